From an optimization exercise on the open Yosys and OpenROAD flow, aimed at small area, a short achievable clock period and few clock cycles per item; shortcuts taken in it are not production practice.
RTL that was checked went through simulation tests only; none was proved equivalent to the original.
Runs are listed by start time; runs that overlapped did not see each other's results, and the first one shown may already differ from the original design.
Some runs may be left out. An edit can pass the tests and still lose a function that they never use.
Function not checked in runs 6 to 9, 19 and 30: the RTL went through the layout flow alone.
Power figures rest on the tool's default switching activity, not on a simulated workload.

**design/flow/design.v**
```verilog
package dmme_data_pkg;
    localparam int unsigned elem_w = 8;
    localparam int unsigned acc_w = 18;
    localparam int unsigned dim = 2;
    typedef logic [elem_w-1:0] elem_t;
    typedef logic [acc_w-1:0]  acc_t;
endpackage
package dmme_ctrl_pkg;
    typedef enum logic [1:0] {
        idle = 2'd0,
        mac  = 2'd1,
        done = 2'd2
    } ctrl_state_t;
    localparam int unsigned mac_cycles = 2 + 2 - 1 + 1;
endpackage
`timescale 1ns/1ps
module dmme_top (
    input  logic  clk_in,
    input  logic  rst,
    input  logic  req,
    output logic  ack,
    input  dmme_data_pkg::elem_t a00,
    input  dmme_data_pkg::elem_t a01,
    input  dmme_data_pkg::elem_t a10,
    input  dmme_data_pkg::elem_t a11,
    input  dmme_data_pkg::elem_t b00,
    input  dmme_data_pkg::elem_t b01,
    input  dmme_data_pkg::elem_t b10,
    input  dmme_data_pkg::elem_t b11,
    output dmme_data_pkg::acc_t  c00,
    output dmme_data_pkg::acc_t  c01,
    output dmme_data_pkg::acc_t  c10,
    output dmme_data_pkg::acc_t  c11
);
    dmme_data_pkg::elem_t a00_q, a01_q, a10_q, a11_q;
    dmme_data_pkg::elem_t b00_q, b01_q, b10_q, b11_q;
    always_ff @(posedge clk_in or negedge rst) begin
        if (!rst) begin
            ack <= 1'b0;
        end else begin
            ack <= req;
        end
    end
    always_ff @(posedge clk_in) begin
        a00_q <= a00;
        a01_q <= a01;
        a10_q <= a10;
        a11_q <= a11;
        b00_q <= b00;
        b01_q <= b01;
        b10_q <= b10;
        b11_q <= b11;
    end
    assign c00 = dmme_data_pkg::acc_t'(a00_q) * dmme_data_pkg::acc_t'(b00_q)
               + dmme_data_pkg::acc_t'(a01_q) * dmme_data_pkg::acc_t'(b10_q);
    assign c01 = dmme_data_pkg::acc_t'(a00_q) * dmme_data_pkg::acc_t'(b01_q)
               + dmme_data_pkg::acc_t'(a01_q) * dmme_data_pkg::acc_t'(b11_q);
    assign c10 = dmme_data_pkg::acc_t'(a10_q) * dmme_data_pkg::acc_t'(b00_q)
               + dmme_data_pkg::acc_t'(a11_q) * dmme_data_pkg::acc_t'(b10_q);
    assign c11 = dmme_data_pkg::acc_t'(a10_q) * dmme_data_pkg::acc_t'(b01_q)
               + dmme_data_pkg::acc_t'(a11_q) * dmme_data_pkg::acc_t'(b11_q);
endmodule
```
**design/flow/run.sh**
```bash
#!/bin/bash
# synth_recipe.tcl (not shown) runs the flow's synth.tcl, then flattens the netlist and writes it again
# the make line also repeats each setting of config.mk as NAME=value (left out here)
make -C /OpenROAD-flow-scripts/flow DESIGN_CONFIG=/design/flow/config.mk WORK_HOME=/design/flow/orfs CLKGATE_MAP_FILE= SYNTH_SCRIPT=/design/flow/synth_recipe.tcl finish
```
**design/flow/config.mk**
```make
export PLATFORM = sky130hd
export DESIGN_NAME = dmme_top
export DESIGN_NICKNAME = dmme_top
export VERILOG_FILES = /design/flow/design.v
export SDC_FILE = /design/flow/constraint.sdc
export NUM_CORES = 4
export LEC_CHECK = 0
export CAP_MARGIN = 20
export CORE_MARGIN = 2
export CORE_UTILIZATION = 40
export PLACE_DENSITY = 0.6
export SLEW_MARGIN = 20
```
**design/flow/constraint.sdc**
```tcl
create_clock -name core_clock -period 7.0 [get_ports {clk_in}]
set_input_delay 1.4000 -clock core_clock [delete_from_list [all_inputs] [get_ports {clk_in}]]
set_output_delay 1.4000 -clock core_clock [all_outputs]
set_load 0.01 [all_outputs]
```
==> results.txt, run 1 <==
- Total die area: roughly 49,000 µm²
- Yosys reg bits: between 60 and 70
- Final GP Congestion: 0.848
- Synth area leaders: fa_1, ha_1, and2_1
- Fraction of layout cells with a size suffix above 1: 23.8%
- Vert. Die Dim: 222 µm
- Iter 0 DRT Violations: 523
- Remaining Overflow, GRT: 0
- Clock tree buffer depth: 2
- CP Max Fanout: 6
- Detailed-route wire length per cell: 15.8 µm
- Critical Path Source Type: flip-flop
- Synthesis-to-layout area growth: 29.7%
- Final Max Tran Viols: 0
- IO buf count: 135
- Area leader, netlist: fa_1
- Synthesized cell area: 19,000 µm²
- Worst Setup End Kind: primary output
- Post-DP HPWL: 40,100 µm
- Root Buffer: clkbuf_16
- Dpl cells: 2,984
- DRC Markers: 0
- Non-filler cells, final: 3,057
- Most used cell, CP: fa_1
- Layout Nets: 3,159
- Vias in the first global route: 16,600
- CTS tree: done
- F_max: 140 MHz
- Critical-path cell list: buf_8, nand2_4, fa_1, fa_1, fa_1, inv_1, fa_1, fa_1, fa_1, ha_4, a211o_1, a21oi_2, o31ai_2, buf_4, a221o_1, a21oi_2, xnor2_1, buf_2
- Initial antenna violation count: 1
- Die W: 222 µm
- Setup WS post-layout: -0.137 ns
- Final core utilization: between 50% and 60%
- Status: failed layout checks
- Final min period: between 7 and 8 ns
- Antenna Nets Post-Route: 0
- Endpoints failing hold: 0
- Family with the most delay on the worst path: adder cells
- First-pass iteration count of the detailed router: 17
- Yosys top cell area share: 41.0%
- Slew HR: 54.9%
- Slowest CP cell: fa_1
- # H-tree levels: 3
- Most common cell in the netlist: inv_1
- Post-place setup slack: -0.413 ns
- Total track usage: approximately a fifth
- DR vias/cell: 4.77
- Detailed Route WL: 48,300 µm
- Layout Check Fails: negative setup slack
- Max incr delay on CP: 0.55 ns
- Starting Density: 40.6%
- Register area share after synthesis: 6.89%
- Setup crit start: a10_q[3]$_DFF_P_
- Synthesized instance count: 2,073
- # clock sinks: 65
- Core area: 46,700 µm²
- Count of final setup violators: 13
- Measured slew at the worst slew-check pin: 0.676 ns
- Worst EP required: 5.60 ns
- YS warnings: 1
- Largest net degree at the start of global routing: 17
- Multi-input logic area: 16,300 µm²
- Async SR Flop Fraction: 1.54%
- Fillcell total: around 4,300
- Period utilisation layout: 102%
- Clock Pin Slew Worst Setup and Hold Paths: 0.08 ns
- Distinct cells, synth: 46
- Hold Crit Class: in -> async
- Row Count: 79
- IO Count: 140
- Synthesized area per cell: 9.15 µm²
- Number of synthesized flops with an enable pin: 0
- Num CTS Buffers: 9
- Setup CP Type: reg -> out
- First-pass GRT wire length: 81,300 µm
- Buf/Inv on CP: 4
- Top_reg_cell synth: dfxtp_1
- Unrepaired setup endpoints after global routing: true
- Via Count: 14,600
- Arr. time, crit path: 5.74 ns
- Max_cap viols: 0
- FF+latch area: around 1500 µm²
- Synth top cells by count: inv_1, fa_1, and2_1
-- flip-flops by register name, summed over array words and instances (netlist names) --
name   count
b01_q      8
b00_q      8
ack        1
a00_q      8
b10_q      8
b11_q      8
a11_q      8
a01_q      8
a10_q      8
-- layout make-up --
type,count,share of cell area [%]
timing repair buffer,427,15.1
clock buffer,10,0.931
tap,607,3.09
inverter,536,8.19
multi-input combinational,1405,66.2
sequential,65,6.00
clock inverter,6,0.473
antenna,1,0.0102
-- placed cells by master (no fill, tap or decap), types with 28 or more instances in the layout --
cell and n:
dfxtp_4 41, fa_1 373, buf_2 32, buf_6 41
ha_1 236, and2_1 311, nand2_1 180, inv_1 504
xnor2_1 30, and2_4 28, buf_4 234, inv_2 31
clkdlybuf4s50_1 95
-- metrics by stage --
step	hold WS, ns	cell area, µm²	TNS (ns)
6_report	1.13	24600	-0.605
3_5_place_dp	1.56	22800	-8.61
5_1_grt	1.12	24600	-5.13
4_1_cts	1.11	24000	-1.52
2_1_floorplan	1.10	19000	0
3_3_place_gp	1.55	22800	-6.91
-- worst paths after layout --
check                                   end  slack, ns  cells after the start
max                                 c11[13]      -0.14                     18
min                           ack$_DFF_PN0_       1.13                      1
max in group asynchronous     ack$_DFF_PN0_       5.77                      1
min in group core_clock    a10_q[0]$_DFF_P_       1.43                      1
-- per-layer routing --
layer  GRT usage (%)  routed length (µm)
met3            3.76                2180
met5               0                   0
met4            5.82                1080
met1            25.1               19800
met2            37.9               25300
-- kinds of logic (layout without fill, tap and decap cells) --
group | count (synthesis) | after routing | share of synthesized area (%)
xor+xnor | 52 | 52 | 2.40
fa+ha+maj | 648 | 648 | 58.1
other cells | 1 | 5 | 0.0198
buf+inv | 606 | 979 | 12.1
compound gates | 123 | 123 | 4.11
simple gates | 577 | 577 | 16.3
mux | 1 | 1 | 0.0528
flops | 65 | 65 | 6.89
-- repair_timing --
item / CTS / global route
setup buffers: 41 / 18
setup endpoints to repair: 42 / 38
gates resized for setup: 370 / 153
hold buffers: 0 / 0
pin swaps: 110 / 102
Testbench counts, summed over its fixed seeds: cycles 3,200, jobs 1,600.
Power of run 1 is not shown: default switching activity piles up to over one toggle a cycle in this logic, so the estimate is an artifact.
==> inputs of run 2 (changes only) <==
==> design/flow/design.v (replaced) <==
package dmme_data_pkg;
    localparam int unsigned elem_w = 8;
    localparam int unsigned acc_w = 18;
    localparam int unsigned dim = 2;
    typedef logic [elem_w-1:0] elem_t;
    typedef logic [acc_w-1:0]  acc_t;
endpackage
package dmme_ctrl_pkg;
    typedef enum logic [1:0] {
        idle = 2'd0,
        mac  = 2'd1,
        done = 2'd2
    } ctrl_state_t;
    localparam int unsigned mac_cycles = 2 + 2 - 1 + 1;
endpackage
`timescale 1ns/1ps
module dmme_top (
    input  logic  clk_in,
    input  logic  rst,
    input  logic  req,
    output logic  ack,
    input  dmme_data_pkg::elem_t a00,
    input  dmme_data_pkg::elem_t a01,
    input  dmme_data_pkg::elem_t a10,
    input  dmme_data_pkg::elem_t a11,
    input  dmme_data_pkg::elem_t b00,
    input  dmme_data_pkg::elem_t b01,
    input  dmme_data_pkg::elem_t b10,
    input  dmme_data_pkg::elem_t b11,
    output dmme_data_pkg::acc_t  c00,
    output dmme_data_pkg::acc_t  c01,
    output dmme_data_pkg::acc_t  c10,
    output dmme_data_pkg::acc_t  c11
);
    logic ph;   
    always_ff @(posedge clk_in or negedge rst) begin
        if (!rst) begin
            ph  <= 1'b0;
            ack <= 1'b0;
        end else begin
            ph  <= req & ~ph & ~ack;
            ack <= req & (ph | ack);
        end
    end
    dmme_data_pkg::elem_t ar0, ar1, bc0, bc1;
    always_comb begin
        ar0 = ack ? '0 : (ph ? a01 : a00);
        ar1 = ack ? '0 : (ph ? a11 : a10);
        bc0 = ph ? b10 : b00;
        bc1 = ph ? b11 : b01;
    end
    logic keep;
    assign keep = ph | ack;
    logic [16:0] acc00, acc01, acc10, acc11;
    always_ff @(posedge clk_in) begin
        acc00 <= (keep ? acc00 : 17'd0) + 17'(ar0) * 17'(bc0);
        acc01 <= (keep ? acc01 : 17'd0) + 17'(ar0) * 17'(bc1);
        acc10 <= (keep ? acc10 : 17'd0) + 17'(ar1) * 17'(bc0);
        acc11 <= (keep ? acc11 : 17'd0) + 17'(ar1) * 17'(bc1);
    end
    assign c00 = {1'b0, acc00};
    assign c01 = {1'b0, acc01};
    assign c10 = {1'b0, acc10};
    assign c11 = {1'b0, acc11};
endmodule
==> run 2 against run 1 <==
The run now finishes clean. Die area decreased by 34%. Cell count decreased by 35%. Worst setup slack improved by 1.0 ns. Fmax increased by 17%. Via count decreased by 33%. Synthesized area decreased by 34%. Non-clock buffer count decreased by 266. Core utilization decreased by 5.0 points. Synthesized cell count decreased by 29%. Routed wire length decreased by 35%. Final area decreased by 41%. Critical path type is now in -> reg. Largest cell class unchanged.
==> results.txt, run 2 <==
- DR vias/cell: 4.92
- First-pass GRT wire length: roughly 52,000 µm
- CTS tree: done
- Core area: 30,600 µm²
- Antenna Nets Post-Route: 0
- Number of synthesized flops with an enable pin: 0
- Via Count: 9,842
- Iter 0 DRT Violations: 594
- R2R depth: 19
- Final Max Tran Viols: 0
- Fraction of layout cells with a size suffix above 1: 5.24%
- Vias in the first global route: around 10,000
- Family with the most delay on the worst path: adder cells
- Arr. time, crit path: 6.33 ns
- CTS Hold Bufs: 0
- First-pass iteration count of the detailed router: 8
- Postcts setup bufs: 0
- Hold path startpoint: acc00[0]$_DFF_P_
- Hold Crit Class: reg -> reg
- Worst Setup End Kind: flip-flop
- IO Count: 140
- # H-tree levels: 3
- Num CTS Buffers: 9
- YS warnings: 1
- R2R Path Start: ph$_DFF_PN0_
- Post-DP HPWL: about 26,000 µm
- Register area share after synthesis: 11.4%
- Layout Nets: between 2,000 and 2,500
- Final setup TNS: 0 ns
- Top_reg_cell synth: dfxtp_1
- Detailed Route WL: 31,400 µm
- Period utilisation layout: 87.0%
- Synthesis-to-layout area growth: 17.3%
- Critical Path End: acc11[16]$_DFF_P_
- CP Max Fanout: 9
- Largest net degree at the start of global routing: 46
- Total die area: approximately 33,000 µm²
- Max incr delay on CP: 0.53 ns
- Starting Density: around two fifths
- # clock sinks: 70
- Status: timing/DRC/antenna clean
- Clock tree buffer depth: 2
- Row Count: 64
- Distinct cells, synth: 63
- Unrepaired setup endpoints after global routing: false
- Initial antenna violation count: 1
- Synthesized cell area: 12,400 µm²
- Levels on crit path: 19
- Buf/Inv on CP: 5
- Detailed-route wire length per cell: 15.7 µm
- Final core utilization: a little under half
- Critical-path cell list: clkdlybuf4s50_1, mux2i_1, or2_2, nor2_1, fa_1, inv_1, fa_1, inv_1, fa_1, inv_1, fa_1, inv_1, ha_1, nand3_1, o22ai_1, o2111ai_1, a21oi_1, nor4b_1, a311o_1
- Clock Pin Slew Worst Setup and Hold Paths: 0.06 ns
- Critical Path Source Type: input pin
- Slew HR: 47.9%
- Synth top cells by count: inv_1, fa_1, nor2_1
- CTS resizes: 0
- Worst EP required: 7.24 ns
- F_max: 164 MHz
- Synth area leaders: fa_1, ha_1, dfxtp_1
- Most common cell after layout, fill and taps aside: inv_1
- Setup CP Type: in -> reg
- Root Buffer: clkbuf_16
- Synthesized area per cell: 8.44 µm²
- Async SR Flop Fraction: 2.86%
- Critical R2R Capture: acc01[16]$_DFF_P_
- Synthesized instance count: roughly 1,500
- Max_cap viols: 0
- Most common cell in the netlist: inv_1
- Commonest cells after routing, fill and taps aside: inv_1, fa_1, nor2_1
- Die W: 180 µm
- R2r setup slk: 1.41 ns
- Count of final setup violators: 0
- Yosys reg bits: 70
- Worst skew pair latency: 0.35 ns
- IO buf count: 135
- Total track usage: 20.3%
- Measured slew at the worst slew-check pin: 0.782 ns
- Yosys top cell area share: between 30 and 40%
- Final min period: 6.09 ns
- Vert. Die Dim: 180 µm
- Remaining Overflow, GRT: 0
- Final GP Congestion: around 0.9
- Slowest CP cell: fa_1
- Area leader, netlist: fa_1
- Clock skew: 0.00730 ns
- DRC Markers: 0
- Setup crit start: a11[4]
- Endpoints failing hold: 0
-- run 2: changes by cell type after synthesis, moves of 13 or more --
cell,before,now
clkbuf_1,66,32
inv_1,536,350
or3_1,0,15
fa_1,388,200
nand2_1,194,155
nor2_1,8,188
or2_2,4,17
mux2i_1,1,28
ha_1,260,152
and2_1,339,38
-- run 2: worst min path at each step --
stage / to / slack, ns / cells after the start
finish: acc00[0]$_DFF_P_ / 0.58 / 2
floorplan: acc00[16]$_DFF_P_ / 0.60 / 3
CTS: acc11[0]$_DFF_P_ / 0.59 / 2
global placement: acc01[0]$_DFF_P_ / 0.56 / 2
global route: acc11[0]$_DFF_P_ / 0.61 / 2
detailed placement: acc01[0]$_DFF_P_ / 0.57 / 2
-- run 2: cell families after synthesis --
| family | after synthesis | share of synthesized area [%] |
|---|---|---|
| AO/OA/AOI/OAI | 107 | 6.00 |
| XOR/XNOR | 50 | 3.58 |
| adder cells (fa/ha/maj) | 352 | 47.5 |
| buffers and inverters | 400 | 12.3 |
| flip-flops | 70 | 11.4 |
| multiplexers | 38 | 3.16 |
| other | 1 | 0.0302 |
| AND/OR/NAND/NOR | 456 | 16.0 |
-- run 2: through the flow --
stage	cells	hold WS, ns	area (µm²)	worst slack (ns)
after floorplan	1477	0.599	12400	1.31
after global placement	1984	0.557	14300	0.638
after detailed placement	1984	0.567	14300	0.561
after CTS	2000	0.586	14600	0.939
after global routing	2000	0.611	14600	0.698
final	2001	0.580	14600	0.911
-- run 2: area by class of cell --
| type | count | area (µm²) |
|---|---|---|
| Multi-Input combinational cell | 1007 | 9500 |
| Clock buffer | 12 | 256 |
| Clock inverter | 4 | 45.0 |
| Sequential cell | 70 | 1410 |
| Tap cell | 396 | 495 |
| Antenna cell | 1 | 2.50 |
| Fill cell | 3022 | 16000 |
| Timing Repair Buffer | 161 | 1560 |
| Inverter | 350 | 1310 |
-- run 2: layer usage --
metal	global-route usage [%]	share of wire, %	wire length [µm]
met1	28.1	46	14300
met2	33.3	47	14700
met3	3.48	6.1	1920
met4	4.39	1.5	472
met5	0	0	0
-- run 2: worst register-to-register path, delay by kind of cell, from the launching register on --
family | cells | cell delay, ns
AND/OR/NAND/NOR | 2 | 0.39
flip-flops | 1 | 0.56
XOR/XNOR | 1 | 0.14
buffers and inverters | 5 | 0.47
adder cells (fa/ha/maj) | 5 | 2.38
multiplexers | 1 | 0.60
AO/OA/AOI/OAI | 5 | 0.93
Testbench counts for the RTL of run 2, summed over its fixed seeds: cycles 4,800, jobs 1,600.
Power of run 2 is not shown: the default activity estimate is doubtful for this run.
## Run 3: large edit since run 2, in outline
design/flow/design.v: 65 -> 1966 lines; modules unchanged: 0
  dmme_fa: new, 10 lines
  dmme_ha: new, 9 lines
  dmme_top: edited, 49 -> 1930 lines, shown in part
  code outside the modules changed too, not shown
==> module dmme_fa as of run 3 <==
module dmme_fa (
    input  logic a,
    input  logic b,
    input  logic c,
    output logic s,
    output logic co
);
    assign s  = a ^ b ^ c;
    assign co = (a & b) | (a & c) | (b & c);
endmodule
==> module dmme_ha as of run 3 <==
module dmme_ha (
    input  logic a,
    input  logic b,
    output logic s,
    output logic co
);
    assign s  = a ^ b;
    assign co = a & b;
endmodule
==> module dmme_top, changes in run 3, first 38 of 1937 lines <==
@@ -16,34 +16,1915 @@
     output dmme_data_pkg::acc_t  c10,
     output dmme_data_pkg::acc_t  c11
 );
-    logic ph;   
     always_ff @(posedge clk_in or negedge rst) begin
         if (!rst) begin
-            ph  <= 1'b0;
             ack <= 1'b0;
         end else begin
-            ph  <= req & ~ph & ~ack;
-            ack <= req & (ph | ack);
+            ack <= req;
         end
     end
-    dmme_data_pkg::elem_t ar0, ar1, bc0, bc1;
-    always_comb begin
-        ar0 = ack ? '0 : (ph ? a01 : a00);
-        ar1 = ack ? '0 : (ph ? a11 : a10);
-        bc0 = ph ? b10 : b00;
-        bc1 = ph ? b11 : b01;
+    wire t00_1, t00_2;
+    dmme_ha u_t00_1 (.a((a00[0] & b00[6])), .b((a00[1] & b00[5])), .s(t00_1), .co(t00_2));
+    wire t00_3, t00_4;
+    dmme_fa u_t00_3 (.a((a00[0] & b00[7])), .b((a00[1] & b00[6])), .c((a00[2] & b00[5])), .s(t00_3), .co(t00_4));
+    wire t00_5, t00_6;
+    dmme_fa u_t00_5 (.a((a00[3] & b00[4])), .b((a00[4] & b00[3])), .c((a00[5] & b00[2])), .s(t00_5), .co(t00_6));
+    wire t00_7, t00_8;
+    dmme_fa u_t00_7 (.a((a00[1] & b00[7])), .b((a00[2] & b00[6])), .c((a00[3] & b00[5])), .s(t00_7), .co(t00_8));
+    wire t00_9, t00_10;
+    dmme_ha u_t00_9 (.a((a00[4] & b00[4])), .b((a00[5] & b00[3])), .s(t00_9), .co(t00_10));
+    wire t00_11, t00_12;
+    dmme_ha u_t00_11 (.a((a00[2] & b00[7])), .b((a00[3] & b00[6])), .s(t00_11), .co(t00_12));
+    wire t00_13, t00_14;
+    dmme_ha u_t00_13 (.a((a00[0] & b00[4])), .b((a00[1] & b00[3])), .s(t00_13), .co(t00_14));
+    wire t00_15, t00_16;
+    dmme_fa u_t00_15 (.a((a00[0] & b00[5])), .b((a00[1] & b00[4])), .c((a00[2] & b00[3])), .s(t00_15), .co(t00_16));
+    wire t00_17, t00_18;
--- a/design/flow/config.mk
+++ b/design/flow/config.mk
@@ -10,3 +10,5 @@
 export CORE_UTILIZATION = 40
 export PLACE_DENSITY = 0.6
 export SLEW_MARGIN = 20
+export SYNTH_HIERARCHICAL = 1
+export SYNTH_MINIMUM_KEEP_SIZE = 0
==> run 3 against run 2 <==
Still clean. Final area increased by 34%. Via count grew 15%. First-iteration DRC count up 16%. Fmax up 21%. Global-route usage grew 1.9 points. Die area grew 36%. Routed wire length rose by 49%. Count of clock-buffer cells in the layout is 8 higher. Non-clock buffer count decreased by 17. Largest cell class unchanged. Highest routed layer unchanged.
==> results.txt, run 3 <==
- Setup CP Type: reg -> out
- Total track usage: 22.2%
- Die W: ~210 µm
- Max_cap viols: 0
- Logic pwr share: ~70%
- Layout Nets: ~2,200
- Post-place setup slack: 1.57 ns
- Sequential share of power: 16.2%
- Worst VDD drop: between 0.3 and 0.4 mV
- Antenna Cells: 0
- Post-DP HPWL: 34,900 µm
- Row Count: 75
- Async SR Flop Fraction: 0.775%
- Synthesized area per cell: between 10 and 15 µm²
- Antenna Nets Post-Route: 0
- FF+latch area: 2590 µm²
- DR vias/cell: 5.26
- Period utilisation layout: 71.6%
- Iter 0 DRT Violations: 687
- Sw Share: 41.4%
- Worst Setup End Kind: primary output
- Yosys top cell area share: roughly 46%
- Synthesis-to-layout area growth: 14.3%
- # H-tree levels: 4
- # clock sinks: about 130
- Clock Pin Slew Worst Setup and Hold Paths: 0.06 ns
- Hold Crit Class: in -> async
- CTS resizes: 0
- First-pass iteration count of the detailed router: 5
- Area leader, netlist: fa_1
- Final GP Congestion: 0.846
- Postcts setup bufs: 0
- F_max: 199 MHz
- CTS tree: done
- Via Count: around 11,000
- Detailed Route WL: 46,900 µm
- Hold Worst Slack: 1.10 ns
- Synth area leaders: fa_1, and2_1, dfxtp_1
- Unrepaired setup endpoints after global routing: false
- Synthesized instance count: 1,517
- Pwr dens: 369 nW/µm²
- DP Area: 18,800 µm²
- Final min period: 5.01 ns
- Starting Density: just over 40%
- Clock tree buffer depth: 2
- Pint: 4210 µW
- First-pass GRT wire length: 73,300 µm
- Critical Path Source Type: flip-flop
- Yosys reg bits: 129
- Worst EP required: 5.60 ns
- Number of synthesized flops with an enable pin: 0
- Distinct cells, synth: 49
- Measured slew at the worst slew-check pin: 0.931 ns
- Setup WS post-layout: 1.99 ns
- Most common cell after layout, fill and taps aside: and2_1
- CP Max Fanout: 4
- Final Max Tran Viols: 0
- DRC Markers: 0
- Register area share after synthesis: 15.2%
- IO Count: 140
- CTS Hold Bufs: 0
- Total die area: 44,300 µm²
- Psw: approximately 3000 µW
- Synthesized cell area: 17,000 µm²
- Vias in the first global route: 12,600
- IO buf count: 135
- Largest net degree at the start of global routing: 17
- Final Cell Area: 19,500 µm²
- Arr. time, crit path: 3.61 ns
- Slew HR: 37.8%
- Most common cell in the netlist: and2_1
- Tot Pwr: between 7000 and 8000 µW
- Synth top cells by count: and2_1, fa_1, dfxtp_1
- Vert. Die Dim: 210 µm
- Clock share of power: 14.0%
- Leak: 0.00858 µW
- Count of final setup violators: 0
- Num CTS Buffers: 17
- Commonest cells after routing, fill and taps aside: and2_1, fa_1, clkdlybuf4s50_1
- Final setup TNS: 0 ns
- Core area: 42,000 µm²
- YS warnings: 15
- Fillcell total: 3,863
- Top_reg_cell synth: dfxtp_1
- Fraction of layout cells with a size suffix above 1: 2.53%
- Remaining Overflow, GRT: 0
- Multi-input logic area: approximately 14,000 µm²
- Initial antenna violation count: 1
- Root Buffer: clkbuf_16
- Endpoints failing hold: 0
- Status: timing/DRC/antenna clean
- Detailed-route wire length per cell: 21.7 µm
## run 3: cell types whose count changed in the layout (fill, tap and decap cells not counted), sizes merged, moves of 52 or more
cell,delta
and2,+477
dfxtp,+60
fa,+188
ha,-52
inv,-337
nand2,-124
nor2,-167
## run 3: how the worst max path moves through the flow
stage	slack (ns)	start	end	cells after the start
2_1_floorplan	2.51	b01[7]	y01_q[9]$_DFF_P_	8
3_3_place_gp	1.63	b00[7]	y10_q[9]$_DFF_P_	8
3_5_place_dp	1.57	a10[4]	y10_q[9]$_DFF_P_	8
4_1_cts	1.93	x01_q[0]$_DFF_P_	c01[14]	9
5_1_grt	1.84	x01_q[0]$_DFF_P_	c01[14]	9
6_report	1.99	x01_q[0]$_DFF_P_	c01[14]	9
## run 3: metrics by stage
step           util (%)  std cells
2_1_floorplan         -       1520
3_3_place_gp       44.8       2128
3_5_place_dp       44.8       2128
4_1_cts            46.4       2160
5_1_grt            46.4       2160
6_report           46.4       2160
## run 3: critical path, cell delays in order (launching register included)
cell and delay [ns]:
dfxtp_1 0.30, ha_1 0.24, fa_1 0.42, a21o_1 0.21
a211o_1 0.32, and2_4 0.18, a211o_1 0.37, or4b_1 0.49
o211ai_1 0.09, clkdlybuf4s50_1 0.56
## run 3: logic make-up (layout without fill, tap and decap cells)
group	Yosys count	count (layout)	share of synthesized area [%]
buf+inv	86	187	2.07
xor+xnor	49	49	2.52
fa+ha+maj	488	488	52.9
simple gates	609	609	21.5
other cells	1	4	0.0220
compound gates	153	153	5.65
mux	2	2	0.117
flops	129	129	15.2
## run 3: power by group through the flow
| stage | logic, µW | registers [µW] | clock network, µW |
|---|---|---|---|
| floorplan | 3100 | 1140 | 0 |
| global placement | 4960 | 1180 | 0 |
| detailed placement | 5000 | 1180 | 0 |
| global route | 5610 | 1190 | 1060 |
| CTS | 5050 | 1170 | 1030 |
| finish | 5020 | 1160 | 1010 |
## run 3: final cells by class
cell class                      count  share of cell area (%)
Timing Repair Buffer              144                    7.28
Multi-Input combinational cell   1305                    72.4
Inverter                           11                   0.212
Tap cell                          539                    3.46
Clock buffer                       20                    2.29
Sequential cell                   129                    13.3
Clock inverter                     12                    1.05
## run 3: layer usage
metal  routed length, µm  vias up  global-route usage (%)  share of wire, %
li1                    -     5021                       -                 -
met5                   0        -                       0                 0
met2               21600      335                    34.5                46
met4                1150        0                    6.87               2.4
met3                2630       45                    4.98               5.6
met1               21600     5964                    31.1                46
## run 3: per-module statistics from Yosys (local to each module, per instance)
module / cells / times used / area (µm²) / flip-flops and latches
dmme_top: 1097 / 1 / 8910 / 129
dmme_fa: 1 / 384 / 20.0 / 0
dmme_ha: 1 / 36 / 12.5 / 0
Testbench counts for the RTL of run 3, summed over its fixed seeds: cycles 3,200, jobs 1,600.
==> inputs of run 4 (changes only) <==
--- a/design/flow/config.mk
+++ b/design/flow/config.mk
@@ -9,6 +9,7 @@
 export CORE_MARGIN = 2
 export CORE_UTILIZATION = 40
 export PLACE_DENSITY = 0.6
+export SETUP_SLACK_MARGIN = 2.5
 export SLEW_MARGIN = 20
 export SYNTH_HIERARCHICAL = 1
 export SYNTH_MINIMUM_KEEP_SIZE = 0
==> run 4 against run 3 <==
Cell count up 0.74%. Synthesized cell count unchanged. Via count increased by 0.62%. Non-clock buffer count up 16. Final area up 0.73%. Routed wire length up 1.9%. Still clean. Clock power hardly changed. Synthesized area is the same. Hold slack improved by 0.0017 ns.
==> results.txt, run 4 <==
- Status: timing/DRC/antenna clean
- Detailed Route WL: 47,800 µm
- Max_cap viols: 0
- Final setup TNS: 0 ns
- Count of final setup violators: 0
- Remaining Overflow, GRT: 0
- IO buf count: about 140
- Setup WS post-layout: 2.55 ns
- Worst Setup End Kind: flip-flop
- Synth area leaders: fa_1, and2_1, dfxtp_1
- Iter 0 DRT Violations: between 600 and 700
- Synthesized area per cell: 11.2 µm²
- Yosys top cell area share: 45.6%
- CP Max Fanout: 16
- Total track usage: 22.4%
- Top Metal Used: met4
- DRC Markers: 0
- Layout Nets: 2,179
- M1 WL: ~22,000 µm
- Antenna Nets Post-Route: 0
- Final Max Tran Viols: 0
- # clock sinks: 129
- Async SR Flop Fraction: 0.775%
- Measured slew at the worst slew-check pin: 0.867 ns
- CTS tree: done
- Synthesized cell area: 17,000 µm²
- Met3 WL: approximately 2700 µm
- Critical Path Source Type: input pin
- Clock Pin Slew Worst Setup and Hold Paths: approximately 0.060 ns
- Register area share after synthesis: 15.2%
- Num CTS Buffers: 17
- Core area: roughly 42,000 µm²
- Fraction of layout cells with a size suffix above 1: roughly 7.3%
- Post-DP HPWL: roughly 35,000 µm
- Leak: 0.00880 µW
- Unrepaired setup endpoints after global routing: true
- Top_reg_cell synth: dfxtp_1
- Hold Crit Class: in -> async
- # H-tree levels: 4
- Arr. time, crit path: roughly 4.8 ns
- Die W: 210 µm
- Slowest CP cell: fa_1
- Final GP Congestion: 0.846
- Pwr dens: 369 nW/µm²
- Distinct cells, synth: 49
- Clock tree buffer depth: 2
- Synthesis-to-layout area growth: 15.2%
- Worst VDD drop: approximately 0.39 mV
- Vias in the first global route: 12,700
- Post-place setup slack: 1.57 ns
- Most common cell after layout, fill and taps aside: and2_1
- Vert. Die Dim: 210 µm
- Max incr delay on CP: 0.54 ns
- Slew HR: a little over two fifths
- Endpoints failing hold: 0
- YS warnings: 15
- Via Count: 11,400
- Final min period: about 4.4 ns
- Critical-path cell list: clkdlybuf4s15_2, and2_1, fa_1, fa_1, fa_1, fa_1, fa_1, fa_1
- F_max: 225 MHz
- Antenna Cells: 0
- DR vias/cell: 5.26
- Row Count: 75
- IO Count: 140
- Number of synthesized flops with an enable pin: 0
- Most used cell, CP: fa_1
- Setup CP Type: in -> reg
- Area leader, netlist: fa_1
- Worst EP required: ~7.3 ns
- Largest net degree at the start of global routing: 17
- Starting Density: just over 40%
- Detailed-route wire length per cell: 22.0 µm
- Most common cell in the netlist: and2_1
- Yosys reg bits: 129
- Synthesized instance count: 1,517
- Synth top cells by count: and2_1, fa_1, dfxtp_1
- Met2 WL: between 20,000 and 25,000 µm
- Commonest cells after routing, fill and taps aside: and2_1, fa_1, dfxtp_1
- Root Buffer: clkbuf_16
- First-pass iteration count of the detailed router: 5
- Period utilisation layout: 63.5%
- First-pass GRT wire length: 73,700 µm
- Initial antenna violation count: 1
- Total die area: around 44,000 µm²
-- run 4: worst paths after layout --
path | end | cells after the start | start
worst max-delay path | y11_q[9]$_DFF_P_ | 8 | b01[6]
worst min-delay path | ack$_DFF_PN0_ | 1 | rst
max in group asynchronous | ack$_DFF_PN0_ | 1 | rst
min in group core_clock | ack$_DFF_PN0_ | 1 | req
-- run 4: through the flow --
step | instance area [µm²] | hold WS, ns | cells | power, µW | utilization, %
global route | 19600 | 1.09 | 2176 | 7910 | 46.7
floorplan | 17100 | 1.10 | 1520 | 4240 | -
CTS | 19600 | 1.07 | 2164 | 7250 | 46.5
finish | 19600 | 1.10 | 2176 | 7240 | 46.7
detailed placement | 18800 | 1.55 | 2128 | 6180 | 44.8
global placement | 18800 | 1.55 | 2128 | 6140 | 44.8
-- run 4: cell type report --
cell class,count,area (µm²)
sequential,129,2590
fill,3857,22400
timing repair buffer,160,1450
multi-input combinational,1305,14200
inverter,11,41.3
clock buffer,20,447
tap,539,674
clock inverter,12,204
-- run 4: what timing repair did --
| item | CTS | global route |
|---|---|---|
| endpoints found under the setup margin | 66 | 35 |
| cloned | 0 | 1 |
| pin swaps | 8 | 10 |
| hold buffers | 0 | 0 |
| setup buffers | 4 | 11 |
| resized for setup | 112 | 86 |
-- run 4: where the power goes --
part | switching [µW] | internal [µW]
clock | 369 | 643
sequential | 106 | 1060
combinational | 2550 | 2510
-- run 4: logic make-up after synthesis --
kind of cell	synth area share, %
AO/OA/AOI/OAI	5.65
XOR/XNOR	2.52
adder cells (fa/ha/maj)	52.9
buffers and inverters	2.07
flip-flops	15.2
multiplexers	0.117
other	0.0220
AND/OR/NAND/NOR	21.5
-- run 4: worst max-delay path, delay by kind of cell --
family	cells	cell delay (ns)
simple gates	1	0.27
buf+inv	1	0.35
fa+ha+maj	6	2.71
-- run 4: metal layers --
layer  vias to the layer above  GRT usage [%]
li1                       5053              -
met1                      5983           31.1
met2                       336           34.6
met3                        64           5.07
met4                         0           7.72
met5                         -              0
-- run 4: Yosys stat by module (local to each module, per instance) --
module / times used / cell area (µm²) / cells inside
dmme_top: 1 / 8910 / 1097
dmme_ha: 36 / 12.5 / 1
dmme_fa: 384 / 20.0 / 1
==> inputs of run 5 (changes only) <==
--- a/design/flow/config.mk
+++ b/design/flow/config.mk
@@ -9,7 +9,7 @@
 export CORE_MARGIN = 2
 export CORE_UTILIZATION = 40
 export PLACE_DENSITY = 0.6
-export SETUP_SLACK_MARGIN = 2.5
+export SETUP_SLACK_MARGIN = 3.5
 export SLEW_MARGIN = 20
 export SYNTH_HIERARCHICAL = 1
 export SYNTH_MINIMUM_KEEP_SIZE = 0
==> run 5 against run 4 <==
Synthesized area unchanged. Cell count up 3.6%. Sequential share of layout area down 1.5 points. Critical path type is now reg -> out. Largest power group unchanged.
==> results.txt, run 5 <==
- Status: timing/DRC/antenna clean
- Remaining Overflow, GRT: 0
- Fillcell total: approximately 3,600
- Yosys reg bits: 129
- Max_cap viols: 0
- Critical Path Source Type: flip-flop
- Final setup TNS: 0 ns
- Clock Pin Slew Worst Setup and Hold Paths: approximately 0.06 ns
- Detailed Route WL: between 40,000 and 50,000 µm
- Setup WS post-layout: 2.63 ns
- Sw Share: 43.3%
- Largest net degree at the start of global routing: 17
- CP Max Fanout: 3
- Fraction of layout cells with a size suffix above 1: between 40% and 50%
- Clock tree buffer depth: 2
- Period utilisation layout: approximately 62%
- Final Max Tran Viols: 0
- # clock sinks: 129
- Arr. time, crit path: 2.97 ns
- Buf/Inv on CP: 1
- Synth area leaders: fa_1, and2_1, dfxtp_1
- Vias in the first global route: 13,300
- # H-tree levels: 4
- Unrepaired setup endpoints after global routing: true
- Sequential share of power: 15.0%
- Tot Pwr: 7990 µW
- F_max: ~230 MHz
- Core area: 42,000 µm²
- CTS tree: done
- Initial antenna violation count: 1
- Row Count: 75
- Psw: 3460 µW
- Antenna Cells: 0
- Count of final setup violators: 0
- Post-place setup slack: 1.63 ns
- Root Buffer: clkbuf_16
- Endpoints failing hold: 0
- Layout Nets: 2,259
- Synthesis-to-layout area growth: 31.1%
- Synthesized area per cell: roughly 11 µm²
- Register area share after synthesis: 15.2%
- IO Count: 140
- Leak: ~0.0094 µW
- Vert. Die Dim: 210 µm
- Yosys top cell area share: 45.6%
- Die W: 210 µm
- Pint: 4530 µW
- Starting Density: 40.5%
- Total die area: 44,300 µm²
- CTS Hold Bufs: 0
- Via Count: 11,700
- Area leader, netlist: fa_1
- Distinct cells, synth: 49
- Num CTS Buffers: 17
- Family with the most delay on the worst path: compound AO/OA/AOI/OAI gates
- Number of synthesized flops with an enable pin: 0
- Antenna Nets Post-Route: 0
- Total track usage: around 22%
- Worst Setup End Kind: primary output
- Critical-path cell list: ha_4, fa_2, a21o_1, a211o_1, and2_4, a211o_4, or4b_1, o211ai_1, buf_2
- Commonest cells after routing, fill and taps aside: and2_1, fa_2, fa_1
- Most common cell after layout, fill and taps aside: and2_1
- Final GP Congestion: 0.828
- Detailed-route wire length per cell: 21.1 µm
- DR vias/cell: 5.21
- DRC Markers: 0
- Clock share of power: approximately 12%
- Synth top cells by count: and2_1, fa_1, dfxtp_1
- Pwr dens: between 300 and 400 nW/µm²
- IO buf count: 135
- Worst VDD drop: around 0.29 mV
- Slowest CP cell: or4b_1
- Max incr delay on CP: 0.48 ns
- Worst EP required: 5.60 ns
- First-pass iteration count of the detailed router: 5
- Synthesized instance count: 1,517
- Hold Crit Class: in -> async
- Most common cell in the netlist: and2_1
- Synthesized cell area: 17,000 µm²
- Iter 0 DRT Violations: 459
- Async SR Flop Fraction: 0.775%
- Top_reg_cell synth: dfxtp_1
- First-pass GRT wire length: around 74,000 µm
- YS warnings: 15
- Final min period: 4.37 ns
- Post-DP HPWL: 33,900 µm
- Setup CP Type: reg -> out
- Logic pwr share: 72.8%
-- run 5: cell counts after synthesis --
No cell type changed its count.
-- run 5: final cells by class --
class                      instances  area, µm²  area share, %
clock inverter                    12        183          0.818
sequential                       129       2620           11.7
tap                              539        674           3.02
timing repair buffer             240       2370           10.6
clock buffer                      19        443           1.98
multi-input combinational       1305      16000           71.6
inverter                          11       41.3          0.185
-- run 5: worst max path at each step --
stage	startpoint	end	slack, ns	depth (start not counted)
final	x01_q[0]$_DFF_P_	c01[14]	2.63	9
after global routing	x01_q[0]$_DFF_P_	c01[14]	2.54	9
after CTS	x01_q[0]$_DFF_P_	c01[14]	2.61	9
after detailed placement	b01[3]	y01_q[9]$_DFF_P_	1.63	8
after global placement	b01[2]	y11_q[9]$_DFF_P_	1.67	8
after floorplan	b01[7]	y11_q[9]$_DFF_P_	2.61	8
-- run 5: routing by layer --
metal  vias to the layer above  GRT usage (%)  share of wire [%]
li1                       5220              -                  -
met1                      6248           28.6                 43
met2                       227           39.6                 52
met3                        53           3.02                3.0
met4                         0           4.81                1.6
met5                         -              0                  0
-- run 5: repair_timing --
action,in CTS,in global routing
gates resized for setup,936,106
endpoints found under the setup margin,155,121
setup buffers,71,28
pin swaps,186,87
gates cloned,4,0
-- run 5: per-module statistics from Yosys (local to each module, per instance) --
| module | cells inside | area (µm²) | flops+latches | copies in the design |
|---|---|---|---|---|
| dmme_fa | 1 | 20.0 | 0 | 384 |
| dmme_top | 1097 | 8910 | 129 | 1 |
| dmme_ha | 1 | 12.5 | 0 | 36 |
-- run 5: power groups by stage --
stage / logic [µW] / clock network, µW / registers [µW]
global route: 6460 / 1020 / 1230
CTS: 5540 / 991 / 1200
floorplan: 3230 / 0 / 1140
finish: 5820 / 969 / 1200
global placement: 5110 / 0 / 1170
detailed placement: 5180 / 0 / 1170
-- run 5: logic make-up after synthesis --
kind of cell	synth area share [%]
fa+ha+maj	52.9
xor+xnor	2.52
other cells	0.0220
flops	15.2
simple gates	21.5
buf+inv	2.07
mux	0.117
compound gates	5.65
-- run 5: per-stage QoR --
| step | area [µm²] | hold slack [ns] | utilization (%) | instances |
|---|---|---|---|---|
| floorplan | 17800 | 1.10 | - | 1520 |
| CTS | 21700 | 1.06 | 51.7 | 2227 |
| detailed placement | 19300 | 1.55 | 45.8 | 2121 |
| global placement | 19300 | 1.55 | 45.8 | 2121 |
| global route | 22300 | 1.07 | 53.1 | 2255 |
| finish | 22300 | 1.08 | 53.1 | 2255 |
--- run 6: outline of the changes from run 5 ---
design/flow/design.v: 1966 -> 1974 lines; modules unchanged: 2
  dmme_top: edited, 1930 -> 1938 lines, shown in part
==> module dmme_top as of run 6, first 40 of 1938 lines <==
module dmme_top (
    input  logic  clk_in,
    input  logic  rst,
    input  logic  req,
    output logic  ack,
    input  dmme_data_pkg::elem_t a00,
    input  dmme_data_pkg::elem_t a01,
    input  dmme_data_pkg::elem_t a10,
    input  dmme_data_pkg::elem_t a11,
    input  dmme_data_pkg::elem_t b00,
    input  dmme_data_pkg::elem_t b01,
    input  dmme_data_pkg::elem_t b10,
    input  dmme_data_pkg::elem_t b11,
    output dmme_data_pkg::acc_t  c00,
    output dmme_data_pkg::acc_t  c01,
    output dmme_data_pkg::acc_t  c10,
    output dmme_data_pkg::acc_t  c11
);
    always_ff @(posedge clk_in or negedge rst) begin
        if (!rst) begin
            ack <= 1'b0;
        end else begin
            ack <= req;
        end
    end
    wire t00_n1, t00_n2;
    dmme_ha u_t00_n1 (.a((a00[0] & b00[6])), .b((a00[1] & b00[5])), .s(t00_n1), .co(t00_n2));
    wire t00_n3, t00_n4;
    dmme_fa u_t00_n3 (.a((a00[0] & b00[7])), .b((a00[1] & b00[6])), .c((a00[2] & b00[5])), .s(t00_n3), .co(t00_n4));
    wire t00_n5, t00_n6;
    dmme_fa u_t00_n5 (.a((a00[3] & b00[4])), .b((a00[4] & b00[3])), .c((a00[5] & b00[2])), .s(t00_n5), .co(t00_n6));
    wire t00_n7, t00_n8;
    dmme_fa u_t00_n7 (.a((a00[1] & b00[7])), .b((a00[2] & b00[6])), .c((a00[3] & b00[5])), .s(t00_n7), .co(t00_n8));
    wire t00_n9, t00_n10;
    dmme_ha u_t00_n9 (.a((a00[4] & b00[4])), .b((a00[5] & b00[3])), .s(t00_n9), .co(t00_n10));
    wire t00_n11, t00_n12;
    dmme_ha u_t00_n11 (.a((a00[2] & b00[7])), .b((a00[3] & b00[6])), .s(t00_n11), .co(t00_n12));
    wire t00_n13, t00_n14;
    dmme_ha u_t00_n13 (.a((a00[0] & b00[4])), .b((a00[1] & b00[3])), .s(t00_n13), .co(t00_n14));
    wire t00_n15, t00_n16;
--- a/design/flow/config.mk
+++ b/design/flow/config.mk
@@ -9,7 +9,7 @@
 export CORE_MARGIN = 2
 export CORE_UTILIZATION = 40
 export PLACE_DENSITY = 0.6
-export SETUP_SLACK_MARGIN = 3.5
+export SETUP_SLACK_MARGIN = 2.5
 export SLEW_MARGIN = 20
 export SYNTH_HIERARCHICAL = 1
 export SYNTH_MINIMUM_KEEP_SIZE = 0
==> run 6 against run 5 <==
First-iteration DRC count grew 65%. Synthesized cell count is 1.1% higher. Hold slack got worse by 0.011 ns. Core utilization shrank 6.7 points. Count of clock-buffer cells in the layout grew 1. Die area grew 1.8%. Critical path type is now in -> reg. Critical endpoint is now t11_n197_q$_DFF_P_. Largest cell class unchanged. Highest routed layer is now met5.
==> results.txt, run 6 <==
- Status: timing/DRC/antenna clean
- Buf/Inv on CP: 1
- Initial antenna violation count: 2
- Synthesis-to-layout area growth: 15.1%
- Met3 WL: about 2300 µm
- Layout Nets: 2,179
- First-pass GRT wire length: 74,900 µm
- CTS tree: done
- Final setup TNS: 0 ns
- Simple-gate portion of the synthesized area: 21.1%
- Hold Worst Slack: 1.07 ns
- Non-filler cells, final: roughly 2,200
- DP Area: 19,200 µm²
- Max incr delay on CP: 0.79 ns
- Dpl cells: 2,187
- Arr. time, crit path: 4.82 ns
- Largest net degree at the start of global routing: 17
- Critical Path End: t11_n197_q$_DFF_P_
- Synthesized area per cell: between 10 and 15 µm²
- Final min period: between 4 and 5 ns
- Distinct cells, synth: slightly below 50
- Adder-cell share of the synthesized area: 51.9%
- Top Metal Used: met5
- Clock Pin Slew Worst Setup and Hold Paths: 0.06 ns
- First-pass iteration count of the detailed router: 5
- Vert. Die Dim: 212 µm
- Num CTS Buffers: 17
- Top_reg_cell synth: dfxtp_1
- CP Max Fanout: 16
- Antenna Cells: 0
- Number of synthesized flops with an enable pin: 0
- Count of final setup violators: 0
- Setup CP Type: in -> reg
- Largest family of logic cells by synthesized area: adder cells
- Synth top cells by count: and2_1, fa_1, dfxtp_1
- Post-place setup slack: 1.72 ns
- Slowest CP cell: dlygate4sd2_1
- Period utilisation layout: 64.1%
- Unrepaired setup endpoints after global routing: true
- Detailed-route wire length per cell: 21.4 µm
- Vias in the first global route: between 10,000 and 15,000
- Most common cell after layout, fill and taps aside: and2_1
- Die W: about 210 µm
- Setup crit start: b01[1]
- Total die area: 45,100 µm²
- Synthesized cell area: 17,400 µm²
- Levels on crit path: 7
- Via Count: roughly 12,000
- # H-tree levels: 4
- Worst Setup End Kind: flip-flop
- Core area: 43,000 µm²
- Final GP Congestion: 0.895
- Yosys top cell area share: 44.7%
- Final Cell Area: between 15,000 and 20,000 µm²
- Most common cell in the netlist: and2_1
- Total track usage: 22.2%
- Async SR Flop Fraction: 0.690%
- Yosys reg bits: 145
- Post-DP HPWL: 35,500 µm
- Leak: 0.00891 µW
- Commonest cells after routing, fill and taps aside: and2_1, fa_1, dfxtp_1
- Row Count: 76
- DRC Markers: 0
- Fillcell total: 4,020
- # clock sinks: 145
- CTS Hold Bufs: 0
- Clock tree buffer depth: 2
- Max_cap viols: 0
- Endpoints failing hold: 0
- DR vias/cell: 5.22
- Family with the most delay on the worst path: adder cells
- IO Count: 140
- IO buf count: 135
- Iter 0 DRT Violations: 759
- Critical-path cell list: dlygate4sd2_1, and2_1, fa_1, fa_1, fa_1, fa_1, fa_1
- Root Buffer: clkbuf_16
- Synth area leaders: fa_1, and2_1, dfxtp_1
- YS warnings: 7
- Worst EP required: ~7.3 ns
- Measured slew at the worst slew-check pin: just over 0.9 ns
- Worst VDD drop: 0.736 mV
- Area leader, netlist: fa_1
- XOR/XNOR Fraction of Synth Area: 2.47%
- Fraction of layout cells with a size suffix above 1: 5.07%
- Synthesized instance count: roughly 1,500
- Pwr dens: around 440 nW/µm²
- Antenna Nets Post-Route: 0
- Most used cell, CP: fa_1
- Register area share after synthesis: 16.7%
- Remaining Overflow, GRT: 0
- Slew HR: 39.0%
- Final Max Tran Viols: 0
- Hold Crit Class: in -> async
- Critical Path Source Type: input pin
- Mux cell area share after synthesis: less than 1%
- F_max: 223 MHz
- Compound-gate portion of the synthesized area: 5.55%
- Met2 WL: roughly 22,000 µm
- Setup WS post-layout: about 2.5 ns
- M1 WL: 21,900 µm
- Starting Density: between 40% and 50%
- Detailed Route WL: 47,600 µm
==> run 6: cell types whose count changed after synthesis <==
cell,delta
dfxtp_1,+16
==> run 6: cells by family after synthesis <==
logic type               Yosys count
AO/OA/AOI/OAI                    153
flip-flops                       145
multiplexers                       2
other                              1
AND/OR/NAND/NOR                  609
adder cells (fa/ha/maj)          488
XOR/XNOR                          49
buffers and inverters             86
==> run 6: area by class of cell <==
cell class	count	area (µm²)	share of cell area [%]
tap	585	732	3.66
sequential	145	2910	14.6
inverter	11	41.3	0.207
timing repair buffer	144	1340	6.71
multi-input combinational	1305	14300	71.8
clock buffer	20	467	2.34
clock inverter	11	153	0.764
==> run 6: worst min-delay path by stage <==
stage / startpoint / end / slack, ns / cells after the start
3_5_place_dp: rst / ack$_DFF_PN0_ / 1.55 / 1
3_3_place_gp: rst / ack$_DFF_PN0_ / 1.55 / 1
4_1_cts: rst / ack$_DFF_PN0_ / 1.05 / 1
5_1_grt: rst / ack$_DFF_PN0_ / 1.05 / 1
2_1_floorplan: rst / ack$_DFF_PN0_ / 1.10 / 0
6_report: rst / ack$_DFF_PN0_ / 1.07 / 1
==> run 6: routing by layer <==
metal  up-vias  GRT usage [%]
li1       5063              -
met1      6136           31.6
met2       332           34.7
met3        71           3.65
met4         2           7.19
met5         -              0
==> run 6: power breakdown <==
group	internal, µW	leakage (µW)	switching, µW
registers	1180	0.00122	150
logic	3230	0.00739	3280
clock network	589	0.000296	381
total	5000	0.00891	3810
==> run 6: per-stage QoR <==
step                total power, µW  utilization (%)
detailed placement             7600             44.7
global placement               7570             44.7
floorplan                      5090                -
global route                   9590             46.5
CTS                            8750             46.2
finish                         8810             46.5
==> run 6: modules after synthesis, one instance, submodules excluded <==
module    cell area [µm²]  flip-flops and latches  copies in the design
dmme_top             9230                     145                     1
dmme_fa              20.0                       0                   384
dmme_ha              12.5                       0                    36
==> run 6: what timing repair did <==
action,CTS,global route
pin swaps,7,11
setup buffers,3,0
setup endpoints to repair,51,24
resized for setup,95,43
gates cloned,0,0
==> run 7: too many edits to list; what changed since run 6 <==
design/flow/design.v: 1974 -> 1983 lines; modules unchanged: 2
  dmme_iha: new, 9 lines
  dmme_top: edited, 1938 -> 1938 lines, shown in part
==> module dmme_iha as of run 7 <==
module dmme_iha (
    input  logic a,
    input  logic b,
    output logic s,
    output logic co
);
    assign s  = ~(a ^ b);
    assign co = a | b;
endmodule
==> module dmme_top, changes in run 7, first 25 of 948 lines <==
@@ -24,75 +24,75 @@
         end
     end
     wire t00_n1, t00_n2;
-    dmme_ha u_t00_n1 (.a((a00[0] & b00[6])), .b((a00[1] & b00[5])), .s(t00_n1), .co(t00_n2));
+    dmme_iha u_t00_n1 (.a(~(a00[0] & b00[6])), .b(~(a00[1] & b00[5])), .s(t00_n1), .co(t00_n2));
     wire t00_n3, t00_n4;
-    dmme_fa u_t00_n3 (.a((a00[0] & b00[7])), .b((a00[1] & b00[6])), .c((a00[2] & b00[5])), .s(t00_n3), .co(t00_n4));
+    dmme_fa u_t00_n3 (.a(~(a00[0] & b00[7])), .b(~(a00[1] & b00[6])), .c(~(a00[2] & b00[5])), .s(t00_n3), .co(t00_n4));
     wire t00_n5, t00_n6;
-    dmme_fa u_t00_n5 (.a((a00[3] & b00[4])), .b((a00[4] & b00[3])), .c((a00[5] & b00[2])), .s(t00_n5), .co(t00_n6));
+    dmme_fa u_t00_n5 (.a(~(a00[3] & b00[4])), .b(~(a00[4] & b00[3])), .c(~(a00[5] & b00[2])), .s(t00_n5), .co(t00_n6));
     wire t00_n7, t00_n8;
-    dmme_fa u_t00_n7 (.a((a00[1] & b00[7])), .b((a00[2] & b00[6])), .c((a00[3] & b00[5])), .s(t00_n7), .co(t00_n8));
+    dmme_fa u_t00_n7 (.a(~(a00[1] & b00[7])), .b(~(a00[2] & b00[6])), .c(~(a00[3] & b00[5])), .s(t00_n7), .co(t00_n8));
     wire t00_n9, t00_n10;
-    dmme_ha u_t00_n9 (.a((a00[4] & b00[4])), .b((a00[5] & b00[3])), .s(t00_n9), .co(t00_n10));
+    dmme_iha u_t00_n9 (.a(~(a00[4] & b00[4])), .b(~(a00[5] & b00[3])), .s(t00_n9), .co(t00_n10));
     wire t00_n11, t00_n12;
-    dmme_ha u_t00_n11 (.a((a00[2] & b00[7])), .b((a00[3] & b00[6])), .s(t00_n11), .co(t00_n12));
+    dmme_iha u_t00_n11 (.a(~(a00[2] & b00[7])), .b(~(a00[3] & b00[6])), .s(t00_n11), .co(t00_n12));
     wire t00_n13, t00_n14;
-    dmme_ha u_t00_n13 (.a((a00[0] & b00[4])), .b((a00[1] & b00[3])), .s(t00_n13), .co(t00_n14));
+    dmme_iha u_t00_n13 (.a(~(a00[0] & b00[4])), .b(~(a00[1] & b00[3])), .s(t00_n13), .co(t00_n14));
     wire t00_n15, t00_n16;
==> run 7 against run 6 <==
Still clean. Clock power down 9.8%. Total power rose by 5.6%. Critical path type unchanged. Sequential share of layout area grew 0.55 points.
==> results.txt, run 7 <==
- Slew HR: 39.0%
- Synth area leaders: fa_1, dfxtp_1, nand2_1
- CTS tree: done
- Via Count: ~12,000
- Iter 0 DRT Violations: 655
- Count of final setup violators: 0
- Detailed-route wire length per cell: 18.8 µm
- Measured slew at the worst slew-check pin: approximately 0.92 ns
- DRC Markers: 0
- Worst Setup End Kind: flip-flop
- Synth top cells by count: nand2_1, fa_1, inv_1
- Period utilisation layout: 63.8%
- Die W: 210 µm
- Antenna Nets Post-Route: 0
- Core area: 41,900 µm²
- Total track usage: 20.8%
- Hold Crit Class: in -> async
- IO buf count: 135
- Number of synthesized flops with an enable pin: 0
- Detailed Route WL: roughly 44,000 µm
- Vert. Die Dim: around 210 µm
- Synthesized area per cell: 9.73 µm²
- Clock tree buffer depth: 2
- Post-place setup slack: 1.76 ns
- Final setup TNS: 0 ns
- Worst EP required: 7.33 ns
- Worst VDD drop: 0.531 mV
- Most used cell, CP: fa_1
- DR vias/cell: ~5.2
- Largest net degree at the start of global routing: 17
- Setup WS post-layout: 2.54 ns
- Async SR Flop Fraction: 0.690%
- CP Max Fanout: 16
- Leak: 0.00798 µW
- Synthesized cell area: between 15,000 and 20,000 µm²
- Area leader, netlist: fa_1
- # H-tree levels: 4
- YS warnings: 7
- IO Count: 140
- Buf/Inv on CP: 1
- Total die area: 44,200 µm²
- Pwr dens: roughly 480 nW/µm²
- First-pass iteration count of the detailed router: 5
- Endpoints failing hold: 0
- Most common cell in the netlist: nand2_1
- Root Buffer: clkbuf_16
- Top_reg_cell synth: dfxtp_1
- Most common cell after layout, fill and taps aside: nand2_1
- Family with the most delay on the worst path: adder cells
- Synthesis-to-layout area growth: 13.3%
- Unrepaired setup endpoints after global routing: true
- Synthesized instance count: 1,748
- Post-DP HPWL: 34,100 µm
- Max_cap viols: 0
- Final GP Congestion: roughly 0.85
- Commonest cells after routing, fill and taps aside: nand2_1, fa_1, inv_1
- Final Max Tran Viols: 0
- Status: timing/DRC/antenna clean
- Final min period: 4.46 ns
- Tot Pwr: 9300 µW
- Setup CP Type: in -> reg
- Register area share after synthesis: 17.1%
- Initial antenna violation count: 5
- Yosys top cell area share: 45.7%
- F_max: between 200 and 250 MHz
- Layout Nets: approximately 2,300
- Distinct cells, synth: 53
- # clock sinks: between 100 and 150
- Clock Pin Slew Worst Setup and Hold Paths: roughly 0.060 ns
- Critical-path cell list: dlygate4sd2_1, nand2_1, fa_1, fa_1, fa_1, fa_1, fa_1
- Slowest CP cell: dlygate4sd2_1
- Fraction of layout cells with a size suffix above 1: 5.13%
- Yosys reg bits: between 100 and 150
- Vias in the first global route: 13,700
- Arr. time, crit path: about 4.8 ns
- Starting Density: 40.5%
- Num CTS Buffers: 17
- First-pass GRT wire length: approximately 71,000 µm
- Row Count: 75
- Remaining Overflow, GRT: 0
- Max incr delay on CP: 0.76 ns
- Critical Path Source Type: input pin
## run 7: cell count changes after synthesis, moves of 10 or more
cell	delta
a21oi_1	-21
clkbuf_1	+62
o21a_1	+10
and2_1	-512
inv_1	+159
nand2_1	+503
## run 7: repair_timing
action	CTS	global route
pin swaps	7	5
setup endpoints to repair	45	33
hold buffers	0	0
setup buffers	4	2
gates resized for setup	98	60
gates cloned	0	0
## run 7: per-stage QoR
stage          util (%)  cells  hold WS [ns]  area (µm²)
4_1_cts            45.8   2332          1.07       19200
3_3_place_gp       44.2   2296          1.55       18600
3_5_place_dp       44.2   2296          1.55       18600
6_report           45.9   2336          1.09       19300
5_1_grt            45.9   2336          1.08       19300
2_1_floorplan         -   1751          1.10       17000
## run 7: cells by family after synthesis
logic type,after synthesis,synth area share [%]
compound gates,153,6.19
xor+xnor,49,2.52
fa+ha+maj,492,53.3
flops,145,17.1
other cells,1,0.0221
simple gates,600,13.8
buf+inv,308,7.02
## run 7: layout make-up
class                           instances  area [µm²]
Clock inverter                         11         108
Inverter                              170         638
Sequential cell                       145        2910
Multi-Input combinational cell       1298       13100
Antenna cell                            2        5.00
Timing Repair Buffer                  150        1390
Fill cell                            3941       22700
Tap cell                              539         674
Clock buffer                           21         450
## run 7: path summary, 6_finish.rpt
kind	from	end	slack, ns	cells after the start
worst min-delay path	rst	ack$_DFF_PN0_	1.09	1
min in group core_clock	req	ack$_DFF_PN0_	1.40	1
worst max-delay path	a01[4]	t00_n197_q$_DFF_P_	2.54	7
max in group asynchronous	rst	ack$_DFF_PN0_	5.80	1
## run 7: power breakdown
part	switching [µW]	internal, µW	total, µW
Sequential	143	1180	1320
Clock	376	499	875
Combinational	3610	3490	7100
Total	4130	5170	9300
## run 7: modules after synthesis, one instance, submodules excluded
module	cells inside	flip-flops and latches	cell area (µm²)
dmme_top	1184	145	8330
dmme_iha	5	0	27.5
dmme_fa	1	0	20.0
## run 7: routing by layer
metal | GRT usage [%] | routed length (µm) | part of all wire, % | vias up
met4 | 5.53 | 811 | 1.8 | 4
met5 | 0 | 22 | 0.050 | -
li1 | - | - | - | 5382
met3 | 4.42 | 3140 | 7.2 | 59
met1 | 26.1 | 17400 | 40 | 6365
met2 | 36.5 | 22500 | 51 | 437
==> inputs of run 8 (changes only) <==
--- a/design/flow/config.mk
+++ b/design/flow/config.mk
@@ -9,7 +9,7 @@
 export CORE_MARGIN = 2
 export CORE_UTILIZATION = 40
 export PLACE_DENSITY = 0.6
-export SETUP_SLACK_MARGIN = 2.5
+export SETUP_SLACK_MARGIN = 2.8
 export SLEW_MARGIN = 20
 export SYNTH_HIERARCHICAL = 1
 export SYNTH_MINIMUM_KEEP_SIZE = 0
==> run 8 against run 7 <==
Synthesized area is the same. Worst setup slack gained 0.23 ns. Largest power group unchanged. Hold slack lost 0.0045 ns. Critical endpoint is now c11[12].
==> results.txt, run 8 <==
- Critical Path Source Type: flip-flop
- Number of synthesized flops with an enable pin: 0
- Starting Density: 40.5%
- Slew HR: 45.8%
- Synthesized instance count: between 1,500 and 2,000
- Hold Crit Class: in -> async
- Clock Pin Slew Worst Setup and Hold Paths: 0.06 ns
- Endpoints failing hold: 0
- Measured slew at the worst slew-check pin: 0.813 ns
- Unrepaired setup endpoints after global routing: true
- Synth area leaders: fa_1, dfxtp_1, nand2_1
- Remaining Overflow, GRT: 0
- First-pass GRT wire length: 68,800 µm
- Row Count: 75
- Worst VDD drop: 0.509 mV
- YS warnings: 7
- Commonest cells after routing, fill and taps aside: nand2_1, fa_1, inv_1
- Arr. time, crit path: 2.83 ns
- Num CTS Buffers: 17
- IO buf count: 135
- DR vias/cell: 5.21
- Yosys reg bits: 145
- Vias in the first global route: roughly 13,000
- Detailed-route wire length per cell: 18.0 µm
- F_max: 236 MHz
- Top_reg_cell synth: dfxtp_1
- Synthesized cell area: 17,000 µm²
- Yosys top cell area share: 45.7%
- Final setup TNS: 0 ns
- CTS tree: done
- Status: timing/DRC/antenna clean
- # clock sinks: 145
- Area leader, netlist: fa_1
- Max_cap viols: 0
- Layout Nets: 2,363
- Synth top cells by count: nand2_1, fa_1, inv_1
- Total track usage: 20.1%
- Die W: 210 µm
- CP Max Fanout: 3
- Tot Pwr: 9840 µW
- Async SR Flop Fraction: 0.690%
- IO Count: 140
- Detailed Route WL: ~42,000 µm
- First-pass iteration count of the detailed router: 5
- Final Max Tran Viols: 0
- Distinct cells, synth: 53
- Total die area: 44,200 µm²
- DRC Markers: 0
- Final min period: 4.23 ns
- Setup CP Type: reg -> out
- Final core utilization: 47.5%
- Register area share after synthesis: 17.1%
- Worst EP required: 5.60 ns
- Final GP Congestion: 0.833
- Largest net degree at the start of global routing: 17
- Antenna Nets Post-Route: 0
- Count of final setup violators: 0
- Most common cell after layout, fill and taps aside: nand2_1
- Synthesized area per cell: between 9 and 10 µm²
- Pwr dens: 494 nW/µm²
- Root Buffer: clkbuf_16
- # H-tree levels: 4
- Synthesis-to-layout area growth: 17.1%
- Period utilisation layout: approximately three fifths
- Clock tree buffer depth: 2
- Leak: between 0.008 and 0.009 µW
- Iter 0 DRT Violations: 599
- Core area: 41,900 µm²
- Most common cell in the netlist: nand2_1
- Initial antenna violation count: 1
- Fraction of layout cells with a size suffix above 1: 13.9%
- Via Count: between 10,000 and 15,000
- Vert. Die Dim: roughly 210 µm
- Post-DP HPWL: 32,700 µm
- Worst Setup End Kind: primary output
## run 8: cell count changes in the layout (fill, tap and decap cells not counted), sizes merged, moves of 2 or more
cell,before,now
dlymetal6s2s,14,6
dlygate4sd2,44,13
clkdlybuf4s18,0,2
clkbuf,30,33
clkdlybuf4s15,11,50
buf,17,56
dlygate4sd1,2,0
inv,172,170
clkinvlp,5,1
bufinv,1,6
clkdlybuf4s50,53,34
## run 8: layer usage
metal / global-route usage [%] / part of all wire [%]
met1: 24.7 / 39
met2: 36.3 / 53
met3: 3.72 / 5.6
met4: 5.55 / 2.1
met5: 0 / 0
## run 8: cell type report
class / instances / area, µm²
Fill cell: 3895 / 22000
Clock inverter: 9 / 201
Timing Repair Buffer: 172 / 1590
Tap cell: 539 / 674
Antenna cell: 1 / 2.50
Sequential cell: 145 / 2920
Clock buffer: 22 / 484
Multi-Input combinational cell: 1298 / 13400
Inverter: 170 / 641
## run 8: timing repair
action                                  CTS  global route
hold buffers                              0             0
gates resized for setup                 318            89
endpoints found under the setup margin   90            39
setup buffers                            16            13
cloned                                    0             1
pin swaps                                38            46
## run 8: cells by family after synthesis
kind of cell | after synthesis | share of synthesized area, %
AO/OA/AOI/OAI | 153 | 6.19
XOR/XNOR | 49 | 2.52
adder cells (fa/ha/maj) | 492 | 53.3
buffers and inverters | 308 | 7.02
flip-flops | 145 | 17.1
other | 1 | 0.0221
AND/OR/NAND/NOR | 600 | 13.8
## run 8: final timing paths
path	startpoint	slack, ns	endpoint
hold / removal	rst	1.09	ack$_DFF_PN0_
setup / recovery	t11_p1_0_0_q$_DFF_P_	2.77	c11[12]
max in group asynchronous	rst	5.81	ack$_DFF_PN0_
min in group core_clock	req	1.40	ack$_DFF_PN0_
## run 8: through the flow
step / hold WS (ns) / instances / area, µm² / worst slack [ns]
finish: 1.09 / 2356 / 19900 / 2.77
global route: 1.07 / 2356 / 19900 / 2.64
CTS: 1.06 / 2341 / 19600 / 2.65
detailed placement: 1.55 / 2294 / 18600 / 1.83
global placement: 1.55 / 2294 / 18600 / 1.84
floorplan: 1.10 / 1751 / 17600 / 2.77
## run 8: power breakdown
group	internal, µW	switching, µW
logic	3570	3890
registers	1180	143
clock network	703	339
## run 8: worst max-delay path, stage by stage (launching register included)
cell and delay (ns):
dfxtp_2 0.31, inv_2 0.07, ha_4 0.13, inv_2 0.03, fa_2 0.37, a211oi_2 0.21, nor2_2 0.07, o32a_1 0.35
a211oi_2 0.31, buf_4 0.17, buf_6 0.08, xor2_1 0.12, buf_2 0.15
## run 8: per-module statistics from Yosys (local to each module, per instance)
module | flip-flops and latches | cells inside
dmme_top | 145 | 1184
dmme_iha | 0 | 5
dmme_fa | 0 | 1
==> inputs of run 9 (changes only) <==
--- a/design/flow/config.mk
+++ b/design/flow/config.mk
@@ -9,7 +9,7 @@
 export CORE_MARGIN = 2
 export CORE_UTILIZATION = 40
 export PLACE_DENSITY = 0.6
-export SETUP_SLACK_MARGIN = 2.8
+export SETUP_SLACK_MARGIN = 3.1
 export SLEW_MARGIN = 20
 export SYNTH_HIERARCHICAL = 1
 export SYNTH_MINIMUM_KEEP_SIZE = 0
==> run 9 against run 8 <==
Still clean. Die area did not move. Fmax down 0.31%. Synthesized cell count is the same. Routed wire length increased by 6.6%. Final area grew 3.0%.
==> results.txt, run 9 <==
- Status: timing/DRC/antenna clean
- Count of final setup violators: 0
- Final GP Congestion: 0.824
- Row Count: 75
- Family with the most delay on the worst path: adder cells
- Iter 0 DRT Violations: 563
- Async SR Flop Fraction: 0.690%
- M1 WL: approximately 18,000 µm
- # clock sinks: approximately 150
- Starting Density: 40.5%
- Die W: 210 µm
- Vias in the first global route: approximately 14,000
- Fillcell total: about 3,900
- Clock Pin Slew Worst Setup and Hold Paths: 0.07 ns
- First-pass iteration count of the detailed router: 5
- Total die area: 44,200 µm²
- Synthesized area per cell: 9.73 µm²
- First-pass GRT wire length: 72,500 µm
- CTS tree: done
- Register area share after synthesis: 17.1%
- IO Count: 140
- Area leader, netlist: fa_1
- Max incr delay on CP: 0.52 ns
- Top_reg_cell synth: dfxtp_1
- Setup CP Type: reg -> out
- Synthesis-to-layout area growth: 20.6%
- Total track usage: 21.3%
- Antenna Cells: 0
- Top Metal Used: met4
- Commonest cells after routing, fill and taps aside: nand2_1, fa_1, inv_1
- Num CTS Buffers: 17
- Number of synthesized flops with an enable pin: 0
- IO buf count: 135
- Endpoints failing hold: 0
- Remaining Overflow, GRT: 0
- Synthesized instance count: 1,748
- Detailed Route WL: 45,200 µm
- Via Count: 12,500
- DR vias/cell: 5.18
- CTS Hold Bufs: 0
- Yosys reg bits: between 100 and 150
- DP Area: 18,800 µm²
- Most common cell in the netlist: nand2_1
- Critical-path cell list: fa_1, ha_4, nand4_1, or3_4, a31oi_4, nor3_2, a311oi_2, buf_2
- Yosys top cell area share: between 40% and 50%
- Final Cell Area: 20,500 µm²
- Distinct cells, synth: 53
- Arr. time, crit path: 2.85 ns
- Synth area leaders: fa_1, dfxtp_1, nand2_1
- Measured slew at the worst slew-check pin: about 0.54 ns
- Vert. Die Dim: 210 µm
- Critical Path Source Type: flip-flop
- Core area: between 40,000 and 50,000 µm²
- Most common cell after layout, fill and taps aside: nand2_1
- Worst Setup End Kind: primary output
- CP Max Fanout: 2
- Buf/Inv on CP: 1
- Root Buffer: clkbuf_16
- Final min period: approximately 4.2 ns
- Initial antenna violation count: 0
- Met2 WL: around 24,000 µm
- Unrepaired setup endpoints after global routing: true
- F_max: approximately 240 MHz
- YS warnings: 7
- # H-tree levels: 4
- Met3 WL: 2240 µm
- Worst EP required: between 5 and 6 ns
- Synthesized cell area: between 15,000 and 20,000 µm²
- Detailed-route wire length per cell: between 15 and 20 µm
- Clock tree buffer depth: 2
- Slew HR: 64.2%
- Post-DP HPWL: 33,600 µm
- DRC Markers: 0
- Largest net degree at the start of global routing: 17
- Final Max Tran Viols: 0
- Slowest CP cell: fa_1
- Layout Nets: 2,416
- Antenna Nets Post-Route: 0
- Period utilisation layout: between 60% and 70%
- Hold Crit Class: in -> async
- Max_cap viols: 0
- Final setup TNS: 0 ns
- Fraction of layout cells with a size suffix above 1: 22.2%
- Synth top cells by count: nand2_1, fa_1, inv_1
run 9: cells by family after synthesis:
group / after synthesis / synth area share, %
compound gates: 153 / 6.19
other cells: 1 / 0.0221
fa+ha+maj: 492 / 53.3
flops: 145 / 17.1
simple gates: 600 / 13.8
xor+xnor: 49 / 2.52
buf+inv: 308 / 7.02
run 9: Yosys stat by module, one instance, submodules excluded:
module	flip-flops and latches	times used	cell area [µm²]
dmme_iha	0	36	27.5
dmme_top	145	1	8330
dmme_fa	0	384	20.0
run 9: layout make-up:
class / instances / area, µm² / area share [%]
multi-input cells: 1298 / 13800 / 67.2
flip-flops and latches: 145 / 2930 / 14.3
repair buffers: 225 / 1850 / 9.00
well taps: 539 / 674 / 3.29
inverters: 170 / 641 / 3.12
clock buffers: 21 / 460 / 2.24
clock inverters: 10 / 184 / 0.897
run 9: worst max-delay path by stage:
stage | slack [ns] | cells after the start | from | to
5_1_grt | 2.64 | 9 | t01_n172_q$_DFF_P_ | c01[15]
4_1_cts | 2.72 | 8 | t01_n173_q$_DFF_P_ | c01[13]
3_3_place_gp | 1.85 | 7 | a10[3] | t10_n197_q$_DFF_P_
3_5_place_dp | 1.84 | 7 | a10[3] | t10_n197_q$_DFF_P_
2_1_floorplan | 2.85 | 8 | b11[3] | t11_n197_q$_DFF_P_
6_report | 2.75 | 8 | t01_n172_q$_DFF_P_ | c01[13]
run 9: timing repair:
item | 4_1_cts | 5_1_grt
pin swaps | 91 | 69
resized for setup | 596 | 125
setup buffers | 57 | 18
endpoints found under the setup margin | 143 | 60
run 9: metrics by stage:
stage / hold WS [ns] / worst slack, ns / util, % / cells
2_1_floorplan: 1.10 / 2.85 / - / 1751
3_3_place_gp: 1.55 / 1.85 / 44.8 / 2302
3_5_place_dp: 1.55 / 1.84 / 44.8 / 2302
4_1_cts: 1.06 / 2.72 / 47.8 / 2390
5_1_grt: 1.06 / 2.64 / 48.9 / 2408
6_report: 1.09 / 2.75 / 48.9 / 2408
run 9: routing by layer:
layer  global-route usage (%)  up-vias
met3                     3.68       52
met1                     26.2     6552
met4                     5.72        0
met2                     38.4      343
li1                         -     5528
met5                        0        -
Power of run 9 is not shown: the default activity estimate is doubtful for this run.
## Run 10: large edit since run 9, in outline
design/flow/design.v: 1983 -> 1655 lines; modules unchanged: 3
  dmme_top: edited, 1938 -> 1610 lines, shown in part
==> module dmme_top, changes in run 10, first 17 of 1722 lines <==
@@ -225,15 +225,24 @@
     dmme_fa u_t00_n207 (.a(t00_n150), .b(t00_n179), .c(t00_n178), .s(t00_n207), .co(t00_n208));
     wire t00_n209, t00_n210;
     dmme_fa u_t00_n209 (.a(t00_n154), .b(t00_n181), .c(t00_n180), .s(t00_n209), .co(t00_n210));
-    logic t00_p1_0_0_q, t00_p0_0_0_q, t00_n137_q, t00_n141_q, t00_n142_q, t00_n146_q, t00_n155_q, t00_n170_q, t00_n171_q, t00_n172_q, t00_n173_q, t00_n174_q, t00_n175_q, t00_n176_q, t00_n177_q, t00_n182_q, t00_n183_q, t00_n184_q, t00_n185_q, t00_n186_q, t00_n187_q, t00_n188_q, t00_n189_q, t00_n190_q, t00_n191_q, t00_n192_q, t00_n193_q, t00_n194_q, t00_n195_q, t00_n196_q, t00_n197_q, t00_n198_q, t00_n207_q, t00_n208_q, t00_n209_q, t00_n210_q;
+    wire t00_r0s, t00_r0c;
+    dmme_iha u_t00_r0s (.a(~(a00[0] & b00[0])), .b(~(a01[0] & b10[0])), .s(t00_r0s), .co(t00_r0c));
+    wire t00_r1s, t00_r1c;
+    dmme_fa u_t00_r1s (.a(t00_n183), .b(t00_n155), .c(t00_r0c), .s(t00_r1s), .co(t00_r1c));
+    wire t00_r2s, t00_r2c;
+    dmme_fa u_t00_r2s (.a(t00_n184), .b(t00_n185), .c(t00_r1c), .s(t00_r2s), .co(t00_r2c));
+    wire t00_r3s, t00_r3c;
+    dmme_fa u_t00_r3s (.a(t00_n186), .b(t00_n187), .c(t00_r2c), .s(t00_r3s), .co(t00_r3c));
+    wire t00_r4s, t00_r4c;
+    dmme_fa u_t00_r4s (.a(t00_n188), .b(t00_n189), .c(t00_r3c), .s(t00_r4s), .co(t00_r4c));
+    wire t00_r5s, t00_r5c;
+    dmme_fa u_t00_r5s (.a(t00_n190), .b(t00_n191), .c(t00_r4c), .s(t00_r5s), .co(t00_r5c));
removed: design/flow/run.sh
==> design/flow/flow/run.sh (new file) <==
#!/bin/bash
# The standard layout, with the resizer free to change a cell's footprint
# (the platform default restricts it to same-footprint swaps, which keeps the
# port buffers as delay cells).
bash standard.sh MATCH_CELL_FOOTPRINT=0 finish > standard.log 2>&1
==> design/flow/standard.sh (new file) <==
#!/bin/bash
# synth_recipe.tcl (not shown) runs the flow's synth.tcl, then flattens the netlist and writes it again
# the make line also repeats each setting of config.mk as NAME=value (left out here)
make -C /OpenROAD-flow-scripts/flow DESIGN_CONFIG=/design/flow/config.mk WORK_HOME=/design/flow/orfs CLKGATE_MAP_FILE= SYNTH_SCRIPT=/design/flow/synth_recipe.tcl "${@:-finish}"
--- a/design/flow/config.mk
+++ b/design/flow/config.mk
@@ -9,7 +9,7 @@
 export CORE_MARGIN = 2
 export CORE_UTILIZATION = 40
 export PLACE_DENSITY = 0.6
-export SETUP_SLACK_MARGIN = 3.1
+export SETUP_SLACK_MARGIN = 2.8
 export SLEW_MARGIN = 20
 export SYNTH_HIERARCHICAL = 1
 export SYNTH_MINIMUM_KEEP_SIZE = 0
==> run 10 against run 9 <==
Still clean. Critical path depth did not move. Worst setup slack better by 0.073 ns. Routed wire length fell by 7.5%. Flip-flop and latch count down 16. Via count shrank 6.3%. Final area is 9.0% lower. Synthesized cell count down 2.6%. Fmax grew 1.7%. Cell count fell by 5.9%. Count of clock-buffer cells in the layout fell by 2. Non-clock buffer count decreased by 69. Largest cell class unchanged. Highest routed layer unchanged.
==> results.txt, run 10 <==
- Largest family of logic cells by synthesized area: adder cells
- Remaining Overflow, GRT: 0
- Final Cell Area: 18,700 µm²
- Sw Share: 44.8%
- Yosys top cell area share: 49.2%
- Unrepaired setup endpoints after global routing: true
- Simple-gate portion of the synthesized area: 14.2%
- Critical Path Source Type: input pin
- Max incr delay on CP: 0.58 ns
- Worst Setup End Kind: flip-flop
- Most used cell, CP: fa_1
- Final core utilization: 45.6%
- Number of synthesized flops with an enable pin: 0
- Register area share after synthesis: approximately 16%
- Slew HR: 48.9%
- Mux cell area share after synthesis: 0.0603%
- Synthesized instance count: about 1,700
- Hold Crit Class: in -> async
- Synth top cells by count: nand2_1, fa_1, inv_1
- XOR/XNOR Fraction of Synth Area: 1.43%
- Max_cap viols: 0
- YS warnings: 7
- Adder-cell share of the synthesized area: 55.3%
- Commonest cells after routing, fill and taps aside: nand2_1, fa_1, inv_1
- Core area: between 40,000 and 50,000 µm²
- Most common cell after layout, fill and taps aside: nand2_1
- Total track usage: between 20% and 30%
- # H-tree levels: 4
- DR vias/cell: between 5 and 6
- Worst EP required: between 7 and 8 ns
- Top_reg_cell synth: dfxtp_1
- Psw: 4010 µW
- Vias in the first global route: 13,200
- Via Count: ~12,000
- First-pass GRT wire length: a little under 70,000 µm
- Synthesis-to-layout area growth: 12.5%
- IO buf count: 135
- Final GP Congestion: 0.812
- Clock Pin Slew Worst Setup and Hold Paths: 0.06 ns
- IO Count: 140
- Iter 0 DRT Violations: 718
- Yosys reg bits: 129
- Synthesized cell area: 16,600 µm²
- Compound-gate portion of the synthesized area: around 4.5%
- Die W: 208 µm
- DP Area: roughly 18,000 µm²
- Root Buffer: clkbuf_16
- Leak: 0.00792 µW
- Row Count: 74
- First-pass iteration count of the detailed router: 5
- Post-DP HPWL: about 32,000 µm
- Arr. time, crit path: 4.52 ns
- Tot Pwr: 8950 µW
- Clock tree buffer depth: 2
- Starting Density: 40.5%
- FF+latch area: 2590 µm²
- Multi-input logic area: 12,800 µm²
- Post-place setup slack: ~1.7 ns
- CP Max Fanout: 16
- Total die area: 43,100 µm²
- Vert. Die Dim: 208 µm
- Count of final setup violators: 0
- Layout Nets: 2,276
- Slowest CP cell: fa_1
- Async SR Flop Fraction: less than 1%
- Logic pwr share: 75.6%
- Sequential share of power: 13.9%
- Setup CP Type: in -> reg
- Num CTS Buffers: 17
- Most common cell in the netlist: nand2_1
- Status: timing/DRC/antenna clean
- Synth area leaders: fa_1, dfxtp_1, nand2_1
- Fillcell total: 3,957
- Worst VDD drop: 0.428 mV
- Largest net degree at the start of global routing: 17
- Pwr dens: 480 nW/µm²
- Final min period: 4.17 ns
- Distinct cells, synth: 52
- Area leader, netlist: fa_1
- CTS Hold Bufs: 0
- Detailed Route WL: 41,800 µm
- Measured slew at the worst slew-check pin: 0.766 ns
- # clock sinks: 129
- Final setup TNS: 0 ns
- Detailed-route wire length per cell: between 15 and 20 µm
- CTS tree: done
- Antenna Nets Post-Route: 0
- Synthesized area per cell: 9.74 µm²
- Fraction of layout cells with a size suffix above 1: 10.3%
- Endpoints failing hold: 0
- Period utilisation layout: 59.6%
- Setup WS post-layout: 2.83 ns
- Final Max Tran Viols: 0
- DRC Markers: 0
- Clock share of power: 10.5%
- F_max: 240 MHz
- Initial antenna violation count: 1
- Critical-path cell list: clkbuf_2, nand2_1, fa_1, fa_1, fa_1, fa_1, fa_1, inv_1
- Pint: about 4900 µW
-- run 10: changes by cell type in the layout (fill, tap and decap cells not counted), moves of 22 or more --
cell	previous run	this run
fa_1	317	393
buf_6	27	0
fa_2	71	15
clkbuf_2	4	62
clkbuf_4	23	0
clkdlybuf4s50_1	19	41
dlymetal6s2s_1	3	29
buf_4	83	18
buf_2	40	3
inv_1	159	204
-- run 10: kinds of logic (layout without fill, tap and decap cells) --
group           after synthesis  count (layout)
simple gates                595             595
fa+ha+maj                   488             488
buf+inv                     364             392
flops                       129             129
compound gates               98              98
xor+xnor                     27              27
other cells                   1               5
mux                           1               1
-- run 10: timing repair --
action | 4_1_cts | 5_1_grt
resized for setup | 158 | 53
setup buffers | 7 | 8
endpoints found under the setup margin | 98 | 41
pin swaps | 9 | 9
-- run 10: layer usage --
| layer | share of wire [%] | up-vias | global-route usage (%) |
|---|---|---|---|
| li1 | - | 5085 | - |
| met1 | 39 | 6098 | 25.8 |
| met4 | 2.0 | 0 | 6.24 |
| met3 | 6.6 | 59 | 4.04 |
| met2 | 52 | 447 | 35.5 |
| met5 | 0 | - | 0 |
-- run 10: layout make-up --
type                       instances  area share [%]
multi-input combinational       1213            68.4
sequential                       129            13.9
timing repair buffer             156            6.88
inverter                         204            4.10
tap                              532            3.57
clock buffer                      19            2.37
clock inverter                    13           0.858
antenna                            1          0.0134
-- run 10: critical path, delay by kind of cell --
| kind | cells | cell delay, ns |
|---|---|---|
| adders and majority gates | 5 | 2.49 |
| and+or+nand+nor | 1 | 0.16 |
| buffers and inverters | 2 | 0.46 |
-- run 10: through the flow --
stage	instances	hold WS, ns
finish	2267	1.08
global route	2267	1.07
global placement	2219	1.55
detailed placement	2219	1.55
floorplan	1706	1.10
CTS	2258	1.06
-- run 10: final timing paths --
path                        start                end  slack, ns  cells after the start
setup / recovery           b00[0]  t00_lo4_q$_DFF_P_       2.83                      8
hold / removal                rst      ack$_DFF_PN0_       1.08                      1
max in group asynchronous     rst      ack$_DFF_PN0_       5.82                      1
min in group core_clock       req      ack$_DFF_PN0_       1.39                      1
-- run 10: power groups by stage --
stage / Clock, µW / Sequential, µW / Combinational (µW)
after floorplan: 0 / 1230 / 4170
after global placement: 0 / 1260 / 6570
after detailed placement: 0 / 1270 / 6650
after CTS: 963 / 1260 / 6690
after global routing: 992 / 1290 / 7550
final: 937 / 1250 / 6770
-- run 10: Yosys stat by module (local to each module, per instance) --
module	cell area [µm²]	flip-flops and latches	cells inside	times used
dmme_top	7480	129	1103	1
dmme_iha	27.5	0	5	40
dmme_fa	20.0	0	1	400
Testbench counts for the RTL of run 10, summed over its fixed seeds: cycles 3,200, jobs 1,600.
==> inputs of run 11 (changes only) <==
--- a/design/flow/config.mk
+++ b/design/flow/config.mk
@@ -9,7 +9,7 @@
 export CORE_MARGIN = 2
 export CORE_UTILIZATION = 40
 export PLACE_DENSITY = 0.6
-export SETUP_SLACK_MARGIN = 2.8
+export SETUP_SLACK_MARGIN = 3.0
 export SLEW_MARGIN = 20
 export SYNTH_HIERARCHICAL = 1
 export SYNTH_MINIMUM_KEEP_SIZE = 0
==> run 11 against run 10 <==
First-iteration DRC count increased by 12%. Global-route usage decreased by 0.13 points. Highest routed layer unchanged. Still clean on timing, DRC and antenna. Non-clock buffer count increased by 13. Routed wire length increased by 1.1%. Critical path depth unchanged. Synthesized cell count unchanged. Flip-flop and latch count unchanged. Cell count increased by 0.57%. Largest power group unchanged.
==> results.txt, run 11 <==
- First-pass GRT wire length: approximately 68,000 µm
- Fillcell total: 3,889
- Distinct cells, synth: 52
- Max_cap viols: 0
- Synthesized area per cell: approximately 9.7 µm²
- Largest net degree at the start of global routing: 17
- Vert. Die Dim: 208 µm
- Synthesized instance count: 1,703
- Status: timing/DRC/antenna clean
- Row Count: 74
- First-pass iteration count of the detailed router: 5
- Final setup TNS: 0 ns
- Most common cell after layout, fill and taps aside: nand2_1
- Commonest cells after routing, fill and taps aside: nand2_1, fa_1, inv_1
- Area leader, netlist: fa_1
- Register area share after synthesis: 15.6%
- Clock tree buffer depth: 2
- Most common cell in the netlist: nand2_1
- Synth area leaders: fa_1, dfxtp_1, nand2_1
- Clock Pin Slew Worst Setup and Hold Paths: 0.06 ns
- Hold Crit Class: in -> async
- Final GP Congestion: 0.858
- Worst EP required: 5.60 ns
- Fraction of layout cells with a size suffix above 1: between 10% and 20%
- Via Count: 11,800
- Starting Density: 40.5%
- YS warnings: 7
- Async SR Flop Fraction: 0.775%
- Num CTS Buffers: 17
- Post-DP HPWL: 32,600 µm
- F_max: 246 MHz
- IO Count: 140
- Critical Path Source Type: flip-flop
- Setup CP Type: reg -> out
- Synthesized cell area: 16,600 µm²
- Remaining Overflow, GRT: 0
- Iter 0 DRT Violations: around 800
- Unrepaired setup endpoints after global routing: true
- Layout Nets: approximately 2,300
- # clock sinks: around 130
- Yosys top cell area share: 49.2%
- Worst VDD drop: 0.383 mV
- Initial antenna violation count: 1
- Arr. time, crit path: 2.66 ns
- Total die area: around 43,000 µm²
- Total track usage: 20.3%
- Number of synthesized flops with an enable pin: 0
- Antenna Nets Post-Route: 0
- Die W: 208 µm
- Count of final setup violators: 0
- Synthesis-to-layout area growth: 15.4%
- Leak: 0.00791 µW
- Pwr dens: about 510 nW/µm²
- Vias in the first global route: between 10,000 and 15,000
- Endpoints failing hold: 0
- Synth top cells by count: nand2_1, fa_1, inv_1
- Yosys reg bits: 129
- Period utilisation layout: 58.0%
- Hold Worst Slack: 1.10 ns
- DRC Markers: 0
- Setup crit start: t00_n171_q$_DFF_P_
- Detailed-route wire length per cell: 18.5 µm
- CP Max Fanout: 5
- Detailed Route WL: 42,200 µm
- Final min period: about 4.1 ns
- Worst Setup End Kind: primary output
- CTS tree: done
- IO buf count: 135
- DR vias/cell: 5.18
- Core area: between 40,000 and 50,000 µm²
- Final Max Tran Viols: 0
- # H-tree levels: 4
- Root Buffer: clkbuf_16
- Top_reg_cell synth: dfxtp_1
==> run 11: per-layer routing <==
layer | global-route usage (%) | part of all wire [%] | vias up
met5 | 0 | 0 | -
met4 | 6.14 | 2.3 | 0
met3 | 4.16 | 5.8 | 81
met2 | 36.1 | 53 | 422
met1 | 24.8 | 39 | 6199
li1 | - | - | 5118
==> run 11: layout make-up <==
cell class              instances  area [µm²]  share of cell area, %
clock inverters                13         185                  0.967
diodes                          1        2.50                 0.0131
repair buffers                169        1370                   7.18
well taps                     532         666                   3.48
flip-flops and latches        129        2600                   13.6
inverters                     204         766                   4.00
multi-input cells            1213       13100                   68.5
clock buffers                  19         443                   2.31
==> run 11: how the worst max path moves through the flow <==
stage	endpoint	slack (ns)	cells after the start
2_1_floorplan	t11_n197_q$_DFF_P_	2.86	8
3_3_place_gp	t11_n197_q$_DFF_P_	1.84	7
3_5_place_dp	t01_n197_q$_DFF_P_	1.77	7
4_1_cts	c01[16]	2.90	8
5_1_grt	c00[16]	2.82	8
6_report	c00[14]	2.94	8
==> run 11: stage by stage <==
step,util [%],instances,cell area (µm²),setup slack (ns),total power (µW)
after floorplan,-,1706,17500,2.86,5470
after global placement,44.3,2217,18100,1.84,7860
after detailed placement,44.3,2217,18100,1.77,7960
after CTS,46.0,2261,18800,2.90,9390
after global routing,46.8,2280,19100,2.82,10700
final,46.8,2280,19100,2.94,9710
==> run 11: logic make-up (layout without fill, tap and decap cells) <==
group                    Yosys count  in the layout  share of synthesized area (%)
AND/OR/NAND/NOR                  595            595                           14.2
other                              1              5                         0.0226
buffers and inverters            364            405                           8.95
XOR/XNOR                          27             27                           1.43
multiplexers                       1              1                         0.0603
flip-flops                       129            129                           15.6
adder cells (fa/ha/maj)          488            488                           55.3
AO/OA/AOI/OAI                     98             98                           4.47
==> run 11: per-module statistics from Yosys (local to each module, per instance) <==
| module | cells inside | flops+latches |
|---|---|---|
| dmme_top | 1103 | 129 |
| dmme_fa | 1 | 0 |
| dmme_iha | 5 | 0 |
==> run 11: timing repair <==
| action | CTS | global route |
|---|---|---|
| resized for setup | 234 | 139 |
| hold buffers | 0 | 0 |
| setup buffers | 12 | 18 |
| endpoints found under the setup margin | 129 | 35 |
| pin swaps | 24 | 48 |
| hold endpoints to repair | 0 | 0 |
==> run 11: worst max-delay path, cell delays in order (launching register included) <==
cell	delay (ns)
dfxtp_2	0.32
fa_1	0.52
ha_4	0.33
buf_4	0.11
nand4_1	0.15
a211o_1	0.31
a31o_2	0.25
o31ai_2	0.06
clkbuf_2	0.17
==> run 11: power by group <==
| group | switching (µW) | leakage (µW) | total (µW) | internal (µW) |
|---|---|---|---|---|
| clock | 362 | 0.000292 | 966 | 605 |
| combinational | 3690 | 0.00653 | 7490 | 3800 |
| sequential | 158 | 0.00109 | 1260 | 1100 |
==> inputs of run 12 (changes only) <==
--- a/design/flow/config.mk
+++ b/design/flow/config.mk
@@ -9,7 +9,7 @@
 export CORE_MARGIN = 2
 export CORE_UTILIZATION = 40
 export PLACE_DENSITY = 0.6
-export SETUP_SLACK_MARGIN = 3.0
+export SETUP_SLACK_MARGIN = 3.2
 export SLEW_MARGIN = 20
 export SYNTH_HIERARCHICAL = 1
 export SYNTH_MINIMUM_KEEP_SIZE = 0
==> run 12 against run 11 <==
Global-route usage increased by 0.56 points. Sequential share of layout area decreased by 0.84 points. Clock power down 5.5%. Worst setup slack better by 0.013 ns. Highest routed layer unchanged.
==> results.txt, run 12 <==
- Final min period: 4.04 ns
- Remaining Overflow, GRT: 0
- Logic pwr share: 79.0%
- CTS tree: done
- F_max: 247 MHz
- Unrepaired setup endpoints after global routing: true
- Via Count: 11,800
- Status: timing/DRC/antenna clean
- # H-tree levels: 4
- Sw Share: ~44%
- CTS Hold Bufs: 0
- Number of synthesized flops with an enable pin: 0
- Count of final setup violators: 0
- Async SR Flop Fraction: 0.775%
- Fraction of layout cells with a size suffix above 1: 27.7%
- Initial antenna violation count: 0
- Most common cell after layout, fill and taps aside: nand2_1
- Leak: around 0.0083 µW
- Final GP Congestion: 0.833
- Register area share after synthesis: 15.6%
- Clock tree buffer depth: 2
- Total track usage: 20.9%
- Critical Path Source Type: flip-flop
- Hold Crit Class: in -> async
- Clock share of power: 8.8%
- Detailed Route WL: 43,300 µm
- Synthesized cell area: 16,600 µm²
- Vias in the first global route: 13,300
- Detailed-route wire length per cell: 18.6 µm
- M1 WL: 17,000 µm
- Worst VDD drop: ~0.42 mV
- Psw: between 4000 and 5000 µW
- Synthesized instance count: 1,703
- Row Count: 74
- Yosys top cell area share: 49.2%
- Period utilisation layout: roughly 58%
- Distinct cells, synth: 52
- Yosys reg bits: ~130
- Synthesized area per cell: 9.74 µm²
- Sequential share of power: roughly an eighth
- Met2 WL: 23,600 µm
- Final setup TNS: 0 ns
- Total die area: ~43,000 µm²
- Pwr dens: 507 nW/µm²
- First-pass GRT wire length: 69,900 µm
- First-pass iteration count of the detailed router: 5
- Commonest cells after routing, fill and taps aside: nand2_1, fa_1, inv_1
- Max_cap viols: 0
- CP Max Fanout: 4
- Core area: 40,900 µm²
- Worst EP required: approximately 5.6 ns
- Num CTS Buffers: 17
- DR vias/cell: 5.07
- Tot Pwr: 10,400 µW
- Endpoints failing hold: 0
- Synth area leaders: fa_1, dfxtp_1, nand2_1
- Vert. Die Dim: 208 µm
- Iter 0 DRT Violations: 620
- DRC Markers: 0
- Most common cell in the netlist: nand2_1
- Top_reg_cell synth: dfxtp_1
- YS warnings: 7
- Final core utilization: 50.0%
- IO buf count: around 140
- Met3 WL: 2130 µm
- Antenna Cells: 0
- # clock sinks: approximately 130
- Top Metal Used: met4
- Fillcell total: 3,821
- Final Max Tran Viols: 0
- Layout Nets: roughly 2,300
- Arr. time, crit path: 2.64 ns
- Worst Setup End Kind: primary output
- Area leader, netlist: fa_1
- Pint: 5820 µW
- Synth top cells by count: nand2_1, fa_1, inv_1
- Largest net degree at the start of global routing: 17
- Synthesis-to-layout area growth: 23.4%
- IO Count: 140
- Root Buffer: clkbuf_16
- Multi-input logic area: 13,600 µm²
- Clock Pin Slew Worst Setup and Hold Paths: 0.06 ns
- Die W: 208 µm
- FF+latch area: 2610 µm²
- Post-DP HPWL: 32,600 µm
- Antenna Nets Post-Route: 0
- Setup CP Type: reg -> out
- Starting Density: 40.5%
## run 12: cell counts after synthesis
Identical to the previous run, type by type.
## run 12: worst paths after layout
check,start,end,slack [ns]
setup / recovery,t11_n142_q$_DFF_P_,c11[14],2.96
hold / removal,rst,ack$_DFF_PN0_,1.09
max in group asynchronous,rst,ack$_DFF_PN0_,5.81
min in group core_clock,a10[0],t10_lo0_q$_DFF_P_,1.39
## run 12: cells by family after synthesis
logic type	Yosys count	share of synthesized area [%]
buffers and inverters	364	8.95
other	1	0.0226
flip-flops	129	15.6
adder cells (fa/ha/maj)	488	55.3
XOR/XNOR	27	1.43
AND/OR/NAND/NOR	595	14.2
multiplexers	1	0.0603
AO/OA/AOI/OAI	98	4.47
## run 12: routing by layer
metal	track usage [%]	up-vias
met5	0	-
met4	4.74	0
met3	4.22	38
met2	37.7	315
met1	25.7	6212
li1	-	5213
## run 12: timing repair
item / 4_1_cts / 5_1_grt
gates cloned: 0 / 0
pin swaps: 81 / 96
setup endpoints to repair: 148 / 48
gates resized for setup: 496 / 211
setup buffers: 35 / 39
## run 12: power by group through the flow
stage	Sequential, µW	Clock, µW	Combinational, µW
after floorplan	1230	0	4290
after global placement	1260	0	6610
after detailed placement	1270	0	6700
final	1270	913	8200
after global routing	1310	973	9010
after CTS	1270	942	7380
## run 12: area by class of cell
type                            count  share of cell area, %
Multi-Input combinational cell   1213                   66.6
Sequential cell                   129                   12.7
Timing Repair Buffer              218                   10.8
Inverter                          204                   3.74
Tap cell                          532                   3.25
Clock buffer                       23                   2.38
Clock inverter                      6                  0.513
## run 12: critical path, cell delays in order (launching register included)
cell     delay [ns]
dfxtp_2        0.32
fa_1           0.51
ha_4           0.31
buf_6          0.10
nand3_1        0.15
a211o_1        0.34
a31o_4         0.25
o31ai_2        0.05
buf_2          0.17
## run 12: modules after synthesis, one instance, submodules excluded
module	flops+latches	cells
dmme_iha	0	5
dmme_fa	0	1
dmme_top	129	1103
## run 12: through the flow
stage / instances / setup slack, ns / hold slack [ns] / cell area (µm²)
after floorplan: 1706 / 2.87 / 1.10 / 17900
after global placement: 2222 / 1.77 / 1.55 / 18400
after detailed placement: 2222 / 1.75 / 1.55 / 18400
after CTS: 2286 / 2.91 / 1.06 / 19500
after global routing: 2325 / 2.83 / 1.07 / 20500
final: 2325 / 2.96 / 1.09 / 20500
==> inputs of run 13 (changes only) <==
--- a/design/flow/design.v
+++ b/design/flow/design.v
@@ -33,14 +33,19 @@
     assign s  = a ^ b;
     assign co = a & b;
 endmodule
-module dmme_iha (
+module dmme_xnor (
     input  logic a,
     input  logic b,
-    output logic s,
-    output logic co
+    output logic y
 );
-    assign s  = ~(a ^ b);
-    assign co = a | b;
+    assign y = ~(a ^ b);
+endmodule
+module dmme_or (
+    input  logic a,
+    input  logic b,
+    output logic y
+);
+    assign y = a | b;
 endmodule
 `timescale 1ns/1ps
 module dmme_top (
@@ -69,7 +74,8 @@
         end
     end
     wire t00_n1, t00_n2;
-    dmme_iha u_t00_n1 (.a(~(a00[0] & b00[6])), .b(~(a00[1] & b00[5])), .s(t00_n1), .co(t00_n2));
+    dmme_xnor u_t00_n1 (.a(~(a00[0] & b00[6])), .b(~(a00[1] & b00[5])), .y(t00_n1));
+    dmme_or u_t00_n2 (.a(~(a00[0] & b00[6])), .b(~(a00[1] & b00[5])), .y(t00_n2));
     wire t00_n3, t00_n4;
     dmme_fa u_t00_n3 (.a(~(a00[0] & b00[7])), .b(~(a00[1] & b00[6])), .c(~(a00[2] & b00[5])), .s(t00_n3), .co(t00_n4));
     wire t00_n5, t00_n6;
@@ -77,11 +83,14 @@
     wire t00_n7, t00_n8;
     dmme_fa u_t00_n7 (.a(~(a00[1] & b00[7])), .b(~(a00[2] & b00[6])), .c(~(a00[3] & b00[5])), .s(t00_n7), .co(t00_n8));
     wire t00_n9, t00_n10;
-    dmme_iha u_t00_n9 (.a(~(a00[4] & b00[4])), .b(~(a00[5] & b00[3])), .s(t00_n9), .co(t00_n10));
+    dmme_xnor u_t00_n9 (.a(~(a00[4] & b00[4])), .b(~(a00[5] & b00[3])), .y(t00_n9));
+    dmme_or u_t00_n10 (.a(~(a00[4] & b00[4])), .b(~(a00[5] & b00[3])), .y(t00_n10));
     wire t00_n11, t00_n12;
-    dmme_iha u_t00_n11 (.a(~(a00[2] & b00[7])), .b(~(a00[3] & b00[6])), .s(t00_n11), .co(t00_n12));
+    dmme_xnor u_t00_n11 (.a(~(a00[2] & b00[7])), .b(~(a00[3] & b00[6])), .y(t00_n11));
+    dmme_or u_t00_n12 (.a(~(a00[2] & b00[7])), .b(~(a00[3] & b00[6])), .y(t00_n12));
     wire t00_n13, t00_n14;
-    dmme_iha u_t00_n13 (.a(~(a00[0] & b00[4])), .b(~(a00[1] & b00[3])), .s(t00_n13), .co(t00_n14));
+    dmme_xnor u_t00_n13 (.a(~(a00[0] & b00[4])), .b(~(a00[1] & b00[3])), .y(t00_n13));
+    dmme_or u_t00_n14 (.a(~(a00[0] & b00[4])), .b(~(a00[1] & b00[3])), .y(t00_n14));
     wire t00_n15, t00_n16;
     dmme_fa u_t00_n15 (.a(~(a00[0] & b00[5])), .b(~(a00[1] & b00[4])), .c(~(a00[2] & b00[3])), .s(t00_n15), .co(t00_n16));
     wire t00_n17, t00_n18;
@@ -99,7 +108,8 @@
     wire t00_n29, t00_n30;
     dmme_fa u_t00_n29 (.a(~(a01[4] & b10[3])), .b(~(a01[5] & b10[2])), .c(~(a01[6] & b10[1])), .s(t00_n29), .co(t00_n30));
     wire t00_n31, t00_n32;
-    dmme_iha u_t00_n31 (.a(~(a01[7] & b10[0])), .b(t00_n2), .s(t00_n31), .co(t00_n32));
+    dmme_xnor u_t00_n31 (.a(~(a01[7] & b10[0])), .b(t00_n2), .y(t00_n31));
+    dmme_or u_t00_n32 (.a(~(a01[7] & b10[0])), .b(t00_n2), .y(t00_n32));
     wire t00_n33, t00_n34;
     dmme_fa u_t00_n33 (.a(~(a00[6] & b00[2])), .b(~(a00[7] & b00[1])), .c(~(a01[1] & b10[7])), .s(t00_n33), .co(t00_n34));
     wire t00_n35, t00_n36;
@@ -135,7 +145,8 @@
     wire t00_n65, t00_n66;
     dmme_fa u_t00_n65 (.a(~(a01[3] & b10[2])), .b(~(a01[4] & b10[1])), .c(~(a01[5] & b10[0])), .s(t00_n65), .co(t00_n66));
     wire t00_n67, t00_n68;
-    dmme_iha u_t00_n67 (.a(t00_n14), .b(t00_n15), .s(t00_n67), .co(t00_n68));
+    dmme_xnor u_t00_n67 (.a(t00_n14), .b(t00_n15), .y(t00_n67));
+    dmme_or u_t00_n68 (.a(t00_n14), .b(t00_n15), .y(t00_n68));
     wire t00_n69, t00_n70;
     dmme_fa u_t00_n69 (.a(~(a01[4] & b10[2])), .b(~(a01[5] & b10[1])), .c(~(a01[6] & b10[0])), .s(t00_n69), .co(t00_n70));
     wire t00_n71, t00_n72;
@@ -181,7 +192,8 @@
     wire t00_n111, t00_n112;
     dmme_fa u_t00_n111 (.a(~(a00[3] & b00[0])), .b(~(a01[0] & b10[3])), .c(~(a01[1] & b10[2])), .s(t00_n111), .co(t00_n112));
     wire t00_n113, t00_n114;
-    dmme_iha u_t00_n113 (.a(~(a01[2] & b10[1])), .b(~(a01[3] & b10[0])), .s(t00_n113), .co(t00_n114));
+    dmme_xnor u_t00_n113 (.a(~(a01[2] & b10[1])), .b(~(a01[3] & b10[0])), .y(t00_n113));
+    dmme_or u_t00_n114 (.a(~(a01[2] & b10[1])), .b(~(a01[3] & b10[0])), .y(t00_n114));
     wire t00_n115, t00_n116;
     dmme_fa u_t00_n115 (.a(~(a01[3] & b10[1])), .b(~(a01[4] & b10[0])), .c(t00_n13), .s(t00_n115), .co(t00_n116));
     wire t00_n117, t00_n118;
@@ -223,7 +235,8 @@
     wire t00_n153, t00_n154;
     dmme_fa u_t00_n153 (.a(~(a01[7] & b10[6])), .b(t00_n106), .c(t00_n108), .s(t00_n153), .co(t00_n154));
     wire t00_n155, t00_n156;
-    dmme_iha u_t00_n155 (.a(~(a00[0] & b00[1])), .b(~(a00[1] & b00[0])), .s(t00_n155), .co(t00_n156));
+    dmme_xnor u_t00_n155 (.a(~(a00[0] & b00[1])), .b(~(a00[1] & b00[0])), .y(t00_n155));
+    dmme_or u_t00_n156 (.a(~(a00[0] & b00[1])), .b(~(a00[1] & b00[0])), .y(t00_n156));
     wire t00_n157, t00_n158;
     dmme_fa u_t00_n157 (.a(~(a01[0] & b10[2])), .b(~(a01[1] & b10[1])), .c(~(a01[2] & b10[0])), .s(t00_n157), .co(t00_n158));
     wire t00_n159, t00_n160;
@@ -251,7 +264,8 @@
     wire t00_n181, t00_n182;
     dmme_fa u_t00_n181 (.a(~(a00[7] & b00[7])), .b(~(a01[7] & b10[7])), .c(t00_n152), .s(t00_n181), .co(t00_n182));
     wire t00_n183, t00_n184;
-    dmme_iha u_t00_n183 (.a(~(a01[0] & b10[1])), .b(~(a01[1] & b10[0])), .s(t00_n183), .co(t00_n184));
+    dmme_xnor u_t00_n183 (.a(~(a01[0] & b10[1])), .b(~(a01[1] & b10[0])), .y(t00_n183));
+    dmme_or u_t00_n184 (.a(~(a01[0] & b10[1])), .b(~(a01[1] & b10[0])), .y(t00_n184));
     wire t00_n185, t00_n186;
     dmme_fa u_t00_n185 (.a(t00_n156), .b(t00_n157), .c(t00_n109), .s(t00_n185), .co(t00_n186));
     wire t00_n187, t00_n188;
@@ -271,7 +285,8 @@
     wire t00_n209, t00_n210;
     dmme_fa u_t00_n209 (.a(t00_n154), .b(t00_n181), .c(t00_n180), .s(t00_n209), .co(t00_n210));
     wire t00_r0s, t00_r0c;
-    dmme_iha u_t00_r0s (.a(~(a00[0] & b00[0])), .b(~(a01[0] & b10[0])), .s(t00_r0s), .co(t00_r0c));
+    dmme_xnor u_t00_r0s (.a(~(a00[0] & b00[0])), .b(~(a01[0] & b10[0])), .y(t00_r0s));
+    dmme_or u_t00_r0c (.a(~(a00[0] & b00[0])), .b(~(a01[0] & b10[0])), .y(t00_r0c));
     wire t00_r1s, t00_r1c;
     dmme_fa u_t00_r1s (.a(t00_n183), .b(t00_n155), .c(t00_r0c), .s(t00_r1s), .co(t00_r1c));
     wire t00_r2s, t00_r2c;
@@ -465,7 +480,8 @@
     assign t00_hi[11] = ~(t00_hi_p0[11] ^ t00_hi_g4[10]);
     assign c00 = {1'b0, t00_hi[11], t00_hi[10], t00_hi[9], t00_hi[8], t00_hi[7], t00_hi[6], t00_hi[5], t00_hi[4], t00_hi[3], t00_hi[2], t00_hi[1], t00_hi[0], t00_lo4_q, t00_lo3_q, t00_lo2_q, t00_lo1_q, t00_lo0_q};
     wire t01_n1, t01_n2;
-    dmme_iha u_t01_n1 (.a(~(a00[0] & b01[6])), .b(~(a00[1] & b01[5])), .s(t01_n1), .co(t01_n2));
+    dmme_xnor u_t01_n1 (.a(~(a00[0] & b01[6])), .b(~(a00[1] & b01[5])), .y(t01_n1));
+    dmme_or u_t01_n2 (.a(~(a00[0] & b01[6])), .b(~(a00[1] & b01[5])), .y(t01_n2));
     wire t01_n3, t01_n4;
     dmme_fa u_t01_n3 (.a(~(a00[0] & b01[7])), .b(~(a00[1] & b01[6])), .c(~(a00[2] & b01[5])), .s(t01_n3), .co(t01_n4));
     wire t01_n5, t01_n6;
@@ -473,11 +489,14 @@
     wire t01_n7, t01_n8;
     dmme_fa u_t01_n7 (.a(~(a00[1] & b01[7])), .b(~(a00[2] & b01[6])), .c(~(a00[3] & b01[5])), .s(t01_n7), .co(t01_n8));
     wire t01_n9, t01_n10;
-    dmme_iha u_t01_n9 (.a(~(a00[4] & b01[4])), .b(~(a00[5] & b01[3])), .s(t01_n9), .co(t01_n10));
+    dmme_xnor u_t01_n9 (.a(~(a00[4] & b01[4])), .b(~(a00[5] & b01[3])), .y(t01_n9));
+    dmme_or u_t01_n10 (.a(~(a00[4] & b01[4])), .b(~(a00[5] & b01[3])), .y(t01_n10));
     wire t01_n11, t01_n12;
-    dmme_iha u_t01_n11 (.a(~(a00[2] & b01[7])), .b(~(a00[3] & b01[6])), .s(t01_n11), .co(t01_n12));
+    dmme_xnor u_t01_n11 (.a(~(a00[2] & b01[7])), .b(~(a00[3] & b01[6])), .y(t01_n11));
+    dmme_or u_t01_n12 (.a(~(a00[2] & b01[7])), .b(~(a00[3] & b01[6])), .y(t01_n12));
     wire t01_n13, t01_n14;
-    dmme_iha u_t01_n13 (.a(~(a00[0] & b01[4])), .b(~(a00[1] & b01[3])), .s(t01_n13), .co(t01_n14));
+    dmme_xnor u_t01_n13 (.a(~(a00[0] & b01[4])), .b(~(a00[1] & b01[3])), .y(t01_n13));
+    dmme_or u_t01_n14 (.a(~(a00[0] & b01[4])), .b(~(a00[1] & b01[3])), .y(t01_n14));
     wire t01_n15, t01_n16;
     dmme_fa u_t01_n15 (.a(~(a00[0] & b01[5])), .b(~(a00[1] & b01[4])), .c(~(a00[2] & b01[3])), .s(t01_n15), .co(t01_n16));
     wire t01_n17, t01_n18;
@@ -495,7 +514,8 @@
     wire t01_n29, t01_n30;
     dmme_fa u_t01_n29 (.a(~(a01[4] & b11[3])), .b(~(a01[5] & b11[2])), .c(~(a01[6] & b11[1])), .s(t01_n29), .co(t01_n30));
     wire t01_n31, t01_n32;
-    dmme_iha u_t01_n31 (.a(~(a01[7] & b11[0])), .b(t01_n2), .s(t01_n31), .co(t01_n32));
+    dmme_xnor u_t01_n31 (.a(~(a01[7] & b11[0])), .b(t01_n2), .y(t01_n31));
+    dmme_or u_t01_n32 (.a(~(a01[7] & b11[0])), .b(t01_n2), .y(t01_n32));
     wire t01_n33, t01_n34;
     dmme_fa u_t01_n33 (.a(~(a00[6] & b01[2])), .b(~(a00[7] & b01[1])), .c(~(a01[1] & b11[7])), .s(t01_n33), .co(t01_n34));
     wire t01_n35, t01_n36;
@@ -531,7 +551,8 @@
     wire t01_n65, t01_n66;
     dmme_fa u_t01_n65 (.a(~(a01[3] & b11[2])), .b(~(a01[4] & b11[1])), .c(~(a01[5] & b11[0])), .s(t01_n65), .co(t01_n66));
     wire t01_n67, t01_n68;
-    dmme_iha u_t01_n67 (.a(t01_n14), .b(t01_n15), .s(t01_n67), .co(t01_n68));
+    dmme_xnor u_t01_n67 (.a(t01_n14), .b(t01_n15), .y(t01_n67));
+    dmme_or u_t01_n68 (.a(t01_n14), .b(t01_n15), .y(t01_n68));
     wire t01_n69, t01_n70;
     dmme_fa u_t01_n69 (.a(~(a01[4] & b11[2])), .b(~(a01[5] & b11[1])), .c(~(a01[6] & b11[0])), .s(t01_n69), .co(t01_n70));
     wire t01_n71, t01_n72;
@@ -577,7 +598,8 @@
     wire t01_n111, t01_n112;
     dmme_fa u_t01_n111 (.a(~(a00[3] & b01[0])), .b(~(a01[0] & b11[3])), .c(~(a01[1] & b11[2])), .s(t01_n111), .co(t01_n112));
     wire t01_n113, t01_n114;
-    dmme_iha u_t01_n113 (.a(~(a01[2] & b11[1])), .b(~(a01[3] & b11[0])), .s(t01_n113), .co(t01_n114));
+    dmme_xnor u_t01_n113 (.a(~(a01[2] & b11[1])), .b(~(a01[3] & b11[0])), .y(t01_n113));
+    dmme_or u_t01_n114 (.a(~(a01[2] & b11[1])), .b(~(a01[3] & b11[0])), .y(t01_n114));
     wire t01_n115, t01_n116;
     dmme_fa u_t01_n115 (.a(~(a01[3] & b11[1])), .b(~(a01[4] & b11[0])), .c(t01_n13), .s(t01_n115), .co(t01_n116));
     wire t01_n117, t01_n118;
@@ -619,7 +641,8 @@
     wire t01_n153, t01_n154;
     dmme_fa u_t01_n153 (.a(~(a01[7] & b11[6])), .b(t01_n106), .c(t01_n108), .s(t01_n153), .co(t01_n154));
     wire t01_n155, t01_n156;
-    dmme_iha u_t01_n155 (.a(~(a00[0] & b01[1])), .b(~(a00[1] & b01[0])), .s(t01_n155), .co(t01_n156));
+    dmme_xnor u_t01_n155 (.a(~(a00[0] & b01[1])), .b(~(a00[1] & b01[0])), .y(t01_n155));
+    dmme_or u_t01_n156 (.a(~(a00[0] & b01[1])), .b(~(a00[1] & b01[0])), .y(t01_n156));
     wire t01_n157, t01_n158;
     dmme_fa u_t01_n157 (.a(~(a01[0] & b11[2])), .b(~(a01[1] & b11[1])), .c(~(a01[2] & b11[0])), .s(t01_n157), .co(t01_n158));
     wire t01_n159, t01_n160;
@@ -647,7 +670,8 @@
     wire t01_n181, t01_n182;
     dmme_fa u_t01_n181 (.a(~(a00[7] & b01[7])), .b(~(a01[7] & b11[7])), .c(t01_n152), .s(t01_n181), .co(t01_n182));
     wire t01_n183, t01_n184;
-    dmme_iha u_t01_n183 (.a(~(a01[0] & b11[1])), .b(~(a01[1] & b11[0])), .s(t01_n183), .co(t01_n184));
+    dmme_xnor u_t01_n183 (.a(~(a01[0] & b11[1])), .b(~(a01[1] & b11[0])), .y(t01_n183));
+    dmme_or u_t01_n184 (.a(~(a01[0] & b11[1])), .b(~(a01[1] & b11[0])), .y(t01_n184));
     wire t01_n185, t01_n186;
     dmme_fa u_t01_n185 (.a(t01_n156), .b(t01_n157), .c(t01_n109), .s(t01_n185), .co(t01_n186));
     wire t01_n187, t01_n188;
@@ -667,7 +691,8 @@
     wire t01_n209, t01_n210;
     dmme_fa u_t01_n209 (.a(t01_n154), .b(t01_n181), .c(t01_n180), .s(t01_n209), .co(t01_n210));
     wire t01_r0s, t01_r0c;
-    dmme_iha u_t01_r0s (.a(~(a00[0] & b01[0])), .b(~(a01[0] & b11[0])), .s(t01_r0s), .co(t01_r0c));
+    dmme_xnor u_t01_r0s (.a(~(a00[0] & b01[0])), .b(~(a01[0] & b11[0])), .y(t01_r0s));
+    dmme_or u_t01_r0c (.a(~(a00[0] & b01[0])), .b(~(a01[0] & b11[0])), .y(t01_r0c));
     wire t01_r1s, t01_r1c;
     dmme_fa u_t01_r1s (.a(t01_n183), .b(t01_n155), .c(t01_r0c), .s(t01_r1s), .co(t01_r1c));
     wire t01_r2s, t01_r2c;
@@ -861,7 +886,8 @@
     assign t01_hi[11] = ~(t01_hi_p0[11] ^ t01_hi_g4[10]);
     assign c01 = {1'b0, t01_hi[11], t01_hi[10], t01_hi[9], t01_hi[8], t01_hi[7], t01_hi[6], t01_hi[5], t01_hi[4], t01_hi[3], t01_hi[2], t01_hi[1], t01_hi[0], t01_lo4_q, t01_lo3_q, t01_lo2_q, t01_lo1_q, t01_lo0_q};
     wire t10_n1, t10_n2;
-    dmme_iha u_t10_n1 (.a(~(a10[0] & b00[6])), .b(~(a10[1] & b00[5])), .s(t10_n1), .co(t10_n2));
+    dmme_xnor u_t10_n1 (.a(~(a10[0] & b00[6])), .b(~(a10[1] & b00[5])), .y(t10_n1));
+    dmme_or u_t10_n2 (.a(~(a10[0] & b00[6])), .b(~(a10[1] & b00[5])), .y(t10_n2));
     wire t10_n3, t10_n4;
     dmme_fa u_t10_n3 (.a(~(a10[0] & b00[7])), .b(~(a10[1] & b00[6])), .c(~(a10[2] & b00[5])), .s(t10_n3), .co(t10_n4));
     wire t10_n5, t10_n6;
@@ -869,11 +895,14 @@
     wire t10_n7, t10_n8;
     dmme_fa u_t10_n7 (.a(~(a10[1] & b00[7])), .b(~(a10[2] & b00[6])), .c(~(a10[3] & b00[5])), .s(t10_n7), .co(t10_n8));
     wire t10_n9, t10_n10;
-    dmme_iha u_t10_n9 (.a(~(a10[4] & b00[4])), .b(~(a10[5] & b00[3])), .s(t10_n9), .co(t10_n10));
+    dmme_xnor u_t10_n9 (.a(~(a10[4] & b00[4])), .b(~(a10[5] & b00[3])), .y(t10_n9));
+    dmme_or u_t10_n10 (.a(~(a10[4] & b00[4])), .b(~(a10[5] & b00[3])), .y(t10_n10));
     wire t10_n11, t10_n12;
-    dmme_iha u_t10_n11 (.a(~(a10[2] & b00[7])), .b(~(a10[3] & b00[6])), .s(t10_n11), .co(t10_n12));
+    dmme_xnor u_t10_n11 (.a(~(a10[2] & b00[7])), .b(~(a10[3] & b00[6])), .y(t10_n11));
+    dmme_or u_t10_n12 (.a(~(a10[2] & b00[7])), .b(~(a10[3] & b00[6])), .y(t10_n12));
     wire t10_n13, t10_n14;
-    dmme_iha u_t10_n13 (.a(~(a10[0] & b00[4])), .b(~(a10[1] & b00[3])), .s(t10_n13), .co(t10_n14));
+    dmme_xnor u_t10_n13 (.a(~(a10[0] & b00[4])), .b(~(a10[1] & b00[3])), .y(t10_n13));
+    dmme_or u_t10_n14 (.a(~(a10[0] & b00[4])), .b(~(a10[1] & b00[3])), .y(t10_n14));
     wire t10_n15, t10_n16;
     dmme_fa u_t10_n15 (.a(~(a10[0] & b00[5])), .b(~(a10[1] & b00[4])), .c(~(a10[2] & b00[3])), .s(t10_n15), .co(t10_n16));
     wire t10_n17, t10_n18;
@@ -891,7 +920,8 @@
     wire t10_n29, t10_n30;
     dmme_fa u_t10_n29 (.a(~(a11[4] & b10[3])), .b(~(a11[5] & b10[2])), .c(~(a11[6] & b10[1])), .s(t10_n29), .co(t10_n30));
     wire t10_n31, t10_n32;
-    dmme_iha u_t10_n31 (.a(~(a11[7] & b10[0])), .b(t10_n2), .s(t10_n31), .co(t10_n32));
+    dmme_xnor u_t10_n31 (.a(~(a11[7] & b10[0])), .b(t10_n2), .y(t10_n31));
+    dmme_or u_t10_n32 (.a(~(a11[7] & b10[0])), .b(t10_n2), .y(t10_n32));
     wire t10_n33, t10_n34;
     dmme_fa u_t10_n33 (.a(~(a10[6] & b00[2])), .b(~(a10[7] & b00[1])), .c(~(a11[1] & b10[7])), .s(t10_n33), .co(t10_n34));
     wire t10_n35, t10_n36;
@@ -927,7 +957,8 @@
     wire t10_n65, t10_n66;
     dmme_fa u_t10_n65 (.a(~(a11[3] & b10[2])), .b(~(a11[4] & b10[1])), .c(~(a11[5] & b10[0])), .s(t10_n65), .co(t10_n66));
     wire t10_n67, t10_n68;
-    dmme_iha u_t10_n67 (.a(t10_n14), .b(t10_n15), .s(t10_n67), .co(t10_n68));
+    dmme_xnor u_t10_n67 (.a(t10_n14), .b(t10_n15), .y(t10_n67));
+    dmme_or u_t10_n68 (.a(t10_n14), .b(t10_n15), .y(t10_n68));
     wire t10_n69, t10_n70;
     dmme_fa u_t10_n69 (.a(~(a11[4] & b10[2])), .b(~(a11[5] & b10[1])), .c(~(a11[6] & b10[0])), .s(t10_n69), .co(t10_n70));
     wire t10_n71, t10_n72;
@@ -973,7 +1004,8 @@
     wire t10_n111, t10_n112;
     dmme_fa u_t10_n111 (.a(~(a10[3] & b00[0])), .b(~(a11[0] & b10[3])), .c(~(a11[1] & b10[2])), .s(t10_n111), .co(t10_n112));
     wire t10_n113, t10_n114;
-    dmme_iha u_t10_n113 (.a(~(a11[2] & b10[1])), .b(~(a11[3] & b10[0])), .s(t10_n113), .co(t10_n114));
+    dmme_xnor u_t10_n113 (.a(~(a11[2] & b10[1])), .b(~(a11[3] & b10[0])), .y(t10_n113));
+    dmme_or u_t10_n114 (.a(~(a11[2] & b10[1])), .b(~(a11[3] & b10[0])), .y(t10_n114));
     wire t10_n115, t10_n116;
     dmme_fa u_t10_n115 (.a(~(a11[3] & b10[1])), .b(~(a11[4] & b10[0])), .c(t10_n13), .s(t10_n115), .co(t10_n116));
     wire t10_n117, t10_n118;
@@ -1015,7 +1047,8 @@
     wire t10_n153, t10_n154;
     dmme_fa u_t10_n153 (.a(~(a11[7] & b10[6])), .b(t10_n106), .c(t10_n108), .s(t10_n153), .co(t10_n154));
     wire t10_n155, t10_n156;
-    dmme_iha u_t10_n155 (.a(~(a10[0] & b00[1])), .b(~(a10[1] & b00[0])), .s(t10_n155), .co(t10_n156));
+    dmme_xnor u_t10_n155 (.a(~(a10[0] & b00[1])), .b(~(a10[1] & b00[0])), .y(t10_n155));
+    dmme_or u_t10_n156 (.a(~(a10[0] & b00[1])), .b(~(a10[1] & b00[0])), .y(t10_n156));
     wire t10_n157, t10_n158;
     dmme_fa u_t10_n157 (.a(~(a11[0] & b10[2])), .b(~(a11[1] & b10[1])), .c(~(a11[2] & b10[0])), .s(t10_n157), .co(t10_n158));
     wire t10_n159, t10_n160;
@@ -1043,7 +1076,8 @@
     wire t10_n181, t10_n182;
     dmme_fa u_t10_n181 (.a(~(a10[7] & b00[7])), .b(~(a11[7] & b10[7])), .c(t10_n152), .s(t10_n181), .co(t10_n182));
     wire t10_n183, t10_n184;
-    dmme_iha u_t10_n183 (.a(~(a11[0] & b10[1])), .b(~(a11[1] & b10[0])), .s(t10_n183), .co(t10_n184));
+    dmme_xnor u_t10_n183 (.a(~(a11[0] & b10[1])), .b(~(a11[1] & b10[0])), .y(t10_n183));
+    dmme_or u_t10_n184 (.a(~(a11[0] & b10[1])), .b(~(a11[1] & b10[0])), .y(t10_n184));
     wire t10_n185, t10_n186;
     dmme_fa u_t10_n185 (.a(t10_n156), .b(t10_n157), .c(t10_n109), .s(t10_n185), .co(t10_n186));
     wire t10_n187, t10_n188;
@@ -1063,7 +1097,8 @@
     wire t10_n209, t10_n210;
     dmme_fa u_t10_n209 (.a(t10_n154), .b(t10_n181), .c(t10_n180), .s(t10_n209), .co(t10_n210));
     wire t10_r0s, t10_r0c;
-    dmme_iha u_t10_r0s (.a(~(a10[0] & b00[0])), .b(~(a11[0] & b10[0])), .s(t10_r0s), .co(t10_r0c));
+    dmme_xnor u_t10_r0s (.a(~(a10[0] & b00[0])), .b(~(a11[0] & b10[0])), .y(t10_r0s));
+    dmme_or u_t10_r0c (.a(~(a10[0] & b00[0])), .b(~(a11[0] & b10[0])), .y(t10_r0c));
     wire t10_r1s, t10_r1c;
     dmme_fa u_t10_r1s (.a(t10_n183), .b(t10_n155), .c(t10_r0c), .s(t10_r1s), .co(t10_r1c));
     wire t10_r2s, t10_r2c;
@@ -1257,7 +1292,8 @@
     assign t10_hi[11] = ~(t10_hi_p0[11] ^ t10_hi_g4[10]);
     assign c10 = {1'b0, t10_hi[11], t10_hi[10], t10_hi[9], t10_hi[8], t10_hi[7], t10_hi[6], t10_hi[5], t10_hi[4], t10_hi[3], t10_hi[2], t10_hi[1], t10_hi[0], t10_lo4_q, t10_lo3_q, t10_lo2_q, t10_lo1_q, t10_lo0_q};
     wire t11_n1, t11_n2;
-    dmme_iha u_t11_n1 (.a(~(a10[0] & b01[6])), .b(~(a10[1] & b01[5])), .s(t11_n1), .co(t11_n2));
+    dmme_xnor u_t11_n1 (.a(~(a10[0] & b01[6])), .b(~(a10[1] & b01[5])), .y(t11_n1));
+    dmme_or u_t11_n2 (.a(~(a10[0] & b01[6])), .b(~(a10[1] & b01[5])), .y(t11_n2));
     wire t11_n3, t11_n4;
     dmme_fa u_t11_n3 (.a(~(a10[0] & b01[7])), .b(~(a10[1] & b01[6])), .c(~(a10[2] & b01[5])), .s(t11_n3), .co(t11_n4));
     wire t11_n5, t11_n6;
@@ -1265,11 +1301,14 @@
     wire t11_n7, t11_n8;
     dmme_fa u_t11_n7 (.a(~(a10[1] & b01[7])), .b(~(a10[2] & b01[6])), .c(~(a10[3] & b01[5])), .s(t11_n7), .co(t11_n8));
     wire t11_n9, t11_n10;
-    dmme_iha u_t11_n9 (.a(~(a10[4] & b01[4])), .b(~(a10[5] & b01[3])), .s(t11_n9), .co(t11_n10));
+    dmme_xnor u_t11_n9 (.a(~(a10[4] & b01[4])), .b(~(a10[5] & b01[3])), .y(t11_n9));
+    dmme_or u_t11_n10 (.a(~(a10[4] & b01[4])), .b(~(a10[5] & b01[3])), .y(t11_n10));
     wire t11_n11, t11_n12;
-    dmme_iha u_t11_n11 (.a(~(a10[2] & b01[7])), .b(~(a10[3] & b01[6])), .s(t11_n11), .co(t11_n12));
+    dmme_xnor u_t11_n11 (.a(~(a10[2] & b01[7])), .b(~(a10[3] & b01[6])), .y(t11_n11));
+    dmme_or u_t11_n12 (.a(~(a10[2] & b01[7])), .b(~(a10[3] & b01[6])), .y(t11_n12));
     wire t11_n13, t11_n14;
-    dmme_iha u_t11_n13 (.a(~(a10[0] & b01[4])), .b(~(a10[1] & b01[3])), .s(t11_n13), .co(t11_n14));
+    dmme_xnor u_t11_n13 (.a(~(a10[0] & b01[4])), .b(~(a10[1] & b01[3])), .y(t11_n13));
+    dmme_or u_t11_n14 (.a(~(a10[0] & b01[4])), .b(~(a10[1] & b01[3])), .y(t11_n14));
     wire t11_n15, t11_n16;
     dmme_fa u_t11_n15 (.a(~(a10[0] & b01[5])), .b(~(a10[1] & b01[4])), .c(~(a10[2] & b01[3])), .s(t11_n15), .co(t11_n16));
     wire t11_n17, t11_n18;
@@ -1287,7 +1326,8 @@
     wire t11_n29, t11_n30;
     dmme_fa u_t11_n29 (.a(~(a11[4] & b11[3])), .b(~(a11[5] & b11[2])), .c(~(a11[6] & b11[1])), .s(t11_n29), .co(t11_n30));
     wire t11_n31, t11_n32;
-    dmme_iha u_t11_n31 (.a(~(a11[7] & b11[0])), .b(t11_n2), .s(t11_n31), .co(t11_n32));
+    dmme_xnor u_t11_n31 (.a(~(a11[7] & b11[0])), .b(t11_n2), .y(t11_n31));
+    dmme_or u_t11_n32 (.a(~(a11[7] & b11[0])), .b(t11_n2), .y(t11_n32));
     wire t11_n33, t11_n34;
     dmme_fa u_t11_n33 (.a(~(a10[6] & b01[2])), .b(~(a10[7] & b01[1])), .c(~(a11[1] & b11[7])), .s(t11_n33), .co(t11_n34));
     wire t11_n35, t11_n36;
@@ -1323,7 +1363,8 @@
     wire t11_n65, t11_n66;
     dmme_fa u_t11_n65 (.a(~(a11[3] & b11[2])), .b(~(a11[4] & b11[1])), .c(~(a11[5] & b11[0])), .s(t11_n65), .co(t11_n66));
     wire t11_n67, t11_n68;
-    dmme_iha u_t11_n67 (.a(t11_n14), .b(t11_n15), .s(t11_n67), .co(t11_n68));
+    dmme_xnor u_t11_n67 (.a(t11_n14), .b(t11_n15), .y(t11_n67));
+    dmme_or u_t11_n68 (.a(t11_n14), .b(t11_n15), .y(t11_n68));
     wire t11_n69, t11_n70;
     dmme_fa u_t11_n69 (.a(~(a11[4] & b11[2])), .b(~(a11[5] & b11[1])), .c(~(a11[6] & b11[0])), .s(t11_n69), .co(t11_n70));
     wire t11_n71, t11_n72;
@@ -1369,7 +1410,8 @@
     wire t11_n111, t11_n112;
     dmme_fa u_t11_n111 (.a(~(a10[3] & b01[0])), .b(~(a11[0] & b11[3])), .c(~(a11[1] & b11[2])), .s(t11_n111), .co(t11_n112));
     wire t11_n113, t11_n114;
-    dmme_iha u_t11_n113 (.a(~(a11[2] & b11[1])), .b(~(a11[3] & b11[0])), .s(t11_n113), .co(t11_n114));
+    dmme_xnor u_t11_n113 (.a(~(a11[2] & b11[1])), .b(~(a11[3] & b11[0])), .y(t11_n113));
+    dmme_or u_t11_n114 (.a(~(a11[2] & b11[1])), .b(~(a11[3] & b11[0])), .y(t11_n114));
     wire t11_n115, t11_n116;
     dmme_fa u_t11_n115 (.a(~(a11[3] & b11[1])), .b(~(a11[4] & b11[0])), .c(t11_n13), .s(t11_n115), .co(t11_n116));
     wire t11_n117, t11_n118;
@@ -1411,7 +1453,8 @@
     wire t11_n153, t11_n154;
     dmme_fa u_t11_n153 (.a(~(a11[7] & b11[6])), .b(t11_n106), .c(t11_n108), .s(t11_n153), .co(t11_n154));
     wire t11_n155, t11_n156;
-    dmme_iha u_t11_n155 (.a(~(a10[0] & b01[1])), .b(~(a10[1] & b01[0])), .s(t11_n155), .co(t11_n156));
+    dmme_xnor u_t11_n155 (.a(~(a10[0] & b01[1])), .b(~(a10[1] & b01[0])), .y(t11_n155));
+    dmme_or u_t11_n156 (.a(~(a10[0] & b01[1])), .b(~(a10[1] & b01[0])), .y(t11_n156));
     wire t11_n157, t11_n158;
     dmme_fa u_t11_n157 (.a(~(a11[0] & b11[2])), .b(~(a11[1] & b11[1])), .c(~(a11[2] & b11[0])), .s(t11_n157), .co(t11_n158));
     wire t11_n159, t11_n160;
@@ -1439,7 +1482,8 @@
     wire t11_n181, t11_n182;
     dmme_fa u_t11_n181 (.a(~(a10[7] & b01[7])), .b(~(a11[7] & b11[7])), .c(t11_n152), .s(t11_n181), .co(t11_n182));
     wire t11_n183, t11_n184;
-    dmme_iha u_t11_n183 (.a(~(a11[0] & b11[1])), .b(~(a11[1] & b11[0])), .s(t11_n183), .co(t11_n184));
+    dmme_xnor u_t11_n183 (.a(~(a11[0] & b11[1])), .b(~(a11[1] & b11[0])), .y(t11_n183));
+    dmme_or u_t11_n184 (.a(~(a11[0] & b11[1])), .b(~(a11[1] & b11[0])), .y(t11_n184));
     wire t11_n185, t11_n186;
     dmme_fa u_t11_n185 (.a(t11_n156), .b(t11_n157), .c(t11_n109), .s(t11_n185), .co(t11_n186));
     wire t11_n187, t11_n188;
@@ -1459,7 +1503,8 @@
     wire t11_n209, t11_n210;
     dmme_fa u_t11_n209 (.a(t11_n154), .b(t11_n181), .c(t11_n180), .s(t11_n209), .co(t11_n210));
     wire t11_r0s, t11_r0c;
-    dmme_iha u_t11_r0s (.a(~(a10[0] & b01[0])), .b(~(a11[0] & b11[0])), .s(t11_r0s), .co(t11_r0c));
+    dmme_xnor u_t11_r0s (.a(~(a10[0] & b01[0])), .b(~(a11[0] & b11[0])), .y(t11_r0s));
+    dmme_or u_t11_r0c (.a(~(a10[0] & b01[0])), .b(~(a11[0] & b11[0])), .y(t11_r0c));
     wire t11_r1s, t11_r1c;
     dmme_fa u_t11_r1s (.a(t11_n183), .b(t11_n155), .c(t11_r0c), .s(t11_r1s), .co(t11_r1c));
     wire t11_r2s, t11_r2c;
==> design/flow/flow/run.sh (replaced) <==
#!/bin/bash
# The standard layout (standard.sh), with two changes to how it is made:
#  - the resizer may swap a cell for one of another footprint
#    (MATCH_CELL_FOOTPRINT=0; the platform default keeps same-footprint swaps)
#  - the ports are buffered with plain buffers (buf_2) instead of the delay
#    cells buffer_ports picks by default
# If the routed layout then has an antenna violation, the layout is made
# again with the default port buffers.
set -u
try() {
  local tag=$1; shift
  rm -rf orfs out/final.def
  bash standard.sh "$@" finish > "standard_$tag.log" 2>&1
  [ -f out/final.def ] || return 1
  printf 'read_db orfs/results/sky130hd/dmme_top/base/6_final.odb\ncheck_antennas\n' > "ant_$tag.tcl"
  openroad -no_init -exit "ant_$tag.tcl" > "ant_$tag.log" 2>&1
  ! grep -q "Found [1-9][0-9]* net violations" "ant_$tag.log"
}
try buf MATCH_CELL_FOOTPRINT=0 "BUFFER_PORTS_ARGS=-buffer_cell sky130_fd_sc_hd__buf_2" ||
  try std MATCH_CELL_FOOTPRINT=0
--- a/design/flow/config.mk
+++ b/design/flow/config.mk
@@ -9,7 +9,7 @@
 export CORE_MARGIN = 2
 export CORE_UTILIZATION = 40
 export PLACE_DENSITY = 0.6
-export SETUP_SLACK_MARGIN = 3.2
+export SETUP_SLACK_MARGIN = 3.0
 export SLEW_MARGIN = 20
 export SYNTH_HIERARCHICAL = 1
 export SYNTH_MINIMUM_KEEP_SIZE = 0
==> run 13 against run 12 <==
Die area is 4.8% lower. Fmax decreased by 3.9%. Global-route usage hardly changed. Flip-flop and latch count unchanged. Final area shrank 12%. Total power shrank 17%. Still clean on timing, DRC and antenna. First-iteration DRC count up 18%. Clock power is 12% higher. Worst setup slack got worse by 0.16 ns. Non-clock buffer count down 65. Critical endpoint is now c00[15]. Count of clock-buffer cells in the layout shrank 3. Synthesized cell count down 9.0%.
==> results.txt, run 13 <==
- Initial antenna violation count: 3
- Most common cell after layout, fill and taps aside: nand2_1
- YS warnings: 7
- CTS Hold Bufs: 0
- Final Max Tran Viols: 0
- Synthesis-to-layout area growth: 14.0%
- Family with the most delay on the worst path: adder cells
- Register area share after synthesis: 16.4%
- Hold Crit Class: in -> async
- Period utilisation layout: 60.1%
- Non-filler cells, final: 2,104
- First-pass iteration count of the detailed router: 5
- Pwr dens: 476 nW/µm²
- Clock Pin Slew Worst Setup and Hold Paths: 0.06 ns
- Clock tree buffer depth: 2
- F_max: 238 MHz
- Final GP Congestion: approximately 0.84
- Area leader, netlist: fa_1
- Num CTS Buffers: 17
- Yosys reg bits: between 100 and 150
- DRC Markers: 0
- Final setup TNS: 0 ns
- Count of final setup violators: 0
- Yosys top cell area share: 51.8%
- Status: timing/DRC/antenna clean
- Number of synthesized flops with an enable pin: 0
- Slowest CP cell: or4_4
- DR vias/cell: 5.28
- Tot Pwr: between 8000 and 9000 µW
- Dpl cells: between 2,000 and 2,500
- Unrepaired setup endpoints after global routing: true
- Total track usage: 20.9%
- Levels on crit path: 8
- Via Count: 11,100
- Final min period: around 4.2 ns
- Detailed Route WL: 40,600 µm
- Arr. time, crit path: 2.81 ns
- Setup crit start: t00_cy_q$_DFF_P_
- Distinct cells, synth: 45
- Endpoints failing hold: 0
- Synthesized area per cell: around 10 µm²
- Root Buffer: clkbuf_16
- Vias in the first global route: around 13,000
- # clock sinks: 129
- Antenna Nets Post-Route: 0
- Die W: 203 µm
- Worst EP required: 5.60 ns
- Commonest cells after routing, fill and taps aside: nand2_1, fa_1, dfxtp_1
- Remaining Overflow, GRT: 0
- Critical Path Source Type: flip-flop
- Top_reg_cell synth: dfxtp_1
- Synthesized instance count: 1,550
- Critical Path End: c00[15]
- CTS tree: done
- Worst Setup End Kind: primary output
- Most common cell in the netlist: nand2_1
- Total die area: 41,100 µm²
- First-pass GRT wire length: 65,800 µm
- IO Count: 140
- Antenna Cells: 0
- Detailed-route wire length per cell: 19.3 µm
- IO buf count: around 140
- # H-tree levels: 4
- Core area: just under 40,000 µm²
- Synthesized cell area: 15,800 µm²
- Async SR Flop Fraction: 0.775%
- Buf/Inv on CP: 1
- Synth area leaders: fa_1, dfxtp_1, nand2_1
- Most used cell, CP: fa_2
- Fraction of layout cells with a size suffix above 1: 22.1%
- Critical-path cell list: fa_2, fa_2, a21oi_4, o21ai_2, or4_4, a2111oi_4, nor4_2, buf_2
- Vert. Die Dim: 203 µm
- Layout Nets: between 2,000 and 2,500
- Post-DP HPWL: 30,700 µm
- Largest net degree at the start of global routing: 17
- Max_cap viols: 0
- Iter 0 DRT Violations: 732
- Starting Density: 40.6%
- Setup CP Type: reg -> out
- Worst VDD drop: approximately 0.3 mV
- CP Max Fanout: 3
- Synth top cells by count: nand2_1, fa_1, clkbuf_1, dfxtp_1, xnor2_1
- Max incr delay on CP: 0.47 ns
- Row Count: 72
- Leak: 0.00656 µW
==> run 13: timing repair <==
action | 4_1_cts | 5_1_grt
setup endpoints to repair | 20 | 36
setup buffers | 12 | 6
resized for setup | 44 | 60
pin swaps | 33 | 29
cloned | 0 | 0
==> run 13: layer usage <==
metal,track usage [%],vias up,part of all wire (%)
met2,36.4,427,52
met1,25.8,5877,39
met3,3.87,64,6.7
met5,0,-,0.067
li1,-,4727,-
met4,7.72,4,2.7
==> run 13: worst min-delay path by stage <==
stage                     startpoint       endpoint  slack, ns  cells after the start
after floorplan                  rst  ack$_DFF_PN0_       1.10                      0
after global placement           rst  ack$_DFF_PN0_       1.17                      1
after detailed placement         rst  ack$_DFF_PN0_       1.18                      1
after CTS                        rst  ack$_DFF_PN0_       0.70                      1
after global routing             rst  ack$_DFF_PN0_       0.71                      1
final                            rst  ack$_DFF_PN0_       0.73                      1
==> run 13: area by class of cell <==
type                            count  area (µm²)
Tap cell                          518         648
Clock buffer                       20         467
Fill cell                        3583       20800
Sequential cell                   129        2590
Inverter                           38         143
Timing Repair Buffer              153         911
Clock inverter                     12         204
Multi-Input combinational cell   1234       13000
==> run 13: where the power goes <==
| group | switching, µW | total [µW] | internal, µW |
|---|---|---|---|
| Clock | 359 | 1020 | 661 |
| Combinational | 3350 | 6300 | 2950 |
| Sequential | 152 | 1250 | 1100 |
==> run 13: cells by family after synthesis <==
family	share of synthesized area, %
simple gates	16.3
fa+ha+maj	54.9
buf+inv	5.09
flops	16.4
compound gates	3.28
xor+xnor	3.89
other cells	0.0238
mux	0.0634
==> run 13: per-module statistics from Yosys, one instance, submodules excluded <==
module / copies in the design / cells inside
dmme_fa: 400 / 1
dmme_top: 1 / 1070
dmme_xnor: 40 / 1
dmme_or: 40 / 1
==> run 13: metrics by stage <==
stage | hold slack [ns] | area [µm²] | setup slack (ns) | util (%)
finish | 0.725 | 18000 | 2.79 | 46.3
global route | 0.712 | 18000 | 2.71 | 46.3
CTS | 0.697 | 17700 | 2.73 | 45.7
detailed placement | 1.18 | 16700 | 2.50 | 43.1
global placement | 1.17 | 16700 | 2.55 | 43.1
floorplan | 1.10 | 16900 | 2.89 | -
Testbench counts for the RTL of run 13, summed over its fixed seeds: cycles 3,200, jobs 1,600.
==> inputs of run 14 (changes only) <==
--- a/design/flow/config.mk
+++ b/design/flow/config.mk
@@ -9,7 +9,7 @@
 export CORE_MARGIN = 2
 export CORE_UTILIZATION = 40
 export PLACE_DENSITY = 0.6
-export SETUP_SLACK_MARGIN = 3.0
+export SETUP_SLACK_MARGIN = 2.8
 export SLEW_MARGIN = 20
 export SYNTH_HIERARCHICAL = 1
 export SYNTH_MINIMUM_KEEP_SIZE = 0
==> run 14 against run 13 <==
Routed wire length decreased by 1.4%. Non-clock buffer count is 8 lower. Clock power decreased by 5%. Worst setup slack lost 0.026 ns. Combinational power shrank 7.9%. Synthesized cell count unchanged. Final area decreased by 3.5%. Via count down 1.0%. Highest routed layer unchanged.
==> results.txt, run 14 <==
- First-pass GRT wire length: 63,800 µm
- M1 GR Usage: 24.7%
- Final GP Congestion: between 0.8 and 0.9
- Detailed Route WL: about 40,000 µm
- Psw: 3690 µW
- Largest net degree at the start of global routing: 17
- DP Area: 16,500 µm²
- Row Count: 72
- Worst EP required: 5.60 ns
- Detailed-route wire length per cell: roughly 19 µm
- Most common cell in the netlist: nand2_1
- Clock Pin Slew Worst Setup and Hold Paths: ~0.060 ns
- Buf/Inv on CP: 1
- Final setup TNS: 0 ns
- Synthesized area per cell: 10.2 µm²
- Clock share of power: 12.1%
- Remaining Overflow, GRT: 0
- Top_reg_cell synth: dfxtp_1
- DR vias/cell: roughly 5.2
- Core area: 38,800 µm²
- Commonest cells after routing, fill and taps aside: nand2_1, fa_1, buf_2
- Slowest CP cell: or4_4
- Initial antenna violation count: 2
- Max_cap viols: 0
- # clock sinks: 129
- Number of synthesized flops with an enable pin: 0
- Status: timing/DRC/antenna clean
- Root Buffer: clkbuf_16
- GR peak layer: met2
- Critical Path Source Type: flip-flop
- CTS tree: done
- Synth top cells by count: nand2_1, fa_1, clkbuf_1, dfxtp_1, xnor2_1
- Sw Share: 46.0%
- Via Count: between 10,000 and 15,000
- Vias in the first global route: 12,200
- Synthesized cell area: approximately 16,000 µm²
- Family with the most delay on the worst path: adder cells
- Period utilisation layout: 60.5%
- Critical-path cell list: fa_2, fa_2, a21oi_4, o21ai_2, or4_4, a2111oi_4, nor4_1, buf_2
- Leak: about 0.0064 µW
- Clock tree buffer depth: 2
- Layout Nets: approximately 2,100
- Num CTS Buffers: 17
- Synth area leaders: fa_1, dfxtp_1, nand2_1
- First-pass iteration count of the detailed router: 5
- Final min period: 4.23 ns
- Total track usage: between 20% and 30%
- Starting Density: about two fifths
- Worst VDD drop: 0.479 mV
- Async SR Flop Fraction: 0.775%
- Count of final setup violators: 0
- Yosys reg bits: 129
- Met2 GRT Util: about 37%
- IO buf count: roughly 140
- F_max: 236 MHz
- Most used cell, CP: fa_2
- Register area share after synthesis: 16.4%
- Die W: 203 µm
- Fraction of layout cells with a size suffix above 1: around 14%
- IO Count: 140
- Endpoints failing hold: 0
- Distinct cells, synth: 45
- Most common cell after layout, fill and taps aside: nand2_1
- Yosys top cell area share: 51.8%
- Synthesized instance count: 1,550
- Final Max Tran Viols: 0
- Vert. Die Dim: a little over 200 µm
- Unrepaired setup endpoints after global routing: true
- Iter 0 DRT Violations: 634
- DRC Markers: 0
- Arr. time, crit path: 2.83 ns
- Met3 global-route usage: ~3.8%
- Max incr delay on CP: 0.46 ns
- Sequential share of power: 15.5%
- Fillcell total: 3,678
- Final Cell Area: between 15,000 and 20,000 µm²
- Area leader, netlist: fa_1
- Hold Crit Class: in -> async
- YS warnings: 7
- Total die area: 41,100 µm²
- Setup CP Type: reg -> out
- # H-tree levels: 4
- CP Max Fanout: 3
- Pint: 4330 µW
- Logic pwr share: 72.3%
- Synthesis-to-layout area growth: 9.98%
- Antenna Nets Post-Route: 0
- Pwr dens: 462 nW/µm²
- Post-DP HPWL: approximately 30,000 µm
- Worst Setup End Kind: primary output
[run 14: layer usage]
metal / share of wire [%] / vias up
li1: - / 4708
met1: 38 / 5817
met2: 53 / 401
met3: 6.4 / 56
met4: 2.3 / 2
met5: 0.030 / -
[run 14: cell families after synthesis]
kind of cell               share of synthesized area [%]
other                                             0.0238
buffers and inverters                               5.09
DFF                                                 16.4
adders and majority gates                           54.9
muxes                                             0.0634
AOI/OAI and AO/OA                                   3.28
xor gates and xnor gates                            3.89
and+or+nand+nor                                     16.3
[run 14: worst max-delay path by stage]
stage,startpoint,to,depth (start not counted)
after floorplan,a11[1],t11_n197_q$_DFF_P_,8
after global placement,b10[3],t00_n197_q$_DFF_P_,7
after detailed placement,b10[3],t00_n197_q$_DFF_P_,7
after CTS,t00_cy_q$_DFF_P_,c00[15],8
after global routing,t00_cy_q$_DFF_P_,c00[15],8
final,t00_cy_q$_DFF_P_,c00[15],8
[run 14: modules after synthesis, one instance, submodules excluded]
module     cells inside  area, µm²  times used
dmme_top           1070       7170           1
dmme_fa               1       20.0         400
dmme_xnor             1       8.76          40
dmme_or               1       6.26          40
[run 14: layout make-up]
| class | instances | area, µm² | share of cell area [%] |
|---|---|---|---|
| Clock buffer | 19 | 443 | 2.55 |
| Multi-Input combinational cell | 1234 | 12600 | 72.6 |
| Clock inverter | 13 | 185 | 1.07 |
| Inverter | 38 | 143 | 0.822 |
| Tap cell | 518 | 648 | 3.73 |
| Sequential cell | 129 | 2590 | 14.9 |
| Antenna cell | 1 | 2.50 | 0.0144 |
| Timing Repair Buffer | 145 | 751 | 4.33 |
[run 14: timing repair]
item                                    4_1_cts  5_1_grt
hold buffers                                  0        0
endpoints found under the setup margin       10       16
pin swaps                                    14       17
setup buffers                                 6        4
gates resized for setup                      19       16
cloned                                        0        0
[run 14: stage by stage]
step | total power [µW] | hold slack, ns | util [%] | setup WS, ns | std cells
floorplan | 5060 | 1.10 | - | 2.78 | 1553
global placement | 6710 | 1.17 | 42.4 | 2.56 | 2054
detailed placement | 6800 | 1.18 | 42.4 | 2.52 | 2054
CTS | 7990 | 0.703 | 44.4 | 2.72 | 2092
global route | 8890 | 0.701 | 44.7 | 2.69 | 2096
finish | 8020 | 0.721 | 44.7 | 2.77 | 2097
[run 14: power groups by stage]
| stage | Combinational, µW | Clock (µW) | Sequential (µW) |
|---|---|---|---|
| after floorplan | 3830 | 0 | 1230 |
| after global placement | 5450 | 0 | 1260 |
| after detailed placement | 5540 | 0 | 1270 |
| after CTS | 5740 | 995 | 1250 |
| after global routing | 6580 | 1030 | 1290 |
| final | 5800 | 973 | 1250 |
==> inputs of run 15 (changes only) <==
--- a/design/flow/config.mk
+++ b/design/flow/config.mk
@@ -8,6 +8,7 @@
 export CAP_MARGIN = 20
 export CORE_MARGIN = 2
 export CORE_UTILIZATION = 40
+export CTS_BUF_LIST = sky130_fd_sc_hd__clkbuf_4 sky130_fd_sc_hd__clkbuf_8
 export PLACE_DENSITY = 0.6
 export SETUP_SLACK_MARGIN = 2.8
 export SLEW_MARGIN = 20
==> run 15 against run 14 <==
Non-clock buffer count up 1. Flip-flop and latch count unchanged. Sequential power about the same. Fmax down 1.1%. Worst setup slack worse by 0.049 ns. Global-route usage about the same. Synthesized cell count unchanged. Critical path depth unchanged.
==> results.txt, run 15 <==
- Endpoints failing hold: 0
- Setup CP Type: reg -> out
- DR vias/cell: 5.23
- Arr. time, crit path: 2.88 ns
- Register area share after synthesis: 16.4%
- YS warnings: 7
- Layout Nets: 2,081
- Fillcell total: 3,695
- Count of final setup violators: 0
- Synth area leaders: fa_1, dfxtp_1, nand2_1
- First-pass iteration count of the detailed router: 7
- Vias in the first global route: roughly 12,000
- CP Max Fanout: 3
- Detailed Route WL: 40,000 µm
- Yosys reg bits: 129
- Total die area: a little over 40,000 µm²
- Final core utilization: 44.3%
- Multi-input logic area: 12,600 µm²
- Unrepaired setup endpoints after global routing: true
- Commonest cells after routing, fill and taps aside: nand2_1, fa_1, buf_2
- Most used cell, CP: fa_2
- Period utilisation layout: 61.2%
- Antenna Nets Post-Route: 0
- Vert. Die Dim: 203 µm
- Clock Pin Slew Worst Setup and Hold Paths: about 0.090 ns
- Most common cell in the netlist: nand2_1
- Status: timing/DRC/antenna clean
- Final min period: 4.28 ns
- Leak: 0.00633 µW
- Pwr dens: 457 nW/µm²
- Detailed-route wire length per cell: ~19 µm
- Number of synthesized flops with an enable pin: 0
- IO Count: 140
- Max incr delay on CP: 0.46 ns
- Async SR Flop Fraction: less than 1%
- F_max: 233 MHz
- Max_cap viols: 0
- Fraction of layout cells with a size suffix above 1: 14.5%
- CTS tree: done
- Final setup TNS: 0 ns
- Most common cell after layout, fill and taps aside: nand2_1
- Num CTS Buffers: 17
- CTS Hold Bufs: 0
- Root Buffer: clkbuf_8
- Post-DP HPWL: 30,600 µm
- Final GP Congestion: 0.843
- First-pass GRT wire length: 63,800 µm
- Initial antenna violation count: 2
- Yosys top cell area share: 51.8%
- Distinct cells, synth: 45
- Largest net degree at the start of global routing: 17
- Slowest CP cell: or4_4
- Top_reg_cell synth: dfxtp_1
- Synth top cells by count: nand2_1, fa_1, clkbuf_1, dfxtp_1, xnor2_1
- Clock tree buffer depth: 2
- # clock sinks: about 130
- Starting Density: 40.6%
- Die W: ~200 µm
- Critical Path Source Type: flip-flop
- # H-tree levels: 4
- Hold Crit Class: in -> async
- Core area: ~39,000 µm²
- Iter 0 DRT Violations: 612
- Worst VDD drop: 0.479 mV
- Area leader, netlist: fa_1
- Synthesized area per cell: a little over 10 µm²
- Synthesized cell area: approximately 16,000 µm²
- IO buf count: roughly 140
- Worst EP required: 5.60 ns
- Worst Setup End Kind: primary output
- Total track usage: slightly above 20%
- Synthesized instance count: 1,550
- DRC Markers: 0
- Remaining Overflow, GRT: 0
- Via Count: about 11,000
- Critical-path cell list: fa_2, fa_2, a21oi_4, o21ai_2, or4_4, a2111oi_4, nor4_1, buf_2
- Row Count: 72
- Synthesis-to-layout area growth: 9.01%
- Final Max Tran Viols: 0
- FF+latch area: 2590 µm²
- Setup crit start: t00_cy_q$_DFF_P_
[run 15: critical path: cells and delay by family (launching register included)]
family                   cells  cell delay [ns]
flip-flops                   1             0.33
AND/OR/NAND/NOR              2             0.55
adder cells (fa/ha/maj)      2             0.79
buffers and inverters        1             0.15
AO/OA/AOI/OAI                3             0.59
[run 15: layout make-up]
class                           instances  share of cell area [%]
Antenna cell                            1                  0.0145
Clock inverter                         13                    1.08
Inverter                               38                   0.829
Sequential cell                       129                    15.1
Tap cell                              518                    3.77
Timing Repair Buffer                  146                    4.41
Multi-Input combinational cell       1234                    73.4
Clock buffer                           19                    1.48
[run 15: kinds of logic (layout without fill, tap and decap cells)]
group	count (synthesis)	after routing	synth area share [%]
AND/OR/NAND/NOR	634	634	16.3
adder cells (fa/ha/maj)	448	448	54.9
buffers and inverters	190	216	5.09
flip-flops	129	129	16.4
AO/OA/AOI/OAI	77	77	3.28
XOR/XNOR	70	70	3.89
other	1	5	0.0238
multiplexers	1	1	0.0634
[run 15: report_power, final]
group / switching, µW / total [µW] / internal, µW / leakage, µW
Clock: 340 / 742 / 402 / 0.000219
Combinational: 3190 / 5880 / 2680 / 0.00503
Sequential: 154 / 1250 / 1090 / 0.00109
Total: 3690 / 7870 / 4180 / 0.00633
[run 15: per-layer routing]
metal,vias up,GRT usage (%),routed length [µm]
li1,4711,-,-
met4,2,5.53,784
met5,-,0,12
met2,383,36.6,21300
met1,5835,24.6,15400
met3,48,3.92,2420
[run 15: modules after synthesis (local to each module, per instance)]
module / times used / cells / cell area (µm²) / flip-flops and latches
dmme_fa: 400 / 1 / 20.0 / 0
dmme_top: 1 / 1070 / 7170 / 129
dmme_xnor: 40 / 1 / 8.76 / 0
dmme_or: 40 / 1 / 6.26 / 0
[run 15: repair_timing]
item,in CTS,in global routing
gates resized for setup,23,16
pin swaps,17,16
setup endpoints to repair,15,16
setup buffers,7,4
[run 15: final timing paths]
path	endpoint	slack, ns	depth (start not counted)
setup / recovery	c00[15]	2.72	8
hold / removal	ack$_DFF_PN0_	0.67	1
max in group asynchronous	ack$_DFF_PN0_	6.24	1
min in group core_clock	ack$_DFF_PN0_	1.03	1
[run 15: through the flow]
step	power (µW)	hold WS, ns	area, µm²	instances	setup slack (ns)
floorplan	5060	1.10	16200	1553	2.78
global placement	6710	1.17	16500	2054	2.56
detailed placement	6800	1.18	16500	2054	2.52
CTS	7860	0.644	17100	2093	2.66
global route	8730	0.646	17200	2097	2.63
finish	7870	0.675	17200	2098	2.72
==> inputs of run 16 (changes only) <==
==> design/flow/design.v: back to that of run 10 <==
--- a/design/flow/config.mk
+++ b/design/flow/config.mk
@@ -8,7 +8,6 @@
 export CAP_MARGIN = 20
 export CORE_MARGIN = 2
 export CORE_UTILIZATION = 40
-export CTS_BUF_LIST = sky130_fd_sc_hd__clkbuf_4 sky130_fd_sc_hd__clkbuf_8
 export PLACE_DENSITY = 0.6
 export SETUP_SLACK_MARGIN = 2.8
 export SLEW_MARGIN = 20
==> run 16 against run 15 <==
Hold slack better by 0.045 ns. Flip-flop and latch count is the same. Sequential power about the same. Worst setup slack improved by 0.22 ns. Count of clock-buffer cells in the layout grew 3. Critical path type unchanged. Largest power group unchanged.
==> results.txt, run 16 <==
- Status: timing/DRC/antenna clean
- Total track usage: 20.0%
- Top_reg_cell synth: dfxtp_1
- Pint: roughly 4300 µW
- Non-filler cells, final: ~2,200
- Yosys top cell area share: 49.2%
- CTS tree: done
- Area leader, netlist: fa_1
- Synthesized area per cell: 9.74 µm²
- Psw: 3880 µW
- Dpl cells: between 2,000 and 2,500
- Post-DP HPWL: 32,100 µm
- CP Max Fanout: 8
- Clock tree buffer depth: 2
- Worst VDD drop: 0.362 mV
- F_max: 246 MHz
- Slowest CP cell: fa_1
- Async SR Flop Fraction: less than 1%
- Yosys reg bits: 129
- Synthesized cell area: 16,600 µm²
- Layout Nets: approximately 2,300
- DR vias/cell: approximately 5.2
- Detailed Route WL: 41,200 µm
- Postcts setup bufs: 0
- Max_cap viols: 0
- Critical-path cell list: fa_1, ha_2, and3_1, a221oi_4, nand2_1, o41ai_2, buf_2
- Num CTS Buffers: 17
- Detailed-route wire length per cell: 18.3 µm
- Max incr delay on CP: 0.55 ns
- Root Buffer: clkbuf_16
- First-pass iteration count of the detailed router: 5
- Endpoints failing hold: 0
- Vias in the first global route: 13,000
- Unrepaired setup endpoints after global routing: true
- IO Count: 140
- Count of final setup violators: 0
- Worst EP required: 5.60 ns
- Critical Path Source Type: flip-flop
- Remaining Overflow, GRT: 0
- YS warnings: 7
- Most common cell after layout, fill and taps aside: nand2_1
- Final setup TNS: 0 ns
- Register area share after synthesis: 15.6%
- Antenna Nets Post-Route: 0
- Pwr dens: 453 nW/µm²
- Leak: 0.00753 µW
- Worst Setup End Kind: primary output
- Core area: 40,900 µm²
- Number of synthesized flops with an enable pin: 0
- Clock share of power: 11.4%
- Final min period: 4.06 ns
- Iter 0 DRT Violations: 787
- Period utilisation layout: 58.0%
- Via Count: 11,700
- Clock Pin Slew Worst Setup and Hold Paths: 0.06 ns
- Sequential share of power: between 10% and 20%
- DRC Markers: 0
- Synth area leaders: fa_1, dfxtp_1, nand2_1
- Die W: about 210 µm
- # clock sinks: 129
- IO buf count: 135
- Logic pwr share: 73.3%
- Post-place setup slack: 2.53 ns
- Final Max Tran Viols: 0
- Arr. time, crit path: around 2.7 ns
- Final GP Congestion: 0.827
- Sw Share: 47.7%
- Vert. Die Dim: 208 µm
- Synthesized instance count: 1,703
- Most common cell in the netlist: nand2_1
- Initial antenna violation count: 2
- Fillcell total: about 4,000
- Row Count: 74
- Fraction of layout cells with a size suffix above 1: 12.3%
- Synth top cells by count: nand2_1, fa_1, inv_1
- Starting Density: 40.5%
- First-pass GRT wire length: 67,300 µm
- Distinct cells, synth: 52
- Hold Worst Slack: 0.720 ns
- Synthesis-to-layout area growth: 8.23%
- Setup CP Type: reg -> out
- Setup WS post-layout: roughly 3 ns
- Total die area: 43,100 µm²
- # H-tree levels: 4
- Hold Crit Class: in -> async
- Commonest cells after routing, fill and taps aside: nand2_1, fa_1, inv_1
- Largest net degree at the start of global routing: 17
[run 16: worst max-delay path: cells and delay by family, from the launching register on]
kind	cells	cell delay [ns]
AOI/OAI and AO/OA	2	0.49
DFF	1	0.31
buffers and inverters	1	0.18
adders and majority gates	2	0.89
and+or+nand+nor	2	0.36
[run 16: power groups by stage]
stage / clock network [µW] / logic (µW) / registers, µW
global route: 992 / 6790 / 1280
detailed placement: 0 / 5860 / 1270
global placement: 0 / 5790 / 1260
CTS: 954 / 5890 / 1250
finish: 924 / 5960 / 1240
floorplan: 0 / 4170 / 1230
[run 16: how the worst max path moves through the flow]
stage	from	end	slack, ns	depth (start not counted)
2_1_floorplan	a11[6]	t11_n197_q$_DFF_P_	2.77	8
3_3_place_gp	a10[6]	t11_n197_q$_DFF_P_	2.57	7
3_5_place_dp	a10[6]	t11_n197_q$_DFF_P_	2.53	7
4_1_cts	t10_n142_q$_DFF_P_	c10[16]	2.81	7
5_1_grt	t11_n146_q$_DFF_P_	c11[16]	2.75	7
6_report	t10_n146_q$_DFF_P_	c10[16]	2.94	7
[run 16: cell type report]
type,count,area (µm²),share of cell area (%)
diodes,2,5.00,0.0279
clock buffers,22,464,2.59
inverters,204,766,4.26
clock inverters,10,134,0.746
well taps,532,666,3.71
multi-input cells,1213,12700,70.5
repair buffers,135,676,3.76
flip-flops and latches,129,2590,14.4
[run 16: Yosys stat by module (local to each module, per instance)]
module / times used / cells / cell area, µm²
dmme_iha: 40 / 5 / 27.5
dmme_fa: 400 / 1 / 20.0
dmme_top: 1 / 1103 / 7480
[run 16: through the flow]
| step | cell area (µm²) | utilization (%) | total power [µW] |
|---|---|---|---|
| final | 18000 | 43.9 | 8130 |
| after global routing | 17900 | 43.9 | 9060 |
| after CTS | 17800 | 43.6 | 8100 |
| after detailed placement | 17200 | 42.1 | 7130 |
| after global placement | 17200 | 42.1 | 7040 |
| after floorplan | 17000 | - | 5400 |
[run 16: timing repair]
item                                    CTS  global route
endpoints found under the setup margin    1            16
hold buffers                              0             0
resized for setup                         1            23
pin swaps                                 0             4
hold endpoints to repair                  0             0
[run 16: logic make-up after synthesis]
kind of cell               Yosys count  synth area share [%]
other                                1                0.0226
DFF                                129                  15.6
and+or+nand+nor                    595                  14.2
xor gates and xnor gates            27                  1.43
adders and majority gates          488                  55.3
buffers and inverters              364                  8.95
AOI/OAI and AO/OA                   98                  4.47
muxes                                1                0.0603
[run 16: metal layers]
| layer | track usage [%] | wire (µm) | vias up |
|---|---|---|---|
| met5 | 0 | 11 | - |
| met3 | 4.45 | 2800 | 55 |
| li1 | - | - | 5052 |
| met4 | 5.43 | 764 | 2 |
| met1 | 24.6 | 15900 | 6113 |
| met2 | 35.4 | 21700 | 450 |
Testbench counts for the RTL of run 16, summed over its fixed seeds: cycles 3,200, jobs 1,600.
==> inputs of run 17 (changes only) <==
==> design/flow/design.v: back to that of run 13 <==
--- a/design/flow/config.mk
+++ b/design/flow/config.mk
@@ -7,9 +7,9 @@
 export LEC_CHECK = 0
 export CAP_MARGIN = 20
 export CORE_MARGIN = 2
-export CORE_UTILIZATION = 40
-export PLACE_DENSITY = 0.6
-export SETUP_SLACK_MARGIN = 2.8
+export CORE_UTILIZATION = 60
+export PLACE_DENSITY = 0.75
+export SETUP_SLACK_MARGIN = 2.9
 export SLEW_MARGIN = 20
 export SYNTH_HIERARCHICAL = 1
 export SYNTH_MINIMUM_KEEP_SIZE = 0
==> run 17 against run 16 <==
Sequential share of layout area rose by 0.59 points. Final area fell by 3.8%. Sequential power barely moved. Still clean. Die area fell by 36%. Cell count fell by 15%. Global-route usage rose by 9.0 points. Synthesized area fell by 4.9%. Highest routed layer unchanged.
==> results.txt, run 17 <==
- Clock tree buffer depth: 2
- Max incr delay on CP: 0.45 ns
- DR vias/cell: slightly below 6
- Fillcell total: between 1,500 and 2,000
- Slowest CP cell: or4_4
- Vert. Die Dim: 166 µm
- CTS tree: done
- Yosys top cell area share: between 50 and 60%
- First-pass iteration count of the detailed router: 6
- Met2 GRT Util: 51.2%
- First-pass GRT wire length: 62,400 µm
- IO Count: 140
- Layout Nets: 2,080
- Family with the most delay on the worst path: adder cells
- Num CTS Buffers: 17
- Remaining Overflow, GRT: 0
- Count of final setup violators: 0
- Synthesized instance count: 1,550
- Endpoints failing hold: 0
- Initial antenna violation count: 2
- Hold Worst Slack: 0.728 ns
- Number of synthesized flops with an enable pin: 0
- Antenna Nets Post-Route: 0
- Vias in the first global route: between 10,000 and 15,000
- Most common cell after layout, fill and taps aside: nand2_1
- Async SR Flop Fraction: 0.775%
- Most used cell, CP: fa_2
- Most common cell in the netlist: nand2_1
- Register area share after synthesis: 16.4%
- Detailed-route wire length per cell: 20.2 µm
- Met3 global-route usage: 5.60%
- Psw: 3590 µW
- Pint: 4330 µW
- Final GP Congestion: slightly below 0.9
- Status: timing/DRC/antenna clean
- GR peak layer: met2
- Total track usage: ~29%
- DRC Markers: 0
- Synth top cells by count: nand2_1, fa_1, clkbuf_1, dfxtp_1, xnor2_1
- CP Max Fanout: 3
- Top_reg_cell synth: dfxtp_1
- Core area: 25,900 µm²
- Total die area: 27,600 µm²
- Leak: about 0.0064 µW
- Multi-input logic area: ~13,000 µm²
- Synthesized cell area: around 16,000 µm²
- Commonest cells after routing, fill and taps aside: nand2_1, fa_1, buf_2
- Worst VDD drop: 0.523 mV
- Die W: 166 µm
- Clock share of power: 11.4%
- Synthesis-to-layout area growth: 9.52%
- Sequential share of power: 15.8%
- Final setup TNS: 0 ns
- Starting Density: 60.9%
- Unrepaired setup endpoints after global routing: true
- Final Max Tran Viols: 0
- F_max: 240 MHz
- Fraction of layout cells with a size suffix above 1: between 10% and 20%
- CTS Hold Bufs: 0
- Setup CP Type: reg -> out
- Dpl cells: 1,871
- Arr. time, crit path: 2.76 ns
- Pwr dens: between 400 and 500 nW/µm²
- YS warnings: 7
- Distinct cells, synth: 45
- M1 GR Usage: 34.8%
- Area leader, netlist: fa_1
- Logic pwr share: 72.8%
- Iter 0 DRT Violations: 939
- Detailed Route WL: around 39,000 µm
- Buf/Inv on CP: 1
- Clock Pin Slew Worst Setup and Hold Paths: 0.06 ns
- Largest net degree at the start of global routing: 17
- # clock sinks: 129
- Synthesized area per cell: around 10 µm²
- Via Count: 11,400
- IO buf count: between 100 and 150
- Post-DP HPWL: 28,000 µm
- Synth area leaders: fa_1, dfxtp_1, nand2_1
- Hold Crit Class: in -> async
- Yosys reg bits: 129
- FF+latch area: 2590 µm²
- Critical-path cell list: fa_2, fa_2, a21oi_2, o21ai_2, or4_4, a2111oi_4, nor4_1, buf_2
- Worst EP required: around 5.6 ns
- Final min period: 4.16 ns
- Non-filler cells, final: 1,914
- Row Count: between 50 and 60
- Critical Path Source Type: flip-flop
- Sw Share: 45.4%
- # H-tree levels: 4
- Worst Setup End Kind: primary output
- Period utilisation layout: 59.5%
- Max_cap viols: 0
- Final core utilization: between 60% and 70%
- Root Buffer: clkbuf_16
[run 17: changes by cell type after synthesis, moves of 7 or more]
cell,before,now
nor3_1,14,6
o21ai_1,0,7
inv_1,204,38
o21a_1,0,8
o21ai_0,16,4
ha_1,80,40
nand3_1,11,3
xnor2_1,11,56
nor2_1,8,26
or2_1,0,41
[run 17: per-module statistics from Yosys (local to each module, per instance)]
| module | copies in the design | cells inside |
|---|---|---|
| dmme_fa | 400 | 1 |
| dmme_top | 1 | 1070 |
| dmme_xnor | 40 | 1 |
| dmme_or | 40 | 1 |
[run 17: kinds of logic (layout without fill, tap and decap cells)]
logic type      Yosys count  count (layout)  share of synthesized area [%]
simple gates            634             634                           16.3
fa+ha+maj               448             448                           54.9
buf+inv                 190             215                           5.09
flops                   129             129                           16.4
compound gates           77              77                           3.28
xor+xnor                 70              70                           3.89
other cells               1               5                         0.0238
mux                       1               1                         0.0634
[run 17: repair_timing]
action,4_1_cts,5_1_grt
setup buffers,6,4
endpoints found under the setup margin,12,21
gates resized for setup,22,29
pin swaps,18,16
[run 17: cell type report]
class | count | share of cell area [%]
clock inverter | 9 | 0.623
antenna | 1 | 0.0145
multi-input combinational | 1234 | 73.9
timing repair buffer | 145 | 4.42
inverter | 38 | 0.825
tap | 335 | 2.43
sequential | 129 | 15.0
clock buffer | 23 | 2.77
[run 17: power groups by stage]
stage                     clock [µW]  sequential [µW]  combinational, µW
final                            905             1250               5770
after global placement             0             1250               5200
after CTS                        918             1250               5580
after floorplan                    0             1230               3880
after detailed placement           0             1270               5320
after global routing             948             1290               6490
[run 17: final timing paths]
path / from / endpoint / slack (ns) / depth (start not counted)
min: rst / ack$_DFF_PN0_ / 0.73 / 1
min in group core_clock: req / ack$_DFF_PN0_ / 1.07 / 1
max in group asynchronous: rst / ack$_DFF_PN0_ / 6.19 / 1
max: t00_n191_q$_DFF_P_ / c00[15] / 2.84 / 8
[run 17: through the flow]
step | instance area [µm²] | setup WS (ns) | power [µW]
final | 17300 | 2.84 | 7920
after CTS | 17100 | 2.77 | 7750
after detailed placement | 16400 | 2.54 | 6590
after global placement | 16400 | 2.61 | 6450
after global routing | 17300 | 2.73 | 8730
after floorplan | 16700 | 2.88 | 5110
[run 17: routing by layer]
| layer | wire length, µm | share of wire (%) |
|---|---|---|
| met4 | 1610 | 4.2 |
| met1 | 13400 | 35 |
| met5 | 13 | 0.034 |
| met3 | 3240 | 8.4 |
| met2 | 20300 | 53 |
Testbench counts for the RTL of run 17, summed over its fixed seeds: cycles 3,200, jobs 1,600.
==> inputs of run 18 (changes only) <==
==> design/flow/flow/run.sh (replaced) <==
#!/bin/bash
# The standard layout (standard.sh), with two changes to how it is made:
#  - the resizer may swap a cell for one of another footprint
#    (MATCH_CELL_FOOTPRINT=0; the platform default keeps same-footprint swaps)
#  - the ports are buffered with plain buffers (buf_1) instead of the delay
#    cells buffer_ports picks by default
# If the routed layout then has an antenna violation, the layout is made
# again with the default port buffers.
set -u
try() {
  local tag=$1; shift
  rm -rf orfs out/final.def
  bash standard.sh "$@" finish > "standard_$tag.log" 2>&1
  [ -f out/final.def ] || return 1
  printf 'read_db orfs/results/sky130hd/dmme_top/base/6_final.odb\ncheck_antennas\n' > "ant_$tag.tcl"
  openroad -no_init -exit "ant_$tag.tcl" > "ant_$tag.log" 2>&1
  ! grep -q "Found [1-9][0-9]* net violations" "ant_$tag.log"
}
try buf MATCH_CELL_FOOTPRINT=0 "BUFFER_PORTS_ARGS=-buffer_cell sky130_fd_sc_hd__buf_1" ||
  try std MATCH_CELL_FOOTPRINT=0
--- a/design/flow/config.mk
+++ b/design/flow/config.mk
@@ -9,7 +9,7 @@
 export CORE_MARGIN = 2
 export CORE_UTILIZATION = 60
 export PLACE_DENSITY = 0.75
-export SETUP_SLACK_MARGIN = 2.9
+export SETUP_SLACK_MARGIN = 2.8
 export SLEW_MARGIN = 20
 export SYNTH_HIERARCHICAL = 1
 export SYNTH_MINIMUM_KEEP_SIZE = 0
==> run 18 against run 17 <==
Worst setup slack lost 0.079 ns. Sequential power is essentially flat. Count of clock-buffer cells in the layout shrank 4.
==> results.txt, run 18 <==
- Synth top cells by count: nand2_1, fa_1, clkbuf_1, dfxtp_1, xnor2_1
- Via Count: 11,500
- Critical-path cell list: fa_2, fa_2, a21oi_2, o21ai_2, or4_4, a2111oi_4, nor4_2, buf_2
- Max incr delay on CP: 0.46 ns
- Final Max Tran Viols: 0
- Clock tree buffer depth: 2
- Register area share after synthesis: 16.4%
- Vias in the first global route: 12,900
- First-pass iteration count of the detailed router: 7
- Slew HR: a little under half
- Worst EP required: roughly 5.6 ns
- Commonest cells after routing, fill and taps aside: nand2_1, fa_1, dfxtp_1
- Period utilisation layout: between 60 and 70%
- M1 GR Usage: around a third
- Clock Pin Slew Worst Setup and Hold Paths: about 0.06 ns
- Number of synthesized flops with an enable pin: 0
- Largest net degree at the start of global routing: 17
- CP Max Fanout: 3
- Remaining Overflow, GRT: 0
- Most common cell after layout, fill and taps aside: nand2_1
- Area leader, netlist: fa_1
- Final min period: between 4 and 5 ns
- Detailed-route wire length per cell: 20.2 µm
- Slowest CP cell: or4_4
- # clock sinks: 129
- Iter 0 DRT Violations: 1,177
- Most used cell, CP: fa_2
- Synthesis-to-layout area growth: 8.11%
- Leak: 0.00622 µW
- Core area: 25,900 µm²
- Fraction of layout cells with a size suffix above 1: a little under a tenth
- YS warnings: 7
- Pwr dens: 447 nW/µm²
- Met2 GRT Util: 50.4%
- Critical Path Source Type: flip-flop
- Setup WS post-layout: 2.76 ns
- Post-place setup slack: 2.10 ns
- Arr. time, crit path: 2.84 ns
- IO buf count: 135
- Unrepaired setup endpoints after global routing: true
- Synthesized cell area: 15,800 µm²
- Detailed Route WL: 38,700 µm
- Async SR Flop Fraction: 0.775%
- Worst VDD drop: 0.510 mV
- Row Count: 59
- Layout Nets: 2,084
- Initial antenna violation count: 0
- Vert. Die Dim: around 170 µm
- DR vias/cell: 5.99
- # H-tree levels: 4
- Die W: 166 µm
- Synthesized instance count: 1,550
- Synthesized area per cell: 10.2 µm²
- Endpoints failing hold: 0
- F_max: 236 MHz
- First-pass GRT wire length: 63,000 µm
- Top_reg_cell synth: dfxtp_1
- Final setup TNS: 0 ns
- Measured slew at the worst slew-check pin: 0.813 ns
- Post-DP HPWL: 27,900 µm
- Final core utilization: 65.8%
- Yosys top cell area share: 51.8%
- Met3 global-route usage: 7.03%
- Hold Crit Class: in -> async
- Antenna Cells: 0
- IO Count: between 100 and 150
- Root Buffer: clkbuf_16
- Antenna Nets Post-Route: 0
- Num CTS Buffers: 17
- Setup CP Type: reg -> out
- Total track usage: 29.4%
- Starting Density: 60.9%
- Total die area: 27,600 µm²
- Synth area leaders: fa_1, dfxtp_1, nand2_1
- Most common cell in the netlist: nand2_1
- Distinct cells, synth: between 40 and 50
- Worst Setup End Kind: primary output
- DRC Markers: 0
- Max_cap viols: 0
- Status: timing/DRC/antenna clean
- CTS tree: done
- Count of final setup violators: 0
- Final GP Congestion: slightly below 0.9
- Yosys reg bits: 129
- GR peak layer: met2
-- run 18: cell counts after synthesis --
Identical to the previous run, type by type.
-- run 18: through the flow --
stage / cell area [µm²] / hold slack [ns] / power (µW) / instances
finish: 17100 / 0.721 / 7630 / 1917
floorplan: 16200 / 1.10 / 5060 / 1553
global route: 17100 / 0.721 / 8420 / 1917
global placement: 16100 / 1.16 / 6240 / 1879
CTS: 17000 / 0.708 / 7570 / 1916
detailed placement: 16100 / 1.16 / 6380 / 1879
-- run 18: power by group --
| group | internal [µW] | switching (µW) |
|---|---|---|
| clock | 651 | 362 |
| sequential | 1100 | 157 |
| combinational | 2340 | 3020 |
| total | 4090 | 3540 |
-- run 18: layout make-up --
cell class	instances	area [µm²]
tap	335	419
clock buffer	19	453
sequential	129	2590
inverter	38	143
multi-input combinational	1234	12600
clock inverter	13	209
timing repair buffer	149	691
fill	2005	8850
-- run 18: Yosys stat by module, one instance, submodules excluded --
module	copies in the design	flops+latches	cells inside	cell area, µm²
dmme_top	1	129	1070	7170
dmme_fa	400	0	1	20.0
dmme_xnor	40	0	1	8.76
dmme_or	40	0	1	6.26
-- run 18: worst max-delay path by stage --
stage                                 from                 end  slack [ns]  depth (start not counted)
final                     t00_cy_q$_DFF_P_             c00[15]        2.76                          8
after global routing      t00_cy_q$_DFF_P_             c00[15]        2.67                          8
after CTS                 t00_cy_q$_DFF_P_             c00[15]        2.76                          8
after detailed placement            b00[2]   t10_lo4_q$_DFF_P_        2.10                          8
after global placement              b11[2]  t11_n197_q$_DFF_P_        2.14                          7
after floorplan                     a11[1]  t11_n197_q$_DFF_P_        2.78                          8
-- run 18: timing repair --
item,CTS,global route
cloned,0,0
hold buffers,0,0
endpoints found under the setup margin,44,13
resized for setup,112,15
setup buffers,5,1
pin swaps,11,9
-- run 18: worst max-delay path: cells and delay by family, from the launching register on --
kind | cells | cell delay (ns)
simple gates | 2 | 0.55
fa+ha+maj | 2 | 0.79
buf+inv | 1 | 0.15
flops | 1 | 0.32
compound gates | 3 | 0.60
-- run 18: cell families (layout without fill, tap and decap cells) --
group	after synthesis	after routing	share of synthesized area, %
simple gates	634	634	16.3
fa+ha+maj	448	448	54.9
buf+inv	190	219	5.09
flops	129	129	16.4
compound gates	77	77	3.28
xor+xnor	70	70	3.89
other cells	1	4	0.0238
mux	1	1	0.0634
-- run 18: metal layers --
metal	wire length [µm]	vias up
li1	-	4722
met1	13300	5871
met2	19900	720
met3	3610	163
met4	1960	0
met5	0	-
==> inputs of run 19 (changes only) <==
--- a/design/flow/design.v
+++ b/design/flow/design.v
@@ -280,6 +280,10 @@
     dmme_fa u_t00_n195 (.a(t00_n129), .b(t00_n166), .c(t00_n167), .s(t00_n195), .co(t00_n196));
     wire t00_n197, t00_n198;
     dmme_fa u_t00_n197 (.a(t00_n168), .b(t00_n133), .c(t00_n169), .s(t00_n197), .co(t00_n198));
+    wire t00_n203, t00_n204;
+    dmme_fa u_t00_n203 (.a(t00_n142), .b(t00_n175), .c(t00_n174), .s(t00_n203), .co(t00_n204));
+    wire t00_n205, t00_n206;
+    dmme_fa u_t00_n205 (.a(t00_n146), .b(t00_n177), .c(t00_n176), .s(t00_n205), .co(t00_n206));
     wire t00_n207, t00_n208;
     dmme_fa u_t00_n207 (.a(t00_n150), .b(t00_n179), .c(t00_n178), .s(t00_n207), .co(t00_n208));
     wire t00_n209, t00_n210;
@@ -297,20 +301,14 @@
     dmme_fa u_t00_r4s (.a(t00_n188), .b(t00_n189), .c(t00_r3c), .s(t00_r4s), .co(t00_r4c));
     wire t00_r5s, t00_r5c;
     dmme_fa u_t00_r5s (.a(t00_n190), .b(t00_n191), .c(t00_r4c), .s(t00_r5s), .co(t00_r5c));
-    logic t00_n137_q, t00_n141_q, t00_n142_q, t00_n146_q, t00_n170_q, t00_n171_q, t00_n172_q, t00_n173_q, t00_n174_q, t00_n175_q, t00_n176_q, t00_n177_q, t00_n182_q, t00_n190_q, t00_n191_q, t00_n192_q, t00_n193_q, t00_n194_q, t00_n195_q, t00_n196_q, t00_n197_q, t00_n198_q, t00_n207_q, t00_n208_q, t00_n209_q, t00_n210_q, t00_lo0_q, t00_lo1_q, t00_lo2_q, t00_lo3_q, t00_lo4_q, t00_cy_q;
+    logic t00_n137_q, t00_n141_q, t00_n170_q, t00_n171_q, t00_n172_q, t00_n173_q, t00_n182_q, t00_n190_q, t00_n191_q, t00_n192_q, t00_n193_q, t00_n194_q, t00_n195_q, t00_n196_q, t00_n197_q, t00_n198_q, t00_n203_q, t00_n204_q, t00_n205_q, t00_n206_q, t00_n207_q, t00_n208_q, t00_n209_q, t00_n210_q, t00_lo0_q, t00_lo1_q, t00_lo2_q, t00_lo3_q, t00_lo4_q, t00_cy_q;
     always_ff @(posedge clk_in) begin
         t00_n137_q <= t00_n137;
         t00_n141_q <= t00_n141;
-        t00_n142_q <= t00_n142;
-        t00_n146_q <= t00_n146;
         t00_n170_q <= t00_n170;
         t00_n171_q <= t00_n171;
         t00_n172_q <= t00_n172;
         t00_n173_q <= t00_n173;
-        t00_n174_q <= t00_n174;
-        t00_n175_q <= t00_n175;
-        t00_n176_q <= t00_n176;
-        t00_n177_q <= t00_n177;
         t00_n182_q <= t00_n182;
         t00_n190_q <= t00_n190;
         t00_n191_q <= t00_n191;
@@ -321,6 +319,10 @@
         t00_n196_q <= t00_n196;
         t00_n197_q <= t00_n197;
         t00_n198_q <= t00_n198;
+        t00_n203_q <= t00_n203;
+        t00_n204_q <= t00_n204;
+        t00_n205_q <= t00_n205;
+        t00_n206_q <= t00_n206;
         t00_n207_q <= t00_n207;
         t00_n208_q <= t00_n208;
         t00_n209_q <= t00_n209;
@@ -336,10 +338,6 @@
     dmme_fa u_t00_n199 (.a(t00_n137_q), .b(t00_n170_q), .c(t00_n171_q), .s(t00_n199), .co(t00_n200));
     wire t00_n201, t00_n202;
     dmme_fa u_t00_n201 (.a(t00_n141_q), .b(t00_n172_q), .c(t00_n173_q), .s(t00_n201), .co(t00_n202));
-    wire t00_n203, t00_n204;
-    dmme_fa u_t00_n203 (.a(t00_n142_q), .b(t00_n175_q), .c(t00_n174_q), .s(t00_n203), .co(t00_n204));
-    wire t00_n205, t00_n206;
-    dmme_fa u_t00_n205 (.a(t00_n146_q), .b(t00_n177_q), .c(t00_n176_q), .s(t00_n205), .co(t00_n206));
     wire [11:0] t00_hi_g0, t00_hi_p0;
     assign t00_hi_p0[0] = t00_n190_q ^ t00_n191_q;
     assign t00_hi_g0[0] = (t00_n190_q & t00_n191_q) | ((t00_n190_q ^ t00_n191_q) & t00_cy_q);
@@ -353,12 +351,12 @@
     assign t00_hi_g0[4] = t00_n198_q & t00_n199;
     assign t00_hi_p0[5] = t00_n201 ^ t00_n200;
     assign t00_hi_g0[5] = t00_n201 & t00_n200;
-    assign t00_hi_p0[6] = t00_n203 ^ t00_n202;
-    assign t00_hi_g0[6] = t00_n203 & t00_n202;
-    assign t00_hi_p0[7] = t00_n205 ^ t00_n204;
-    assign t00_hi_g0[7] = t00_n205 & t00_n204;
-    assign t00_hi_p0[8] = t00_n207_q ^ t00_n206;
-    assign t00_hi_g0[8] = t00_n207_q & t00_n206;
+    assign t00_hi_p0[6] = t00_n203_q ^ t00_n202;
+    assign t00_hi_g0[6] = t00_n203_q & t00_n202;
+    assign t00_hi_p0[7] = t00_n205_q ^ t00_n204_q;
+    assign t00_hi_g0[7] = t00_n205_q & t00_n204_q;
+    assign t00_hi_p0[8] = t00_n207_q ^ t00_n206_q;
+    assign t00_hi_g0[8] = t00_n207_q & t00_n206_q;
     assign t00_hi_p0[9] = t00_n209_q ^ t00_n208_q;
     assign t00_hi_g0[9] = t00_n209_q & t00_n208_q;
     assign t00_hi_p0[10] = t00_n182_q ^ t00_n210_q;
@@ -686,6 +684,10 @@
     dmme_fa u_t01_n195 (.a(t01_n129), .b(t01_n166), .c(t01_n167), .s(t01_n195), .co(t01_n196));
     wire t01_n197, t01_n198;
     dmme_fa u_t01_n197 (.a(t01_n168), .b(t01_n133), .c(t01_n169), .s(t01_n197), .co(t01_n198));
+    wire t01_n203, t01_n204;
+    dmme_fa u_t01_n203 (.a(t01_n142), .b(t01_n175), .c(t01_n174), .s(t01_n203), .co(t01_n204));
+    wire t01_n205, t01_n206;
+    dmme_fa u_t01_n205 (.a(t01_n146), .b(t01_n177), .c(t01_n176), .s(t01_n205), .co(t01_n206));
     wire t01_n207, t01_n208;
     dmme_fa u_t01_n207 (.a(t01_n150), .b(t01_n179), .c(t01_n178), .s(t01_n207), .co(t01_n208));
     wire t01_n209, t01_n210;
@@ -703,20 +705,14 @@
     dmme_fa u_t01_r4s (.a(t01_n188), .b(t01_n189), .c(t01_r3c), .s(t01_r4s), .co(t01_r4c));
     wire t01_r5s, t01_r5c;
     dmme_fa u_t01_r5s (.a(t01_n190), .b(t01_n191), .c(t01_r4c), .s(t01_r5s), .co(t01_r5c));
-    logic t01_n137_q, t01_n141_q, t01_n142_q, t01_n146_q, t01_n170_q, t01_n171_q, t01_n172_q, t01_n173_q, t01_n174_q, t01_n175_q, t01_n176_q, t01_n177_q, t01_n182_q, t01_n190_q, t01_n191_q, t01_n192_q, t01_n193_q, t01_n194_q, t01_n195_q, t01_n196_q, t01_n197_q, t01_n198_q, t01_n207_q, t01_n208_q, t01_n209_q, t01_n210_q, t01_lo0_q, t01_lo1_q, t01_lo2_q, t01_lo3_q, t01_lo4_q, t01_cy_q;
+    logic t01_n137_q, t01_n141_q, t01_n170_q, t01_n171_q, t01_n172_q, t01_n173_q, t01_n182_q, t01_n190_q, t01_n191_q, t01_n192_q, t01_n193_q, t01_n194_q, t01_n195_q, t01_n196_q, t01_n197_q, t01_n198_q, t01_n203_q, t01_n204_q, t01_n205_q, t01_n206_q, t01_n207_q, t01_n208_q, t01_n209_q, t01_n210_q, t01_lo0_q, t01_lo1_q, t01_lo2_q, t01_lo3_q, t01_lo4_q, t01_cy_q;
     always_ff @(posedge clk_in) begin
         t01_n137_q <= t01_n137;
         t01_n141_q <= t01_n141;
-        t01_n142_q <= t01_n142;
-        t01_n146_q <= t01_n146;
         t01_n170_q <= t01_n170;
         t01_n171_q <= t01_n171;
         t01_n172_q <= t01_n172;
         t01_n173_q <= t01_n173;
-        t01_n174_q <= t01_n174;
-        t01_n175_q <= t01_n175;
-        t01_n176_q <= t01_n176;
-        t01_n177_q <= t01_n177;
         t01_n182_q <= t01_n182;
         t01_n190_q <= t01_n190;
         t01_n191_q <= t01_n191;
@@ -727,6 +723,10 @@
         t01_n196_q <= t01_n196;
         t01_n197_q <= t01_n197;
         t01_n198_q <= t01_n198;
+        t01_n203_q <= t01_n203;
+        t01_n204_q <= t01_n204;
+        t01_n205_q <= t01_n205;
+        t01_n206_q <= t01_n206;
         t01_n207_q <= t01_n207;
         t01_n208_q <= t01_n208;
         t01_n209_q <= t01_n209;
@@ -742,10 +742,6 @@
     dmme_fa u_t01_n199 (.a(t01_n137_q), .b(t01_n170_q), .c(t01_n171_q), .s(t01_n199), .co(t01_n200));
     wire t01_n201, t01_n202;
     dmme_fa u_t01_n201 (.a(t01_n141_q), .b(t01_n172_q), .c(t01_n173_q), .s(t01_n201), .co(t01_n202));
-    wire t01_n203, t01_n204;
-    dmme_fa u_t01_n203 (.a(t01_n142_q), .b(t01_n175_q), .c(t01_n174_q), .s(t01_n203), .co(t01_n204));
-    wire t01_n205, t01_n206;
-    dmme_fa u_t01_n205 (.a(t01_n146_q), .b(t01_n177_q), .c(t01_n176_q), .s(t01_n205), .co(t01_n206));
     wire [11:0] t01_hi_g0, t01_hi_p0;
     assign t01_hi_p0[0] = t01_n190_q ^ t01_n191_q;
     assign t01_hi_g0[0] = (t01_n190_q & t01_n191_q) | ((t01_n190_q ^ t01_n191_q) & t01_cy_q);
@@ -759,12 +755,12 @@
     assign t01_hi_g0[4] = t01_n198_q & t01_n199;
     assign t01_hi_p0[5] = t01_n201 ^ t01_n200;
     assign t01_hi_g0[5] = t01_n201 & t01_n200;
-    assign t01_hi_p0[6] = t01_n203 ^ t01_n202;
-    assign t01_hi_g0[6] = t01_n203 & t01_n202;
-    assign t01_hi_p0[7] = t01_n205 ^ t01_n204;
-    assign t01_hi_g0[7] = t01_n205 & t01_n204;
-    assign t01_hi_p0[8] = t01_n207_q ^ t01_n206;
-    assign t01_hi_g0[8] = t01_n207_q & t01_n206;
+    assign t01_hi_p0[6] = t01_n203_q ^ t01_n202;
+    assign t01_hi_g0[6] = t01_n203_q & t01_n202;
+    assign t01_hi_p0[7] = t01_n205_q ^ t01_n204_q;
+    assign t01_hi_g0[7] = t01_n205_q & t01_n204_q;
+    assign t01_hi_p0[8] = t01_n207_q ^ t01_n206_q;
+    assign t01_hi_g0[8] = t01_n207_q & t01_n206_q;
     assign t01_hi_p0[9] = t01_n209_q ^ t01_n208_q;
     assign t01_hi_g0[9] = t01_n209_q & t01_n208_q;
     assign t01_hi_p0[10] = t01_n182_q ^ t01_n210_q;
@@ -1092,6 +1088,10 @@
     dmme_fa u_t10_n195 (.a(t10_n129), .b(t10_n166), .c(t10_n167), .s(t10_n195), .co(t10_n196));
     wire t10_n197, t10_n198;
     dmme_fa u_t10_n197 (.a(t10_n168), .b(t10_n133), .c(t10_n169), .s(t10_n197), .co(t10_n198));
+    wire t10_n203, t10_n204;
+    dmme_fa u_t10_n203 (.a(t10_n142), .b(t10_n175), .c(t10_n174), .s(t10_n203), .co(t10_n204));
+    wire t10_n205, t10_n206;
+    dmme_fa u_t10_n205 (.a(t10_n146), .b(t10_n177), .c(t10_n176), .s(t10_n205), .co(t10_n206));
     wire t10_n207, t10_n208;
     dmme_fa u_t10_n207 (.a(t10_n150), .b(t10_n179), .c(t10_n178), .s(t10_n207), .co(t10_n208));
     wire t10_n209, t10_n210;
@@ -1109,20 +1109,14 @@
     dmme_fa u_t10_r4s (.a(t10_n188), .b(t10_n189), .c(t10_r3c), .s(t10_r4s), .co(t10_r4c));
     wire t10_r5s, t10_r5c;
     dmme_fa u_t10_r5s (.a(t10_n190), .b(t10_n191), .c(t10_r4c), .s(t10_r5s), .co(t10_r5c));
-    logic t10_n137_q, t10_n141_q, t10_n142_q, t10_n146_q, t10_n170_q, t10_n171_q, t10_n172_q, t10_n173_q, t10_n174_q, t10_n175_q, t10_n176_q, t10_n177_q, t10_n182_q, t10_n190_q, t10_n191_q, t10_n192_q, t10_n193_q, t10_n194_q, t10_n195_q, t10_n196_q, t10_n197_q, t10_n198_q, t10_n207_q, t10_n208_q, t10_n209_q, t10_n210_q, t10_lo0_q, t10_lo1_q, t10_lo2_q, t10_lo3_q, t10_lo4_q, t10_cy_q;
+    logic t10_n137_q, t10_n141_q, t10_n170_q, t10_n171_q, t10_n172_q, t10_n173_q, t10_n182_q, t10_n190_q, t10_n191_q, t10_n192_q, t10_n193_q, t10_n194_q, t10_n195_q, t10_n196_q, t10_n197_q, t10_n198_q, t10_n203_q, t10_n204_q, t10_n205_q, t10_n206_q, t10_n207_q, t10_n208_q, t10_n209_q, t10_n210_q, t10_lo0_q, t10_lo1_q, t10_lo2_q, t10_lo3_q, t10_lo4_q, t10_cy_q;
     always_ff @(posedge clk_in) begin
         t10_n137_q <= t10_n137;
         t10_n141_q <= t10_n141;
-        t10_n142_q <= t10_n142;
-        t10_n146_q <= t10_n146;
         t10_n170_q <= t10_n170;
         t10_n171_q <= t10_n171;
         t10_n172_q <= t10_n172;
         t10_n173_q <= t10_n173;
-        t10_n174_q <= t10_n174;
-        t10_n175_q <= t10_n175;
-        t10_n176_q <= t10_n176;
-        t10_n177_q <= t10_n177;
         t10_n182_q <= t10_n182;
         t10_n190_q <= t10_n190;
         t10_n191_q <= t10_n191;
@@ -1133,6 +1127,10 @@
         t10_n196_q <= t10_n196;
         t10_n197_q <= t10_n197;
         t10_n198_q <= t10_n198;
+        t10_n203_q <= t10_n203;
+        t10_n204_q <= t10_n204;
+        t10_n205_q <= t10_n205;
+        t10_n206_q <= t10_n206;
         t10_n207_q <= t10_n207;
         t10_n208_q <= t10_n208;
         t10_n209_q <= t10_n209;
@@ -1148,10 +1146,6 @@
     dmme_fa u_t10_n199 (.a(t10_n137_q), .b(t10_n170_q), .c(t10_n171_q), .s(t10_n199), .co(t10_n200));
     wire t10_n201, t10_n202;
     dmme_fa u_t10_n201 (.a(t10_n141_q), .b(t10_n172_q), .c(t10_n173_q), .s(t10_n201), .co(t10_n202));
-    wire t10_n203, t10_n204;
-    dmme_fa u_t10_n203 (.a(t10_n142_q), .b(t10_n175_q), .c(t10_n174_q), .s(t10_n203), .co(t10_n204));
-    wire t10_n205, t10_n206;
-    dmme_fa u_t10_n205 (.a(t10_n146_q), .b(t10_n177_q), .c(t10_n176_q), .s(t10_n205), .co(t10_n206));
     wire [11:0] t10_hi_g0, t10_hi_p0;
     assign t10_hi_p0[0] = t10_n190_q ^ t10_n191_q;
     assign t10_hi_g0[0] = (t10_n190_q & t10_n191_q) | ((t10_n190_q ^ t10_n191_q) & t10_cy_q);
@@ -1165,12 +1159,12 @@
     assign t10_hi_g0[4] = t10_n198_q & t10_n199;
     assign t10_hi_p0[5] = t10_n201 ^ t10_n200;
     assign t10_hi_g0[5] = t10_n201 & t10_n200;
-    assign t10_hi_p0[6] = t10_n203 ^ t10_n202;
-    assign t10_hi_g0[6] = t10_n203 & t10_n202;
-    assign t10_hi_p0[7] = t10_n205 ^ t10_n204;
-    assign t10_hi_g0[7] = t10_n205 & t10_n204;
-    assign t10_hi_p0[8] = t10_n207_q ^ t10_n206;
-    assign t10_hi_g0[8] = t10_n207_q & t10_n206;
+    assign t10_hi_p0[6] = t10_n203_q ^ t10_n202;
+    assign t10_hi_g0[6] = t10_n203_q & t10_n202;
+    assign t10_hi_p0[7] = t10_n205_q ^ t10_n204_q;
+    assign t10_hi_g0[7] = t10_n205_q & t10_n204_q;
+    assign t10_hi_p0[8] = t10_n207_q ^ t10_n206_q;
+    assign t10_hi_g0[8] = t10_n207_q & t10_n206_q;
     assign t10_hi_p0[9] = t10_n209_q ^ t10_n208_q;
     assign t10_hi_g0[9] = t10_n209_q & t10_n208_q;
     assign t10_hi_p0[10] = t10_n182_q ^ t10_n210_q;
@@ -1498,6 +1492,10 @@
     dmme_fa u_t11_n195 (.a(t11_n129), .b(t11_n166), .c(t11_n167), .s(t11_n195), .co(t11_n196));
     wire t11_n197, t11_n198;
     dmme_fa u_t11_n197 (.a(t11_n168), .b(t11_n133), .c(t11_n169), .s(t11_n197), .co(t11_n198));
+    wire t11_n203, t11_n204;
+    dmme_fa u_t11_n203 (.a(t11_n142), .b(t11_n175), .c(t11_n174), .s(t11_n203), .co(t11_n204));
+    wire t11_n205, t11_n206;
+    dmme_fa u_t11_n205 (.a(t11_n146), .b(t11_n177), .c(t11_n176), .s(t11_n205), .co(t11_n206));
     wire t11_n207, t11_n208;
     dmme_fa u_t11_n207 (.a(t11_n150), .b(t11_n179), .c(t11_n178), .s(t11_n207), .co(t11_n208));
     wire t11_n209, t11_n210;
@@ -1515,20 +1513,14 @@
     dmme_fa u_t11_r4s (.a(t11_n188), .b(t11_n189), .c(t11_r3c), .s(t11_r4s), .co(t11_r4c));
     wire t11_r5s, t11_r5c;
     dmme_fa u_t11_r5s (.a(t11_n190), .b(t11_n191), .c(t11_r4c), .s(t11_r5s), .co(t11_r5c));
-    logic t11_n137_q, t11_n141_q, t11_n142_q, t11_n146_q, t11_n170_q, t11_n171_q, t11_n172_q, t11_n173_q, t11_n174_q, t11_n175_q, t11_n176_q, t11_n177_q, t11_n182_q, t11_n190_q, t11_n191_q, t11_n192_q, t11_n193_q, t11_n194_q, t11_n195_q, t11_n196_q, t11_n197_q, t11_n198_q, t11_n207_q, t11_n208_q, t11_n209_q, t11_n210_q, t11_lo0_q, t11_lo1_q, t11_lo2_q, t11_lo3_q, t11_lo4_q, t11_cy_q;
+    logic t11_n137_q, t11_n141_q, t11_n170_q, t11_n171_q, t11_n172_q, t11_n173_q, t11_n182_q, t11_n190_q, t11_n191_q, t11_n192_q, t11_n193_q, t11_n194_q, t11_n195_q, t11_n196_q, t11_n197_q, t11_n198_q, t11_n203_q, t11_n204_q, t11_n205_q, t11_n206_q, t11_n207_q, t11_n208_q, t11_n209_q, t11_n210_q, t11_lo0_q, t11_lo1_q, t11_lo2_q, t11_lo3_q, t11_lo4_q, t11_cy_q;
     always_ff @(posedge clk_in) begin
         t11_n137_q <= t11_n137;
         t11_n141_q <= t11_n141;
-        t11_n142_q <= t11_n142;
-        t11_n146_q <= t11_n146;
         t11_n170_q <= t11_n170;
         t11_n171_q <= t11_n171;
         t11_n172_q <= t11_n172;
         t11_n173_q <= t11_n173;
-        t11_n174_q <= t11_n174;
-        t11_n175_q <= t11_n175;
-        t11_n176_q <= t11_n176;
-        t11_n177_q <= t11_n177;
         t11_n182_q <= t11_n182;
         t11_n190_q <= t11_n190;
         t11_n191_q <= t11_n191;
@@ -1539,6 +1531,10 @@
         t11_n196_q <= t11_n196;
         t11_n197_q <= t11_n197;
         t11_n198_q <= t11_n198;
+        t11_n203_q <= t11_n203;
+        t11_n204_q <= t11_n204;
+        t11_n205_q <= t11_n205;
+        t11_n206_q <= t11_n206;
         t11_n207_q <= t11_n207;
         t11_n208_q <= t11_n208;
         t11_n209_q <= t11_n209;
@@ -1554,10 +1550,6 @@
     dmme_fa u_t11_n199 (.a(t11_n137_q), .b(t11_n170_q), .c(t11_n171_q), .s(t11_n199), .co(t11_n200));
     wire t11_n201, t11_n202;
     dmme_fa u_t11_n201 (.a(t11_n141_q), .b(t11_n172_q), .c(t11_n173_q), .s(t11_n201), .co(t11_n202));
-    wire t11_n203, t11_n204;
-    dmme_fa u_t11_n203 (.a(t11_n142_q), .b(t11_n175_q), .c(t11_n174_q), .s(t11_n203), .co(t11_n204));
-    wire t11_n205, t11_n206;
-    dmme_fa u_t11_n205 (.a(t11_n146_q), .b(t11_n177_q), .c(t11_n176_q), .s(t11_n205), .co(t11_n206));
     wire [11:0] t11_hi_g0, t11_hi_p0;
     assign t11_hi_p0[0] = t11_n190_q ^ t11_n191_q;
     assign t11_hi_g0[0] = (t11_n190_q & t11_n191_q) | ((t11_n190_q ^ t11_n191_q) & t11_cy_q);
@@ -1571,12 +1563,12 @@
     assign t11_hi_g0[4] = t11_n198_q & t11_n199;
     assign t11_hi_p0[5] = t11_n201 ^ t11_n200;
     assign t11_hi_g0[5] = t11_n201 & t11_n200;
-    assign t11_hi_p0[6] = t11_n203 ^ t11_n202;
-    assign t11_hi_g0[6] = t11_n203 & t11_n202;
-    assign t11_hi_p0[7] = t11_n205 ^ t11_n204;
-    assign t11_hi_g0[7] = t11_n205 & t11_n204;
-    assign t11_hi_p0[8] = t11_n207_q ^ t11_n206;
-    assign t11_hi_g0[8] = t11_n207_q & t11_n206;
+    assign t11_hi_p0[6] = t11_n203_q ^ t11_n202;
+    assign t11_hi_g0[6] = t11_n203_q & t11_n202;
+    assign t11_hi_p0[7] = t11_n205_q ^ t11_n204_q;
+    assign t11_hi_g0[7] = t11_n205_q & t11_n204_q;
+    assign t11_hi_p0[8] = t11_n207_q ^ t11_n206_q;
+    assign t11_hi_g0[8] = t11_n207_q & t11_n206_q;
     assign t11_hi_p0[9] = t11_n209_q ^ t11_n208_q;
     assign t11_hi_g0[9] = t11_n209_q & t11_n208_q;
     assign t11_hi_p0[10] = t11_n182_q ^ t11_n210_q;
==> design/flow/flow/run.sh (replaced) <==
#!/bin/bash
# The standard layout (standard.sh), with two changes to how it is made:
#  - the resizer may swap a cell for one of another footprint
#    (MATCH_CELL_FOOTPRINT=0; the platform default keeps same-footprint swaps)
#  - the ports are buffered with plain buffers (buf_2) instead of the delay
#    cells buffer_ports picks by default
# If the routed layout then has an antenna violation, the layout is made
# again with the default port buffers.
set -u
try() {
  local tag=$1; shift
  rm -rf orfs out/final.def
  bash standard.sh "$@" finish > "standard_$tag.log" 2>&1
  [ -f out/final.def ] || return 1
  printf 'read_db orfs/results/sky130hd/dmme_top/base/6_final.odb\ncheck_antennas\n' > "ant_$tag.tcl"
  openroad -no_init -exit "ant_$tag.tcl" > "ant_$tag.log" 2>&1
  ! grep -q "Found [1-9][0-9]* net violations" "ant_$tag.log"
}
try buf MATCH_CELL_FOOTPRINT=0 "BUFFER_PORTS_ARGS=-buffer_cell sky130_fd_sc_hd__buf_2" ||
  try std MATCH_CELL_FOOTPRINT=0
==> run 19 against run 18 <==
Hold slack better by 0.0061 ns. Total power down 6.2%. Clock power down 7%. Via count up 0.39%. Combinational power down 6.2%.
==> results.txt, run 19 <==
- Status: timing/DRC/antenna clean
- Top_reg_cell synth: dfxtp_1
- Post-DP HPWL: 29,400 µm
- Psw: 3340 µW
- Clock tree buffer depth: 2
- Postcts setup bufs: 0
- Root Buffer: clkbuf_16
- # clock sinks: 121
- Die W: roughly 170 µm
- Detailed Route WL: about 40,000 µm
- Yosys reg bits: between 100 and 150
- Register area share after synthesis: between 10% and 20%
- Starting Density: 61.0%
- Async SR Flop Fraction: 0.826%
- First-pass iteration count of the detailed router: 6
- Arr. time, crit path: around 2.7 ns
- Sequential share of power: 16.5%
- Final GP Congestion: 0.865
- Vert. Die Dim: 167 µm
- Synthesized area per cell: 10.1 µm²
- Yosys top cell area share: 51.4%
- Total track usage: 30.1%
- Largest net degree at the start of global routing: 17
- Initial antenna violation count: 4
- CTS tree: done
- Pint: 3810 µW
- Row Count: 59
- Count of final setup violators: 0
- Worst Setup End Kind: primary output
- Tot Pwr: 7150 µW
- Synthesized cell area: 15,900 µm²
- Non-filler cells, final: 1,922
- Most common cell in the netlist: nand2_1
- Core area: 26,100 µm²
- Final setup TNS: 0 ns
- Final min period: around 4.1 ns
- DRC Markers: 0
- Total die area: ~28,000 µm²
- Synth top cells by count: nand2_1, fa_1, clkbuf_1
- Worst VDD drop: 0.642 mV
- CP Max Fanout: 5
- Iter 0 DRT Violations: 1,148
- Synthesis-to-layout area growth: 7.20%
- Synth area leaders: fa_1, dfxtp_1, nand2_1
- Vias in the first global route: 12,800
- IO buf count: 135
- Fraction of layout cells with a size suffix above 1: 14.3%
- Critical Path Source Type: flip-flop
- Num CTS Buffers: 17
- Clock share of power: 13.2%
- Setup crit start: t10_n137_q$_DFF_P_
- Final Max Tran Viols: 0
- Clock Pin Slew Worst Setup and Hold Paths: 0.06 ns
- Setup WS post-layout: about 2.9 ns
- Sw Share: 46.7%
- Leak: 0.00635 µW
- Remaining Overflow, GRT: 0
- Unrepaired setup endpoints after global routing: true
- Setup CP Type: reg -> out
- YS warnings: 7
- Worst EP required: around 5.6 ns
- DR vias/cell: 5.99
- Layout Nets: 2,085
- Synthesized instance count: 1,574
- Commonest cells after routing, fill and taps aside: nand2_1, fa_1, buf_2
- Logic pwr share: 70.4%
- Most common cell after layout, fill and taps aside: nand2_1
- Hold Crit Class: in -> async
- First-pass GRT wire length: 64,800 µm
- Number of synthesized flops with an enable pin: 0
- Dpl cells: 1,886
- F_max: 244 MHz
- Endpoints failing hold: 0
- IO Count: 140
- Area leader, netlist: fa_1
- Post-place setup slack: ~2.5 ns
- Detailed-route wire length per cell: around 21 µm
- Via Count: about 12,000
- Pwr dens: 420 nW/µm²
- # H-tree levels: 4
- Distinct cells, synth: 56
- Period utilisation layout: 58.7%
- Antenna Nets Post-Route: 0
- Max_cap viols: 0
[run 19: cell types whose count changed in the layout (fill, tap and decap cells not counted), moves of 16 or more]
cell / delta
clkbuf_2: -56
fa_1: -29
buf_1: -76
nor2_1: -16
buf_2: +132
fa_2: +29
[run 19: path summary, 6_finish.rpt]
path	slack (ns)	endpoint	cells past startpoint
worst max-delay path	2.89	c10[15]	7
min in group core_clock	1.07	ack$_DFF_PN0_	1
worst min-delay path	0.73	ack$_DFF_PN0_	1
max in group asynchronous	6.19	ack$_DFF_PN0_	1
[run 19: area by class of cell]
type / instances / area, µm²
Timing Repair Buffer: 135 / 678
Antenna cell: 4 / 10.0
Clock buffer: 20 / 457
Inverter: 40 / 150
Tap cell: 335 / 419
Multi-Input combinational cell: 1255 / 12700
Clock inverter: 12 / 165
Fill cell: 2031 / 9020
Sequential cell: 121 / 2430
[run 19: Yosys stat by module (local to each module, per instance)]
module     area (µm²)  cells  times used
dmme_top         7290   1094           1
dmme_fa          20.0      1         400
dmme_xnor        8.76      1          40
dmme_or          6.26      1          40
[run 19: layer usage]
layer  up-vias  part of all wire, %  track usage [%]
li1       4797                    -                -
met1      5853                   36             36.6
met2       734                   50             50.0
met3       137                  9.9             7.58
met4         0                  4.1             16.1
met5         -                    0                0
[run 19: power by group through the flow]
stage	Sequential, µW	Clock, µW	Combinational [µW]
finish	1180	942	5030
global route	1210	987	5660
CTS	1180	954	5040
detailed placement	1190	0	5000
global placement	1190	0	4880
floorplan	1150	0	3660
[run 19: logic make-up after synthesis]
logic type      synth area share [%]
xor+xnor                        3.64
other cells                   0.0236
compound gates                  4.46
buf+inv                         5.46
flops                           15.3
fa+ha+maj                       54.5
mux                            0.189
simple gates                    16.4
[run 19: critical path, stage by stage, from the launching register on]
cell     delay, ns
dfxtp_1       0.32
fa_1          0.50
ha_1          0.36
a21oi_1       0.32
o21ai_0       0.18
nor4_1        0.26
and4b_1       0.22
buf_2         0.13
[run 19: repair_timing]
item | CTS | global route
endpoints found under the hold margin | 0 | 0
hold buffers | 0 | 0
gates resized for setup | 0 | 5
endpoints found under the setup margin | 0 | 6
[run 19: per-stage QoR]
step	hold slack (ns)	utilization [%]	area [µm²]
2_1_floorplan	1.10	-	16500
3_3_place_gp	1.17	62.9	16400
3_5_place_dp	1.18	62.9	16400
4_1_cts	0.715	65.3	17000
5_1_grt	0.713	65.4	17000
6_report	0.727	65.4	17000
==> inputs of run 20 (changes only) <==
==> design/flow/design.v: back to that of run 13 <==
==> run 20 against run 19 <==
Synthesized area decreased by 0.72%. Synthesized cell count decreased by 1.5%. Hold slack improved by 0.0026 ns. Still clean. Routed wire length decreased by 1.4%. Combinational power increased by 12%.
==> results.txt, run 20 <==
- Synthesized cell area: around 16,000 µm²
- Final core utilization: 65.9%
- Commonest cells after routing, fill and taps aside: nand2_1, fa_1, buf_2
- Detailed-route wire length per cell: 20.4 µm
- Setup crit start: t00_cy_q$_DFF_P_
- Initial antenna violation count: 4
- Final Cell Area: 17,100 µm²
- Synthesized instance count: 1,550
- CTS tree: done
- Final GP Congestion: 0.894
- Yosys reg bits: 129
- CTS Hold Bufs: 0
- YS warnings: 7
- Fraction of layout cells with a size suffix above 1: between 10% and 20%
- Hold Crit Class: in -> async
- Post-DP HPWL: 28,300 µm
- Number of synthesized flops with an enable pin: 0
- Row Count: 59
- Setup CP Type: reg -> out
- Max_cap viols: 0
- Register area share after synthesis: 16.4%
- Async SR Flop Fraction: 0.775%
- Remaining Overflow, GRT: 0
- Slew HR: between 60% and 70%
- Worst VDD drop: 0.603 mV
- IO buf count: 135
- Leak: between 0.006 and 0.007 µW
- Num CTS Buffers: 17
- Sw Share: 45.5%
- Starting Density: 60.9%
- Measured slew at the worst slew-check pin: between 0.5 and 0.6 ns
- Period utilisation layout: 59.9%
- Met3 global-route usage: 5.74%
- Most common cell in the netlist: nand2_1
- Most common cell after layout, fill and taps aside: nand2_1
- Final setup TNS: 0 ns
- Distinct cells, synth: 45
- Detailed Route WL: about 39,000 µm
- CP Max Fanout: 3
- Synthesis-to-layout area growth: 8.26%
- Vias in the first global route: 12,800
- Synth top cells by count: nand2_1, fa_1, clkbuf_1, dfxtp_1, xnor2_1
- Synthesized area per cell: 10.2 µm²
- Count of final setup violators: 0
- Endpoints failing hold: 0
- Sequential share of power: 15.9%
- Arr. time, crit path: 2.79 ns
- Met2 GRT Util: around 50%
- # clock sinks: 129
- Worst Setup End Kind: primary output
- Top_reg_cell synth: dfxtp_1
- Psw: 3560 µW
- Critical Path Source Type: flip-flop
- Synth area leaders: fa_1, dfxtp_1, nand2_1
- IO Count: 140
- DR vias/cell: 5.94
- Final Max Tran Viols: 0
- DRC Markers: 0
- Vert. Die Dim: 166 µm
- Total track usage: 29.6%
- Logic pwr share: slightly above 70%
- Die W: 166 µm
- Pwr dens: 459 nW/µm²
- First-pass iteration count of the detailed router: 7
- Root Buffer: clkbuf_16
- Status: timing/DRC/antenna clean
- GR peak layer: met2
- Core area: 25,900 µm²
- Total die area: 27,600 µm²
- Area leader, netlist: fa_1
- Via Count: 11,400
- Unrepaired setup endpoints after global routing: true
- # H-tree levels: 4
- DP Area: ~16,000 µm²
- Pint: 4270 µW
- F_max: between 200 and 250 MHz
- Yosys top cell area share: 51.8%
- Fillcell total: approximately 2,000
- Antenna Nets Post-Route: 0
- Largest net degree at the start of global routing: 17
- M1 GR Usage: 35.6%
- First-pass GRT wire length: 63,300 µm
- Layout Nets: 2,080
- Clock tree buffer depth: 2
- Clock share of power: 12.0%
- Iter 0 DRT Violations: 1,051
- Clock Pin Slew Worst Setup and Hold Paths: 0.06 ns
- Worst EP required: 5.60 ns
- Final min period: about 4.2 ns
-- run 20: changes by cell type after synthesis, sizes merged, moves of 5 or more --
cell   before  now
nand3      13    3
o21ai      19   12
nor3       13    6
xnor2      50   56
nor2       10   27
nand4       7    2
buf        33   24
a21oi      23   18
o21a        3    8
dfxtp     120  128
nor4        3    8
or2        40   45
-- run 20: per-layer routing --
layer / vias up / routed length, µm / part of all wire (%)
li1: 4712 / - / -
met3: 149 / 3320 / 8.5
met2: 671 / 20200 / 52
met1: 5842 / 13700 / 35
met5: - / 13 / 0.033
met4: 2 / 1820 / 4.6
-- run 20: critical path, stage by stage (launching register included) --
cell	delay (ns)
dfxtp_2	0.32
fa_2	0.41
fa_2	0.38
a21oi_2	0.18
o21ai_2	0.08
or4_4	0.46
a2111oi_4	0.31
nor4_2	0.09
buf_2	0.14
-- run 20: kinds of logic (layout without fill, tap and decap cells) --
kind of cell             Yosys count  in the layout  synth area share, %
XOR/XNOR                          70             70                 3.89
multiplexers                       1              1               0.0634
AND/OR/NAND/NOR                  634            634                 16.3
adder cells (fa/ha/maj)          448            448                 54.9
buffers and inverters            190            215                 5.09
AO/OA/AOI/OAI                     77             77                 3.28
flip-flops                       129            129                 16.4
other                              1              6               0.0238
-- run 20: repair_timing --
item / in CTS / in global routing
gates cloned: 0 / 0
setup endpoints to repair: 7 / 12
setup buffers: 6 / 4
pin swaps: 13 / 13
gates resized for setup: 18 / 14
-- run 20: area by class of cell --
type / instances / area (µm²) / area share [%]
antenna: 2 / 5.00 / 0.0293
clock buffer: 19 / 453 / 2.65
clock inverter: 13 / 161 / 0.945
inverter: 38 / 143 / 0.835
multi-input combinational: 1234 / 12600 / 73.5
sequential: 129 / 2590 / 15.2
tap: 335 / 419 / 2.45
timing repair buffer: 145 / 751 / 4.39
-- run 20: Yosys stat by module (local to each module, per instance) --
module     cell area [µm²]  flip-flops and latches  copies in the design  cells inside
dmme_xnor             8.76                       0                    40             1
dmme_or               6.26                       0                    40             1
dmme_top              7170                     129                     1          1070
dmme_fa               20.0                       0                   400             1
-- run 20: stage by stage --
step	setup slack (ns)	std cells	total power [µW]	hold WS, ns
2_1_floorplan	2.78	1553	5060	1.10
3_3_place_gp	2.57	1871	6430	1.17
3_5_place_dp	2.55	1871	6600	1.18
4_1_cts	2.72	1909	7730	0.715
5_1_grt	2.74	1915	8610	0.720
6_report	2.81	1915	7840	0.730
-- run 20: final timing paths --
path,endpoint,slack (ns),cells past startpoint
worst max-delay path,c00[15],2.81,8
worst min-delay path,ack$_DFF_PN0_,0.73,1
max in group asynchronous,ack$_DFF_PN0_,6.19,1
min in group core_clock,ack$_DFF_PN0_,1.07,1
-- run 20: power by group through the flow --
stage	Sequential, µW	Clock (µW)	Combinational, µW
2_1_floorplan	1230	0	3830
3_3_place_gp	1260	0	5170
3_5_place_dp	1270	0	5330
4_1_cts	1250	958	5520
5_1_grt	1290	987	6330
6_report	1250	938	5650
Testbench counts for the RTL of run 20, summed over its fixed seeds: cycles 3,200, jobs 1,600.
==> inputs of run 21 (changes only) <==
--- a/design/flow/config.mk
+++ b/design/flow/config.mk
@@ -7,8 +7,8 @@
 export LEC_CHECK = 0
 export CAP_MARGIN = 20
 export CORE_MARGIN = 2
-export CORE_UTILIZATION = 60
-export PLACE_DENSITY = 0.75
+export CORE_UTILIZATION = 70
+export PLACE_DENSITY = 0.85
 export SETUP_SLACK_MARGIN = 2.8
 export SLEW_MARGIN = 20
 export SYNTH_HIERARCHICAL = 1
==> run 21 against run 20 <==
Still clean. Hold slack improved by 0.0019 ns. Clock power rose by 8%. Global-route usage rose by 5.5 points. Total power rose by 1.7%. Synthesized cell count did not move. Combinational power rose by 0.9%. Count of clock-buffer cells in the layout did not move. Sequential share of layout area barely moved. Via count rose by 3.2%. Die area fell by 14%. Core utilization rose by 12 points. Cell count fell by 3.2%. Critical endpoint is now c01[15].
==> results.txt, run 21 <==
- Root Buffer: clkbuf_16
- Pint: 4350 µW
- Num CTS Buffers: 17
- Psw: 3620 µW
- Worst Setup End Kind: primary output
- Final min period: 4.28 ns
- Async SR Flop Fraction: 0.775%
- Die W: 154 µm
- Remaining Overflow, GRT: 0
- First-pass iteration count of the detailed router: 6
- Unrepaired setup endpoints after global routing: true
- Final Max Tran Viols: 0
- Max incr delay on CP: 0.50 ns
- Total die area: between 20,000 and 25,000 µm²
- Most common cell after layout, fill and taps aside: nand2_1
- CTS tree: done
- # clock sinks: 129
- Antenna Cells: 0
- Synthesized cell area: 15,800 µm²
- Family with the most delay on the worst path: adder cells
- Synthesized instance count: around 1,600
- Status: timing/DRC/antenna clean
- Distinct cells, synth: 45
- Vias in the first global route: 13,200
- Slew HR: a little under two thirds
- Sequential share of power: 15.7%
- Top_reg_cell synth: dfxtp_1
- Most used cell, CP: fa_2
- Measured slew at the worst slew-check pin: between 0.5 and 0.6 ns
- CP Max Fanout: 3
- Starting Density: 71.9%
- Fraction of layout cells with a size suffix above 1: a little over an eighth
- Synthesized area per cell: between 10 and 15 µm²
- Hold Crit Class: in -> async
- Post-DP HPWL: 28,200 µm
- Register area share after synthesis: 16.4%
- Sw Share: 45.4%
- Final Cell Area: 17,000 µm²
- IO Count: between 100 and 150
- Synth area leaders: fa_1, dfxtp_1, nand2_1
- Number of synthesized flops with an enable pin: 0
- Initial antenna violation count: 1
- Clock share of power: 12.7%
- Buf/Inv on CP: 1
- Most common cell in the netlist: nand2_1
- Setup CP Type: reg -> out
- Slowest CP cell: or4_4
- Leak: approximately 0.0064 µW
- CTS Hold Bufs: 0
- DRC Markers: 0
- Synth top cells by count: nand2_1, fa_1, clkbuf_1, dfxtp_1, xnor2_1
- Detailed Route WL: 39,300 µm
- Yosys top cell area share: 51.8%
- Worst EP required: 5.60 ns
- Clock Pin Slew Worst Setup and Hold Paths: 0.06 ns
- # H-tree levels: 4
- Commonest cells after routing, fill and taps aside: nand2_1, fa_1, buf_2
- Antenna Nets Post-Route: 0
- Final GP Congestion: 0.904
- YS warnings: 7
- Detailed-route wire length per cell: roughly 21 µm
- Critical-path cell list: fa_2, fa_2, a21oi_2, o21ai_2, or4_4, and3_1, a311oi_2, buf_2
- Core area: 22,000 µm²
- Worst VDD drop: ~0.66 mV
- Total track usage: 35.1%
- Area leader, netlist: fa_1
- Vert. Die Dim: about 150 µm
- Row Count: 54
- Count of final setup violators: 0
- DR vias/cell: 6.33
- Clock tree buffer depth: 2
- Via Count: 11,700
- DP Area: 16,200 µm²
- F_max: roughly 230 MHz
- Period utilisation layout: between 60% and 70%
- Endpoints failing hold: 0
- Layout Nets: roughly 2,100
- Max_cap viols: 0
- Arr. time, crit path: 2.88 ns
- IO buf count: around 140
- First-pass GRT wire length: 63,600 µm
- Logic pwr share: approximately 70%
- Pwr dens: 468 nW/µm²
- Synthesis-to-layout area growth: 8.02%
- Fillcell total: 1,360
- Final setup TNS: 0 ns
- Iter 0 DRT Violations: 1,170
- Critical Path Source Type: flip-flop
- Largest net degree at the start of global routing: 17
- Yosys reg bits: 129
-- run 21: cell type report --
class	instances	area (µm²)	share of cell area [%]
Inverter	38	143	0.837
Clock buffer	19	453	2.66
Timing Repair Buffer	140	713	4.18
Sequential cell	129	2590	15.2
Multi-Input combinational cell	1234	12600	73.9
Tap cell	280	350	2.06
Clock inverter	13	209	1.23
-- run 21: per-layer routing --
layer	up-vias	track usage [%]	wire, µm
met5	-	0	0
met4	0	19.7	2410
met3	230	8.40	3760
met2	870	60.7	20300
met1	5937	40.3	12800
li1	4701	-	-
-- run 21: what timing repair did --
action                                  CTS  global route
setup buffers                             4             1
resized for setup                        11            21
endpoints found under the setup margin    6            13
pin swaps                                 9             9
-- run 21: logic make-up (layout without fill, tap and decap cells) --
| kind of cell | after synthesis | after routing | share of synthesized area, % |
|---|---|---|---|
| flops | 129 | 129 | 16.4 |
| xor+xnor | 70 | 70 | 3.89 |
| simple gates | 634 | 634 | 16.3 |
| compound gates | 77 | 77 | 3.28 |
| mux | 1 | 1 | 0.0634 |
| buf+inv | 190 | 210 | 5.09 |
| fa+ha+maj | 448 | 448 | 54.9 |
| other cells | 1 | 4 | 0.0238 |
-- run 21: power groups by stage --
stage	clock, µW	sequential [µW]	combinational (µW)
floorplan	0	1230	3830
global placement	0	1250	5120
detailed placement	0	1270	5300
CTS	1020	1260	5460
global route	1050	1290	6360
finish	1010	1250	5700
-- run 21: modules after synthesis, one instance, submodules excluded --
module | cells | copies in the design
dmme_xnor | 1 | 40
dmme_fa | 1 | 400
dmme_top | 1070 | 1
dmme_or | 1 | 40
-- run 21: through the flow --
step	total power (µW)	utilization, %	hold WS (ns)	setup WS, ns	instances
4_1_cts	7740	77.0	0.718	2.72	1852
3_3_place_gp	6370	73.7	1.17	2.60	1816
6_report	7970	77.6	0.732	2.72	1853
3_5_place_dp	6570	73.7	1.18	2.56	1816
2_1_floorplan	5060	-	1.10	2.78	1553
5_1_grt	8710	77.6	0.713	2.62	1853
-- run 21: final timing paths --
kind	from	to	slack (ns)	cells past startpoint
max	t01_cy_q$_DFF_P_	c01[15]	2.72	8
min	rst	ack$_DFF_PN0_	0.73	1
max in group asynchronous	rst	ack$_DFF_PN0_	6.19	1
min in group core_clock	req	ack$_DFF_PN0_	1.08	1
==> inputs of run 22 (changes only) <==
--- a/design/flow/design.v
+++ b/design/flow/design.v
@@ -280,6 +280,14 @@
     dmme_fa u_t00_n195 (.a(t00_n129), .b(t00_n166), .c(t00_n167), .s(t00_n195), .co(t00_n196));
     wire t00_n197, t00_n198;
     dmme_fa u_t00_n197 (.a(t00_n168), .b(t00_n133), .c(t00_n169), .s(t00_n197), .co(t00_n198));
+    wire t00_n199, t00_n200;
+    dmme_fa u_t00_n199 (.a(t00_n137), .b(t00_n170), .c(t00_n171), .s(t00_n199), .co(t00_n200));
+    wire t00_n201, t00_n202;
+    dmme_fa u_t00_n201 (.a(t00_n141), .b(t00_n172), .c(t00_n173), .s(t00_n201), .co(t00_n202));
+    wire t00_n203, t00_n204;
+    dmme_fa u_t00_n203 (.a(t00_n142), .b(t00_n175), .c(t00_n174), .s(t00_n203), .co(t00_n204));
+    wire t00_n205, t00_n206;
+    dmme_fa u_t00_n205 (.a(t00_n146), .b(t00_n177), .c(t00_n176), .s(t00_n205), .co(t00_n206));
     wire t00_n207, t00_n208;
     dmme_fa u_t00_n207 (.a(t00_n150), .b(t00_n179), .c(t00_n178), .s(t00_n207), .co(t00_n208));
     wire t00_n209, t00_n210;
@@ -297,23 +305,11 @@
     dmme_fa u_t00_r4s (.a(t00_n188), .b(t00_n189), .c(t00_r3c), .s(t00_r4s), .co(t00_r4c));
     wire t00_r5s, t00_r5c;
     dmme_fa u_t00_r5s (.a(t00_n190), .b(t00_n191), .c(t00_r4c), .s(t00_r5s), .co(t00_r5c));
-    logic t00_n137_q, t00_n141_q, t00_n142_q, t00_n146_q, t00_n170_q, t00_n171_q, t00_n172_q, t00_n173_q, t00_n174_q, t00_n175_q, t00_n176_q, t00_n177_q, t00_n182_q, t00_n190_q, t00_n191_q, t00_n192_q, t00_n193_q, t00_n194_q, t00_n195_q, t00_n196_q, t00_n197_q, t00_n198_q, t00_n207_q, t00_n208_q, t00_n209_q, t00_n210_q, t00_lo0_q, t00_lo1_q, t00_lo2_q, t00_lo3_q, t00_lo4_q, t00_cy_q;
+    wire t00_r6s, t00_r6c;
+    dmme_fa u_t00_r6s (.a(t00_n192), .b(t00_n193), .c(t00_r5c), .s(t00_r6s), .co(t00_r6c));
+    logic t00_n182_q, t00_n192_q, t00_n193_q, t00_n194_q, t00_n195_q, t00_n196_q, t00_n197_q, t00_n198_q, t00_n199_q, t00_n200_q, t00_n201_q, t00_n202_q, t00_n203_q, t00_n204_q, t00_n205_q, t00_n206_q, t00_n207_q, t00_n208_q, t00_n209_q, t00_n210_q, t00_lo0_q, t00_lo1_q, t00_lo2_q, t00_lo3_q, t00_lo4_q, t00_lo5_q, t00_cy_q;
     always_ff @(posedge clk_in) begin
-        t00_n137_q <= t00_n137;
-        t00_n141_q <= t00_n141;
-        t00_n142_q <= t00_n142;
-        t00_n146_q <= t00_n146;
-        t00_n170_q <= t00_n170;
-        t00_n171_q <= t00_n171;
-        t00_n172_q <= t00_n172;
-        t00_n173_q <= t00_n173;
-        t00_n174_q <= t00_n174;
-        t00_n175_q <= t00_n175;
-        t00_n176_q <= t00_n176;
-        t00_n177_q <= t00_n177;
         t00_n182_q <= t00_n182;
-        t00_n190_q <= t00_n190;
-        t00_n191_q <= t00_n191;
         t00_n192_q <= t00_n192;
         t00_n193_q <= t00_n193;
         t00_n194_q <= t00_n194;
@@ -321,6 +317,14 @@
         t00_n196_q <= t00_n196;
         t00_n197_q <= t00_n197;
         t00_n198_q <= t00_n198;
+        t00_n199_q <= t00_n199;
+        t00_n200_q <= t00_n200;
+        t00_n201_q <= t00_n201;
+        t00_n202_q <= t00_n202;
+        t00_n203_q <= t00_n203;
+        t00_n204_q <= t00_n204;
+        t00_n205_q <= t00_n205;
+        t00_n206_q <= t00_n206;
         t00_n207_q <= t00_n207;
         t00_n208_q <= t00_n208;
         t00_n209_q <= t00_n209;
@@ -330,42 +334,33 @@
         t00_lo2_q <= ~t00_r2s;
         t00_lo3_q <= ~t00_r3s;
         t00_lo4_q <= ~t00_r4s;
-        t00_cy_q <= t00_r4c;
+        t00_lo5_q <= ~t00_r5s;
+        t00_cy_q <= t00_r5c;
     end
-    wire t00_n199, t00_n200;
-    dmme_fa u_t00_n199 (.a(t00_n137_q), .b(t00_n170_q), .c(t00_n171_q), .s(t00_n199), .co(t00_n200));
-    wire t00_n201, t00_n202;
-    dmme_fa u_t00_n201 (.a(t00_n141_q), .b(t00_n172_q), .c(t00_n173_q), .s(t00_n201), .co(t00_n202));
-    wire t00_n203, t00_n204;
-    dmme_fa u_t00_n203 (.a(t00_n142_q), .b(t00_n175_q), .c(t00_n174_q), .s(t00_n203), .co(t00_n204));
-    wire t00_n205, t00_n206;
-    dmme_fa u_t00_n205 (.a(t00_n146_q), .b(t00_n177_q), .c(t00_n176_q), .s(t00_n205), .co(t00_n206));
-    wire [11:0] t00_hi_g0, t00_hi_p0;
-    assign t00_hi_p0[0] = t00_n190_q ^ t00_n191_q;
-    assign t00_hi_g0[0] = (t00_n190_q & t00_n191_q) | ((t00_n190_q ^ t00_n191_q) & t00_cy_q);
-    assign t00_hi_p0[1] = t00_n192_q ^ t00_n193_q;
-    assign t00_hi_g0[1] = t00_n192_q & t00_n193_q;
-    assign t00_hi_p0[2] = t00_n194_q ^ t00_n195_q;
-    assign t00_hi_g0[2] = t00_n194_q & t00_n195_q;
-    assign t00_hi_p0[3] = t00_n196_q ^ t00_n197_q;
-    assign t00_hi_g0[3] = t00_n196_q & t00_n197_q;
-    assign t00_hi_p0[4] = t00_n198_q ^ t00_n199;
-    assign t00_hi_g0[4] = t00_n198_q & t00_n199;
-    assign t00_hi_p0[5] = t00_n201 ^ t00_n200;
-    assign t00_hi_g0[5] = t00_n201 & t00_n200;
-    assign t00_hi_p0[6] = t00_n203 ^ t00_n202;
-    assign t00_hi_g0[6] = t00_n203 & t00_n202;
-    assign t00_hi_p0[7] = t00_n205 ^ t00_n204;
-    assign t00_hi_g0[7] = t00_n205 & t00_n204;
-    assign t00_hi_p0[8] = t00_n207_q ^ t00_n206;
-    assign t00_hi_g0[8] = t00_n207_q & t00_n206;
-    assign t00_hi_p0[9] = t00_n209_q ^ t00_n208_q;
-    assign t00_hi_g0[9] = t00_n209_q & t00_n208_q;
-    assign t00_hi_p0[10] = t00_n182_q ^ t00_n210_q;
-    assign t00_hi_g0[10] = t00_n182_q & t00_n210_q;
-    assign t00_hi_p0[11] = 1'b1 ^ 1'b1;
-    assign t00_hi_g0[11] = 1'b1 & 1'b1;
-    wire [11:0] t00_hi_g1, t00_hi_p1;
+    wire [10:0] t00_hi_g0, t00_hi_p0;
+    assign t00_hi_p0[0] = t00_n192_q ^ t00_n193_q;
+    assign t00_hi_g0[0] = (t00_n192_q & t00_n193_q) | ((t00_n192_q ^ t00_n193_q) & t00_cy_q);
+    assign t00_hi_p0[1] = t00_n194_q ^ t00_n195_q;
+    assign t00_hi_g0[1] = t00_n194_q & t00_n195_q;
+    assign t00_hi_p0[2] = t00_n196_q ^ t00_n197_q;
+    assign t00_hi_g0[2] = t00_n196_q & t00_n197_q;
+    assign t00_hi_p0[3] = t00_n198_q ^ t00_n199_q;
+    assign t00_hi_g0[3] = t00_n198_q & t00_n199_q;
+    assign t00_hi_p0[4] = t00_n201_q ^ t00_n200_q;
+    assign t00_hi_g0[4] = t00_n201_q & t00_n200_q;
+    assign t00_hi_p0[5] = t00_n203_q ^ t00_n202_q;
+    assign t00_hi_g0[5] = t00_n203_q & t00_n202_q;
+    assign t00_hi_p0[6] = t00_n205_q ^ t00_n204_q;
+    assign t00_hi_g0[6] = t00_n205_q & t00_n204_q;
+    assign t00_hi_p0[7] = t00_n207_q ^ t00_n206_q;
+    assign t00_hi_g0[7] = t00_n207_q & t00_n206_q;
+    assign t00_hi_p0[8] = t00_n209_q ^ t00_n208_q;
+    assign t00_hi_g0[8] = t00_n209_q & t00_n208_q;
+    assign t00_hi_p0[9] = t00_n182_q ^ t00_n210_q;
+    assign t00_hi_g0[9] = t00_n182_q & t00_n210_q;
+    assign t00_hi_p0[10] = 1'b1 ^ 1'b1;
+    assign t00_hi_g0[10] = 1'b1 & 1'b1;
+    wire [10:0] t00_hi_g1, t00_hi_p1;
     assign t00_hi_g1[0] = t00_hi_g0[0];
     assign t00_hi_p1[0] = t00_hi_p0[0];
     assign t00_hi_g1[1] = t00_hi_g0[1] | (t00_hi_p0[1] & t00_hi_g0[0]);
@@ -388,9 +383,7 @@
     assign t00_hi_p1[9] = t00_hi_p0[9] & t00_hi_p0[8];
     assign t00_hi_g1[10] = t00_hi_g0[10] | (t00_hi_p0[10] & t00_hi_g0[9]);
     assign t00_hi_p1[10] = t00_hi_p0[10] & t00_hi_p0[9];
-    assign t00_hi_g1[11] = t00_hi_g0[11] | (t00_hi_p0[11] & t00_hi_g0[10]);
-    assign t00_hi_p1[11] = t00_hi_p0[11] & t00_hi_p0[10];
-    wire [11:0] t00_hi_g2, t00_hi_p2;
+    wire [10:0] t00_hi_g2, t00_hi_p2;
     assign t00_hi_g2[0] = t00_hi_g1[0];
     assign t00_hi_p2[0] = t00_hi_p1[0];
     assign t00_hi_g2[1] = t00_hi_g1[1];
@@ -413,9 +406,7 @@
     assign t00_hi_p2[9] = t00_hi_p1[9] & t00_hi_p1[7];
     assign t00_hi_g2[10] = t00_hi_g1[10] | (t00_hi_p1[10] & t00_hi_g1[8]);
     assign t00_hi_p2[10] = t00_hi_p1[10] & t00_hi_p1[8];
-    assign t00_hi_g2[11] = t00_hi_g1[11] | (t00_hi_p1[11] & t00_hi_g1[9]);
-    assign t00_hi_p2[11] = t00_hi_p1[11] & t00_hi_p1[9];
-    wire [11:0] t00_hi_g3, t00_hi_p3;
+    wire [10:0] t00_hi_g3, t00_hi_p3;
     assign t00_hi_g3[0] = t00_hi_g2[0];
     assign t00_hi_p3[0] = t00_hi_p2[0];
     assign t00_hi_g3[1] = t00_hi_g2[1];
@@ -438,9 +429,7 @@
     assign t00_hi_p3[9] = t00_hi_p2[9] & t00_hi_p2[5];
     assign t00_hi_g3[10] = t00_hi_g2[10] | (t00_hi_p2[10] & t00_hi_g2[6]);
     assign t00_hi_p3[10] = t00_hi_p2[10] & t00_hi_p2[6];
-    assign t00_hi_g3[11] = t00_hi_g2[11] | (t00_hi_p2[11] & t00_hi_g2[7]);
-    assign t00_hi_p3[11] = t00_hi_p2[11] & t00_hi_p2[7];
-    wire [11:0] t00_hi_g4, t00_hi_p4;
+    wire [10:0] t00_hi_g4, t00_hi_p4;
     assign t00_hi_g4[0] = t00_hi_g3[0];
     assign t00_hi_p4[0] = t00_hi_p3[0];
     assign t00_hi_g4[1] = t00_hi_g3[1];
@@ -463,9 +452,7 @@
     assign t00_hi_p4[9] = t00_hi_p3[9] & t00_hi_p3[1];
     assign t00_hi_g4[10] = t00_hi_g3[10] | (t00_hi_p3[10] & t00_hi_g3[2]);
     assign t00_hi_p4[10] = t00_hi_p3[10] & t00_hi_p3[2];
-    assign t00_hi_g4[11] = t00_hi_g3[11] | (t00_hi_p3[11] & t00_hi_g3[3]);
-    assign t00_hi_p4[11] = t00_hi_p3[11] & t00_hi_p3[3];
-    wire [11:0] t00_hi;
+    wire [10:0] t00_hi;
     assign t00_hi[0] = ~(t00_hi_p0[0] ^ t00_cy_q);
     assign t00_hi[1] = ~(t00_hi_p0[1] ^ t00_hi_g4[0]);
     assign t00_hi[2] = ~(t00_hi_p0[2] ^ t00_hi_g4[1]);
@@ -477,8 +464,7 @@
     assign t00_hi[8] = ~(t00_hi_p0[8] ^ t00_hi_g4[7]);
     assign t00_hi[9] = ~(t00_hi_p0[9] ^ t00_hi_g4[8]);
     assign t00_hi[10] = ~(t00_hi_p0[10] ^ t00_hi_g4[9]);
-    assign t00_hi[11] = ~(t00_hi_p0[11] ^ t00_hi_g4[10]);
-    assign c00 = {1'b0, t00_hi[11], t00_hi[10], t00_hi[9], t00_hi[8], t00_hi[7], t00_hi[6], t00_hi[5], t00_hi[4], t00_hi[3], t00_hi[2], t00_hi[1], t00_hi[0], t00_lo4_q, t00_lo3_q, t00_lo2_q, t00_lo1_q, t00_lo0_q};
+    assign c00 = {1'b0, t00_hi[10], t00_hi[9], t00_hi[8], t00_hi[7], t00_hi[6], t00_hi[5], t00_hi[4], t00_hi[3], t00_hi[2], t00_hi[1], t00_hi[0], t00_lo5_q, t00_lo4_q, t00_lo3_q, t00_lo2_q, t00_lo1_q, t00_lo0_q};
     wire t01_n1, t01_n2;
     dmme_xnor u_t01_n1 (.a(~(a00[0] & b01[6])), .b(~(a00[1] & b01[5])), .y(t01_n1));
     dmme_or u_t01_n2 (.a(~(a00[0] & b01[6])), .b(~(a00[1] & b01[5])), .y(t01_n2));
@@ -686,6 +672,14 @@
     dmme_fa u_t01_n195 (.a(t01_n129), .b(t01_n166), .c(t01_n167), .s(t01_n195), .co(t01_n196));
     wire t01_n197, t01_n198;
     dmme_fa u_t01_n197 (.a(t01_n168), .b(t01_n133), .c(t01_n169), .s(t01_n197), .co(t01_n198));
+    wire t01_n199, t01_n200;
+    dmme_fa u_t01_n199 (.a(t01_n137), .b(t01_n170), .c(t01_n171), .s(t01_n199), .co(t01_n200));
+    wire t01_n201, t01_n202;
+    dmme_fa u_t01_n201 (.a(t01_n141), .b(t01_n172), .c(t01_n173), .s(t01_n201), .co(t01_n202));
+    wire t01_n203, t01_n204;
+    dmme_fa u_t01_n203 (.a(t01_n142), .b(t01_n175), .c(t01_n174), .s(t01_n203), .co(t01_n204));
+    wire t01_n205, t01_n206;
+    dmme_fa u_t01_n205 (.a(t01_n146), .b(t01_n177), .c(t01_n176), .s(t01_n205), .co(t01_n206));
     wire t01_n207, t01_n208;
     dmme_fa u_t01_n207 (.a(t01_n150), .b(t01_n179), .c(t01_n178), .s(t01_n207), .co(t01_n208));
     wire t01_n209, t01_n210;
@@ -703,23 +697,11 @@
     dmme_fa u_t01_r4s (.a(t01_n188), .b(t01_n189), .c(t01_r3c), .s(t01_r4s), .co(t01_r4c));
     wire t01_r5s, t01_r5c;
     dmme_fa u_t01_r5s (.a(t01_n190), .b(t01_n191), .c(t01_r4c), .s(t01_r5s), .co(t01_r5c));
-    logic t01_n137_q, t01_n141_q, t01_n142_q, t01_n146_q, t01_n170_q, t01_n171_q, t01_n172_q, t01_n173_q, t01_n174_q, t01_n175_q, t01_n176_q, t01_n177_q, t01_n182_q, t01_n190_q, t01_n191_q, t01_n192_q, t01_n193_q, t01_n194_q, t01_n195_q, t01_n196_q, t01_n197_q, t01_n198_q, t01_n207_q, t01_n208_q, t01_n209_q, t01_n210_q, t01_lo0_q, t01_lo1_q, t01_lo2_q, t01_lo3_q, t01_lo4_q, t01_cy_q;
+    wire t01_r6s, t01_r6c;
+    dmme_fa u_t01_r6s (.a(t01_n192), .b(t01_n193), .c(t01_r5c), .s(t01_r6s), .co(t01_r6c));
+    logic t01_n182_q, t01_n192_q, t01_n193_q, t01_n194_q, t01_n195_q, t01_n196_q, t01_n197_q, t01_n198_q, t01_n199_q, t01_n200_q, t01_n201_q, t01_n202_q, t01_n203_q, t01_n204_q, t01_n205_q, t01_n206_q, t01_n207_q, t01_n208_q, t01_n209_q, t01_n210_q, t01_lo0_q, t01_lo1_q, t01_lo2_q, t01_lo3_q, t01_lo4_q, t01_lo5_q, t01_cy_q;
     always_ff @(posedge clk_in) begin
-        t01_n137_q <= t01_n137;
-        t01_n141_q <= t01_n141;
-        t01_n142_q <= t01_n142;
-        t01_n146_q <= t01_n146;
-        t01_n170_q <= t01_n170;
-        t01_n171_q <= t01_n171;
-        t01_n172_q <= t01_n172;
-        t01_n173_q <= t01_n173;
-        t01_n174_q <= t01_n174;
-        t01_n175_q <= t01_n175;
-        t01_n176_q <= t01_n176;
-        t01_n177_q <= t01_n177;
         t01_n182_q <= t01_n182;
-        t01_n190_q <= t01_n190;
-        t01_n191_q <= t01_n191;
         t01_n192_q <= t01_n192;
         t01_n193_q <= t01_n193;
         t01_n194_q <= t01_n194;
@@ -727,6 +709,14 @@
         t01_n196_q <= t01_n196;
         t01_n197_q <= t01_n197;
         t01_n198_q <= t01_n198;
+        t01_n199_q <= t01_n199;
+        t01_n200_q <= t01_n200;
+        t01_n201_q <= t01_n201;
+        t01_n202_q <= t01_n202;
+        t01_n203_q <= t01_n203;
+        t01_n204_q <= t01_n204;
+        t01_n205_q <= t01_n205;
+        t01_n206_q <= t01_n206;
         t01_n207_q <= t01_n207;
         t01_n208_q <= t01_n208;
         t01_n209_q <= t01_n209;
@@ -736,42 +726,33 @@
         t01_lo2_q <= ~t01_r2s;
         t01_lo3_q <= ~t01_r3s;
         t01_lo4_q <= ~t01_r4s;
-        t01_cy_q <= t01_r4c;
+        t01_lo5_q <= ~t01_r5s;
+        t01_cy_q <= t01_r5c;
     end
-    wire t01_n199, t01_n200;
-    dmme_fa u_t01_n199 (.a(t01_n137_q), .b(t01_n170_q), .c(t01_n171_q), .s(t01_n199), .co(t01_n200));
-    wire t01_n201, t01_n202;
-    dmme_fa u_t01_n201 (.a(t01_n141_q), .b(t01_n172_q), .c(t01_n173_q), .s(t01_n201), .co(t01_n202));
-    wire t01_n203, t01_n204;
-    dmme_fa u_t01_n203 (.a(t01_n142_q), .b(t01_n175_q), .c(t01_n174_q), .s(t01_n203), .co(t01_n204));
-    wire t01_n205, t01_n206;
-    dmme_fa u_t01_n205 (.a(t01_n146_q), .b(t01_n177_q), .c(t01_n176_q), .s(t01_n205), .co(t01_n206));
-    wire [11:0] t01_hi_g0, t01_hi_p0;
-    assign t01_hi_p0[0] = t01_n190_q ^ t01_n191_q;
-    assign t01_hi_g0[0] = (t01_n190_q & t01_n191_q) | ((t01_n190_q ^ t01_n191_q) & t01_cy_q);
-    assign t01_hi_p0[1] = t01_n192_q ^ t01_n193_q;
-    assign t01_hi_g0[1] = t01_n192_q & t01_n193_q;
-    assign t01_hi_p0[2] = t01_n194_q ^ t01_n195_q;
-    assign t01_hi_g0[2] = t01_n194_q & t01_n195_q;
-    assign t01_hi_p0[3] = t01_n196_q ^ t01_n197_q;
-    assign t01_hi_g0[3] = t01_n196_q & t01_n197_q;
-    assign t01_hi_p0[4] = t01_n198_q ^ t01_n199;
-    assign t01_hi_g0[4] = t01_n198_q & t01_n199;
-    assign t01_hi_p0[5] = t01_n201 ^ t01_n200;
-    assign t01_hi_g0[5] = t01_n201 & t01_n200;
-    assign t01_hi_p0[6] = t01_n203 ^ t01_n202;
-    assign t01_hi_g0[6] = t01_n203 & t01_n202;
-    assign t01_hi_p0[7] = t01_n205 ^ t01_n204;
-    assign t01_hi_g0[7] = t01_n205 & t01_n204;
-    assign t01_hi_p0[8] = t01_n207_q ^ t01_n206;
-    assign t01_hi_g0[8] = t01_n207_q & t01_n206;
-    assign t01_hi_p0[9] = t01_n209_q ^ t01_n208_q;
-    assign t01_hi_g0[9] = t01_n209_q & t01_n208_q;
-    assign t01_hi_p0[10] = t01_n182_q ^ t01_n210_q;
-    assign t01_hi_g0[10] = t01_n182_q & t01_n210_q;
-    assign t01_hi_p0[11] = 1'b1 ^ 1'b1;
-    assign t01_hi_g0[11] = 1'b1 & 1'b1;
-    wire [11:0] t01_hi_g1, t01_hi_p1;
+    wire [10:0] t01_hi_g0, t01_hi_p0;
+    assign t01_hi_p0[0] = t01_n192_q ^ t01_n193_q;
+    assign t01_hi_g0[0] = (t01_n192_q & t01_n193_q) | ((t01_n192_q ^ t01_n193_q) & t01_cy_q);
+    assign t01_hi_p0[1] = t01_n194_q ^ t01_n195_q;
+    assign t01_hi_g0[1] = t01_n194_q & t01_n195_q;
+    assign t01_hi_p0[2] = t01_n196_q ^ t01_n197_q;
+    assign t01_hi_g0[2] = t01_n196_q & t01_n197_q;
+    assign t01_hi_p0[3] = t01_n198_q ^ t01_n199_q;
+    assign t01_hi_g0[3] = t01_n198_q & t01_n199_q;
+    assign t01_hi_p0[4] = t01_n201_q ^ t01_n200_q;
+    assign t01_hi_g0[4] = t01_n201_q & t01_n200_q;
+    assign t01_hi_p0[5] = t01_n203_q ^ t01_n202_q;
+    assign t01_hi_g0[5] = t01_n203_q & t01_n202_q;
+    assign t01_hi_p0[6] = t01_n205_q ^ t01_n204_q;
+    assign t01_hi_g0[6] = t01_n205_q & t01_n204_q;
+    assign t01_hi_p0[7] = t01_n207_q ^ t01_n206_q;
+    assign t01_hi_g0[7] = t01_n207_q & t01_n206_q;
+    assign t01_hi_p0[8] = t01_n209_q ^ t01_n208_q;
+    assign t01_hi_g0[8] = t01_n209_q & t01_n208_q;
+    assign t01_hi_p0[9] = t01_n182_q ^ t01_n210_q;
+    assign t01_hi_g0[9] = t01_n182_q & t01_n210_q;
+    assign t01_hi_p0[10] = 1'b1 ^ 1'b1;
+    assign t01_hi_g0[10] = 1'b1 & 1'b1;
+    wire [10:0] t01_hi_g1, t01_hi_p1;
     assign t01_hi_g1[0] = t01_hi_g0[0];
     assign t01_hi_p1[0] = t01_hi_p0[0];
     assign t01_hi_g1[1] = t01_hi_g0[1] | (t01_hi_p0[1] & t01_hi_g0[0]);
@@ -794,9 +775,7 @@
     assign t01_hi_p1[9] = t01_hi_p0[9] & t01_hi_p0[8];
     assign t01_hi_g1[10] = t01_hi_g0[10] | (t01_hi_p0[10] & t01_hi_g0[9]);
     assign t01_hi_p1[10] = t01_hi_p0[10] & t01_hi_p0[9];
-    assign t01_hi_g1[11] = t01_hi_g0[11] | (t01_hi_p0[11] & t01_hi_g0[10]);
-    assign t01_hi_p1[11] = t01_hi_p0[11] & t01_hi_p0[10];
-    wire [11:0] t01_hi_g2, t01_hi_p2;
+    wire [10:0] t01_hi_g2, t01_hi_p2;
     assign t01_hi_g2[0] = t01_hi_g1[0];
     assign t01_hi_p2[0] = t01_hi_p1[0];
     assign t01_hi_g2[1] = t01_hi_g1[1];
@@ -819,9 +798,7 @@
     assign t01_hi_p2[9] = t01_hi_p1[9] & t01_hi_p1[7];
     assign t01_hi_g2[10] = t01_hi_g1[10] | (t01_hi_p1[10] & t01_hi_g1[8]);
     assign t01_hi_p2[10] = t01_hi_p1[10] & t01_hi_p1[8];
-    assign t01_hi_g2[11] = t01_hi_g1[11] | (t01_hi_p1[11] & t01_hi_g1[9]);
-    assign t01_hi_p2[11] = t01_hi_p1[11] & t01_hi_p1[9];
-    wire [11:0] t01_hi_g3, t01_hi_p3;
+    wire [10:0] t01_hi_g3, t01_hi_p3;
     assign t01_hi_g3[0] = t01_hi_g2[0];
     assign t01_hi_p3[0] = t01_hi_p2[0];
     assign t01_hi_g3[1] = t01_hi_g2[1];
@@ -844,9 +821,7 @@
     assign t01_hi_p3[9] = t01_hi_p2[9] & t01_hi_p2[5];
     assign t01_hi_g3[10] = t01_hi_g2[10] | (t01_hi_p2[10] & t01_hi_g2[6]);
     assign t01_hi_p3[10] = t01_hi_p2[10] & t01_hi_p2[6];
-    assign t01_hi_g3[11] = t01_hi_g2[11] | (t01_hi_p2[11] & t01_hi_g2[7]);
-    assign t01_hi_p3[11] = t01_hi_p2[11] & t01_hi_p2[7];
-    wire [11:0] t01_hi_g4, t01_hi_p4;
+    wire [10:0] t01_hi_g4, t01_hi_p4;
     assign t01_hi_g4[0] = t01_hi_g3[0];
     assign t01_hi_p4[0] = t01_hi_p3[0];
     assign t01_hi_g4[1] = t01_hi_g3[1];
@@ -869,9 +844,7 @@
     assign t01_hi_p4[9] = t01_hi_p3[9] & t01_hi_p3[1];
     assign t01_hi_g4[10] = t01_hi_g3[10] | (t01_hi_p3[10] & t01_hi_g3[2]);
     assign t01_hi_p4[10] = t01_hi_p3[10] & t01_hi_p3[2];
-    assign t01_hi_g4[11] = t01_hi_g3[11] | (t01_hi_p3[11] & t01_hi_g3[3]);
-    assign t01_hi_p4[11] = t01_hi_p3[11] & t01_hi_p3[3];
-    wire [11:0] t01_hi;
+    wire [10:0] t01_hi;
     assign t01_hi[0] = ~(t01_hi_p0[0] ^ t01_cy_q);
     assign t01_hi[1] = ~(t01_hi_p0[1] ^ t01_hi_g4[0]);
     assign t01_hi[2] = ~(t01_hi_p0[2] ^ t01_hi_g4[1]);
@@ -883,8 +856,7 @@
     assign t01_hi[8] = ~(t01_hi_p0[8] ^ t01_hi_g4[7]);
     assign t01_hi[9] = ~(t01_hi_p0[9] ^ t01_hi_g4[8]);
     assign t01_hi[10] = ~(t01_hi_p0[10] ^ t01_hi_g4[9]);
-    assign t01_hi[11] = ~(t01_hi_p0[11] ^ t01_hi_g4[10]);
-    assign c01 = {1'b0, t01_hi[11], t01_hi[10], t01_hi[9], t01_hi[8], t01_hi[7], t01_hi[6], t01_hi[5], t01_hi[4], t01_hi[3], t01_hi[2], t01_hi[1], t01_hi[0], t01_lo4_q, t01_lo3_q, t01_lo2_q, t01_lo1_q, t01_lo0_q};
+    assign c01 = {1'b0, t01_hi[10], t01_hi[9], t01_hi[8], t01_hi[7], t01_hi[6], t01_hi[5], t01_hi[4], t01_hi[3], t01_hi[2], t01_hi[1], t01_hi[0], t01_lo5_q, t01_lo4_q, t01_lo3_q, t01_lo2_q, t01_lo1_q, t01_lo0_q};
     wire t10_n1, t10_n2;
     dmme_xnor u_t10_n1 (.a(~(a10[0] & b00[6])), .b(~(a10[1] & b00[5])), .y(t10_n1));
     dmme_or u_t10_n2 (.a(~(a10[0] & b00[6])), .b(~(a10[1] & b00[5])), .y(t10_n2));
@@ -1092,6 +1064,14 @@
     dmme_fa u_t10_n195 (.a(t10_n129), .b(t10_n166), .c(t10_n167), .s(t10_n195), .co(t10_n196));
     wire t10_n197, t10_n198;
     dmme_fa u_t10_n197 (.a(t10_n168), .b(t10_n133), .c(t10_n169), .s(t10_n197), .co(t10_n198));
+    wire t10_n199, t10_n200;
+    dmme_fa u_t10_n199 (.a(t10_n137), .b(t10_n170), .c(t10_n171), .s(t10_n199), .co(t10_n200));
+    wire t10_n201, t10_n202;
+    dmme_fa u_t10_n201 (.a(t10_n141), .b(t10_n172), .c(t10_n173), .s(t10_n201), .co(t10_n202));
+    wire t10_n203, t10_n204;
+    dmme_fa u_t10_n203 (.a(t10_n142), .b(t10_n175), .c(t10_n174), .s(t10_n203), .co(t10_n204));
+    wire t10_n205, t10_n206;
+    dmme_fa u_t10_n205 (.a(t10_n146), .b(t10_n177), .c(t10_n176), .s(t10_n205), .co(t10_n206));
     wire t10_n207, t10_n208;
     dmme_fa u_t10_n207 (.a(t10_n150), .b(t10_n179), .c(t10_n178), .s(t10_n207), .co(t10_n208));
     wire t10_n209, t10_n210;
@@ -1109,23 +1089,11 @@
     dmme_fa u_t10_r4s (.a(t10_n188), .b(t10_n189), .c(t10_r3c), .s(t10_r4s), .co(t10_r4c));
     wire t10_r5s, t10_r5c;
     dmme_fa u_t10_r5s (.a(t10_n190), .b(t10_n191), .c(t10_r4c), .s(t10_r5s), .co(t10_r5c));
-    logic t10_n137_q, t10_n141_q, t10_n142_q, t10_n146_q, t10_n170_q, t10_n171_q, t10_n172_q, t10_n173_q, t10_n174_q, t10_n175_q, t10_n176_q, t10_n177_q, t10_n182_q, t10_n190_q, t10_n191_q, t10_n192_q, t10_n193_q, t10_n194_q, t10_n195_q, t10_n196_q, t10_n197_q, t10_n198_q, t10_n207_q, t10_n208_q, t10_n209_q, t10_n210_q, t10_lo0_q, t10_lo1_q, t10_lo2_q, t10_lo3_q, t10_lo4_q, t10_cy_q;
+    wire t10_r6s, t10_r6c;
+    dmme_fa u_t10_r6s (.a(t10_n192), .b(t10_n193), .c(t10_r5c), .s(t10_r6s), .co(t10_r6c));
+    logic t10_n182_q, t10_n192_q, t10_n193_q, t10_n194_q, t10_n195_q, t10_n196_q, t10_n197_q, t10_n198_q, t10_n199_q, t10_n200_q, t10_n201_q, t10_n202_q, t10_n203_q, t10_n204_q, t10_n205_q, t10_n206_q, t10_n207_q, t10_n208_q, t10_n209_q, t10_n210_q, t10_lo0_q, t10_lo1_q, t10_lo2_q, t10_lo3_q, t10_lo4_q, t10_lo5_q, t10_cy_q;
     always_ff @(posedge clk_in) begin
-        t10_n137_q <= t10_n137;
-        t10_n141_q <= t10_n141;
-        t10_n142_q <= t10_n142;
-        t10_n146_q <= t10_n146;
-        t10_n170_q <= t10_n170;
-        t10_n171_q <= t10_n171;
-        t10_n172_q <= t10_n172;
-        t10_n173_q <= t10_n173;
-        t10_n174_q <= t10_n174;
-        t10_n175_q <= t10_n175;
-        t10_n176_q <= t10_n176;
-        t10_n177_q <= t10_n177;
         t10_n182_q <= t10_n182;
-        t10_n190_q <= t10_n190;
-        t10_n191_q <= t10_n191;
         t10_n192_q <= t10_n192;
         t10_n193_q <= t10_n193;
         t10_n194_q <= t10_n194;
@@ -1133,6 +1101,14 @@
         t10_n196_q <= t10_n196;
         t10_n197_q <= t10_n197;
         t10_n198_q <= t10_n198;
+        t10_n199_q <= t10_n199;
+        t10_n200_q <= t10_n200;
+        t10_n201_q <= t10_n201;
+        t10_n202_q <= t10_n202;
+        t10_n203_q <= t10_n203;
+        t10_n204_q <= t10_n204;
+        t10_n205_q <= t10_n205;
+        t10_n206_q <= t10_n206;
         t10_n207_q <= t10_n207;
         t10_n208_q <= t10_n208;
         t10_n209_q <= t10_n209;
@@ -1142,42 +1118,33 @@
         t10_lo2_q <= ~t10_r2s;
         t10_lo3_q <= ~t10_r3s;
         t10_lo4_q <= ~t10_r4s;
-        t10_cy_q <= t10_r4c;
+        t10_lo5_q <= ~t10_r5s;
+        t10_cy_q <= t10_r5c;
     end
-    wire t10_n199, t10_n200;
-    dmme_fa u_t10_n199 (.a(t10_n137_q), .b(t10_n170_q), .c(t10_n171_q), .s(t10_n199), .co(t10_n200));
-    wire t10_n201, t10_n202;
-    dmme_fa u_t10_n201 (.a(t10_n141_q), .b(t10_n172_q), .c(t10_n173_q), .s(t10_n201), .co(t10_n202));
-    wire t10_n203, t10_n204;
-    dmme_fa u_t10_n203 (.a(t10_n142_q), .b(t10_n175_q), .c(t10_n174_q), .s(t10_n203), .co(t10_n204));
-    wire t10_n205, t10_n206;
-    dmme_fa u_t10_n205 (.a(t10_n146_q), .b(t10_n177_q), .c(t10_n176_q), .s(t10_n205), .co(t10_n206));
-    wire [11:0] t10_hi_g0, t10_hi_p0;
-    assign t10_hi_p0[0] = t10_n190_q ^ t10_n191_q;
-    assign t10_hi_g0[0] = (t10_n190_q & t10_n191_q) | ((t10_n190_q ^ t10_n191_q) & t10_cy_q);
-    assign t10_hi_p0[1] = t10_n192_q ^ t10_n193_q;
-    assign t10_hi_g0[1] = t10_n192_q & t10_n193_q;
-    assign t10_hi_p0[2] = t10_n194_q ^ t10_n195_q;
-    assign t10_hi_g0[2] = t10_n194_q & t10_n195_q;
-    assign t10_hi_p0[3] = t10_n196_q ^ t10_n197_q;
-    assign t10_hi_g0[3] = t10_n196_q & t10_n197_q;
-    assign t10_hi_p0[4] = t10_n198_q ^ t10_n199;
-    assign t10_hi_g0[4] = t10_n198_q & t10_n199;
-    assign t10_hi_p0[5] = t10_n201 ^ t10_n200;
-    assign t10_hi_g0[5] = t10_n201 & t10_n200;
-    assign t10_hi_p0[6] = t10_n203 ^ t10_n202;
-    assign t10_hi_g0[6] = t10_n203 & t10_n202;
-    assign t10_hi_p0[7] = t10_n205 ^ t10_n204;
-    assign t10_hi_g0[7] = t10_n205 & t10_n204;
-    assign t10_hi_p0[8] = t10_n207_q ^ t10_n206;
-    assign t10_hi_g0[8] = t10_n207_q & t10_n206;
-    assign t10_hi_p0[9] = t10_n209_q ^ t10_n208_q;
-    assign t10_hi_g0[9] = t10_n209_q & t10_n208_q;
-    assign t10_hi_p0[10] = t10_n182_q ^ t10_n210_q;
-    assign t10_hi_g0[10] = t10_n182_q & t10_n210_q;
-    assign t10_hi_p0[11] = 1'b1 ^ 1'b1;
-    assign t10_hi_g0[11] = 1'b1 & 1'b1;
-    wire [11:0] t10_hi_g1, t10_hi_p1;
+    wire [10:0] t10_hi_g0, t10_hi_p0;
+    assign t10_hi_p0[0] = t10_n192_q ^ t10_n193_q;
+    assign t10_hi_g0[0] = (t10_n192_q & t10_n193_q) | ((t10_n192_q ^ t10_n193_q) & t10_cy_q);
+    assign t10_hi_p0[1] = t10_n194_q ^ t10_n195_q;
+    assign t10_hi_g0[1] = t10_n194_q & t10_n195_q;
+    assign t10_hi_p0[2] = t10_n196_q ^ t10_n197_q;
+    assign t10_hi_g0[2] = t10_n196_q & t10_n197_q;
+    assign t10_hi_p0[3] = t10_n198_q ^ t10_n199_q;
+    assign t10_hi_g0[3] = t10_n198_q & t10_n199_q;
+    assign t10_hi_p0[4] = t10_n201_q ^ t10_n200_q;
+    assign t10_hi_g0[4] = t10_n201_q & t10_n200_q;
+    assign t10_hi_p0[5] = t10_n203_q ^ t10_n202_q;
+    assign t10_hi_g0[5] = t10_n203_q & t10_n202_q;
+    assign t10_hi_p0[6] = t10_n205_q ^ t10_n204_q;
+    assign t10_hi_g0[6] = t10_n205_q & t10_n204_q;
+    assign t10_hi_p0[7] = t10_n207_q ^ t10_n206_q;
+    assign t10_hi_g0[7] = t10_n207_q & t10_n206_q;
+    assign t10_hi_p0[8] = t10_n209_q ^ t10_n208_q;
+    assign t10_hi_g0[8] = t10_n209_q & t10_n208_q;
+    assign t10_hi_p0[9] = t10_n182_q ^ t10_n210_q;
+    assign t10_hi_g0[9] = t10_n182_q & t10_n210_q;
+    assign t10_hi_p0[10] = 1'b1 ^ 1'b1;
+    assign t10_hi_g0[10] = 1'b1 & 1'b1;
+    wire [10:0] t10_hi_g1, t10_hi_p1;
     assign t10_hi_g1[0] = t10_hi_g0[0];
     assign t10_hi_p1[0] = t10_hi_p0[0];
     assign t10_hi_g1[1] = t10_hi_g0[1] | (t10_hi_p0[1] & t10_hi_g0[0]);
@@ -1200,9 +1167,7 @@
     assign t10_hi_p1[9] = t10_hi_p0[9] & t10_hi_p0[8];
     assign t10_hi_g1[10] = t10_hi_g0[10] | (t10_hi_p0[10] & t10_hi_g0[9]);
     assign t10_hi_p1[10] = t10_hi_p0[10] & t10_hi_p0[9];
-    assign t10_hi_g1[11] = t10_hi_g0[11] | (t10_hi_p0[11] & t10_hi_g0[10]);
-    assign t10_hi_p1[11] = t10_hi_p0[11] & t10_hi_p0[10];
-    wire [11:0] t10_hi_g2, t10_hi_p2;
+    wire [10:0] t10_hi_g2, t10_hi_p2;
     assign t10_hi_g2[0] = t10_hi_g1[0];
     assign t10_hi_p2[0] = t10_hi_p1[0];
     assign t10_hi_g2[1] = t10_hi_g1[1];
@@ -1225,9 +1190,7 @@
     assign t10_hi_p2[9] = t10_hi_p1[9] & t10_hi_p1[7];
     assign t10_hi_g2[10] = t10_hi_g1[10] | (t10_hi_p1[10] & t10_hi_g1[8]);
     assign t10_hi_p2[10] = t10_hi_p1[10] & t10_hi_p1[8];
-    assign t10_hi_g2[11] = t10_hi_g1[11] | (t10_hi_p1[11] & t10_hi_g1[9]);
-    assign t10_hi_p2[11] = t10_hi_p1[11] & t10_hi_p1[9];
-    wire [11:0] t10_hi_g3, t10_hi_p3;
+    wire [10:0] t10_hi_g3, t10_hi_p3;
     assign t10_hi_g3[0] = t10_hi_g2[0];
     assign t10_hi_p3[0] = t10_hi_p2[0];
     assign t10_hi_g3[1] = t10_hi_g2[1];
@@ -1250,9 +1213,7 @@
     assign t10_hi_p3[9] = t10_hi_p2[9] & t10_hi_p2[5];
     assign t10_hi_g3[10] = t10_hi_g2[10] | (t10_hi_p2[10] & t10_hi_g2[6]);
     assign t10_hi_p3[10] = t10_hi_p2[10] & t10_hi_p2[6];
-    assign t10_hi_g3[11] = t10_hi_g2[11] | (t10_hi_p2[11] & t10_hi_g2[7]);
-    assign t10_hi_p3[11] = t10_hi_p2[11] & t10_hi_p2[7];
-    wire [11:0] t10_hi_g4, t10_hi_p4;
+    wire [10:0] t10_hi_g4, t10_hi_p4;
     assign t10_hi_g4[0] = t10_hi_g3[0];
     assign t10_hi_p4[0] = t10_hi_p3[0];
     assign t10_hi_g4[1] = t10_hi_g3[1];
@@ -1275,9 +1236,7 @@
     assign t10_hi_p4[9] = t10_hi_p3[9] & t10_hi_p3[1];
     assign t10_hi_g4[10] = t10_hi_g3[10] | (t10_hi_p3[10] & t10_hi_g3[2]);
     assign t10_hi_p4[10] = t10_hi_p3[10] & t10_hi_p3[2];
-    assign t10_hi_g4[11] = t10_hi_g3[11] | (t10_hi_p3[11] & t10_hi_g3[3]);
-    assign t10_hi_p4[11] = t10_hi_p3[11] & t10_hi_p3[3];
-    wire [11:0] t10_hi;
+    wire [10:0] t10_hi;
     assign t10_hi[0] = ~(t10_hi_p0[0] ^ t10_cy_q);
     assign t10_hi[1] = ~(t10_hi_p0[1] ^ t10_hi_g4[0]);
     assign t10_hi[2] = ~(t10_hi_p0[2] ^ t10_hi_g4[1]);
@@ -1289,8 +1248,7 @@
     assign t10_hi[8] = ~(t10_hi_p0[8] ^ t10_hi_g4[7]);
     assign t10_hi[9] = ~(t10_hi_p0[9] ^ t10_hi_g4[8]);
     assign t10_hi[10] = ~(t10_hi_p0[10] ^ t10_hi_g4[9]);
-    assign t10_hi[11] = ~(t10_hi_p0[11] ^ t10_hi_g4[10]);
-    assign c10 = {1'b0, t10_hi[11], t10_hi[10], t10_hi[9], t10_hi[8], t10_hi[7], t10_hi[6], t10_hi[5], t10_hi[4], t10_hi[3], t10_hi[2], t10_hi[1], t10_hi[0], t10_lo4_q, t10_lo3_q, t10_lo2_q, t10_lo1_q, t10_lo0_q};
+    assign c10 = {1'b0, t10_hi[10], t10_hi[9], t10_hi[8], t10_hi[7], t10_hi[6], t10_hi[5], t10_hi[4], t10_hi[3], t10_hi[2], t10_hi[1], t10_hi[0], t10_lo5_q, t10_lo4_q, t10_lo3_q, t10_lo2_q, t10_lo1_q, t10_lo0_q};
     wire t11_n1, t11_n2;
     dmme_xnor u_t11_n1 (.a(~(a10[0] & b01[6])), .b(~(a10[1] & b01[5])), .y(t11_n1));
     dmme_or u_t11_n2 (.a(~(a10[0] & b01[6])), .b(~(a10[1] & b01[5])), .y(t11_n2));
@@ -1498,6 +1456,14 @@
     dmme_fa u_t11_n195 (.a(t11_n129), .b(t11_n166), .c(t11_n167), .s(t11_n195), .co(t11_n196));
     wire t11_n197, t11_n198;
     dmme_fa u_t11_n197 (.a(t11_n168), .b(t11_n133), .c(t11_n169), .s(t11_n197), .co(t11_n198));
+    wire t11_n199, t11_n200;
+    dmme_fa u_t11_n199 (.a(t11_n137), .b(t11_n170), .c(t11_n171), .s(t11_n199), .co(t11_n200));
+    wire t11_n201, t11_n202;
+    dmme_fa u_t11_n201 (.a(t11_n141), .b(t11_n172), .c(t11_n173), .s(t11_n201), .co(t11_n202));
+    wire t11_n203, t11_n204;
+    dmme_fa u_t11_n203 (.a(t11_n142), .b(t11_n175), .c(t11_n174), .s(t11_n203), .co(t11_n204));
+    wire t11_n205, t11_n206;
+    dmme_fa u_t11_n205 (.a(t11_n146), .b(t11_n177), .c(t11_n176), .s(t11_n205), .co(t11_n206));
     wire t11_n207, t11_n208;
     dmme_fa u_t11_n207 (.a(t11_n150), .b(t11_n179), .c(t11_n178), .s(t11_n207), .co(t11_n208));
     wire t11_n209, t11_n210;
@@ -1515,23 +1481,11 @@
     dmme_fa u_t11_r4s (.a(t11_n188), .b(t11_n189), .c(t11_r3c), .s(t11_r4s), .co(t11_r4c));
     wire t11_r5s, t11_r5c;
     dmme_fa u_t11_r5s (.a(t11_n190), .b(t11_n191), .c(t11_r4c), .s(t11_r5s), .co(t11_r5c));
-    logic t11_n137_q, t11_n141_q, t11_n142_q, t11_n146_q, t11_n170_q, t11_n171_q, t11_n172_q, t11_n173_q, t11_n174_q, t11_n175_q, t11_n176_q, t11_n177_q, t11_n182_q, t11_n190_q, t11_n191_q, t11_n192_q, t11_n193_q, t11_n194_q, t11_n195_q, t11_n196_q, t11_n197_q, t11_n198_q, t11_n207_q, t11_n208_q, t11_n209_q, t11_n210_q, t11_lo0_q, t11_lo1_q, t11_lo2_q, t11_lo3_q, t11_lo4_q, t11_cy_q;
+    wire t11_r6s, t11_r6c;
+    dmme_fa u_t11_r6s (.a(t11_n192), .b(t11_n193), .c(t11_r5c), .s(t11_r6s), .co(t11_r6c));
+    logic t11_n182_q, t11_n192_q, t11_n193_q, t11_n194_q, t11_n195_q, t11_n196_q, t11_n197_q, t11_n198_q, t11_n199_q, t11_n200_q, t11_n201_q, t11_n202_q, t11_n203_q, t11_n204_q, t11_n205_q, t11_n206_q, t11_n207_q, t11_n208_q, t11_n209_q, t11_n210_q, t11_lo0_q, t11_lo1_q, t11_lo2_q, t11_lo3_q, t11_lo4_q, t11_lo5_q, t11_cy_q;
     always_ff @(posedge clk_in) begin
-        t11_n137_q <= t11_n137;
-        t11_n141_q <= t11_n141;
-        t11_n142_q <= t11_n142;
-        t11_n146_q <= t11_n146;
-        t11_n170_q <= t11_n170;
-        t11_n171_q <= t11_n171;
-        t11_n172_q <= t11_n172;
-        t11_n173_q <= t11_n173;
-        t11_n174_q <= t11_n174;
-        t11_n175_q <= t11_n175;
-        t11_n176_q <= t11_n176;
-        t11_n177_q <= t11_n177;
         t11_n182_q <= t11_n182;
-        t11_n190_q <= t11_n190;
-        t11_n191_q <= t11_n191;
         t11_n192_q <= t11_n192;
         t11_n193_q <= t11_n193;
         t11_n194_q <= t11_n194;
@@ -1539,6 +1493,14 @@
         t11_n196_q <= t11_n196;
         t11_n197_q <= t11_n197;
         t11_n198_q <= t11_n198;
+        t11_n199_q <= t11_n199;
+        t11_n200_q <= t11_n200;
+        t11_n201_q <= t11_n201;
+        t11_n202_q <= t11_n202;
+        t11_n203_q <= t11_n203;
+        t11_n204_q <= t11_n204;
+        t11_n205_q <= t11_n205;
+        t11_n206_q <= t11_n206;
         t11_n207_q <= t11_n207;
         t11_n208_q <= t11_n208;
         t11_n209_q <= t11_n209;
@@ -1548,42 +1510,33 @@
         t11_lo2_q <= ~t11_r2s;
         t11_lo3_q <= ~t11_r3s;
         t11_lo4_q <= ~t11_r4s;
-        t11_cy_q <= t11_r4c;
+        t11_lo5_q <= ~t11_r5s;
+        t11_cy_q <= t11_r5c;
     end
-    wire t11_n199, t11_n200;
-    dmme_fa u_t11_n199 (.a(t11_n137_q), .b(t11_n170_q), .c(t11_n171_q), .s(t11_n199), .co(t11_n200));
-    wire t11_n201, t11_n202;
-    dmme_fa u_t11_n201 (.a(t11_n141_q), .b(t11_n172_q), .c(t11_n173_q), .s(t11_n201), .co(t11_n202));
-    wire t11_n203, t11_n204;
-    dmme_fa u_t11_n203 (.a(t11_n142_q), .b(t11_n175_q), .c(t11_n174_q), .s(t11_n203), .co(t11_n204));
-    wire t11_n205, t11_n206;
-    dmme_fa u_t11_n205 (.a(t11_n146_q), .b(t11_n177_q), .c(t11_n176_q), .s(t11_n205), .co(t11_n206));
-    wire [11:0] t11_hi_g0, t11_hi_p0;
-    assign t11_hi_p0[0] = t11_n190_q ^ t11_n191_q;
-    assign t11_hi_g0[0] = (t11_n190_q & t11_n191_q) | ((t11_n190_q ^ t11_n191_q) & t11_cy_q);
-    assign t11_hi_p0[1] = t11_n192_q ^ t11_n193_q;
-    assign t11_hi_g0[1] = t11_n192_q & t11_n193_q;
-    assign t11_hi_p0[2] = t11_n194_q ^ t11_n195_q;
-    assign t11_hi_g0[2] = t11_n194_q & t11_n195_q;
-    assign t11_hi_p0[3] = t11_n196_q ^ t11_n197_q;
-    assign t11_hi_g0[3] = t11_n196_q & t11_n197_q;
-    assign t11_hi_p0[4] = t11_n198_q ^ t11_n199;
-    assign t11_hi_g0[4] = t11_n198_q & t11_n199;
-    assign t11_hi_p0[5] = t11_n201 ^ t11_n200;
-    assign t11_hi_g0[5] = t11_n201 & t11_n200;
-    assign t11_hi_p0[6] = t11_n203 ^ t11_n202;
-    assign t11_hi_g0[6] = t11_n203 & t11_n202;
-    assign t11_hi_p0[7] = t11_n205 ^ t11_n204;
-    assign t11_hi_g0[7] = t11_n205 & t11_n204;
-    assign t11_hi_p0[8] = t11_n207_q ^ t11_n206;
-    assign t11_hi_g0[8] = t11_n207_q & t11_n206;
-    assign t11_hi_p0[9] = t11_n209_q ^ t11_n208_q;
-    assign t11_hi_g0[9] = t11_n209_q & t11_n208_q;
-    assign t11_hi_p0[10] = t11_n182_q ^ t11_n210_q;
-    assign t11_hi_g0[10] = t11_n182_q & t11_n210_q;
-    assign t11_hi_p0[11] = 1'b1 ^ 1'b1;
-    assign t11_hi_g0[11] = 1'b1 & 1'b1;
-    wire [11:0] t11_hi_g1, t11_hi_p1;
+    wire [10:0] t11_hi_g0, t11_hi_p0;
+    assign t11_hi_p0[0] = t11_n192_q ^ t11_n193_q;
+    assign t11_hi_g0[0] = (t11_n192_q & t11_n193_q) | ((t11_n192_q ^ t11_n193_q) & t11_cy_q);
+    assign t11_hi_p0[1] = t11_n194_q ^ t11_n195_q;
+    assign t11_hi_g0[1] = t11_n194_q & t11_n195_q;
+    assign t11_hi_p0[2] = t11_n196_q ^ t11_n197_q;
+    assign t11_hi_g0[2] = t11_n196_q & t11_n197_q;
+    assign t11_hi_p0[3] = t11_n198_q ^ t11_n199_q;
+    assign t11_hi_g0[3] = t11_n198_q & t11_n199_q;
+    assign t11_hi_p0[4] = t11_n201_q ^ t11_n200_q;
+    assign t11_hi_g0[4] = t11_n201_q & t11_n200_q;
+    assign t11_hi_p0[5] = t11_n203_q ^ t11_n202_q;
+    assign t11_hi_g0[5] = t11_n203_q & t11_n202_q;
+    assign t11_hi_p0[6] = t11_n205_q ^ t11_n204_q;
+    assign t11_hi_g0[6] = t11_n205_q & t11_n204_q;
+    assign t11_hi_p0[7] = t11_n207_q ^ t11_n206_q;
+    assign t11_hi_g0[7] = t11_n207_q & t11_n206_q;
+    assign t11_hi_p0[8] = t11_n209_q ^ t11_n208_q;
+    assign t11_hi_g0[8] = t11_n209_q & t11_n208_q;
+    assign t11_hi_p0[9] = t11_n182_q ^ t11_n210_q;
+    assign t11_hi_g0[9] = t11_n182_q & t11_n210_q;
+    assign t11_hi_p0[10] = 1'b1 ^ 1'b1;
+    assign t11_hi_g0[10] = 1'b1 & 1'b1;
+    wire [10:0] t11_hi_g1, t11_hi_p1;
     assign t11_hi_g1[0] = t11_hi_g0[0];
     assign t11_hi_p1[0] = t11_hi_p0[0];
     assign t11_hi_g1[1] = t11_hi_g0[1] | (t11_hi_p0[1] & t11_hi_g0[0]);
@@ -1606,9 +1559,7 @@
     assign t11_hi_p1[9] = t11_hi_p0[9] & t11_hi_p0[8];
     assign t11_hi_g1[10] = t11_hi_g0[10] | (t11_hi_p0[10] & t11_hi_g0[9]);
     assign t11_hi_p1[10] = t11_hi_p0[10] & t11_hi_p0[9];
-    assign t11_hi_g1[11] = t11_hi_g0[11] | (t11_hi_p0[11] & t11_hi_g0[10]);
-    assign t11_hi_p1[11] = t11_hi_p0[11] & t11_hi_p0[10];
-    wire [11:0] t11_hi_g2, t11_hi_p2;
+    wire [10:0] t11_hi_g2, t11_hi_p2;
     assign t11_hi_g2[0] = t11_hi_g1[0];
     assign t11_hi_p2[0] = t11_hi_p1[0];
     assign t11_hi_g2[1] = t11_hi_g1[1];
@@ -1631,9 +1582,7 @@
     assign t11_hi_p2[9] = t11_hi_p1[9] & t11_hi_p1[7];
     assign t11_hi_g2[10] = t11_hi_g1[10] | (t11_hi_p1[10] & t11_hi_g1[8]);
     assign t11_hi_p2[10] = t11_hi_p1[10] & t11_hi_p1[8];
-    assign t11_hi_g2[11] = t11_hi_g1[11] | (t11_hi_p1[11] & t11_hi_g1[9]);
-    assign t11_hi_p2[11] = t11_hi_p1[11] & t11_hi_p1[9];
-    wire [11:0] t11_hi_g3, t11_hi_p3;
+    wire [10:0] t11_hi_g3, t11_hi_p3;
     assign t11_hi_g3[0] = t11_hi_g2[0];
     assign t11_hi_p3[0] = t11_hi_p2[0];
     assign t11_hi_g3[1] = t11_hi_g2[1];
@@ -1656,9 +1605,7 @@
     assign t11_hi_p3[9] = t11_hi_p2[9] & t11_hi_p2[5];
     assign t11_hi_g3[10] = t11_hi_g2[10] | (t11_hi_p2[10] & t11_hi_g2[6]);
     assign t11_hi_p3[10] = t11_hi_p2[10] & t11_hi_p2[6];
-    assign t11_hi_g3[11] = t11_hi_g2[11] | (t11_hi_p2[11] & t11_hi_g2[7]);
-    assign t11_hi_p3[11] = t11_hi_p2[11] & t11_hi_p2[7];
-    wire [11:0] t11_hi_g4, t11_hi_p4;
+    wire [10:0] t11_hi_g4, t11_hi_p4;
     assign t11_hi_g4[0] = t11_hi_g3[0];
     assign t11_hi_p4[0] = t11_hi_p3[0];
     assign t11_hi_g4[1] = t11_hi_g3[1];
@@ -1681,9 +1628,7 @@
     assign t11_hi_p4[9] = t11_hi_p3[9] & t11_hi_p3[1];
     assign t11_hi_g4[10] = t11_hi_g3[10] | (t11_hi_p3[10] & t11_hi_g3[2]);
     assign t11_hi_p4[10] = t11_hi_p3[10] & t11_hi_p3[2];
-    assign t11_hi_g4[11] = t11_hi_g3[11] | (t11_hi_p3[11] & t11_hi_g3[3]);
-    assign t11_hi_p4[11] = t11_hi_p3[11] & t11_hi_p3[3];
-    wire [11:0] t11_hi;
+    wire [10:0] t11_hi;
     assign t11_hi[0] = ~(t11_hi_p0[0] ^ t11_cy_q);
     assign t11_hi[1] = ~(t11_hi_p0[1] ^ t11_hi_g4[0]);
     assign t11_hi[2] = ~(t11_hi_p0[2] ^ t11_hi_g4[1]);
@@ -1695,6 +1640,5 @@
     assign t11_hi[8] = ~(t11_hi_p0[8] ^ t11_hi_g4[7]);
     assign t11_hi[9] = ~(t11_hi_p0[9] ^ t11_hi_g4[8]);
     assign t11_hi[10] = ~(t11_hi_p0[10] ^ t11_hi_g4[9]);
-    assign t11_hi[11] = ~(t11_hi_p0[11] ^ t11_hi_g4[10]);
-    assign c11 = {1'b0, t11_hi[11], t11_hi[10], t11_hi[9], t11_hi[8], t11_hi[7], t11_hi[6], t11_hi[5], t11_hi[4], t11_hi[3], t11_hi[2], t11_hi[1], t11_hi[0], t11_lo4_q, t11_lo3_q, t11_lo2_q, t11_lo1_q, t11_lo0_q};
+    assign c11 = {1'b0, t11_hi[10], t11_hi[9], t11_hi[8], t11_hi[7], t11_hi[6], t11_hi[5], t11_hi[4], t11_hi[3], t11_hi[2], t11_hi[1], t11_hi[0], t11_lo5_q, t11_lo4_q, t11_lo3_q, t11_lo2_q, t11_lo1_q, t11_lo0_q};
 endmodule
--- a/design/flow/config.mk
+++ b/design/flow/config.mk
@@ -7,9 +7,9 @@
 export LEC_CHECK = 0
 export CAP_MARGIN = 20
 export CORE_MARGIN = 2
-export CORE_UTILIZATION = 70
-export PLACE_DENSITY = 0.85
-export SETUP_SLACK_MARGIN = 2.8
+export CORE_UTILIZATION = 60
+export PLACE_DENSITY = 0.75
+export SETUP_SLACK_MARGIN = 2.6
 export SLEW_MARGIN = 20
 export SYNTH_HIERARCHICAL = 1
 export SYNTH_MINIMUM_KEEP_SIZE = 0
==> run 22 against run 21 <==
Flip-flop and latch count shrank 20. Largest cell class unchanged. Critical path depth grew 1. Hold slack gained 0.062 ns. Sequential power shrank 16%. Via count shrank 6.3%. Global-route usage shrank 5.7 points. Total power shrank 28%. Non-clock buffer count shrank 5. Clock power shrank 37%. First-iteration DRC count shrank 12%.
==> results.txt, run 22 <==
- Status: timing/DRC/antenna clean
- Synth area leaders: fa_1, dfxtp_1, nand2_1
- Top_reg_cell synth: dfxtp_1
- # H-tree levels: 3
- Arr. time, crit path: 4.61 ns
- Via Count: 11,000
- Register area share after synthesis: 14.3%
- Initial antenna violation count: 2
- Unrepaired setup endpoints after global routing: false
- Detailed Route WL: approximately 37,000 µm
- YS warnings: 7
- First-pass iteration count of the detailed router: 6
- Worst VDD drop: 0.349 mV
- IO buf count: 135
- F_max: 230 MHz
- Die W: 164 µm
- Num CTS Buffers: 9
- Vert. Die Dim: ~160 µm
- Synthesized cell area: 15,300 µm²
- Number of synthesized flops with an enable pin: 0
- Total die area: 26,800 µm²
- Most common cell in the netlist: nand2_1
- Setup WS post-layout: roughly 2.7 ns
- Detailed-route wire length per cell: 20.0 µm
- CTS Hold Bufs: 0
- DRC Markers: 0
- DR vias/cell: 6.01
- # clock sinks: 109
- Total track usage: 29.4%
- Final Max Tran Viols: 0
- Multi-input logic area: 12,300 µm²
- Layout Nets: between 2,000 and 2,500
- Fraction of layout cells with a size suffix above 1: 12.3%
- Largest net degree at the start of global routing: 18
- Async SR Flop Fraction: 0.917%
- Starting Density: between 60% and 70%
- Non-filler cells, final: ~1,800
- Period utilisation layout: 62.1%
- Synth top cells by count: nand2_1, fa_1, clkbuf_1
- Postcts setup bufs: 0
- Commonest cells after routing, fill and taps aside: nand2_1, fa_1, buf_2
- IO Count: 140
- CP Max Fanout: 16
- Setup crit start: a11[0]
- CTS tree: done
- Setup CP Type: in -> reg
- Post-place setup slack: 2.25 ns
- Fillcell total: about 2,000
- Final setup TNS: 0 ns
- Synthesized instance count: 1,505
- Yosys top cell area share: 53.9%
- Yosys reg bits: 109
- Distinct cells, synth: 34
- First-pass GRT wire length: ~60,000 µm
- Count of final setup violators: 0
- Worst Setup End Kind: flip-flop
- Final GP Congestion: 0.870
- Post-DP HPWL: around 28,000 µm
- Iter 0 DRT Violations: 1,033
- Antenna Nets Post-Route: 0
- Pwr dens: 355 nW/µm²
- Most common cell after layout, fill and taps aside: nand2_1
- Critical Path Source Type: input pin
- Clock tree buffer depth: 2
- Hold Crit Class: in -> async
- Leak: ~0.006 µW
- FF+latch area: 2190 µm²
- Vias in the first global route: 12,100
- Remaining Overflow, GRT: 0
- CTS resizes: 0
- Dpl cells: 1,813
- Max_cap viols: 0
- Root Buffer: clkbuf_16
- Hold Worst Slack: about 0.8 ns
- Critical Path End: t10_lo5_q$_DFF_P_
- Final min period: 4.35 ns
- Synthesized area per cell: 10.2 µm²
- Endpoints failing hold: 0
- Core area: 25,100 µm²
- Tot Pwr: 5750 µW
- Synthesis-to-layout area growth: 5.63%
- Worst EP required: a little over 7 ns
- Row Count: 58
- Area leader, netlist: fa_1
- Clock Pin Slew Worst Setup and Hold Paths: 0.08 ns
==> run 22: changes by cell type after synthesis, moves of 8 or more <==
cell | previous run | this run
nor2_1 | 26 | 16
nor4_1 | 8 | 0
nand2_1 | 529 | 514
o21a_1 | 8 | 0
nand3_1 | 3 | 15
dfxtp_1 | 128 | 108
==> run 22: cells by family (layout without fill, tap and decap cells) <==
family,count (synthesis),after routing,synth area share (%)
compound gates,68,68,3.28
xor+xnor,68,68,3.89
fa+ha+maj,448,448,56.8
buf+inv,205,196,5.71
flops,109,109,14.3
other cells,1,5,0.0245
simple gates,606,606,16.0
==> run 22: critical path: stages <==
cell     delay (ns)
buf_2          0.29
nand2_1        0.14
fa_1           0.52
fa_1           0.52
fa_1           0.44
fa_2           0.37
fa_1           0.39
fa_1           0.49
inv_1          0.04
==> run 22: worst min-delay path by stage <==
stage	start	depth (start not counted)	end
floorplan	rst	0	ack$_DFF_PN0_
global placement	rst	1	ack$_DFF_PN0_
detailed placement	rst	1	ack$_DFF_PN0_
CTS	rst	1	ack$_DFF_PN0_
global route	rst	1	ack$_DFF_PN0_
finish	rst	1	ack$_DFF_PN0_
==> run 22: final cells by class <==
type	count	share of cell area, %
tap	330	2.55
clock inverter	6	0.828
timing repair buffer	135	4.41
inverter	45	1.04
sequential	109	13.5
multi-input combinational	1194	76.2
antenna	1	0.0155
clock buffer	10	1.42
==> run 22: power breakdown <==
group          internal (µW)  leakage, µW  switching (µW)  total, µW
Sequential               944     0.000920             107       1050
Combinational           1820      0.00494            2240       4060
Clock                    387     0.000177             249        636
Total                   3150      0.00603            2600       5750
==> run 22: metrics by stage <==
stage / cell area (µm²) / util (%)
2_1_floorplan: 15800 / -
3_3_place_gp: 15800 / 62.8
3_5_place_dp: 15800 / 62.8
4_1_cts: 16100 / 64.3
5_1_grt: 16200 / 64.4
6_report: 16200 / 64.4
==> run 22: routing by layer <==
layer	wire [µm]	global-route usage, %	vias to the layer above	part of all wire, %
met5	0	0	-	0
met4	1800	14.3	0	4.9
met3	3290	5.25	143	9.0
met2	18800	50.3	698	51
met1	12800	36.3	5664	35
li1	-	-	4498	-
==> run 22: Yosys stat by module, one instance, submodules excluded <==
module     cell area, µm²  flops+latches
dmme_or              6.26              0
dmme_xnor            8.76              0
dmme_fa              20.0              0
dmme_top             6630            109
Testbench counts for the RTL of run 22, summed over its fixed seeds: cycles 3,200, jobs 1,600.
==> inputs of run 23 (changes only) <==
--- a/design/flow/config.mk
+++ b/design/flow/config.mk
@@ -9,7 +9,7 @@
 export CORE_MARGIN = 2
 export CORE_UTILIZATION = 60
 export PLACE_DENSITY = 0.75
-export SETUP_SLACK_MARGIN = 2.6
+export SETUP_SLACK_MARGIN = 3.0
 export SLEW_MARGIN = 20
 export SYNTH_HIERARCHICAL = 1
 export SYNTH_MINIMUM_KEEP_SIZE = 0
==> run 23 against run 22 <==
Still clean on timing, DRC and antenna. Via count rose by 4.0%. Fmax grew 5.8%. Synthesized area unchanged. Routed wire length grew 13%. Combinational power up 8.9%. Sequential share of layout area is 1.5 points lower. Final area grew 13%. Worst setup slack better by 0.24 ns. Critical path depth unchanged. Critical path type unchanged.
==> results.txt, run 23 <==
- Status: timing/DRC/antenna clean
- M1 GR Usage: 38.6%
- Detailed Route WL: ~41,000 µm
- Vias in the first global route: 12,300
- Via Count: 11,400
- Max_cap viols: 0
- IO Count: 140
- Final Max Tran Viols: 0
- Num CTS Buffers: 9
- # H-tree levels: 3
- Adder-cell share of the synthesized area: 56.8%
- DR vias/cell: ~6
- YS warnings: 7
- Yosys top cell area share: 53.9%
- Final Cell Area: 18,200 µm²
- Clock tree buffer depth: 2
- Die W: 164 µm
- Final GP Congestion: 0.886
- Distinct cells, synth: 34
- Root Buffer: clkbuf_16
- Post-DP HPWL: 28,300 µm
- Antenna Nets Post-Route: 0
- Compound-gate portion of the synthesized area: under 10%
- Antenna Cells: 0
- CTS tree: done
- Worst VDD drop: 0.350 mV
- Arr. time, crit path: 4.37 ns
- Initial antenna violation count: 0
- Worst EP required: 7.27 ns
- First-pass GRT wire length: 62,700 µm
- Largest net degree at the start of global routing: 20
- Layout Nets: 2,084
- Period utilisation layout: around three fifths
- Synthesized cell area: 15,300 µm²
- Total track usage: a little under a third
- Met2 GRT Util: 52.2%
- Hold Worst Slack: between 0.7 and 0.8 ns
- Detailed-route wire length per cell: 21.7 µm
- Mux cell area share after synthesis: 0%
- Synthesized area per cell: 10.2 µm²
- # clock sinks: between 100 and 150
- Count of final setup violators: 0
- Pwr dens: 331 nW/µm²
- Commonest cells after routing, fill and taps aside: nand2_1, fa_1, fa_2
- Row Count: 58
- XOR/XNOR Fraction of Synth Area: 3.89%
- Unrepaired setup endpoints after global routing: true
- Iter 0 DRT Violations: 1,288
- F_max: 243 MHz
- IO buf count: 135
- Vert. Die Dim: 164 µm
- Critical Path Source Type: input pin
- Synthesis-to-layout area growth: 19.0%
- CP Max Fanout: 16
- Clock Pin Slew Worst Setup and Hold Paths: around 0.080 ns
- Starting Density: 61.0%
- Register area share after synthesis: ~14%
- Simple-gate portion of the synthesized area: 16.0%
- Most common cell after layout, fill and taps aside: nand2_1
- Yosys reg bits: about 110
- Largest family of logic cells by synthesized area: adder cells
- Synth area leaders: fa_1, dfxtp_1, nand2_1
- GR peak layer: met2
- Number of synthesized flops with an enable pin: 0
- DRC Markers: 0
- Async SR Flop Fraction: 0.917%
- Final setup TNS: 0 ns
- First-pass iteration count of the detailed router: 8
- Most common cell in the netlist: nand2_1
- Core area: roughly 25,000 µm²
- Setup crit start: a11[1]
- Setup CP Type: in -> reg
- Hold Crit Class: in -> async
- Top_reg_cell synth: dfxtp_1
- Remaining Overflow, GRT: 0
- Final min period: 4.11 ns
- Synth top cells by count: nand2_1, fa_1, clkbuf_1
- Leak: 0.00681 µW
- Synthesized instance count: 1,505
- Met3 global-route usage: 6.34%
- Worst Setup End Kind: flip-flop
- Critical Path End: t11_lo5_q$_DFF_P_
- DP Area: about 16,000 µm²
- Area leader, netlist: fa_1
- Fraction of layout cells with a size suffix above 1: between 20 and 30%
- Total die area: ~27,000 µm²
- Endpoints failing hold: 0
## run 23: cell counts after synthesis
No cell type changed its count.
## run 23: worst min-delay path by stage
stage / slack, ns / cells after the start / start / endpoint
after global routing: 0.78 / 1 / rst / ack$_DFF_PN0_
after global placement: 1.17 / 1 / rst / ack$_DFF_PN0_
after detailed placement: 1.18 / 1 / rst / ack$_DFF_PN0_
final: 0.80 / 1 / rst / ack$_DFF_PN0_
after floorplan: 1.10 / 0 / rst / ack$_DFF_PN0_
after CTS: 0.78 / 1 / rst / ack$_DFF_PN0_
## run 23: stage by stage
stage	util (%)	power (µW)	worst slack, ns	std cells
2_1_floorplan	-	4170	2.54	1508
3_3_place_gp	64.6	5190	2.28	1813
3_5_place_dp	64.6	5300	2.18	1813
4_1_cts	69.2	5980	2.91	1846
5_1_grt	72.5	6680	2.85	1904
6_report	72.5	6040	2.89	1904
## run 23: what timing repair did
item	4_1_cts	5_1_grt
hold endpoints to repair	0	0
setup buffers	16	51
endpoints found under the setup margin	52	26
pin swaps	16	22
gates cloned	1	7
gates resized for setup	240	77
hold buffers	0	0
## run 23: report_power, final
| group | total (µW) | internal, µW | switching [µW] |
|---|---|---|---|
| registers | 1050 | 944 | 109 |
| logic | 4420 | 2040 | 2380 |
| clock network | 560 | 294 | 266 |
## run 23: kinds of logic after synthesis
kind of cell / after synthesis
AOI/OAI and AO/OA: 68
xor gates and xnor gates: 68
adders and majority gates: 448
buffers and inverters: 205
DFF: 109
other: 1
and+or+nand+nor: 606
## run 23: area by class of cell
type	count	area (µm²)
multi-input combinational	1194	12900
sequential	109	2190
inverter	45	169
clock inverter	5	67.6
tap	330	413
clock buffer	11	243
fill	1675	6890
timing repair buffer	210	2210
## run 23: Yosys stat by module, one instance, submodules excluded
module     flops+latches  copies in the design  area (µm²)
dmme_top             109                     1        6630
dmme_fa                0                   404        20.0
dmme_xnor              0                    40        8.76
dmme_or                0                    40        6.26
## run 23: worst max-delay path: stages
cell and delay, ns:
buf_12 0.13, nand2_2 0.06, fa_1 0.56, fa_1 0.44
fa_1 0.51, fa_2 0.37, fa_2 0.36, fa_1 0.49
inv_1 0.04
## run 23: per-layer routing
metal	share of wire, %	up-vias
met5	0	-
met4	5.5	0
met3	9.4	187
met2	50	801
met1	35	5794
li1	-	4659
==> inputs of run 24 (changes only) <==
--- a/design/flow/config.mk
+++ b/design/flow/config.mk
@@ -9,7 +9,7 @@
 export CORE_MARGIN = 2
 export CORE_UTILIZATION = 60
 export PLACE_DENSITY = 0.75
-export SETUP_SLACK_MARGIN = 3.0
+export SETUP_SLACK_MARGIN = 2.8
 export SLEW_MARGIN = 20
 export SYNTH_HIERARCHICAL = 1
 export SYNTH_MINIMUM_KEEP_SIZE = 0
==> run 24 against run 23 <==
Still clean. Core utilization down 6.7 points. Synthesized cell count did not move. Flip-flop and latch count unchanged. Non-clock buffer count shrank 75. Total power fell by 5.1%. Via count decreased by 5.6%. Die area did not move. Clock power decreased by 5.0%. Sequential share of layout area up 1.2 points. First-iteration DRC count down 31%. Count of clock-buffer cells in the layout up 1. Critical path type unchanged.
==> results.txt, run 24 <==
- Post-DP HPWL: between 20,000 and 30,000 µm
- Count of final setup violators: 0
- Yosys reg bits: 109
- Critical Path Source Type: input pin
- Detailed-route wire length per cell: 20.0 µm
- YS warnings: 7
- Synthesized cell area: 15,300 µm²
- First-pass iteration count of the detailed router: 6
- Layout Nets: between 2,000 and 2,500
- DRC Markers: 0
- Final min period: 4.18 ns
- GR peak layer: met2
- Vias in the first global route: 12,000
- Worst VDD drop: 0.340 mV
- Final GP Congestion: 0.881
- Clock Pin Slew Worst Setup and Hold Paths: 0.08 ns
- CTS tree: done
- Root Buffer: clkbuf_16
- Hold Crit Class: in -> async
- Synthesized instance count: about 1,500
- Commonest cells after routing, fill and taps aside: nand2_1, fa_1, dfxtp_1
- Setup CP Type: in -> reg
- Num CTS Buffers: 9
- Remaining Overflow, GRT: 0
- # H-tree levels: 3
- Row Count: 58
- Async SR Flop Fraction: 0.917%
- Top_reg_cell synth: dfxtp_1
- Most used cell, CP: fa_2
- Unrepaired setup endpoints after global routing: true
- Slowest CP cell: fa_2
- Yosys top cell area share: 53.9%
- F_max: 239 MHz
- Iter 0 DRT Violations: 891
- Total die area: 26,800 µm²
- # clock sinks: approximately 110
- Fraction of layout cells with a size suffix above 1: ~16%
- Fillcell total: 1,984
- Most common cell in the netlist: nand2_1
- Postcts setup bufs: 0
- Largest net degree at the start of global routing: 18
- Endpoints failing hold: 0
- Distinct cells, synth: 34
- Area leader, netlist: fa_1
- Final Max Tran Viols: 0
- DR vias/cell: just under 6
- Antenna Nets Post-Route: 0
- Via Count: 10,800
- Synthesized area per cell: 10.2 µm²
- IO Count: 140
- Register area share after synthesis: 14.3%
- Synth area leaders: fa_1, dfxtp_1, nand2_1
- M1 GR Usage: 38.0%
- Max incr delay on CP: 0.54 ns
- Most common cell after layout, fill and taps aside: nand2_1
- Vert. Die Dim: 164 µm
- Max_cap viols: 0
- Leak: 0.00611 µW
- Die W: 164 µm
- Initial antenna violation count: 0
- IO buf count: 135
- DP Area: between 15,000 and 20,000 µm²
- Met3 global-route usage: 5.00%
- Non-filler cells, final: 1,829
- Final setup TNS: 0 ns
- Total track usage: between 20% and 30%
- Final core utilization: 65.9%
- Number of synthesized flops with an enable pin: 0
- Antenna Cells: 0
- Synthesis-to-layout area growth: 8.01%
- Arr. time, crit path: 4.41 ns
- CP Max Fanout: 16
- Worst Setup End Kind: flip-flop
- Hold Worst Slack: about 0.8 ns
- Synth top cells by count: nand2_1, fa_1, clkbuf_1
- Period utilisation layout: between 50% and 60%
- First-pass GRT wire length: 60,200 µm
- Met2 GRT Util: about half
- Clock tree buffer depth: 2
- Detailed Route WL: roughly 37,000 µm
- Critical-path cell list: buf_4, nand2_1, fa_2, fa_2, fa_2, fa_2, fa_2, fa_2
- Pwr dens: 347 nW/µm²
- Starting Density: 61.0%
- Status: timing/DRC/antenna clean
- Final Cell Area: 16,500 µm²
- Worst EP required: between 7 and 8 ns
- Dpl cells: between 1,500 and 2,000
- Core area: 25,100 µm²
run 24: cell count changes in the layout (fill, tap and decap cells not counted), sizes merged:
cell      change
buf          -75
inv           -3
clkinvlp      +2
clkbuf        +1
run 24: modules after synthesis, one instance, submodules excluded:
module	area, µm²	copies in the design
dmme_top	6630	1
dmme_fa	20.0	404
dmme_xnor	8.76	40
dmme_or	6.26	40
run 24: layout make-up:
cell class                      instances  area, µm²  share of cell area (%)
Sequential cell                       109       2190                    13.2
Clock inverter                          4       50.0                   0.303
Multi-Input combinational cell       1194      12500                    75.7
Timing Repair Buffer                  135        957                    5.79
Tap cell                              330        413                    2.50
Clock buffer                           12        236                    1.43
Inverter                               45        169                    1.02
run 24: cells by family after synthesis:
logic type | Yosys count | synth area share (%)
XOR/XNOR | 68 | 3.89
AND/OR/NAND/NOR | 606 | 16.0
AO/OA/AOI/OAI | 68 | 3.28
flip-flops | 109 | 14.3
adder cells (fa/ha/maj) | 448 | 56.8
buffers and inverters | 205 | 5.71
other | 1 | 0.0245
run 24: report_power, final:
| group | total (µW) | internal, µW | switching (µW) |
|---|---|---|---|
| combinational | 4150 | 1870 | 2280 |
| clock | 532 | 278 | 254 |
| sequential | 1050 | 944 | 107 |
run 24: routing by layer:
layer | routed length (µm) | share of wire (%)
met3 | 3330 | 9.1
met4 | 1110 | 3.0
met5 | 0 | 0
met1 | 13700 | 37
met2 | 18600 | 51
run 24: timing repair:
item,4_1_cts,5_1_grt
pin swaps,0,4
resized for setup,53,85
endpoints found under the hold margin,0,0
hold buffers,0,0
setup endpoints to repair,13,22
run 24: worst max-delay path by stage:
stage	startpoint	to	slack (ns)	depth (start not counted)
after floorplan	a01[1]	t01_lo5_q$_DFF_P_	2.54	10
after global placement	b11[2]	t01_lo5_q$_DFF_P_	2.31	9
after detailed placement	b11[2]	t11_lo5_q$_DFF_P_	2.25	9
after CTS	a11[0]	t11_lo5_q$_DFF_P_	2.79	9
after global routing	b10[1]	t00_lo5_q$_DFF_P_	2.73	9
final	b01[3]	t01_n199_q$_DFF_P_	2.82	8
run 24: critical path, delay by kind of cell:
kind          cells  cell delay, ns
fa+ha+maj         6            2.67
buf+inv           1            0.22
simple gates      1            0.12
run 24: metrics by stage:
step	total power [µW]	worst slack (ns)
after global routing	6400	2.73
after global placement	5120	2.31
after detailed placement	5200	2.25
after CTS	5780	2.79
final	5730	2.82
after floorplan	4090	2.54
==> inputs of run 25 (changes only) <==
--- a/design/flow/config.mk
+++ b/design/flow/config.mk
@@ -13,3 +13,4 @@
 export SLEW_MARGIN = 20
 export SYNTH_HIERARCHICAL = 1
 export SYNTH_MINIMUM_KEEP_SIZE = 0
+export TNS_END_PERCENT = 0
==> run 25 against run 24 <==
Count of clock-buffer cells in the layout fell by 1. Clock power up 8.1%. Combinational power shrank 3%. Flip-flop and latch count unchanged. Critical path type unchanged. Critical endpoint unchanged. Largest power group unchanged.
==> results.txt, run 25 <==
- Remaining Overflow, GRT: 0
- Clock tree buffer depth: 2
- Distinct cells, synth: 34
- Post-place setup slack: 2.23 ns
- Final GP Congestion: 0.874
- CTS tree: done
- Synthesized cell area: approximately 15,000 µm²
- Max_cap viols: 0
- DRC Markers: 0
- Synthesized instance count: ~1,500
- Count of final setup violators: 0
- # clock sinks: 109
- Family with the most delay on the worst path: adder cells
- CTS Hold Bufs: 0
- Sw Share: 45.6%
- Unrepaired setup endpoints after global routing: true
- Antenna Cells: 0
- Top_reg_cell synth: dfxtp_1
- Clock Pin Slew Worst Setup and Hold Paths: 0.08 ns
- Synth area leaders: fa_1, dfxtp_1, nand2_1
- Initial antenna violation count: 0
- Buf/Inv on CP: 1
- Clock share of power: roughly a tenth
- Leak: about 0.0060 µW
- Most used cell, CP: fa_1
- Largest net degree at the start of global routing: 18
- Final min period: between 4 and 5 ns
- Post-DP HPWL: 27,300 µm
- Synthesized area per cell: 10.2 µm²
- Status: timing/DRC/antenna clean
- Worst Setup End Kind: flip-flop
- Root Buffer: clkbuf_16
- Detailed-route wire length per cell: 19.6 µm
- Psw: 2590 µW
- Pwr dens: 350 nW/µm²
- Register area share after synthesis: 14.3%
- Total track usage: approximately 29%
- Sequential share of power: 18.5%
- Max incr delay on CP: about 0.53 ns
- Final setup TNS: 0 ns
- CP Max Fanout: 16
- Starting Density: 61.0%
- First-pass GRT wire length: 59,100 µm
- Setup WS post-layout: 2.77 ns
- Critical Path Source Type: input pin
- Non-filler cells, final: 1,829
- Row Count: 58
- Tot Pwr: 5670 µW
- # H-tree levels: 3
- Most common cell after layout, fill and taps aside: nand2_1
- DR vias/cell: 5.87
- Commonest cells after routing, fill and taps aside: nand2_1, fa_1, dfxtp_1
- Pint: 3080 µW
- Synthesis-to-layout area growth: 5.87%
- Worst VDD drop: 0.352 mV
- Critical-path cell list: buf_4, nand2_1, fa_1, fa_1, fa_1, fa_2, fa_1, fa_1
- DP Area: ~16,000 µm²
- Slowest CP cell: fa_1
- Number of synthesized flops with an enable pin: 0
- Antenna Nets Post-Route: 0
- F_max: 236 MHz
- Num CTS Buffers: 9
- Die W: 164 µm
- Final Max Tran Viols: 0
- Core area: ~25,000 µm²
- IO Count: 140
- Fraction of layout cells with a size suffix above 1: 12.1%
- Iter 0 DRT Violations: 866
- Setup CP Type: in -> reg
- Detailed Route WL: 35,900 µm
- YS warnings: 7
- Endpoints failing hold: 0
- Async SR Flop Fraction: 0.917%
- Yosys reg bits: 109
- Vias in the first global route: 11,900
- Dpl cells: between 1,500 and 2,000
- Arr. time, crit path: 4.47 ns
- Hold Crit Class: in -> async
- Area leader, netlist: fa_1
- Logic pwr share: 71.3%
- Period utilisation layout: 60.5%
- Via Count: approximately 11,000
- Layout Nets: 2,009
- Final Cell Area: around 16,000 µm²
- Total die area: around 27,000 µm²
- Most common cell in the netlist: nand2_1
- First-pass iteration count of the detailed router: 5
- Vert. Die Dim: 164 µm
- Synth top cells by count: nand2_1, fa_1, clkbuf_1
- Worst EP required: 7.24 ns
- IO buf count: 135
- Yosys top cell area share: 53.9%
## run 25: cell counts after synthesis
Identical to the previous run, type by type.
## run 25: timing repair
| item | in CTS | in global routing |
|---|---|---|
| endpoints found under the setup margin | 19 | 31 |
| setup buffers | 0 | 0 |
| resized for setup | 47 | 17 |
| pin swaps | 0 | 0 |
## run 25: per-module statistics from Yosys (local to each module, per instance)
| module | copies in the design | cell area (µm²) |
|---|---|---|
| dmme_top | 1 | 6630 |
| dmme_xnor | 40 | 8.76 |
| dmme_fa | 404 | 20.0 |
| dmme_or | 40 | 6.26 |
## run 25: routing by layer
metal	routed length, µm	vias up	global-route usage [%]
met5	0	-	0
met4	1380	0	11.5
met3	3080	101	5.30
met2	18400	554	50.2
met1	13000	5587	35.9
li1	-	4497	-
## run 25: cell families (layout without fill, tap and decap cells)
logic type                 Yosys count  after routing  share of synthesized area, %
DFF                                109            109                          14.3
adders and majority gates          448            448                          56.8
buffers and inverters              205            196                          5.71
and+or+nand+nor                    606            606                          16.0
other                                1              4                        0.0245
xor gates and xnor gates            68             68                          3.89
AOI/OAI and AO/OA                   68             68                          3.28
## run 25: worst max-delay path by stage
stage / cells after the start / slack [ns] / end / start
after floorplan: 10 / 2.53 / t11_lo5_q$_DFF_P_ / b11[2]
after global placement: 9 / 2.25 / t10_lo5_q$_DFF_P_ / a10[3]
after detailed placement: 9 / 2.23 / t10_lo5_q$_DFF_P_ / a10[3]
after CTS: 9 / 2.78 / t10_lo5_q$_DFF_P_ / b10[3]
after global routing: 8 / 2.70 / t01_n201_q$_DFF_P_ / b01[3]
final: 8 / 2.77 / t01_n199_q$_DFF_P_ / b01[4]
## run 25: area by class of cell
cell class | instances | area [µm²]
clock buffer | 11 | 243
clock inverter | 5 | 83.8
fill | 2002 | 8900
inverter | 45 | 169
multi-input combinational | 1194 | 12300
sequential | 109 | 2190
tap | 330 | 413
timing repair buffer | 135 | 795
## run 25: stage by stage
stage	utilization, %	hold slack, ns
2_1_floorplan	-	1.10
3_3_place_gp	62.8	1.17
3_5_place_dp	62.8	1.17
4_1_cts	64.5	0.780
5_1_grt	64.6	0.775
6_report	64.6	0.789
## run 25: power by group through the flow
| stage | clock network [µW] | registers (µW) | logic [µW] |
|---|---|---|---|
| after global routing | 611 | 1080 | 4620 |
| after CTS | 589 | 1050 | 4110 |
| after global placement | 0 | 1060 | 3960 |
| after detailed placement | 0 | 1070 | 4080 |
| after floorplan | 0 | 1040 | 2990 |
| final | 575 | 1050 | 4040 |
==> inputs of run 26 (changes only) <==
--- a/design/flow/config.mk
+++ b/design/flow/config.mk
@@ -13,4 +13,4 @@
 export SLEW_MARGIN = 20
 export SYNTH_HIERARCHICAL = 1
 export SYNTH_MINIMUM_KEEP_SIZE = 0
-export TNS_END_PERCENT = 0
+export TNS_END_PERCENT = 10
==> run 26 against run 25 <==
Still clean on timing, DRC and antenna. Non-clock buffer count unchanged. Synthesized cell count unchanged. Core utilization decreased by 0.21 points. Cell count unchanged. Synthesized area unchanged. Critical path type unchanged. Critical endpoint is now t11_n199_q$_DFF_P_.
==> results.txt, run 26 <==
- Status: timing/DRC/antenna clean
- Commonest cells after routing, fill and taps aside: nand2_1, fa_1, dfxtp_1
- YS warnings: 7
- Period utilisation layout: between 60% and 70%
- Area leader, netlist: fa_1
- Die W: 164 µm
- Via Count: between 10,000 and 15,000
- Sequential share of power: 18.6%
- Leak: 0.00601 µW
- Most common cell in the netlist: nand2_1
- Tot Pwr: 5650 µW
- Async SR Flop Fraction: less than 1%
- DRC Markers: 0
- Critical Path Source Type: input pin
- Max_cap viols: 0
- Largest net degree at the start of global routing: 18
- Root Buffer: clkbuf_16
- # clock sinks: 109
- Unrepaired setup endpoints after global routing: true
- Top_reg_cell synth: dfxtp_1
- Logic pwr share: between 70% and 80%
- Total track usage: 29.4%
- Final setup TNS: 0 ns
- Most common cell after layout, fill and taps aside: nand2_1
- Layout Nets: roughly 2,000
- Vert. Die Dim: roughly 160 µm
- Yosys reg bits: 109
- # H-tree levels: 3
- Clock share of power: 9.4%
- Non-filler cells, final: 1,829
- Number of synthesized flops with an enable pin: 0
- Yosys top cell area share: 53.9%
- Fraction of layout cells with a size suffix above 1: 12.1%
- Detailed-route wire length per cell: 20.3 µm
- Hold Crit Class: in -> async
- Post-DP HPWL: 27,900 µm
- Row Count: 58
- Worst VDD drop: 0.357 mV
- F_max: roughly 240 MHz
- Hold Worst Slack: 0.792 ns
- Starting Density: 61.0%
- Synthesized cell area: 15,300 µm²
- DR vias/cell: approximately 6
- Endpoints failing hold: 0
- Count of final setup violators: 0
- First-pass GRT wire length: 59,700 µm
- Psw: around 2600 µW
- CTS tree: done
- Dpl cells: 1,813
- Arr. time, crit path: approximately 4.5 ns
- Antenna Nets Post-Route: 0
- Vias in the first global route: 12,000
- CP Max Fanout: 16
- Synthesized instance count: 1,505
- Worst EP required: 7.24 ns
- Pwr dens: 349 nW/µm²
- Final Max Tran Viols: 0
- Clock Pin Slew Worst Setup and Hold Paths: 0.08 ns
- IO Count: 140
- Core area: roughly 25,000 µm²
- Final min period: 4.24 ns
- Postcts setup bufs: 0
- Iter 0 DRT Violations: 984
- Antenna Cells: 0
- Worst Setup End Kind: flip-flop
- Clock tree buffer depth: 2
- Total die area: ~27,000 µm²
- Setup CP Type: in -> reg
- Sw Share: 46.2%
- Distinct cells, synth: 34
- Synthesized area per cell: 10.2 µm²
- Final GP Congestion: between 0.8 and 0.9
- Pint: 3040 µW
- Detailed Route WL: 37,100 µm
- Num CTS Buffers: 9
- IO buf count: 135
- Initial antenna violation count: 0
- Synth top cells by count: nand2_1, fa_1, clkbuf_1
- First-pass iteration count of the detailed router: 5
- Synthesis-to-layout area growth: 5.52%
- Synth area leaders: fa_1, dfxtp_1, nand2_1
- Remaining Overflow, GRT: 0
- Register area share after synthesis: roughly 14%
[run 26: cell counts after synthesis]
Identical to the previous run, type by type.
[run 26: layout make-up]
type                    instances  area [µm²]
inverters                      45         169
flip-flops and latches        109        2190
well taps                     330         413
multi-input cells            1194       12300
fillers                      2051        8950
repair buffers                135         777
clock inverters                 4        50.0
clock buffers                  12         236
[run 26: worst max-delay path: stages]
cell     delay, ns
buf_2         0.30
nand2_1       0.15
fa_2          0.37
fa_1          0.54
fa_1          0.44
fa_2          0.37
fa_1          0.51
fa_1          0.41
[run 26: per-layer routing]
layer | wire length, µm | vias to the layer above | global-route usage [%] | share of wire, %
li1 | - | 4492 | - | -
met1 | 13000 | 5638 | 35.5 | 35
met2 | 18900 | 641 | 49.6 | 51
met3 | 3180 | 149 | 6.24 | 8.6
met4 | 2010 | 0 | 16.2 | 5.4
met5 | 0 | - | 0 | 0
[run 26: power by group through the flow]
stage | Clock (µW) | Sequential [µW] | Combinational [µW]
finish | 531 | 1050 | 4060
global route | 568 | 1080 | 4660
CTS | 540 | 1060 | 4130
detailed placement | 0 | 1070 | 4100
global placement | 0 | 1060 | 3960
floorplan | 0 | 1040 | 2990
[run 26: per-stage QoR]
stage | util [%] | instance area, µm² | setup WS (ns)
floorplan | - | 15800 | 2.53
global placement | 62.8 | 15800 | 2.30
detailed placement | 62.8 | 15800 | 2.24
CTS | 64.3 | 16100 | 2.78
global route | 64.4 | 16200 | 2.69
finish | 64.4 | 16200 | 2.76
[run 26: how the worst max path moves through the flow]
stage / startpoint / depth (start not counted) / end / slack, ns
global placement: b10[2] / 9 / t10_lo5_q$_DFF_P_ / 2.30
CTS: b11[2] / 9 / t11_lo5_q$_DFF_P_ / 2.78
finish: b01[5] / 8 / t11_n199_q$_DFF_P_ / 2.76
detailed placement: b10[2] / 9 / t10_lo5_q$_DFF_P_ / 2.24
floorplan: a01[0] / 10 / t00_lo5_q$_DFF_P_ / 2.53
global route: b01[5] / 8 / t11_n199_q$_DFF_P_ / 2.69
[run 26: repair_timing]
item / in CTS / in global routing
pin swaps: 0 / 0
setup endpoints to repair: 20 / 34
hold buffers: 0 / 0
cloned: 0 / 0
resized for setup: 38 / 12
[run 26: cell families (layout without fill, tap and decap cells)]
group	count (synthesis)	in the layout	synth area share, %
other	1	4	0.0245
AO/OA/AOI/OAI	68	68	3.28
buffers and inverters	205	196	5.71
AND/OR/NAND/NOR	606	606	16.0
flip-flops	109	109	14.3
XOR/XNOR	68	68	3.89
adder cells (fa/ha/maj)	448	448	56.8
[run 26: modules after synthesis, one instance, submodules excluded]
module / cells / times used / area, µm²
dmme_fa: 1 / 404 / 20.0
dmme_or: 1 / 40 / 6.26
dmme_top: 1021 / 1 / 6630
dmme_xnor: 1 / 40 / 8.76
==> inputs of run 27 (changes only) <==
--- a/design/flow/config.mk
+++ b/design/flow/config.mk
@@ -9,8 +9,8 @@
 export CORE_MARGIN = 2
 export CORE_UTILIZATION = 60
 export PLACE_DENSITY = 0.75
-export SETUP_SLACK_MARGIN = 2.8
+export SETUP_SLACK_MARGIN = 2.9
 export SLEW_MARGIN = 20
 export SYNTH_HIERARCHICAL = 1
 export SYNTH_MINIMUM_KEEP_SIZE = 0
-export TNS_END_PERCENT = 10
+export TNS_END_PERCENT = 20
==> run 27 against run 26 <==
Total power increased by 2.8%. Die area unchanged. Highest routed layer unchanged. Critical endpoint is now t10_n199_q$_DFF_P_. First-iteration DRC count decreased by 15%. Synthesized cell count unchanged. Non-clock buffer count increased by 18. Global-route usage increased by 0.48 points. Hold slack got worse by 0.0027 ns. Sequential power about the same. Count of clock-buffer cells in the layout decreased by 3. Final area increased by 3.7%.
==> results.txt, run 27 <==
- Met2 GRT Util: 50.9%
- Slowest CP cell: fa_2
- Clock tree buffer depth: 2
- Num CTS Buffers: 9
- Final Max Tran Viols: 0
- Detailed-route wire length per cell: 20.7 µm
- Number of synthesized flops with an enable pin: 0
- CTS Hold Bufs: 0
- Row Count: 58
- Max_cap viols: 0
- Hold Crit Class: in -> async
- # H-tree levels: 3
- Final min period: 4.14 ns
- Yosys reg bits: 109
- Commonest cells after routing, fill and taps aside: nand2_1, fa_1, dfxtp_1
- Post-DP HPWL: 28,800 µm
- Final setup TNS: 0 ns
- Period utilisation layout: 59.2%
- YS warnings: 7
- Setup crit start: b00[6]
- GR peak layer: met2
- Total die area: 26,800 µm²
- Arr. time, crit path: 4.39 ns
- Layout Nets: 2,027
- Fraction of layout cells with a size suffix above 1: 16.1%
- Met3 global-route usage: 4.97%
- Root Buffer: clkbuf_16
- Iter 0 DRT Violations: 840
- Distinct cells, synth: 34
- Dpl cells: 1,813
- Max incr delay on CP: 0.55 ns
- Setup CP Type: in -> reg
- Non-filler cells, final: 1,847
- Synthesized cell area: 15,300 µm²
- Synth area leaders: fa_1, dfxtp_1, nand2_1
- IO Count: 140
- Die W: roughly 160 µm
- Final GP Congestion: around 0.89
- Yosys top cell area share: 53.9%
- Largest net degree at the start of global routing: 20
- Register area share after synthesis: between 10 and 15%
- Fillcell total: 1,943
- Starting Density: approximately 60%
- Most common cell in the netlist: nand2_1
- Most common cell after layout, fill and taps aside: nand2_1
- Top_reg_cell synth: dfxtp_1
- Initial antenna violation count: 0
- Async SR Flop Fraction: less than 1%
- Worst VDD drop: between 0.3 and 0.4 mV
- Critical-path cell list: buf_4, nand2_2, fa_2, fa_2, fa_2, fa_2, fa_2, fa_1
- Synthesized instance count: 1,505
- Via Count: roughly 11,000
- First-pass iteration count of the detailed router: 7
- # clock sinks: 109
- Count of final setup violators: 0
- Synthesized area per cell: 10.2 µm²
- Final core utilization: 66.7%
- Antenna Cells: 0
- Remaining Overflow, GRT: 0
- CTS tree: done
- Vert. Die Dim: 164 µm
- Synth top cells by count: nand2_1, fa_1, clkbuf_1
- First-pass GRT wire length: 61,200 µm
- CP Max Fanout: 16
- Tot Pwr: 5800 µW
- DR vias/cell: around 6
- Detailed Route WL: ~38,000 µm
- Leak: roughly 0.0062 µW
- Total track usage: approximately 30%
- Vias in the first global route: 12,000
- DRC Markers: 0
- Status: timing/DRC/antenna clean
- IO buf count: 135
- Area leader, netlist: fa_1
- Core area: 25,100 µm²
- Endpoints failing hold: 0
- Most used cell, CP: fa_2
- Antenna Nets Post-Route: 0
- Pwr dens: 346 nW/µm²
- Worst EP required: 7.25 ns
- F_max: 241 MHz
- Clock Pin Slew Worst Setup and Hold Paths: about 0.080 ns
- Worst Setup End Kind: flip-flop
- Critical Path Source Type: input pin
- Synthesis-to-layout area growth: 9.43%
- M1 GR Usage: 38.3%
- Unrepaired setup endpoints after global routing: true
## run 27: changes by cell type in the layout (fill, tap and decap cells not counted), moves of 5 or more
cell      delta
buf_4       +18
buf_8        +8
clkbuf_4    -17
buf_12       +5
buf_6       +24
nand2_1     -16
buf_2       -23
nand2_2     +15
fa_1        -22
fa_2        +22
## run 27: worst max path at each step
stage	endpoint	slack (ns)	cells after the start
after detailed placement	t10_lo5_q$_DFF_P_	2.26	9
after global routing	t00_n199_q$_DFF_P_	2.81	8
after floorplan	t01_lo5_q$_DFF_P_	2.54	10
final	t10_n199_q$_DFF_P_	2.86	8
after global placement	t01_lo5_q$_DFF_P_	2.31	9
after CTS	t10_n199_q$_DFF_P_	2.86	8
## run 27: per-module statistics from Yosys, one instance, submodules excluded
module / copies in the design / flops+latches
dmme_or: 40 / 0
dmme_top: 1 / 109
dmme_xnor: 40 / 0
dmme_fa: 404 / 0
## run 27: area by class of cell
type | count | area [µm²] | area share (%)
Multi-Input combinational cell | 1194 | 12400 | 74.2
Clock buffer | 9 | 225 | 1.34
Inverter | 45 | 169 | 1.01
Clock inverter | 7 | 81.3 | 0.485
Tap cell | 330 | 413 | 2.46
Timing Repair Buffer | 153 | 1240 | 7.40
Sequential cell | 109 | 2190 | 13.1
## run 27: kinds of logic (layout without fill, tap and decap cells)
group	Yosys count	after routing	synth area share, %
buffers and inverters	205	214	5.71
xor gates and xnor gates	68	68	3.89
AOI/OAI and AO/OA	68	68	3.28
DFF	109	109	14.3
and+or+nand+nor	606	606	16.0
other	1	4	0.0245
adders and majority gates	448	448	56.8
## run 27: metrics by stage
step	worst slack, ns	hold slack (ns)	area, µm²
floorplan	2.54	1.10	16000
global placement	2.31	1.17	15900
detailed placement	2.26	1.18	15900
CTS	2.86	0.776	16400
global route	2.81	0.777	16800
finish	2.86	0.789	16800
## run 27: what timing repair did
| item | 4_1_cts | 5_1_grt |
|---|---|---|
| endpoints found under the setup margin | 32 | 36 |
| resized for setup | 124 | 63 |
| gates cloned | 0 | 1 |
| endpoints found under the hold margin | 0 | 0 |
| setup buffers | 0 | 17 |
| pin swaps | 1 | 14 |
## run 27: power breakdown
| part | switching [µW] | internal, µW |
|---|---|---|
| sequential | 111 | 944 |
| clock | 263 | 283 |
| combinational | 2310 | 1900 |
## run 27: layer usage
metal	vias to the layer above	part of all wire, %
met5	-	0
li1	4529	-
met4	0	4.3
met2	664	50
met3	141	8.5
met1	5710	37
## run 27: worst max-delay path: cells and delay by family
family	cells	cell delay, ns
and+or+nand+nor	1	0.09
buffers and inverters	1	0.23
adders and majority gates	6	2.67
==> inputs of run 28 (changes only) <==
--- a/design/flow/config.mk
+++ b/design/flow/config.mk
@@ -9,7 +9,7 @@
 export CORE_MARGIN = 2
 export CORE_UTILIZATION = 60
 export PLACE_DENSITY = 0.75
-export SETUP_SLACK_MARGIN = 2.9
+export SETUP_SLACK_MARGIN = 2.8
 export SLEW_MARGIN = 20
 export SYNTH_HIERARCHICAL = 1
 export SYNTH_MINIMUM_KEEP_SIZE = 0
==> run 28 against run 27 <==
Still clean. Count of clock-buffer cells in the layout is 1 higher. Critical endpoint is now t11_n199_q$_DFF_P_. Final area is 2.3% lower. Largest power group unchanged. Core utilization is 1.6 points lower. Cell count is 0.97% lower. Combinational power is 3% lower.
==> results.txt, run 28 <==
- Yosys reg bits: about 110
- Top_reg_cell synth: dfxtp_1
- Worst VDD drop: just over 0.4 mV
- Vert. Die Dim: between 150 and 200 µm
- Vias in the first global route: 11,800
- Leak: 0.00606 µW
- Critical-path cell list: buf_4, nand2_2, fa_2, fa_2, fa_2, fa_2, fa_2, fa_1
- DRC Markers: 0
- Tot Pwr: 5660 µW
- Starting Density: 61.0%
- Total track usage: 29.0%
- Endpoints failing hold: 0
- Iter 0 DRT Violations: 884
- Final Cell Area: 16,400 µm²
- Total die area: approximately 27,000 µm²
- Final core utilization: 65.2%
- Largest net degree at the start of global routing: 18
- Worst EP required: 7.24 ns
- Register area share after synthesis: 14.3%
- First-pass iteration count of the detailed router: 5
- Clock tree buffer depth: 2
- Antenna Nets Post-Route: 0
- Postcts setup bufs: 0
- Buf/Inv on CP: 1
- Critical Path Source Type: input pin
- Post-DP HPWL: 27,400 µm
- Fillcell total: about 2,000
- Remaining Overflow, GRT: 0
- Yosys top cell area share: 53.9%
- Final min period: 4.18 ns
- Detailed-route wire length per cell: 19.7 µm
- Distinct cells, synth: 34
- CTS tree: done
- Num CTS Buffers: 9
- Async SR Flop Fraction: 0.917%
- # H-tree levels: 3
- Via Count: between 10,000 and 15,000
- Hold Crit Class: in -> async
- Layout Nets: approximately 2,000
- Family with the most delay on the worst path: adder cells
- Pwr dens: 346 nW/µm²
- Status: timing/DRC/antenna clean
- CP Max Fanout: 16
- Max_cap viols: 0
- Synthesized instance count: 1,505
- First-pass GRT wire length: 59,100 µm
- Final setup TNS: 0 ns
- Die W: ~160 µm
- Synthesized area per cell: 10.2 µm²
- Synth top cells by count: nand2_1, fa_1, clkbuf_1
- Clock Pin Slew Worst Setup and Hold Paths: 0.08 ns
- Synthesis-to-layout area growth: 6.87%
- IO buf count: 135
- Initial antenna violation count: 1
- Detailed Route WL: 36,000 µm
- Setup CP Type: in -> reg
- Area leader, netlist: fa_1
- Max incr delay on CP: 0.55 ns
- Setup crit start: a10[3]
- Most common cell in the netlist: nand2_1
- Root Buffer: clkbuf_16
- CTS Hold Bufs: 0
- Period utilisation layout: between 50 and 60%
- YS warnings: 7
- Arr. time, crit path: 4.42 ns
- DP Area: 15,800 µm²
- Most common cell after layout, fill and taps aside: nand2_1
- Unrepaired setup endpoints after global routing: true
- Number of synthesized flops with an enable pin: 0
- Core area: 25,100 µm²
- Worst Setup End Kind: flip-flop
- Slowest CP cell: fa_2
- F_max: ~240 MHz
- Row Count: 58
- Final GP Congestion: roughly 0.85
- Count of final setup violators: 0
- IO Count: 140
- Synth area leaders: fa_1, dfxtp_1, nand2_1
- Fraction of layout cells with a size suffix above 1: roughly 14%
- Synthesized cell area: 15,300 µm²
- DR vias/cell: 5.87
- Final Max Tran Viols: 0
- Most used cell, CP: fa_2
- Commonest cells after routing, fill and taps aside: nand2_1, fa_1, dfxtp_1
- # clock sinks: 109
[run 28: cell types whose count changed in the layout (fill, tap and decap cells not counted), sizes merged]
cell,delta
clkinv,-3
clkinvlp,+2
clkbuf,-7
inv,-1
buf,-10
diode,+1
[run 28: logic make-up (layout without fill, tap and decap cells)]
| kind of cell | count (synthesis) | count (layout) | share of synthesized area (%) |
|---|---|---|---|
| and+or+nand+nor | 606 | 606 | 16.0 |
| DFF | 109 | 109 | 14.3 |
| AOI/OAI and AO/OA | 68 | 68 | 3.28 |
| buffers and inverters | 205 | 195 | 5.71 |
| adders and majority gates | 448 | 448 | 56.8 |
| xor gates and xnor gates | 68 | 68 | 3.89 |
| other | 1 | 5 | 0.0245 |
[run 28: per-layer routing]
layer | global-route usage (%) | wire, µm | part of all wire [%]
met1 | 37.1 | 13100 | 36
met3 | 4.70 | 2940 | 8.2
met4 | 11.2 | 1250 | 3.5
met5 | 0 | 0 | 0
met2 | 49.8 | 18700 | 52
[run 28: through the flow]
| stage | setup WS [ns] | hold slack (ns) | std cells |
|---|---|---|---|
| after floorplan | 2.53 | 1.10 | 1508 |
| after global placement | 2.31 | 1.17 | 1813 |
| after detailed placement | 2.21 | 1.18 | 1813 |
| after CTS | 2.76 | 0.777 | 1828 |
| after global routing | 2.75 | 0.778 | 1829 |
| final | 2.82 | 0.789 | 1829 |
[run 28: worst max path at each step]
stage	endpoint	slack, ns	cells after the start
global route	t10_lo5_q$_DFF_P_	2.75	9
global placement	t10_lo5_q$_DFF_P_	2.31	9
floorplan	t00_lo5_q$_DFF_P_	2.53	10
detailed placement	t00_lo5_q$_DFF_P_	2.21	9
finish	t11_n199_q$_DFF_P_	2.82	8
CTS	t01_lo5_q$_DFF_P_	2.76	9
[run 28: cell type report]
type | count | area [µm²] | share of cell area [%]
clock inverter | 5 | 58.8 | 0.359
multi-input combinational | 1194 | 12400 | 75.8
tap | 330 | 413 | 2.52
inverter | 45 | 169 | 1.03
clock buffer | 10 | 239 | 1.46
antenna | 1 | 2.50 | 0.0153
sequential | 109 | 2190 | 13.4
timing repair buffer | 135 | 890 | 5.44
[run 28: power breakdown]
part | total, µW | switching [µW] | internal, µW
Sequential | 1050 | 110 | 944
Combinational | 4060 | 2230 | 1840
Clock | 537 | 251 | 287
[run 28: repair_timing]
action	in CTS	in global routing
setup endpoints to repair	11	26
resized for setup	31	81
pin swaps	0	2
[run 28: Yosys stat by module, one instance, submodules excluded]
module | area [µm²] | flops+latches | cells | copies in the design
dmme_top | 6630 | 109 | 1021 | 1
dmme_fa | 20.0 | 0 | 1 | 404
dmme_xnor | 8.76 | 0 | 1 | 40
dmme_or | 6.26 | 0 | 1 | 40
==> inputs of run 29 (changes only) <==
--- a/design/flow/design.v
+++ b/design/flow/design.v
@@ -24,15 +24,6 @@
     assign s  = a ^ b ^ c;
     assign co = (a & b) | (a & c) | (b & c);
 endmodule
-module dmme_ha (
-    input  logic a,
-    input  logic b,
-    output logic s,
-    output logic co
-);
-    assign s  = a ^ b;
-    assign co = a & b;
-endmodule
 module dmme_xnor (
     input  logic a,
     input  logic b,
==> run 29 against run 28 <==
Sequential power about the same. Hold slack lost 0.0071 ns. Count of clock-buffer cells in the layout stayed put. Sequential share of layout area rose by 0.061 points. Non-clock buffer count did not move. Cell count rose by 0.11%. Critical path depth unchanged. Fmax shrank 2.1%. Via count increased by 1.8%.
==> results.txt, run 29 <==
- Num CTS Buffers: 9
- Adder-cell share of the synthesized area: ~57%
- Remaining Overflow, GRT: 0
- Synthesized instance count: between 1,500 and 2,000
- Mux cell area share after synthesis: 0%
- Synth top cells by count: nand2_1, fa_1, clkbuf_1
- Fillcell total: 2,008
- Async SR Flop Fraction: 0.917%
- Synthesis-to-layout area growth: 6.35%
- Vias in the first global route: around 12,000
- Sw Share: between 40% and 50%
- Initial antenna violation count: 0
- Buf/Inv on CP: 1
- F_max: 234 MHz
- Met2 WL: 19,200 µm
- Compound-gate portion of the synthesized area: 3.23%
- Starting Density: 61.0%
- Slowest CP cell: fa_2
- Worst EP required: 7.25 ns
- Arr. time, crit path: approximately 4.5 ns
- Setup CP Type: in -> reg
- DP Area: about 16,000 µm²
- Yosys reg bits: roughly 110
- Total track usage: between 20% and 30%
- DR vias/cell: between 5 and 6
- Total die area: 26,800 µm²
- Final Cell Area: 16,300 µm²
- Max incr delay on CP: 0.54 ns
- Non-filler cells, final: 1,831
- Period utilisation layout: 61.0%
- IO buf count: 135
- Clock tree buffer depth: 2
- First-pass iteration count of the detailed router: 5
- Most common cell in the netlist: nand2_1
- Fraction of layout cells with a size suffix above 1: 14.3%
- IO Count: 140
- Distinct cells, synth: 32
- M1 WL: approximately 13,000 µm
- Count of final setup violators: 0
- Worst Setup End Kind: flip-flop
- Tot Pwr: 5690 µW
- Multi-input logic area: 12,400 µm²
- Number of synthesized flops with an enable pin: 0
- Clock Pin Slew Worst Setup and Hold Paths: 0.09 ns
- CP Max Fanout: 16
- Largest family of logic cells by synthesized area: adder cells
- XOR/XNOR Fraction of Synth Area: 3.89%
- Endpoints failing hold: 0
- Top_reg_cell synth: dfxtp_1
- Critical-path cell list: buf_2, nand2_1, fa_2, fa_1, fa_2, fa_2, fa_2, fa_1
- Postcts setup bufs: 0
- Detailed-route wire length per cell: 20.1 µm
- Top Metal Used: met4
- Via Count: ~11,000
- # clock sinks: 109
- Status: timing/DRC/antenna clean
- CTS tree: done
- Register area share after synthesis: between 10 and 15%
- Synth area leaders: fa_1, dfxtp_1, nand2_1
- Synthesized cell area: roughly 15,000 µm²
- Final GP Congestion: 0.854
- Row Count: 58
- Root Buffer: clkbuf_16
- Largest net degree at the start of global routing: 20
- Iter 0 DRT Violations: 965
- Met3 WL: 3140 µm
- Hold Crit Class: in -> async
- Final Max Tran Viols: 0
- Max_cap viols: 0
- Commonest cells after routing, fill and taps aside: nand2_1, fa_1, dfxtp_1
- Leak: 0.00603 µW
- # H-tree levels: 3
- Clock share of power: about a tenth
- FF+latch area: 2190 µm²
- First-pass GRT wire length: slightly below 60,000 µm
- Yosys top cell area share: a little over half
- YS warnings: 7
- Layout Nets: 2,010
- Final min period: approximately 4.3 ns
- Detailed Route WL: about 37,000 µm
- Core area: 25,100 µm²
- Pwr dens: 349 nW/µm²
- Pint: 3080 µW
- Simple-gate portion of the synthesized area: 16.1%
- Area leader, netlist: fa_1
- Family with the most delay on the worst path: adder cells
- Most common cell after layout, fill and taps aside: nand2_1
- Psw: 2610 µW
- Die W: 164 µm
- Post-DP HPWL: about 28,000 µm
- Worst VDD drop: 0.378 mV
- Most used cell, CP: fa_2
- Unrepaired setup endpoints after global routing: true
- DRC Markers: 0
- Vert. Die Dim: 164 µm
- Antenna Nets Post-Route: 0
- Synthesized area per cell: 10.2 µm²
- Logic pwr share: 71.8%
- Sequential share of power: a little under a fifth
- Dpl cells: 1,814
- Final setup TNS: 0 ns
- CTS Hold Bufs: 0
- Critical Path Source Type: input pin
- Final core utilization: 64.9%
## run 29: worst paths after layout
path,from,endpoint,slack (ns),cells after the start
max in group asynchronous,rst,ack$_DFF_PN0_,6.14,1
min,rst,ack$_DFF_PN0_,0.78,1
max,b00[5],t10_n199_q$_DFF_P_,2.73,8
min in group core_clock,req,ack$_DFF_PN0_,1.13,1
## run 29: per-stage QoR
step / hold slack, ns / setup WS, ns
final: 0.782 / 2.73
after global routing: 0.767 / 2.68
after CTS: 0.771 / 2.78
after detailed placement: 1.18 / 2.27
after global placement: 1.17 / 2.34
after floorplan: 1.10 / 2.53
## run 29: final cells by class
class	instances	share of cell area, %
clock buffer	10	1.47
multi-input combinational	1195	76.1
timing repair buffer	135	4.91
inverter	45	1.04
antenna	1	0.0154
tap	330	2.53
sequential	109	13.4
clock inverter	6	0.476
## run 29: kinds of logic (layout without fill, tap and decap cells)
group / count (synthesis) / after routing
buffers and inverters: 206 / 196
DFF: 109 / 109
adders and majority gates: 448 / 448
other: 1 / 5
xor gates and xnor gates: 68 / 68
AOI/OAI and AO/OA: 67 / 67
and+or+nand+nor: 608 / 608
## run 29: per-module statistics from Yosys (local to each module, per instance)
module     times used  area [µm²]  flops+latches  cells inside
dmme_top            1        6630            109          1023
dmme_fa           404        20.0              0             1
dmme_xnor          40        8.76              0             1
dmme_or            40        6.26              0             1
## run 29: repair_timing
| item | CTS | global route |
|---|---|---|
| setup endpoints to repair | 12 | 18 |
| gates resized for setup | 40 | 19 |
| pin swaps | 0 | 0 |
## run 29: layer usage
| layer | track usage, % | up-vias |
|---|---|---|
| met1 | 35.2 | 5641 |
| met3 | 5.43 | 121 |
| li1 | - | 4510 |
| met2 | 51.2 | 655 |
| met4 | 13.1 | 0 |
| met5 | 0 | - |
## run 29: power by group through the flow
stage,combinational (µW),sequential (µW),clock [µW]
2_1_floorplan,3030,1040,0
3_3_place_gp,3980,1060,0
3_5_place_dp,4120,1070,0
4_1_cts,4140,1050,571
5_1_grt,4650,1080,598
6_report,4080,1050,558
Testbench counts for the RTL of run 29, summed over its fixed seeds: cycles 3,200, jobs 1,600.
==> inputs of run 30 (changes only) <==
--- a/design/flow/design.v
+++ b/design/flow/design.v
@@ -294,13 +294,11 @@
     dmme_fa u_t00_r3s (.a(t00_n186), .b(t00_n187), .c(t00_r2c), .s(t00_r3s), .co(t00_r3c));
     wire t00_r4s, t00_r4c;
     dmme_fa u_t00_r4s (.a(t00_n188), .b(t00_n189), .c(t00_r3c), .s(t00_r4s), .co(t00_r4c));
-    wire t00_r5s, t00_r5c;
-    dmme_fa u_t00_r5s (.a(t00_n190), .b(t00_n191), .c(t00_r4c), .s(t00_r5s), .co(t00_r5c));
-    wire t00_r6s, t00_r6c;
-    dmme_fa u_t00_r6s (.a(t00_n192), .b(t00_n193), .c(t00_r5c), .s(t00_r6s), .co(t00_r6c));
-    logic t00_n182_q, t00_n192_q, t00_n193_q, t00_n194_q, t00_n195_q, t00_n196_q, t00_n197_q, t00_n198_q, t00_n199_q, t00_n200_q, t00_n201_q, t00_n202_q, t00_n203_q, t00_n204_q, t00_n205_q, t00_n206_q, t00_n207_q, t00_n208_q, t00_n209_q, t00_n210_q, t00_lo0_q, t00_lo1_q, t00_lo2_q, t00_lo3_q, t00_lo4_q, t00_lo5_q, t00_cy_q;
+    logic t00_n182_q, t00_n190_q, t00_n191_q, t00_n192_q, t00_n193_q, t00_n194_q, t00_n195_q, t00_n196_q, t00_n197_q, t00_n198_q, t00_n199_q, t00_n200_q, t00_n201_q, t00_n202_q, t00_n203_q, t00_n204_q, t00_n205_q, t00_n206_q, t00_n207_q, t00_n208_q, t00_n209_q, t00_n210_q, t00_lo0_q, t00_lo1_q, t00_lo2_q, t00_lo3_q, t00_lo4_q, t00_cy_q;
     always_ff @(posedge clk_in) begin
         t00_n182_q <= t00_n182;
+        t00_n190_q <= t00_n190;
+        t00_n191_q <= t00_n191;
         t00_n192_q <= t00_n192;
         t00_n193_q <= t00_n193;
         t00_n194_q <= t00_n194;
@@ -325,33 +323,34 @@
         t00_lo2_q <= ~t00_r2s;
         t00_lo3_q <= ~t00_r3s;
         t00_lo4_q <= ~t00_r4s;
-        t00_lo5_q <= ~t00_r5s;
-        t00_cy_q <= t00_r5c;
+        t00_cy_q <= t00_r4c;
     end
-    wire [10:0] t00_hi_g0, t00_hi_p0;
-    assign t00_hi_p0[0] = t00_n192_q ^ t00_n193_q;
-    assign t00_hi_g0[0] = (t00_n192_q & t00_n193_q) | ((t00_n192_q ^ t00_n193_q) & t00_cy_q);
-    assign t00_hi_p0[1] = t00_n194_q ^ t00_n195_q;
-    assign t00_hi_g0[1] = t00_n194_q & t00_n195_q;
-    assign t00_hi_p0[2] = t00_n196_q ^ t00_n197_q;
-    assign t00_hi_g0[2] = t00_n196_q & t00_n197_q;
-    assign t00_hi_p0[3] = t00_n198_q ^ t00_n199_q;
-    assign t00_hi_g0[3] = t00_n198_q & t00_n199_q;
-    assign t00_hi_p0[4] = t00_n201_q ^ t00_n200_q;
-    assign t00_hi_g0[4] = t00_n201_q & t00_n200_q;
-    assign t00_hi_p0[5] = t00_n203_q ^ t00_n202_q;
-    assign t00_hi_g0[5] = t00_n203_q & t00_n202_q;
-    assign t00_hi_p0[6] = t00_n205_q ^ t00_n204_q;
-    assign t00_hi_g0[6] = t00_n205_q & t00_n204_q;
-    assign t00_hi_p0[7] = t00_n207_q ^ t00_n206_q;
-    assign t00_hi_g0[7] = t00_n207_q & t00_n206_q;
-    assign t00_hi_p0[8] = t00_n209_q ^ t00_n208_q;
-    assign t00_hi_g0[8] = t00_n209_q & t00_n208_q;
-    assign t00_hi_p0[9] = t00_n182_q ^ t00_n210_q;
-    assign t00_hi_g0[9] = t00_n182_q & t00_n210_q;
-    assign t00_hi_p0[10] = 1'b1 ^ 1'b1;
-    assign t00_hi_g0[10] = 1'b1 & 1'b1;
-    wire [10:0] t00_hi_g1, t00_hi_p1;
+    wire [11:0] t00_hi_g0, t00_hi_p0;
+    assign t00_hi_p0[0] = t00_n190_q ^ t00_n191_q;
+    assign t00_hi_g0[0] = (t00_n190_q & t00_n191_q) | ((t00_n190_q ^ t00_n191_q) & t00_cy_q);
+    assign t00_hi_p0[1] = t00_n192_q ^ t00_n193_q;
+    assign t00_hi_g0[1] = t00_n192_q & t00_n193_q;
+    assign t00_hi_p0[2] = t00_n194_q ^ t00_n195_q;
+    assign t00_hi_g0[2] = t00_n194_q & t00_n195_q;
+    assign t00_hi_p0[3] = t00_n196_q ^ t00_n197_q;
+    assign t00_hi_g0[3] = t00_n196_q & t00_n197_q;
+    assign t00_hi_p0[4] = t00_n198_q ^ t00_n199_q;
+    assign t00_hi_g0[4] = t00_n198_q & t00_n199_q;
+    assign t00_hi_p0[5] = t00_n201_q ^ t00_n200_q;
+    assign t00_hi_g0[5] = t00_n201_q & t00_n200_q;
+    assign t00_hi_p0[6] = t00_n203_q ^ t00_n202_q;
+    assign t00_hi_g0[6] = t00_n203_q & t00_n202_q;
+    assign t00_hi_p0[7] = t00_n205_q ^ t00_n204_q;
+    assign t00_hi_g0[7] = t00_n205_q & t00_n204_q;
+    assign t00_hi_p0[8] = t00_n207_q ^ t00_n206_q;
+    assign t00_hi_g0[8] = t00_n207_q & t00_n206_q;
+    assign t00_hi_p0[9] = t00_n209_q ^ t00_n208_q;
+    assign t00_hi_g0[9] = t00_n209_q & t00_n208_q;
+    assign t00_hi_p0[10] = t00_n182_q ^ t00_n210_q;
+    assign t00_hi_g0[10] = t00_n182_q & t00_n210_q;
+    assign t00_hi_p0[11] = 1'b1 ^ 1'b1;
+    assign t00_hi_g0[11] = 1'b1 & 1'b1;
+    wire [11:0] t00_hi_g1, t00_hi_p1;
     assign t00_hi_g1[0] = t00_hi_g0[0];
     assign t00_hi_p1[0] = t00_hi_p0[0];
     assign t00_hi_g1[1] = t00_hi_g0[1] | (t00_hi_p0[1] & t00_hi_g0[0]);
@@ -374,7 +373,9 @@
     assign t00_hi_p1[9] = t00_hi_p0[9] & t00_hi_p0[8];
     assign t00_hi_g1[10] = t00_hi_g0[10] | (t00_hi_p0[10] & t00_hi_g0[9]);
     assign t00_hi_p1[10] = t00_hi_p0[10] & t00_hi_p0[9];
-    wire [10:0] t00_hi_g2, t00_hi_p2;
+    assign t00_hi_g1[11] = t00_hi_g0[11] | (t00_hi_p0[11] & t00_hi_g0[10]);
+    assign t00_hi_p1[11] = t00_hi_p0[11] & t00_hi_p0[10];
+    wire [11:0] t00_hi_g2, t00_hi_p2;
     assign t00_hi_g2[0] = t00_hi_g1[0];
     assign t00_hi_p2[0] = t00_hi_p1[0];
     assign t00_hi_g2[1] = t00_hi_g1[1];
@@ -397,7 +398,9 @@
     assign t00_hi_p2[9] = t00_hi_p1[9] & t00_hi_p1[7];
     assign t00_hi_g2[10] = t00_hi_g1[10] | (t00_hi_p1[10] & t00_hi_g1[8]);
     assign t00_hi_p2[10] = t00_hi_p1[10] & t00_hi_p1[8];
-    wire [10:0] t00_hi_g3, t00_hi_p3;
+    assign t00_hi_g2[11] = t00_hi_g1[11] | (t00_hi_p1[11] & t00_hi_g1[9]);
+    assign t00_hi_p2[11] = t00_hi_p1[11] & t00_hi_p1[9];
+    wire [11:0] t00_hi_g3, t00_hi_p3;
     assign t00_hi_g3[0] = t00_hi_g2[0];
     assign t00_hi_p3[0] = t00_hi_p2[0];
     assign t00_hi_g3[1] = t00_hi_g2[1];
@@ -420,7 +423,9 @@
     assign t00_hi_p3[9] = t00_hi_p2[9] & t00_hi_p2[5];
     assign t00_hi_g3[10] = t00_hi_g2[10] | (t00_hi_p2[10] & t00_hi_g2[6]);
     assign t00_hi_p3[10] = t00_hi_p2[10] & t00_hi_p2[6];
-    wire [10:0] t00_hi_g4, t00_hi_p4;
+    assign t00_hi_g3[11] = t00_hi_g2[11] | (t00_hi_p2[11] & t00_hi_g2[7]);
+    assign t00_hi_p3[11] = t00_hi_p2[11] & t00_hi_p2[7];
+    wire [11:0] t00_hi_g4, t00_hi_p4;
     assign t00_hi_g4[0] = t00_hi_g3[0];
     assign t00_hi_p4[0] = t00_hi_p3[0];
     assign t00_hi_g4[1] = t00_hi_g3[1];
@@ -443,7 +448,9 @@
     assign t00_hi_p4[9] = t00_hi_p3[9] & t00_hi_p3[1];
     assign t00_hi_g4[10] = t00_hi_g3[10] | (t00_hi_p3[10] & t00_hi_g3[2]);
     assign t00_hi_p4[10] = t00_hi_p3[10] & t00_hi_p3[2];
-    wire [10:0] t00_hi;
+    assign t00_hi_g4[11] = t00_hi_g3[11] | (t00_hi_p3[11] & t00_hi_g3[3]);
+    assign t00_hi_p4[11] = t00_hi_p3[11] & t00_hi_p3[3];
+    wire [11:0] t00_hi;
     assign t00_hi[0] = ~(t00_hi_p0[0] ^ t00_cy_q);
     assign t00_hi[1] = ~(t00_hi_p0[1] ^ t00_hi_g4[0]);
     assign t00_hi[2] = ~(t00_hi_p0[2] ^ t00_hi_g4[1]);
@@ -455,7 +462,8 @@
     assign t00_hi[8] = ~(t00_hi_p0[8] ^ t00_hi_g4[7]);
     assign t00_hi[9] = ~(t00_hi_p0[9] ^ t00_hi_g4[8]);
     assign t00_hi[10] = ~(t00_hi_p0[10] ^ t00_hi_g4[9]);
-    assign c00 = {1'b0, t00_hi[10], t00_hi[9], t00_hi[8], t00_hi[7], t00_hi[6], t00_hi[5], t00_hi[4], t00_hi[3], t00_hi[2], t00_hi[1], t00_hi[0], t00_lo5_q, t00_lo4_q, t00_lo3_q, t00_lo2_q, t00_lo1_q, t00_lo0_q};
+    assign t00_hi[11] = ~(t00_hi_p0[11] ^ t00_hi_g4[10]);
+    assign c00 = {1'b0, t00_hi[11], t00_hi[10], t00_hi[9], t00_hi[8], t00_hi[7], t00_hi[6], t00_hi[5], t00_hi[4], t00_hi[3], t00_hi[2], t00_hi[1], t00_hi[0], t00_lo4_q, t00_lo3_q, t00_lo2_q, t00_lo1_q, t00_lo0_q};
     wire t01_n1, t01_n2;
     dmme_xnor u_t01_n1 (.a(~(a00[0] & b01[6])), .b(~(a00[1] & b01[5])), .y(t01_n1));
     dmme_or u_t01_n2 (.a(~(a00[0] & b01[6])), .b(~(a00[1] & b01[5])), .y(t01_n2));
@@ -686,13 +694,11 @@
     dmme_fa u_t01_r3s (.a(t01_n186), .b(t01_n187), .c(t01_r2c), .s(t01_r3s), .co(t01_r3c));
     wire t01_r4s, t01_r4c;
     dmme_fa u_t01_r4s (.a(t01_n188), .b(t01_n189), .c(t01_r3c), .s(t01_r4s), .co(t01_r4c));
-    wire t01_r5s, t01_r5c;
-    dmme_fa u_t01_r5s (.a(t01_n190), .b(t01_n191), .c(t01_r4c), .s(t01_r5s), .co(t01_r5c));
-    wire t01_r6s, t01_r6c;
-    dmme_fa u_t01_r6s (.a(t01_n192), .b(t01_n193), .c(t01_r5c), .s(t01_r6s), .co(t01_r6c));
-    logic t01_n182_q, t01_n192_q, t01_n193_q, t01_n194_q, t01_n195_q, t01_n196_q, t01_n197_q, t01_n198_q, t01_n199_q, t01_n200_q, t01_n201_q, t01_n202_q, t01_n203_q, t01_n204_q, t01_n205_q, t01_n206_q, t01_n207_q, t01_n208_q, t01_n209_q, t01_n210_q, t01_lo0_q, t01_lo1_q, t01_lo2_q, t01_lo3_q, t01_lo4_q, t01_lo5_q, t01_cy_q;
+    logic t01_n182_q, t01_n190_q, t01_n191_q, t01_n192_q, t01_n193_q, t01_n194_q, t01_n195_q, t01_n196_q, t01_n197_q, t01_n198_q, t01_n199_q, t01_n200_q, t01_n201_q, t01_n202_q, t01_n203_q, t01_n204_q, t01_n205_q, t01_n206_q, t01_n207_q, t01_n208_q, t01_n209_q, t01_n210_q, t01_lo0_q, t01_lo1_q, t01_lo2_q, t01_lo3_q, t01_lo4_q, t01_cy_q;
     always_ff @(posedge clk_in) begin
         t01_n182_q <= t01_n182;
+        t01_n190_q <= t01_n190;
+        t01_n191_q <= t01_n191;
         t01_n192_q <= t01_n192;
         t01_n193_q <= t01_n193;
         t01_n194_q <= t01_n194;
@@ -717,33 +723,34 @@
         t01_lo2_q <= ~t01_r2s;
         t01_lo3_q <= ~t01_r3s;
         t01_lo4_q <= ~t01_r4s;
-        t01_lo5_q <= ~t01_r5s;
-        t01_cy_q <= t01_r5c;
+        t01_cy_q <= t01_r4c;
     end
-    wire [10:0] t01_hi_g0, t01_hi_p0;
-    assign t01_hi_p0[0] = t01_n192_q ^ t01_n193_q;
-    assign t01_hi_g0[0] = (t01_n192_q & t01_n193_q) | ((t01_n192_q ^ t01_n193_q) & t01_cy_q);
-    assign t01_hi_p0[1] = t01_n194_q ^ t01_n195_q;
-    assign t01_hi_g0[1] = t01_n194_q & t01_n195_q;
-    assign t01_hi_p0[2] = t01_n196_q ^ t01_n197_q;
-    assign t01_hi_g0[2] = t01_n196_q & t01_n197_q;
-    assign t01_hi_p0[3] = t01_n198_q ^ t01_n199_q;
-    assign t01_hi_g0[3] = t01_n198_q & t01_n199_q;
-    assign t01_hi_p0[4] = t01_n201_q ^ t01_n200_q;
-    assign t01_hi_g0[4] = t01_n201_q & t01_n200_q;
-    assign t01_hi_p0[5] = t01_n203_q ^ t01_n202_q;
-    assign t01_hi_g0[5] = t01_n203_q & t01_n202_q;
-    assign t01_hi_p0[6] = t01_n205_q ^ t01_n204_q;
-    assign t01_hi_g0[6] = t01_n205_q & t01_n204_q;
-    assign t01_hi_p0[7] = t01_n207_q ^ t01_n206_q;
-    assign t01_hi_g0[7] = t01_n207_q & t01_n206_q;
-    assign t01_hi_p0[8] = t01_n209_q ^ t01_n208_q;
-    assign t01_hi_g0[8] = t01_n209_q & t01_n208_q;
-    assign t01_hi_p0[9] = t01_n182_q ^ t01_n210_q;
-    assign t01_hi_g0[9] = t01_n182_q & t01_n210_q;
-    assign t01_hi_p0[10] = 1'b1 ^ 1'b1;
-    assign t01_hi_g0[10] = 1'b1 & 1'b1;
-    wire [10:0] t01_hi_g1, t01_hi_p1;
+    wire [11:0] t01_hi_g0, t01_hi_p0;
+    assign t01_hi_p0[0] = t01_n190_q ^ t01_n191_q;
+    assign t01_hi_g0[0] = (t01_n190_q & t01_n191_q) | ((t01_n190_q ^ t01_n191_q) & t01_cy_q);
+    assign t01_hi_p0[1] = t01_n192_q ^ t01_n193_q;
+    assign t01_hi_g0[1] = t01_n192_q & t01_n193_q;
+    assign t01_hi_p0[2] = t01_n194_q ^ t01_n195_q;
+    assign t01_hi_g0[2] = t01_n194_q & t01_n195_q;
+    assign t01_hi_p0[3] = t01_n196_q ^ t01_n197_q;
+    assign t01_hi_g0[3] = t01_n196_q & t01_n197_q;
+    assign t01_hi_p0[4] = t01_n198_q ^ t01_n199_q;
+    assign t01_hi_g0[4] = t01_n198_q & t01_n199_q;
+    assign t01_hi_p0[5] = t01_n201_q ^ t01_n200_q;
+    assign t01_hi_g0[5] = t01_n201_q & t01_n200_q;
+    assign t01_hi_p0[6] = t01_n203_q ^ t01_n202_q;
+    assign t01_hi_g0[6] = t01_n203_q & t01_n202_q;
+    assign t01_hi_p0[7] = t01_n205_q ^ t01_n204_q;
+    assign t01_hi_g0[7] = t01_n205_q & t01_n204_q;
+    assign t01_hi_p0[8] = t01_n207_q ^ t01_n206_q;
+    assign t01_hi_g0[8] = t01_n207_q & t01_n206_q;
+    assign t01_hi_p0[9] = t01_n209_q ^ t01_n208_q;
+    assign t01_hi_g0[9] = t01_n209_q & t01_n208_q;
+    assign t01_hi_p0[10] = t01_n182_q ^ t01_n210_q;
+    assign t01_hi_g0[10] = t01_n182_q & t01_n210_q;
+    assign t01_hi_p0[11] = 1'b1 ^ 1'b1;
+    assign t01_hi_g0[11] = 1'b1 & 1'b1;
+    wire [11:0] t01_hi_g1, t01_hi_p1;
     assign t01_hi_g1[0] = t01_hi_g0[0];
     assign t01_hi_p1[0] = t01_hi_p0[0];
     assign t01_hi_g1[1] = t01_hi_g0[1] | (t01_hi_p0[1] & t01_hi_g0[0]);
@@ -766,7 +773,9 @@
     assign t01_hi_p1[9] = t01_hi_p0[9] & t01_hi_p0[8];
     assign t01_hi_g1[10] = t01_hi_g0[10] | (t01_hi_p0[10] & t01_hi_g0[9]);
     assign t01_hi_p1[10] = t01_hi_p0[10] & t01_hi_p0[9];
-    wire [10:0] t01_hi_g2, t01_hi_p2;
+    assign t01_hi_g1[11] = t01_hi_g0[11] | (t01_hi_p0[11] & t01_hi_g0[10]);
+    assign t01_hi_p1[11] = t01_hi_p0[11] & t01_hi_p0[10];
+    wire [11:0] t01_hi_g2, t01_hi_p2;
     assign t01_hi_g2[0] = t01_hi_g1[0];
     assign t01_hi_p2[0] = t01_hi_p1[0];
     assign t01_hi_g2[1] = t01_hi_g1[1];
@@ -789,7 +798,9 @@
     assign t01_hi_p2[9] = t01_hi_p1[9] & t01_hi_p1[7];
     assign t01_hi_g2[10] = t01_hi_g1[10] | (t01_hi_p1[10] & t01_hi_g1[8]);
     assign t01_hi_p2[10] = t01_hi_p1[10] & t01_hi_p1[8];
-    wire [10:0] t01_hi_g3, t01_hi_p3;
+    assign t01_hi_g2[11] = t01_hi_g1[11] | (t01_hi_p1[11] & t01_hi_g1[9]);
+    assign t01_hi_p2[11] = t01_hi_p1[11] & t01_hi_p1[9];
+    wire [11:0] t01_hi_g3, t01_hi_p3;
     assign t01_hi_g3[0] = t01_hi_g2[0];
     assign t01_hi_p3[0] = t01_hi_p2[0];
     assign t01_hi_g3[1] = t01_hi_g2[1];
@@ -812,7 +823,9 @@
     assign t01_hi_p3[9] = t01_hi_p2[9] & t01_hi_p2[5];
     assign t01_hi_g3[10] = t01_hi_g2[10] | (t01_hi_p2[10] & t01_hi_g2[6]);
     assign t01_hi_p3[10] = t01_hi_p2[10] & t01_hi_p2[6];
-    wire [10:0] t01_hi_g4, t01_hi_p4;
+    assign t01_hi_g3[11] = t01_hi_g2[11] | (t01_hi_p2[11] & t01_hi_g2[7]);
+    assign t01_hi_p3[11] = t01_hi_p2[11] & t01_hi_p2[7];
+    wire [11:0] t01_hi_g4, t01_hi_p4;
     assign t01_hi_g4[0] = t01_hi_g3[0];
     assign t01_hi_p4[0] = t01_hi_p3[0];
     assign t01_hi_g4[1] = t01_hi_g3[1];
@@ -835,7 +848,9 @@
     assign t01_hi_p4[9] = t01_hi_p3[9] & t01_hi_p3[1];
     assign t01_hi_g4[10] = t01_hi_g3[10] | (t01_hi_p3[10] & t01_hi_g3[2]);
     assign t01_hi_p4[10] = t01_hi_p3[10] & t01_hi_p3[2];
-    wire [10:0] t01_hi;
+    assign t01_hi_g4[11] = t01_hi_g3[11] | (t01_hi_p3[11] & t01_hi_g3[3]);
+    assign t01_hi_p4[11] = t01_hi_p3[11] & t01_hi_p3[3];
+    wire [11:0] t01_hi;
     assign t01_hi[0] = ~(t01_hi_p0[0] ^ t01_cy_q);
     assign t01_hi[1] = ~(t01_hi_p0[1] ^ t01_hi_g4[0]);
     assign t01_hi[2] = ~(t01_hi_p0[2] ^ t01_hi_g4[1]);
@@ -847,7 +862,8 @@
     assign t01_hi[8] = ~(t01_hi_p0[8] ^ t01_hi_g4[7]);
     assign t01_hi[9] = ~(t01_hi_p0[9] ^ t01_hi_g4[8]);
     assign t01_hi[10] = ~(t01_hi_p0[10] ^ t01_hi_g4[9]);
-    assign c01 = {1'b0, t01_hi[10], t01_hi[9], t01_hi[8], t01_hi[7], t01_hi[6], t01_hi[5], t01_hi[4], t01_hi[3], t01_hi[2], t01_hi[1], t01_hi[0], t01_lo5_q, t01_lo4_q, t01_lo3_q, t01_lo2_q, t01_lo1_q, t01_lo0_q};
+    assign t01_hi[11] = ~(t01_hi_p0[11] ^ t01_hi_g4[10]);
+    assign c01 = {1'b0, t01_hi[11], t01_hi[10], t01_hi[9], t01_hi[8], t01_hi[7], t01_hi[6], t01_hi[5], t01_hi[4], t01_hi[3], t01_hi[2], t01_hi[1], t01_hi[0], t01_lo4_q, t01_lo3_q, t01_lo2_q, t01_lo1_q, t01_lo0_q};
     wire t10_n1, t10_n2;
     dmme_xnor u_t10_n1 (.a(~(a10[0] & b00[6])), .b(~(a10[1] & b00[5])), .y(t10_n1));
     dmme_or u_t10_n2 (.a(~(a10[0] & b00[6])), .b(~(a10[1] & b00[5])), .y(t10_n2));
@@ -1078,13 +1094,11 @@
     dmme_fa u_t10_r3s (.a(t10_n186), .b(t10_n187), .c(t10_r2c), .s(t10_r3s), .co(t10_r3c));
     wire t10_r4s, t10_r4c;
     dmme_fa u_t10_r4s (.a(t10_n188), .b(t10_n189), .c(t10_r3c), .s(t10_r4s), .co(t10_r4c));
-    wire t10_r5s, t10_r5c;
-    dmme_fa u_t10_r5s (.a(t10_n190), .b(t10_n191), .c(t10_r4c), .s(t10_r5s), .co(t10_r5c));
-    wire t10_r6s, t10_r6c;
-    dmme_fa u_t10_r6s (.a(t10_n192), .b(t10_n193), .c(t10_r5c), .s(t10_r6s), .co(t10_r6c));
-    logic t10_n182_q, t10_n192_q, t10_n193_q, t10_n194_q, t10_n195_q, t10_n196_q, t10_n197_q, t10_n198_q, t10_n199_q, t10_n200_q, t10_n201_q, t10_n202_q, t10_n203_q, t10_n204_q, t10_n205_q, t10_n206_q, t10_n207_q, t10_n208_q, t10_n209_q, t10_n210_q, t10_lo0_q, t10_lo1_q, t10_lo2_q, t10_lo3_q, t10_lo4_q, t10_lo5_q, t10_cy_q;
+    logic t10_n182_q, t10_n190_q, t10_n191_q, t10_n192_q, t10_n193_q, t10_n194_q, t10_n195_q, t10_n196_q, t10_n197_q, t10_n198_q, t10_n199_q, t10_n200_q, t10_n201_q, t10_n202_q, t10_n203_q, t10_n204_q, t10_n205_q, t10_n206_q, t10_n207_q, t10_n208_q, t10_n209_q, t10_n210_q, t10_lo0_q, t10_lo1_q, t10_lo2_q, t10_lo3_q, t10_lo4_q, t10_cy_q;
     always_ff @(posedge clk_in) begin
         t10_n182_q <= t10_n182;
+        t10_n190_q <= t10_n190;
+        t10_n191_q <= t10_n191;
         t10_n192_q <= t10_n192;
         t10_n193_q <= t10_n193;
         t10_n194_q <= t10_n194;
@@ -1109,33 +1123,34 @@
         t10_lo2_q <= ~t10_r2s;
         t10_lo3_q <= ~t10_r3s;
         t10_lo4_q <= ~t10_r4s;
-        t10_lo5_q <= ~t10_r5s;
-        t10_cy_q <= t10_r5c;
+        t10_cy_q <= t10_r4c;
     end
-    wire [10:0] t10_hi_g0, t10_hi_p0;
-    assign t10_hi_p0[0] = t10_n192_q ^ t10_n193_q;
-    assign t10_hi_g0[0] = (t10_n192_q & t10_n193_q) | ((t10_n192_q ^ t10_n193_q) & t10_cy_q);
-    assign t10_hi_p0[1] = t10_n194_q ^ t10_n195_q;
-    assign t10_hi_g0[1] = t10_n194_q & t10_n195_q;
-    assign t10_hi_p0[2] = t10_n196_q ^ t10_n197_q;
-    assign t10_hi_g0[2] = t10_n196_q & t10_n197_q;
-    assign t10_hi_p0[3] = t10_n198_q ^ t10_n199_q;
-    assign t10_hi_g0[3] = t10_n198_q & t10_n199_q;
-    assign t10_hi_p0[4] = t10_n201_q ^ t10_n200_q;
-    assign t10_hi_g0[4] = t10_n201_q & t10_n200_q;
-    assign t10_hi_p0[5] = t10_n203_q ^ t10_n202_q;
-    assign t10_hi_g0[5] = t10_n203_q & t10_n202_q;
-    assign t10_hi_p0[6] = t10_n205_q ^ t10_n204_q;
-    assign t10_hi_g0[6] = t10_n205_q & t10_n204_q;
-    assign t10_hi_p0[7] = t10_n207_q ^ t10_n206_q;
-    assign t10_hi_g0[7] = t10_n207_q & t10_n206_q;
-    assign t10_hi_p0[8] = t10_n209_q ^ t10_n208_q;
-    assign t10_hi_g0[8] = t10_n209_q & t10_n208_q;
-    assign t10_hi_p0[9] = t10_n182_q ^ t10_n210_q;
-    assign t10_hi_g0[9] = t10_n182_q & t10_n210_q;
-    assign t10_hi_p0[10] = 1'b1 ^ 1'b1;
-    assign t10_hi_g0[10] = 1'b1 & 1'b1;
-    wire [10:0] t10_hi_g1, t10_hi_p1;
+    wire [11:0] t10_hi_g0, t10_hi_p0;
+    assign t10_hi_p0[0] = t10_n190_q ^ t10_n191_q;
+    assign t10_hi_g0[0] = (t10_n190_q & t10_n191_q) | ((t10_n190_q ^ t10_n191_q) & t10_cy_q);
+    assign t10_hi_p0[1] = t10_n192_q ^ t10_n193_q;
+    assign t10_hi_g0[1] = t10_n192_q & t10_n193_q;
+    assign t10_hi_p0[2] = t10_n194_q ^ t10_n195_q;
+    assign t10_hi_g0[2] = t10_n194_q & t10_n195_q;
+    assign t10_hi_p0[3] = t10_n196_q ^ t10_n197_q;
+    assign t10_hi_g0[3] = t10_n196_q & t10_n197_q;
+    assign t10_hi_p0[4] = t10_n198_q ^ t10_n199_q;
+    assign t10_hi_g0[4] = t10_n198_q & t10_n199_q;
+    assign t10_hi_p0[5] = t10_n201_q ^ t10_n200_q;
+    assign t10_hi_g0[5] = t10_n201_q & t10_n200_q;
+    assign t10_hi_p0[6] = t10_n203_q ^ t10_n202_q;
+    assign t10_hi_g0[6] = t10_n203_q & t10_n202_q;
+    assign t10_hi_p0[7] = t10_n205_q ^ t10_n204_q;
+    assign t10_hi_g0[7] = t10_n205_q & t10_n204_q;
+    assign t10_hi_p0[8] = t10_n207_q ^ t10_n206_q;
+    assign t10_hi_g0[8] = t10_n207_q & t10_n206_q;
+    assign t10_hi_p0[9] = t10_n209_q ^ t10_n208_q;
+    assign t10_hi_g0[9] = t10_n209_q & t10_n208_q;
+    assign t10_hi_p0[10] = t10_n182_q ^ t10_n210_q;
+    assign t10_hi_g0[10] = t10_n182_q & t10_n210_q;
+    assign t10_hi_p0[11] = 1'b1 ^ 1'b1;
+    assign t10_hi_g0[11] = 1'b1 & 1'b1;
+    wire [11:0] t10_hi_g1, t10_hi_p1;
     assign t10_hi_g1[0] = t10_hi_g0[0];
     assign t10_hi_p1[0] = t10_hi_p0[0];
     assign t10_hi_g1[1] = t10_hi_g0[1] | (t10_hi_p0[1] & t10_hi_g0[0]);
@@ -1158,7 +1173,9 @@
     assign t10_hi_p1[9] = t10_hi_p0[9] & t10_hi_p0[8];
     assign t10_hi_g1[10] = t10_hi_g0[10] | (t10_hi_p0[10] & t10_hi_g0[9]);
     assign t10_hi_p1[10] = t10_hi_p0[10] & t10_hi_p0[9];
-    wire [10:0] t10_hi_g2, t10_hi_p2;
+    assign t10_hi_g1[11] = t10_hi_g0[11] | (t10_hi_p0[11] & t10_hi_g0[10]);
+    assign t10_hi_p1[11] = t10_hi_p0[11] & t10_hi_p0[10];
+    wire [11:0] t10_hi_g2, t10_hi_p2;
     assign t10_hi_g2[0] = t10_hi_g1[0];
     assign t10_hi_p2[0] = t10_hi_p1[0];
     assign t10_hi_g2[1] = t10_hi_g1[1];
@@ -1181,7 +1198,9 @@
     assign t10_hi_p2[9] = t10_hi_p1[9] & t10_hi_p1[7];
     assign t10_hi_g2[10] = t10_hi_g1[10] | (t10_hi_p1[10] & t10_hi_g1[8]);
     assign t10_hi_p2[10] = t10_hi_p1[10] & t10_hi_p1[8];
-    wire [10:0] t10_hi_g3, t10_hi_p3;
+    assign t10_hi_g2[11] = t10_hi_g1[11] | (t10_hi_p1[11] & t10_hi_g1[9]);
+    assign t10_hi_p2[11] = t10_hi_p1[11] & t10_hi_p1[9];
+    wire [11:0] t10_hi_g3, t10_hi_p3;
     assign t10_hi_g3[0] = t10_hi_g2[0];
     assign t10_hi_p3[0] = t10_hi_p2[0];
     assign t10_hi_g3[1] = t10_hi_g2[1];
@@ -1204,7 +1223,9 @@
     assign t10_hi_p3[9] = t10_hi_p2[9] & t10_hi_p2[5];
     assign t10_hi_g3[10] = t10_hi_g2[10] | (t10_hi_p2[10] & t10_hi_g2[6]);
     assign t10_hi_p3[10] = t10_hi_p2[10] & t10_hi_p2[6];
-    wire [10:0] t10_hi_g4, t10_hi_p4;
+    assign t10_hi_g3[11] = t10_hi_g2[11] | (t10_hi_p2[11] & t10_hi_g2[7]);
+    assign t10_hi_p3[11] = t10_hi_p2[11] & t10_hi_p2[7];
+    wire [11:0] t10_hi_g4, t10_hi_p4;
     assign t10_hi_g4[0] = t10_hi_g3[0];
     assign t10_hi_p4[0] = t10_hi_p3[0];
     assign t10_hi_g4[1] = t10_hi_g3[1];
@@ -1227,7 +1248,9 @@
     assign t10_hi_p4[9] = t10_hi_p3[9] & t10_hi_p3[1];
     assign t10_hi_g4[10] = t10_hi_g3[10] | (t10_hi_p3[10] & t10_hi_g3[2]);
     assign t10_hi_p4[10] = t10_hi_p3[10] & t10_hi_p3[2];
-    wire [10:0] t10_hi;
+    assign t10_hi_g4[11] = t10_hi_g3[11] | (t10_hi_p3[11] & t10_hi_g3[3]);
+    assign t10_hi_p4[11] = t10_hi_p3[11] & t10_hi_p3[3];
+    wire [11:0] t10_hi;
     assign t10_hi[0] = ~(t10_hi_p0[0] ^ t10_cy_q);
     assign t10_hi[1] = ~(t10_hi_p0[1] ^ t10_hi_g4[0]);
     assign t10_hi[2] = ~(t10_hi_p0[2] ^ t10_hi_g4[1]);
@@ -1239,7 +1262,8 @@
     assign t10_hi[8] = ~(t10_hi_p0[8] ^ t10_hi_g4[7]);
     assign t10_hi[9] = ~(t10_hi_p0[9] ^ t10_hi_g4[8]);
     assign t10_hi[10] = ~(t10_hi_p0[10] ^ t10_hi_g4[9]);
-    assign c10 = {1'b0, t10_hi[10], t10_hi[9], t10_hi[8], t10_hi[7], t10_hi[6], t10_hi[5], t10_hi[4], t10_hi[3], t10_hi[2], t10_hi[1], t10_hi[0], t10_lo5_q, t10_lo4_q, t10_lo3_q, t10_lo2_q, t10_lo1_q, t10_lo0_q};
+    assign t10_hi[11] = ~(t10_hi_p0[11] ^ t10_hi_g4[10]);
+    assign c10 = {1'b0, t10_hi[11], t10_hi[10], t10_hi[9], t10_hi[8], t10_hi[7], t10_hi[6], t10_hi[5], t10_hi[4], t10_hi[3], t10_hi[2], t10_hi[1], t10_hi[0], t10_lo4_q, t10_lo3_q, t10_lo2_q, t10_lo1_q, t10_lo0_q};
     wire t11_n1, t11_n2;
     dmme_xnor u_t11_n1 (.a(~(a10[0] & b01[6])), .b(~(a10[1] & b01[5])), .y(t11_n1));
     dmme_or u_t11_n2 (.a(~(a10[0] & b01[6])), .b(~(a10[1] & b01[5])), .y(t11_n2));
@@ -1470,13 +1494,11 @@
     dmme_fa u_t11_r3s (.a(t11_n186), .b(t11_n187), .c(t11_r2c), .s(t11_r3s), .co(t11_r3c));
     wire t11_r4s, t11_r4c;
     dmme_fa u_t11_r4s (.a(t11_n188), .b(t11_n189), .c(t11_r3c), .s(t11_r4s), .co(t11_r4c));
-    wire t11_r5s, t11_r5c;
-    dmme_fa u_t11_r5s (.a(t11_n190), .b(t11_n191), .c(t11_r4c), .s(t11_r5s), .co(t11_r5c));
-    wire t11_r6s, t11_r6c;
-    dmme_fa u_t11_r6s (.a(t11_n192), .b(t11_n193), .c(t11_r5c), .s(t11_r6s), .co(t11_r6c));
-    logic t11_n182_q, t11_n192_q, t11_n193_q, t11_n194_q, t11_n195_q, t11_n196_q, t11_n197_q, t11_n198_q, t11_n199_q, t11_n200_q, t11_n201_q, t11_n202_q, t11_n203_q, t11_n204_q, t11_n205_q, t11_n206_q, t11_n207_q, t11_n208_q, t11_n209_q, t11_n210_q, t11_lo0_q, t11_lo1_q, t11_lo2_q, t11_lo3_q, t11_lo4_q, t11_lo5_q, t11_cy_q;
+    logic t11_n182_q, t11_n190_q, t11_n191_q, t11_n192_q, t11_n193_q, t11_n194_q, t11_n195_q, t11_n196_q, t11_n197_q, t11_n198_q, t11_n199_q, t11_n200_q, t11_n201_q, t11_n202_q, t11_n203_q, t11_n204_q, t11_n205_q, t11_n206_q, t11_n207_q, t11_n208_q, t11_n209_q, t11_n210_q, t11_lo0_q, t11_lo1_q, t11_lo2_q, t11_lo3_q, t11_lo4_q, t11_cy_q;
     always_ff @(posedge clk_in) begin
         t11_n182_q <= t11_n182;
+        t11_n190_q <= t11_n190;
+        t11_n191_q <= t11_n191;
         t11_n192_q <= t11_n192;
         t11_n193_q <= t11_n193;
         t11_n194_q <= t11_n194;
@@ -1501,33 +1523,34 @@
         t11_lo2_q <= ~t11_r2s;
         t11_lo3_q <= ~t11_r3s;
         t11_lo4_q <= ~t11_r4s;
-        t11_lo5_q <= ~t11_r5s;
-        t11_cy_q <= t11_r5c;
+        t11_cy_q <= t11_r4c;
     end
-    wire [10:0] t11_hi_g0, t11_hi_p0;
-    assign t11_hi_p0[0] = t11_n192_q ^ t11_n193_q;
-    assign t11_hi_g0[0] = (t11_n192_q & t11_n193_q) | ((t11_n192_q ^ t11_n193_q) & t11_cy_q);
-    assign t11_hi_p0[1] = t11_n194_q ^ t11_n195_q;
-    assign t11_hi_g0[1] = t11_n194_q & t11_n195_q;
-    assign t11_hi_p0[2] = t11_n196_q ^ t11_n197_q;
-    assign t11_hi_g0[2] = t11_n196_q & t11_n197_q;
-    assign t11_hi_p0[3] = t11_n198_q ^ t11_n199_q;
-    assign t11_hi_g0[3] = t11_n198_q & t11_n199_q;
-    assign t11_hi_p0[4] = t11_n201_q ^ t11_n200_q;
-    assign t11_hi_g0[4] = t11_n201_q & t11_n200_q;
-    assign t11_hi_p0[5] = t11_n203_q ^ t11_n202_q;
-    assign t11_hi_g0[5] = t11_n203_q & t11_n202_q;
-    assign t11_hi_p0[6] = t11_n205_q ^ t11_n204_q;
-    assign t11_hi_g0[6] = t11_n205_q & t11_n204_q;
-    assign t11_hi_p0[7] = t11_n207_q ^ t11_n206_q;
-    assign t11_hi_g0[7] = t11_n207_q & t11_n206_q;
-    assign t11_hi_p0[8] = t11_n209_q ^ t11_n208_q;
-    assign t11_hi_g0[8] = t11_n209_q & t11_n208_q;
-    assign t11_hi_p0[9] = t11_n182_q ^ t11_n210_q;
-    assign t11_hi_g0[9] = t11_n182_q & t11_n210_q;
-    assign t11_hi_p0[10] = 1'b1 ^ 1'b1;
-    assign t11_hi_g0[10] = 1'b1 & 1'b1;
-    wire [10:0] t11_hi_g1, t11_hi_p1;
+    wire [11:0] t11_hi_g0, t11_hi_p0;
+    assign t11_hi_p0[0] = t11_n190_q ^ t11_n191_q;
+    assign t11_hi_g0[0] = (t11_n190_q & t11_n191_q) | ((t11_n190_q ^ t11_n191_q) & t11_cy_q);
+    assign t11_hi_p0[1] = t11_n192_q ^ t11_n193_q;
+    assign t11_hi_g0[1] = t11_n192_q & t11_n193_q;
+    assign t11_hi_p0[2] = t11_n194_q ^ t11_n195_q;
+    assign t11_hi_g0[2] = t11_n194_q & t11_n195_q;
+    assign t11_hi_p0[3] = t11_n196_q ^ t11_n197_q;
+    assign t11_hi_g0[3] = t11_n196_q & t11_n197_q;
+    assign t11_hi_p0[4] = t11_n198_q ^ t11_n199_q;
+    assign t11_hi_g0[4] = t11_n198_q & t11_n199_q;
+    assign t11_hi_p0[5] = t11_n201_q ^ t11_n200_q;
+    assign t11_hi_g0[5] = t11_n201_q & t11_n200_q;
+    assign t11_hi_p0[6] = t11_n203_q ^ t11_n202_q;
+    assign t11_hi_g0[6] = t11_n203_q & t11_n202_q;
+    assign t11_hi_p0[7] = t11_n205_q ^ t11_n204_q;
+    assign t11_hi_g0[7] = t11_n205_q & t11_n204_q;
+    assign t11_hi_p0[8] = t11_n207_q ^ t11_n206_q;
+    assign t11_hi_g0[8] = t11_n207_q & t11_n206_q;
+    assign t11_hi_p0[9] = t11_n209_q ^ t11_n208_q;
+    assign t11_hi_g0[9] = t11_n209_q & t11_n208_q;
+    assign t11_hi_p0[10] = t11_n182_q ^ t11_n210_q;
+    assign t11_hi_g0[10] = t11_n182_q & t11_n210_q;
+    assign t11_hi_p0[11] = 1'b1 ^ 1'b1;
+    assign t11_hi_g0[11] = 1'b1 & 1'b1;
+    wire [11:0] t11_hi_g1, t11_hi_p1;
     assign t11_hi_g1[0] = t11_hi_g0[0];
     assign t11_hi_p1[0] = t11_hi_p0[0];
     assign t11_hi_g1[1] = t11_hi_g0[1] | (t11_hi_p0[1] & t11_hi_g0[0]);
@@ -1550,7 +1573,9 @@
     assign t11_hi_p1[9] = t11_hi_p0[9] & t11_hi_p0[8];
     assign t11_hi_g1[10] = t11_hi_g0[10] | (t11_hi_p0[10] & t11_hi_g0[9]);
     assign t11_hi_p1[10] = t11_hi_p0[10] & t11_hi_p0[9];
-    wire [10:0] t11_hi_g2, t11_hi_p2;
+    assign t11_hi_g1[11] = t11_hi_g0[11] | (t11_hi_p0[11] & t11_hi_g0[10]);
+    assign t11_hi_p1[11] = t11_hi_p0[11] & t11_hi_p0[10];
+    wire [11:0] t11_hi_g2, t11_hi_p2;
     assign t11_hi_g2[0] = t11_hi_g1[0];
     assign t11_hi_p2[0] = t11_hi_p1[0];
     assign t11_hi_g2[1] = t11_hi_g1[1];
@@ -1573,7 +1598,9 @@
     assign t11_hi_p2[9] = t11_hi_p1[9] & t11_hi_p1[7];
     assign t11_hi_g2[10] = t11_hi_g1[10] | (t11_hi_p1[10] & t11_hi_g1[8]);
     assign t11_hi_p2[10] = t11_hi_p1[10] & t11_hi_p1[8];
-    wire [10:0] t11_hi_g3, t11_hi_p3;
+    assign t11_hi_g2[11] = t11_hi_g1[11] | (t11_hi_p1[11] & t11_hi_g1[9]);
+    assign t11_hi_p2[11] = t11_hi_p1[11] & t11_hi_p1[9];
+    wire [11:0] t11_hi_g3, t11_hi_p3;
     assign t11_hi_g3[0] = t11_hi_g2[0];
     assign t11_hi_p3[0] = t11_hi_p2[0];
     assign t11_hi_g3[1] = t11_hi_g2[1];
@@ -1596,7 +1623,9 @@
     assign t11_hi_p3[9] = t11_hi_p2[9] & t11_hi_p2[5];
     assign t11_hi_g3[10] = t11_hi_g2[10] | (t11_hi_p2[10] & t11_hi_g2[6]);
     assign t11_hi_p3[10] = t11_hi_p2[10] & t11_hi_p2[6];
-    wire [10:0] t11_hi_g4, t11_hi_p4;
+    assign t11_hi_g3[11] = t11_hi_g2[11] | (t11_hi_p2[11] & t11_hi_g2[7]);
+    assign t11_hi_p3[11] = t11_hi_p2[11] & t11_hi_p2[7];
+    wire [11:0] t11_hi_g4, t11_hi_p4;
     assign t11_hi_g4[0] = t11_hi_g3[0];
     assign t11_hi_p4[0] = t11_hi_p3[0];
     assign t11_hi_g4[1] = t11_hi_g3[1];
@@ -1619,7 +1648,9 @@
     assign t11_hi_p4[9] = t11_hi_p3[9] & t11_hi_p3[1];
     assign t11_hi_g4[10] = t11_hi_g3[10] | (t11_hi_p3[10] & t11_hi_g3[2]);
     assign t11_hi_p4[10] = t11_hi_p3[10] & t11_hi_p3[2];
-    wire [10:0] t11_hi;
+    assign t11_hi_g4[11] = t11_hi_g3[11] | (t11_hi_p3[11] & t11_hi_g3[3]);
+    assign t11_hi_p4[11] = t11_hi_p3[11] & t11_hi_p3[3];
+    wire [11:0] t11_hi;
     assign t11_hi[0] = ~(t11_hi_p0[0] ^ t11_cy_q);
     assign t11_hi[1] = ~(t11_hi_p0[1] ^ t11_hi_g4[0]);
     assign t11_hi[2] = ~(t11_hi_p0[2] ^ t11_hi_g4[1]);
@@ -1631,5 +1662,6 @@
     assign t11_hi[8] = ~(t11_hi_p0[8] ^ t11_hi_g4[7]);
     assign t11_hi[9] = ~(t11_hi_p0[9] ^ t11_hi_g4[8]);
     assign t11_hi[10] = ~(t11_hi_p0[10] ^ t11_hi_g4[9]);
-    assign c11 = {1'b0, t11_hi[10], t11_hi[9], t11_hi[8], t11_hi[7], t11_hi[6], t11_hi[5], t11_hi[4], t11_hi[3], t11_hi[2], t11_hi[1], t11_hi[0], t11_lo5_q, t11_lo4_q, t11_lo3_q, t11_lo2_q, t11_lo1_q, t11_lo0_q};
+    assign t11_hi[11] = ~(t11_hi_p0[11] ^ t11_hi_g4[10]);
+    assign c11 = {1'b0, t11_hi[11], t11_hi[10], t11_hi[9], t11_hi[8], t11_hi[7], t11_hi[6], t11_hi[5], t11_hi[4], t11_hi[3], t11_hi[2], t11_hi[1], t11_hi[0], t11_lo4_q, t11_lo3_q, t11_lo2_q, t11_lo1_q, t11_lo0_q};
 endmodule
==> run 30 against run 29 <==
Combinational power rose by 7.1%. Critical endpoint unchanged. Cell count is 4.4% higher. Largest cell class unchanged. Non-clock buffer count unchanged. Final area is 3.6% higher. Hold slack lost 0.049 ns. Core utilization grew 0.25 points. Synthesized cell count grew 3.8%.
==> results.txt, run 30 <==
- Status: timing/DRC/antenna clean
- F_max: 237 MHz
- First-pass GRT wire length: between 60,000 and 70,000 µm
- Synth top cells by count: nand2_1, fa_1, clkbuf_1
- Final setup TNS: 0 ns
- Vias in the first global route: 12,600
- Layout Nets: 2,077
- Max_cap viols: 0
- Iter 0 DRT Violations: 1,025
- Period utilisation layout: 60.2%
- IO Count: 140
- Synthesized instance count: 1,565
- Area leader, netlist: fa_1
- Vert. Die Dim: 166 µm
- Most common cell in the netlist: nand2_1
- Slowest CP cell: fa_2
- Final Max Tran Viols: 0
- Most used cell, CP: fa_2
- Yosys top cell area share: between 50% and 60%
- Row Count: 59
- Critical Path Source Type: input pin
- Post-DP HPWL: 28,600 µm
- Arr. time, crit path: 4.52 ns
- Yosys reg bits: approximately 110
- Synthesized area per cell: around 10 µm²
- Unrepaired setup endpoints after global routing: true
- Num CTS Buffers: 17
- Hold Worst Slack: 0.733 ns
- Fraction of layout cells with a size suffix above 1: around 14%
- # clock sinks: 113
- First-pass iteration count of the detailed router: 8
- Number of synthesized flops with an enable pin: 0
- Detailed Route WL: 38,000 µm
- Top_reg_cell synth: dfxtp_1
- Worst Setup End Kind: flip-flop
- Leak: 0.00632 µW
- DRC Markers: 0
- Async SR Flop Fraction: less than 1%
- CP Max Fanout: 16
- Final GP Congestion: 0.855
- YS warnings: 7
- Worst EP required: 7.31 ns
- Core area: between 20,000 and 30,000 µm²
- Critical-path cell list: buf_2, nand2_1, fa_2, fa_2, fa_2, fa_2, fa_2, fa_1
- Distinct cells, synth: 54
- Remaining Overflow, GRT: 0
- Final core utilization: 65.1%
- # H-tree levels: 4
- Hold Crit Class: in -> async
- IO buf count: 135
- Endpoints failing hold: 0
- CTS tree: done
- Starting Density: 60.9%
- Largest net degree at the start of global routing: 17
- Setup CP Type: in -> reg
- Count of final setup violators: 0
- Antenna Nets Post-Route: 0
- Pwr dens: around 370 nW/µm²
- Final min period: 4.22 ns
- Most common cell after layout, fill and taps aside: nand2_1
- Postcts setup bufs: 0
- Max incr delay on CP: about 0.55 ns
- Worst VDD drop: 0.275 mV
- Total track usage: 28.7%
- Synthesis-to-layout area growth: 6.97%
- Synthesized cell area: 15,800 µm²
- CTS Hold Bufs: 0
- Initial antenna violation count: 3
- Via Count: 11,400
- Root Buffer: clkbuf_16
- Synth area leaders: fa_1, dfxtp_1, nand2_1
- DR vias/cell: around 6
- Die W: 166 µm
- Commonest cells after routing, fill and taps aside: nand2_1, fa_1, buf_2
- Register area share after synthesis: between 10% and 20%
- Detailed-route wire length per cell: ~20 µm
- Total die area: 27,600 µm²
- Clock Pin Slew Worst Setup and Hold Paths: 0.06 ns
- Clock tree buffer depth: 2
[run 30: cell types whose count changed after synthesis, moves of 6 or more]
cell and change:
nand2_1 +17, nand2b_1 +6, nor3_1 +10, a21oi_1 +9
o21ai_0 +9, a211o_1 +6, nor2_1 -7
[run 30: worst max path at each step]
stage                     startpoint            endpoint  slack (ns)  cells after the start
after floorplan               a10[0]  t11_n199_q$_DFF_P_        2.59                      9
after global placement        b00[7]  t10_n199_q$_DFF_P_        2.28                      8
after detailed placement      b00[7]  t10_n199_q$_DFF_P_        2.19                      8
after CTS                     b01[4]  t01_n199_q$_DFF_P_        2.79                      8
after global routing          a10[2]  t11_n199_q$_DFF_P_        2.73                      8
final                         a10[1]  t10_n199_q$_DFF_P_        2.78                      8
[run 30: kinds of logic after synthesis]
logic type | count (synthesis) | share of synthesized area [%]
AND/OR/NAND/NOR | 635 | 16.5
adder cells (fa/ha/maj) | 448 | 54.9
buffers and inverters | 200 | 5.51
flip-flops | 113 | 14.4
AO/OA/AOI/OAI | 98 | 4.70
XOR/XNOR | 67 | 3.72
multiplexers | 3 | 0.190
other | 1 | 0.0238
[run 30: layout make-up]
cell class / count / area [µm²]
Antenna cell: 3 / 7.51
Clock buffer: 20 / 447
Clock inverter: 11 / 115
Fill cell: 2022 / 9030
Inverter: 40 / 150
Multi-Input combinational cell: 1255 / 12800
Sequential cell: 113 / 2270
Tap cell: 335 / 419
Timing Repair Buffer: 135 / 718
[run 30: power by group]
group,switching [µW],internal [µW]
logic,2440,1940
registers,99.0,972
clock network,330,526
total,2860,3440
[run 30: critical path, delay by kind of cell]
kind                     cells  cell delay (ns)
adder cells (fa/ha/maj)      6             2.70
AND/OR/NAND/NOR              1             0.14
buffers and inverters        1             0.29
[run 30: per-module statistics from Yosys (local to each module, per instance)]
module,copies in the design,cells,flops+latches
dmme_fa,400,1,0
dmme_or,40,1,0
dmme_top,1,1085,113
dmme_xnor,40,1,0
[run 30: per-stage QoR]
| step | instances | area [µm²] | setup slack, ns | total power (µW) |
|---|---|---|---|---|
| finish | 1912 | 16900 | 2.78 | 6300 |
| global route | 1911 | 16900 | 2.73 | 6940 |
| CTS | 1909 | 16800 | 2.79 | 6380 |
| detailed placement | 1878 | 16300 | 2.19 | 5500 |
| global placement | 1878 | 16300 | 2.28 | 5350 |
| floorplan | 1568 | 16300 | 2.59 | 4340 |
[run 30: timing repair]
item / in CTS / in global routing
resized for setup: 6 / 14
endpoints found under the setup margin: 6 / 11
pin swaps: 0 / 0
gates cloned: 0 / 0
[run 30: per-layer routing]
| metal | vias to the layer above | global-route usage (%) | wire (µm) |
|---|---|---|---|
| met4 | 0 | 11.8 | 1640 |
| met5 | - | 0 | 0 |
| li1 | 4769 | - | - |
| met1 | 5879 | 35.2 | 13400 |
| met3 | 148 | 3.77 | 2930 |
| met2 | 633 | 51.7 | 20000 |
==> inputs of run 31 (changes only) <==
==> design/flow/design.v: back to that of run 29 <==
--- a/design/flow/config.mk
+++ b/design/flow/config.mk
@@ -7,8 +7,8 @@
 export LEC_CHECK = 0
 export CAP_MARGIN = 20
 export CORE_MARGIN = 2
-export CORE_UTILIZATION = 60
-export PLACE_DENSITY = 0.75
+export CORE_UTILIZATION = 65
+export PLACE_DENSITY = 0.8
 export SETUP_SLACK_MARGIN = 2.8
 export SLEW_MARGIN = 20
 export SYNTH_HIERARCHICAL = 1
==> run 31 against run 30 <==
Still clean. Synthesized area fell by 2.9%. Final area fell by 3.1%. First-iteration DRC count rose by 25%. Critical path type unchanged. Critical endpoint is now t00_n199_q$_DFF_P_. Largest power group unchanged. Highest routed layer unchanged.
==> results.txt, run 31 <==
- Fillcell total: 1,725
- Final min period: 4.28 ns
- Number of synthesized flops with an enable pin: 0
- Most common cell in the netlist: nand2_1
- Iter 0 DRT Violations: between 1,000 and 1,500
- Initial antenna violation count: 0
- Worst Setup End Kind: flip-flop
- Multi-input logic area: 12,400 µm²
- # H-tree levels: 3
- Worst VDD drop: 0.433 mV
- DR vias/cell: 6.05
- Dpl cells: 1,803
- CTS tree: done
- Yosys top cell area share: a little over half
- Arr. time, crit path: 4.52 ns
- Pwr dens: between 300 and 400 nW/µm²
- Hold Crit Class: in -> async
- Synthesized area per cell: 10.2 µm²
- YS warnings: 7
- Max_cap viols: 0
- Largest net degree at the start of global routing: 18
- Vias in the first global route: 12,100
- Simple-gate portion of the synthesized area: 16.1%
- Clock Pin Slew Worst Setup and Hold Paths: approximately 0.080 ns
- Core area: 23,300 µm²
- Setup CP Type: in -> reg
- First-pass iteration count of the detailed router: 5
- Critical Path Source Type: input pin
- Die W: about 160 µm
- Yosys reg bits: approximately 110
- Top_reg_cell synth: dfxtp_1
- Largest family of logic cells by synthesized area: adder cells
- Synthesized cell area: ~15,000 µm²
- Area leader, netlist: fa_1
- # clock sinks: between 100 and 150
- Synth top cells by count: nand2_1, fa_1, clkbuf_1
- Register area share after synthesis: 14.3%
- Remaining Overflow, GRT: 0
- Synth area leaders: fa_1, dfxtp_1, nand2_1
- First-pass GRT wire length: 59,300 µm
- Root Buffer: clkbuf_16
- CTS Hold Bufs: 0
- Clock tree buffer depth: 2
- Starting Density: 65.7%
- Row Count: 56
- Synthesized instance count: ~1,500
- Final GP Congestion: between 0.8 and 0.9
- Final setup TNS: 0 ns
- IO Count: 140
- Detailed Route WL: 36,400 µm
- Via Count: ~11,000
- Num CTS Buffers: 9
- Detailed-route wire length per cell: 20.0 µm
- Worst EP required: about 7.2 ns
- Distinct cells, synth: 32
- Count of final setup violators: 0
- Fraction of layout cells with a size suffix above 1: 14.3%
- F_max: roughly 230 MHz
- Mux cell area share after synthesis: 0%
- CP Max Fanout: 16
- Total track usage: a little under a third
- Unrepaired setup endpoints after global routing: true
- Vert. Die Dim: between 150 and 200 µm
- Antenna Nets Post-Route: 0
- Non-filler cells, final: 1,819
- FF+latch area: 2190 µm²
- Total die area: 24,800 µm²
- Antenna Cells: 0
- Critical Path End: t00_n199_q$_DFF_P_
- Post-DP HPWL: 27,200 µm
- Most common cell after layout, fill and taps aside: nand2_1
- Layout Nets: between 2,000 and 2,500
- Adder-cell share of the synthesized area: 56.8%
- DRC Markers: 0
- Status: timing/DRC/antenna clean
- XOR/XNOR Fraction of Synth Area: 3.89%
- Setup crit start: b00[5]
- IO buf count: ~140
- Async SR Flop Fraction: less than 1%
- Compound-gate portion of the synthesized area: 3.23%
- Commonest cells after routing, fill and taps aside: nand2_1, fa_1, dfxtp_1
- Synthesis-to-layout area growth: 6.80%
- Period utilisation layout: 61.1%
- Final Max Tran Viols: 0
- Endpoints failing hold: 0
- Leak: 0.00607 µW
## run 31: changes by cell type after synthesis, moves of 5 or more
| cell | change |
|---|---|
| nand2_1 | -17 |
| nor3_1 | -10 |
| a21oi_1 | -9 |
| o21ai_0 | -9 |
| nor2_1 | +7 |
| a211o_1 | -6 |
| nand2b_1 | -6 |
| a31oi_1 | +5 |
| clkbuf_1 | +5 |
| inv_1 | +5 |
## run 31: area by class of cell
| type | instances | share of cell area [%] |
|---|---|---|
| Timing Repair Buffer | 135 | 5.41 |
| Sequential cell | 109 | 13.4 |
| Tap cell | 319 | 2.44 |
| Clock inverter | 6 | 0.528 |
| Multi-Input combinational cell | 1195 | 75.8 |
| Inverter | 45 | 1.03 |
| Clock buffer | 10 | 1.40 |
## run 31: per-layer routing
layer | routed length (µm) | GRT usage [%] | vias to the layer above
li1 | - | - | 4503
met1 | 12400 | 38.2 | 5603
met2 | 18900 | 54.7 | 740
met3 | 3300 | 5.31 | 154
met4 | 1820 | 16.8 | 0
met5 | 0 | 0 | -
## run 31: how the worst min path moves through the flow
stage	slack, ns	to	from
final	0.79	ack$_DFF_PN0_	rst
after global routing	0.78	ack$_DFF_PN0_	rst
after CTS	0.78	ack$_DFF_PN0_	rst
after detailed placement	1.18	ack$_DFF_PN0_	rst
after global placement	1.17	ack$_DFF_PN0_	rst
after floorplan	1.10	ack$_DFF_PN0_	rst
## run 31: Yosys stat by module (local to each module, per instance)
| module | cell area (µm²) | cells | flops+latches | times used |
|---|---|---|---|---|
| dmme_xnor | 8.76 | 1 | 0 | 40 |
| dmme_fa | 20.0 | 1 | 0 | 404 |
| dmme_or | 6.26 | 1 | 0 | 40 |
| dmme_top | 6630 | 1023 | 109 | 1 |
## run 31: logic make-up (layout without fill, tap and decap cells)
kind of cell,after synthesis,after routing
AO/OA/AOI/OAI,67,67
XOR/XNOR,68,68
adder cells (fa/ha/maj),448,448
buffers and inverters,206,196
flip-flops,109,109
other,1,4
AND/OR/NAND/NOR,608,608
## run 31: power by group
group	total, µW	internal [µW]	leakage [µW]	switching, µW
Combinational	4090	1850	0.00499	2240
Clock	561	314	0.000153	247
Sequential	1050	944	0.000920	105
Total	5700	3110	0.00607	2590
## run 31: per-stage QoR
stage                     hold WS [ns]  setup WS, ns  util (%)  instance area (µm²)  total power, µW
after global placement            1.17          2.34      67.9                15800             5020
after floorplan                   1.10          2.53         -                16000             4060
after global routing             0.780          2.69      70.1                16400             6390
after CTS                        0.783          2.77      69.6                16200             5760
final                            0.790          2.72      70.1                16400             5700
after detailed placement          1.18          2.22      67.9                15800             5180
## run 31: timing repair
action                                  CTS  global route
resized for setup                        42            62
setup buffers                             0             0
endpoints found under the setup margin   11            22
## run 31: critical path: stages
cell     delay [ns]
buf_2          0.33
nand2_1        0.13
fa_2           0.37
fa_2           0.55
fa_2           0.44
fa_2           0.35
fa_2           0.53
fa_1           0.39
Testbench counts for the RTL of run 31, summed over its fixed seeds: cycles 3,200, jobs 1,600.

==> port drivers added, routing unchanged <==
In the flow no input, the clock included, has a driving cell. The finished layouts below were timed again as built, in two steps. Step 1, drivers: a clkbuf_16 drives clk_in and a buf_2 each remaining input, both assumed. Step 2 also shifts input and output timing later by t, the mid clock arrival at the registers, as if the neighbouring blocks saw the same clock. Slacks: ideal ports / drivers / drivers and shift; pairs: ideal ports / drivers.
run | t (ns) | setup slack, ns | worst setup path at the end | worst slew at a driven data input, ns | pins driven straight from the clock port
run 1 | 0.443 | -0.137 / -0.190 / 0.253 | register to output | 0.06 | 1
run 2 | 0.399 | 0.911 / 0.936 / 0.537 | input to register | 0.06 | 1
run 3 | 0.494 | 1.985 / 1.931 / 1.540 | input to register | 0.07 | 1
run 4 | 0.493 | 2.553 / 2.523 / 2.090 | input to register | 0.06 | 1
run 5 | 0.497 | 2.631 / 2.578 / 2.391 | input to register | 0.16 | 1
run 6 | 0.510 | 2.516 / 2.486 / 2.034 | input to register | 0.05 | 1
run 7 | 0.500 | 2.537 / 2.497 / 2.007 | input to register | 0.12 | 1
run 8 | 0.496 | 2.765 / 2.713 / 2.387 | input to register | 0.08 | 1
run 9 | 0.491 | 2.752 / 2.701 / 2.661 | input to register | 0.06 | 1
run 10 | 0.494 | 2.825 / 2.841 / 2.346 | input to register | 0.09 | 1
run 11 | 0.493 | 2.943 / 2.889 / 2.528 | input to register | 0.07 | 1
run 12 | 0.493 | 2.956 / 2.903 / 2.719 | input to register | 0.10 | 1
run 13 | 0.486 | 2.792 / 2.741 / 2.544 | input to register | 0.07 | 1
run 14 | 0.489 | 2.766 / 2.715 / 2.504 | input to register | 0.07 | 1
run 15 | 0.524 | 2.717 / 2.670 / 2.469 | input to register | 0.07 | 1
run 16 | 0.487 | 2.937 / 2.887 / 2.487 | input to register | 0.08 | 1
run 17 | 0.474 | 2.837 / 2.791 / 2.481 | input to register | 0.06 | 1
run 18 | 0.473 | 2.758 / 2.708 / 2.433 | input to register | 0.05 | 1
run 19 | 0.476 | 2.893 / 2.845 / 2.425 | input to register | 0.06 | 1
run 20 | 0.471 | 2.806 / 2.759 / 2.501 | input to register | 0.08 | 1
run 21 | 0.477 | 2.718 / 2.672 / 2.446 | input to register | 0.05 | 1
run 22 | 0.405 | 2.654 / 2.675 / 2.270 | input to register | 0.07 | 1
run 23 | 0.413 | 2.893 / 2.820 / 2.407 | input to register | 0.20 | 1
run 24 | 0.412 | 2.822 / 2.848 / 2.436 | input to register | 0.09 | 1
run 25 | 0.409 | 2.766 / 2.769 / 2.360 | input to register | 0.09 | 1
run 26 | 0.407 | 2.756 / 2.747 / 2.339 | input to register | 0.07 | 1
run 27 | 0.408 | 2.859 / 2.872 / 2.464 | input to register | 0.17 | 1
run 28 | 0.408 | 2.821 / 2.827 / 2.419 | input to register | 0.08 | 1
run 29 | 0.413 | 2.731 / 2.753 / 2.340 | input to register | 0.08 | 1
run 30 | 0.475 | 2.783 / 2.762 / 2.287 | input to register | 0.08 | 1
run 31 | 0.404 | 2.725 / 2.743 / 2.339 | input to register | 0.09 | 1
The setup slack of run 7, which loses most, moves by -0.040 ns with the drivers and by -0.530 ns with both steps.
